Context: an optimization exercise on an open-source flow, tuned for small area, a short achievable clock period and few clock cycles per item. The choices shown serve that exercise and are no tape-out recipe. Where RTL was checked, it was by simulation tests only, not by an equivalence proof against the original. The runs stand in the order in which they began. Some may have run side by side, so a run need not build on the results above it, and the first need not be the original design. Some runs may be left out. An edit can pass the tests and still lose a function that they never use. Function not checked in runs 1 to 8, 15, 17 to 22 and 27: the RTL went through the layout flow alone.

<file path="flow/config.mk">
export PLATFORM = sky130hd
export DESIGN_NAME = rgb_hsv_color_gate
export DESIGN_NICKNAME = rgb_hsv_color_gate
export VERILOG_FILES = /design/flow/design.v
export SDC_FILE = /design/flow/constraint.sdc
export NUM_CORES = 4
export LEC_CHECK = 0
export CAP_MARGIN = 20
export CORE_MARGIN = 2
export CORE_UTILIZATION = 40
export PLACE_DENSITY = 0.6
export SLEW_MARGIN = 20
</file>
<file path="flow/constraint.sdc">
create_clock -name core_clock -period 5.5 [get_ports {clk}]
set_input_delay 1.1000 -clock core_clock [delete_from_list [all_inputs] [get_ports {clk}]]
set_output_delay 1.1000 -clock core_clock [all_outputs]
set_load 0.01 [all_outputs]
</file>
<file path="flow/design.v">
`timescale 1ns / 1ps
`timescale 1ns / 1ps
`timescale 1ns / 1ps
`timescale 1ns / 1ps
`timescale 1ns / 1ps
module rgb_hsv_color_gate (
	input  logic        clk,
	input  logic        arst_n,
	input  logic        pix_valid,
	output logic        pix_ready,
	input  logic [7:0]  pix_red,
	input  logic [7:0]  pix_green,
	input  logic [7:0]  pix_blue,
	input  logic        pix_last_of_cloud,
	output logic        hsv_valid,
	input  logic        hsv_ready,
	output logic [11:0] hsv_hue,
	output logic [11:0] hsv_saturation,
	output logic [7:0]  hsv_brightness,
	output logic        hsv_keep,
	output logic        hsv_last_out,
	input  logic        cfg_en,
	input  logic [1:0]  cfg_index,
	input  logic [7:0]  cfg_data
);
	logic [7:0] lim_hmin, lim_hmax, lim_smin, lim_smax;
	always_ff @(posedge clk or negedge arst_n) begin
		if (!arst_n) begin
			lim_hmin <= 8'd90;
			lim_hmax <= 8'd180;
			lim_smin <= 8'd40;
			lim_smax <= 8'd90;
		end else if (cfg_en) begin
			case (cfg_index)
				2'd0: lim_hmin <= cfg_data;
				2'd1: lim_hmax <= cfg_data;
				2'd2: lim_smin <= cfg_data;
				default: lim_smax <= cfg_data;
			endcase
		end
	end
	logic adv;   
	logic [6:0] vld;   
	assign adv = hsv_ready || !vld[6];
	logic [7:0] in_r, in_g, in_b;
	logic       in_last, in_valid;
	logic       sk_v;
	logic [24:0] sk_q;
	assign pix_ready = !sk_v;
	assign in_valid  = sk_v || pix_valid;
	assign {in_last, in_r, in_g, in_b} = sk_v ? sk_q : {pix_last_of_cloud, pix_red, pix_green, pix_blue};
	always_ff @(posedge clk or negedge arst_n) begin
		if (!arst_n) sk_v <= 1'b0;
		else if (adv) sk_v <= 1'b0;
		else if (pix_valid && !sk_v) sk_v <= 1'b1;
	end
	always_ff @(posedge clk) begin
		if (!adv && !sk_v) sk_q <= {pix_last_of_cloud, pix_red, pix_green, pix_blue};
	end
	logic [8:0] drg_s0_p1, dgb_s0_p1, dbr_s0_p1, dgr_s0_p1, dbg_s0_p1, drb_s0_p1;
	assign drg_s0_p1 = {1'b0, in_r} - {1'b0, in_g};
	assign dgb_s0_p1 = {1'b0, in_g} - {1'b0, in_b};
	assign dbr_s0_p1 = {1'b0, in_b} - {1'b0, in_r};
	assign dgr_s0_p1 = {1'b0, in_g} - {1'b0, in_r};
	assign dbg_s0_p1 = {1'b0, in_b} - {1'b0, in_g};
	assign drb_s0_p1 = {1'b0, in_r} - {1'b0, in_b};
	logic rge_s0_p1, gge_s0_p1, bge_s0_p1;   
	assign rge_s0_p1 = !drg_s0_p1[8];
	assign gge_s0_p1 = !dgb_s0_p1[8];
	assign bge_s0_p1 = !dbr_s0_p1[8];
	logic [7:0] v_s0_p1, d_s0_p1, x_s0_p1;
	logic [2:0] k_s0_p1;
	always_comb begin
		if (rge_s0_p1 && !drb_s0_p1[8]) begin   
			v_s0_p1 = in_r;
			if (gge_s0_p1) begin k_s0_p1 = 3'd0; d_s0_p1 = drb_s0_p1[7:0]; x_s0_p1 = dgb_s0_p1[7:0]; end
			else begin k_s0_p1 = 3'd5; d_s0_p1 = drg_s0_p1[7:0]; x_s0_p1 = drb_s0_p1[7:0]; end
		end else if (gge_s0_p1) begin   
			v_s0_p1 = in_g;
			if (bge_s0_p1) begin k_s0_p1 = 3'd2; d_s0_p1 = dgr_s0_p1[7:0]; x_s0_p1 = dbr_s0_p1[7:0]; end
			else begin k_s0_p1 = 3'd1; d_s0_p1 = dgb_s0_p1[7:0]; x_s0_p1 = dgr_s0_p1[7:0]; end
		end else begin   
			v_s0_p1 = in_b;
			if (rge_s0_p1) begin k_s0_p1 = 3'd4; d_s0_p1 = dbg_s0_p1[7:0]; x_s0_p1 = drg_s0_p1[7:0]; end
			else begin k_s0_p1 = 3'd3; d_s0_p1 = dbr_s0_p1[7:0]; x_s0_p1 = dbg_s0_p1[7:0]; end
		end
	end
	logic [0:0] dz_s0_p2;
	assign dz_s0_p2 = (d_s0_p1 == 8'd0);
	logic [7:0] rs_s0_p2;
	assign rs_s0_p2 = d_s0_p1 - {7'd0, (d_s0_p1 != 8'd0)};
	logic [7:0] rh_s0_p2;
	assign rh_s0_p2 = x_s0_p1 - {4'd0, x_s0_p1[7:4]} - {7'd0, (x_s0_p1[3:0] != 4'd0)};
	logic [3:0] yb_s0_p2;
	assign yb_s0_p2 = 4'd0 - x_s0_p1[3:0];
	logic [7:0] d_q1;
	logic [0:0] dz_q1;
	logic [2:0] k_q1;
	logic [0:0] last_q1;
	logic [7:0] rh_q1;
	logic [7:0] rs_q1;
	logic [7:0] v_q1;
	logic [3:0] yb_q1;
	logic [8:0] ts_s1_s1;
	assign ts_s1_s1 = {rs_q1, (d_q1[7] ^ (|d_q1[6:0]))} - {1'b0, v_q1};
	logic [7:0] rs_s1_s1;
	assign rs_s1_s1 = ts_s1_s1[8] ? {rs_q1[6:0], (d_q1[7] ^ (|d_q1[6:0]))} : ts_s1_s1[7:0];
	logic [0:0] qs_s1_s1;
	assign qs_s1_s1 = (!ts_s1_s1[8] && !dz_q1);
	logic [8:0] th_s1_s1;
	assign th_s1_s1 = {rh_q1, yb_q1[3]} - {1'b0, d_q1};
	logic [7:0] rh_s1_s1;
	assign rh_s1_s1 = th_s1_s1[8] ? {rh_q1[6:0], yb_q1[3]} : th_s1_s1[7:0];
	logic [0:0] qh_s1_s1;
	assign qh_s1_s1 = (!th_s1_s1[8] && !dz_q1);
	logic [8:0] ts_s1_s2;
	assign ts_s1_s2 = {rs_s1_s1, (d_q1[6] ^ (|d_q1[5:0]))} - {1'b0, v_q1};
	logic [7:0] rs_s1_s2;
	assign rs_s1_s2 = ts_s1_s2[8] ? {rs_s1_s1[6:0], (d_q1[6] ^ (|d_q1[5:0]))} : ts_s1_s2[7:0];
	logic [1:0] qs_s1_s2;
	assign qs_s1_s2 = {qs_s1_s1, (!ts_s1_s2[8] && !dz_q1)};
	logic [8:0] th_s1_s2;
	assign th_s1_s2 = {rh_s1_s1, yb_q1[2]} - {1'b0, d_q1};
	logic [7:0] rh_s1_s2;
	assign rh_s1_s2 = th_s1_s2[8] ? {rh_s1_s1[6:0], yb_q1[2]} : th_s1_s2[7:0];
	logic [1:0] qh_s1_s2;
	assign qh_s1_s2 = {qh_s1_s1, (!th_s1_s2[8] && !dz_q1)};
	logic [7:0] d_q2;
	logic [0:0] dz_q2;
	logic [2:0] k_q2;
	logic [0:0] last_q2;
	logic [1:0] qh_q2;
	logic [1:0] qs_q2;
	logic [7:0] rh_q2;
	logic [7:0] rs_q2;
	logic [7:0] v_q2;
	logic [3:0] yb_q2;
	logic [8:0] ts_s2_s3;
	assign ts_s2_s3 = {rs_q2, (d_q2[5] ^ (|d_q2[4:0]))} - {1'b0, v_q2};
	logic [7:0] rs_s2_s3;
	assign rs_s2_s3 = ts_s2_s3[8] ? {rs_q2[6:0], (d_q2[5] ^ (|d_q2[4:0]))} : ts_s2_s3[7:0];
	logic [2:0] qs_s2_s3;
	assign qs_s2_s3 = {qs_q2, (!ts_s2_s3[8] && !dz_q2)};
	logic [8:0] th_s2_s3;
	assign th_s2_s3 = {rh_q2, yb_q2[1]} - {1'b0, d_q2};
	logic [7:0] rh_s2_s3;
	assign rh_s2_s3 = th_s2_s3[8] ? {rh_q2[6:0], yb_q2[1]} : th_s2_s3[7:0];
	logic [2:0] qh_s2_s3;
	assign qh_s2_s3 = {qh_q2, (!th_s2_s3[8] && !dz_q2)};
	logic [8:0] ts_s2_s4;
	assign ts_s2_s4 = {rs_s2_s3, (d_q2[4] ^ (|d_q2[3:0]))} - {1'b0, v_q2};
	logic [7:0] rs_s2_s4;
	assign rs_s2_s4 = ts_s2_s4[8] ? {rs_s2_s3[6:0], (d_q2[4] ^ (|d_q2[3:0]))} : ts_s2_s4[7:0];
	logic [3:0] qs_s2_s4;
	assign qs_s2_s4 = {qs_s2_s3, (!ts_s2_s4[8] && !dz_q2)};
	logic [8:0] th_s2_s4;
	assign th_s2_s4 = {rh_s2_s3, yb_q2[0]} - {1'b0, d_q2};
	logic [7:0] rh_s2_s4;
	assign rh_s2_s4 = th_s2_s4[8] ? {rh_s2_s3[6:0], yb_q2[0]} : th_s2_s4[7:0];
	logic [3:0] qh_s2_s4;
	assign qh_s2_s4 = {qh_s2_s3, (!th_s2_s4[8] && !dz_q2)};
	logic [7:0] d_q3;
	logic [0:0] dz_q3;
	logic [2:0] k_q3;
	logic [0:0] last_q3;
	logic [3:0] qh_q3;
	logic [3:0] qs_q3;
	logic [7:0] rh_q3;
	logic [7:0] rs_q3;
	logic [7:0] v_q3;
	logic [8:0] ts_s3_s5;
	assign ts_s3_s5 = {rs_q3, (d_q3[3] ^ (|d_q3[2:0]))} - {1'b0, v_q3};
	logic [7:0] rs_s3_s5;
	assign rs_s3_s5 = ts_s3_s5[8] ? {rs_q3[6:0], (d_q3[3] ^ (|d_q3[2:0]))} : ts_s3_s5[7:0];
	logic [4:0] qs_s3_s5;
	assign qs_s3_s5 = {qs_q3, (!ts_s3_s5[8] && !dz_q3)};
	logic [8:0] th_s3_s5;
	assign th_s3_s5 = {rh_q3, 1'b0} - {1'b0, d_q3};
	logic [7:0] rh_s3_s5;
	assign rh_s3_s5 = th_s3_s5[8] ? {rh_q3[6:0], 1'b0} : th_s3_s5[7:0];
	logic [4:0] qh_s3_s5;
	assign qh_s3_s5 = {qh_q3, (!th_s3_s5[8] && !dz_q3)};
	logic [8:0] ts_s3_s6;
	assign ts_s3_s6 = {rs_s3_s5, (d_q3[2] ^ (|d_q3[1:0]))} - {1'b0, v_q3};
	logic [7:0] rs_s3_s6;
	assign rs_s3_s6 = ts_s3_s6[8] ? {rs_s3_s5[6:0], (d_q3[2] ^ (|d_q3[1:0]))} : ts_s3_s6[7:0];
	logic [5:0] qs_s3_s6;
	assign qs_s3_s6 = {qs_s3_s5, (!ts_s3_s6[8] && !dz_q3)};
	logic [8:0] th_s3_s6;
	assign th_s3_s6 = {rh_s3_s5, 1'b0} - {1'b0, d_q3};
	logic [7:0] rh_s3_s6;
	assign rh_s3_s6 = th_s3_s6[8] ? {rh_s3_s5[6:0], 1'b0} : th_s3_s6[7:0];
	logic [5:0] qh_s3_s6;
	assign qh_s3_s6 = {qh_s3_s5, (!th_s3_s6[8] && !dz_q3)};
	logic [7:0] d_q4;
	logic [0:0] dz_q4;
	logic [2:0] k_q4;
	logic [0:0] last_q4;
	logic [5:0] qh_q4;
	logic [5:0] qs_q4;
	logic [7:0] rh_q4;
	logic [7:0] rs_q4;
	logic [7:0] v_q4;
	logic [8:0] ts_s4_s7;
	assign ts_s4_s7 = {rs_q4, (d_q4[1] ^ (|d_q4[0:0]))} - {1'b0, v_q4};
	logic [7:0] rs_s4_s7;
	assign rs_s4_s7 = ts_s4_s7[8] ? {rs_q4[6:0], (d_q4[1] ^ (|d_q4[0:0]))} : ts_s4_s7[7:0];
	logic [6:0] qs_s4_s7;
	assign qs_s4_s7 = {qs_q4, (!ts_s4_s7[8] && !dz_q4)};
	logic [8:0] th_s4_s7;
	assign th_s4_s7 = {rh_q4, 1'b0} - {1'b0, d_q4};
	logic [7:0] rh_s4_s7;
	assign rh_s4_s7 = th_s4_s7[8] ? {rh_q4[6:0], 1'b0} : th_s4_s7[7:0];
	logic [6:0] qh_s4_s7;
	assign qh_s4_s7 = {qh_q4, (!th_s4_s7[8] && !dz_q4)};
	logic [8:0] ts_s4_s8;
	assign ts_s4_s8 = {rs_s4_s7, d_q4[0]} - {1'b0, v_q4};
	logic [7:0] rs_s4_s8;
	assign rs_s4_s8 = ts_s4_s8[8] ? {rs_s4_s7[6:0], d_q4[0]} : ts_s4_s8[7:0];
	logic [7:0] qs_s4_s8;
	assign qs_s4_s8 = {qs_s4_s7, (!ts_s4_s8[8] && !dz_q4)};
	logic [0:0] sge_s4_s8;
	assign sge_s4_s8 = (qs_s4_s8 >= lim_smin);
	logic [0:0] slt_s4_s8;
	assign slt_s4_s8 = (qs_s4_s8 < lim_smax);
	logic [0:0] seq_s4_s8;
	assign seq_s4_s8 = (qs_s4_s8 == lim_smax);
	logic [8:0] th_s4_s8;
	assign th_s4_s8 = {rh_s4_s7, 1'b0} - {1'b0, d_q4};
	logic [7:0] rh_s4_s8;
	assign rh_s4_s8 = th_s4_s8[8] ? {rh_s4_s7[6:0], 1'b0} : th_s4_s8[7:0];
	logic [7:0] qh_s4_s8;
	assign qh_s4_s8 = {qh_s4_s7, (!th_s4_s8[8] && !dz_q4)};
	logic [7:0] d_q5;
	logic [0:0] dz_q5;
	logic [2:0] k_q5;
	logic [0:0] last_q5;
	logic [7:0] qh_q5;
	logic [7:0] qs_q5;
	logic [7:0] rh_q5;
	logic [7:0] rs_q5;
	logic [0:0] seq_q5;
	logic [0:0] sge_q5;
	logic [0:0] slt_q5;
	logic [7:0] v_q5;
	logic [8:0] ts_s5_s9;
	assign ts_s5_s9 = {rs_q5, 1'b0} - {1'b0, v_q5};
	logic [7:0] rs_s5_s9;
	assign rs_s5_s9 = ts_s5_s9[8] ? {rs_q5[6:0], 1'b0} : ts_s5_s9[7:0];
	logic [8:0] qs_s5_s9;
	assign qs_s5_s9 = {qs_q5, (!ts_s5_s9[8] && !dz_q5)};
	logic [8:0] th_s5_s9;
	assign th_s5_s9 = {rh_q5, 1'b0} - {1'b0, d_q5};
	logic [8:0] qh_s5_s9;
	assign qh_s5_s9 = {qh_q5, (!th_s5_s9[8] && !dz_q5)};
	logic [11:0] hue_s5_s9;
	assign hue_s5_s9 = {7'(qh_s5_s9[8:5] + 7'(k_q5) * 7'd15), qh_s5_s9[4:0]};
	logic [0:0] hok_s5_s9;
	assign hok_s5_s9 = (hue_s5_s9 >= {lim_hmin, 4'd0}) && (hue_s5_s9 <= {lim_hmax, 4'd0});
	logic [8:0] ts_s5_s10;
	assign ts_s5_s10 = {rs_s5_s9, 1'b0} - {1'b0, v_q5};
	logic [7:0] rs_s5_s10;
	assign rs_s5_s10 = ts_s5_s10[8] ? {rs_s5_s9[6:0], 1'b0} : ts_s5_s10[7:0];
	logic [9:0] qs_s5_s10;
	assign qs_s5_s10 = {qs_s5_s9, (!ts_s5_s10[8] && !dz_q5)};
	logic [0:0] dz_q6;
	logic [0:0] hok_q6;
	logic [11:0] hue_q6;
	logic [0:0] last_q6;
	logic [9:0] qs_q6;
	logic [7:0] rs_q6;
	logic [0:0] seq_q6;
	logic [0:0] sge_q6;
	logic [0:0] slt_q6;
	logic [7:0] v_q6;
	logic [8:0] ts_s6_s11;
	assign ts_s6_s11 = {rs_q6, 1'b0} - {1'b0, v_q6};
	logic [7:0] rs_s6_s11;
	assign rs_s6_s11 = ts_s6_s11[8] ? {rs_q6[6:0], 1'b0} : ts_s6_s11[7:0];
	logic [10:0] qs_s6_s11;
	assign qs_s6_s11 = {qs_q6, (!ts_s6_s11[8] && !dz_q6)};
	logic [8:0] ts_s6_s12;
	assign ts_s6_s12 = {rs_s6_s11, 1'b0} - {1'b0, v_q6};
	logic [11:0] qs_s6_s12;
	assign qs_s6_s12 = {qs_s6_s11, (!ts_s6_s12[8] && !dz_q6)};
	logic [0:0] keep_s6_s12;
	assign keep_s6_s12 = hok_q6 && sge_q6 && (slt_q6 || (seq_q6 && qs_s6_s12[3:0] == 4'd0));
	logic [11:0] hue_out;
	logic [11:0] qs_out;
	logic [7:0] v_out;
	logic [0:0] keep_out;
	logic [0:0] last_out;
	always_ff @(posedge clk or negedge arst_n) begin
		if (!arst_n) vld <= '0;
		else if (adv) vld <= {vld[5:0], in_valid};
	end
	always_ff @(posedge clk) begin
		if (adv) begin
			d_q1 <= d_s0_p1;
			dz_q1 <= dz_s0_p2;
			k_q1 <= k_s0_p1;
			last_q1 <= in_last;
			rh_q1 <= rh_s0_p2;
			rs_q1 <= rs_s0_p2;
			v_q1 <= v_s0_p1;
			yb_q1 <= yb_s0_p2;
			d_q2 <= d_q1;
			dz_q2 <= dz_q1;
			k_q2 <= k_q1;
			last_q2 <= last_q1;
			qh_q2 <= qh_s1_s2;
			qs_q2 <= qs_s1_s2;
			rh_q2 <= rh_s1_s2;
			rs_q2 <= rs_s1_s2;
			v_q2 <= v_q1;
			yb_q2 <= yb_q1;
			d_q3 <= d_q2;
			dz_q3 <= dz_q2;
			k_q3 <= k_q2;
			last_q3 <= last_q2;
			qh_q3 <= qh_s2_s4;
			qs_q3 <= qs_s2_s4;
			rh_q3 <= rh_s2_s4;
			rs_q3 <= rs_s2_s4;
			v_q3 <= v_q2;
			d_q4 <= d_q3;
			dz_q4 <= dz_q3;
			k_q4 <= k_q3;
			last_q4 <= last_q3;
			qh_q4 <= qh_s3_s6;
			qs_q4 <= qs_s3_s6;
			rh_q4 <= rh_s3_s6;
			rs_q4 <= rs_s3_s6;
			v_q4 <= v_q3;
			d_q5 <= d_q4;
			dz_q5 <= dz_q4;
			k_q5 <= k_q4;
			last_q5 <= last_q4;
			qh_q5 <= qh_s4_s8;
			qs_q5 <= qs_s4_s8;
			rh_q5 <= rh_s4_s8;
			rs_q5 <= rs_s4_s8;
			seq_q5 <= seq_s4_s8;
			sge_q5 <= sge_s4_s8;
			slt_q5 <= slt_s4_s8;
			v_q5 <= v_q4;
			dz_q6 <= dz_q5;
			hok_q6 <= hok_s5_s9;
			hue_q6 <= hue_s5_s9;
			last_q6 <= last_q5;
			qs_q6 <= qs_s5_s10;
			rs_q6 <= rs_s5_s10;
			seq_q6 <= seq_q5;
			sge_q6 <= sge_q5;
			slt_q6 <= slt_q5;
			v_q6 <= v_q5;
			hue_out <= hue_q6;
			qs_out <= qs_s6_s12;
			v_out <= v_q6;
			keep_out <= keep_s6_s12;
			last_out <= last_q6;
		end
	end
	assign hsv_valid      = vld[6];
	assign hsv_hue        = hue_out;
	assign hsv_saturation = qs_out;
	assign hsv_brightness = v_out;
	assign hsv_keep       = keep_out;
	assign hsv_last_out   = last_out;
endmodule
</file>
<file path="flow/run.sh">
#!/bin/bash
# synth_recipe.tcl (not shown) runs the flow's synth.tcl, then flattens the netlist and writes it again
# the make line also repeats each setting of config.mk as NAME=value (left out here)
make -C /OpenROAD-flow-scripts/flow DESIGN_CONFIG=/design/flow/config.mk WORK_HOME=/design/flow/orfs CLKGATE_MAP_FILE= SYNTH_SCRIPT=/design/flow/synth_recipe.tcl finish
</file>
==> impl_metrics.ini, run 1 <==
[worst_setup_path]
worstPathArrival_ps = 6110
start_kind = flip-flop
cp.required_ps = 5830
crit_type = reg -> reg
critPathCaptureType = flip-flop
critPathMaxStageDelay_ps = 410
cp_max_fo = 5
cp_common_cell = a21o_1
worst_path_max_delay_cell = edfxtp_1

[yosys]
yosysSeqAreaShare_pct = 43.9
synth_area_per_cell_sq_um = 11.1
synthArstFlopShare_pct = 10.6
syn_nets = 2609
synth-edff-count = 337
syn_inst = 2282
synth_top_cell_by_area = edfxtp_1
synth_flop_cell = edfxtp_1
synth_cell_types = 89
yosysWarnings = 1
ys_ff_latch = 377
synth_top_area_share_pct = 39.9
syn_area_sq_mm = 0.0254
synth_area_leaders = edfxtp_1, ha_1, mux2_2

[global_route]
grt-ovfl-total = 0
grt_max_degree = 99
grt_pass1_vias = 18800
grt_usage_pct = 18.0
grt_pass1_wl_um = 95700
antenna_found_initial = 0

[clocking]
clkTransAtPathRegs_ps = 60
cts_tree = built
cts.sinks = 377
htreeDepth = 2
cts_root_buffer = clkbuf_16
clk_path_buf_depth = 3
clk_latency_ps = 580
cts-buffers-inserted = 43

[job]
drv_cap = 0

[die]
dieHeight_um = 256
die_w_um = 256
row_count = 92
core_area_sq_mm = 0.0629
die-area_sq_mm = 0.0655
start_util_pct = 40.4
ios = 76

[sta]
fin_ws_ps = -274
slew_headroom_pct = 59.5
tightest_slew_ps = 604
skew_ps = 19.4
drv_slew = 0
fin_crit_ps = 5770
hold_violations = 0
period_share_pct = 105
setup_viol = 1
rsz0062_at_grt = yes
clock.fmax_ghz = 0.173

[routing]
wl_met1_um = 23600
drt-initial-drc-count = 871
routed_wl_um = 58900
drcViolationCount = 0
via_count = 18100
dr.pass1.iters = 5
viasPerCell = 5.10
wl_met3_um = 1630
route.met2.wl_um = 31300
wl_per_cell_um = 16.6
detail-route-antenna-nets = 0
top_layer = met4

[layout]
multi_input_area_sq_mm = 0.0135
antenna_cells_inserted = 0
area_delta_synth_final_pct = 23.1
fin_nets = 2998
drive_gt1_share_pct = 22.8
seq_area_sq_mm = 0.0111
num-fill-cells = 5609
fin_util_pct = 49.7

[place]
routabilityCongestion = 0.955
post-dp-hpwl_um = 46700
place.port_buffers = 75

[status]
so_faults = negative setup slack
status = failed layout checks

[hold_path]
hp-class = reg -> reg
[worst max-delay path, delay by kind of cell (launching register included)]
family	cells	cell delay [ps]
AO/OA/AOI/OAI	13	1960
adder cells (fa/ha/maj)	5	1260
AND/OR/NAND/NOR	8	920
flip-flops	1	410
XOR/XNOR	2	400
multiplexers	1	360
buffers and inverters	3	200
[logic make-up after synthesis]
group / share of synthesized area (%)
compound gates: 13.5
simple gates: 9.49
flops: 43.9
fa+ha+maj: 15.0
buf+inv: 4.39
xor+xnor: 6.45
mux: 7.25
[layer usage]
layer	track usage [%]	vias up
li1	-	9034
met1	20.1	8676
met2	34.5	263
met3	2.16	112
met4	6.90	0
met5	0	-
[stage by stage]
step           setup TNS (ps)  worst slack (ps)  instance area (sq um)  instances  hold slack, ps
2_1_floorplan            -340              -340                  25500       2282             400
3_3_place_gp            -5360              -513                  29300       3454             400
3_5_place_dp            -8070              -534                  29300       3454             405
4_1_cts                  -419              -419                  31000       3539             409
5_1_grt                  -704              -546                  31200       3549             408
6_report                 -274              -274                  31200       3549             404
[cell type report]
type                       instances  share of cell area, %
clock buffer                      46                   3.48
clock inverter                    31                   1.28
inverter                         242                   2.92
multi-input combinational       1619                   43.1
sequential                       377                   35.7
tap                              846                   3.39
timing repair buffer             388                   10.1
[timing repair]
| action | in CTS | in global routing |
|---|---|---|
| setup endpoints to repair | 27 | 33 |
| gates resized for setup | 27 | 31 |
| setup buffers | 8 | 10 |
| endpoints found under the hold margin | 0 | 0 |
| hold buffers | 0 | 0 |
| pin swaps | 17 | 22 |
| gates cloned | 0 | 0 |
[cells in the mapped netlist, types with 21 or more instances]
cell type	instances
mux2i_1	54
o21ai_0	101
nor2_1	123
inv_1	240
fa_1	29
nor2b_1	72
mux2_2	110
a21o_1	87
a21oi_1	114
xnor2_1	93
edfxtp_1	337
dfrtp_1	26
a211oi_1	29
nand3_1	21
nor3_1	45
xor2_1	72
nand2b_1	36
ha_1	258
nand2_1	99
[cells in the final DEF (no fill, tap or decap), drive strengths merged, types with 11 or more instances in the layout]
cell	instances
clkbuf	46
a21oi	120
o211ai	16
mux2	115
a21o	87
or2	11
o31ai	13
nor2b	72
clkdlybuf4s50	74
edfxtp	337
xor2	75
fa	29
nor2	124
mux2i	54
dfrtp	26
ha	258
o22ai	12
nand2	99
a211oi	34
nand2b	36
nand4	15
xnor2	101
nand3	21
dfstp	14
o21bai	11
o21a	17
buf	314
a31oi	14
a21boi	20
clkinv	15
o21ai	116
nor3	47
nor3b	11
inv	245
[flip-flops by register name, summed over array words and instances (netlist names), 10 cells and up]
register / count
hue_out: 12
hue_q6: 12
qs_out: 12
qs_q6: 10
sk_q: 25
[worst paths after layout]
path,from,endpoint,slack [ps],cells after the start
hold reg to reg,k_q4[0],k_q5[0],400,0
max in group asynchronous,arst_n,vld[3],4570,1
hold / removal,k_q4[0],k_q5[0],400,0
setup / recovery,d_q4[1],sge_q5,-270,32
setup reg to reg,d_q4[1],sge_q5,-270,32
min in group asynchronous,arst_n,lim_hmin[2],520,1
Power of run 1 is left out: the tool's default activity adds up to more than one toggle a clock period on the data nets, which glitch-free logic cannot reach.
==> inputs of run 2 (changes only) <==
--- a/flow/design.v
+++ b/flow/design.v
@@ -44,19 +44,9 @@
 	assign adv = hsv_ready || !vld[6];
 	logic [7:0] in_r, in_g, in_b;
 	logic       in_last, in_valid;
-	logic       sk_v;
-	logic [24:0] sk_q;
-	assign pix_ready = !sk_v;
-	assign in_valid  = sk_v || pix_valid;
-	assign {in_last, in_r, in_g, in_b} = sk_v ? sk_q : {pix_last_of_cloud, pix_red, pix_green, pix_blue};
-	always_ff @(posedge clk or negedge arst_n) begin
-		if (!arst_n) sk_v <= 1'b0;
-		else if (adv) sk_v <= 1'b0;
-		else if (pix_valid && !sk_v) sk_v <= 1'b1;
-	end
-	always_ff @(posedge clk) begin
-		if (!adv && !sk_v) sk_q <= {pix_last_of_cloud, pix_red, pix_green, pix_blue};
-	end
+	assign pix_ready = adv;
+	assign in_valid  = pix_valid;
+	assign {in_last, in_r, in_g, in_b} = {pix_last_of_cloud, pix_red, pix_green, pix_blue};
 	logic [8:0] drg_s0_p1, dgb_s0_p1, dbr_s0_p1, dgr_s0_p1, dbg_s0_p1, drb_s0_p1;
 	assign drg_s0_p1 = {1'b0, in_r} - {1'b0, in_g};
 	assign dgb_s0_p1 = {1'b0, in_g} - {1'b0, in_b};
==> flow/flow/run.sh (new file) <==
#!/bin/bash
# Standard layout, except that synthesis leaves adders to ABC instead of mapping
# them onto the library's full/half adder cells.
set -euo pipefail
export ADDER_MAP_FILE=
bash standard.sh synth > synth.log 2>&1
bash standard.sh > layout.log 2>&1
==> flow/standard.sh (new file) <==
#!/bin/bash
# synth_recipe.tcl (not shown) runs the flow's synth.tcl, then flattens the netlist and writes it again
# the make line also repeats each setting of config.mk as NAME=value (left out here)
make -C /OpenROAD-flow-scripts/flow DESIGN_CONFIG=/design/flow/config.mk WORK_HOME=/design/flow/orfs CLKGATE_MAP_FILE= SYNTH_SCRIPT=/design/flow/synth_recipe.tcl "${@:-finish}"
removed: flow/run.sh
==> run 2 against run 1 <==
Now clean on timing, DRC and antenna. Critical path depth down 16. Global-route usage is 0.99 points higher. Register-to-register slack better by 500 ps. First-iteration DRC count is 21% higher. Die area is 4.1% lower. Sequential share of layout area up 0.80 points. Non-clock buffer count shrank 132. Area after synthesis is 4.2% lower.
==> impl_metrics.ini, run 2 <==
[worst_setup_path]
regToRegSetupSlack_ps = 220
cp_common_cell = xor2_1
worstPathArrival_ps = 5560
cp_max_fo = 9
crit_type = reg -> reg
rr_endpoint = rs_q3[0]
critPathCaptureType = flip-flop
path_cells = nor4_4 > and3_1 > o21ai_2 > maj3_2 > a41oi_4 > a21o_1 > mux2i_1 > xor2_1 > and3b_1 > o31ai_4 > a221oi_1 > a2111oi_1 > nor4_1 > nor2_2 > nand2_1 > xor2_1
path_buf_inv = 0
start_kind = flip-flop
critPathMaxStageDelay_ps = 620
cp.required_ps = 5790
cpLargestDelayFamily = compound AO/OA/AOI/OAI gates
worst_path_max_delay_cell = a2111oi_1
rr_startpoint = d_q2[2]
reg2regPathDepth = 16

[global_route]
grt_usage_pct = 19.0
grt-ovfl-total = 0
antenna_found_initial = 0
grt_pass1_wl_um = 96800
grt_pass1_vias = 18500
grt_max_degree = 180

[sta]
fin_crit_ps = 5280
clock.fmax_ghz = 0.190
tightest_slew_ps = 1030
setup_viol = 0
skew_ps = 10.8
period_share_pct = 95.9
drv_slew = 0
hold_violations = 0
tns_ps = 0
slew_headroom_pct = 31.1
holdWs_ps = 408

[routing]
dr.pass1.iters = 7
viasPerCell = 5.46
via_count = 19000
drt-initial-drc-count = 1058
routed_wl_um = 60200
drcViolationCount = 0
detail-route-antenna-nets = 0
wl_per_cell_um = 17.3

[job]
drv_cap = 0

[die]
row_count = 90
die-area_sq_mm = 0.0628
core_area_sq_mm = 0.0602
ios = 76
die_w_um = 251
start_util_pct = 40.3
dieHeight_um = 251

[clocking]
cts-buffers-inserted = 40
cts.sinks = 351
clk_path_buf_depth = 3
clkTransAtPathRegs_ps = 60
hold_buffers = 0
cts_root_buffer = clkbuf_16
htreeDepth = 2
clk_latency_ps = 570
cts_tree = built

[layout]
mostFrequentLayoutCells = edfxtp_1, xnor2_1, nor2_1, nand2_1, buf_4
antenna_cells_inserted = 0
reg_top3 = hue_out x12, hue_q6 x12, qs_out x12
drive_gt1_share_pct = 16.2
layout_commonest_cell = edfxtp_1
fin_nets = 2702
area_delta_synth_final_pct = 16.9
fin_util_pct = 47.1

[place]
routabilityCongestion = 0.903
post-dp-hpwl_um = 46300
place.port_buffers = 75

[yosys]
synth_comb_area_leader = compound AO/OA/AOI/OAI gates
synth_area_leaders = edfxtp_1, xnor2_1, nor2_1
yosysSeqAreaShare_pct = 42.6
synth_top_area_share_pct = 38.5
synth-edff-count = 312
yosysMostFrequentCell = edfxtp_1
synthSimpleGateAreaFrac_pct = 15.9
syn_inst = 2468
synth-xor-area-share_pct = 12.8
syn_area_sq_mm = 0.0243
yosysWarnings = 1
synth-compound-area-share_pct = 16.6
synth_cell_types = 126
synth-adder-area-share_pct = 4.14
synthArstFlopShare_pct = 11.1
syn_nets = 2508
synth_area_per_cell_sq_um = 9.85
synth_top_cell_by_area = edfxtp_1
ys_ff_latch = 351
synthTopCellsByCount = edfxtp_1, xnor2_1, nor2_1
synth_flop_cell = edfxtp_1
synthMuxAreaShare_pct = 3.74

[hold_path]
hold_depth = 0
hp-class = reg -> reg
min-delay-start = k_q3[1]
whs_endpoint = k_q4[1]

[status]
status = timing/DRC/antenna clean
## run 2: changes by cell type after synthesis, moves of 25 or more
cell      before  now
fa_1          29    0
inv_1        240  135
xnor2_1       93  260
clkbuf_1      20   69
nand3_1       21   46
edfxtp_1     337  312
ha_1         258    0
nor2_1       123  233
a21o_1        87   16
maj3_1         0   78
nand2_1       99  204
mux2_2       110   41
## run 2: metrics by stage
step	instance area [sq um]	std cells	worst slack (ps)
after floorplan	24300	2468	422
after global placement	26900	3397	-100
after detailed placement	26900	3397	-116
after CTS	28300	3469	234
after global routing	28400	3474	-93.2
final	28400	3474	224
## run 2: area by class of cell
class                           instances  area, sq um
Clock buffer                           43         1010
Timing Repair Buffer                  256         2130
Inverter                              144          541
Fill cell                            5564        31800
Sequential cell                       351        10400
Tap cell                              782          978
Multi-Input combinational cell       1869        13000
Clock inverter                         29          397
## run 2: what timing repair did
action	4_1_cts	5_1_grt
setup buffers	0	5
setup endpoints to repair	0	17
resized for setup	0	7
## run 2: cells by family (layout without fill, tap and decap cells)
kind of cell | after synthesis | count (layout)
multiplexers | 84 | 84
buffers and inverters | 248 | 472
XOR/XNOR | 344 | 344
flip-flops | 351 | 351
AO/OA/AOI/OAI | 557 | 557
adder cells (fa/ha/maj) | 98 | 98
AND/OR/NAND/NOR | 786 | 786
## run 2: worst max-delay path by stage
| stage | from | end | slack [ps] | cells past startpoint |
|---|---|---|---|---|
| 6_report | d_q2[2] | rs_q3[0] | 220 | 16 |
| 5_1_grt | d_q2[2] | rs_q3[6] | -90 | 17 |
| 4_1_cts | d_q2[2] | rs_q3[6] | 230 | 16 |
| 3_5_place_dp | pix_green[0] | rh_q1[5] | -120 | 17 |
| 3_3_place_gp | pix_blue[0] | rh_q1[5] | -100 | 20 |
| 2_1_floorplan | pix_red[0] | rh_q1[5] | 420 | 17 |
## run 2: routing by layer
| metal | track usage, % | part of all wire [%] |
|---|---|---|
| met2 | 35.1 | 52 |
| met1 | 22.8 | 42 |
| met5 | 0 | 0 |
| met4 | 6.07 | 2.7 |
| met3 | 2.20 | 3.3 |
## run 2: worst register-to-register path: stages, from the launching register on
cell and delay (ps):
edfxtp_1 520, nor4_4 370, and3_1 270, o21ai_2 90
maj3_2 390, a41oi_4 230, a21o_1 410, mux2i_1 270
xor2_1 240, and3b_1 250, o31ai_4 300, a221oi_1 210
a2111oi_1 620, nor4_1 210, nor2_2 340, nand2_1 120
xor2_1 160
Power of run 2 is not shown: the default activity estimate is doubtful for this run.
==> inputs of run 3 (changes only) <==
==> flow/run.sh (new file) <==
#!/bin/bash
# synth_recipe.tcl (not shown) runs the flow's synth.tcl, then flattens the netlist and writes it again
# the make line also repeats each setting of config.mk as NAME=value (left out here)
make -C /OpenROAD-flow-scripts/flow DESIGN_CONFIG=/design/flow/config.mk WORK_HOME=/design/flow/orfs CLKGATE_MAP_FILE= SYNTH_SCRIPT=/design/flow/synth_recipe.tcl finish
--- a/flow/config.mk
+++ b/flow/config.mk
@@ -5,6 +5,7 @@
 export SDC_FILE = /design/flow/constraint.sdc
 export NUM_CORES = 4
 export LEC_CHECK = 0
+export ABC_AREA = 1
 export CAP_MARGIN = 20
 export CORE_MARGIN = 2
 export CORE_UTILIZATION = 40
removed: flow/flow/run.sh
removed: flow/standard.sh
==> run 3 against run 2 <==
Synthesized cell count is 11% higher. Worst setup slack improved by 240 ps. Fmax is 4.7% higher. Utilization fell by 1.4 points. Area after synthesis hardly changed. Sequential share of layout area increased by 1.1 points. Critical path depth is 16 higher. Sequential cell count stayed put. Critical endpoint is now slt_q5.
==> impl_metrics.ini, run 3 <==
[status]
status = timing/DRC/antenna clean

[routing]
drt-initial-drc-count = 960
viasPerCell = 5.01
routed_wl_um = 56900
via_count = 18400
dr.pass1.iters = 7
wl_per_cell_um = 15.5
detail-route-antenna-nets = 0
drcViolationCount = 0

[yosys]
synth-compound-area-share_pct = 10.4
ys_ff_latch = 351
synthSimpleGateAreaFrac_pct = 18.3
synth_area_leaders = edfxtp_1, ha_1, nand2_1
yosysWarnings = 1
synth_area_per_cell_sq_um = 8.83
synth_top_cell_by_area = edfxtp_1
synth-xor-area-share_pct = 5.18
synth_comb_area_leader = simple AND/OR/NAND/NOR gates
synthArstFlopShare_pct = 11.1
synth_flop_cell = edfxtp_1
syn_area_sq_mm = 0.0243
synthTopCellsByCount = nand2_1, inv_1, edfxtp_1
yosysMostFrequentCell = nand2_1
synth_cell_types = 55
synth-adder-area-share_pct = 15.7
synthMuxAreaShare_pct = 0.170
yosysSeqAreaShare_pct = 42.7
synth-edff-count = 312
syn_inst = 2751
syn_nets = 3078
synth_top_area_share_pct = 38.6

[worst_setup_path]
crit_type = reg -> reg
rr_startpoint = d_q4[0]
regToRegSetupSlack_ps = 460
cp.required_ps = 5800
critPathMaxStageDelay_ps = 450
path_buf_inv = 6
reg2regPathDepth = 32
cp_max_fo = 9
critPathCaptureType = flip-flop
start_kind = flip-flop
cpLargestDelayFamily = adder cells
rr_endpoint = slt_q5
worst_path_max_delay_cell = fa_1
worstPathArrival_ps = 5340

[layout]
mostFrequentLayoutCells = nand2_1, inv_1, edfxtp_1, ha_1, a21oi_1
fin_nets = 3192
seq_area_sq_mm = 0.0104
antenna_cells_inserted = 0
num-fill-cells = 5697
multi_input_area_sq_mm = 0.0121
fin_cells = 3677
layout_commonest_cell = nand2_1
area_delta_synth_final_pct = 13.4
fin_util_pct = 45.7
reg_top3 = hue_out x12, hue_q6 x12, qs_out x12
drive_gt1_share_pct = 6.15

[sta]
tightest_slew_ps = 1020
setup_viol = 0
slew_headroom_pct = 31.8
fin_crit_ps = 5040
drv_slew = 0
hold_violations = 0
period_share_pct = 91.6
fin_ws_ps = 462
skew_ps = 24.3
clock.fmax_ghz = 0.198

[place]
post-dp-hpwl_um = 45800
dp_cells = 3600
pre_cts_ws_ps = 99.5
routabilityCongestion = 0.910
place.port_buffers = 75

[die]
dieHeight_um = 250
core_area_sq_mm = 0.0602
row_count = 90
start_util_pct = 40.3
ios = 76
die_w_um = 250
die-area_sq_mm = 0.0627

[global_route]
antenna_found_initial = 0
grt_max_degree = 170
grt_pass1_vias = 18300
grt-ovfl-total = 0
grt_pass1_wl_um = 93000
grt_usage_pct = 18.3

[hold_path]
whs_endpoint = hue_out[7]
hp-class = reg -> reg
min-delay-start = hue_q6[7]
hold_depth = 0

[clocking]
htreeDepth = 2
hold_buffers = 0
clkTransAtPathRegs_ps = 60
cts-buffers-inserted = 40
cts_root_buffer = clkbuf_16
clk_path_buf_depth = 3
cts_tree = built
cts.sinks = 351
clk_latency_ps = 550

[job]
drv_cap = 0
run 3: changes by cell type after synthesis, sizes merged, moves of 41 or more:
| cell | delta |
|---|---|
| maj3 | -98 |
| o21ai | +70 |
| nand2 | +482 |
| clkbuf | -54 |
| nor2 | -129 |
| nor2b | -56 |
| xnor2 | -227 |
| ha | +258 |
| nand2b | -48 |
| nand3 | +131 |
| a21oi | +60 |
| nor3 | -43 |
| inv | +288 |
| mux2 | -41 |
run 3: how the worst max path moves through the flow:
stage               start       end  slack [ps]  depth (start not counted)
6_report          d_q4[0]    slt_q5         460                         32
5_1_grt           d_q4[0]    slt_q5        -0.4                         32
4_1_cts           d_q4[1]    slt_q5          90                         32
3_5_place_dp      d_q4[1]    slt_q5         100                         32
3_3_place_gp   pix_red[0]  rh_q1[6]         220                         26
2_1_floorplan     d_q4[0]    slt_q5         730                         33
run 3: layout make-up:
cell class                 count  share of cell area [%]
clock buffer                  54                    4.24
clock inverter                18                   0.981
inverter                     428                    5.85
multi-input combinational   1931                    44.0
sequential                   351                    37.6
tap                          782                    3.55
timing repair buffer         112                    3.78
timing repair inverter         1                  0.0182
run 3: per-layer routing:
layer	GRT usage, %	vias to the layer above	share of wire (%)
met3	2.36	82	3.1
met4	5.99	0	3.0
li1	-	9443	-
met2	33.2	292	50
met1	22.4	8621	44
met5	0	-	0
run 3: cells by family (layout without fill, tap and decap cells):
logic type                 after synthesis  count (layout)
buffers and inverters                  469             613
adders and majority gates              287             287
AOI/OAI and AO/OA                      454             454
DFF                                    351             351
and+or+nand+nor                       1044            1044
muxes                                    4               4
xor gates and xnor gates               142             142
run 3: timing repair:
item,CTS,global route
setup buffers,0,4
gates resized for setup,0,13
setup endpoints to repair,0,12
hold endpoints to repair,0,0
run 3: stage by stage:
step | setup TNS (ps) | hold WS, ps | cell area (sq um)
after global routing | -0.368 | 423 | 27600
after global placement | 0 | 400 | 26100
after CTS | 0 | 403 | 27500
after detailed placement | 0 | 405 | 26100
after floorplan | 0 | 400 | 24300
final | 0 | 405 | 27600
run 3: worst register-to-register path: cells and delay by family, from the launching register on:
| family | cells | cell delay (ps) |
|---|---|---|
| adder cells (fa/ha/maj) | 5 | 1480 |
| AND/OR/NAND/NOR | 12 | 1180 |
| flip-flops | 1 | 400 |
| buffers and inverters | 6 | 560 |
| AO/OA/AOI/OAI | 9 | 1170 |
Power of run 3 is not shown: default switching activity piles up to over one toggle a cycle in this logic, so the estimate is an artifact.
==> inputs of run 4 (changes only) <==
==> flow/flow/run.sh (new file) <==
#!/bin/bash
# The standard layout (standard.sh), except that synthesis leaves adders and
# comparators to ABC instead of mapping them onto the library's full/half adder
# cells (ADDER_MAP_FILE empty skips ORFS's extract_fa/techmap adder step).
# Each step's full output goes to its own log in this folder.
set -euo pipefail
export ADDER_MAP_FILE=
bash standard.sh synth > synth.log 2>&1
bash standard.sh floorplan > floorplan.log 2>&1
bash standard.sh place > place.log 2>&1
bash standard.sh cts > cts.log 2>&1
bash standard.sh route > route.log 2>&1
bash standard.sh finish > finish.log 2>&1
==> flow/standard.sh (new file) <==
#!/bin/bash
# synth_recipe.tcl (not shown) runs the flow's synth.tcl, then flattens the netlist and writes it again
# the make line also repeats each setting of config.mk as NAME=value (left out here)
make -C /OpenROAD-flow-scripts/flow DESIGN_CONFIG=/design/flow/config.mk WORK_HOME=/design/flow/orfs CLKGATE_MAP_FILE= SYNTH_SCRIPT=/design/flow/synth_recipe.tcl "${@:-finish}"
removed: flow/run.sh
==> run 4 against run 3 <==
Still clean on timing, DRC and antenna. Die area fell by 1.8%. Wire length fell by 4.9%. Final cell count increased by 12%. Sequential cell count unchanged. Critical path depth is 10 lower. First-iteration DRC count increased by 24%. Largest cell class unchanged.
==> impl_metrics.ini, run 4 <==
[routing]
wl_per_cell_um = 13.1
viasPerCell = 4.82
dr.pass1.iters = 5
drt-initial-drc-count = 1187
routed_wl_um = 54100
drcViolationCount = 0
via_count = 19900
detail-route-antenna-nets = 0

[yosys]
syn_inst = 3236
yosysWarnings = 1
synth_cell_types = 66
syn_nets = 3276
ys_ff_latch = 351
synth_area_leaders = edfxtp_1, nand2_1, inv_1
synthArstFlopShare_pct = 11.1
synthSimpleGateAreaFrac_pct = 32.7
synthMuxAreaShare_pct = 0.0892
synth-adder-area-share_pct = 0.0839
synth_top_cell_by_area = edfxtp_1
synth-compound-area-share_pct = 9.85
synth-edff-count = 312
synth_comb_area_leader = simple AND/OR/NAND/NOR gates
yosysMostFrequentCell = nand2_1
syn_area_sq_mm = 0.0239
synth_area_per_cell_sq_um = 7.37
synth_top_area_share_pct = 39.3
synth-xor-area-share_pct = 5.13
synth_flop_cell = edfxtp_1
synthTopCellsByCount = nand2_1, inv_1, nor2_1
yosysSeqAreaShare_pct = 43.4

[sta]
drv_slew = 0
rsz0062_at_grt = no
setup_viol = 0
slew_headroom_pct = 27.6
period_share_pct = 78.4
holdWs_ps = 415
skew_ps = 18.1
fin_crit_ps = 4310
clock.fmax_ghz = 0.232
hold_violations = 0
tns_ps = 0
tightest_slew_ps = 1090

[die]
ios = 76
die_w_um = 248
start_util_pct = 40.4
die-area_sq_mm = 0.0616
core_area_sq_mm = 0.0590
dieHeight_um = 248
row_count = 89

[worst_setup_path]
worstPathArrival_ps = 4600
start_kind = input port
cp_common_cell = nand2_1
path_cells = clkdlybuf4s50_1 > inv_1 > nand2_1 > nand2_1 > nor2_1 > nand2_1 > nand3_1 > nand2_1 > nand2_2 > inv_2 > nand2_4 > inv_2 > nand2_2 > inv_2 > nand2_1 > o21ai_1 > a41oi_2 > nand2_1 > nor2_2 > nand3_2 > nand4_1 > xor2_1
cp.required_ps = 5790
critPathMaxStageDelay_ps = 510
crit_type = in -> reg
critPathCaptureType = flip-flop
cp_max_fo = 19
worst_path_max_delay_cell = clkdlybuf4s50_1

[clocking]
cts_tree = built
clk_path_buf_depth = 3
clkTransAtPathRegs_ps = 60
cts_setup_buffers = 0
cts-buffers-inserted = 40
cts.sinks = 351
clk_latency_ps = 550
hold_buffers = 0
cts_root_buffer = clkbuf_16
cts_resized = 0
htreeDepth = 2

[layout]
area_delta_synth_final_pct = 12.0
seq_area_sq_mm = 0.0104
fin_nets = 3373
reg_top3 = hue_out x12, hue_q6 x12, qs_out x12
mostFrequentLayoutCells = nand2_1, inv_1, nor2_1, edfxtp_1, nand3_1
multi_input_area_sq_mm = 0.0114
num-fill-cells = 5942
drive_gt1_share_pct = 9.16
antenna_cells_inserted = 0
layout_commonest_cell = nand2_1

[global_route]
grt_pass1_wl_um = 90000
antenna_found_initial = 0
grt-ovfl-total = 0
grt_pass1_vias = 18700
grt_max_degree = 185
grt_usage_pct = 17.8

[job]
drv_cap = 0

[place]
routabilityCongestion = 0.946
place.port_buffers = 75
post-dp-hpwl_um = 42400

[status]
status = timing/DRC/antenna clean

[hold_path]
hp-class = reg -> reg
-- run 4: changes by cell type after synthesis, moves of 42 or more --
cell / delta
nand2_1: +391
nor2_1: +218
inv_1: +42
a21oi_1: -72
ha_1: -258
nand2_2: +75
-- run 4: area by class of cell --
type / instances / area share [%]
repair buffers: 81 / 3.01
clock buffers: 50 / 4.04
clock inverters: 22 / 0.749
multi-input cells: 2361 / 42.8
flip-flops and latches: 351 / 38.8
inverters: 498 / 7.02
well taps: 773 / 3.62
-- run 4: through the flow --
| stage | util [%] | setup slack [ps] | area [sq um] | std cells |
|---|---|---|---|---|
| after detailed placement | 43.1 | 673 | 25400 | 4064 |
| after CTS | 45.3 | 1270 | 26700 | 4136 |
| after global routing | 45.3 | 839 | 26700 | 4136 |
| after global placement | 43.1 | 726 | 25400 | 4064 |
| final | 45.3 | 1190 | 26700 | 4136 |
| after floorplan | - | 865 | 23900 | 3236 |
-- run 4: per-layer routing --
| layer | track usage (%) | wire (um) |
|---|---|---|
| met5 | 0 | 0 |
| met4 | 5.86 | 1510 |
| met3 | 2.15 | 2070 |
| met2 | 32.0 | 25900 |
| met1 | 22.2 | 24600 |
-- run 4: cell families after synthesis --
group,after synthesis
AND/OR/NAND/NOR,1812
adder cells (fa/ha/maj),2
AO/OA/AOI/OAI,406
XOR/XNOR,139
buffers and inverters,524
multiplexers,2
flip-flops,351
-- run 4: path summary, 6_finish.rpt --
check / end / startpoint / cells after the start / slack, ps
min in group asynchronous: vld[1] / arst_n / 1 / 680
min: slt_q6 / slt_q5 / 0 / 420
max reg2reg: rs_q6[3] / v_q5[1] / 23 / 1780
max in group asynchronous: lim_hmin[2] / arst_n / 1 / 4260
min reg2reg: slt_q6 / slt_q5 / 0 / 420
max: rs_q1[4] / pix_green[3] / 22 / 1190
-- run 4: worst max-delay path: cells and delay by family --
kind / cells / cell delay, ps
compound gates: 2 / 380
simple gates: 14 / 2000
xor+xnor: 1 / 80
buf+inv: 5 / 1010
Power of run 4 is left out for the same reason.
==> inputs of run 5 (changes only) <==
--- a/flow/design.v
+++ b/flow/design.v
@@ -75,34 +75,42 @@
 			else begin k_s0_p1 = 3'd3; d_s0_p1 = dbr_s0_p1[7:0]; x_s0_p1 = dbg_s0_p1[7:0]; end
 		end
 	end
-	logic [0:0] dz_s0_p2;
-	assign dz_s0_p2 = (d_s0_p1 == 8'd0);
-	logic [7:0] rs_s0_p2;
-	assign rs_s0_p2 = d_s0_p1 - {7'd0, (d_s0_p1 != 8'd0)};
-	logic [7:0] rh_s0_p2;
-	assign rh_s0_p2 = x_s0_p1 - {4'd0, x_s0_p1[7:4]} - {7'd0, (x_s0_p1[3:0] != 4'd0)};
-	logic [3:0] yb_s0_p2;
-	assign yb_s0_p2 = 4'd0 - x_s0_p1[3:0];
+	logic [7:0] m1rg_s0_p1, m1gb_s0_p1, m1br_s0_p1, m1gr_s0_p1, m1bg_s0_p1, m1rb_s0_p1, rs_s0_p1;
+	assign m1rg_s0_p1 = in_r + ~in_g;
+	assign m1gb_s0_p1 = in_g + ~in_b;
+	assign m1br_s0_p1 = in_b + ~in_r;
+	assign m1gr_s0_p1 = in_g + ~in_r;
+	assign m1bg_s0_p1 = in_b + ~in_g;
+	assign m1rb_s0_p1 = in_r + ~in_b;
+	always_comb begin
+		case (k_s0_p1)
+			3'd0: rs_s0_p1 = m1rb_s0_p1;
+			3'd5: rs_s0_p1 = m1rg_s0_p1;
+			3'd2: rs_s0_p1 = m1gr_s0_p1;
+			3'd1: rs_s0_p1 = m1gb_s0_p1;
+			3'd4: rs_s0_p1 = m1bg_s0_p1;
+			default: rs_s0_p1 = m1br_s0_p1;
+		endcase
+	end
+	logic [0:0] dz_s0_p1;
+	assign dz_s0_p1 = (d_s0_p1 == 8'd0);
 	logic [7:0] d_q1;
 	logic [0:0] dz_q1;
 	logic [2:0] k_q1;
 	logic [0:0] last_q1;
-	logic [7:0] rh_q1;
 	logic [7:0] rs_q1;
 	logic [7:0] v_q1;
-	logic [3:0] yb_q1;
+	logic [7:0] x_q1;
 	logic [8:0] ts_s1_s1;
 	assign ts_s1_s1 = {rs_q1, (d_q1[7] ^ (|d_q1[6:0]))} - {1'b0, v_q1};
 	logic [7:0] rs_s1_s1;
 	assign rs_s1_s1 = ts_s1_s1[8] ? {rs_q1[6:0], (d_q1[7] ^ (|d_q1[6:0]))} : ts_s1_s1[7:0];
 	logic [0:0] qs_s1_s1;
 	assign qs_s1_s1 = (!ts_s1_s1[8] && !dz_q1);
-	logic [8:0] th_s1_s1;
-	assign th_s1_s1 = {rh_q1, yb_q1[3]} - {1'b0, d_q1};
 	logic [7:0] rh_s1_s1;
-	assign rh_s1_s1 = th_s1_s1[8] ? {rh_q1[6:0], yb_q1[3]} : th_s1_s1[7:0];
-	logic [0:0] qh_s1_s1;
-	assign qh_s1_s1 = (!th_s1_s1[8] && !dz_q1);
+	assign rh_s1_s1 = x_q1 - {4'd0, x_q1[7:4]} - {7'd0, (x_q1[3:0] != 4'd0)};
+	logic [3:0] yb_s1_s1;
+	assign yb_s1_s1 = 4'd0 - x_q1[3:0];
 	logic [8:0] ts_s1_s2;
 	assign ts_s1_s2 = {rs_s1_s1, (d_q1[6] ^ (|d_q1[5:0]))} - {1'b0, v_q1};
 	logic [7:0] rs_s1_s2;
@@ -110,16 +118,16 @@
 	logic [1:0] qs_s1_s2;
 	assign qs_s1_s2 = {qs_s1_s1, (!ts_s1_s2[8] && !dz_q1)};
 	logic [8:0] th_s1_s2;
-	assign th_s1_s2 = {rh_s1_s1, yb_q1[2]} - {1'b0, d_q1};
+	assign th_s1_s2 = {rh_s1_s1, yb_s1_s1[3]} - {1'b0, d_q1};
 	logic [7:0] rh_s1_s2;
-	assign rh_s1_s2 = th_s1_s2[8] ? {rh_s1_s1[6:0], yb_q1[2]} : th_s1_s2[7:0];
-	logic [1:0] qh_s1_s2;
-	assign qh_s1_s2 = {qh_s1_s1, (!th_s1_s2[8] && !dz_q1)};
+	assign rh_s1_s2 = th_s1_s2[8] ? {rh_s1_s1[6:0], yb_s1_s1[3]} : th_s1_s2[7:0];
+	logic [0:0] qh_s1_s2;
+	assign qh_s1_s2 = (!th_s1_s2[8] && !dz_q1);
 	logic [7:0] d_q2;
 	logic [0:0] dz_q2;
 	logic [2:0] k_q2;
 	logic [0:0] last_q2;
-	logic [1:0] qh_q2;
+	logic [0:0] qh_q2;
 	logic [1:0] qs_q2;
 	logic [7:0] rh_q2;
 	logic [7:0] rs_q2;
@@ -132,10 +140,10 @@
 	logic [2:0] qs_s2_s3;
 	assign qs_s2_s3 = {qs_q2, (!ts_s2_s3[8] && !dz_q2)};
 	logic [8:0] th_s2_s3;
-	assign th_s2_s3 = {rh_q2, yb_q2[1]} - {1'b0, d_q2};
+	assign th_s2_s3 = {rh_q2, yb_q2[2]} - {1'b0, d_q2};
 	logic [7:0] rh_s2_s3;
-	assign rh_s2_s3 = th_s2_s3[8] ? {rh_q2[6:0], yb_q2[1]} : th_s2_s3[7:0];
-	logic [2:0] qh_s2_s3;
+	assign rh_s2_s3 = th_s2_s3[8] ? {rh_q2[6:0], yb_q2[2]} : th_s2_s3[7:0];
+	logic [1:0] qh_s2_s3;
 	assign qh_s2_s3 = {qh_q2, (!th_s2_s3[8] && !dz_q2)};
 	logic [8:0] ts_s2_s4;
 	assign ts_s2_s4 = {rs_s2_s3, (d_q2[4] ^ (|d_q2[3:0]))} - {1'b0, v_q2};
@@ -144,20 +152,21 @@
 	logic [3:0] qs_s2_s4;
 	assign qs_s2_s4 = {qs_s2_s3, (!ts_s2_s4[8] && !dz_q2)};
 	logic [8:0] th_s2_s4;
-	assign th_s2_s4 = {rh_s2_s3, yb_q2[0]} - {1'b0, d_q2};
+	assign th_s2_s4 = {rh_s2_s3, yb_q2[1]} - {1'b0, d_q2};
 	logic [7:0] rh_s2_s4;
-	assign rh_s2_s4 = th_s2_s4[8] ? {rh_s2_s3[6:0], yb_q2[0]} : th_s2_s4[7:0];
-	logic [3:0] qh_s2_s4;
+	assign rh_s2_s4 = th_s2_s4[8] ? {rh_s2_s3[6:0], yb_q2[1]} : th_s2_s4[7:0];
+	logic [2:0] qh_s2_s4;
 	assign qh_s2_s4 = {qh_s2_s3, (!th_s2_s4[8] && !dz_q2)};
 	logic [7:0] d_q3;
 	logic [0:0] dz_q3;
 	logic [2:0] k_q3;
 	logic [0:0] last_q3;
-	logic [3:0] qh_q3;
+	logic [2:0] qh_q3;
 	logic [3:0] qs_q3;
 	logic [7:0] rh_q3;
 	logic [7:0] rs_q3;
 	logic [7:0] v_q3;
+	logic [3:0] yb_q3;
 	logic [8:0] ts_s3_s5;
 	assign ts_s3_s5 = {rs_q3, (d_q3[3] ^ (|d_q3[2:0]))} - {1'b0, v_q3};
 	logic [7:0] rs_s3_s5;
@@ -165,10 +174,10 @@
 	logic [4:0] qs_s3_s5;
 	assign qs_s3_s5 = {qs_q3, (!ts_s3_s5[8] && !dz_q3)};
 	logic [8:0] th_s3_s5;
-	assign th_s3_s5 = {rh_q3, 1'b0} - {1'b0, d_q3};
+	assign th_s3_s5 = {rh_q3, yb_q3[0]} - {1'b0, d_q3};
 	logic [7:0] rh_s3_s5;
-	assign rh_s3_s5 = th_s3_s5[8] ? {rh_q3[6:0], 1'b0} : th_s3_s5[7:0];
-	logic [4:0] qh_s3_s5;
+	assign rh_s3_s5 = th_s3_s5[8] ? {rh_q3[6:0], yb_q3[0]} : th_s3_s5[7:0];
+	logic [3:0] qh_s3_s5;
 	assign qh_s3_s5 = {qh_q3, (!th_s3_s5[8] && !dz_q3)};
 	logic [8:0] ts_s3_s6;
 	assign ts_s3_s6 = {rs_s3_s5, (d_q3[2] ^ (|d_q3[1:0]))} - {1'b0, v_q3};
@@ -180,13 +189,13 @@
 	assign th_s3_s6 = {rh_s3_s5, 1'b0} - {1'b0, d_q3};
 	logic [7:0] rh_s3_s6;
 	assign rh_s3_s6 = th_s3_s6[8] ? {rh_s3_s5[6:0], 1'b0} : th_s3_s6[7:0];
-	logic [5:0] qh_s3_s6;
+	logic [4:0] qh_s3_s6;
 	assign qh_s3_s6 = {qh_s3_s5, (!th_s3_s6[8] && !dz_q3)};
 	logic [7:0] d_q4;
 	logic [0:0] dz_q4;
 	logic [2:0] k_q4;
 	logic [0:0] last_q4;
-	logic [5:0] qh_q4;
+	logic [4:0] qh_q4;
 	logic [5:0] qs_q4;
 	logic [7:0] rh_q4;
 	logic [7:0] rs_q4;
@@ -201,7 +210,7 @@
 	assign th_s4_s7 = {rh_q4, 1'b0} - {1'b0, d_q4};
 	logic [7:0] rh_s4_s7;
 	assign rh_s4_s7 = th_s4_s7[8] ? {rh_q4[6:0], 1'b0} : th_s4_s7[7:0];
-	logic [6:0] qh_s4_s7;
+	logic [5:0] qh_s4_s7;
 	assign qh_s4_s7 = {qh_q4, (!th_s4_s7[8] && !dz_q4)};
 	logic [8:0] ts_s4_s8;
 	assign ts_s4_s8 = {rs_s4_s7, d_q4[0]} - {1'b0, v_q4};
@@ -209,29 +218,20 @@
 	assign rs_s4_s8 = ts_s4_s8[8] ? {rs_s4_s7[6:0], d_q4[0]} : ts_s4_s8[7:0];
 	logic [7:0] qs_s4_s8;
 	assign qs_s4_s8 = {qs_s4_s7, (!ts_s4_s8[8] && !dz_q4)};
-	logic [0:0] sge_s4_s8;
-	assign sge_s4_s8 = (qs_s4_s8 >= lim_smin);
-	logic [0:0] slt_s4_s8;
-	assign slt_s4_s8 = (qs_s4_s8 < lim_smax);
-	logic [0:0] seq_s4_s8;
-	assign seq_s4_s8 = (qs_s4_s8 == lim_smax);
 	logic [8:0] th_s4_s8;
 	assign th_s4_s8 = {rh_s4_s7, 1'b0} - {1'b0, d_q4};
 	logic [7:0] rh_s4_s8;
 	assign rh_s4_s8 = th_s4_s8[8] ? {rh_s4_s7[6:0], 1'b0} : th_s4_s8[7:0];
-	logic [7:0] qh_s4_s8;
+	logic [6:0] qh_s4_s8;
 	assign qh_s4_s8 = {qh_s4_s7, (!th_s4_s8[8] && !dz_q4)};
 	logic [7:0] d_q5;
 	logic [0:0] dz_q5;
 	logic [2:0] k_q5;
 	logic [0:0] last_q5;
-	logic [7:0] qh_q5;
+	logic [6:0] qh_q5;
 	logic [7:0] qs_q5;
 	logic [7:0] rh_q5;
 	logic [7:0] rs_q5;
-	logic [0:0] seq_q5;
-	logic [0:0] sge_q5;
-	logic [0:0] slt_q5;
 	logic [7:0] v_q5;
 	logic [8:0] ts_s5_s9;
 	assign ts_s5_s9 = {rs_q5, 1'b0} - {1'b0, v_q5};
@@ -239,24 +239,32 @@
 	assign rs_s5_s9 = ts_s5_s9[8] ? {rs_q5[6:0], 1'b0} : ts_s5_s9[7:0];
 	logic [8:0] qs_s5_s9;
 	assign qs_s5_s9 = {qs_q5, (!ts_s5_s9[8] && !dz_q5)};
+	logic [0:0] sge_s5_s9;
+	assign sge_s5_s9 = (qs_s5_s9[8:1] >= lim_smin);
+	logic [0:0] slt_s5_s9;
+	assign slt_s5_s9 = (qs_s5_s9[8:1] < lim_smax);
+	logic [0:0] seq_s5_s9;
+	assign seq_s5_s9 = (qs_s5_s9[8:1] == lim_smax);
 	logic [8:0] th_s5_s9;
 	assign th_s5_s9 = {rh_q5, 1'b0} - {1'b0, d_q5};
-	logic [8:0] qh_s5_s9;
+	logic [7:0] rh_s5_s9;
+	assign rh_s5_s9 = th_s5_s9[8] ? {rh_q5[6:0], 1'b0} : th_s5_s9[7:0];
+	logic [7:0] qh_s5_s9;
 	assign qh_s5_s9 = {qh_q5, (!th_s5_s9[8] && !dz_q5)};
-	logic [11:0] hue_s5_s9;
-	assign hue_s5_s9 = {7'(qh_s5_s9[8:5] + 7'(k_q5) * 7'd15), qh_s5_s9[4:0]};
-	logic [0:0] hok_s5_s9;
-	assign hok_s5_s9 = (hue_s5_s9 >= {lim_hmin, 4'd0}) && (hue_s5_s9 <= {lim_hmax, 4'd0});
 	logic [8:0] ts_s5_s10;
 	assign ts_s5_s10 = {rs_s5_s9, 1'b0} - {1'b0, v_q5};
 	logic [7:0] rs_s5_s10;
 	assign rs_s5_s10 = ts_s5_s10[8] ? {rs_s5_s9[6:0], 1'b0} : ts_s5_s10[7:0];
 	logic [9:0] qs_s5_s10;
 	assign qs_s5_s10 = {qs_s5_s9, (!ts_s5_s10[8] && !dz_q5)};
+	logic [8:0] th_s5_s10;
+	assign th_s5_s10 = {rh_s5_s9, 1'b0} - {1'b0, d_q5};
+	logic [8:0] qh_s5_s10;
+	assign qh_s5_s10 = {qh_s5_s9, (!th_s5_s10[8] && !dz_q5)};
 	logic [0:0] dz_q6;
-	logic [0:0] hok_q6;
-	logic [11:0] hue_q6;
+	logic [2:0] k_q6;
 	logic [0:0] last_q6;
+	logic [8:0] qh_q6;
 	logic [9:0] qs_q6;
 	logic [7:0] rs_q6;
 	logic [0:0] seq_q6;
@@ -269,12 +277,16 @@
 	assign rs_s6_s11 = ts_s6_s11[8] ? {rs_q6[6:0], 1'b0} : ts_s6_s11[7:0];
 	logic [10:0] qs_s6_s11;
 	assign qs_s6_s11 = {qs_q6, (!ts_s6_s11[8] && !dz_q6)};
+	logic [11:0] hue_s6_s11;
+	assign hue_s6_s11 = {7'(qh_q6[8:5] + 7'(k_q6) * 7'd15), qh_q6[4:0]};
+	logic [0:0] hok_s6_s11;
+	assign hok_s6_s11 = (hue_s6_s11 >= {lim_hmin, 4'd0}) && (hue_s6_s11 <= {lim_hmax, 4'd0});
 	logic [8:0] ts_s6_s12;
 	assign ts_s6_s12 = {rs_s6_s11, 1'b0} - {1'b0, v_q6};
 	logic [11:0] qs_s6_s12;
 	assign qs_s6_s12 = {qs_s6_s11, (!ts_s6_s12[8] && !dz_q6)};
 	logic [0:0] keep_s6_s12;
-	assign keep_s6_s12 = hok_q6 && sge_q6 && (slt_q6 || (seq_q6 && qs_s6_s12[3:0] == 4'd0));
+	assign keep_s6_s12 = hok_s6_s11 && sge_q6 && (slt_q6 || (seq_q6 && qs_s6_s12[3:0] == 4'd0));
 	logic [11:0] hue_out;
 	logic [11:0] qs_out;
 	logic [7:0] v_out;
@@ -287,13 +299,12 @@
 	always_ff @(posedge clk) begin
 		if (adv) begin
 			d_q1 <= d_s0_p1;
-			dz_q1 <= dz_s0_p2;
+			dz_q1 <= dz_s0_p1;
 			k_q1 <= k_s0_p1;
 			last_q1 <= in_last;
-			rh_q1 <= rh_s0_p2;
-			rs_q1 <= rs_s0_p2;
+			rs_q1 <= rs_s0_p1;
 			v_q1 <= v_s0_p1;
-			yb_q1 <= yb_s0_p2;
+			x_q1 <= x_s0_p1;
 			d_q2 <= d_q1;
 			dz_q2 <= dz_q1;
 			k_q2 <= k_q1;
@@ -303,7 +314,7 @@
 			rh_q2 <= rh_s1_s2;
 			rs_q2 <= rs_s1_s2;
 			v_q2 <= v_q1;
-			yb_q2 <= yb_q1;
+			yb_q2 <= yb_s1_s1;
 			d_q3 <= d_q2;
 			dz_q3 <= dz_q2;
 			k_q3 <= k_q2;
@@ -313,6 +324,7 @@
 			rh_q3 <= rh_s2_s4;
 			rs_q3 <= rs_s2_s4;
 			v_q3 <= v_q2;
+			yb_q3 <= yb_q2;
 			d_q4 <= d_q3;
 			dz_q4 <= dz_q3;
 			k_q4 <= k_q3;
@@ -330,21 +342,18 @@
 			qs_q5 <= qs_s4_s8;
 			rh_q5 <= rh_s4_s8;
 			rs_q5 <= rs_s4_s8;
-			seq_q5 <= seq_s4_s8;
-			sge_q5 <= sge_s4_s8;
-			slt_q5 <= slt_s4_s8;
 			v_q5 <= v_q4;
 			dz_q6 <= dz_q5;
-			hok_q6 <= hok_s5_s9;
-			hue_q6 <= hue_s5_s9;
+			k_q6 <= k_q5;
 			last_q6 <= last_q5;
+			qh_q6 <= qh_s5_s10;
 			qs_q6 <= qs_s5_s10;
 			rs_q6 <= rs_s5_s10;
-			seq_q6 <= seq_q5;
-			sge_q6 <= sge_q5;
-			slt_q6 <= slt_q5;
+			seq_q6 <= seq_s5_s9;
+			sge_q6 <= sge_s5_s9;
+			slt_q6 <= slt_s5_s9;
 			v_q6 <= v_q5;
-			hue_out <= hue_q6;
+			hue_out <= hue_s6_s11;
 			qs_out <= qs_s6_s12;
 			v_out <= v_q6;
 			keep_out <= keep_s6_s12;
--- a/flow/config.mk
+++ b/flow/config.mk
@@ -10,4 +10,5 @@
 export CORE_MARGIN = 2
 export CORE_UTILIZATION = 40
 export PLACE_DENSITY = 0.6
+export SETUP_SLACK_MARGIN = 2.0
 export SLEW_MARGIN = 20
==> run 5 against run 4 <==
Via count up 15%. Utilization increased by 1.9 points. Fmax grew 27%.
==> impl_metrics.ini, run 5 <==
[yosys]
synth_top_area_share_pct = 36.1
syn_area_sq_mm = 0.0251
synth-edff-count = 302
yosysWarnings = 1
syn_nets = 3648
yosysMostFrequentCell = nand2_1
ys_ff_latch = 341
syn_inst = 3608
synth_area_per_cell_sq_um = 6.97
synth_flop_cell = edfxtp_1
synthTopCellsByCount = nand2_1, inv_1, nor2_1
synth_area_leaders = edfxtp_1, nand2_1, inv_1
yosysSeqAreaShare_pct = 40.0
synthArstFlopShare_pct = 11.4
synth_cell_types = 64
synth_top_cell_by_area = edfxtp_1

[layout]
area_delta_synth_final_pct = 16.3
drive_gt1_share_pct = 12.9
antenna_cells_inserted = 0
mostFrequentLayoutCells = nand2_1, inv_1, nand3_1, nor2_1, edfxtp_1
layout_commonest_cell = nand2_1
reg_top3 = hue_out x12, qs_out x12, qs_q6 x10
fin_nets = 3808

[hold_path]
hp-class = reg -> reg

[die]
die_w_um = 255
die-area_sq_mm = 0.0648
ios = 76
dieHeight_um = 255
core_area_sq_mm = 0.0619
row_count = 91
start_util_pct = 40.6

[routing]
wl_met1_um = 26700
routed_wl_um = 63000
drt-initial-drc-count = 1319
route.met2.wl_um = 31600
viasPerCell = 4.95
top_layer = met4
via_count = 22900
wl_met3_um = 2620
wl_per_cell_um = 13.6
dr.pass1.iters = 6
drcViolationCount = 0
detail-route-antenna-nets = 0

[clocking]
clk_latency_ps = 570
clk_path_buf_depth = 3
cts-buffers-inserted = 41
htreeDepth = 2
hold_buffers = 0
cts.sinks = 341
cts_root_buffer = clkbuf_16
cts_tree = built
clkTransAtPathRegs_ps = 60

[job]
drv_cap = 0

[sta]
slew_headroom_pct = 31.1
period_share_pct = 61.5
tightest_slew_ps = 1030
hold_violations = 0
skew_ps = 15.8
tns_ps = 0
rsz0062_at_grt = yes
drv_slew = 0
clock.fmax_ghz = 0.296
setup_viol = 0
fin_crit_ps = 3380

[place]
routabilityCongestion = 0.938
place.port_buffers = 75
post-dp-hpwl_um = 48400

[worst_setup_path]
cp_max_fo = 7
cp.required_ps = 4400
start_kind = input port
worstPathArrival_ps = 2280
critPathCaptureType = primary output
crit_type = in -> out

[global_route]
grt_usage_pct = 19.4
grt_max_degree = 189
grt_pass1_vias = 21500
grt-ovfl-total = 0
grt_pass1_wl_um = 103000
antenna_found_initial = 0

[status]
status = timing/DRC/antenna clean
## run 5: cell count changes in the layout (fill, tap and decap cells not counted), sizes merged, moves of 12 or more
| cell | previous run | this run |
|---|---|---|
| buf | 7 | 79 |
| clkdlybuf4s50 | 74 | 50 |
| inv | 498 | 522 |
| nand2 | 1155 | 1372 |
| nand3 | 220 | 358 |
| nor2 | 340 | 359 |
| o221ai | 4 | 16 |
## run 5: timing repair
action                     CTS  global route
setup buffers               15            43
pin swaps                    6            23
setup endpoints to repair   39            67
gates cloned                 3             0
gates resized for setup     92           152
## run 5: cell families (layout without fill, tap and decap cells)
kind of cell,Yosys count,after routing,synth area share [%]
muxes,1,1,0.0448
AOI/OAI and AO/OA,409,409,9.48
buffers and inverters,554,742,8.51
xor gates and xnor gates,134,134,4.77
and+or+nand+nor,2169,2172,37.1
DFF,341,341,40.0
## run 5: layout make-up
class / instances / area [sq um]
Fill cell: 6299 / 32700
Multi-Input combinational cell: 2716 / 13500
Tap cell: 837 / 1050
Timing Repair Buffer: 145 / 1220
Clock inverter: 30 / 362
Clock buffer: 44 / 1050
Inverter: 523 / 2000
Sequential cell: 341 / 10100
## run 5: metal layers
layer | track usage (%) | up-vias
met1 | 22.6 | 10300
li1 | - | 12000
met3 | 2.63 | 124
met2 | 36.1 | 483
met4 | 6.98 | 0
met5 | 0 | -
## run 5: critical path, cell delays in order
cell and delay, ps:
clkdlybuf4s50_1 450, inv_1 50, nand2_4 120, clkdlybuf4s50_1 550
## run 5: stage by stage
stage / hold slack [ps] / cell area, sq um / instances / setup slack, ps / utilization (%)
after detailed placement: 405 / 26900 / 4501 / 710 / 43.4
after global placement: 400 / 26900 / 4501 / 702 / 43.4
after global routing: 409 / 29200 / 4636 / 1920 / 47.2
after CTS: 402 / 28600 / 4593 / 1990 / 46.1
after floorplan: 400 / 25200 / 3608 / 2130 / -
final: 411 / 29200 / 4636 / 2120 / 47.2
## run 5: path summary, 6_finish.rpt
path,from,end,slack [ps],cells past startpoint
max in group asynchronous,arst_n,vld[6],4290,1
setup reg to reg,d_q1[1],rs_q2[6],2220,22
hold / removal,k_q4[1],k_q5[1],410,0
hold reg to reg,k_q4[1],k_q5[1],410,0
min in group asynchronous,arst_n,lim_hmin[5],650,1
setup / recovery,hsv_ready,pix_ready,2120,4
Power of run 5 is left out for the same reason.
==> inputs of run 6 (changes only) <==
--- a/flow/config.mk
+++ b/flow/config.mk
@@ -10,5 +10,4 @@
 export CORE_MARGIN = 2
 export CORE_UTILIZATION = 40
 export PLACE_DENSITY = 0.6
-export SETUP_SLACK_MARGIN = 2.0
 export SLEW_MARGIN = 20
==> run 6 against run 5 <==
Global-route usage shrank 0.41 points. First-iteration DRC count shrank 3.3%. Register-to-register slack lost 390 ps. Area after synthesis is the same. Fmax shrank 22%. Synthesized cell count is the same.
==> impl_metrics.ini, run 6 <==
[status]
status = timing/DRC/antenna clean

[sta]
fin_crit_ps = 4360
slew_headroom_pct = 35.8
period_share_pct = 79.3
skew_ps = 24.1
tightest_slew_ps = 964
setup_viol = 0
drv_slew = 0
clock.fmax_ghz = 0.229
hold_violations = 0
rsz0062_at_grt = no
tns_ps = 0

[global_route]
antenna_found_initial = 0
grt_pass1_wl_um = 101000
grt_pass1_vias = 20900
grt_usage_pct = 19.0
grt-ovfl-total = 0
grt_max_degree = 167

[routing]
via_count = 22300
wl_per_cell_um = 13.3
detail-route-antenna-nets = 0
dr.pass1.iters = 5
routed_wl_um = 60900
viasPerCell = 4.88
drt-initial-drc-count = 1276
drcViolationCount = 0

[yosys]
yosysSeqAreaShare_pct = 40.0
yosysWarnings = 1
syn_area_sq_mm = 0.0251
synth_area_leaders = edfxtp_1, nand2_1, inv_1
yosysMostFrequentCell = nand2_1
synth_top_cell_by_area = edfxtp_1
synthTopCellsByCount = nand2_1, inv_1, nor2_1
synth_flop_cell = edfxtp_1
synthArstFlopShare_pct = 11.4
ys_ff_latch = 341
syn_nets = 3648
synth_area_per_cell_sq_um = 6.97
synth_cell_types = 64
syn_inst = 3608
synth_top_area_share_pct = 36.1
synth-edff-count = 302

[clocking]
clk_path_buf_depth = 3
clk_latency_ps = 580
cts_root_buffer = clkbuf_16
cts_setup_buffers = 0
cts-buffers-inserted = 42
hold_buffers = 0
cts.sinks = 341
htreeDepth = 2
cts_tree = built
clkTransAtPathRegs_ps = 60
cts_resized = 0

[worst_setup_path]
crit_type = in -> reg
cp.required_ps = 5820
cp_max_fo = 24
critPathCaptureType = flip-flop
critPathLaunch = pix_green[0]
reg2regPathDepth = 22
rr_startpoint = d_q1[1]
start_kind = input port
worstPathArrival_ps = 4680

[place]
placed_area_sq_mm = 0.0269
post-dp-hpwl_um = 48400
routabilityCongestion = 0.940
place.port_buffers = 75

[die]
die-area_sq_mm = 0.0648
start_util_pct = 40.6
dieHeight_um = 255
ios = 76
row_count = 91
die_w_um = 255
core_area_sq_mm = 0.0619

[layout]
final_area_sq_mm = 0.0283
reg_top3 = hue_out x12, qs_out x12, qs_q6 x10
seq_area_sq_mm = 0.0101
antenna_cells_inserted = 0
fin_nets = 3748
drive_gt1_share_pct = 8.10
layout_commonest_cell = nand2_1
multi_input_area_sq_mm = 0.0129
mostFrequentLayoutCells = nand2_1, inv_1, nor2_1, nand3_1, edfxtp_1
num-fill-cells = 6388
area_delta_synth_final_pct = 12.6

[hold_path]
min-delay-start = qh_q4[4]
hp-class = reg -> reg
hold_depth = 0

[job]
drv_cap = 0
==> run 6: final timing paths <==
kind	end	slack, ps
setup / recovery	rs_q1[5]	1140
hold / removal	qh_q5[6]	410
setup reg to reg	rs_q2[3]	1830
hold reg to reg	qh_q5[6]	410
max in group asynchronous	lim_smin[6]	4320
min in group asynchronous	lim_hmax[6]	640
==> run 6: cells by family (layout without fill, tap and decap cells) <==
logic type,count (synthesis),in the layout,synth area share [%]
buffers and inverters,554,686,8.51
AND/OR/NAND/NOR,2169,2169,37.1
XOR/XNOR,134,134,4.77
flip-flops,341,341,40.0
AO/OA/AOI/OAI,409,409,9.48
multiplexers,1,1,0.0448
==> run 6: metal layers <==
layer	track usage (%)	wire [um]
met4	7.54	2340
met2	35.1	30200
met1	22.0	26100
met3	2.64	2280
met5	0	0
==> run 6: final cells by class <==
| class | count | area share [%] |
|---|---|---|
| repair buffers | 87 | 3.04 |
| well taps | 837 | 3.70 |
| inverters | 523 | 6.95 |
| flip-flops and latches | 341 | 35.6 |
| multi-input cells | 2713 | 45.7 |
| clock buffers | 49 | 3.81 |
| clock inverters | 27 | 1.20 |
==> run 6: through the flow <==
step	util (%)	worst slack [ps]	std cells	hold WS [ps]
5_1_grt	45.7	903	4577	420
6_report	45.7	1140	4577	415
4_1_cts	45.7	1260	4577	407
2_1_floorplan	-	933	3608	400
3_3_place_gp	43.4	655	4501	401
3_5_place_dp	43.4	641	4501	405
==> run 6: critical path, stage by stage <==
cell and delay [ps]:
clkdlybuf4s50_1 640, inv_2 100, nor2_1 200, inv_1 70
a21oi_1 310, o21ai_2 130, nand4_2 110, nand2_4 160
nand2_2 410, nand2_1 160, o211ai_2 130, nand2_1 170
nor2_1 340, nand3_1 230, nand3_1 130, nand2_1 60
nand3_1 120, nand3_1 90
Power of run 6 is left out for the same reason.
==> inputs of run 7 (changes only) <==
--- a/flow/config.mk
+++ b/flow/config.mk
@@ -10,4 +10,5 @@
 export CORE_MARGIN = 2
 export CORE_UTILIZATION = 40
 export PLACE_DENSITY = 0.6
+export SETUP_SLACK_MARGIN = 2.6
 export SLEW_MARGIN = 20
==> run 7 against run 6 <==
Sequential share of layout area decreased by 8.6 points. Synthesized cell count did not move. Sequential cell count stayed put. Die area unchanged. Via count grew 16%. Highest routed layer unchanged.
==> impl_metrics.ini, run 7 <==
[status]
status = timing/DRC/antenna clean

[worst_setup_path]
start_kind = input port
worstPathArrival_ps = 3510
critPathMaxStageDelay_ps = 220
reg2regPathDepth = 22
path_buf_inv = 4
crit_type = in -> reg
critPathLaunch = pix_red[2]
critPathCaptureType = flip-flop
cp_num_cells = 23
rr_startpoint = d_q1[5]
path_cells = buf_12 > inv_4 > nand2_4 > nand2_1 > inv_2 > nand2_4 > o21ai_4 > nand4_4 > nand2_8 > buf_12 > nand2_8 > o21ai_0 > nand2_1 > nand2_4 > nor2_2 > nor2_1 > nand2_1 > nand2_1 > nand2_1 > nand2_1 > nand2_1 > nand2_1 > nand3_2
cpLargestDelayFamily = simple AND/OR/NAND/NOR gates
regToRegSetupSlack_ps = 2350
cp_common_cell = nand2_1
critPathCapture = rs_q1[7]
cp_max_fo = 6
worst_path_max_delay_cell = o21ai_0
rr_endpoint = rs_q2[2]
cp.required_ps = 5820

[sta]
tightest_slew_ps = 996
hold_violations = 0
skew_ps = 27.4
fin_crit_ps = 3190
drv_slew = 0
setup_viol = 0
tns_ps = 0
clock.fmax_ghz = 0.313
slew_headroom_pct = 33.6
rsz0062_at_grt = yes
period_share_pct = 58.1

[place]
post-dp-hpwl_um = 48400
place.port_buffers = 75
routabilityCongestion = 0.920

[clocking]
htreeDepth = 2
clkTransAtPathRegs_ps = 60
cts_tree = built
cts_root_buffer = clkbuf_16
cts-buffers-inserted = 40
clk_path_buf_depth = 3
cts.sinks = 341
clk_latency_ps = 580

[yosys]
synthTopCellsByCount = nand2_1, inv_1, nor2_1
yosysSeqAreaShare_pct = 40.0
yosysWarnings = 1
synth_flop_cell = edfxtp_1
synthArstFlopShare_pct = 11.4
syn_nets = 3648
yosysMostFrequentCell = nand2_1
synth_area_per_cell_sq_um = 6.97
syn_inst = 3608
synth-edff-count = 302
synth_area_leaders = edfxtp_1, nand2_1, inv_1
ys_ff_latch = 341
synth_top_cell_by_area = edfxtp_1
synth_top_area_share_pct = 36.1
synth_cell_types = 64
syn_area_sq_mm = 0.0251

[global_route]
grt_pass1_wl_um = 116000
grt_usage_pct = 21.9
grt-ovfl-total = 0
top_usage_layer = met2
met3_usage_pct = 2.55
use_met2_pct = 40.6
grt_use_met1_pct = 25.5
grt_pass1_vias = 23700
antenna_found_initial = 0
grt_max_degree = 147

[die]
dieHeight_um = 255
start_util_pct = 40.6
row_count = 91
die_w_um = 255
die-area_sq_mm = 0.0648
core_area_sq_mm = 0.0619
ios = 76

[routing]
via_count = 25900
drt-initial-drc-count = 1552
viasPerCell = 5.20
drcViolationCount = 0
detail-route-antenna-nets = 0
routed_wl_um = 79400
wl_per_cell_um = 15.9
dr.pass1.iters = 5

[hold_path]
min-delay-start = k_q4[1]
hp-class = reg -> reg

[layout]
reg_top3 = hue_out x12, qs_out x12, qs_q6 x10
antenna_cells_inserted = 0
mostFrequentLayoutCells = nand2_1, inv_1, buf_4, nand2_2, edfxtp_1
area_delta_synth_final_pct = 48.5
drive_gt1_share_pct = 40.1
layout_commonest_cell = nand2_1
num-fill-cells = 5180
fin_nets = 4158

[job]
drv_cap = 0
==> run 7: cell counts after synthesis <==
No cell type changed its count.
==> run 7: metal layers <==
layer / part of all wire, % / wire, um
met1: 38 / 30000
met2: 52 / 41500
met3: 4.5 / 3600
met4: 5.4 / 4320
met5: 0 / 0
==> run 7: worst min-delay path by stage <==
stage	slack, ps	cells past startpoint	end
after floorplan	400	0	k_q2[0]
after global placement	400	0	qs_q5[7]
after detailed placement	400	0	k_q4[0]
after CTS	410	0	k_q5[1]
after global routing	420	0	k_q5[2]
final	410	0	k_q5[1]
==> run 7: what timing repair did <==
item | 4_1_cts | 5_1_grt
pin swaps | 213 | 337
cloned | 15 | 3
setup buffers | 235 | 163
resized for setup | 775 | 929
hold buffers | 0 | 0
endpoints found under the setup margin | 120 | 103
==> run 7: cells by family after synthesis <==
kind of cell / Yosys count / synth area share [%]
AOI/OAI and AO/OA: 409 / 9.48
xor gates and xnor gates: 134 / 4.77
and+or+nand+nor: 2169 / 37.1
buffers and inverters: 554 / 8.51
muxes: 1 / 0.0448
DFF: 341 / 40.0
==> run 7: area by class of cell <==
class / instances / area, sq um / share of cell area, %
multi-input cells: 2731 / 18600 / 49.9
flip-flops and latches: 341 / 10100 / 27.0
repair buffers: 481 / 4130 / 11.1
inverters: 523 / 2140 / 5.74
clock buffers: 52 / 1100 / 2.94
well taps: 837 / 1050 / 2.81
clock inverters: 20 / 226 / 0.607
==> run 7: stage by stage <==
stage	worst slack [ps]	util, %	std cells	hold slack [ps]	area (sq um)
final	2310	60.2	4985	414	37300
after global routing	2190	60.2	4985	421	37300
after CTS	2380	52.4	4819	412	32400
after detailed placement	633	43.5	4497	405	26900
after global placement	543	43.5	4497	401	26900
after floorplan	2240	-	3608	400	25300
Power of run 7 is left out for the same reason.
==> inputs of run 8 (changes only) <==
--- a/flow/config.mk
+++ b/flow/config.mk
@@ -10,5 +10,5 @@
 export CORE_MARGIN = 2
 export CORE_UTILIZATION = 40
 export PLACE_DENSITY = 0.6
-export SETUP_SLACK_MARGIN = 2.6
+export SETUP_SLACK_MARGIN = 3.0
 export SLEW_MARGIN = 20
==> run 8 against run 7 <==
Largest cell class unchanged. Still clean. Critical path type unchanged. Final area is 6.7% higher. Sequential share of layout area shrank 1.7 points. First-iteration DRC count rose by 21%.
==> impl_metrics.ini, run 8 <==
[yosys]
syn_inst = 3608
yosysMostFrequentCell = nand2_1
syn_nets = 3648
synth_top_area_share_pct = 36.1
synthTopCellsByCount = nand2_1, inv_1, nor2_1
synth_area_leaders = edfxtp_1, nand2_1, inv_1
synthArstFlopShare_pct = 11.4
ys_ff_latch = 341
syn_area_sq_mm = 0.0251
synth_area_per_cell_sq_um = 6.97
synth_cell_types = 64
synth_top_cell_by_area = edfxtp_1
yosysSeqAreaShare_pct = 40.0
synth-edff-count = 302
synth_flop_cell = edfxtp_1
yosysWarnings = 1

[clocking]
clk_path_buf_depth = 3
cts_tree = built
cts_root_buffer = clkbuf_16
clkTransAtPathRegs_ps = 60
cts.sinks = 341
cts-buffers-inserted = 42
htreeDepth = 2
clk_latency_ps = 590
hold_buffers = 0

[layout]
seq_area_sq_mm = 0.0101
reg_top3 = hue_out x12, qs_out x12, qs_q6 x10
multi_input_area_sq_mm = 0.0198
fin_nets = 4334
layout_commonest_cell = nand2_1
area_delta_synth_final_pct = 58.4
antenna_cells_inserted = 0
drive_gt1_share_pct = 45.9
mostFrequentLayoutCells = nand2_1, buf_4, inv_1, nand2_2, edfxtp_1
num-fill-cells = 4745

[die]
row_count = 91
ios = 76
start_util_pct = 40.6
die_w_um = 255
core_area_sq_mm = 0.0619
dieHeight_um = 255
die-area_sq_mm = 0.0648

[sta]
period_share_pct = 58.7
rsz0062_at_grt = yes
slew_headroom_pct = 31.5
tns_ps = 0
drv_slew = 0
fin_crit_ps = 3230
hold_violations = 0
tightest_slew_ps = 1030
clock.fmax_ghz = 0.310
setup_viol = 0
skew_ps = 19.1

[place]
post-dp-hpwl_um = 48200
place.port_buffers = 75
routabilityCongestion = 0.937

[global_route]
grt_max_degree = 170
grt_pass1_wl_um = 126000
antenna_found_initial = 0
grt_pass1_vias = 25900
grt-ovfl-total = 0
grt_usage_pct = 23.8

[job]
drv_cap = 0

[hold_path]
min-delay-start = k_q4[2]
hp-class = reg -> reg
whs_endpoint = k_q5[2]
hold_depth = 0

[routing]
routed_wl_um = 87400
wl_per_cell_um = 16.9
viasPerCell = 5.29
detail-route-antenna-nets = 0
dr.pass1.iters = 6
drt-initial-drc-count = 1881
via_count = 27300
drcViolationCount = 0

[worst_setup_path]
cp_max_fo = 6
cp.required_ps = 5820
path_cells = buf_8 > clkinvlp_4 > nand2_4 > buf_6 > a21oi_4 > o21ai_4 > a21oi_4 > buf_12 > inv_12 > nand2_8 > buf_6 > clkinvlp_4 > nor2_4 > o21ai_0 > o211ai_1 > nor2_1 > nand3_1 > nor4_1
start_kind = input port
regToRegSetupSlack_ps = 2310
reg2regPathDepth = 21
crit_type = in -> reg
critPathMaxStageDelay_ps = 260
path_buf_inv = 7
worst_path_max_delay_cell = nor2_4
critPathCaptureType = flip-flop
rr_startpoint = d_q1[5]
rr_endpoint = rs_q2[5]
worstPathArrival_ps = 3540
cpLargestDelayFamily = compound AO/OA/AOI/OAI gates

[status]
status = timing/DRC/antenna clean
[run 8: cell counts after synthesis]
Identical to the previous run, type by type.
[run 8: worst register-to-register path: stages, from the launching register on]
cell	delay [ps]
edfxtp_1	470
nor2_2	160
nand2_2	90
o21ai_4	200
nand3_2	120
nand2_2	90
nand2_2	60
nand2_2	60
nand2_2	60
nand2_4	130
nand3_4	150
nand2_8	190
nand2_8	80
nand2_4	80
nand2_4	60
nand2_4	100
nor2_4	50
a21oi_4	230
buf_6	140
nand3_4	170
nand3_2	160
nand2_2	70
[run 8: final cells by class]
class	instances	share of cell area [%]
inverter	523	5.31
multi-input combinational	2738	49.7
sequential	341	25.3
tap	837	2.63
clock buffer	50	2.72
clock inverter	26	0.569
timing repair buffer	648	13.8
[run 8: stage by stage]
step	cells	hold slack, ps	util (%)	instance area [sq um]	worst slack (ps)
detailed placement	4495	405	43.5	26900	597
CTS	4988	403	57.4	35600	2470
finish	5163	409	64.3	39800	2270
global route	5163	413	64.3	39800	2130
floorplan	3608	400	-	25300	2240
global placement	4495	400	43.5	26900	641
[run 8: worst max-delay path by stage]
stage | from | to | slack [ps] | cells past startpoint
after CTS | pix_green[6] | rs_q1[7] | 2470 | 22
after global placement | pix_green[3] | rs_q1[7] | 640 | 24
after detailed placement | pix_green[3] | rs_q1[7] | 600 | 24
after global routing | d_q1[5] | rs_q2[5] | 2130 | 21
final | pix_red[1] | dz_q1 | 2270 | 18
after floorplan | pix_green[1] | rs_q1[7] | 2240 | 21
[run 8: kinds of logic after synthesis]
family | count (synthesis) | share of synthesized area, %
multiplexers | 1 | 0.0448
XOR/XNOR | 134 | 4.77
AO/OA/AOI/OAI | 409 | 9.48
flip-flops | 341 | 40.0
buffers and inverters | 554 | 8.51
AND/OR/NAND/NOR | 2169 | 37.1
[run 8: layer usage]
metal / share of wire (%) / global-route usage [%] / vias up
met4: 6.3 / 13.2 / 0
met2: 52 / 45.1 / 968
met1: 37 / 25.4 / 12800
li1: - / - / 13100
met5: 0 / 0 / -
met3: 4.5 / 3.40 / 394
[run 8: timing repair]
item,CTS,global route
pin swaps,339,374
hold endpoints to repair,0,0
endpoints found under the setup margin,381,119
gates resized for setup,1278,737
setup buffers,392,174
cloned,25,1
Power of run 8 is left out for the same reason.
==> inputs of run 9 (changes only) <==
--- a/flow/design.v
+++ b/flow/design.v
@@ -47,53 +47,34 @@
 	assign pix_ready = adv;
 	assign in_valid  = pix_valid;
 	assign {in_last, in_r, in_g, in_b} = {pix_last_of_cloud, pix_red, pix_green, pix_blue};
-	logic [8:0] drg_s0_p1, dgb_s0_p1, dbr_s0_p1, dgr_s0_p1, dbg_s0_p1, drb_s0_p1;
-	assign drg_s0_p1 = {1'b0, in_r} - {1'b0, in_g};
-	assign dgb_s0_p1 = {1'b0, in_g} - {1'b0, in_b};
-	assign dbr_s0_p1 = {1'b0, in_b} - {1'b0, in_r};
-	assign dgr_s0_p1 = {1'b0, in_g} - {1'b0, in_r};
-	assign dbg_s0_p1 = {1'b0, in_b} - {1'b0, in_g};
-	assign drb_s0_p1 = {1'b0, in_r} - {1'b0, in_b};
-	logic rge_s0_p1, gge_s0_p1, bge_s0_p1;   
-	assign rge_s0_p1 = !drg_s0_p1[8];
-	assign gge_s0_p1 = !dgb_s0_p1[8];
-	assign bge_s0_p1 = !dbr_s0_p1[8];
-	logic [7:0] v_s0_p1, d_s0_p1, x_s0_p1;
+	logic rg_s0_p1, rb_s0_p1, gb_s0_p1;   
+	assign rg_s0_p1 = (in_r >= in_g);
+	assign rb_s0_p1 = (in_r >= in_b);
+	assign gb_s0_p1 = (in_g >= in_b);
+	logic [7:0] v_s0_p1, md_s0_p1, mn_s0_p1, xa_s0_p1, xb_s0_p1, d_s0_p1, x_s0_p1, rs_s0_p1;
 	logic [2:0] k_s0_p1;
 	always_comb begin
-		if (rge_s0_p1 && !drb_s0_p1[8]) begin   
+		if (rg_s0_p1 && rb_s0_p1) begin
 			v_s0_p1 = in_r;
-			if (gge_s0_p1) begin k_s0_p1 = 3'd0; d_s0_p1 = drb_s0_p1[7:0]; x_s0_p1 = dgb_s0_p1[7:0]; end
-			else begin k_s0_p1 = 3'd5; d_s0_p1 = drg_s0_p1[7:0]; x_s0_p1 = drb_s0_p1[7:0]; end
-		end else if (gge_s0_p1) begin   
+			if (gb_s0_p1) begin k_s0_p1 = 3'd0; md_s0_p1 = in_g; mn_s0_p1 = in_b; end
+			else begin k_s0_p1 = 3'd5; md_s0_p1 = in_b; mn_s0_p1 = in_g; end
+		end else if (gb_s0_p1) begin
 			v_s0_p1 = in_g;
-			if (bge_s0_p1) begin k_s0_p1 = 3'd2; d_s0_p1 = dgr_s0_p1[7:0]; x_s0_p1 = dbr_s0_p1[7:0]; end
-			else begin k_s0_p1 = 3'd1; d_s0_p1 = dgb_s0_p1[7:0]; x_s0_p1 = dgr_s0_p1[7:0]; end
-		end else begin   
+			if (!rb_s0_p1) begin k_s0_p1 = 3'd2; md_s0_p1 = in_b; mn_s0_p1 = in_r; end
+			else begin k_s0_p1 = 3'd1; md_s0_p1 = in_r; mn_s0_p1 = in_b; end
+		end else begin
 			v_s0_p1 = in_b;
-			if (rge_s0_p1) begin k_s0_p1 = 3'd4; d_s0_p1 = dbg_s0_p1[7:0]; x_s0_p1 = drg_s0_p1[7:0]; end
-			else begin k_s0_p1 = 3'd3; d_s0_p1 = dbr_s0_p1[7:0]; x_s0_p1 = dbg_s0_p1[7:0]; end
+			if (rg_s0_p1) begin k_s0_p1 = 3'd4; md_s0_p1 = in_r; mn_s0_p1 = in_g; end
+			else begin k_s0_p1 = 3'd3; md_s0_p1 = in_g; mn_s0_p1 = in_r; end
 		end
 	end
-	logic [7:0] m1rg_s0_p1, m1gb_s0_p1, m1br_s0_p1, m1gr_s0_p1, m1bg_s0_p1, m1rb_s0_p1, rs_s0_p1;
-	assign m1rg_s0_p1 = in_r + ~in_g;
-	assign m1gb_s0_p1 = in_g + ~in_b;
-	assign m1br_s0_p1 = in_b + ~in_r;
-	assign m1gr_s0_p1 = in_g + ~in_r;
-	assign m1bg_s0_p1 = in_b + ~in_g;
-	assign m1rb_s0_p1 = in_r + ~in_b;
-	always_comb begin
-		case (k_s0_p1)
-			3'd0: rs_s0_p1 = m1rb_s0_p1;
-			3'd5: rs_s0_p1 = m1rg_s0_p1;
-			3'd2: rs_s0_p1 = m1gr_s0_p1;
-			3'd1: rs_s0_p1 = m1gb_s0_p1;
-			3'd4: rs_s0_p1 = m1bg_s0_p1;
-			default: rs_s0_p1 = m1br_s0_p1;
-		endcase
-	end
+	assign xa_s0_p1 = k_s0_p1[0] ? v_s0_p1 : md_s0_p1;
+	assign xb_s0_p1 = k_s0_p1[0] ? md_s0_p1 : mn_s0_p1;
+	assign x_s0_p1 = xa_s0_p1 - xb_s0_p1;
+	assign d_s0_p1 = v_s0_p1 - mn_s0_p1;
+	assign rs_s0_p1 = v_s0_p1 + ~mn_s0_p1;   
 	logic [0:0] dz_s0_p1;
-	assign dz_s0_p1 = (d_s0_p1 == 8'd0);
+	assign dz_s0_p1 = (in_r == in_g) && (in_g == in_b);
 	logic [7:0] d_q1;
 	logic [0:0] dz_q1;
 	logic [2:0] k_q1;
--- a/flow/config.mk
+++ b/flow/config.mk
@@ -10,5 +10,5 @@
 export CORE_MARGIN = 2
 export CORE_UTILIZATION = 40
 export PLACE_DENSITY = 0.6
-export SETUP_SLACK_MARGIN = 3.0
+export SETUP_SLACK_MARGIN = 2.0
 export SLEW_MARGIN = 20
==> run 9 against run 8 <==
Sequential cell count did not move. Worst setup slack got worse by 240 ps. Synthesized cell count fell by 7.8%. Critical path type unchanged. Still clean. Via count fell by 25%. Largest cell class unchanged. Fmax fell by 6.9%. Area after synthesis fell by 4.5%. Critical endpoint is now d_q1[6].
==> impl_metrics.ini, run 9 <==
[worst_setup_path]
crit_type = in -> reg
worstPathArrival_ps = 3780
start_kind = input port
cp.required_ps = 5810
cp_max_fo = 8
critPathCaptureType = flip-flop
regToRegSetupSlack_ps = 2310

[sta]
rsz0062_at_grt = yes
slew_headroom_pct = 32.0
tns_ps = 0
tightest_slew_ps = 1020
setup_viol = 0
period_share_pct = 63.0
clock.fmax_ghz = 0.288
skew_ps = 21.6
drv_slew = 0
hold_violations = 0
fin_crit_ps = 3470

[place]
post-dp-hpwl_um = 39500
routabilityCongestion = 0.858
place.port_buffers = 75

[layout]
fin_nets = 3518
mostFrequentLayoutCells = nand2_1, inv_1, edfxtp_1, nand3_1, nor2_1
fin_util_pct = 47.3
reg_top3 = hue_out x12, qs_out x12, qs_q6 x10
num-fill-cells = 5867
area_delta_synth_final_pct = 16.6
drive_gt1_share_pct = 14.0
antenna_cells_inserted = 0
layout_commonest_cell = nand2_1

[global_route]
grt_pass1_vias = 18800
grt_usage_pct = 16.8
grt_max_degree = 194
grt-ovfl-total = 0
antenna_found_initial = 0
grt_pass1_wl_um = 88500

[yosys]
yosysSeqAreaShare_pct = 41.9
ys_ff_latch = 341
syn_area_sq_mm = 0.0240
synth_top_area_share_pct = 37.8
yosysMostFrequentCell = nand2_1
synth_area_per_cell_sq_um = 7.22
synth-edff-count = 302
synthArstFlopShare_pct = 11.4
synth_area_leaders = edfxtp_1, nand2_1, inv_1
yosysWarnings = 1
syn_nets = 3366
synth_cell_types = 65
synth_top_cell_by_area = edfxtp_1
syn_inst = 3326
synth_flop_cell = edfxtp_1
synthTopCellsByCount = nand2_1, inv_1, edfxtp_1

[routing]
drt-initial-drc-count = 1152
dr.pass1.iters = 5
drcViolationCount = 0
routed_wl_um = 53200
viasPerCell = 4.78
detail-route-antenna-nets = 0
wl_per_cell_um = 12.4
via_count = 20500

[clocking]
cts_tree = built
cts.sinks = 341
cts_root_buffer = clkbuf_16
cts-buffers-inserted = 41
clk_path_buf_depth = 3
htreeDepth = 2
clkTransAtPathRegs_ps = 60
clk_latency_ps = 560

[die]
die_w_um = 249
die-area_sq_mm = 0.0620
row_count = 89
ios = 76
core_area_sq_mm = 0.0591
dieHeight_um = 249
start_util_pct = 40.6

[status]
status = timing/DRC/antenna clean

[hold_path]
hp-class = reg -> reg

[job]
drv_cap = 0
[run 9: worst paths after layout]
| check | start | to | cells past startpoint |
|---|---|---|---|
| min in group asynchronous | arst_n | lim_hmax[3] | 1 |
| setup reg to reg | d_q1[6] | rs_q2[5] | 21 |
| setup / recovery | pix_blue[2] | d_q1[6] | 16 |
| hold reg to reg | k_q2[1] | k_q3[1] | 0 |
| hold / removal | k_q2[1] | k_q3[1] | 0 |
| max in group asynchronous | arst_n | lim_hmin[7] | 1 |
[run 9: cell type report]
type	count	area (sq um)	area share, %
multi-input combinational	2508	12700	45.2
timing repair buffer	123	1220	4.35
inverter	463	1760	6.28
clock buffer	56	1160	4.16
clock inverter	18	161	0.577
tap	773	967	3.46
sequential	341	10100	36.0
[run 9: kinds of logic after synthesis]
group / count (synthesis) / synth area share (%)
AO/OA/AOI/OAI: 343 / 8.55
XOR/XNOR: 105 / 3.91
adder cells (fa/ha/maj): 5 / 0.208
buffers and inverters: 488 / 8.04
flip-flops: 341 / 41.9
multiplexers: 1 / 0.0469
AND/OR/NAND/NOR: 2043 / 37.3
[run 9: critical path: stages]
cell             delay, ps
clkdlybuf4s50_1        540
nor2_1                  90
nor3_1                 170
nand2_1                100
o21ai_2                200
nand2_4                160
nand2_8                160
o21ai_1                130
a21oi_2                330
nor2_1                 150
nor2_4                 150
inv_2                   50
nor2_2                 100
nand2_1                110
o211ai_1               170
nand2_1                 70
[run 9: per-layer routing]
metal / up-vias / GRT usage (%) / share of wire (%)
met1: 9099 / 21.0 / 46
met2: 285 / 30.5 / 49
met3: 82 / 1.93 / 3.0
met4: 0 / 4.85 / 2.2
met5: - / 0 / 0
li1: 11000 / - / -
[run 9: through the flow]
stage / std cells / hold slack [ps] / instance area, sq um / setup slack, ps
after floorplan: 3326 / 400 / 24000 / 2180
after global placement: 4152 / 401 / 25600 / 870
after detailed placement: 4152 / 405 / 25600 / 835
after CTS: 4248 / 415 / 27300 / 2000
after global routing: 4282 / 422 / 28000 / 1870
final: 4282 / 415 / 28000 / 2030
[run 9: what timing repair did]
| action | 4_1_cts | 5_1_grt |
|---|---|---|
| setup buffers | 13 | 31 |
| endpoints found under the setup margin | 25 | 77 |
| gates resized for setup | 51 | 145 |
| hold buffers | 0 | 0 |
| gates cloned | 9 | 3 |
| endpoints found under the hold margin | 0 | 0 |
| pin swaps | 12 | 38 |
Testbench counts for the RTL of run 9, summed over its fixed seeds: cycles 12,056, items 12,000.
Power of run 9 is left out for the same reason.
==> inputs of run 10 (changes only) <==
==> flow/flow/run.sh (replaced) <==
#!/bin/bash
# The standard layout (standard.sh) with two synthesis changes:
#  - ADDER_MAP_FILE is empty, so adders and comparators are left to ABC instead of
#    being mapped onto the library's full/half adder cells;
#  - ABC runs flow/abc_area.script (ABC_AREA is 1 in config.mk), from a copy of
#    ORFS's scripts folder that differs from it only in that file.
# Each step's full output goes to its own log in this folder.
set -euo pipefail
W=$(pwd)
rm -rf "$W/orfs_scripts"
cp -r "$FLOW_HOME/scripts" "$W/orfs_scripts"
cp "$W/flow/abc_area.script" "$W/orfs_scripts/abc_area.script"
export ADDER_MAP_FILE=

S="SCRIPTS_DIR=$W/orfs_scripts"
bash standard.sh "$S" synth > synth.log 2>&1
bash standard.sh "$S" floorplan > floorplan.log 2>&1
bash standard.sh "$S" place > place.log 2>&1
bash standard.sh "$S" cts > cts.log 2>&1
bash standard.sh "$S" route > route.log 2>&1
bash standard.sh "$S" finish > finish.log 2>&1
==> flow/flow/abc_area.script (new file) <==
strash
&get -n
&deepsyn -T 20
&put
dch -f
map -B 0.9
topo
stime -c
buffer -c
upsize -c
dnsize -c
--- a/flow/config.mk
+++ b/flow/config.mk
@@ -10,5 +10,5 @@
 export CORE_MARGIN = 2
 export CORE_UTILIZATION = 40
 export PLACE_DENSITY = 0.6
-export SETUP_SLACK_MARGIN = 2.0
+export SETUP_SLACK_MARGIN = 2.3
 export SLEW_MARGIN = 20
==> run 10 against run 9 <==
Synthesized cell count shrank 29%. Final area is 12% higher. Still clean. Critical path depth grew 23.
==> impl_metrics.ini, run 10 <==
[place]
place.port_buffers = 75
dp_cells = 3039
post-dp-hpwl_um = 31200
routabilityCongestion = 0.891

[yosys]
synth_cell_types = 49
synthSimpleGateAreaFrac_pct = 28.5
yosysMostFrequentCell = nand2_1
synth-xor-area-share_pct = 4.02
synth_area_per_cell_sq_um = 8.23
synthArstFlopShare_pct = 11.4
synth_top_area_share_pct = 46.8
synth-adder-area-share_pct = 0.0516
syn_nets = 2397
yosysSeqAreaShare_pct = 51.9
yosysWarnings = 1
syn_inst = 2357
synth_area_leaders = edfxtp_1, nand2_1, nand3_1
syn_area_sq_mm = 0.0194
synth_top_cell_by_area = edfxtp_1
synthMuxAreaShare_pct = 0.0581
synth_comb_area_leader = simple AND/OR/NAND/NOR gates
synth-compound-area-share_pct = 7.85
synth_flop_cell = edfxtp_1
synthTopCellsByCount = nand2_1, inv_1, edfxtp_1
ys_ff_latch = 341
synth-edff-count = 302

[global_route]
antenna_found_initial = 0
grt_max_degree = 177
grt-ovfl-total = 0
grt_usage_pct = 21.2
grt_pass1_wl_um = 87700
grt_pass1_vias = 18700

[worst_setup_path]
start_kind = flip-flop
worst_path_max_delay_cell = edfxtp_1
cp.required_ps = 5810
cpLargestDelayFamily = simple AND/OR/NAND/NOR gates
path_buf_inv = 3
crit_type = reg -> reg
critPathCaptureType = flip-flop
worstPathArrival_ps = 5030
cp_max_fo = 7
critPathMaxStageDelay_ps = 390

[clocking]
cts_root_buffer = clkbuf_16
cts-buffers-inserted = 39
htreeDepth = 2
clk_path_buf_depth = 3
cts.sinks = 341
cts_tree = built
clk_latency_ps = 560
clkTransAtPathRegs_ps = 70

[routing]
dr.pass1.iters = 6
wl_per_cell_um = 17.2
drt-initial-drc-count = 1334
viasPerCell = 5.27
drcViolationCount = 0
routed_wl_um = 62900
detail-route-antenna-nets = 0
via_count = 19300

[sta]
setup_viol = 0
period_share_pct = 85.7
skew_ps = 22.1
slew_headroom_pct = 31.6
drv_slew = 0
rsz0062_at_grt = yes
fin_crit_ps = 4710
hold_violations = 0
tightest_slew_ps = 1030
clock.fmax_ghz = 0.212
tns_ps = 0

[layout]
area_delta_synth_final_pct = 62.2
fin_nets = 3057
layout_commonest_cell = nand2_1
num-fill-cells = 3371
mostFrequentLayoutCells = nand2_1, buf_4, inv_1, edfxtp_1, nand2_2
reg_top3 = hue_out x12, qs_out x12, qs_q6 x10
fin_cells = 3663
drive_gt1_share_pct = 47.4
antenna_cells_inserted = 0

[job]
drv_cap = 0

[die]
start_util_pct = 40.6
core_area_sq_mm = 0.0477
dieHeight_um = 224
die_w_um = 224
row_count = 80
ios = 76
die-area_sq_mm = 0.0503

[hold_path]
hp-class = reg -> reg

[status]
status = timing/DRC/antenna clean
[run 10: changes by cell type in the layout (fill, tap and decap cells not counted), moves of 97 or more]
cell / change
nand3_1: -188
nand3_2: +113
nand2_1: -758
nor2_1: -174
inv_1: -97
buf_4: +387
buf_6: +117
[run 10: kinds of logic after synthesis]
| group | after synthesis |
|---|---|
| buffers and inverters | 387 |
| AND/OR/NAND/NOR | 1288 |
| multiplexers | 1 |
| flip-flops | 341 |
| adder cells (fa/ha/maj) | 1 |
| XOR/XNOR | 89 |
| AO/OA/AOI/OAI | 250 |
[run 10: layer usage]
| metal | GRT usage, % | wire length, um | vias up |
|---|---|---|---|
| met3 | 3.23 | 2830 | 282 |
| met2 | 39.6 | 33600 | 676 |
| met5 | 0 | 0 | - |
| li1 | - | - | 9147 |
| met1 | 22.8 | 22700 | 9215 |
| met4 | 11.9 | 3720 | 0 |
[run 10: what timing repair did]
action	4_1_cts	5_1_grt
hold buffers	0	0
gates cloned	7	0
setup buffers	415	130
setup endpoints to repair	118	112
hold endpoints to repair	0	0
resized for setup	512	508
pin swaps	298	367
[run 10: path summary, 6_finish.rpt]
kind                       startpoint  depth (start not counted)        to  slack (ps)
max                           d_q2[0]                         39  rh_q3[1]         790
min in group asynchronous      arst_n                          1    vld[4]         660
min reg2reg                  qs_q2[0]                          0  qs_q3[2]         410
max reg2reg                   d_q2[0]                         39  rh_q3[1]         790
min                          qs_q2[0]                          0  qs_q3[2]         410
max in group asynchronous      arst_n                          1    vld[6]        4290
[run 10: metrics by stage]
stage	utilization (%)	instance area [sq um]	setup slack, ps	hold slack, ps
2_1_floorplan	-	20400	1350	400
3_3_place_gp	45.8	21900	117	400
3_5_place_dp	45.8	21900	-34.5	405
4_1_cts	59.1	28200	1210	407
5_1_grt	65.9	31500	583	415
6_report	65.9	31500	786	406
[run 10: cell type report]
class                      instances  area, sq um  share of cell area (%)
multi-input combinational       1636        12300                    39.3
sequential                       341        10100                    32.0
clock inverter                    25          347                    1.10
timing repair buffer             626         5410                    17.2
tap                              615          769                    2.45
inverter                         373         1470                    4.67
clock buffer                      47         1060                    3.36
Power of run 10 is left out for the same reason.
==> inputs of run 11 (changes only) <==
--- a/flow/config.mk
+++ b/flow/config.mk
@@ -10,5 +10,5 @@
 export CORE_MARGIN = 2
 export CORE_UTILIZATION = 40
 export PLACE_DENSITY = 0.6
-export SETUP_SLACK_MARGIN = 2.3
+export SETUP_SLACK_MARGIN = 2.0
 export SLEW_MARGIN = 20
==> run 11 against run 10 <==
Worst setup slack improved by 69 ps. Area after synthesis unchanged. Wire length fell by 6.9%. Critical path type unchanged. Global-route usage decreased by 0.51 points. Final area decreased by 2.4%. Largest cell class unchanged. Clock-buffer cell count shrank 2.
==> impl_metrics.ini, run 11 <==
[worst_setup_path]
crit_type = reg -> reg
start_kind = flip-flop
worst_path_max_delay_cell = edfxtp_1
rr_startpoint = d_q2[0]
cp.required_ps = 5800
reg2regPathDepth = 32
critPathLaunch = d_q2[0]
critPathCaptureType = flip-flop
cp_max_fo = 4
critPathMaxStageDelay_ps = 500
cp_common_cell = buf_4
worstPathArrival_ps = 4940

[global_route]
grt_pass1_vias = 18300
antenna_found_initial = 0
grt-ovfl-total = 0
grt_usage_pct = 20.7
grt_pass1_wl_um = 85900
grt_max_degree = 159

[yosys]
yosysMostFrequentCell = nand2_1
syn_inst = 2357
synth_area_per_cell_sq_um = 8.23
syn_area_sq_mm = 0.0194
yosysWarnings = 1
synth_area_leaders = edfxtp_1, nand2_1, nand3_1
synthArstFlopShare_pct = 11.4
synthTopCellsByCount = nand2_1, inv_1, edfxtp_1
syn_nets = 2397
synth_flop_cell = edfxtp_1
synth_top_area_share_pct = 46.8
synth-edff-count = 302
synth_top_cell_by_area = edfxtp_1
ys_ff_latch = 341
yosysSeqAreaShare_pct = 51.9
synth_cell_types = 49

[hold_path]
hold_depth = 0
hp-class = reg -> reg
min-delay-start = qh_q4[3]

[routing]
dr.pass1.iters = 5
route.met2.wl_um = 31400
drt-initial-drc-count = 935
detail-route-antenna-nets = 0
viasPerCell = 5.18
routed_wl_um = 58500
drcViolationCount = 0
wl_per_cell_um = 16.2
top_layer = met4
via_count = 18700
wl_met3_um = 1900
wl_met1_um = 22300

[place]
routabilityCongestion = 0.869
post-dp-hpwl_um = 31400
dp_cells = 3040
place.port_buffers = 75

[layout]
mostFrequentLayoutCells = nand2_1, buf_4, inv_1, edfxtp_1, nand2_2
reg_top3 = hue_out x12, qs_out x12, qs_q6 x10
area_delta_synth_final_pct = 58.3
drive_gt1_share_pct = 46.5
antenna_cells_inserted = 0
fin_cells = 3617
fin_nets = 3013

[die]
die-area_sq_mm = 0.0503
start_util_pct = 40.6
core_area_sq_mm = 0.0477
dieHeight_um = 224
die_w_um = 224
row_count = 80
ios = 76

[clocking]
cts_tree = built
clk_path_buf_depth = 3
cts.sinks = 341
htreeDepth = 2
cts-buffers-inserted = 38
cts_root_buffer = clkbuf_16
clkTransAtPathRegs_ps = 60
clk_latency_ps = 560
hold_buffers = 0

[sta]
period_share_pct = 84.5
rsz0062_at_grt = yes
hold_violations = 0
tightest_slew_ps = 885
drv_slew = 0
setup_viol = 0
slew_headroom_pct = 41.0
skew_ps = 15.5
clock.fmax_ghz = 0.215
fin_crit_ps = 4650

[status]
status = timing/DRC/antenna clean

[job]
drv_cap = 0
run 11: cell types whose count changed in the layout (fill, tap and decap cells not counted), moves of 9 or more:
cell     change
nor2_2       -9
nand2_4     -22
nand2_1      -9
nand2_2     +35
buf_6       -45
run 11: area by class of cell:
type | instances | area (sq um)
fillers | 3469 | 17000
multi-input cells | 1638 | 12300
flip-flops and latches | 341 | 10100
repair buffers | 581 | 4850
inverters | 373 | 1470
clock buffers | 45 | 977
well taps | 615 | 769
clock inverters | 24 | 310
run 11: cells by family after synthesis:
family / count (synthesis) / synth area share (%)
AND/OR/NAND/NOR: 1288 / 28.5
buffers and inverters: 387 / 7.61
flip-flops: 341 / 51.9
AO/OA/AOI/OAI: 250 / 7.85
XOR/XNOR: 89 / 4.02
multiplexers: 1 / 0.0581
adder cells (fa/ha/maj): 1 / 0.0516
run 11: per-layer routing:
layer	vias up	GRT usage [%]
li1	9069	-
met1	8957	22.8
met2	495	39.1
met3	209	2.39
met4	0	10.5
met5	-	0
run 11: timing repair:
action,in CTS,in global routing
hold endpoints to repair,0,0
setup buffers,371,128
setup endpoints to repair,112,107
pin swaps,287,339
cloned,9,0
resized for setup,470,517
run 11: final timing paths:
kind	to	slack (ps)
setup / recovery	rh_q3[0]	850
hold / removal	qh_q5[5]	410
setup reg to reg	rh_q3[0]	850
hold reg to reg	qh_q5[5]	410
max in group asynchronous	lim_hmin[5]	4280
min in group asynchronous	vld[0]	660
run 11: critical path: cells and delay by family, from the launching register on:
family,cells,cell delay (ps)
buffers and inverters,30,3680
AOI/OAI and AO/OA,1,100
and+or+nand+nor,1,110
DFF,1,500
run 11: stage by stage:
step / instance area (sq um) / utilization, % / TNS [ps] / setup WS [ps] / hold slack (ps)
global placement: 21800 / 45.7 / 0 / 134 / 400
floorplan: 20300 / - / 0 / 1350 / 400
detailed placement: 21800 / 45.7 / -26.6 / -26.6 / 405
finish: 30700 / 64.3 / 0 / 855 / 415
global route: 30700 / 64.3 / 0 / 625 / 418
CTS: 27500 / 57.7 / 0 / 1200 / 412
Power of run 11 is left out for the same reason.
==> inputs of run 12 (changes only) <==
==> flow/flow/run.sh (replaced) <==
#!/bin/bash
# The standard layout (standard.sh), except that synthesis leaves adders and
# comparators to ABC instead of mapping them onto the library's full/half adder
# cells (ADDER_MAP_FILE empty skips ORFS's extract_fa/techmap adder step).
# Each step's full output goes to its own log in this folder.
set -euo pipefail
export ADDER_MAP_FILE=
bash standard.sh synth > synth.log 2>&1
bash standard.sh floorplan > floorplan.log 2>&1
bash standard.sh place > place.log 2>&1
bash standard.sh cts > cts.log 2>&1
bash standard.sh route > route.log 2>&1
bash standard.sh finish > finish.log 2>&1
--- a/flow/config.mk
+++ b/flow/config.mk
@@ -10,5 +10,5 @@
 export CORE_MARGIN = 2
 export CORE_UTILIZATION = 40
 export PLACE_DENSITY = 0.6
-export SETUP_SLACK_MARGIN = 2.0
+export SETUP_SLACK_MARGIN = 2.3
 export SLEW_MARGIN = 20
removed: flow/flow/abc_area.script
==> run 12 against run 11 <==
Fmax increased by 46%. Area after synthesis increased by 24%. Sequential share of layout area increased by 0.71 points. Non-clock buffer count decreased by 328. Global-route usage decreased by 3.3 points. Die area increased by 23%. Via count increased by 15%. First-iteration DRC count increased by 12%. Sequential cell count unchanged. Clock-buffer cell count decreased by 1. Final area decreased by 2.1%.
==> impl_metrics.ini, run 12 <==
[worst_setup_path]
cp.required_ps = 5830
critPathMaxStageDelay_ps = 220
cp_common_cell = nand2_1
path_buf_inv = 6
worst_path_max_delay_cell = nor3_1
path_cells = clkbuf_2 > inv_2 > nor2_1 > nor3_1 > nand2_1 > o21ai_2 > nand2_2 > nand2_4 > buf_6 > buf_6 > nand3_4 > nand2_1 > o21ai_1 > nand2_1 > inv_2 > nor2_4 > inv_2 > o21ai_4 > nand2_2 > o211ai_1 > nand2_1
start_kind = input port
cpLargestDelayFamily = simple AND/OR/NAND/NOR gates
worstPathArrival_ps = 3520
crit_type = in -> reg
critPathCaptureType = flip-flop
cp_max_fo = 6

[die]
dieHeight_um = 249
core_area_sq_mm = 0.0591
row_count = 89
ios = 76
start_util_pct = 40.6
die-area_sq_mm = 0.0620
die_w_um = 249

[yosys]
synth_comb_area_leader = simple AND/OR/NAND/NOR gates
synth-compound-area-share_pct = 8.55
syn_nets = 3366
yosysWarnings = 1
synthSimpleGateAreaFrac_pct = 37.3
synth-edff-count = 302
synthArstFlopShare_pct = 11.4
yosysMostFrequentCell = nand2_1
synth_area_per_cell_sq_um = 7.22
synth_top_cell_by_area = edfxtp_1
synth_flop_cell = edfxtp_1
synth_top_area_share_pct = 37.8
synth-adder-area-share_pct = 0.208
yosysSeqAreaShare_pct = 41.9
synth-xor-area-share_pct = 3.91
syn_area_sq_mm = 0.0240
synthTopCellsByCount = nand2_1, inv_1, edfxtp_1
synth_area_leaders = edfxtp_1, nand2_1, inv_1
synth_cell_types = 65
syn_inst = 3326
synthMuxAreaShare_pct = 0.0469
ys_ff_latch = 341

[clocking]
cts.sinks = 341
cts-buffers-inserted = 40
htreeDepth = 2
hold_buffers = 0
cts_root_buffer = clkbuf_16
clkTransAtPathRegs_ps = 60
clk_latency_ps = 590
cts_tree = built
clk_path_buf_depth = 3

[global_route]
met3_usage_pct = 2.22
grt_pass1_wl_um = 91100
grt_usage_pct = 17.4
grt_max_degree = 158
use_met2_pct = 31.4
grt_pass1_vias = 19400
antenna_found_initial = 0
grt_use_met1_pct = 21.8
grt-ovfl-total = 0
top_usage_layer = met2

[routing]
via_count = 21500
dr.pass1.iters = 5
drt-initial-drc-count = 1049
detail-route-antenna-nets = 0
viasPerCell = 4.87
drcViolationCount = 0
routed_wl_um = 57300
wl_per_cell_um = 13.0

[layout]
antenna_cells_inserted = 0
drive_gt1_share_pct = 23.4
layout_commonest_cell = nand2_1
reg_top3 = hue_out x12, qs_out x12, qs_q6 x10
area_delta_synth_final_pct = 25.2
num-fill-cells = 5709
mostFrequentLayoutCells = nand2_1, inv_1, edfxtp_1, nor2_1, nand3_1
fin_nets = 3655

[sta]
fin_crit_ps = 3190
tightest_slew_ps = 973
drv_slew = 0
slew_headroom_pct = 35.1
hold_violations = 0
skew_ps = 46.2
setup_viol = 0
rsz0062_at_grt = yes
period_share_pct = 58.0
tns_ps = 0
clock.fmax_ghz = 0.314

[hold_path]
hp-class = reg -> reg

[job]
drv_cap = 0

[place]
routabilityCongestion = 0.873
post-dp-hpwl_um = 40100
place.port_buffers = 75

[status]
status = timing/DRC/antenna clean
## run 12: changes by cell type in the layout (fill, tap and decap cells not counted), moves of 38 or more
cell / previous run / this run
a21oi_1: 19 / 63
buf_4: 431 / 162
buf_6: 74 / 9
inv_1: 322 / 400
nand2_1: 431 / 1091
nand2_2: 244 / 206
nand3_1: 75 / 233
nand3_2: 138 / 36
nand3_4: 91 / 17
nor2_1: 85 / 235
o21ai_0: 55 / 117
## run 12: timing repair
item,CTS,global route
gates cloned,11,9
gates resized for setup,111,399
setup endpoints to repair,73,106
setup buffers,43,130
pin swaps,27,145
## run 12: final cells by class
cell class	count	area [sq um]	share of cell area, %
inverter	463	1800	5.98
clock inverter	25	295	0.983
multi-input combinational	2515	13800	45.8
clock buffer	44	1020	3.38
tap	773	967	3.22
timing repair buffer	253	2140	7.12
timing repair inverter	1	6.26	0.0208
sequential	341	10100	33.5
## run 12: kinds of logic after synthesis
| logic type | Yosys count |
|---|---|
| compound gates | 343 |
| xor+xnor | 105 |
| fa+ha+maj | 5 |
| buf+inv | 488 |
| flops | 341 |
| mux | 1 |
| simple gates | 2043 |
## run 12: metrics by stage
stage                     hold WS [ps]  setup slack [ps]  instances  cell area (sq um)  util (%)
after floorplan                    400              2290       3326              24200         -
after global placement             400              1080       4153              25800      43.6
after detailed placement           405              1040       4153              25800      43.6
after CTS                          394              2290       4276              27800      47.0
after global routing               401              2120       4415              30100      50.8
final                              399              2310       4415              30100      50.8
## run 12: layer usage
| layer | routed length, um | vias to the layer above |
|---|---|---|
| met4 | 1410 | 0 |
| met3 | 1580 | 101 |
| met2 | 28900 | 273 |
| li1 | - | 11300 |
| met5 | 0 | - |
| met1 | 25500 | 9795 |
## run 12: final timing paths
check                                  start     endpoint  slack [ps]  cells past startpoint
max in group asynchronous             arst_n       vld[6]        4290                      1
min in group asynchronous             arst_n  lim_hmax[3]         610                      1
worst max register to register       d_q2[1]     rs_q3[7]        2410                     21
worst min-delay path                 k_q4[2]      k_q5[2]         400                      0
worst min register to register       k_q4[2]      k_q5[2]         400                      0
worst max-delay path            pix_green[2]     rs_q1[6]        2310                     21
## run 12: worst reg2reg max path: cells and delay by family, from the launching register on
family           cells  cell delay, ps
AND/OR/NAND/NOR     19            1890
AO/OA/AOI/OAI        2             470
flip-flops           1             460
Power of run 12 is left out for the same reason.
==> inputs of run 13 (changes only) <==
--- a/flow/flow/run.sh
+++ b/flow/flow/run.sh
@@ -5,6 +5,8 @@
 # Each step's full output goes to its own log in this folder.
 set -euo pipefail
 export ADDER_MAP_FILE=
+# ports get a plain buf_2 instead of the delay buffer buffer_ports picks by default
+export BUFFER_PORTS_ARGS="-buffer_cell sky130_fd_sc_hd__buf_2"
 bash standard.sh synth > synth.log 2>&1
 bash standard.sh floorplan > floorplan.log 2>&1
 bash standard.sh place > place.log 2>&1
--- a/flow/config.mk
+++ b/flow/config.mk
@@ -9,6 +9,7 @@
 export CAP_MARGIN = 20
 export CORE_MARGIN = 2
 export CORE_UTILIZATION = 40
+export CTS_BUF_LIST = sky130_fd_sc_hd__clkbuf_4 sky130_fd_sc_hd__clkbuf_8
 export PLACE_DENSITY = 0.6
 export SETUP_SLACK_MARGIN = 2.3
 export SLEW_MARGIN = 20
==> run 13 against run 12 <==
Hold slack better by 2.8 ps. Critical path depth grew 1. Die area did not move. Sequential cell count unchanged. Register-to-register slack got worse by 50 ps. Non-clock buffer count fell by 15. Highest routed layer unchanged.
==> impl_metrics.ini, run 13 <==
[status]
status = timing/DRC/antenna clean

[yosys]
synth_cell_types = 65
synthArstFlopShare_pct = 11.4
syn_inst = 3326
synth_area_per_cell_sq_um = 7.22
synthTopCellsByCount = nand2_1, inv_1, edfxtp_1
ys_ff_latch = 341
synth_area_leaders = edfxtp_1, nand2_1, inv_1
synth_flop_cell = edfxtp_1
synth_top_cell_by_area = edfxtp_1
syn_area_sq_mm = 0.0240
yosysMostFrequentCell = nand2_1
syn_nets = 3366
synth-edff-count = 302
synth_top_area_share_pct = 37.8
yosysWarnings = 1
yosysSeqAreaShare_pct = 41.9

[global_route]
grt-ovfl-total = 0
grt_max_degree = 165
grt_usage_pct = 16.6
antenna_found_initial = 1
grt_pass1_wl_um = 87700
grt_pass1_vias = 19000

[worst_setup_path]
start_kind = flip-flop
cp_max_fo = 6
critPathCaptureType = flip-flop
regToRegSetupSlack_ps = 2360
worstPathArrival_ps = 3540
crit_type = reg -> reg
cp.required_ps = 5890

[layout]
layout_commonest_cell = nand2_1
num-fill-cells = 5655
reg_top3 = hue_out x12, qs_out x12, qs_q6 x10
final_area_sq_mm = 0.0299
mostFrequentLayoutCells = nand2_1, inv_1, edfxtp_1, nor2_1, nand3_1
area_delta_synth_final_pct = 24.7
fin_nets = 3653
drive_gt1_share_pct = 25.8

[routing]
dr.pass1.iters = 5
routed_wl_um = 56600
drcViolationCount = 0
wl_per_cell_um = 12.8
drt-initial-drc-count = 1102
detail-route-antenna-nets = 0
via_count = 21500
viasPerCell = 4.85

[sta]
fin_crit_ps = 3140
hold_violations = 0
tns_ps = 0
period_share_pct = 57.1
skew_ps = 62.9
slew_headroom_pct = 32.9
rsz0062_at_grt = yes
clock.fmax_ghz = 0.318
setup_viol = 0
tightest_slew_ps = 1010
drv_slew = 0

[die]
row_count = 89
start_util_pct = 40.6
dieHeight_um = 249
die-area_sq_mm = 0.0620
die_w_um = 249
core_area_sq_mm = 0.0591
ios = 76

[clocking]
cts-buffers-inserted = 60
cts.sinks = 341
clk_path_buf_depth = 3
hold_buffers = 0
clkTransAtPathRegs_ps = 60
cts_tree = built
htreeDepth = 2
clk_latency_ps = 690
cts_root_buffer = clkbuf_8

[place]
placed_area_sq_mm = 0.0254
place.port_buffers = 75
post-dp-hpwl_um = 39800
routabilityCongestion = 0.861

[hold_path]
hp-class = reg -> reg

[job]
drv_cap = 0
run 13: changes by cell type in the layout (fill, tap and decap cells not counted), sizes merged:
cell           before   now
buf               185   236
diode               0     1
clkinvlp            7     3
bufinv              4     2
clkbuf             63    89
nand2            1385  1379
clkinv             17    21
clkdlybuf4s50      49     0
run 13: path summary, 6_finish.rpt:
path	start	end	cells after the start
max in group asynchronous	arst_n	lim_hmin[2]	1
hold reg to reg	qs_q4[5]	qs_q5[7]	0
setup reg to reg	d_q2[3]	rh_q3[2]	22
min in group asynchronous	arst_n	lim_hmax[3]	1
setup / recovery	d_q2[3]	rh_q3[2]	22
hold / removal	qs_q4[5]	qs_q5[7]	0
run 13: per-stage QoR:
step	worst slack (ps)	std cells	utilization, %	hold slack [ps]
CTS	2310	4271	45.2	399
floorplan	2290	3326	-	400
global route	2170	4436	50.6	422
finish	2360	4436	50.6	402
detailed placement	1200	4152	42.9	405
global placement	1250	4152	42.9	401
run 13: kinds of logic (layout without fill, tap and decap cells):
family | Yosys count | in the layout | synth area share (%)
simple gates | 2043 | 2055 | 37.3
buf+inv | 488 | 812 | 8.04
compound gates | 343 | 343 | 8.55
flops | 341 | 341 | 41.9
xor+xnor | 105 | 105 | 3.91
fa+ha+maj | 5 | 5 | 0.208
mux | 1 | 1 | 0.0469
other cells | 0 | 1 | 0
run 13: final cells by class:
cell class | count | area [sq um] | area share [%]
multi-input combinational | 2509 | 14100 | 47.1
sequential | 341 | 10100 | 33.6
inverter | 463 | 1790 | 5.98
timing repair buffer | 238 | 1770 | 5.92
clock buffer | 87 | 1030 | 3.44
tap | 773 | 967 | 3.23
clock inverter | 24 | 199 | 0.665
antenna | 1 | 2.50 | 0.00836
run 13: metal layers:
layer  GRT usage, %  vias up  wire, um  share of wire (%)
met3           2.02       97      1630                2.9
met2           29.8      309     28400                 50
met4           4.92        0      1200                2.1
met1           20.9     9802     25400                 45
met5              0        -         0                  0
li1               -    11300         -                  -
run 13: timing repair:
item                                    4_1_cts  5_1_grt
cloned                                        0       13
endpoints found under the setup margin       60      100
gates resized for setup                      21      469
setup buffers                                 8      151
pin swaps                                     3      157
run 13: worst max-delay path, stage by stage, from the launching register on:
cell and delay (ps):
edfxtp_1 490, buf_6 170, buf_6 110, nand2_2 60, nand2_2 70, o21ai_2 150, a21oi_2 60, nand3b_1 200
nand2_1 100, nand2_2 100, nand2_4 140, clkinvlp_4 190, nand2_4 140, nand3_4 100, nand2_4 110, nor2_4 50
and2_4 150, nand2_4 100, nand2_4 80, nand2_4 90, nand2_4 80, nand2_1 70, nand2_1 50
Power of run 13 is left out for the same reason.
==> inputs of run 14 (changes only) <==
==> flow/design.v (replaced) <==
`timescale 1ns / 1ps
`timescale 1ns / 1ps
`timescale 1ns / 1ps
module rhc_step (
	input  logic [7:0] r,
	input  logic       b,
	input  logic [7:0] v,
	output logic [7:0] ro,
	output logic       q
);
	localparam int W = 9;
	logic [W-1:0] a, nv, g, p;
	assign a  = {r, b};
	assign nv = ~{1'b0, v};
	assign g  = a & nv;
	assign p  = a ^ nv;
	logic [W-1:0] gl [0:4];
	logic [W-1:0] pl [0:4];
	always_comb begin
		gl[0] = g;
		pl[0] = p;
		gl[0][0] = g[0] | p[0];
		pl[0][0] = 1'b0;
		for (int l = 0; l < 4; l++) begin
			for (int i = 0; i < W; i++) begin
				if ((i >> l) % 2 == 1) begin
					gl[l+1][i] = gl[l][i] | (pl[l][i] & gl[l][((i >> l) << l) - 1]);
					pl[l+1][i] = pl[l][i] & pl[l][((i >> l) << l) - 1];
				end else begin
					gl[l+1][i] = gl[l][i];
					pl[l+1][i] = pl[l][i];
				end
			end
		end
	end
	logic [W:0] c;
	assign c = {gl[4], 1'b1};
	assign q  = c[W];
	assign ro = q ? (p[7:0] ^ c[7:0]) : a[7:0];
endmodule
`timescale 1ns / 1ps
`timescale 1ns / 1ps
module rgb_hsv_color_gate (
	input  logic        clk,
	input  logic        arst_n,
	input  logic        pix_valid,
	output logic        pix_ready,
	input  logic [7:0]  pix_red,
	input  logic [7:0]  pix_green,
	input  logic [7:0]  pix_blue,
	input  logic        pix_last_of_cloud,
	output logic        hsv_valid,
	input  logic        hsv_ready,
	output logic [11:0] hsv_hue,
	output logic [11:0] hsv_saturation,
	output logic [7:0]  hsv_brightness,
	output logic        hsv_keep,
	output logic        hsv_last_out,
	input  logic        cfg_en,
	input  logic [1:0]  cfg_index,
	input  logic [7:0]  cfg_data
);
	logic [7:0] lim_hmin, lim_hmax, lim_smin, lim_smax;
	always_ff @(posedge clk or negedge arst_n) begin
		if (!arst_n) begin
			lim_hmin <= 8'd90;
			lim_hmax <= 8'd180;
			lim_smin <= 8'd40;
			lim_smax <= 8'd90;
		end else if (cfg_en) begin
			case (cfg_index)
				2'd0: lim_hmin <= cfg_data;
				2'd1: lim_hmax <= cfg_data;
				2'd2: lim_smin <= cfg_data;
				default: lim_smax <= cfg_data;
			endcase
		end
	end
	logic adv;   
	logic [6:0] vld;   
	assign adv = hsv_ready || !vld[6];
	logic [7:0] in_r, in_g, in_b;
	logic       in_last, in_valid;
	assign pix_ready = adv;
	assign in_valid  = pix_valid;
	assign {in_last, in_r, in_g, in_b} = {pix_last_of_cloud, pix_red, pix_green, pix_blue};
	logic rg_s0_p1, rb_s0_p1, gb_s0_p1;   
	assign rg_s0_p1 = (in_r >= in_g);
	assign rb_s0_p1 = (in_r >= in_b);
	assign gb_s0_p1 = (in_g >= in_b);
	logic [7:0] v_s0_p1, md_s0_p1, mn_s0_p1, xa_s0_p1, xb_s0_p1, d_s0_p1, x_s0_p1, rs_s0_p1;
	logic [2:0] k_s0_p1;
	always_comb begin
		if (rg_s0_p1 && rb_s0_p1) begin
			v_s0_p1 = in_r;
			if (gb_s0_p1) begin k_s0_p1 = 3'd0; md_s0_p1 = in_g; mn_s0_p1 = in_b; end
			else begin k_s0_p1 = 3'd5; md_s0_p1 = in_b; mn_s0_p1 = in_g; end
		end else if (gb_s0_p1) begin
			v_s0_p1 = in_g;
			if (!rb_s0_p1) begin k_s0_p1 = 3'd2; md_s0_p1 = in_b; mn_s0_p1 = in_r; end
			else begin k_s0_p1 = 3'd1; md_s0_p1 = in_r; mn_s0_p1 = in_b; end
		end else begin
			v_s0_p1 = in_b;
			if (rg_s0_p1) begin k_s0_p1 = 3'd4; md_s0_p1 = in_r; mn_s0_p1 = in_g; end
			else begin k_s0_p1 = 3'd3; md_s0_p1 = in_g; mn_s0_p1 = in_r; end
		end
	end
	assign xa_s0_p1 = k_s0_p1[0] ? v_s0_p1 : md_s0_p1;
	assign xb_s0_p1 = k_s0_p1[0] ? md_s0_p1 : mn_s0_p1;
	assign x_s0_p1 = xa_s0_p1 - xb_s0_p1;
	assign d_s0_p1 = v_s0_p1 - mn_s0_p1;
	assign rs_s0_p1 = v_s0_p1 + ~mn_s0_p1;   
	logic [0:0] dz_s0_p1;
	assign dz_s0_p1 = (in_r == in_g) && (in_g == in_b);
	logic [7:0] d_q1;
	logic [0:0] dz_q1;
	logic [2:0] k_q1;
	logic [0:0] last_q1;
	logic [7:0] rs_q1;
	logic [7:0] v_q1;
	logic [7:0] x_q1;
	logic [7:0] rsn_s1_s1;
	logic qsr_s1_s1;
	rhc_step u_ss_s1_s1 (.r(rs_q1), .b((d_q1[7] ^ (|d_q1[6:0]))), .v(v_q1), .ro(rsn_s1_s1), .q(qsr_s1_s1));
	logic [7:0] rs_s1_s1;
	assign rs_s1_s1 = rsn_s1_s1;
	logic [0:0] qs_s1_s1;
	assign qs_s1_s1 = (qsr_s1_s1 && !dz_q1);
	logic [7:0] rh_s1_s1;
	assign rh_s1_s1 = x_q1 - {4'd0, x_q1[7:4]} - {7'd0, (x_q1[3:0] != 4'd0)};
	logic [3:0] yb_s1_s1;
	assign yb_s1_s1 = 4'd0 - x_q1[3:0];
	logic [7:0] rsn_s1_s2;
	logic qsr_s1_s2;
	rhc_step u_ss_s1_s2 (.r(rs_s1_s1), .b((d_q1[6] ^ (|d_q1[5:0]))), .v(v_q1), .ro(rsn_s1_s2), .q(qsr_s1_s2));
	logic [7:0] rs_s1_s2;
	assign rs_s1_s2 = rsn_s1_s2;
	logic [1:0] qs_s1_s2;
	assign qs_s1_s2 = {qs_s1_s1, (qsr_s1_s2 && !dz_q1)};
	logic [7:0] rhn_s1_s2;
	logic qhr_s1_s2;
	rhc_step u_hs_s1_s2 (.r(rh_s1_s1), .b(yb_s1_s1[3]), .v(d_q1), .ro(rhn_s1_s2), .q(qhr_s1_s2));
	logic [7:0] rh_s1_s2;
	assign rh_s1_s2 = rhn_s1_s2;
	logic [0:0] qh_s1_s2;
	assign qh_s1_s2 = (qhr_s1_s2 && !dz_q1);
	logic [7:0] d_q2;
	logic [0:0] dz_q2;
	logic [2:0] k_q2;
	logic [0:0] last_q2;
	logic [0:0] qh_q2;
	logic [1:0] qs_q2;
	logic [7:0] rh_q2;
	logic [7:0] rs_q2;
	logic [7:0] v_q2;
	logic [3:0] yb_q2;
	logic [7:0] rsn_s2_s3;
	logic qsr_s2_s3;
	rhc_step u_ss_s2_s3 (.r(rs_q2), .b((d_q2[5] ^ (|d_q2[4:0]))), .v(v_q2), .ro(rsn_s2_s3), .q(qsr_s2_s3));
	logic [7:0] rs_s2_s3;
	assign rs_s2_s3 = rsn_s2_s3;
	logic [2:0] qs_s2_s3;
	assign qs_s2_s3 = {qs_q2, (qsr_s2_s3 && !dz_q2)};
	logic [7:0] rhn_s2_s3;
	logic qhr_s2_s3;
	rhc_step u_hs_s2_s3 (.r(rh_q2), .b(yb_q2[2]), .v(d_q2), .ro(rhn_s2_s3), .q(qhr_s2_s3));
	logic [7:0] rh_s2_s3;
	assign rh_s2_s3 = rhn_s2_s3;
	logic [1:0] qh_s2_s3;
	assign qh_s2_s3 = {qh_q2, (qhr_s2_s3 && !dz_q2)};
	logic [7:0] rsn_s2_s4;
	logic qsr_s2_s4;
	rhc_step u_ss_s2_s4 (.r(rs_s2_s3), .b((d_q2[4] ^ (|d_q2[3:0]))), .v(v_q2), .ro(rsn_s2_s4), .q(qsr_s2_s4));
	logic [7:0] rs_s2_s4;
	assign rs_s2_s4 = rsn_s2_s4;
	logic [3:0] qs_s2_s4;
	assign qs_s2_s4 = {qs_s2_s3, (qsr_s2_s4 && !dz_q2)};
	logic [7:0] rhn_s2_s4;
	logic qhr_s2_s4;
	rhc_step u_hs_s2_s4 (.r(rh_s2_s3), .b(yb_q2[1]), .v(d_q2), .ro(rhn_s2_s4), .q(qhr_s2_s4));
	logic [7:0] rh_s2_s4;
	assign rh_s2_s4 = rhn_s2_s4;
	logic [2:0] qh_s2_s4;
	assign qh_s2_s4 = {qh_s2_s3, (qhr_s2_s4 && !dz_q2)};
	logic [7:0] d_q3;
	logic [0:0] dz_q3;
	logic [2:0] k_q3;
	logic [0:0] last_q3;
	logic [2:0] qh_q3;
	logic [3:0] qs_q3;
	logic [7:0] rh_q3;
	logic [7:0] rs_q3;
	logic [7:0] v_q3;
	logic [3:0] yb_q3;
	logic [7:0] rsn_s3_s5;
	logic qsr_s3_s5;
	rhc_step u_ss_s3_s5 (.r(rs_q3), .b((d_q3[3] ^ (|d_q3[2:0]))), .v(v_q3), .ro(rsn_s3_s5), .q(qsr_s3_s5));
	logic [7:0] rs_s3_s5;
	assign rs_s3_s5 = rsn_s3_s5;
	logic [4:0] qs_s3_s5;
	assign qs_s3_s5 = {qs_q3, (qsr_s3_s5 && !dz_q3)};
	logic [7:0] rhn_s3_s5;
	logic qhr_s3_s5;
	rhc_step u_hs_s3_s5 (.r(rh_q3), .b(yb_q3[0]), .v(d_q3), .ro(rhn_s3_s5), .q(qhr_s3_s5));
	logic [7:0] rh_s3_s5;
	assign rh_s3_s5 = rhn_s3_s5;
	logic [3:0] qh_s3_s5;
	assign qh_s3_s5 = {qh_q3, (qhr_s3_s5 && !dz_q3)};
	logic [7:0] rsn_s3_s6;
	logic qsr_s3_s6;
	rhc_step u_ss_s3_s6 (.r(rs_s3_s5), .b((d_q3[2] ^ (|d_q3[1:0]))), .v(v_q3), .ro(rsn_s3_s6), .q(qsr_s3_s6));
	logic [7:0] rs_s3_s6;
	assign rs_s3_s6 = rsn_s3_s6;
	logic [5:0] qs_s3_s6;
	assign qs_s3_s6 = {qs_s3_s5, (qsr_s3_s6 && !dz_q3)};
	logic [7:0] rhn_s3_s6;
	logic qhr_s3_s6;
	rhc_step u_hs_s3_s6 (.r(rh_s3_s5), .b(1'b0), .v(d_q3), .ro(rhn_s3_s6), .q(qhr_s3_s6));
	logic [7:0] rh_s3_s6;
	assign rh_s3_s6 = rhn_s3_s6;
	logic [4:0] qh_s3_s6;
	assign qh_s3_s6 = {qh_s3_s5, (qhr_s3_s6 && !dz_q3)};
	logic [7:0] d_q4;
	logic [0:0] dz_q4;
	logic [2:0] k_q4;
	logic [0:0] last_q4;
	logic [4:0] qh_q4;
	logic [5:0] qs_q4;
	logic [7:0] rh_q4;
	logic [7:0] rs_q4;
	logic [7:0] v_q4;
	logic [7:0] rsn_s4_s7;
	logic qsr_s4_s7;
	rhc_step u_ss_s4_s7 (.r(rs_q4), .b((d_q4[1] ^ (|d_q4[0:0]))), .v(v_q4), .ro(rsn_s4_s7), .q(qsr_s4_s7));
	logic [7:0] rs_s4_s7;
	assign rs_s4_s7 = rsn_s4_s7;
	logic [6:0] qs_s4_s7;
	assign qs_s4_s7 = {qs_q4, (qsr_s4_s7 && !dz_q4)};
	logic [7:0] rhn_s4_s7;
	logic qhr_s4_s7;
	rhc_step u_hs_s4_s7 (.r(rh_q4), .b(1'b0), .v(d_q4), .ro(rhn_s4_s7), .q(qhr_s4_s7));
	logic [7:0] rh_s4_s7;
	assign rh_s4_s7 = rhn_s4_s7;
	logic [5:0] qh_s4_s7;
	assign qh_s4_s7 = {qh_q4, (qhr_s4_s7 && !dz_q4)};
	logic [7:0] rsn_s4_s8;
	logic qsr_s4_s8;
	rhc_step u_ss_s4_s8 (.r(rs_s4_s7), .b(d_q4[0]), .v(v_q4), .ro(rsn_s4_s8), .q(qsr_s4_s8));
	logic [7:0] rs_s4_s8;
	assign rs_s4_s8 = rsn_s4_s8;
	logic [7:0] qs_s4_s8;
	assign qs_s4_s8 = {qs_s4_s7, (qsr_s4_s8 && !dz_q4)};
	logic [7:0] rhn_s4_s8;
	logic qhr_s4_s8;
	rhc_step u_hs_s4_s8 (.r(rh_s4_s7), .b(1'b0), .v(d_q4), .ro(rhn_s4_s8), .q(qhr_s4_s8));
	logic [7:0] rh_s4_s8;
	assign rh_s4_s8 = rhn_s4_s8;
	logic [6:0] qh_s4_s8;
	assign qh_s4_s8 = {qh_s4_s7, (qhr_s4_s8 && !dz_q4)};
	logic [7:0] d_q5;
	logic [0:0] dz_q5;
	logic [2:0] k_q5;
	logic [0:0] last_q5;
	logic [6:0] qh_q5;
	logic [7:0] qs_q5;
	logic [7:0] rh_q5;
	logic [7:0] rs_q5;
	logic [7:0] v_q5;
	logic [7:0] rsn_s5_s9;
	logic qsr_s5_s9;
	rhc_step u_ss_s5_s9 (.r(rs_q5), .b(1'b0), .v(v_q5), .ro(rsn_s5_s9), .q(qsr_s5_s9));
	logic [7:0] rs_s5_s9;
	assign rs_s5_s9 = rsn_s5_s9;
	logic [8:0] qs_s5_s9;
	assign qs_s5_s9 = {qs_q5, (qsr_s5_s9 && !dz_q5)};
	logic [0:0] sge_s5_s9;
	assign sge_s5_s9 = (qs_s5_s9[8:1] >= lim_smin);
	logic [0:0] slt_s5_s9;
	assign slt_s5_s9 = (qs_s5_s9[8:1] < lim_smax);
	logic [0:0] seq_s5_s9;
	assign seq_s5_s9 = (qs_s5_s9[8:1] == lim_smax);
	logic [7:0] rhn_s5_s9;
	logic qhr_s5_s9;
	rhc_step u_hs_s5_s9 (.r(rh_q5), .b(1'b0), .v(d_q5), .ro(rhn_s5_s9), .q(qhr_s5_s9));
	logic [7:0] rh_s5_s9;
	assign rh_s5_s9 = rhn_s5_s9;
	logic [7:0] qh_s5_s9;
	assign qh_s5_s9 = {qh_q5, (qhr_s5_s9 && !dz_q5)};
	logic [7:0] rsn_s5_s10;
	logic qsr_s5_s10;
	rhc_step u_ss_s5_s10 (.r(rs_s5_s9), .b(1'b0), .v(v_q5), .ro(rsn_s5_s10), .q(qsr_s5_s10));
	logic [7:0] rs_s5_s10;
	assign rs_s5_s10 = rsn_s5_s10;
	logic [9:0] qs_s5_s10;
	assign qs_s5_s10 = {qs_s5_s9, (qsr_s5_s10 && !dz_q5)};
	logic [7:0] rhn_s5_s10;
	logic qhr_s5_s10;
	rhc_step u_hs_s5_s10 (.r(rh_s5_s9), .b(1'b0), .v(d_q5), .ro(rhn_s5_s10), .q(qhr_s5_s10));
	logic [8:0] qh_s5_s10;
	assign qh_s5_s10 = {qh_s5_s9, (qhr_s5_s10 && !dz_q5)};
	logic [0:0] dz_q6;
	logic [2:0] k_q6;
	logic [0:0] last_q6;
	logic [8:0] qh_q6;
	logic [9:0] qs_q6;
	logic [7:0] rs_q6;
	logic [0:0] seq_q6;
	logic [0:0] sge_q6;
	logic [0:0] slt_q6;
	logic [7:0] v_q6;
	logic [7:0] rsn_s6_s11;
	logic qsr_s6_s11;
	rhc_step u_ss_s6_s11 (.r(rs_q6), .b(1'b0), .v(v_q6), .ro(rsn_s6_s11), .q(qsr_s6_s11));
	logic [7:0] rs_s6_s11;
	assign rs_s6_s11 = rsn_s6_s11;
	logic [10:0] qs_s6_s11;
	assign qs_s6_s11 = {qs_q6, (qsr_s6_s11 && !dz_q6)};
	logic [11:0] hue_s6_s11;
	assign hue_s6_s11 = {7'(qh_q6[8:5] + 7'(k_q6) * 7'd15), qh_q6[4:0]};
	logic [0:0] hok_s6_s11;
	assign hok_s6_s11 = (hue_s6_s11 >= {lim_hmin, 4'd0}) && (hue_s6_s11 <= {lim_hmax, 4'd0});
	logic [7:0] rsn_s6_s12;
	logic qsr_s6_s12;
	rhc_step u_ss_s6_s12 (.r(rs_s6_s11), .b(1'b0), .v(v_q6), .ro(rsn_s6_s12), .q(qsr_s6_s12));
	logic [11:0] qs_s6_s12;
	assign qs_s6_s12 = {qs_s6_s11, (qsr_s6_s12 && !dz_q6)};
	logic [0:0] keep_s6_s12;
	assign keep_s6_s12 = hok_s6_s11 && sge_q6 && (slt_q6 || (seq_q6 && qs_s6_s12[3:0] == 4'd0));
	logic [11:0] hue_out;
	logic [11:0] qs_out;
	logic [7:0] v_out;
	logic [0:0] keep_out;
	logic [0:0] last_out;
	always_ff @(posedge clk or negedge arst_n) begin
		if (!arst_n) vld <= '0;
		else if (adv) vld <= {vld[5:0], in_valid};
	end
	always_ff @(posedge clk) begin
		if (adv) begin
			d_q1 <= d_s0_p1;
			dz_q1 <= dz_s0_p1;
			k_q1 <= k_s0_p1;
			last_q1 <= in_last;
			rs_q1 <= rs_s0_p1;
			v_q1 <= v_s0_p1;
			x_q1 <= x_s0_p1;
			d_q2 <= d_q1;
			dz_q2 <= dz_q1;
			k_q2 <= k_q1;
			last_q2 <= last_q1;
			qh_q2 <= qh_s1_s2;
			qs_q2 <= qs_s1_s2;
			rh_q2 <= rh_s1_s2;
			rs_q2 <= rs_s1_s2;
			v_q2 <= v_q1;
			yb_q2 <= yb_s1_s1;
			d_q3 <= d_q2;
			dz_q3 <= dz_q2;
			k_q3 <= k_q2;
			last_q3 <= last_q2;
			qh_q3 <= qh_s2_s4;
			qs_q3 <= qs_s2_s4;
			rh_q3 <= rh_s2_s4;
			rs_q3 <= rs_s2_s4;
			v_q3 <= v_q2;
			yb_q3 <= yb_q2;
			d_q4 <= d_q3;
			dz_q4 <= dz_q3;
			k_q4 <= k_q3;
			last_q4 <= last_q3;
			qh_q4 <= qh_s3_s6;
			qs_q4 <= qs_s3_s6;
			rh_q4 <= rh_s3_s6;
			rs_q4 <= rs_s3_s6;
			v_q4 <= v_q3;
			d_q5 <= d_q4;
			dz_q5 <= dz_q4;
			k_q5 <= k_q4;
			last_q5 <= last_q4;
			qh_q5 <= qh_s4_s8;
			qs_q5 <= qs_s4_s8;
			rh_q5 <= rh_s4_s8;
			rs_q5 <= rs_s4_s8;
			v_q5 <= v_q4;
			dz_q6 <= dz_q5;
			k_q6 <= k_q5;
			last_q6 <= last_q5;
			qh_q6 <= qh_s5_s10;
			qs_q6 <= qs_s5_s10;
			rs_q6 <= rs_s5_s10;
			seq_q6 <= seq_s5_s9;
			sge_q6 <= sge_s5_s9;
			slt_q6 <= slt_s5_s9;
			v_q6 <= v_q5;
			hue_out <= hue_s6_s11;
			qs_out <= qs_s6_s12;
			v_out <= v_q6;
			keep_out <= keep_s6_s12;
			last_out <= last_q6;
		end
	end
	assign hsv_valid      = vld[6];
	assign hsv_hue        = hue_out;
	assign hsv_saturation = qs_out;
	assign hsv_brightness = v_out;
	assign hsv_keep       = keep_out;
	assign hsv_last_out   = last_out;
endmodule
--- a/flow/config.mk
+++ b/flow/config.mk
@@ -11,5 +11,5 @@
 export CORE_UTILIZATION = 40
 export CTS_BUF_LIST = sky130_fd_sc_hd__clkbuf_4 sky130_fd_sc_hd__clkbuf_8
 export PLACE_DENSITY = 0.6
-export SETUP_SLACK_MARGIN = 2.3
+export SETUP_SLACK_MARGIN = 2.5
 export SLEW_MARGIN = 20
==> run 14 against run 13 <==
Still clean. Final cell count is 5.0% lower. Sequential share of layout area is 1.5 points higher. Register-to-register slack better by 250 ps. Non-clock buffer count is 21 higher. Utilization is 0.093 points higher. Highest routed layer unchanged.
==> impl_metrics.ini, run 14 <==
[status]
status = timing/DRC/antenna clean

[worst_setup_path]
reg2regPathDepth = 20
rr_startpoint = d_q2[2]
cp_max_fo = 6
cp.required_ps = 5930
rr_endpoint = rs_q3[6]
worstPathArrival_ps = 3400
critPathCaptureType = flip-flop
regToRegSetupSlack_ps = 2610
start_kind = input port
crit_type = in -> reg

[routing]
wl_per_cell_um = 12.8
drcViolationCount = 0
drt-initial-drc-count = 1114
detail-route-antenna-nets = 0
via_count = 20500
viasPerCell = 4.86
dr.pass1.iters = 6
routed_wl_um = 53900

[yosys]
yosysWarnings = 4
syn_inst = 3098
syn_nets = 3138
synth_flop_cell = edfxtp_1
yosysSeqAreaShare_pct = 43.9
synthArstFlopShare_pct = 11.4
synth_cell_types = 62
synth_top_area_share_pct = 39.5
synth_top_cell_by_area = edfxtp_1
synthTopCellsByCount = nand2_1, inv_1, edfxtp_1
synth_area_leaders = edfxtp_1, nand2_1, inv_1
synth_area_per_cell_sq_um = 7.40
syn_area_sq_mm = 0.0229
yosysMostFrequentCell = nand2_1
synth-edff-count = 302
ys_ff_latch = 341

[sta]
drv_slew = 0
rsz0062_at_grt = yes
tightest_slew_ps = 1040
hold_violations = 0
setup_viol = 0
period_share_pct = 54.0
clock.fmax_ghz = 0.336
holdWs_ps = 410
tns_ps = 0
slew_headroom_pct = 30.6
skew_ps = 34.8
fin_crit_ps = 2970

[clocking]
clk_latency_ps = 670
cts_root_buffer = clkbuf_8
cts-buffers-inserted = 59
hold_buffers = 0
cts.sinks = 341
clkTransAtPathRegs_ps = 60
htreeDepth = 2
cts_tree = built
clk_path_buf_depth = 3

[global_route]
grt_max_degree = 85
grt_use_met1_pct = 20.7
grt_pass1_vias = 18100
antenna_found_initial = 3
top_usage_layer = met2
use_met2_pct = 29.9
met3_usage_pct = 2.32
grt_pass1_wl_um = 84000
grt_usage_pct = 16.8
grt-ovfl-total = 0

[layout]
drive_gt1_share_pct = 25.6
mostFrequentLayoutCells = nand2_1, inv_1, edfxtp_1, nand3_1, nor2_1
layout_commonest_cell = nand2_1
area_delta_synth_final_pct = 24.9
fin_util_pct = 50.7
reg_top3 = hue_out x12, qs_out x12, qs_q6 x10
fin_nets = 3450

[place]
post-dp-hpwl_um = 35800
place.port_buffers = 75
routabilityCongestion = 0.845

[hold_path]
hp-class = reg -> reg
whs_endpoint = last_out
min-delay-start = last_q6
hold_depth = 0

[die]
ios = 76
die-area_sq_mm = 0.0593
dieHeight_um = 243
row_count = 87
core_area_sq_mm = 0.0565
start_util_pct = 40.6
die_w_um = 243

[job]
drv_cap = 0
[run 14: cell types whose count changed in the layout (fill, tap and decap cells not counted), moves of 21 or more]
cell,previous run,this run
nand4_1,20,43
nand2_1,1074,972
nand2_2,175,130
nand2_4,109,45
a21oi_1,65,44
o21ai_0,122,95
nand3_1,223,251
[run 14: per-layer routing]
metal  part of all wire (%)  vias up  wire (um)
met4                    2.6        0       1410
met2                     50      327      27000
met3                    3.2      105       1730
met1                     44     9299      23800
li1                       -    10700          -
met5                      0        -          0
[run 14: worst max-delay path by stage]
stage                       startpoint  depth (start not counted)  slack (ps)        to
after floorplan            pix_blue[7]                         21        2340   x_q1[7]
after global placement     pix_blue[7]                         20        1330   x_q1[6]
after detailed placement   pix_blue[7]                         20        1270   x_q1[6]
after CTS                      d_q1[5]                         22        2500  rs_q2[6]
after global routing          rs_q1[3]                         19        2360  rs_q2[0]
final                     pix_green[6]                         18        2530  rs_q1[7]
[run 14: cell type report]
cell class / instances / area [sq um]
Antenna cell: 2 / 5.00
Clock buffer: 79 / 975
Clock inverter: 28 / 170
Fill cell: 5364 / 27800
Inverter: 459 / 1810
Multi-Input combinational cell: 2289 / 12700
Sequential cell: 341 / 10100
Tap cell: 756 / 946
Timing Repair Buffer: 259 / 1970
Timing Repair inverter: 1 / 8.76
[run 14: per-stage QoR]
stage	instance area [sq um]	setup slack (ps)	instances
after global placement	24100	1330	3900
after global routing	28700	2360	4213
after detailed placement	24100	1270	3900
after floorplan	23100	2340	3098
final	28700	2530	4214
after CTS	26000	2500	4059
[run 14: worst max-delay path, cell delays in order]
cell,delay (ps)
buf_2,170
inv_2,70
nor2_4,100
nor3_4,50
buf_4,130
a21oi_4,240
nand2_8,110
buf_6,140
o21ai_0,220
nand2_1,120
nand2_2,140
nor2_2,90
nor2_4,150
nand2_2,110
nor3_4,220
nand2_2,90
nand3_2,80
nand2_1,50
[run 14: repair_timing]
action,in CTS,in global routing
setup buffers,44,135
resized for setup,52,380
pin swaps,20,133
cloned,8,18
endpoints found under the setup margin,92,101
[run 14: kinds of logic after synthesis]
kind of cell / synth area share [%]
XOR/XNOR: 3.55
AND/OR/NAND/NOR: 35.5
multiplexers: 0.0491
flip-flops: 43.9
adder cells (fa/ha/maj): 0.131
buffers and inverters: 8.68
AO/OA/AOI/OAI: 8.22
Testbench counts for the RTL of run 14, summed over its fixed seeds: cycles 12,056, items 12,000.
Power of run 14 is left out for the same reason.
==> inputs of run 15 (changes only) <==
--- a/flow/design.v
+++ b/flow/design.v
@@ -38,6 +38,43 @@
 	assign q  = c[W];
 	assign ro = q ? (p[7:0] ^ c[7:0]) : a[7:0];
 endmodule
+module rhc_sub #(
+	parameter int W = 8
+) (
+	input  logic [W-1:0] a,
+	input  logic [W-1:0] b,
+	output logic [W-1:0] diff,    
+	output logic [W-1:0] diffm,   
+	output logic         ge       
+);
+	localparam int L = $clog2(W);
+	logic [W-1:0] g, p;
+	assign g = a & ~b;
+	assign p = a ^ ~b;
+	logic [W-1:0] gl [0:L];
+	logic [W-1:0] pl [0:L];
+	always_comb begin
+		gl[0] = g;
+		pl[0] = p;
+		for (int l = 0; l < L; l++) begin
+			for (int i = 0; i < W; i++) begin
+				if ((i >> l) % 2 == 1) begin
+					gl[l+1][i] = gl[l][i] | (pl[l][i] & gl[l][((i >> l) << l) - 1]);
+					pl[l+1][i] = pl[l][i] & pl[l][((i >> l) << l) - 1];
+				end else begin
+					gl[l+1][i] = gl[l][i];
+					pl[l+1][i] = pl[l][i];
+				end
+			end
+		end
+	end
+	logic [W:0] c0, c1;
+	assign c0 = {gl[L], 1'b0};
+	assign c1 = {gl[L] | pl[L], 1'b1};
+	assign diff  = p ^ c1[W-1:0];
+	assign diffm = p ^ c0[W-1:0];
+	assign ge    = c1[W];
+endmodule
 `timescale 1ns / 1ps
 `timescale 1ns / 1ps
 module rgb_hsv_color_gate (
@@ -85,9 +122,9 @@
 	assign in_valid  = pix_valid;
 	assign {in_last, in_r, in_g, in_b} = {pix_last_of_cloud, pix_red, pix_green, pix_blue};
 	logic rg_s0_p1, rb_s0_p1, gb_s0_p1;   
-	assign rg_s0_p1 = (in_r >= in_g);
-	assign rb_s0_p1 = (in_r >= in_b);
-	assign gb_s0_p1 = (in_g >= in_b);
+	rhc_sub #(.W(8)) u_rg_s0_p1 (.a(in_r), .b(in_g), .diff(), .diffm(), .ge(rg_s0_p1));
+	rhc_sub #(.W(8)) u_rb_s0_p1 (.a(in_r), .b(in_b), .diff(), .diffm(), .ge(rb_s0_p1));
+	rhc_sub #(.W(8)) u_gb_s0_p1 (.a(in_g), .b(in_b), .diff(), .diffm(), .ge(gb_s0_p1));
 	logic [7:0] v_s0_p1, md_s0_p1, mn_s0_p1, xa_s0_p1, xb_s0_p1, d_s0_p1, x_s0_p1, rs_s0_p1;
 	logic [2:0] k_s0_p1;
 	always_comb begin
@@ -107,9 +144,8 @@
 	end
 	assign xa_s0_p1 = k_s0_p1[0] ? v_s0_p1 : md_s0_p1;
 	assign xb_s0_p1 = k_s0_p1[0] ? md_s0_p1 : mn_s0_p1;
-	assign x_s0_p1 = xa_s0_p1 - xb_s0_p1;
-	assign d_s0_p1 = v_s0_p1 - mn_s0_p1;
-	assign rs_s0_p1 = v_s0_p1 + ~mn_s0_p1;   
+	rhc_sub #(.W(8)) u_x_s0_p1 (.a(xa_s0_p1), .b(xb_s0_p1), .diff(x_s0_p1), .diffm(), .ge());
+	rhc_sub #(.W(8)) u_d_s0_p1 (.a(v_s0_p1), .b(mn_s0_p1), .diff(d_s0_p1), .diffm(rs_s0_p1), .ge());
 	logic [0:0] dz_s0_p1;
 	assign dz_s0_p1 = (in_r == in_g) && (in_g == in_b);
 	logic [7:0] d_q1;
@@ -273,10 +309,13 @@
 	assign rs_s5_s9 = rsn_s5_s9;
 	logic [8:0] qs_s5_s9;
 	assign qs_s5_s9 = {qs_q5, (qsr_s5_s9 && !dz_q5)};
+	logic sge_c_s5_s9, smx_c_s5_s9;
+	rhc_sub #(.W(8)) u_sge_s5_s9 (.a(qs_s5_s9[8:1]), .b(lim_smin), .diff(), .diffm(), .ge(sge_c_s5_s9));
+	rhc_sub #(.W(8)) u_smx_s5_s9 (.a(qs_s5_s9[8:1]), .b(lim_smax), .diff(), .diffm(), .ge(smx_c_s5_s9));
 	logic [0:0] sge_s5_s9;
-	assign sge_s5_s9 = (qs_s5_s9[8:1] >= lim_smin);
+	assign sge_s5_s9 = sge_c_s5_s9;
 	logic [0:0] slt_s5_s9;
-	assign slt_s5_s9 = (qs_s5_s9[8:1] < lim_smax);
+	assign slt_s5_s9 = !smx_c_s5_s9;
 	logic [0:0] seq_s5_s9;
 	assign seq_s5_s9 = (qs_s5_s9[8:1] == lim_smax);
 	logic [7:0] rhn_s5_s9;
@@ -317,8 +356,11 @@
 	assign qs_s6_s11 = {qs_q6, (qsr_s6_s11 && !dz_q6)};
 	logic [11:0] hue_s6_s11;
 	assign hue_s6_s11 = {7'(qh_q6[8:5] + 7'(k_q6) * 7'd15), qh_q6[4:0]};
+	logic hge_c_s6_s11, hmx_c_s6_s11;
+	rhc_sub #(.W(8)) u_hge_s6_s11 (.a(hue_s6_s11[11:4]), .b(lim_hmin), .diff(), .diffm(), .ge(hge_c_s6_s11));
+	rhc_sub #(.W(8)) u_hmx_s6_s11 (.a(hue_s6_s11[11:4]), .b(lim_hmax), .diff(), .diffm(), .ge(hmx_c_s6_s11));
 	logic [0:0] hok_s6_s11;
-	assign hok_s6_s11 = (hue_s6_s11 >= {lim_hmin, 4'd0}) && (hue_s6_s11 <= {lim_hmax, 4'd0});
+	assign hok_s6_s11 = hge_c_s6_s11 && (!hmx_c_s6_s11 || (hue_s6_s11[11:4] == lim_hmax && hue_s6_s11[3:0] == 4'd0));
 	logic [7:0] rsn_s6_s12;
 	logic qsr_s6_s12;
 	rhc_step u_ss_s6_s12 (.r(rs_s6_s11), .b(1'b0), .v(v_q6), .ro(rsn_s6_s12), .q(qsr_s6_s12));
--- a/flow/config.mk
+++ b/flow/config.mk
@@ -11,5 +11,5 @@
 export CORE_UTILIZATION = 40
 export CTS_BUF_LIST = sky130_fd_sc_hd__clkbuf_4 sky130_fd_sc_hd__clkbuf_8
 export PLACE_DENSITY = 0.6
-export SETUP_SLACK_MARGIN = 2.5
+export SETUP_SLACK_MARGIN = 2.3
 export SLEW_MARGIN = 20
==> run 15 against run 14 <==
Via count decreased by 6.6%. Non-clock buffer count shrank 91. Register-to-register slack lost 170 ps. Clock-buffer cell count down 7. Sequential share of layout area grew 2.9 points. Wire length is 11% lower. Synthesized cell count fell by 1.0%. Final area is 7.5% lower. Critical endpoint is now rs_q6[3]. Utilization shrank 3.6 points. Clock skew fell by 1.6 ps. Sequential cell count did not move. First-iteration DRC count down 24%.
==> impl_metrics.ini, run 15 <==
[status]
status = timing/DRC/antenna clean

[routing]
via_count = 19100
dr.pass1.iters = 5
viasPerCell = 4.69
detail-route-antenna-nets = 0
drcViolationCount = 0
wl_per_cell_um = 11.8
drt-initial-drc-count = 842
routed_wl_um = 47900

[clocking]
cts.sinks = 341
hold_buffers = 0
htreeDepth = 2
clkTransAtPathRegs_ps = 60
clk_path_buf_depth = 3
cts_tree = built
cts_root_buffer = clkbuf_8
cts-buffers-inserted = 57
clk_latency_ps = 660

[yosys]
synthMuxAreaShare_pct = 0.0495
synth-xor-area-share_pct = 4.11
yosysMostFrequentCell = nand2_1
syn_nets = 3106
synth_cell_types = 63
synth_top_cell_by_area = edfxtp_1
yosysSeqAreaShare_pct = 44.2
synth-adder-area-share_pct = 0.0440
synth_area_per_cell_sq_um = 7.42
synth_flop_cell = edfxtp_1
synthTopCellsByCount = nand2_1, inv_1, edfxtp_1
synthSimpleGateAreaFrac_pct = 35.2
synth_top_area_share_pct = 39.9
syn_area_sq_mm = 0.0227
yosysWarnings = 7
syn_inst = 3066
synth-edff-count = 302
synth_comb_area_leader = simple AND/OR/NAND/NOR gates
ys_ff_latch = 341
synth-compound-area-share_pct = 7.69
synthArstFlopShare_pct = 11.4
synth_area_leaders = edfxtp_1, nand2_1, inv_1

[sta]
tightest_slew_ps = 944
hold_violations = 0
tns_ps = 0
clock.fmax_ghz = 0.327
drv_slew = 0
slew_headroom_pct = 37.0
period_share_pct = 55.6
rsz0062_at_grt = yes
fin_crit_ps = 3060
skew_ps = 33.2
setup_viol = 0
holdWs_ps = 401

[worst_setup_path]
start_kind = flip-flop
crit_type = reg -> reg
reg2regPathDepth = 16
worstPathArrival_ps = 3440
cp_max_fo = 6
cp.required_ps = 5890
critPathCaptureType = flip-flop

[global_route]
grt_pass1_wl_um = 79200
grt-ovfl-total = 0
grt_usage_pct = 15.9
grt_pass1_vias = 17400
grt_max_degree = 168
antenna_found_initial = 1

[layout]
area_delta_synth_final_pct = 16.5
layout_commonest_cell = nand2_1
mostFrequentLayoutCells = nand2_1, inv_1, edfxtp_1, nor2_1, nand3_1
fin_nets = 3312
drive_gt1_share_pct = 17.3
reg_top3 = hue_out x12, qs_out x12, qs_q6 x10

[die]
dieHeight_um = 242
die_w_um = 242
core_area_sq_mm = 0.0563
start_util_pct = 40.4
die-area_sq_mm = 0.0588
ios = 76
row_count = 87

[place]
place.port_buffers = 75
post-dp-hpwl_um = 34600
routabilityCongestion = 0.848

[hold_path]
hp-class = reg -> reg
hold_depth = 0

[job]
drv_cap = 0
-- run 15: stage by stage --
stage                     utilization (%)  std cells  worst slack [ps]  area (sq um)
final                                47.1       4078              2440         26500
after global placement               42.4       3868              1020         23900
after detailed placement             42.4       3868               999         23900
after CTS                            44.8       3987              2290         25200
after floorplan                         -       3066              2300         22800
after global routing                 47.1       4078              2240         26500
-- run 15: metal layers --
metal / GRT usage [%] / part of all wire [%] / vias up / wire [um]
met5: 0 / 0 / - / 0
met4: 5.46 / 2.6 / 0 / 1250
met3: 2.48 / 3.3 / 84 / 1600
met2: 29.2 / 52 / 239 / 24700
met1: 18.7 / 43 / 8463 / 20400
li1: - / - / 10300 / -
-- run 15: kinds of logic (layout without fill, tap and decap cells) --
family | count (synthesis) | after routing
xor+xnor | 106 | 106
buf+inv | 484 | 728
simple gates | 1840 | 1849
compound gates | 293 | 295
other cells | 0 | 1
flops | 341 | 341
mux | 1 | 1
fa+ha+maj | 1 | 1
-- run 15: final timing paths --
| check | end | slack [ps] | from |
|---|---|---|---|
| setup / recovery | rs_q6[3] | 2440 | v_q5[7] |
| hold / removal | qh_q6[5] | 400 | qh_q5[3] |
| setup reg to reg | rs_q6[3] | 2440 | v_q5[7] |
| hold reg to reg | qh_q6[5] | 400 | qh_q5[3] |
| max in group asynchronous | lim_hmin[7] | 4380 | arst_n |
| min in group asynchronous | lim_hmin[2] | 570 | arst_n |
-- run 15: cell type report --
class | instances | area (sq um)
Antenna cell | 1 | 2.50
Clock buffer | 72 | 916
Clock inverter | 36 | 230
Fill cell | 5540 | 29800
Inverter | 452 | 1740
Multi-Input combinational cell | 2252 | 11400
Sequential cell | 341 | 10100
Tap cell | 756 | 946
Timing Repair Buffer | 168 | 1200
-- run 15: worst max-delay path: stages (launching register included) --
cell	delay, ps
edfxtp_1	460
nor2_2	230
nor2_1	100
inv_1	120
nor2_4	60
a211oi_4	260
buf_4	180
nand3_4	110
buf_4	170
o21ai_1	200
nand2_1	80
nand2_1	110
nor2_1	90
a21oi_2	290
nand2_2	170
nand2_1	90
o21ai_0	70
-- run 15: what timing repair did --
item / 4_1_cts / 5_1_grt
gates cloned: 4 / 7
pin swaps: 7 / 59
setup buffers: 7 / 82
gates resized for setup: 16 / 136
setup endpoints to repair: 59 / 99
Power of run 15 is left out for the same reason.
==> inputs of run 16 (changes only) <==
==> flow/design.v: back to that of run 14 <==
==> run 16 against run 15 <==
Clock-buffer cell count increased by 7. Clock skew increased by 17 ps. Via count increased by 2.3%. Synthesized cell count increased by 1.0%. Register-to-register slack improved by 50 ps. Final cell count increased by 0.69%. Area after synthesis increased by 0.82%. First-iteration DRC count increased by 12%. Global-route usage increased by 0.25 points. Sequential cell count unchanged. Hold slack got worse by 2.6 ps.
==> impl_metrics.ini, run 16 <==
[job]
drv_cap = 0

[layout]
mostFrequentLayoutCells = nand2_1, inv_1, edfxtp_1, nand3_1, nor2_1
layout_commonest_cell = nand2_1
fin_cells = 4106
reg_top3 = hue_out x12, qs_out x12, qs_q6 x10
fin_util_pct = 47.2
drive_gt1_share_pct = 17.0
final_area_sq_mm = 0.0266
area_delta_synth_final_pct = 16.2
fin_nets = 3338

[yosys]
syn_area_sq_mm = 0.0229
synth_top_area_share_pct = 39.5
syn_nets = 3138
synth_cell_types = 62
synth_top_cell_by_area = edfxtp_1
synthTopCellsByCount = nand2_1, inv_1, edfxtp_1
synthArstFlopShare_pct = 11.4
synth_area_leaders = edfxtp_1, nand2_1, inv_1
yosysSeqAreaShare_pct = 43.9
yosysMostFrequentCell = nand2_1
synth_area_per_cell_sq_um = 7.40
synth-edff-count = 302
syn_inst = 3098
yosysWarnings = 4
synth_flop_cell = edfxtp_1
ys_ff_latch = 341

[sta]
setup_viol = 0
period_share_pct = 56.6
skew_ps = 50.1
rsz0062_at_grt = yes
fin_crit_ps = 3110
clock.fmax_ghz = 0.321
hold_violations = 0
tightest_slew_ps = 964
slew_headroom_pct = 35.7
tns_ps = 0
drv_slew = 0

[place]
place.port_buffers = 75
dp_cells = 3901
placed_area_sq_mm = 0.0240
post-dp-hpwl_um = 35700
routabilityCongestion = 0.847

[die]
ios = 76
start_util_pct = 40.6
dieHeight_um = 243
core_area_sq_mm = 0.0565
die_w_um = 243
row_count = 87
die-area_sq_mm = 0.0593

[worst_setup_path]
critPathCaptureType = primary output
rr_endpoint = rs_q3[2]
cp_max_fo = 49
rr_startpoint = v_q2[5]
cp.required_ps = 4400
regToRegSetupSlack_ps = 2490
reg2regPathDepth = 19
start_kind = input port
crit_type = in -> out
worstPathArrival_ps = 2010

[clocking]
clk_path_buf_depth = 3
clkTransAtPathRegs_ps = 60
cts_root_buffer = clkbuf_8
htreeDepth = 2
cts.sinks = 341
clk_latency_ps = 680
hold_buffers = 0
cts-buffers-inserted = 60
cts_tree = built

[routing]
viasPerCell = 4.76
drcViolationCount = 0
routed_wl_um = 49500
via_count = 19600
dr.pass1.iters = 7
detail-route-antenna-nets = 0
drt-initial-drc-count = 941
wl_per_cell_um = 12.1

[status]
status = timing/DRC/antenna clean

[global_route]
antenna_found_initial = 1
grt_usage_pct = 16.1
grt-ovfl-total = 0
grt_max_degree = 105
grt_pass1_wl_um = 80800
grt_pass1_vias = 17500

[hold_path]
min-delay-start = qh_q4[4]
whs_endpoint = qh_q5[6]
hp-class = reg -> reg
hold_depth = 0
-- run 16: changes by cell type after synthesis, sizes merged, moves of 4 or more --
cell / change
nand3: +46
nand2: -22
o21ai: +17
xor2: -17
inv: +7
a31oi: -4
nor3: +4
o21bai: +4
or2: -4
-- run 16: logic make-up (layout without fill, tap and decap cells) --
kind of cell	count (synthesis)	count (layout)	synth area share, %
AND/OR/NAND/NOR	1862	1872	35.5
buffers and inverters	491	732	8.68
flip-flops	341	341	43.9
AO/OA/AOI/OAI	310	310	8.22
XOR/XNOR	90	90	3.55
adder cells (fa/ha/maj)	3	3	0.131
multiplexers	1	1	0.0491
other	0	1	0
-- run 16: routing by layer --
| metal | wire length [um] | vias to the layer above | global-route usage [%] |
|---|---|---|---|
| met5 | 0 | - | 0 |
| met1 | 21700 | 8717 | 19.2 |
| li1 | - | 10500 | - |
| met3 | 1510 | 93 | 2.15 |
| met2 | 25000 | 278 | 29.8 |
| met4 | 1280 | 0 | 5.38 |
-- run 16: worst max-delay path by stage --
stage	from	endpoint	slack [ps]
floorplan	pix_blue[7]	x_q1[6]	2300
global placement	pix_blue[7]	x_q1[6]	1310
detailed placement	pix_blue[7]	x_q1[6]	1280
CTS	d_q2[3]	rs_q3[6]	2320
global route	d_q2[3]	rs_q3[6]	2260
finish	hsv_ready	pix_ready	2390
-- run 16: cell type report --
class / count / area [sq um]
Fill cell: 5592 / 29900
Multi-Input combinational cell: 2276 / 11500
Sequential cell: 341 / 10100
Inverter: 459 / 1760
Timing Repair Buffer: 160 / 1140
Clock buffer: 79 / 968
Tap cell: 756 / 946
Clock inverter: 34 / 278
Antenna cell: 1 / 2.50
-- run 16: worst max-delay path: stages --
cell,delay [ps]
buf_2,100
inv_1,260
nand2_8,280
buf_2,260
-- run 16: per-stage QoR --
step | worst slack [ps] | hold WS (ps)
final | 2390 | 398
after global routing | 2260 | 403
after CTS | 2320 | 402
after detailed placement | 1280 | 405
after global placement | 1310 | 400
after floorplan | 2300 | 400
-- run 16: what timing repair did --
item,CTS,global route
setup buffers,6,73
setup endpoints to repair,38,95
pin swaps,6,37
resized for setup,18,120
gates cloned,4,8
Testbench counts for the RTL of run 16, summed over its fixed seeds: cycles 12,056, items 12,000.
Power of run 16 is left out for the same reason.
==> inputs of run 17 (changes only) <==
==> flow/design.v: back to that of run 15 <==
--- a/flow/config.mk
+++ b/flow/config.mk
@@ -11,5 +11,5 @@
 export CORE_UTILIZATION = 40
 export CTS_BUF_LIST = sky130_fd_sc_hd__clkbuf_4 sky130_fd_sc_hd__clkbuf_8
 export PLACE_DENSITY = 0.6
-export SETUP_SLACK_MARGIN = 2.3
+export SETUP_SLACK_MARGIN = 2.1
 export SLEW_MARGIN = 20
==> run 17 against run 16 <==
Critical path type is now in -> reg. Critical path depth increased by 17. Wire length down 6.9%. Final cell count decreased by 2.3%. Synthesized cell count down 1.0%. Critical endpoint is now d_q1[5]. Hold slack improved by 18 ps. Sequential cell count unchanged. Still clean on timing, DRC and antenna.
==> impl_metrics.ini, run 17 <==
[routing]
routed_wl_um = 46100
detail-route-antenna-nets = 0
via_count = 18800
wl_per_cell_um = 11.5
drcViolationCount = 0
viasPerCell = 4.69
dr.pass1.iters = 5
drt-initial-drc-count = 977

[place]
post-dp-hpwl_um = 35000
routabilityCongestion = 0.844
place.port_buffers = 75

[layout]
mostFrequentLayoutCells = nand2_1, inv_1, edfxtp_1, nor2_1, nand3_1
reg_top3 = hue_out x12, qs_out x12, qs_q6 x10
num-fill-cells = 5702
fin_nets = 3250
layout_commonest_cell = nand2_1
area_delta_synth_final_pct = 12.0
drive_gt1_share_pct = 13.5

[yosys]
synth_top_cell_by_area = edfxtp_1
yosysSeqAreaShare_pct = 44.2
synth_cell_types = 63
synth_top_area_share_pct = 39.9
synth_flop_cell = edfxtp_1
syn_inst = 3066
ys_ff_latch = 341
synth_area_per_cell_sq_um = 7.42
syn_area_sq_mm = 0.0227
synth-edff-count = 302
synthTopCellsByCount = nand2_1, inv_1, edfxtp_1
yosysWarnings = 7
synthArstFlopShare_pct = 11.4
syn_nets = 3106
synth_area_leaders = edfxtp_1, nand2_1, inv_1
yosysMostFrequentCell = nand2_1

[sta]
skew_ps = 41.2
rsz0062_at_grt = yes
drv_slew = 0
fin_crit_ps = 3230
setup_viol = 0
hold_violations = 0
tightest_slew_ps = 1010
period_share_pct = 58.7
clock.fmax_ghz = 0.310
tns_ps = 0
slew_headroom_pct = 32.4

[worst_setup_path]
critPathLaunch = pix_red[4]
critPathCaptureType = flip-flop
critPathMaxStageDelay_ps = 220
cp.required_ps = 5870
start_kind = input port
cp_max_fo = 13
path_cells = buf_2 > inv_1 > nand2_1 > nand2_1 > nor2_1 > nand2_1 > inv_2 > nand2_1 > nand3_4 > nand2_8 > inv_4 > nand2_1 > nand2_2 > nand2_1 > inv_2 > nor2_2 > nand4_1 > nor2_4 > nand2_1 > nand4_1 > nand2_1
rr_endpoint = rs_q2[5]
critPathCapture = d_q1[5]
worstPathArrival_ps = 3600
worst_path_max_delay_cell = nand3_4
cpLargestDelayFamily = simple AND/OR/NAND/NOR gates
regToRegSetupSlack_ps = 2400
rr_startpoint = d_q1[5]
crit_type = in -> reg
path_buf_inv = 5
cp_num_cells = 21
reg2regPathDepth = 24
cp_common_cell = nand2_1

[die]
ios = 76
dieHeight_um = 242
start_util_pct = 40.4
die_w_um = 242
die-area_sq_mm = 0.0588
row_count = 87
core_area_sq_mm = 0.0563

[status]
status = timing/DRC/antenna clean

[job]
drv_cap = 0

[clocking]
htreeDepth = 2
clk_path_buf_depth = 3
cts.sinks = 341
clk_latency_ps = 650
cts_tree = built
cts-buffers-inserted = 59
clkTransAtPathRegs_ps = 60
cts_root_buffer = clkbuf_8

[global_route]
grt_max_degree = 143
grt-ovfl-total = 0
antenna_found_initial = 1
grt_pass1_vias = 17200
grt_usage_pct = 15.6
grt_pass1_wl_um = 77800

[hold_path]
hp-class = reg -> reg
min-delay-start = last_q4
[run 17: final cells by class]
| class | instances | area, sq um | area share (%) |
|---|---|---|---|
| sequential | 341 | 10100 | 39.5 |
| inverter | 452 | 1720 | 6.77 |
| clock inverter | 24 | 126 | 0.496 |
| antenna | 1 | 2.50 | 0.00982 |
| timing repair buffer | 110 | 663 | 2.60 |
| clock buffer | 80 | 982 | 3.85 |
| tap | 756 | 946 | 3.71 |
| multi-input combinational | 2246 | 11000 | 43.1 |
[run 17: logic make-up after synthesis]
group                    share of synthesized area [%]
AND/OR/NAND/NOR                                   35.2
flip-flops                                        44.2
XOR/XNOR                                          4.11
multiplexers                                    0.0495
adder cells (fa/ha/maj)                         0.0440
buffers and inverters                             8.69
AO/OA/AOI/OAI                                     7.69
[run 17: stage by stage]
stage / instances / utilization [%] / instance area (sq um) / hold WS, ps / setup WS [ps]
after CTS: 3972 / 44.4 / 25000 / 418 / 2110
after global routing: 4010 / 45.3 / 25500 / 424 / 2080
after floorplan: 3066 / - / 22800 / 400 / 2280
after detailed placement: 3868 / 42.4 / 23800 / 405 / 1020
after global placement: 3868 / 42.4 / 23800 / 401 / 1080
final: 4010 / 45.3 / 25500 / 416 / 2270
[run 17: worst min-delay path by stage]
stage	endpoint	slack, ps	cells after the start
after floorplan	k_q2[0]	400	0
after global placement	qh_q3[2]	400	0
after detailed placement	k_q6[1]	400	0
after CTS	k_q2[0]	420	0
after global routing	qs_q5[7]	420	0
final	last_q5	420	0
[run 17: layer usage]
layer | share of wire, % | track usage (%) | wire (um) | up-vias
li1 | - | - | - | 10200
met1 | 44 | 18.3 | 20300 | 8344
met2 | 51 | 29.0 | 23300 | 233
met3 | 3.1 | 2.15 | 1430 | 61
met4 | 2.4 | 5.12 | 1090 | 0
met5 | 0 | 0 | 0 | -
[run 17: what timing repair did]
| item | 4_1_cts | 5_1_grt |
|---|---|---|
| pin swaps | 0 | 14 |
| endpoints found under the setup margin | 24 | 76 |
| setup buffers | 0 | 32 |
| hold buffers | 0 | 0 |
| gates cloned | 0 | 5 |
| resized for setup | 6 | 42 |
[run 17: worst register-to-register path, stage by stage (launching register included)]
cell and delay, ps:
edfxtp_1 490, inv_2 100, nand2_1 70, nor2_1 120, nand2_1 80, nand2_1 100, nand3_2 100, nand2_1 90
nand2_1 90, nand2_1 110, nand2_2 90, nand2_4 120, nand2_8 100, inv_8 110, nand2_1 80, nand2_1 80
nand2_1 90, nand2_2 90, inv_1 60, nand2_1 50, nor2_1 60, nor2_4 200, nand3_4 190, nand2_1 120
nand2_1 60
Power of run 17 is left out for the same reason.
==> inputs of run 18 (changes only) <==
--- a/flow/config.mk
+++ b/flow/config.mk
@@ -8,8 +8,8 @@
 export ABC_AREA = 1
 export CAP_MARGIN = 20
 export CORE_MARGIN = 2
-export CORE_UTILIZATION = 40
+export CORE_UTILIZATION = 55
 export CTS_BUF_LIST = sky130_fd_sc_hd__clkbuf_4 sky130_fd_sc_hd__clkbuf_8
-export PLACE_DENSITY = 0.6
-export SETUP_SLACK_MARGIN = 2.1
+export PLACE_DENSITY = 0.7
+export SETUP_SLACK_MARGIN = 2.3
 export SLEW_MARGIN = 20
==> run 18 against run 17 <==
Via count increased by 6.4%. Critical path type is now reg -> reg. Sequential cell count stayed put. Global-route usage increased by 7.1 points. Largest cell class unchanged. Still clean. Clock-buffer cell count grew 4.
==> impl_metrics.ini, run 18 <==
[global_route]
grt_usage_pct = 22.7
antenna_found_initial = 0
top_usage_layer = met2
grt_max_degree = 100
met3_usage_pct = 3.93
grt_pass1_wl_um = 82700
use_met2_pct = 41.6
grt-ovfl-total = 0
grt_pass1_vias = 18600
grt_use_met1_pct = 26.2

[routing]
viasPerCell = 5.20
drcViolationCount = 0
wl_per_cell_um = 13.3
routed_wl_um = 51400
drt-initial-drc-count = 1147
detail-route-antenna-nets = 0
via_count = 20000
dr.pass1.iters = 5

[sta]
slew_headroom_pct = 42.4
rsz0062_at_grt = no
drv_slew = 0
clock.fmax_ghz = 0.322
hold_violations = 0
holdWs_ps = 390
tightest_slew_ps = 865
fin_crit_ps = 3110
period_share_pct = 56.5
skew_ps = 46.6
tns_ps = 0
setup_viol = 0
fin_ws_ps = 2390

[worst_setup_path]
cp_max_fo = 10
cp_common_cell = nand2_1
start_kind = flip-flop
path_cells = nor2_2 > nor2_1 > a21oi_2 > nor2_1 > nor4_4 > buf_4 > nand2_8 > inv_8 > nand2_1 > nand2_2 > nand2_2 > nand2_2 > inv_1 > nand2_1 > nor2_1 > nor2_4 > nand3_4 > nand2_1 > nand2_1
critPathMaxStageDelay_ps = 500
cp.required_ps = 5860
worstPathArrival_ps = 3470
cpLargestDelayFamily = simple AND/OR/NAND/NOR gates
worst_path_max_delay_cell = edfxtp_1
path_buf_inv = 3
crit_type = reg -> reg
critPathCaptureType = flip-flop

[yosys]
yosysSeqAreaShare_pct = 44.2
synth_flop_cell = edfxtp_1
ys_ff_latch = 341
syn_nets = 3106
synth-compound-area-share_pct = 7.69
syn_inst = 3066
synth-xor-area-share_pct = 4.11
synth_comb_area_leader = simple AND/OR/NAND/NOR gates
synth-adder-area-share_pct = 0.0440
synthMuxAreaShare_pct = 0.0495
synth-edff-count = 302
synthTopCellsByCount = nand2_1, inv_1, edfxtp_1
synthSimpleGateAreaFrac_pct = 35.2
yosysWarnings = 7
syn_area_sq_mm = 0.0227
yosysMostFrequentCell = nand2_1
synthArstFlopShare_pct = 11.4
synth_top_cell_by_area = edfxtp_1
synth_area_per_cell_sq_um = 7.42
synth_top_area_share_pct = 39.9
synth_area_leaders = edfxtp_1, nand2_1, inv_1
synth_cell_types = 63

[status]
status = timing/DRC/antenna clean

[clocking]
htreeDepth = 2
clkTransAtPathRegs_ps = 60
cts.sinks = 341
cts_root_buffer = clkbuf_8
hold_buffers = 0
clk_latency_ps = 650
clk_path_buf_depth = 3
cts-buffers-inserted = 58
cts_tree = built

[place]
dp_cells = 3646
pre_cts_ws_ps = 927
place.port_buffers = 75
routabilityCongestion = 0.905
post-dp-hpwl_um = 37100

[layout]
fin_nets = 3312
mostFrequentLayoutCells = nand2_1, inv_1, edfxtp_1, nor2_1, nand3_1
seq_area_sq_mm = 0.0101
reg_top3 = hue_out x12, qs_out x12, qs_q6 x10
antenna_cells_inserted = 0
fin_cells = 3850
layout_commonest_cell = nand2_1
drive_gt1_share_pct = 18.1
area_delta_synth_final_pct = 16.0
multi_input_area_sq_mm = 0.0115
num-fill-cells = 3423

[job]
drv_cap = 0

[die]
die-area_sq_mm = 0.0430
die_w_um = 207
core_area_sq_mm = 0.0408
dieHeight_um = 207
start_util_pct = 55.7
ios = 76
row_count = 74

[hold_path]
hp-class = reg -> reg
[run 18: cell counts after synthesis]
Identical to the previous run, type by type.
[run 18: routing by layer]
metal | wire (um) | vias to the layer above
li1 | - | 10300
met1 | 21000 | 9119
met2 | 26200 | 458
met3 | 2350 | 130
met4 | 1810 | 0
met5 | 0 | -
[run 18: area by class of cell]
type | count | area share, %
multi-input combinational | 2252 | 43.6
sequential | 341 | 38.1
inverter | 452 | 6.61
timing repair buffer | 167 | 4.34
clock buffer | 84 | 3.86
tap | 532 | 2.52
clock inverter | 22 | 0.882
[run 18: repair_timing]
action | 4_1_cts | 5_1_grt
gates resized for setup | 23 | 157
pin swaps | 6 | 56
cloned | 3 | 9
setup buffers | 15 | 71
setup endpoints to repair | 56 | 100
[run 18: final timing paths]
path	from	end	slack (ps)	cells after the start
max	v_q1[5]	rs_q2[2]	2390	19
max in group asynchronous	arst_n	lim_smax[2]	4400	1
min in group asynchronous	arst_n	vld[5]	560	1
min	qh_q5[6]	qh_q6[8]	390	0
min reg2reg	qh_q5[6]	qh_q6[8]	390	0
max reg2reg	v_q1[5]	rs_q2[2]	2390	19
[run 18: kinds of logic after synthesis]
| group | count (synthesis) |
|---|---|
| XOR/XNOR | 106 |
| multiplexers | 1 |
| AO/OA/AOI/OAI | 293 |
| AND/OR/NAND/NOR | 1840 |
| flip-flops | 341 |
| adder cells (fa/ha/maj) | 1 |
| buffers and inverters | 484 |
[run 18: metrics by stage]
| step | util (%) | cell area (sq um) |
|---|---|---|
| after detailed placement | 57.8 | 23600 |
| final | 64.6 | 26400 |
| after floorplan | - | 22800 |
| after CTS | 61.6 | 25200 |
| after global placement | 57.8 | 23600 |
| after global routing | 64.6 | 26400 |
Power of run 18 is left out for the same reason.
==> inputs of run 19 (changes only) <==
--- a/flow/design.v
+++ b/flow/design.v
@@ -146,10 +146,9 @@
 	assign xb_s0_p1 = k_s0_p1[0] ? md_s0_p1 : mn_s0_p1;
 	rhc_sub #(.W(8)) u_x_s0_p1 (.a(xa_s0_p1), .b(xb_s0_p1), .diff(x_s0_p1), .diffm(), .ge());
 	rhc_sub #(.W(8)) u_d_s0_p1 (.a(v_s0_p1), .b(mn_s0_p1), .diff(d_s0_p1), .diffm(rs_s0_p1), .ge());
-	logic [0:0] dz_s0_p1;
-	assign dz_s0_p1 = (in_r == in_g) && (in_g == in_b);
+	logic [2:0] k_s0_p1z;
+	assign k_s0_p1z = ((in_r == in_g) && (in_g == in_b)) ? 3'd6 : k_s0_p1;
 	logic [7:0] d_q1;
-	logic [0:0] dz_q1;
 	logic [2:0] k_q1;
 	logic [0:0] last_q1;
 	logic [7:0] rs_q1;
@@ -161,7 +160,7 @@
 	logic [7:0] rs_s1_s1;
 	assign rs_s1_s1 = rsn_s1_s1;
 	logic [0:0] qs_s1_s1;
-	assign qs_s1_s1 = (qsr_s1_s1 && !dz_q1);
+	assign qs_s1_s1 = (qsr_s1_s1 && !(k_q1[2] & k_q1[1]));
 	logic [7:0] rh_s1_s1;
 	assign rh_s1_s1 = x_q1 - {4'd0, x_q1[7:4]} - {7'd0, (x_q1[3:0] != 4'd0)};
 	logic [3:0] yb_s1_s1;
@@ -172,16 +171,15 @@
 	logic [7:0] rs_s1_s2;
 	assign rs_s1_s2 = rsn_s1_s2;
 	logic [1:0] qs_s1_s2;
-	assign qs_s1_s2 = {qs_s1_s1, (qsr_s1_s2 && !dz_q1)};
+	assign qs_s1_s2 = {qs_s1_s1, (qsr_s1_s2 && !(k_q1[2] & k_q1[1]))};
 	logic [7:0] rhn_s1_s2;
 	logic qhr_s1_s2;
 	rhc_step u_hs_s1_s2 (.r(rh_s1_s1), .b(yb_s1_s1[3]), .v(d_q1), .ro(rhn_s1_s2), .q(qhr_s1_s2));
 	logic [7:0] rh_s1_s2;
 	assign rh_s1_s2 = rhn_s1_s2;
 	logic [0:0] qh_s1_s2;
-	assign qh_s1_s2 = (qhr_s1_s2 && !dz_q1);
+	assign qh_s1_s2 = (qhr_s1_s2 && !(k_q1[2] & k_q1[1]));
 	logic [7:0] d_q2;
-	logic [0:0] dz_q2;
 	logic [2:0] k_q2;
 	logic [0:0] last_q2;
 	logic [0:0] qh_q2;
@@ -196,30 +194,29 @@
 	logic [7:0] rs_s2_s3;
 	assign rs_s2_s3 = rsn_s2_s3;
 	logic [2:0] qs_s2_s3;
-	assign qs_s2_s3 = {qs_q2, (qsr_s2_s3 && !dz_q2)};
+	assign qs_s2_s3 = {qs_q2, (qsr_s2_s3 && !(k_q2[2] & k_q2[1]))};
 	logic [7:0] rhn_s2_s3;
 	logic qhr_s2_s3;
 	rhc_step u_hs_s2_s3 (.r(rh_q2), .b(yb_q2[2]), .v(d_q2), .ro(rhn_s2_s3), .q(qhr_s2_s3));
 	logic [7:0] rh_s2_s3;
 	assign rh_s2_s3 = rhn_s2_s3;
 	logic [1:0] qh_s2_s3;
-	assign qh_s2_s3 = {qh_q2, (qhr_s2_s3 && !dz_q2)};
+	assign qh_s2_s3 = {qh_q2, (qhr_s2_s3 && !(k_q2[2] & k_q2[1]))};
 	logic [7:0] rsn_s2_s4;
 	logic qsr_s2_s4;
 	rhc_step u_ss_s2_s4 (.r(rs_s2_s3), .b((d_q2[4] ^ (|d_q2[3:0]))), .v(v_q2), .ro(rsn_s2_s4), .q(qsr_s2_s4));
 	logic [7:0] rs_s2_s4;
 	assign rs_s2_s4 = rsn_s2_s4;
 	logic [3:0] qs_s2_s4;
-	assign qs_s2_s4 = {qs_s2_s3, (qsr_s2_s4 && !dz_q2)};
+	assign qs_s2_s4 = {qs_s2_s3, (qsr_s2_s4 && !(k_q2[2] & k_q2[1]))};
 	logic [7:0] rhn_s2_s4;
 	logic qhr_s2_s4;
 	rhc_step u_hs_s2_s4 (.r(rh_s2_s3), .b(yb_q2[1]), .v(d_q2), .ro(rhn_s2_s4), .q(qhr_s2_s4));
 	logic [7:0] rh_s2_s4;
 	assign rh_s2_s4 = rhn_s2_s4;
 	logic [2:0] qh_s2_s4;
-	assign qh_s2_s4 = {qh_s2_s3, (qhr_s2_s4 && !dz_q2)};
+	assign qh_s2_s4 = {qh_s2_s3, (qhr_s2_s4 && !(k_q2[2] & k_q2[1]))};
 	logic [7:0] d_q3;
-	logic [0:0] dz_q3;
 	logic [2:0] k_q3;
 	logic [0:0] last_q3;
 	logic [2:0] qh_q3;
@@ -234,30 +231,29 @@
 	logic [7:0] rs_s3_s5;
 	assign rs_s3_s5 = rsn_s3_s5;
 	logic [4:0] qs_s3_s5;
-	assign qs_s3_s5 = {qs_q3, (qsr_s3_s5 && !dz_q3)};
+	assign qs_s3_s5 = {qs_q3, (qsr_s3_s5 && !(k_q3[2] & k_q3[1]))};
 	logic [7:0] rhn_s3_s5;
 	logic qhr_s3_s5;
 	rhc_step u_hs_s3_s5 (.r(rh_q3), .b(yb_q3[0]), .v(d_q3), .ro(rhn_s3_s5), .q(qhr_s3_s5));
 	logic [7:0] rh_s3_s5;
 	assign rh_s3_s5 = rhn_s3_s5;
 	logic [3:0] qh_s3_s5;
-	assign qh_s3_s5 = {qh_q3, (qhr_s3_s5 && !dz_q3)};
+	assign qh_s3_s5 = {qh_q3, (qhr_s3_s5 && !(k_q3[2] & k_q3[1]))};
 	logic [7:0] rsn_s3_s6;
 	logic qsr_s3_s6;
 	rhc_step u_ss_s3_s6 (.r(rs_s3_s5), .b((d_q3[2] ^ (|d_q3[1:0]))), .v(v_q3), .ro(rsn_s3_s6), .q(qsr_s3_s6));
 	logic [7:0] rs_s3_s6;
 	assign rs_s3_s6 = rsn_s3_s6;
 	logic [5:0] qs_s3_s6;
-	assign qs_s3_s6 = {qs_s3_s5, (qsr_s3_s6 && !dz_q3)};
+	assign qs_s3_s6 = {qs_s3_s5, (qsr_s3_s6 && !(k_q3[2] & k_q3[1]))};
 	logic [7:0] rhn_s3_s6;
 	logic qhr_s3_s6;
 	rhc_step u_hs_s3_s6 (.r(rh_s3_s5), .b(1'b0), .v(d_q3), .ro(rhn_s3_s6), .q(qhr_s3_s6));
 	logic [7:0] rh_s3_s6;
 	assign rh_s3_s6 = rhn_s3_s6;
 	logic [4:0] qh_s3_s6;
-	assign qh_s3_s6 = {qh_s3_s5, (qhr_s3_s6 && !dz_q3)};
+	assign qh_s3_s6 = {qh_s3_s5, (qhr_s3_s6 && !(k_q3[2] & k_q3[1]))};
 	logic [7:0] d_q4;
-	logic [0:0] dz_q4;
 	logic [2:0] k_q4;
 	logic [0:0] last_q4;
 	logic [4:0] qh_q4;
@@ -271,30 +267,29 @@
 	logic [7:0] rs_s4_s7;
 	assign rs_s4_s7 = rsn_s4_s7;
 	logic [6:0] qs_s4_s7;
-	assign qs_s4_s7 = {qs_q4, (qsr_s4_s7 && !dz_q4)};
+	assign qs_s4_s7 = {qs_q4, (qsr_s4_s7 && !(k_q4[2] & k_q4[1]))};
 	logic [7:0] rhn_s4_s7;
 	logic qhr_s4_s7;
 	rhc_step u_hs_s4_s7 (.r(rh_q4), .b(1'b0), .v(d_q4), .ro(rhn_s4_s7), .q(qhr_s4_s7));
 	logic [7:0] rh_s4_s7;
 	assign rh_s4_s7 = rhn_s4_s7;
 	logic [5:0] qh_s4_s7;
-	assign qh_s4_s7 = {qh_q4, (qhr_s4_s7 && !dz_q4)};
+	assign qh_s4_s7 = {qh_q4, (qhr_s4_s7 && !(k_q4[2] & k_q4[1]))};
 	logic [7:0] rsn_s4_s8;
 	logic qsr_s4_s8;
 	rhc_step u_ss_s4_s8 (.r(rs_s4_s7), .b(d_q4[0]), .v(v_q4), .ro(rsn_s4_s8), .q(qsr_s4_s8));
 	logic [7:0] rs_s4_s8;
 	assign rs_s4_s8 = rsn_s4_s8;
 	logic [7:0] qs_s4_s8;
-	assign qs_s4_s8 = {qs_s4_s7, (qsr_s4_s8 && !dz_q4)};
+	assign qs_s4_s8 = {qs_s4_s7, (qsr_s4_s8 && !(k_q4[2] & k_q4[1]))};
 	logic [7:0] rhn_s4_s8;
 	logic qhr_s4_s8;
 	rhc_step u_hs_s4_s8 (.r(rh_s4_s7), .b(1'b0), .v(d_q4), .ro(rhn_s4_s8), .q(qhr_s4_s8));
 	logic [7:0] rh_s4_s8;
 	assign rh_s4_s8 = rhn_s4_s8;
 	logic [6:0] qh_s4_s8;
-	assign qh_s4_s8 = {qh_s4_s7, (qhr_s4_s8 && !dz_q4)};
+	assign qh_s4_s8 = {qh_s4_s7, (qhr_s4_s8 && !(k_q4[2] & k_q4[1]))};
 	logic [7:0] d_q5;
-	logic [0:0] dz_q5;
 	logic [2:0] k_q5;
 	logic [0:0] last_q5;
 	logic [6:0] qh_q5;
@@ -308,7 +303,7 @@
 	logic [7:0] rs_s5_s9;
 	assign rs_s5_s9 = rsn_s5_s9;
 	logic [8:0] qs_s5_s9;
-	assign qs_s5_s9 = {qs_q5, (qsr_s5_s9 && !dz_q5)};
+	assign qs_s5_s9 = {qs_q5, (qsr_s5_s9 && !(k_q5[2] & k_q5[1]))};
 	logic sge_c_s5_s9, smx_c_s5_s9;
 	rhc_sub #(.W(8)) u_sge_s5_s9 (.a(qs_s5_s9[8:1]), .b(lim_smin), .diff(), .diffm(), .ge(sge_c_s5_s9));
 	rhc_sub #(.W(8)) u_smx_s5_s9 (.a(qs_s5_s9[8:1]), .b(lim_smax), .diff(), .diffm(), .ge(smx_c_s5_s9));
@@ -324,20 +319,19 @@
 	logic [7:0] rh_s5_s9;
 	assign rh_s5_s9 = rhn_s5_s9;
 	logic [7:0] qh_s5_s9;
-	assign qh_s5_s9 = {qh_q5, (qhr_s5_s9 && !dz_q5)};
+	assign qh_s5_s9 = {qh_q5, (qhr_s5_s9 && !(k_q5[2] & k_q5[1]))};
 	logic [7:0] rsn_s5_s10;
 	logic qsr_s5_s10;
 	rhc_step u_ss_s5_s10 (.r(rs_s5_s9), .b(1'b0), .v(v_q5), .ro(rsn_s5_s10), .q(qsr_s5_s10));
 	logic [7:0] rs_s5_s10;
 	assign rs_s5_s10 = rsn_s5_s10;
 	logic [9:0] qs_s5_s10;
-	assign qs_s5_s10 = {qs_s5_s9, (qsr_s5_s10 && !dz_q5)};
+	assign qs_s5_s10 = {qs_s5_s9, (qsr_s5_s10 && !(k_q5[2] & k_q5[1]))};
 	logic [7:0] rhn_s5_s10;
 	logic qhr_s5_s10;
 	rhc_step u_hs_s5_s10 (.r(rh_s5_s9), .b(1'b0), .v(d_q5), .ro(rhn_s5_s10), .q(qhr_s5_s10));
 	logic [8:0] qh_s5_s10;
-	assign qh_s5_s10 = {qh_s5_s9, (qhr_s5_s10 && !dz_q5)};
-	logic [0:0] dz_q6;
+	assign qh_s5_s10 = {qh_s5_s9, (qhr_s5_s10 && !(k_q5[2] & k_q5[1]))};
 	logic [2:0] k_q6;
 	logic [0:0] last_q6;
 	logic [8:0] qh_q6;
@@ -353,9 +347,21 @@
 	logic [7:0] rs_s6_s11;
 	assign rs_s6_s11 = rsn_s6_s11;
 	logic [10:0] qs_s6_s11;
-	assign qs_s6_s11 = {qs_q6, (qsr_s6_s11 && !dz_q6)};
+	assign qs_s6_s11 = {qs_q6, (qsr_s6_s11 && !(k_q6[2] & k_q6[1]))};
+	logic [6:0] ko_s6_s11;
+	always_comb begin
+		case (k_q6)
+			3'd0: ko_s6_s11 = 7'd0;
+			3'd1: ko_s6_s11 = 7'd15;
+			3'd2: ko_s6_s11 = 7'd30;
+			3'd3: ko_s6_s11 = 7'd45;
+			3'd4: ko_s6_s11 = 7'd60;
+			3'd5: ko_s6_s11 = 7'd75;
+			default: ko_s6_s11 = 7'd0;
+		endcase
+	end
 	logic [11:0] hue_s6_s11;
-	assign hue_s6_s11 = {7'(qh_q6[8:5] + 7'(k_q6) * 7'd15), qh_q6[4:0]};
+	assign hue_s6_s11 = {7'(qh_q6[8:5] + ko_s6_s11), qh_q6[4:0]};
 	logic hge_c_s6_s11, hmx_c_s6_s11;
 	rhc_sub #(.W(8)) u_hge_s6_s11 (.a(hue_s6_s11[11:4]), .b(lim_hmin), .diff(), .diffm(), .ge(hge_c_s6_s11));
 	rhc_sub #(.W(8)) u_hmx_s6_s11 (.a(hue_s6_s11[11:4]), .b(lim_hmax), .diff(), .diffm(), .ge(hmx_c_s6_s11));
@@ -365,7 +371,7 @@
 	logic qsr_s6_s12;
 	rhc_step u_ss_s6_s12 (.r(rs_s6_s11), .b(1'b0), .v(v_q6), .ro(rsn_s6_s12), .q(qsr_s6_s12));
 	logic [11:0] qs_s6_s12;
-	assign qs_s6_s12 = {qs_s6_s11, (qsr_s6_s12 && !dz_q6)};
+	assign qs_s6_s12 = {qs_s6_s11, (qsr_s6_s12 && !(k_q6[2] & k_q6[1]))};
 	logic [0:0] keep_s6_s12;
 	assign keep_s6_s12 = hok_s6_s11 && sge_q6 && (slt_q6 || (seq_q6 && qs_s6_s12[3:0] == 4'd0));
 	logic [11:0] hue_out;
@@ -380,14 +386,12 @@
 	always_ff @(posedge clk) begin
 		if (adv) begin
 			d_q1 <= d_s0_p1;
-			dz_q1 <= dz_s0_p1;
-			k_q1 <= k_s0_p1;
+			k_q1 <= k_s0_p1z;
 			last_q1 <= in_last;
 			rs_q1 <= rs_s0_p1;
 			v_q1 <= v_s0_p1;
 			x_q1 <= x_s0_p1;
 			d_q2 <= d_q1;
-			dz_q2 <= dz_q1;
 			k_q2 <= k_q1;
 			last_q2 <= last_q1;
 			qh_q2 <= qh_s1_s2;
@@ -397,7 +401,6 @@
 			v_q2 <= v_q1;
 			yb_q2 <= yb_s1_s1;
 			d_q3 <= d_q2;
-			dz_q3 <= dz_q2;
 			k_q3 <= k_q2;
 			last_q3 <= last_q2;
 			qh_q3 <= qh_s2_s4;
@@ -407,7 +410,6 @@
 			v_q3 <= v_q2;
 			yb_q3 <= yb_q2;
 			d_q4 <= d_q3;
-			dz_q4 <= dz_q3;
 			k_q4 <= k_q3;
 			last_q4 <= last_q3;
 			qh_q4 <= qh_s3_s6;
@@ -416,7 +418,6 @@
 			rs_q4 <= rs_s3_s6;
 			v_q4 <= v_q3;
 			d_q5 <= d_q4;
-			dz_q5 <= dz_q4;
 			k_q5 <= k_q4;
 			last_q5 <= last_q4;
 			qh_q5 <= qh_s4_s8;
@@ -424,7 +425,6 @@
 			rh_q5 <= rh_s4_s8;
 			rs_q5 <= rs_s4_s8;
 			v_q5 <= v_q4;
-			dz_q6 <= dz_q5;
 			k_q6 <= k_q5;
 			last_q6 <= last_q5;
 			qh_q6 <= qh_s5_s10;
--- a/flow/config.mk
+++ b/flow/config.mk
@@ -8,8 +8,9 @@
 export ABC_AREA = 1
 export CAP_MARGIN = 20
 export CORE_MARGIN = 2
-export CORE_UTILIZATION = 55
+export CORE_UTILIZATION = 40
 export CTS_BUF_LIST = sky130_fd_sc_hd__clkbuf_4 sky130_fd_sc_hd__clkbuf_8
-export PLACE_DENSITY = 0.7
-export SETUP_SLACK_MARGIN = 2.3
+export PLACE_DENSITY = 0.6
+export SETUP_SLACK_MARGIN = 2.5
 export SLEW_MARGIN = 20
+export TNS_END_PERCENT = 5
==> run 19 against run 18 <==
Area after synthesis is 0.32% higher. First-iteration DRC count is 17% lower. Largest cell class unchanged. Hold slack worse by 9.6 ps.
==> impl_metrics.ini, run 19 <==
[status]
status = timing/DRC/antenna clean

[worst_setup_path]
worst_path_max_delay_cell = nor2_4
cp.required_ps = 5880
cp_max_fo = 15
cpLargestDelayFamily = simple AND/OR/NAND/NOR gates
path_cells = buf_2 > inv_8 > nand2_1 > nand2_2 > nor3_1 > nand2_1 > nor2_4 > nor2_4 > nand2_8 > inv_8 > nand2_1 > nand2_1 > nand2_1 > nand3_1 > nand2_1 > inv_1 > nor2_2 > a21oi_2 > nor2_1 > nor2_1 > nand3_1 > nand2_1 > inv_1
rr_startpoint = d_q2[1]
cp_common_cell = nand2_1
crit_type = in -> reg
critPathLaunch = pix_blue[6]
regToRegSetupSlack_ps = 2450
start_kind = input port
critPathCaptureType = flip-flop
critPathMaxStageDelay_ps = 260
worstPathArrival_ps = 3440
path_buf_inv = 5

[sta]
fin_crit_ps = 3060
drv_slew = 0
hold_violations = 0
tns_ps = 0
period_share_pct = 55.6
clock.fmax_ghz = 0.327
slew_headroom_pct = 35.9
rsz0062_at_grt = yes
setup_viol = 0
skew_ps = 41.9
tightest_slew_ps = 962

[yosys]
synth_area_leaders = edfxtp_1, nand2_1, inv_1
synth_cell_types = 60
yosysWarnings = 7
ys_ff_latch = 335
synthArstFlopShare_pct = 11.6
synth_top_area_share_pct = 38.9
synthSimpleGateAreaFrac_pct = 36.2
synthMuxAreaShare_pct = 0.0493
synth_comb_area_leader = simple AND/OR/NAND/NOR gates
synth-compound-area-share_pct = 7.49
synth_top_cell_by_area = edfxtp_1
yosysSeqAreaShare_pct = 43.3
synth-xor-area-share_pct = 4.22
yosysMostFrequentCell = nand2_1
synth_area_per_cell_sq_um = 7.42
synth-edff-count = 296
synth_flop_cell = edfxtp_1
syn_nets = 3115
synth-adder-area-share_pct = 0.0439
syn_inst = 3075
syn_area_sq_mm = 0.0228
synthTopCellsByCount = nand2_1, inv_1, edfxtp_1

[routing]
top_layer = met4
detail-route-antenna-nets = 0
drcViolationCount = 0
wl_met1_um = 21700
viasPerCell = 4.77
route.met2.wl_um = 26200
dr.pass1.iters = 5
via_count = 19600
routed_wl_um = 51100
drt-initial-drc-count = 947
wl_per_cell_um = 12.4
wl_met3_um = 1790

[die]
core_area_sq_mm = 0.0564
die-area_sq_mm = 0.0590
row_count = 87
die_w_um = 243
start_util_pct = 40.5
ios = 76
dieHeight_um = 243

[clocking]
cts_tree = built
clkTransAtPathRegs_ps = 60
htreeDepth = 2
clk_latency_ps = 650
cts_root_buffer = clkbuf_8
cts.sinks = 335
cts-buffers-inserted = 55
clk_path_buf_depth = 3
hold_buffers = 0

[layout]
fin_nets = 3356
reg_top3 = hue_out x12, qs_out x12, qs_q6 x10
area_delta_synth_final_pct = 19.2
mostFrequentLayoutCells = nand2_1, inv_1, edfxtp_1, nor2_1, nand3_1
drive_gt1_share_pct = 20.6
layout_commonest_cell = nand2_1
num-fill-cells = 5611
fin_util_pct = 48.3
multi_input_area_sq_mm = 0.0120
seq_area_sq_mm = 0.00988

[global_route]
grt-ovfl-total = 0
grt_usage_pct = 17.0
grt_max_degree = 180
grt_pass1_wl_um = 84100
antenna_found_initial = 1
grt_pass1_vias = 18100

[place]
place.port_buffers = 75
post-dp-hpwl_um = 35500
routabilityCongestion = 0.842

[hold_path]
min-delay-start = qs_q4[0]
hp-class = reg -> reg

[job]
drv_cap = 0
==> run 19: cell count changes after synthesis, sizes merged, moves of 3 or more <==
cell,previous run,this run
a21boi,12,9
edfxtp,302,296
a21oi,67,63
nand4,42,67
inv,451,455
xor2,68,62
a31oi,9,3
a221oi,0,3
nor4,3,6
nand3b,12,15
xnor2,38,47
nor2,293,286
nand2,1170,1159
==> run 19: through the flow <==
stage | cell area, sq um | std cells | hold slack (ps) | worst slack [ps]
2_1_floorplan | 23000 | 3075 | 400 | 2330
3_3_place_gp | 24000 | 3872 | 401 | 1210
3_5_place_dp | 24000 | 3872 | 405 | 1180
4_1_cts | 26100 | 4049 | 380 | 2430
5_1_grt | 27200 | 4117 | 404 | 2200
6_report | 27200 | 4117 | 381 | 2440
==> run 19: what timing repair did <==
action,CTS,global route
pin swaps,39,66
cloned,14,7
setup endpoints to repair,92,103
setup buffers,62,60
resized for setup,71,160
==> run 19: final timing paths <==
check / cells after the start / to
max: 23 / d_q1[7]
min: 0 / qs_q5[2]
max reg2reg: 22 / rs_q3[7]
min reg2reg: 0 / qs_q5[2]
max in group asynchronous: 1 / lim_smax[7]
min in group asynchronous: 1 / vld[0]
==> run 19: area by class of cell <==
| type | instances | area share, % |
|---|---|---|
| Antenna cell | 1 | 0.00920 |
| Multi-Input combinational cell | 2266 | 44.1 |
| Timing Repair Buffer | 199 | 5.21 |
| Inverter | 457 | 6.63 |
| Sequential cell | 335 | 36.3 |
| Tap cell | 756 | 3.48 |
| Clock inverter | 29 | 0.878 |
| Clock buffer | 72 | 3.37 |
| Timing Repair inverter | 2 | 0.0506 |
==> run 19: kinds of logic after synthesis <==
| family | Yosys count |
|---|---|
| adders and majority gates | 1 |
| DFF | 335 |
| buffers and inverters | 492 |
| xor gates and xnor gates | 109 |
| and+or+nand+nor | 1850 |
| AOI/OAI and AO/OA | 287 |
| muxes | 1 |
==> run 19: metal layers <==
| layer | vias up | GRT usage (%) |
|---|---|---|
| met5 | - | 0 |
| met4 | 0 | 5.74 |
| met3 | 102 | 2.21 |
| met2 | 314 | 31.3 |
| met1 | 8741 | 20.1 |
| li1 | 10500 | - |
Power of run 19 is left out for the same reason.
==> inputs of run 20 (changes only) <==
--- a/flow/config.mk
+++ b/flow/config.mk
@@ -11,6 +11,6 @@
 export CORE_UTILIZATION = 40
 export CTS_BUF_LIST = sky130_fd_sc_hd__clkbuf_4 sky130_fd_sc_hd__clkbuf_8
 export PLACE_DENSITY = 0.6
-export SETUP_SLACK_MARGIN = 2.5
+export SETUP_SLACK_MARGIN = 2.3
 export SLEW_MARGIN = 20
 export TNS_END_PERCENT = 5
==> run 20 against run 19 <==
Global-route usage down 1.1 points. Critical endpoint is now d_q1[5]. Final area decreased by 4.6%. Non-clock buffer count down 78. Clock-buffer cell count increased by 2. Hold slack improved by 27 ps. Clock skew shrank 14 ps. Die area unchanged. Largest cell class unchanged. Still clean on timing, DRC and antenna. Final cell count down 2.1%. Critical path depth down 4. Wire length shrank 6.2%. Register-to-register slack worse by 50 ps.
==> impl_metrics.ini, run 20 <==
[worst_setup_path]
regToRegSetupSlack_ps = 2400
rr_startpoint = d_q4[0]
cp.required_ps = 5880
critPathCaptureType = flip-flop
reg2regPathDepth = 21
start_kind = input port
worstPathArrival_ps = 3550
cp_max_fo = 6
rr_endpoint = rs_q5[0]
crit_type = in -> reg

[die]
start_util_pct = 40.5
die-area_sq_mm = 0.0590
dieHeight_um = 243
ios = 76
row_count = 87
core_area_sq_mm = 0.0564
die_w_um = 243

[layout]
area_delta_synth_final_pct = 13.8
reg_top3 = hue_out x12, qs_out x12, qs_q6 x10
layout_commonest_cell = nand2_1
multi_input_area_sq_mm = 0.0115
fin_cells = 4032
drive_gt1_share_pct = 15.6
seq_area_sq_mm = 0.00988
mostFrequentLayoutCells = nand2_1, inv_1, edfxtp_1, nor2_1, nand3_1
num-fill-cells = 5765
fin_nets = 3270

[yosys]
yosysWarnings = 7
synthTopCellsByCount = nand2_1, inv_1, edfxtp_1
syn_inst = 3075
synth_area_per_cell_sq_um = 7.42
synth_top_cell_by_area = edfxtp_1
yosysMostFrequentCell = nand2_1
ys_ff_latch = 335
syn_area_sq_mm = 0.0228
synth_flop_cell = edfxtp_1
yosysSeqAreaShare_pct = 43.3
syn_nets = 3115
synth-edff-count = 296
synth_area_leaders = edfxtp_1, nand2_1, inv_1
synthArstFlopShare_pct = 11.6
synth_cell_types = 60
synth_top_area_share_pct = 38.9

[sta]
period_share_pct = 57.7
fin_crit_ps = 3170
drv_slew = 0
tns_ps = 0
skew_ps = 27.7
tightest_slew_ps = 970
hold_violations = 0
slew_headroom_pct = 35.3
setup_viol = 0
rsz0062_at_grt = yes
clock.fmax_ghz = 0.315

[clocking]
hold_buffers = 0
cts-buffers-inserted = 57
htreeDepth = 2
cts.sinks = 335
clk_latency_ps = 640
clk_path_buf_depth = 3
clkTransAtPathRegs_ps = 60
cts_tree = built
cts_root_buffer = clkbuf_8

[global_route]
grt_pass1_wl_um = 79400
grt_max_degree = 162
grt_pass1_vias = 17300
grt-ovfl-total = 0
grt_usage_pct = 15.9
antenna_found_initial = 1

[routing]
routed_wl_um = 47900
viasPerCell = 4.72
drcViolationCount = 0
detail-route-antenna-nets = 0
drt-initial-drc-count = 899
wl_per_cell_um = 11.9
dr.pass1.iters = 5
via_count = 19000

[place]
post-dp-hpwl_um = 35300
routabilityCongestion = 0.832
place.port_buffers = 75
dp_cells = 3873

[hold_path]
whs_endpoint = last_q2
hp-class = reg -> reg
hold_depth = 0
min-delay-start = last_q1

[status]
status = timing/DRC/antenna clean

[job]
drv_cap = 0
-- run 20: worst max-delay path by stage --
stage                      startpoint         to  slack (ps)  depth (start not counted)
after CTS                   hsv_ready  pix_ready        2230                          4
final                      pix_red[6]    d_q1[5]        2330                         19
after global routing          d_q3[5]   rh_q4[7]        2130                         18
after floorplan             hsv_ready  pix_ready        2290                          3
after detailed placement  pix_blue[7]    x_q1[6]        1200                         24
after global placement    pix_blue[7]    x_q1[5]        1270                         24
-- run 20: what timing repair did --
item | 4_1_cts | 5_1_grt
pin swaps | 4 | 24
gates resized for setup | 19 | 68
setup endpoints to repair | 54 | 99
setup buffers | 5 | 39
cloned | 2 | 8
-- run 20: cell type report --
cell class / count / area share (%)
clock buffers: 74 / 3.63
diodes: 1 / 0.00963
inverters: 457 / 6.69
repair buffers: 121 / 2.82
clock inverters: 30 / 0.959
flip-flops and latches: 335 / 38.0
well taps: 756 / 3.64
multi-input cells: 2258 / 44.2
-- run 20: cell families (layout without fill, tap and decap cells) --
logic type	after synthesis	count (layout)	share of synthesized area, %
flops	335	335	43.3
fa+ha+maj	1	1	0.0439
buf+inv	492	682	8.69
compound gates	287	287	7.49
mux	1	1	0.0493
other cells	0	1	0
simple gates	1850	1860	36.2
xor+xnor	109	109	4.22
-- run 20: metal layers --
| metal | global-route usage [%] | up-vias | wire (um) |
|---|---|---|---|
| met3 | 2.45 | 73 | 1810 |
| met1 | 19.3 | 8401 | 21100 |
| met5 | 0 | - | 13 |
| met4 | 4.73 | 2 | 954 |
| met2 | 28.8 | 282 | 24000 |
| li1 | - | 10300 | - |
-- run 20: through the flow --
stage	area, sq um	hold WS (ps)	setup WS [ps]	util (%)
6_report	26000	408	2330	46.1
5_1_grt	26000	412	2130	46.1
4_1_cts	25300	401	2230	44.8
3_5_place_dp	24000	405	1200	42.5
3_3_place_gp	24000	401	1270	42.5
2_1_floorplan	22900	400	2290	-
-- run 20: critical path: stages --
cell and delay [ps]:
buf_2 130, clkinvlp_4 150, nand2_1 80, nand4_1 170, nor2_2 170, nand3_4 160, buf_4 180, nand2_4 110
nand2_1 70, o21ai_0 100, nand2_1 100, nand2_1 150, nand2_1 140, o21ai_2 220, nand3_2 120, o211ai_4 130
nand2_2 110, nand4_1 80, nand2_1 70
Power of run 20 is left out for the same reason.
==> inputs of run 21 (changes only) <==
--- a/flow/config.mk
+++ b/flow/config.mk
@@ -13,4 +13,3 @@
 export PLACE_DENSITY = 0.6
 export SETUP_SLACK_MARGIN = 2.3
 export SLEW_MARGIN = 20
-export TNS_END_PERCENT = 5
==> run 21 against run 20 <==
Die area did not move. Final cell count is 1.3% higher. Largest cell class unchanged. Via count rose by 1.4%. Fmax grew 4.1%. Non-clock buffer count rose by 52. Register-to-register slack improved by 50 ps. Area after synthesis stayed put. Highest routed layer is now met4. Final area increased by 2.7%. Wire length grew 2.8%.
==> impl_metrics.ini, run 21 <==
[global_route]
grt_pass1_wl_um = 80400
grt_usage_pct = 16.1
antenna_found_initial = 1
grt_pass1_vias = 17400
grt-ovfl-total = 0
grt_max_degree = 196

[routing]
detail-route-antenna-nets = 0
viasPerCell = 4.72
routed_wl_um = 49300
via_count = 19300
drt-initial-drc-count = 908
drcViolationCount = 0
dr.pass1.iters = 8
wl_per_cell_um = 12.1

[clocking]
clkTransAtPathRegs_ps = 70
cts_root_buffer = clkbuf_8
cts-buffers-inserted = 56
clk_latency_ps = 650
cts_tree = built
hold_buffers = 0
cts.sinks = 335
clk_path_buf_depth = 3
htreeDepth = 2

[yosys]
yosysSeqAreaShare_pct = 43.3
syn_inst = 3075
yosysWarnings = 7
synth_top_area_share_pct = 38.9
ys_ff_latch = 335
synth_top_cell_by_area = edfxtp_1
synth-edff-count = 296
synth_flop_cell = edfxtp_1
syn_nets = 3115
syn_area_sq_mm = 0.0228
synth_area_leaders = edfxtp_1, nand2_1, inv_1
synthTopCellsByCount = nand2_1, inv_1, edfxtp_1
yosysMostFrequentCell = nand2_1
synth_area_per_cell_sq_um = 7.42
synth_cell_types = 60
synthArstFlopShare_pct = 11.6

[sta]
tns_ps = 0
rsz0062_at_grt = yes
skew_ps = 35.0
setup_viol = 0
fin_crit_ps = 3050
tightest_slew_ps = 1050
drv_slew = 0
slew_headroom_pct = 30.3
clock.fmax_ghz = 0.328
period_share_pct = 55.4
hold_violations = 0

[layout]
layout_commonest_cell = nand2_1
reg_top3 = hue_out x12, qs_out x12, qs_q6 x10
mostFrequentLayoutCells = nand2_1, inv_1, edfxtp_1, nor2_1, nand3_1
fin_nets = 3322
area_delta_synth_final_pct = 16.9
drive_gt1_share_pct = 19.0

[place]
place.port_buffers = 75
post-dp-hpwl_um = 35600
routabilityCongestion = 0.838

[worst_setup_path]
cp_common_cell = buf_4
cp_max_fo = 5
critPathMaxStageDelay_ps = 460
worst_path_max_delay_cell = edfxtp_1
cp.required_ps = 5900
path_cells = nor2_1 > nor2_1 > a21oi_2 > nor3_2 > nor3_4 > buf_4 > nand3_4 > buf_4 > nand2_4 > nand3_2 > nand2_1 > nand2_2 > nor2_2 > a21oi_4 > buf_4 > nand4_1 > nand2_1
crit_type = reg -> reg
worstPathArrival_ps = 3450
critPathCaptureType = flip-flop
start_kind = flip-flop

[die]
core_area_sq_mm = 0.0564
die_w_um = 243
dieHeight_um = 243
die-area_sq_mm = 0.0590
row_count = 87
start_util_pct = 40.5
ios = 76

[job]
drv_cap = 0

[hold_path]
hp-class = reg -> reg

[status]
status = timing/DRC/antenna clean
## run 21: worst paths after layout
| check | endpoint | from | slack [ps] | depth (start not counted) |
|---|---|---|---|---|
| min | qs_q5[4] | qs_q4[2] | 400 | 0 |
| min in group asynchronous | lim_smin[2] | arst_n | 590 | 1 |
| max | rs_q5[3] | v_q4[5] | 2450 | 17 |
| min reg2reg | qs_q5[4] | qs_q4[2] | 400 | 0 |
| max reg2reg | rs_q5[3] | v_q4[5] | 2450 | 17 |
| max in group asynchronous | lim_smax[5] | arst_n | 4330 | 1 |
## run 21: critical path, delay by kind of cell (launching register included)
kind                   cells  cell delay (ps)
AO/OA/AOI/OAI              2              310
buffers and inverters      3              550
flip-flops                 1              460
AND/OR/NAND/NOR           12             1450
## run 21: per-stage QoR
step	util (%)	hold slack, ps	cell area [sq um]	setup WS [ps]	instances
5_1_grt	47.3	402	26700	2220	4084
4_1_cts	45.0	388	25400	2300	3998
3_3_place_gp	42.5	402	24000	1300	3873
3_5_place_dp	42.5	405	24000	1240	3873
2_1_floorplan	-	400	22900	2290	3075
6_report	47.3	396	26700	2450	4084
## run 21: logic make-up after synthesis
logic type               count (synthesis)  share of synthesized area, %
buffers and inverters                  492                          8.69
XOR/XNOR                               109                          4.22
adder cells (fa/ha/maj)                  1                        0.0439
multiplexers                             1                        0.0493
AND/OR/NAND/NOR                       1850                          36.2
AO/OA/AOI/OAI                          287                          7.49
flip-flops                             335                          43.3
## run 21: per-layer routing
| metal | vias to the layer above | global-route usage, % | wire, um |
|---|---|---|---|
| met5 | - | 0 | 0 |
| li1 | 10400 | - | - |
| met2 | 277 | 28.9 | 24400 |
| met1 | 8511 | 19.7 | 21700 |
| met4 | 0 | 5.67 | 1420 |
| met3 | 98 | 2.24 | 1700 |
## run 21: cell type report
| class | count | area, sq um |
|---|---|---|
| Clock buffer | 71 | 890 |
| Inverter | 457 | 1760 |
| Multi-Input combinational cell | 2259 | 11800 |
| Antenna cell | 1 | 2.50 |
| Sequential cell | 335 | 9880 |
| Timing Repair Buffer | 173 | 1160 |
| Fill cell | 5681 | 29700 |
| Clock inverter | 32 | 258 |
| Tap cell | 756 | 946 |
## run 21: what timing repair did
| item | 4_1_cts | 5_1_grt |
|---|---|---|
| setup buffers | 20 | 76 |
| resized for setup | 20 | 170 |
| pin swaps | 4 | 60 |
| cloned | 2 | 9 |
| endpoints found under the setup margin | 52 | 94 |
Power of run 21 is left out for the same reason.
==> inputs of run 22 (changes only) <==
==> flow/flow/run.sh (replaced) <==
#!/bin/bash
# The standard layout (standard.sh) with these changes:
#  - synthesis leaves adders and comparators to ABC (ADDER_MAP_FILE empty skips
#    ORFS's extract_fa/techmap step onto the library's full/half adder cells);
#  - ABC runs flow/abc_area.script (ABC_AREA is 1 in config.mk), from a copy of
#    ORFS's scripts folder that differs from it only in that file;
#  - ports are buffered with buf_2 instead of the delay buffer buffer_ports
#    picks by default.
# Each step's full output goes to its own log in this folder.
set -euo pipefail
W=$(pwd)
rm -rf "$W/orfs_scripts"
cp -r "$FLOW_HOME/scripts" "$W/orfs_scripts"
cp "$W/flow/abc_area.script" "$W/orfs_scripts/abc_area.script"
export ADDER_MAP_FILE=
export BUFFER_PORTS_ARGS="-buffer_cell sky130_fd_sc_hd__buf_2"
S="SCRIPTS_DIR=$W/orfs_scripts"
bash standard.sh "$S" synth > synth.log 2>&1
bash standard.sh "$S" floorplan > floorplan.log 2>&1
bash standard.sh "$S" place > place.log 2>&1
bash standard.sh "$S" cts > cts.log 2>&1
bash standard.sh "$S" route > route.log 2>&1
bash standard.sh "$S" finish > finish.log 2>&1
==> flow/flow/abc_area.script (new file) <==
strash
&get -n
&dc2
&put
dch -f
map -B 0.9
topo
stime -c
buffer -c
upsize -c
dnsize -c
==> run 22 against run 21 <==
Still clean on timing, DRC and antenna. Clock skew fell by 14 ps. Final cell count fell by 6.6%. Final area rose by 8.7%. Via count fell by 1.5%. Worst setup slack got worse by 340 ps. Register-to-register slack got worse by 340 ps. Synthesized cell count fell by 14%. Utilization rose by 8.1 points. Hold slack improved by 22 ps. Area after synthesis fell by 7.4%. Fmax fell by 10%. Critical endpoint is now rs_q3[1]. Largest cell class unchanged. Highest routed layer unchanged.
==> impl_metrics.ini, run 22 <==
[status]
status = timing/DRC/antenna clean

[worst_setup_path]
regToRegSetupSlack_ps = 2110
critPathMaxStageDelay_ps = 410
cp_common_cell = nand3_4
worstPathArrival_ps = 3790
cp.required_ps = 5900
cp_max_fo = 5
crit_type = reg -> reg
critPathLaunch = d_q2[1]
rr_startpoint = d_q2[1]
worst_path_max_delay_cell = edfxtp_1
start_kind = flip-flop
critPathCaptureType = flip-flop

[layout]
num-fill-cells = 4558
layout_commonest_cell = nand2_1
fin_cells = 3815
fin_nets = 3125
drive_gt1_share_pct = 38.3
area_delta_synth_final_pct = 37.3
final_area_sq_mm = 0.0290
reg_top3 = hue_out x12, qs_out x12, qs_q6 x10
mostFrequentLayoutCells = nand2_1, inv_1, edfxtp_1, buf_4, nand2_2

[yosys]
syn_area_sq_mm = 0.0211
synth-edff-count = 296
synth_top_area_share_pct = 42.1
yosysWarnings = 7
yosysSeqAreaShare_pct = 46.8
synthTopCellsByCount = nand2_1, inv_1, edfxtp_1
synth_area_leaders = edfxtp_1, nand2_1, inv_1
synth_area_per_cell_sq_um = 8.03
syn_inst = 2630
synth_top_cell_by_area = edfxtp_1
yosysMostFrequentCell = nand2_1
synth_flop_cell = edfxtp_1
syn_nets = 2670
ys_ff_latch = 335
synth_cell_types = 64
synthArstFlopShare_pct = 11.6

[die]
dieHeight_um = 234
die_w_um = 234
row_count = 84
die-area_sq_mm = 0.0547
core_area_sq_mm = 0.0523
ios = 76
start_util_pct = 40.4

[sta]
hold_violations = 0
skew_ps = 21.2
period_share_pct = 61.6
tns_ps = 0
fin_crit_ps = 3390
drv_slew = 0
clock.fmax_ghz = 0.295
rsz0062_at_grt = yes
tightest_slew_ps = 1010
slew_headroom_pct = 32.5
setup_viol = 0

[clocking]
cts_tree = built
cts.sinks = 335
clk_path_buf_depth = 3
clk_latency_ps = 640
hold_buffers = 0
clkTransAtPathRegs_ps = 60
htreeDepth = 2
cts-buffers-inserted = 56
cts_root_buffer = clkbuf_8

[routing]
dr.pass1.iters = 7
drcViolationCount = 0
viasPerCell = 4.98
drt-initial-drc-count = 920
routed_wl_um = 54000
wl_per_cell_um = 14.2
via_count = 19000
detail-route-antenna-nets = 0

[job]
drv_cap = 0

[hold_path]
min-delay-start = qs_q6[8]
hp-class = reg -> reg

[global_route]
grt_pass1_vias = 17600
grt-ovfl-total = 0
grt_pass1_wl_um = 81000
antenna_found_initial = 0
grt_max_degree = 178
grt_usage_pct = 18.0

[place]
post-dp-hpwl_um = 33200
routabilityCongestion = 0.849
placed_area_sq_mm = 0.0222
dp_cells = 3364
place.port_buffers = 75
[run 22: cell count changes in the layout (fill, tap and decap cells not counted), moves of 47 or more]
cell,delta
nand2_1,-479
buf_4,+182
nand2_2,+88
nand3_1,-88
nor2_1,-84
nand2_4,+66
nand4_1,-62
inv_1,-55
buf_6,+47
[run 22: worst paths after layout]
check,end,cells past startpoint
max,rs_q3[1],26
min in group asynchronous,vld[1],1
max reg2reg,rs_q3[1],26
max in group asynchronous,lim_hmax[6],1
min,qs_out[10],0
min reg2reg,qs_out[10],0
[run 22: worst max-delay path: cells and delay by family (launching register included)]
| kind | cells | cell delay (ps) |
|---|---|---|
| DFF | 1 | 410 |
| buffers and inverters | 9 | 1010 |
| AOI/OAI and AO/OA | 1 | 50 |
| and+or+nand+nor | 16 | 1670 |
[run 22: kinds of logic after synthesis]
group / count (synthesis) / synth area share [%]
AND/OR/NAND/NOR: 1378 / 30.0
multiplexers: 1 / 0.0533
XOR/XNOR: 94 / 3.90
AO/OA/AOI/OAI: 354 / 10.2
flip-flops: 335 / 46.8
adder cells (fa/ha/maj): 5 / 0.237
buffers and inverters: 463 / 8.91
[run 22: repair_timing]
action / 4_1_cts / 5_1_grt
pin swaps: 86 / 246
gates cloned: 12 / 7
setup buffers: 171 / 161
endpoints found under the setup margin: 86 / 101
gates resized for setup: 178 / 553
[run 22: per-layer routing]
metal / global-route usage [%] / share of wire [%] / vias to the layer above
li1: - / - / 9536
met1: 18.7 / 37 / 8936
met2: 35.5 / 56 / 368
met3: 2.32 / 3.2 / 146
met4: 8.39 / 3.7 / 0
met5: 0 / 0 / -
[run 22: layout make-up]
class / count / area [sq um] / share of cell area (%)
clock inverters: 18 / 150 / 0.518
inverters: 431 / 1750 / 6.04
diodes: 1 / 2.50 / 0.00863
repair inverters: 1 / 8.76 / 0.0302
well taps: 688 / 861 / 2.97
flip-flops and latches: 335 / 9880 / 34.1
multi-input cells: 1850 / 12000 / 41.5
repair buffers: 410 / 3310 / 11.4
clock buffers: 81 / 1000 / 3.46
[run 22: stage by stage]
step,hold slack (ps),setup slack (ps),util [%]
CTS,419,2200,48.7
global route,425,1900,55.4
floorplan,400,2120,-
global placement,400,1270,42.5
detailed placement,405,1260,42.5
finish,418,2110,55.4
Power of run 22 is left out for the same reason.
==> inputs of run 23 (changes only) <==
--- a/flow/design.v
+++ b/flow/design.v
@@ -47,7 +47,7 @@
 	output logic [W-1:0] diffm,   
 	output logic         ge       
 );
-	localparam int L = $clog2(W);
+	localparam int L = (W > 8) ? 4 : (W > 4) ? 3 : (W > 2) ? 2 : 1;   
 	logic [W-1:0] g, p;
 	assign g = a & ~b;
 	assign p = a ^ ~b;
==> flow/flow/run.sh (replaced) <==
#!/bin/bash
# The standard layout (standard.sh), except that synthesis leaves adders and
# comparators to ABC instead of mapping them onto the library's full/half adder
# cells (ADDER_MAP_FILE empty skips ORFS's extract_fa/techmap adder step).
# Each step's full output goes to its own log in this folder.
set -euo pipefail
export ADDER_MAP_FILE=
# ports get a plain buf_2 instead of the delay buffer buffer_ports picks by default
export BUFFER_PORTS_ARGS="-buffer_cell sky130_fd_sc_hd__buf_2"
bash standard.sh synth > synth.log 2>&1
bash standard.sh floorplan > floorplan.log 2>&1
bash standard.sh place > place.log 2>&1
bash standard.sh cts > cts.log 2>&1
bash standard.sh route > route.log 2>&1
bash standard.sh finish > finish.log 2>&1
removed: flow/flow/abc_area.script
==> run 23 against run 22 <==
Global-route usage fell by 1.9 points. Highest routed layer unchanged. Register-to-register slack improved by 340 ps. Utilization decreased by 8.1 points. Clock-buffer cell count decreased by 10. Final cell count up 7.1%. Wire length fell by 8.8%. Largest cell class unchanged. Critical path type unchanged. Worst setup slack improved by 340 ps.
==> impl_metrics.ini, run 23 <==
[status]
status = timing/DRC/antenna clean

[sta]
hold_violations = 0
tns_ps = 0
period_share_pct = 55.4
slew_headroom_pct = 30.3
setup_viol = 0
drv_slew = 0
skew_ps = 35.0
fin_crit_ps = 3050
clock.fmax_ghz = 0.328
tightest_slew_ps = 1050
rsz0062_at_grt = yes

[worst_setup_path]
critPathCaptureType = flip-flop
cp_common_cell = buf_4
cp.required_ps = 5900
path_cells = nor2_1 > nor2_1 > a21oi_2 > nor3_2 > nor3_4 > buf_4 > nand3_4 > buf_4 > nand2_4 > nand3_2 > nand2_1 > nand2_2 > nor2_2 > a21oi_4 > buf_4 > nand4_1 > nand2_1
start_kind = flip-flop
worstPathArrival_ps = 3450
cp_max_fo = 5
crit_type = reg -> reg
critPathMaxStageDelay_ps = 460
worst_path_max_delay_cell = edfxtp_1

[layout]
drive_gt1_share_pct = 19.0
area_delta_synth_final_pct = 16.9
mostFrequentLayoutCells = nand2_1, inv_1, edfxtp_1, nor2_1, nand3_1
reg_top3 = hue_out x12, qs_out x12, qs_q6 x10
seq_area_sq_mm = 0.00988
multi_input_area_sq_mm = 0.0118
fin_nets = 3322
layout_commonest_cell = nand2_1
num-fill-cells = 5681

[die]
core_area_sq_mm = 0.0564
row_count = 87
die_w_um = 243
die-area_sq_mm = 0.0590
ios = 76
start_util_pct = 40.5
dieHeight_um = 243

[routing]
routed_wl_um = 49300
drcViolationCount = 0
route.met2.wl_um = 24400
drt-initial-drc-count = 908
detail-route-antenna-nets = 0
via_count = 19300
wl_per_cell_um = 12.1
wl_met3_um = 1700
viasPerCell = 4.72
wl_met1_um = 21700
top_layer = met4
dr.pass1.iters = 8

[yosys]
syn_inst = 3075
synth_cell_types = 60
synthMuxAreaShare_pct = 0.0493
synth-edff-count = 296
syn_nets = 3115
yosysMostFrequentCell = nand2_1
synthArstFlopShare_pct = 11.6
synth_area_leaders = edfxtp_1, nand2_1, inv_1
syn_area_sq_mm = 0.0228
yosysSeqAreaShare_pct = 43.3
synth-compound-area-share_pct = 7.49
synth-xor-area-share_pct = 4.22
synthSimpleGateAreaFrac_pct = 36.2
synthTopCellsByCount = nand2_1, inv_1, edfxtp_1
yosysWarnings = 7
ys_ff_latch = 335
synth_comb_area_leader = simple AND/OR/NAND/NOR gates
synth_top_cell_by_area = edfxtp_1
synth-adder-area-share_pct = 0.0439
synth_flop_cell = edfxtp_1
synth_area_per_cell_sq_um = 7.42
synth_top_area_share_pct = 38.9

[clocking]
cts-buffers-inserted = 56
cts_tree = built
clk_path_buf_depth = 3
cts.sinks = 335
clkTransAtPathRegs_ps = 70
clk_latency_ps = 650
cts_root_buffer = clkbuf_8
htreeDepth = 2

[global_route]
grt_usage_pct = 16.1
grt_max_degree = 196
grt-ovfl-total = 0
grt_pass1_vias = 17400
grt_pass1_wl_um = 80400
antenna_found_initial = 1

[place]
place.port_buffers = 75
post-dp-hpwl_um = 35600
routabilityCongestion = 0.838

[job]
drv_cap = 0

[hold_path]
hp-class = reg -> reg
-- run 23: cell types whose count changed in the layout (fill, tap and decap cells not counted), sizes merged, moves of 12 or more --
cell and change:
nand2 +309, or2 -27, xor2 +18, o211ai +12, clkbuf -14, nor2 +85, nand4 +60, o21ai -47
buf -233, nor3 -13, nand3 +45, clkinv +12, o22ai -19, inv +24
-- run 23: layer usage --
metal	vias to the layer above	global-route usage, %
met5	-	0
met4	0	5.67
met3	98	2.24
met2	277	28.9
met1	8511	19.7
li1	10400	-
-- run 23: logic make-up (layout without fill, tap and decap cells) --
group | after synthesis | in the layout
AND/OR/NAND/NOR | 1850 | 1861
buffers and inverters | 492 | 733
flip-flops | 335 | 335
AO/OA/AOI/OAI | 287 | 287
XOR/XNOR | 109 | 109
adder cells (fa/ha/maj) | 1 | 1
multiplexers | 1 | 1
other | 0 | 1
-- run 23: area by class of cell --
type | count | area share, %
Antenna cell | 1 | 0.00938
Clock inverter | 32 | 0.966
Multi-Input combinational cell | 2259 | 44.2
Sequential cell | 335 | 37.0
Clock buffer | 71 | 3.34
Timing Repair Buffer | 173 | 4.33
Tap cell | 756 | 3.55
Inverter | 457 | 6.60
-- run 23: what timing repair did --
action | CTS | global route
hold buffers | 0 | 0
setup buffers | 20 | 76
resized for setup | 20 | 170
setup endpoints to repair | 52 | 94
pin swaps | 4 | 60
gates cloned | 2 | 9
-- run 23: path summary, 6_finish.rpt --
kind | cells after the start | startpoint | slack, ps | to
worst max-delay path | 17 | v_q4[5] | 2450 | rs_q5[3]
worst min-delay path | 0 | qs_q4[2] | 400 | qs_q5[4]
worst max register to register | 17 | v_q4[5] | 2450 | rs_q5[3]
worst min register to register | 0 | qs_q4[2] | 400 | qs_q5[4]
max in group asynchronous | 1 | arst_n | 4330 | lim_smax[5]
min in group asynchronous | 1 | arst_n | 590 | lim_smin[2]
-- run 23: critical path: cells and delay by family, from the launching register on --
family / cells / cell delay, ps
AOI/OAI and AO/OA: 2 / 310
DFF: 1 / 460
buffers and inverters: 3 / 550
and+or+nand+nor: 12 / 1450
-- run 23: metrics by stage --
step,cell area (sq um),util [%],setup slack [ps],instances,hold slack [ps]
2_1_floorplan,22900,-,2290,3075,400
3_3_place_gp,24000,42.5,1300,3873,402
3_5_place_dp,24000,42.5,1240,3873,405
4_1_cts,25400,45.0,2300,3998,388
5_1_grt,26700,47.3,2220,4084,402
6_report,26700,47.3,2450,4084,396
Testbench counts for the RTL of run 23, summed over its fixed seeds: cycles 12,056, items 12,000.
Power of run 23 is left out for the same reason.
==> inputs of run 24 (changes only) <==
--- a/flow/design.v
+++ b/flow/design.v
@@ -146,9 +146,10 @@
 	assign xb_s0_p1 = k_s0_p1[0] ? md_s0_p1 : mn_s0_p1;
 	rhc_sub #(.W(8)) u_x_s0_p1 (.a(xa_s0_p1), .b(xb_s0_p1), .diff(x_s0_p1), .diffm(), .ge());
 	rhc_sub #(.W(8)) u_d_s0_p1 (.a(v_s0_p1), .b(mn_s0_p1), .diff(d_s0_p1), .diffm(rs_s0_p1), .ge());
-	logic [2:0] k_s0_p1z;
-	assign k_s0_p1z = ((in_r == in_g) && (in_g == in_b)) ? 3'd6 : k_s0_p1;
+	logic [0:0] dz_s0_p1;
+	assign dz_s0_p1 = (in_r == in_g) && (in_g == in_b);
 	logic [7:0] d_q1;
+	logic [0:0] dz_q1;
 	logic [2:0] k_q1;
 	logic [0:0] last_q1;
 	logic [7:0] rs_q1;
@@ -160,7 +161,7 @@
 	logic [7:0] rs_s1_s1;
 	assign rs_s1_s1 = rsn_s1_s1;
 	logic [0:0] qs_s1_s1;
-	assign qs_s1_s1 = (qsr_s1_s1 && !(k_q1[2] & k_q1[1]));
+	assign qs_s1_s1 = (qsr_s1_s1 && !dz_q1);
 	logic [7:0] rh_s1_s1;
 	assign rh_s1_s1 = x_q1 - {4'd0, x_q1[7:4]} - {7'd0, (x_q1[3:0] != 4'd0)};
 	logic [3:0] yb_s1_s1;
@@ -171,15 +172,16 @@
 	logic [7:0] rs_s1_s2;
 	assign rs_s1_s2 = rsn_s1_s2;
 	logic [1:0] qs_s1_s2;
-	assign qs_s1_s2 = {qs_s1_s1, (qsr_s1_s2 && !(k_q1[2] & k_q1[1]))};
+	assign qs_s1_s2 = {qs_s1_s1, (qsr_s1_s2 && !dz_q1)};
 	logic [7:0] rhn_s1_s2;
 	logic qhr_s1_s2;
 	rhc_step u_hs_s1_s2 (.r(rh_s1_s1), .b(yb_s1_s1[3]), .v(d_q1), .ro(rhn_s1_s2), .q(qhr_s1_s2));
 	logic [7:0] rh_s1_s2;
 	assign rh_s1_s2 = rhn_s1_s2;
 	logic [0:0] qh_s1_s2;
-	assign qh_s1_s2 = (qhr_s1_s2 && !(k_q1[2] & k_q1[1]));
+	assign qh_s1_s2 = (qhr_s1_s2 && !dz_q1);
 	logic [7:0] d_q2;
+	logic [0:0] dz_q2;
 	logic [2:0] k_q2;
 	logic [0:0] last_q2;
 	logic [0:0] qh_q2;
@@ -194,29 +196,30 @@
 	logic [7:0] rs_s2_s3;
 	assign rs_s2_s3 = rsn_s2_s3;
 	logic [2:0] qs_s2_s3;
-	assign qs_s2_s3 = {qs_q2, (qsr_s2_s3 && !(k_q2[2] & k_q2[1]))};
+	assign qs_s2_s3 = {qs_q2, (qsr_s2_s3 && !dz_q2)};
 	logic [7:0] rhn_s2_s3;
 	logic qhr_s2_s3;
 	rhc_step u_hs_s2_s3 (.r(rh_q2), .b(yb_q2[2]), .v(d_q2), .ro(rhn_s2_s3), .q(qhr_s2_s3));
 	logic [7:0] rh_s2_s3;
 	assign rh_s2_s3 = rhn_s2_s3;
 	logic [1:0] qh_s2_s3;
-	assign qh_s2_s3 = {qh_q2, (qhr_s2_s3 && !(k_q2[2] & k_q2[1]))};
+	assign qh_s2_s3 = {qh_q2, (qhr_s2_s3 && !dz_q2)};
 	logic [7:0] rsn_s2_s4;
 	logic qsr_s2_s4;
 	rhc_step u_ss_s2_s4 (.r(rs_s2_s3), .b((d_q2[4] ^ (|d_q2[3:0]))), .v(v_q2), .ro(rsn_s2_s4), .q(qsr_s2_s4));
 	logic [7:0] rs_s2_s4;
 	assign rs_s2_s4 = rsn_s2_s4;
 	logic [3:0] qs_s2_s4;
-	assign qs_s2_s4 = {qs_s2_s3, (qsr_s2_s4 && !(k_q2[2] & k_q2[1]))};
+	assign qs_s2_s4 = {qs_s2_s3, (qsr_s2_s4 && !dz_q2)};
 	logic [7:0] rhn_s2_s4;
 	logic qhr_s2_s4;
 	rhc_step u_hs_s2_s4 (.r(rh_s2_s3), .b(yb_q2[1]), .v(d_q2), .ro(rhn_s2_s4), .q(qhr_s2_s4));
 	logic [7:0] rh_s2_s4;
 	assign rh_s2_s4 = rhn_s2_s4;
 	logic [2:0] qh_s2_s4;
-	assign qh_s2_s4 = {qh_s2_s3, (qhr_s2_s4 && !(k_q2[2] & k_q2[1]))};
+	assign qh_s2_s4 = {qh_s2_s3, (qhr_s2_s4 && !dz_q2)};
 	logic [7:0] d_q3;
+	logic [0:0] dz_q3;
 	logic [2:0] k_q3;
 	logic [0:0] last_q3;
 	logic [2:0] qh_q3;
@@ -231,29 +234,30 @@
 	logic [7:0] rs_s3_s5;
 	assign rs_s3_s5 = rsn_s3_s5;
 	logic [4:0] qs_s3_s5;
-	assign qs_s3_s5 = {qs_q3, (qsr_s3_s5 && !(k_q3[2] & k_q3[1]))};
+	assign qs_s3_s5 = {qs_q3, (qsr_s3_s5 && !dz_q3)};
 	logic [7:0] rhn_s3_s5;
 	logic qhr_s3_s5;
 	rhc_step u_hs_s3_s5 (.r(rh_q3), .b(yb_q3[0]), .v(d_q3), .ro(rhn_s3_s5), .q(qhr_s3_s5));
 	logic [7:0] rh_s3_s5;
 	assign rh_s3_s5 = rhn_s3_s5;
 	logic [3:0] qh_s3_s5;
-	assign qh_s3_s5 = {qh_q3, (qhr_s3_s5 && !(k_q3[2] & k_q3[1]))};
+	assign qh_s3_s5 = {qh_q3, (qhr_s3_s5 && !dz_q3)};
 	logic [7:0] rsn_s3_s6;
 	logic qsr_s3_s6;
 	rhc_step u_ss_s3_s6 (.r(rs_s3_s5), .b((d_q3[2] ^ (|d_q3[1:0]))), .v(v_q3), .ro(rsn_s3_s6), .q(qsr_s3_s6));
 	logic [7:0] rs_s3_s6;
 	assign rs_s3_s6 = rsn_s3_s6;
 	logic [5:0] qs_s3_s6;
-	assign qs_s3_s6 = {qs_s3_s5, (qsr_s3_s6 && !(k_q3[2] & k_q3[1]))};
+	assign qs_s3_s6 = {qs_s3_s5, (qsr_s3_s6 && !dz_q3)};
 	logic [7:0] rhn_s3_s6;
 	logic qhr_s3_s6;
 	rhc_step u_hs_s3_s6 (.r(rh_s3_s5), .b(1'b0), .v(d_q3), .ro(rhn_s3_s6), .q(qhr_s3_s6));
 	logic [7:0] rh_s3_s6;
 	assign rh_s3_s6 = rhn_s3_s6;
 	logic [4:0] qh_s3_s6;
-	assign qh_s3_s6 = {qh_s3_s5, (qhr_s3_s6 && !(k_q3[2] & k_q3[1]))};
+	assign qh_s3_s6 = {qh_s3_s5, (qhr_s3_s6 && !dz_q3)};
 	logic [7:0] d_q4;
+	logic [0:0] dz_q4;
 	logic [2:0] k_q4;
 	logic [0:0] last_q4;
 	logic [4:0] qh_q4;
@@ -267,29 +271,30 @@
 	logic [7:0] rs_s4_s7;
 	assign rs_s4_s7 = rsn_s4_s7;
 	logic [6:0] qs_s4_s7;
-	assign qs_s4_s7 = {qs_q4, (qsr_s4_s7 && !(k_q4[2] & k_q4[1]))};
+	assign qs_s4_s7 = {qs_q4, (qsr_s4_s7 && !dz_q4)};
 	logic [7:0] rhn_s4_s7;
 	logic qhr_s4_s7;
 	rhc_step u_hs_s4_s7 (.r(rh_q4), .b(1'b0), .v(d_q4), .ro(rhn_s4_s7), .q(qhr_s4_s7));
 	logic [7:0] rh_s4_s7;
 	assign rh_s4_s7 = rhn_s4_s7;
 	logic [5:0] qh_s4_s7;
-	assign qh_s4_s7 = {qh_q4, (qhr_s4_s7 && !(k_q4[2] & k_q4[1]))};
+	assign qh_s4_s7 = {qh_q4, (qhr_s4_s7 && !dz_q4)};
 	logic [7:0] rsn_s4_s8;
 	logic qsr_s4_s8;
 	rhc_step u_ss_s4_s8 (.r(rs_s4_s7), .b(d_q4[0]), .v(v_q4), .ro(rsn_s4_s8), .q(qsr_s4_s8));
 	logic [7:0] rs_s4_s8;
 	assign rs_s4_s8 = rsn_s4_s8;
 	logic [7:0] qs_s4_s8;
-	assign qs_s4_s8 = {qs_s4_s7, (qsr_s4_s8 && !(k_q4[2] & k_q4[1]))};
+	assign qs_s4_s8 = {qs_s4_s7, (qsr_s4_s8 && !dz_q4)};
 	logic [7:0] rhn_s4_s8;
 	logic qhr_s4_s8;
 	rhc_step u_hs_s4_s8 (.r(rh_s4_s7), .b(1'b0), .v(d_q4), .ro(rhn_s4_s8), .q(qhr_s4_s8));
 	logic [7:0] rh_s4_s8;
 	assign rh_s4_s8 = rhn_s4_s8;
 	logic [6:0] qh_s4_s8;
-	assign qh_s4_s8 = {qh_s4_s7, (qhr_s4_s8 && !(k_q4[2] & k_q4[1]))};
+	assign qh_s4_s8 = {qh_s4_s7, (qhr_s4_s8 && !dz_q4)};
 	logic [7:0] d_q5;
+	logic [0:0] dz_q5;
 	logic [2:0] k_q5;
 	logic [0:0] last_q5;
 	logic [6:0] qh_q5;
@@ -303,7 +308,7 @@
 	logic [7:0] rs_s5_s9;
 	assign rs_s5_s9 = rsn_s5_s9;
 	logic [8:0] qs_s5_s9;
-	assign qs_s5_s9 = {qs_q5, (qsr_s5_s9 && !(k_q5[2] & k_q5[1]))};
+	assign qs_s5_s9 = {qs_q5, (qsr_s5_s9 && !dz_q5)};
 	logic sge_c_s5_s9, smx_c_s5_s9;
 	rhc_sub #(.W(8)) u_sge_s5_s9 (.a(qs_s5_s9[8:1]), .b(lim_smin), .diff(), .diffm(), .ge(sge_c_s5_s9));
 	rhc_sub #(.W(8)) u_smx_s5_s9 (.a(qs_s5_s9[8:1]), .b(lim_smax), .diff(), .diffm(), .ge(smx_c_s5_s9));
@@ -319,19 +324,20 @@
 	logic [7:0] rh_s5_s9;
 	assign rh_s5_s9 = rhn_s5_s9;
 	logic [7:0] qh_s5_s9;
-	assign qh_s5_s9 = {qh_q5, (qhr_s5_s9 && !(k_q5[2] & k_q5[1]))};
+	assign qh_s5_s9 = {qh_q5, (qhr_s5_s9 && !dz_q5)};
 	logic [7:0] rsn_s5_s10;
 	logic qsr_s5_s10;
 	rhc_step u_ss_s5_s10 (.r(rs_s5_s9), .b(1'b0), .v(v_q5), .ro(rsn_s5_s10), .q(qsr_s5_s10));
 	logic [7:0] rs_s5_s10;
 	assign rs_s5_s10 = rsn_s5_s10;
 	logic [9:0] qs_s5_s10;
-	assign qs_s5_s10 = {qs_s5_s9, (qsr_s5_s10 && !(k_q5[2] & k_q5[1]))};
+	assign qs_s5_s10 = {qs_s5_s9, (qsr_s5_s10 && !dz_q5)};
 	logic [7:0] rhn_s5_s10;
 	logic qhr_s5_s10;
 	rhc_step u_hs_s5_s10 (.r(rh_s5_s9), .b(1'b0), .v(d_q5), .ro(rhn_s5_s10), .q(qhr_s5_s10));
 	logic [8:0] qh_s5_s10;
-	assign qh_s5_s10 = {qh_s5_s9, (qhr_s5_s10 && !(k_q5[2] & k_q5[1]))};
+	assign qh_s5_s10 = {qh_s5_s9, (qhr_s5_s10 && !dz_q5)};
+	logic [0:0] dz_q6;
 	logic [2:0] k_q6;
 	logic [0:0] last_q6;
 	logic [8:0] qh_q6;
@@ -347,21 +353,9 @@
 	logic [7:0] rs_s6_s11;
 	assign rs_s6_s11 = rsn_s6_s11;
 	logic [10:0] qs_s6_s11;
-	assign qs_s6_s11 = {qs_q6, (qsr_s6_s11 && !(k_q6[2] & k_q6[1]))};
-	logic [6:0] ko_s6_s11;
-	always_comb begin
-		case (k_q6)
-			3'd0: ko_s6_s11 = 7'd0;
-			3'd1: ko_s6_s11 = 7'd15;
-			3'd2: ko_s6_s11 = 7'd30;
-			3'd3: ko_s6_s11 = 7'd45;
-			3'd4: ko_s6_s11 = 7'd60;
-			3'd5: ko_s6_s11 = 7'd75;
-			default: ko_s6_s11 = 7'd0;
-		endcase
-	end
+	assign qs_s6_s11 = {qs_q6, (qsr_s6_s11 && !dz_q6)};
 	logic [11:0] hue_s6_s11;
-	assign hue_s6_s11 = {7'(qh_q6[8:5] + ko_s6_s11), qh_q6[4:0]};
+	assign hue_s6_s11 = {7'(qh_q6[8:5] + 7'(k_q6) * 7'd15), qh_q6[4:0]};
 	logic hge_c_s6_s11, hmx_c_s6_s11;
 	rhc_sub #(.W(8)) u_hge_s6_s11 (.a(hue_s6_s11[11:4]), .b(lim_hmin), .diff(), .diffm(), .ge(hge_c_s6_s11));
 	rhc_sub #(.W(8)) u_hmx_s6_s11 (.a(hue_s6_s11[11:4]), .b(lim_hmax), .diff(), .diffm(), .ge(hmx_c_s6_s11));
@@ -371,7 +365,7 @@
 	logic qsr_s6_s12;
 	rhc_step u_ss_s6_s12 (.r(rs_s6_s11), .b(1'b0), .v(v_q6), .ro(rsn_s6_s12), .q(qsr_s6_s12));
 	logic [11:0] qs_s6_s12;
-	assign qs_s6_s12 = {qs_s6_s11, (qsr_s6_s12 && !(k_q6[2] & k_q6[1]))};
+	assign qs_s6_s12 = {qs_s6_s11, (qsr_s6_s12 && !dz_q6)};
 	logic [0:0] keep_s6_s12;
 	assign keep_s6_s12 = hok_s6_s11 && sge_q6 && (slt_q6 || (seq_q6 && qs_s6_s12[3:0] == 4'd0));
 	logic [11:0] hue_out;
@@ -386,12 +380,14 @@
 	always_ff @(posedge clk) begin
 		if (adv) begin
 			d_q1 <= d_s0_p1;
-			k_q1 <= k_s0_p1z;
+			dz_q1 <= dz_s0_p1;
+			k_q1 <= k_s0_p1;
 			last_q1 <= in_last;
 			rs_q1 <= rs_s0_p1;
 			v_q1 <= v_s0_p1;
 			x_q1 <= x_s0_p1;
 			d_q2 <= d_q1;
+			dz_q2 <= dz_q1;
 			k_q2 <= k_q1;
 			last_q2 <= last_q1;
 			qh_q2 <= qh_s1_s2;
@@ -401,6 +397,7 @@
 			v_q2 <= v_q1;
 			yb_q2 <= yb_s1_s1;
 			d_q3 <= d_q2;
+			dz_q3 <= dz_q2;
 			k_q3 <= k_q2;
 			last_q3 <= last_q2;
 			qh_q3 <= qh_s2_s4;
@@ -410,6 +407,7 @@
 			v_q3 <= v_q2;
 			yb_q3 <= yb_q2;
 			d_q4 <= d_q3;
+			dz_q4 <= dz_q3;
 			k_q4 <= k_q3;
 			last_q4 <= last_q3;
 			qh_q4 <= qh_s3_s6;
@@ -418,6 +416,7 @@
 			rs_q4 <= rs_s3_s6;
 			v_q4 <= v_q3;
 			d_q5 <= d_q4;
+			dz_q5 <= dz_q4;
 			k_q5 <= k_q4;
 			last_q5 <= last_q4;
 			qh_q5 <= qh_s4_s8;
@@ -425,6 +424,7 @@
 			rh_q5 <= rh_s4_s8;
 			rs_q5 <= rs_s4_s8;
 			v_q5 <= v_q4;
+			dz_q6 <= dz_q5;
 			k_q6 <= k_q5;
 			last_q6 <= last_q5;
 			qh_q6 <= qh_s5_s10;
==> run 24 against run 23 <==
Global-route usage is 0.23 points lower. Critical path depth down 1. Utilization decreased by 0.22 points. Critical path type unchanged. Highest routed layer unchanged.
==> impl_metrics.ini, run 24 <==
[status]
status = timing/DRC/antenna clean

[sta]
setup_viol = 0
rsz0062_at_grt = yes
fin_crit_ps = 3060
tightest_slew_ps = 944
clock.fmax_ghz = 0.327
tns_ps = 0
hold_violations = 0
skew_ps = 33.2
slew_headroom_pct = 37.0
drv_slew = 0
period_share_pct = 55.6

[worst_setup_path]
start_kind = flip-flop
regToRegSetupSlack_ps = 2440
cp_max_fo = 6
rr_startpoint = v_q5[7]
cp.required_ps = 5890
critPathMaxStageDelay_ps = 460
critPathCapture = rs_q6[3]
worstPathArrival_ps = 3440
worst_path_max_delay_cell = edfxtp_1
critPathCaptureType = flip-flop
critPathLaunch = v_q5[7]
cp_common_cell = nand2_1
crit_type = reg -> reg
reg2regPathDepth = 16
rr_endpoint = rs_q6[3]
path_cells = nor2_2 > nor2_1 > inv_1 > nor2_4 > a211oi_4 > buf_4 > nand3_4 > buf_4 > o21ai_1 > nand2_1 > nand2_1 > nor2_1 > a21oi_2 > nand2_2 > nand2_1 > o21ai_0

[global_route]
antenna_found_initial = 1
grt_max_degree = 168
grt_use_met1_pct = 18.7
met3_usage_pct = 2.48
grt-ovfl-total = 0
use_met2_pct = 29.2
grt_pass1_vias = 17400
top_usage_layer = met2
grt_usage_pct = 15.9
grt_pass1_wl_um = 79200

[place]
post-dp-hpwl_um = 34600
place.port_buffers = 75
routabilityCongestion = 0.848

[yosys]
ys_ff_latch = 341
syn_nets = 3106
synth_cell_types = 63
synth_area_per_cell_sq_um = 7.42
synthArstFlopShare_pct = 11.4
synth_area_leaders = edfxtp_1, nand2_1, inv_1
yosysMostFrequentCell = nand2_1
syn_area_sq_mm = 0.0227
synth-edff-count = 302
synth_top_cell_by_area = edfxtp_1
synthTopCellsByCount = nand2_1, inv_1, edfxtp_1
synth_flop_cell = edfxtp_1
yosysSeqAreaShare_pct = 44.2
yosysWarnings = 7
syn_inst = 3066
synth_top_area_share_pct = 39.9

[die]
ios = 76
dieHeight_um = 242
start_util_pct = 40.4
die_w_um = 242
core_area_sq_mm = 0.0563
row_count = 87
die-area_sq_mm = 0.0588

[clocking]
clk_latency_ps = 660
htreeDepth = 2
cts-buffers-inserted = 57
clkTransAtPathRegs_ps = 60
cts.sinks = 341
clk_path_buf_depth = 3
cts_tree = built
hold_buffers = 0
cts_root_buffer = clkbuf_8

[routing]
wl_per_cell_um = 11.8
routed_wl_um = 47900
drt-initial-drc-count = 842
via_count = 19100
dr.pass1.iters = 5
viasPerCell = 4.69
drcViolationCount = 0
detail-route-antenna-nets = 0

[layout]
layout_commonest_cell = nand2_1
area_delta_synth_final_pct = 16.5
num-fill-cells = 5540
reg_top3 = hue_out x12, qs_out x12, qs_q6 x10
fin_util_pct = 47.1
mostFrequentLayoutCells = nand2_1, inv_1, edfxtp_1, nor2_1, nand3_1
fin_nets = 3312
drive_gt1_share_pct = 17.3

[hold_path]
min-delay-start = qh_q5[3]
hp-class = reg -> reg

[job]
drv_cap = 0
## run 24: changes by cell type after synthesis, sizes merged, moves of 6 or more
| cell | previous run | this run |
|---|---|---|
| nand4 | 67 | 42 |
| nand2 | 1159 | 1170 |
| xnor2 | 47 | 38 |
| nor2 | 286 | 293 |
| a31oi | 3 | 9 |
| edfxtp | 296 | 302 |
| xor2 | 62 | 68 |
## run 24: final cells by class
class / count / area, sq um / share of cell area (%)
diodes: 1 / 2.50 / 0.00944
clock buffers: 72 / 916 / 3.46
clock inverters: 36 / 230 / 0.869
inverters: 452 / 1740 / 6.55
multi-input cells: 2252 / 11400 / 43.0
flip-flops and latches: 341 / 10100 / 38.0
well taps: 756 / 946 / 3.57
repair buffers: 168 / 1200 / 4.54
## run 24: how the worst min path moves through the flow
stage                     slack (ps)  cells after the start        end
after floorplan                  400                      0    k_q2[0]
final                            400                      0   qh_q6[5]
after CTS                        400                      0   qh_q6[5]
after global routing             420                      0  qs_out[9]
after detailed placement         400                      0    k_q2[1]
after global placement           400                      0   qh_q6[8]
## run 24: kinds of logic (layout without fill, tap and decap cells)
| family | count (synthesis) | in the layout | share of synthesized area (%) |
|---|---|---|---|
| AOI/OAI and AO/OA | 293 | 295 | 7.69 |
| other | 0 | 1 | 0 |
| adders and majority gates | 1 | 1 | 0.0440 |
| muxes | 1 | 1 | 0.0495 |
| buffers and inverters | 484 | 728 | 8.69 |
| xor gates and xnor gates | 106 | 106 | 4.11 |
| DFF | 341 | 341 | 44.2 |
| and+or+nand+nor | 1840 | 1849 | 35.2 |
## run 24: critical path, delay by kind of cell (launching register included)
kind / cells / cell delay (ps)
compound gates: 4 / 820
buf+inv: 3 / 470
flops: 1 / 460
simple gates: 9 / 1040
## run 24: layer usage
| metal | vias to the layer above | share of wire [%] |
|---|---|---|
| li1 | 10300 | - |
| met1 | 8463 | 43 |
| met2 | 239 | 52 |
| met3 | 84 | 3.3 |
| met4 | 0 | 2.6 |
| met5 | - | 0 |
## run 24: what timing repair did
action | in CTS | in global routing
gates cloned | 4 | 7
pin swaps | 7 | 59
setup endpoints to repair | 59 | 99
setup buffers | 7 | 82
resized for setup | 16 | 136
## run 24: per-stage QoR
step	instances	cell area [sq um]	hold WS, ps	setup slack (ps)
2_1_floorplan	3066	22800	400	2300
3_3_place_gp	3868	23900	401	1020
3_5_place_dp	3868	23900	405	999
4_1_cts	3987	25200	401	2290
5_1_grt	4078	26500	418	2240
6_report	4078	26500	401	2440
Testbench counts for the RTL of run 24, summed over its fixed seeds: cycles 12,056, items 12,000.
Power of run 24 is left out for the same reason.
==> inputs of run 25 (changes only) <==
--- a/flow/config.mk
+++ b/flow/config.mk
@@ -11,5 +11,5 @@
 export CORE_UTILIZATION = 40
 export CTS_BUF_LIST = sky130_fd_sc_hd__clkbuf_4 sky130_fd_sc_hd__clkbuf_8
 export PLACE_DENSITY = 0.6
-export SETUP_SLACK_MARGIN = 2.3
+export SETUP_SLACK_MARGIN = 2.2
 export SLEW_MARGIN = 20
==> run 25 against run 24 <==
Still clean on timing, DRC and antenna. Register-to-register slack improved by 30 ps. Clock skew is 5.2 ps higher. Final cell count down 1.1%. Critical path depth is 4 higher. Sequential cell count stayed put. Via count shrank 0.40%. Worst setup slack got worse by 79 ps. Global-route usage is 0.27 points lower. Sequential share of layout area grew 0.96 points. Area after synthesis unchanged. Critical endpoint is now rs_q1[7]. Largest cell class unchanged.
==> impl_metrics.ini, run 25 <==
[hold_path]
hp-class = reg -> reg
min-delay-start = last_q4

[sta]
skew_ps = 38.4
clock.fmax_ghz = 0.319
fin_crit_ps = 3140
drv_slew = 0
setup_viol = 0
tns_ps = 0
tightest_slew_ps = 1030
period_share_pct = 57.0
hold_violations = 0
rsz0062_at_grt = yes
slew_headroom_pct = 31.6

[die]
die_w_um = 242
row_count = 87
dieHeight_um = 242
start_util_pct = 40.4
ios = 76
die-area_sq_mm = 0.0588
core_area_sq_mm = 0.0563

[clocking]
htreeDepth = 2
hold_buffers = 0
cts.sinks = 341
cts_root_buffer = clkbuf_8
clk_latency_ps = 650
clkTransAtPathRegs_ps = 70
cts-buffers-inserted = 59
cts_tree = built
clk_path_buf_depth = 3

[worst_setup_path]
critPathCaptureType = flip-flop
cp_common_cell = nand2_1
start_kind = input port
path_cells = buf_2 > inv_1 > nand2_1 > nand2_1 > nor3_4 > buf_4 > nand3_4 > nand3_4 > buf_4 > o21ai_1 > o21ai_2 > nand2_2 > buf_4 > a21oi_1 > inv_1 > o21ai_0 > inv_1 > nand2_1 > nand2_1 > o21ai_0
cp_max_fo = 7
worstPathArrival_ps = 3610
worst_path_max_delay_cell = o21ai_2
critPathLaunch = pix_blue[3]
cp.required_ps = 5980
rr_startpoint = v_q1[5]
crit_type = in -> reg
critPathMaxStageDelay_ps = 280

[global_route]
grt_usage_pct = 15.6
grt_pass1_wl_um = 77900
top_usage_layer = met2
grt_pass1_vias = 17300
antenna_found_initial = 1
grt_use_met1_pct = 18.3
use_met2_pct = 29.1
grt-ovfl-total = 0
grt_max_degree = 143
met3_usage_pct = 2.15

[yosys]
syn_inst = 3066
syn_nets = 3106
synth_cell_types = 63
synth_top_area_share_pct = 39.9
synthTopCellsByCount = nand2_1, inv_1, edfxtp_1
synth_area_per_cell_sq_um = 7.42
synth_top_cell_by_area = edfxtp_1
yosysSeqAreaShare_pct = 44.2
synth_flop_cell = edfxtp_1
syn_area_sq_mm = 0.0227
synth_area_leaders = edfxtp_1, nand2_1, inv_1
synth-edff-count = 302
ys_ff_latch = 341
synthArstFlopShare_pct = 11.4
yosysMostFrequentCell = nand2_1
yosysWarnings = 7

[routing]
via_count = 19000
routed_wl_um = 46700
wl_per_cell_um = 11.6
drt-initial-drc-count = 1074
drcViolationCount = 0
dr.pass1.iters = 7
detail-route-antenna-nets = 0
viasPerCell = 4.72

[place]
routabilityCongestion = 0.844
post-dp-hpwl_um = 35000
place.port_buffers = 75

[layout]
drive_gt1_share_pct = 14.9
num-fill-cells = 5686
layout_commonest_cell = nand2_1
fin_nets = 3274
mostFrequentLayoutCells = nand2_1, inv_1, edfxtp_1, nor2_1, nand3_1
area_delta_synth_final_pct = 13.6
reg_top3 = hue_out x12, qs_out x12, qs_q6 x10

[status]
status = timing/DRC/antenna clean

[job]
drv_cap = 0
-- run 25: metrics by stage --
stage               setup WS [ps]  instances  utilization, %  hold slack (ps)  area, sq um
floorplan                    2280       3066               -              400        22800
global placement             1080       3868            42.4              401        23800
detailed placement           1020       3868            42.4              405        23800
CTS                          2200       3978            44.6              418        25100
global route                 2130       4034            45.9              424        25800
finish                       2360       4034            45.9              416        25800
-- run 25: critical path, delay by kind of cell --
family | cells | cell delay, ps
simple gates | 8 | 940
compound gates | 5 | 740
buf+inv | 7 | 820
-- run 25: repair_timing --
| item | CTS | global route |
|---|---|---|
| resized for setup | 12 | 76 |
| gates cloned | 0 | 7 |
| pin swaps | 1 | 27 |
| setup buffers | 6 | 48 |
| endpoints found under the setup margin | 38 | 86 |
-- run 25: layout make-up --
type / instances / area (sq um) / area share [%]
Antenna cell: 1 / 2.50 / 0.00968
Clock buffer: 80 / 982 / 3.80
Clock inverter: 24 / 126 / 0.489
Inverter: 452 / 1730 / 6.69
Multi-Input combinational cell: 2248 / 11100 / 43.1
Sequential cell: 341 / 10100 / 38.9
Tap cell: 756 / 946 / 3.66
Timing Repair Buffer: 132 / 866 / 3.35
-- run 25: worst paths after layout --
kind,cells after the start,end,slack (ps)
max,20,rs_q1[7],2360
min,0,last_q5,420
max reg2reg,19,rs_q2[5],2470
min reg2reg,0,last_q5,420
max in group asynchronous,1,lim_smin[4],4400
min in group asynchronous,1,lim_hmin[2],550
-- run 25: logic make-up after synthesis --
kind of cell	synth area share, %
adders and majority gates	0.0440
xor gates and xnor gates	4.11
AOI/OAI and AO/OA	7.69
muxes	0.0495
buffers and inverters	8.69
DFF	44.2
and+or+nand+nor	35.2
-- run 25: per-layer routing --
metal	vias up	routed length (um)
met3	64	1570
met5	-	0
met2	255	23700
met4	0	1110
li1	10200	-
met1	8480	20300
Power of run 25 is left out for the same reason.
==> inputs of run 26 (changes only) <==
--- a/flow/config.mk
+++ b/flow/config.mk
@@ -11,5 +11,5 @@
 export CORE_UTILIZATION = 40
 export CTS_BUF_LIST = sky130_fd_sc_hd__clkbuf_4 sky130_fd_sc_hd__clkbuf_8
 export PLACE_DENSITY = 0.6
-export SETUP_SLACK_MARGIN = 2.2
+export SETUP_SLACK_MARGIN = 2.4
 export SLEW_MARGIN = 20
==> run 26 against run 25 <==
Non-clock buffer count up 77. Area after synthesis unchanged. Via count up 3.2%. Still clean on timing, DRC and antenna. Critical endpoint is now x_q1[7]. Critical path type unchanged.
==> impl_metrics.ini, run 26 <==
[sta]
hold_violations = 0
fin_crit_ps = 3110
period_share_pct = 56.6
tns_ps = 0
setup_viol = 0
drv_slew = 0
rsz0062_at_grt = no
tightest_slew_ps = 1010
slew_headroom_pct = 31.9
clock.fmax_ghz = 0.321
skew_ps = 34.9

[yosys]
synth-edff-count = 302
syn_area_sq_mm = 0.0227
synthArstFlopShare_pct = 11.4
synth_area_per_cell_sq_um = 7.42
synthTopCellsByCount = nand2_1, inv_1, edfxtp_1
synth_top_area_share_pct = 39.9
yosysSeqAreaShare_pct = 44.2
ys_ff_latch = 341
yosysWarnings = 7
syn_inst = 3066
synth_top_cell_by_area = edfxtp_1
yosysMostFrequentCell = nand2_1
synth_flop_cell = edfxtp_1
synth_area_leaders = edfxtp_1, nand2_1, inv_1
synth_cell_types = 63
syn_nets = 3106

[routing]
dr.pass1.iters = 6
drt-initial-drc-count = 967
via_count = 19600
viasPerCell = 4.76
drcViolationCount = 0
detail-route-antenna-nets = 0
routed_wl_um = 50100
wl_per_cell_um = 12.1

[worst_setup_path]
worst_path_max_delay_cell = o21ai_0
crit_type = in -> reg
critPathCaptureType = flip-flop
start_kind = input port
worstPathArrival_ps = 3520
cp_max_fo = 9
critPathMaxStageDelay_ps = 800
cp.required_ps = 5900
path_cells = buf_2 > inv_2 > o21ai_1 > nand2_1 > nor2_1 > nor2_4 > nand2_8 > nand2_8 > o21ai_0 > o21ai_0 > xor2_1 > nor2_2

[layout]
reg_top3 = hue_out x12, qs_out x12, qs_q6 x10
num-fill-cells = 5532
fin_nets = 3359
mostFrequentLayoutCells = nand2_1, inv_1, edfxtp_1, nor2_1, nand3_1
layout_commonest_cell = nand2_1
area_delta_synth_final_pct = 20.8
drive_gt1_share_pct = 21.3

[place]
place.port_buffers = 75
routabilityCongestion = 0.852
post-dp-hpwl_um = 35100

[global_route]
grt_usage_pct = 16.3
antenna_found_initial = 1
grt_pass1_wl_um = 81400
grt_max_degree = 167
grt-ovfl-total = 0
grt_pass1_vias = 17900

[clocking]
clk_latency_ps = 650
cts-buffers-inserted = 58
cts_root_buffer = clkbuf_8
htreeDepth = 2
cts_tree = built
clk_path_buf_depth = 3
cts.sinks = 341
clkTransAtPathRegs_ps = 60

[die]
core_area_sq_mm = 0.0563
ios = 76
die_w_um = 242
start_util_pct = 40.4
dieHeight_um = 242
die-area_sq_mm = 0.0588
row_count = 87

[hold_path]
hp-class = reg -> reg

[status]
status = timing/DRC/antenna clean

[job]
drv_cap = 0
[run 26: cell counts after synthesis]
No cell type changed its count.
[run 26: critical path, delay by kind of cell]
| kind | cells | cell delay (ps) |
|---|---|---|
| compound gates | 3 | 1260 |
| simple gates | 6 | 680 |
| xor+xnor | 1 | 260 |
| buf+inv | 2 | 210 |
[run 26: worst paths after layout]
path / from / end / slack (ps) / cells after the start
setup / recovery: pix_red[4] / x_q1[7] / 2390 / 12
hold / removal: qs_q4[5] / qs_q5[7] / 420 / 0
setup reg to reg: d_q1[5] / rs_q2[6] / 2540 / 23
hold reg to reg: qs_q4[5] / qs_q5[7] / 420 / 0
max in group asynchronous: arst_n / lim_hmin[7] / 4400 / 1
min in group asynchronous: arst_n / lim_hmax[1] / 560 / 1
[run 26: per-stage QoR]
stage / hold WS [ps] / std cells / instance area [sq um] / utilization (%) / setup slack (ps)
6_report: 416 / 4124 / 27500 / 48.8 / 2390
5_1_grt: 423 / 4124 / 27500 / 48.8 / 2360
4_1_cts: 417 / 4002 / 25600 / 45.4 / 2400
3_5_place_dp: 405 / 3868 / 24000 / 42.6 / 1070
3_3_place_gp: 400 / 3868 / 24000 / 42.6 / 1090
2_1_floorplan: 400 / 3066 / 22900 / - / 2320
[run 26: cells by family after synthesis]
logic type | Yosys count | synth area share, %
and+or+nand+nor | 1840 | 35.2
buffers and inverters | 484 | 8.69
DFF | 341 | 44.2
AOI/OAI and AO/OA | 293 | 7.69
xor gates and xnor gates | 106 | 4.11
muxes | 1 | 0.0495
adders and majority gates | 1 | 0.0440
[run 26: layout make-up]
type                       instances  area (sq um)  area share (%)
antenna                            1          2.50         0.00911
multi-input combinational       2257         11900            43.4
tap                              756           946            3.44
sequential                       341         10100            36.6
timing repair buffer             209          1590            5.79
clock buffer                      80           988            3.60
clock inverter                    28           173           0.628
inverter                         452          1790            6.52
[run 26: what timing repair did]
item / CTS / global route
gates resized for setup: 40 / 245
setup buffers: 22 / 104
hold buffers: 0 / 0
hold endpoints to repair: 0 / 0
endpoints found under the setup margin: 76 / 98
gates cloned: 4 / 17
pin swaps: 9 / 76
[run 26: layer usage]
| layer | up-vias | track usage (%) | part of all wire [%] |
|---|---|---|---|
| met1 | 8828 | 19.1 | 42 |
| met4 | 0 | 5.41 | 2.8 |
| met3 | 87 | 2.59 | 3.2 |
| li1 | 10400 | - | - |
| met2 | 283 | 30.2 | 52 |
| met5 | - | 0 | 0 |
Power of run 26 is left out for the same reason.
==> inputs of run 27 (changes only) <==
--- a/flow/design.v
+++ b/flow/design.v
@@ -8,34 +8,26 @@
 	output logic [7:0] ro,
 	output logic       q
 );
-	localparam int W = 9;
-	logic [W-1:0] a, nv, g, p;
+	logic [8:0] a, nv, g, p;
 	assign a  = {r, b};
 	assign nv = ~{1'b0, v};
 	assign g  = a & nv;
 	assign p  = a ^ nv;
-	logic [W-1:0] gl [0:4];
-	logic [W-1:0] pl [0:4];
-	always_comb begin
-		gl[0] = g;
-		pl[0] = p;
-		gl[0][0] = g[0] | p[0];
-		pl[0][0] = 1'b0;
-		for (int l = 0; l < 4; l++) begin
-			for (int i = 0; i < W; i++) begin
-				if ((i >> l) % 2 == 1) begin
-					gl[l+1][i] = gl[l][i] | (pl[l][i] & gl[l][((i >> l) << l) - 1]);
-					pl[l+1][i] = pl[l][i] & pl[l][((i >> l) << l) - 1];
-				end else begin
-					gl[l+1][i] = gl[l][i];
-					pl[l+1][i] = pl[l][i];
-				end
-			end
-		end
+	logic [2:0] gg, gp;
+	for (genvar k = 0; k < 3; k++) begin : grp
+		assign gg[k] = g[3*k+2] | (p[3*k+2] & g[3*k+1]) | (p[3*k+2] & p[3*k+1] & g[3*k]);
+		assign gp[k] = p[3*k+2] & p[3*k+1] & p[3*k];
+	end
+	logic [9:0] c;
+	assign c[0] = 1'b1;
+	assign c[3] = gg[0] | gp[0];
+	assign c[6] = gg[1] | (gp[1] & c[3]);
+	assign c[9] = gg[2] | (gp[2] & c[6]);
+	for (genvar k = 0; k < 3; k++) begin : inner
+		assign c[3*k+1] = g[3*k] | (p[3*k] & c[3*k]);
+		assign c[3*k+2] = g[3*k+1] | (p[3*k+1] & g[3*k]) | (p[3*k+1] & p[3*k] & c[3*k]);
 	end
-	logic [W:0] c;
-	assign c = {gl[4], 1'b1};
-	assign q  = c[W];
+	assign q  = c[9];
 	assign ro = q ? (p[7:0] ^ c[7:0]) : a[7:0];
 endmodule
 module rhc_sub #(
@@ -146,10 +138,9 @@
 	assign xb_s0_p1 = k_s0_p1[0] ? md_s0_p1 : mn_s0_p1;
 	rhc_sub #(.W(8)) u_x_s0_p1 (.a(xa_s0_p1), .b(xb_s0_p1), .diff(x_s0_p1), .diffm(), .ge());
 	rhc_sub #(.W(8)) u_d_s0_p1 (.a(v_s0_p1), .b(mn_s0_p1), .diff(d_s0_p1), .diffm(rs_s0_p1), .ge());
-	logic [0:0] dz_s0_p1;
-	assign dz_s0_p1 = (in_r == in_g) && (in_g == in_b);
+	logic [2:0] k_s0_p1z;
+	assign k_s0_p1z = ((in_r == in_g) && (in_g == in_b)) ? 3'd6 : k_s0_p1;
 	logic [7:0] d_q1;
-	logic [0:0] dz_q1;
 	logic [2:0] k_q1;
 	logic [0:0] last_q1;
 	logic [7:0] rs_q1;
@@ -161,7 +152,7 @@
 	logic [7:0] rs_s1_s1;
 	assign rs_s1_s1 = rsn_s1_s1;
 	logic [0:0] qs_s1_s1;
-	assign qs_s1_s1 = (qsr_s1_s1 && !dz_q1);
+	assign qs_s1_s1 = (qsr_s1_s1 && !(k_q1[2] & k_q1[1]));
 	logic [7:0] rh_s1_s1;
 	assign rh_s1_s1 = x_q1 - {4'd0, x_q1[7:4]} - {7'd0, (x_q1[3:0] != 4'd0)};
 	logic [3:0] yb_s1_s1;
@@ -172,16 +163,15 @@
 	logic [7:0] rs_s1_s2;
 	assign rs_s1_s2 = rsn_s1_s2;
 	logic [1:0] qs_s1_s2;
-	assign qs_s1_s2 = {qs_s1_s1, (qsr_s1_s2 && !dz_q1)};
+	assign qs_s1_s2 = {qs_s1_s1, (qsr_s1_s2 && !(k_q1[2] & k_q1[1]))};
 	logic [7:0] rhn_s1_s2;
 	logic qhr_s1_s2;
 	rhc_step u_hs_s1_s2 (.r(rh_s1_s1), .b(yb_s1_s1[3]), .v(d_q1), .ro(rhn_s1_s2), .q(qhr_s1_s2));
 	logic [7:0] rh_s1_s2;
 	assign rh_s1_s2 = rhn_s1_s2;
 	logic [0:0] qh_s1_s2;
-	assign qh_s1_s2 = (qhr_s1_s2 && !dz_q1);
+	assign qh_s1_s2 = (qhr_s1_s2 && !(k_q1[2] & k_q1[1]));
 	logic [7:0] d_q2;
-	logic [0:0] dz_q2;
 	logic [2:0] k_q2;
 	logic [0:0] last_q2;
 	logic [0:0] qh_q2;
@@ -196,30 +186,29 @@
 	logic [7:0] rs_s2_s3;
 	assign rs_s2_s3 = rsn_s2_s3;
 	logic [2:0] qs_s2_s3;
-	assign qs_s2_s3 = {qs_q2, (qsr_s2_s3 && !dz_q2)};
+	assign qs_s2_s3 = {qs_q2, (qsr_s2_s3 && !(k_q2[2] & k_q2[1]))};
 	logic [7:0] rhn_s2_s3;
 	logic qhr_s2_s3;
 	rhc_step u_hs_s2_s3 (.r(rh_q2), .b(yb_q2[2]), .v(d_q2), .ro(rhn_s2_s3), .q(qhr_s2_s3));
 	logic [7:0] rh_s2_s3;
 	assign rh_s2_s3 = rhn_s2_s3;
 	logic [1:0] qh_s2_s3;
-	assign qh_s2_s3 = {qh_q2, (qhr_s2_s3 && !dz_q2)};
+	assign qh_s2_s3 = {qh_q2, (qhr_s2_s3 && !(k_q2[2] & k_q2[1]))};
 	logic [7:0] rsn_s2_s4;
 	logic qsr_s2_s4;
 	rhc_step u_ss_s2_s4 (.r(rs_s2_s3), .b((d_q2[4] ^ (|d_q2[3:0]))), .v(v_q2), .ro(rsn_s2_s4), .q(qsr_s2_s4));
 	logic [7:0] rs_s2_s4;
 	assign rs_s2_s4 = rsn_s2_s4;
 	logic [3:0] qs_s2_s4;
-	assign qs_s2_s4 = {qs_s2_s3, (qsr_s2_s4 && !dz_q2)};
+	assign qs_s2_s4 = {qs_s2_s3, (qsr_s2_s4 && !(k_q2[2] & k_q2[1]))};
 	logic [7:0] rhn_s2_s4;
 	logic qhr_s2_s4;
 	rhc_step u_hs_s2_s4 (.r(rh_s2_s3), .b(yb_q2[1]), .v(d_q2), .ro(rhn_s2_s4), .q(qhr_s2_s4));
 	logic [7:0] rh_s2_s4;
 	assign rh_s2_s4 = rhn_s2_s4;
 	logic [2:0] qh_s2_s4;
-	assign qh_s2_s4 = {qh_s2_s3, (qhr_s2_s4 && !dz_q2)};
+	assign qh_s2_s4 = {qh_s2_s3, (qhr_s2_s4 && !(k_q2[2] & k_q2[1]))};
 	logic [7:0] d_q3;
-	logic [0:0] dz_q3;
 	logic [2:0] k_q3;
 	logic [0:0] last_q3;
 	logic [2:0] qh_q3;
@@ -234,30 +223,29 @@
 	logic [7:0] rs_s3_s5;
 	assign rs_s3_s5 = rsn_s3_s5;
 	logic [4:0] qs_s3_s5;
-	assign qs_s3_s5 = {qs_q3, (qsr_s3_s5 && !dz_q3)};
+	assign qs_s3_s5 = {qs_q3, (qsr_s3_s5 && !(k_q3[2] & k_q3[1]))};
 	logic [7:0] rhn_s3_s5;
 	logic qhr_s3_s5;
 	rhc_step u_hs_s3_s5 (.r(rh_q3), .b(yb_q3[0]), .v(d_q3), .ro(rhn_s3_s5), .q(qhr_s3_s5));
 	logic [7:0] rh_s3_s5;
 	assign rh_s3_s5 = rhn_s3_s5;
 	logic [3:0] qh_s3_s5;
-	assign qh_s3_s5 = {qh_q3, (qhr_s3_s5 && !dz_q3)};
+	assign qh_s3_s5 = {qh_q3, (qhr_s3_s5 && !(k_q3[2] & k_q3[1]))};
 	logic [7:0] rsn_s3_s6;
 	logic qsr_s3_s6;
 	rhc_step u_ss_s3_s6 (.r(rs_s3_s5), .b((d_q3[2] ^ (|d_q3[1:0]))), .v(v_q3), .ro(rsn_s3_s6), .q(qsr_s3_s6));
 	logic [7:0] rs_s3_s6;
 	assign rs_s3_s6 = rsn_s3_s6;
 	logic [5:0] qs_s3_s6;
-	assign qs_s3_s6 = {qs_s3_s5, (qsr_s3_s6 && !dz_q3)};
+	assign qs_s3_s6 = {qs_s3_s5, (qsr_s3_s6 && !(k_q3[2] & k_q3[1]))};
 	logic [7:0] rhn_s3_s6;
 	logic qhr_s3_s6;
 	rhc_step u_hs_s3_s6 (.r(rh_s3_s5), .b(1'b0), .v(d_q3), .ro(rhn_s3_s6), .q(qhr_s3_s6));
 	logic [7:0] rh_s3_s6;
 	assign rh_s3_s6 = rhn_s3_s6;
 	logic [4:0] qh_s3_s6;
-	assign qh_s3_s6 = {qh_s3_s5, (qhr_s3_s6 && !dz_q3)};
+	assign qh_s3_s6 = {qh_s3_s5, (qhr_s3_s6 && !(k_q3[2] & k_q3[1]))};
 	logic [7:0] d_q4;
-	logic [0:0] dz_q4;
 	logic [2:0] k_q4;
 	logic [0:0] last_q4;
 	logic [4:0] qh_q4;
@@ -271,30 +259,29 @@
 	logic [7:0] rs_s4_s7;
 	assign rs_s4_s7 = rsn_s4_s7;
 	logic [6:0] qs_s4_s7;
-	assign qs_s4_s7 = {qs_q4, (qsr_s4_s7 && !dz_q4)};
+	assign qs_s4_s7 = {qs_q4, (qsr_s4_s7 && !(k_q4[2] & k_q4[1]))};
 	logic [7:0] rhn_s4_s7;
 	logic qhr_s4_s7;
 	rhc_step u_hs_s4_s7 (.r(rh_q4), .b(1'b0), .v(d_q4), .ro(rhn_s4_s7), .q(qhr_s4_s7));
 	logic [7:0] rh_s4_s7;
 	assign rh_s4_s7 = rhn_s4_s7;
 	logic [5:0] qh_s4_s7;
-	assign qh_s4_s7 = {qh_q4, (qhr_s4_s7 && !dz_q4)};
+	assign qh_s4_s7 = {qh_q4, (qhr_s4_s7 && !(k_q4[2] & k_q4[1]))};
 	logic [7:0] rsn_s4_s8;
 	logic qsr_s4_s8;
 	rhc_step u_ss_s4_s8 (.r(rs_s4_s7), .b(d_q4[0]), .v(v_q4), .ro(rsn_s4_s8), .q(qsr_s4_s8));
 	logic [7:0] rs_s4_s8;
 	assign rs_s4_s8 = rsn_s4_s8;
 	logic [7:0] qs_s4_s8;
-	assign qs_s4_s8 = {qs_s4_s7, (qsr_s4_s8 && !dz_q4)};
+	assign qs_s4_s8 = {qs_s4_s7, (qsr_s4_s8 && !(k_q4[2] & k_q4[1]))};
 	logic [7:0] rhn_s4_s8;
 	logic qhr_s4_s8;
 	rhc_step u_hs_s4_s8 (.r(rh_s4_s7), .b(1'b0), .v(d_q4), .ro(rhn_s4_s8), .q(qhr_s4_s8));
 	logic [7:0] rh_s4_s8;
 	assign rh_s4_s8 = rhn_s4_s8;
 	logic [6:0] qh_s4_s8;
-	assign qh_s4_s8 = {qh_s4_s7, (qhr_s4_s8 && !dz_q4)};
+	assign qh_s4_s8 = {qh_s4_s7, (qhr_s4_s8 && !(k_q4[2] & k_q4[1]))};
 	logic [7:0] d_q5;
-	logic [0:0] dz_q5;
 	logic [2:0] k_q5;
 	logic [0:0] last_q5;
 	logic [6:0] qh_q5;
@@ -308,7 +295,7 @@
 	logic [7:0] rs_s5_s9;
 	assign rs_s5_s9 = rsn_s5_s9;
 	logic [8:0] qs_s5_s9;
-	assign qs_s5_s9 = {qs_q5, (qsr_s5_s9 && !dz_q5)};
+	assign qs_s5_s9 = {qs_q5, (qsr_s5_s9 && !(k_q5[2] & k_q5[1]))};
 	logic sge_c_s5_s9, smx_c_s5_s9;
 	rhc_sub #(.W(8)) u_sge_s5_s9 (.a(qs_s5_s9[8:1]), .b(lim_smin), .diff(), .diffm(), .ge(sge_c_s5_s9));
 	rhc_sub #(.W(8)) u_smx_s5_s9 (.a(qs_s5_s9[8:1]), .b(lim_smax), .diff(), .diffm(), .ge(smx_c_s5_s9));
@@ -324,20 +311,19 @@
 	logic [7:0] rh_s5_s9;
 	assign rh_s5_s9 = rhn_s5_s9;
 	logic [7:0] qh_s5_s9;
-	assign qh_s5_s9 = {qh_q5, (qhr_s5_s9 && !dz_q5)};
+	assign qh_s5_s9 = {qh_q5, (qhr_s5_s9 && !(k_q5[2] & k_q5[1]))};
 	logic [7:0] rsn_s5_s10;
 	logic qsr_s5_s10;
 	rhc_step u_ss_s5_s10 (.r(rs_s5_s9), .b(1'b0), .v(v_q5), .ro(rsn_s5_s10), .q(qsr_s5_s10));
 	logic [7:0] rs_s5_s10;
 	assign rs_s5_s10 = rsn_s5_s10;
 	logic [9:0] qs_s5_s10;
-	assign qs_s5_s10 = {qs_s5_s9, (qsr_s5_s10 && !dz_q5)};
+	assign qs_s5_s10 = {qs_s5_s9, (qsr_s5_s10 && !(k_q5[2] & k_q5[1]))};
 	logic [7:0] rhn_s5_s10;
 	logic qhr_s5_s10;
 	rhc_step u_hs_s5_s10 (.r(rh_s5_s9), .b(1'b0), .v(d_q5), .ro(rhn_s5_s10), .q(qhr_s5_s10));
 	logic [8:0] qh_s5_s10;
-	assign qh_s5_s10 = {qh_s5_s9, (qhr_s5_s10 && !dz_q5)};
-	logic [0:0] dz_q6;
+	assign qh_s5_s10 = {qh_s5_s9, (qhr_s5_s10 && !(k_q5[2] & k_q5[1]))};
 	logic [2:0] k_q6;
 	logic [0:0] last_q6;
 	logic [8:0] qh_q6;
@@ -353,9 +339,21 @@
 	logic [7:0] rs_s6_s11;
 	assign rs_s6_s11 = rsn_s6_s11;
 	logic [10:0] qs_s6_s11;
-	assign qs_s6_s11 = {qs_q6, (qsr_s6_s11 && !dz_q6)};
+	assign qs_s6_s11 = {qs_q6, (qsr_s6_s11 && !(k_q6[2] & k_q6[1]))};
+	logic [6:0] ko_s6_s11;
+	always_comb begin
+		case (k_q6)
+			3'd0: ko_s6_s11 = 7'd0;
+			3'd1: ko_s6_s11 = 7'd15;
+			3'd2: ko_s6_s11 = 7'd30;
+			3'd3: ko_s6_s11 = 7'd45;
+			3'd4: ko_s6_s11 = 7'd60;
+			3'd5: ko_s6_s11 = 7'd75;
+			default: ko_s6_s11 = 7'd0;
+		endcase
+	end
 	logic [11:0] hue_s6_s11;
-	assign hue_s6_s11 = {7'(qh_q6[8:5] + 7'(k_q6) * 7'd15), qh_q6[4:0]};
+	assign hue_s6_s11 = {7'(qh_q6[8:5] + ko_s6_s11), qh_q6[4:0]};
 	logic hge_c_s6_s11, hmx_c_s6_s11;
 	rhc_sub #(.W(8)) u_hge_s6_s11 (.a(hue_s6_s11[11:4]), .b(lim_hmin), .diff(), .diffm(), .ge(hge_c_s6_s11));
 	rhc_sub #(.W(8)) u_hmx_s6_s11 (.a(hue_s6_s11[11:4]), .b(lim_hmax), .diff(), .diffm(), .ge(hmx_c_s6_s11));
@@ -365,7 +363,7 @@
 	logic qsr_s6_s12;
 	rhc_step u_ss_s6_s12 (.r(rs_s6_s11), .b(1'b0), .v(v_q6), .ro(rsn_s6_s12), .q(qsr_s6_s12));
 	logic [11:0] qs_s6_s12;
-	assign qs_s6_s12 = {qs_s6_s11, (qsr_s6_s12 && !dz_q6)};
+	assign qs_s6_s12 = {qs_s6_s11, (qsr_s6_s12 && !(k_q6[2] & k_q6[1]))};
 	logic [0:0] keep_s6_s12;
 	assign keep_s6_s12 = hok_s6_s11 && sge_q6 && (slt_q6 || (seq_q6 && qs_s6_s12[3:0] == 4'd0));
 	logic [11:0] hue_out;
@@ -380,14 +378,12 @@
 	always_ff @(posedge clk) begin
 		if (adv) begin
 			d_q1 <= d_s0_p1;
-			dz_q1 <= dz_s0_p1;
-			k_q1 <= k_s0_p1;
+			k_q1 <= k_s0_p1z;
 			last_q1 <= in_last;
 			rs_q1 <= rs_s0_p1;
 			v_q1 <= v_s0_p1;
 			x_q1 <= x_s0_p1;
 			d_q2 <= d_q1;
-			dz_q2 <= dz_q1;
 			k_q2 <= k_q1;
 			last_q2 <= last_q1;
 			qh_q2 <= qh_s1_s2;
@@ -397,7 +393,6 @@
 			v_q2 <= v_q1;
 			yb_q2 <= yb_s1_s1;
 			d_q3 <= d_q2;
-			dz_q3 <= dz_q2;
 			k_q3 <= k_q2;
 			last_q3 <= last_q2;
 			qh_q3 <= qh_s2_s4;
@@ -407,7 +402,6 @@
 			v_q3 <= v_q2;
 			yb_q3 <= yb_q2;
 			d_q4 <= d_q3;
-			dz_q4 <= dz_q3;
 			k_q4 <= k_q3;
 			last_q4 <= last_q3;
 			qh_q4 <= qh_s3_s6;
@@ -416,7 +410,6 @@
 			rs_q4 <= rs_s3_s6;
 			v_q4 <= v_q3;
 			d_q5 <= d_q4;
-			dz_q5 <= dz_q4;
 			k_q5 <= k_q4;
 			last_q5 <= last_q4;
 			qh_q5 <= qh_s4_s8;
@@ -424,7 +417,6 @@
 			rh_q5 <= rh_s4_s8;
 			rs_q5 <= rs_s4_s8;
 			v_q5 <= v_q4;
-			dz_q6 <= dz_q5;
 			k_q6 <= k_q5;
 			last_q6 <= last_q5;
 			qh_q6 <= qh_s5_s10;
--- a/flow/config.mk
+++ b/flow/config.mk
@@ -11,5 +11,5 @@
 export CORE_UTILIZATION = 40
 export CTS_BUF_LIST = sky130_fd_sc_hd__clkbuf_4 sky130_fd_sc_hd__clkbuf_8
 export PLACE_DENSITY = 0.6
-export SETUP_SLACK_MARGIN = 2.4
+export SETUP_SLACK_MARGIN = 2.3
 export SLEW_MARGIN = 20
==> run 27 against run 26 <==
Still clean on timing, DRC and antenna. Critical path depth is 8 higher. Global-route usage is 0.97 points higher. Worst setup slack better by 13 ps. Area after synthesis is 1.1% lower.
==> impl_metrics.ini, run 27 <==
[worst_setup_path]
regToRegSetupSlack_ps = 2440
cp_common_cell = nand2_1
critPathMaxStageDelay_ps = 230
crit_type = in -> reg
critPathCaptureType = flip-flop
worst_path_max_delay_cell = nor2_1
path_cells = buf_2 > inv_2 > nand2_1 > nand3_1 > nor2_1 > nand3_4 > nand2_8 > buf_12 > nand2_8 > clkinv_8 > nand2_1 > o21ai_2 > inv_2 > nand2_1 > nand2_2 > nor3_4 > nand2_1 > nand2_2 > a21oi_4 > xor2_1
cpLargestDelayFamily = simple AND/OR/NAND/NOR gates
start_kind = input port
cp.required_ps = 5870
cp_max_fo = 15
worstPathArrival_ps = 3470
path_buf_inv = 5

[job]
drv_cap = 0

[place]
post-dp-hpwl_um = 37900
place.port_buffers = 75
routabilityCongestion = 0.837

[status]
status = timing/DRC/antenna clean

[sta]
fin_crit_ps = 3100
clock.fmax_ghz = 0.322
tns_ps = 0
rsz0062_at_grt = yes
setup_viol = 0
drv_slew = 0
period_share_pct = 56.4
tightest_slew_ps = 1010
hold_violations = 0
skew_ps = 44.3
slew_headroom_pct = 32.2

[routing]
drcViolationCount = 0
wl_per_cell_um = 12.9
drt-initial-drc-count = 890
viasPerCell = 4.86
dr.pass1.iters = 7
routed_wl_um = 52100
via_count = 19600
detail-route-antenna-nets = 0

[yosys]
synth_top_area_share_pct = 39.5
synthArstFlopShare_pct = 11.6
yosysSeqAreaShare_pct = 43.9
synth-edff-count = 296
syn_inst = 3019
ys_ff_latch = 335
syn_area_sq_mm = 0.0225
synth_top_cell_by_area = edfxtp_1
synth_flop_cell = edfxtp_1
synth_cell_types = 63
synth_area_leaders = edfxtp_1, nand2_1, inv_1
yosysWarnings = 4
synthTopCellsByCount = nand2_1, inv_1, edfxtp_1
syn_nets = 3059
yosysMostFrequentCell = nand2_1
synth_area_per_cell_sq_um = 7.45

[global_route]
grt_usage_pct = 17.3
grt_max_degree = 178
grt_pass1_vias = 18100
grt_pass1_wl_um = 83100
grt-ovfl-total = 0
antenna_found_initial = 0

[clocking]
htreeDepth = 2
cts_tree = built
clk_path_buf_depth = 3
cts.sinks = 335
cts_root_buffer = clkbuf_8
cts-buffers-inserted = 58
clkTransAtPathRegs_ps = 60
hold_buffers = 0
clk_latency_ps = 670

[layout]
drive_gt1_share_pct = 18.5
mostFrequentLayoutCells = nand2_1, inv_1, edfxtp_1, nand3_1, nor2_1
fin_nets = 3281
reg_top3 = hue_out x12, qs_out x12, qs_q6 x10
area_delta_synth_final_pct = 17.8
num-fill-cells = 5378
layout_commonest_cell = nand2_1

[die]
ios = 76
core_area_sq_mm = 0.0553
dieHeight_um = 241
start_util_pct = 40.7
die-area_sq_mm = 0.0582
row_count = 86
die_w_um = 241

[hold_path]
hp-class = reg -> reg
==> run 27: routing by layer <==
layer | up-vias | share of wire, % | global-route usage (%)
li1 | 10300 | - | -
met1 | 8820 | 41 | 19.5
met2 | 380 | 51 | 32.1
met3 | 146 | 3.5 | 2.52
met4 | 0 | 4.4 | 7.88
met5 | - | 0 | 0
==> run 27: worst paths after layout <==
kind	cells past startpoint	to	from
worst min-delay path	0	qs_q5[3]	qs_q4[1]
worst max register to register	20	rh_q3[0]	d_q2[1]
min in group asynchronous	1	lim_hmin[7]	arst_n
worst min register to register	0	qs_q5[3]	qs_q4[1]
max in group asynchronous	1	lim_smin[6]	arst_n
worst max-delay path	20	rs_q1[6]	pix_red[5]
==> run 27: final cells by class <==
class	instances	area (sq um)	area share, %
Clock inverter	34	297	1.12
Sequential cell	335	9880	37.3
Inverter	420	1620	6.11
Clock buffer	76	952	3.59
Antenna cell	1	2.50	0.00944
Multi-Input combinational cell	2244	11500	43.5
Tap cell	748	936	3.53
Timing Repair Buffer	182	1280	4.82
==> run 27: timing repair <==
item	in CTS	in global routing
endpoints found under the setup margin	29	94
setup buffers	14	91
endpoints found under the hold margin	0	0
cloned	2	13
pin swaps	3	44
gates resized for setup	15	160
==> run 27: logic make-up after synthesis <==
logic type      synth area share, %
simple gates                   34.6
mux                          0.0501
compound gates                 8.74
fa+ha+maj                     0.133
flops                          43.9
xor+xnor                       4.28
buf+inv                        8.23
==> run 27: stage by stage <==
stage | std cells | util (%) | cell area [sq um] | setup WS (ps) | hold WS [ps]
2_1_floorplan | 3019 | - | 22500 | 2300 | 400
3_3_place_gp | 3809 | 42.6 | 23600 | 1260 | 402
3_5_place_dp | 3809 | 42.6 | 23600 | 1160 | 405
4_1_cts | 3935 | 45.3 | 25000 | 2290 | 398
5_1_grt | 4039 | 47.9 | 26500 | 2210 | 422
6_report | 4040 | 47.9 | 26500 | 2400 | 398
Power of run 27 is left out for the same reason.
==> inputs of run 28 (changes only) <==
--- a/flow/design.v
+++ b/flow/design.v
@@ -138,9 +138,10 @@
 	assign xb_s0_p1 = k_s0_p1[0] ? md_s0_p1 : mn_s0_p1;
 	rhc_sub #(.W(8)) u_x_s0_p1 (.a(xa_s0_p1), .b(xb_s0_p1), .diff(x_s0_p1), .diffm(), .ge());
 	rhc_sub #(.W(8)) u_d_s0_p1 (.a(v_s0_p1), .b(mn_s0_p1), .diff(d_s0_p1), .diffm(rs_s0_p1), .ge());
-	logic [2:0] k_s0_p1z;
-	assign k_s0_p1z = ((in_r == in_g) && (in_g == in_b)) ? 3'd6 : k_s0_p1;
+	logic [0:0] dz_s0_p1;
+	assign dz_s0_p1 = (in_r == in_g) && (in_g == in_b);
 	logic [7:0] d_q1;
+	logic [0:0] dz_q1;
 	logic [2:0] k_q1;
 	logic [0:0] last_q1;
 	logic [7:0] rs_q1;
@@ -152,7 +153,7 @@
 	logic [7:0] rs_s1_s1;
 	assign rs_s1_s1 = rsn_s1_s1;
 	logic [0:0] qs_s1_s1;
-	assign qs_s1_s1 = (qsr_s1_s1 && !(k_q1[2] & k_q1[1]));
+	assign qs_s1_s1 = (qsr_s1_s1 && !dz_q1);
 	logic [7:0] rh_s1_s1;
 	assign rh_s1_s1 = x_q1 - {4'd0, x_q1[7:4]} - {7'd0, (x_q1[3:0] != 4'd0)};
 	logic [3:0] yb_s1_s1;
@@ -163,15 +164,16 @@
 	logic [7:0] rs_s1_s2;
 	assign rs_s1_s2 = rsn_s1_s2;
 	logic [1:0] qs_s1_s2;
-	assign qs_s1_s2 = {qs_s1_s1, (qsr_s1_s2 && !(k_q1[2] & k_q1[1]))};
+	assign qs_s1_s2 = {qs_s1_s1, (qsr_s1_s2 && !dz_q1)};
 	logic [7:0] rhn_s1_s2;
 	logic qhr_s1_s2;
 	rhc_step u_hs_s1_s2 (.r(rh_s1_s1), .b(yb_s1_s1[3]), .v(d_q1), .ro(rhn_s1_s2), .q(qhr_s1_s2));
 	logic [7:0] rh_s1_s2;
 	assign rh_s1_s2 = rhn_s1_s2;
 	logic [0:0] qh_s1_s2;
-	assign qh_s1_s2 = (qhr_s1_s2 && !(k_q1[2] & k_q1[1]));
+	assign qh_s1_s2 = (qhr_s1_s2 && !dz_q1);
 	logic [7:0] d_q2;
+	logic [0:0] dz_q2;
 	logic [2:0] k_q2;
 	logic [0:0] last_q2;
 	logic [0:0] qh_q2;
@@ -186,29 +188,30 @@
 	logic [7:0] rs_s2_s3;
 	assign rs_s2_s3 = rsn_s2_s3;
 	logic [2:0] qs_s2_s3;
-	assign qs_s2_s3 = {qs_q2, (qsr_s2_s3 && !(k_q2[2] & k_q2[1]))};
+	assign qs_s2_s3 = {qs_q2, (qsr_s2_s3 && !dz_q2)};
 	logic [7:0] rhn_s2_s3;
 	logic qhr_s2_s3;
 	rhc_step u_hs_s2_s3 (.r(rh_q2), .b(yb_q2[2]), .v(d_q2), .ro(rhn_s2_s3), .q(qhr_s2_s3));
 	logic [7:0] rh_s2_s3;
 	assign rh_s2_s3 = rhn_s2_s3;
 	logic [1:0] qh_s2_s3;
-	assign qh_s2_s3 = {qh_q2, (qhr_s2_s3 && !(k_q2[2] & k_q2[1]))};
+	assign qh_s2_s3 = {qh_q2, (qhr_s2_s3 && !dz_q2)};
 	logic [7:0] rsn_s2_s4;
 	logic qsr_s2_s4;
 	rhc_step u_ss_s2_s4 (.r(rs_s2_s3), .b((d_q2[4] ^ (|d_q2[3:0]))), .v(v_q2), .ro(rsn_s2_s4), .q(qsr_s2_s4));
 	logic [7:0] rs_s2_s4;
 	assign rs_s2_s4 = rsn_s2_s4;
 	logic [3:0] qs_s2_s4;
-	assign qs_s2_s4 = {qs_s2_s3, (qsr_s2_s4 && !(k_q2[2] & k_q2[1]))};
+	assign qs_s2_s4 = {qs_s2_s3, (qsr_s2_s4 && !dz_q2)};
 	logic [7:0] rhn_s2_s4;
 	logic qhr_s2_s4;
 	rhc_step u_hs_s2_s4 (.r(rh_s2_s3), .b(yb_q2[1]), .v(d_q2), .ro(rhn_s2_s4), .q(qhr_s2_s4));
 	logic [7:0] rh_s2_s4;
 	assign rh_s2_s4 = rhn_s2_s4;
 	logic [2:0] qh_s2_s4;
-	assign qh_s2_s4 = {qh_s2_s3, (qhr_s2_s4 && !(k_q2[2] & k_q2[1]))};
+	assign qh_s2_s4 = {qh_s2_s3, (qhr_s2_s4 && !dz_q2)};
 	logic [7:0] d_q3;
+	logic [0:0] dz_q3;
 	logic [2:0] k_q3;
 	logic [0:0] last_q3;
 	logic [2:0] qh_q3;
@@ -223,29 +226,30 @@
 	logic [7:0] rs_s3_s5;
 	assign rs_s3_s5 = rsn_s3_s5;
 	logic [4:0] qs_s3_s5;
-	assign qs_s3_s5 = {qs_q3, (qsr_s3_s5 && !(k_q3[2] & k_q3[1]))};
+	assign qs_s3_s5 = {qs_q3, (qsr_s3_s5 && !dz_q3)};
 	logic [7:0] rhn_s3_s5;
 	logic qhr_s3_s5;
 	rhc_step u_hs_s3_s5 (.r(rh_q3), .b(yb_q3[0]), .v(d_q3), .ro(rhn_s3_s5), .q(qhr_s3_s5));
 	logic [7:0] rh_s3_s5;
 	assign rh_s3_s5 = rhn_s3_s5;
 	logic [3:0] qh_s3_s5;
-	assign qh_s3_s5 = {qh_q3, (qhr_s3_s5 && !(k_q3[2] & k_q3[1]))};
+	assign qh_s3_s5 = {qh_q3, (qhr_s3_s5 && !dz_q3)};
 	logic [7:0] rsn_s3_s6;
 	logic qsr_s3_s6;
 	rhc_step u_ss_s3_s6 (.r(rs_s3_s5), .b((d_q3[2] ^ (|d_q3[1:0]))), .v(v_q3), .ro(rsn_s3_s6), .q(qsr_s3_s6));
 	logic [7:0] rs_s3_s6;
 	assign rs_s3_s6 = rsn_s3_s6;
 	logic [5:0] qs_s3_s6;
-	assign qs_s3_s6 = {qs_s3_s5, (qsr_s3_s6 && !(k_q3[2] & k_q3[1]))};
+	assign qs_s3_s6 = {qs_s3_s5, (qsr_s3_s6 && !dz_q3)};
 	logic [7:0] rhn_s3_s6;
 	logic qhr_s3_s6;
 	rhc_step u_hs_s3_s6 (.r(rh_s3_s5), .b(1'b0), .v(d_q3), .ro(rhn_s3_s6), .q(qhr_s3_s6));
 	logic [7:0] rh_s3_s6;
 	assign rh_s3_s6 = rhn_s3_s6;
 	logic [4:0] qh_s3_s6;
-	assign qh_s3_s6 = {qh_s3_s5, (qhr_s3_s6 && !(k_q3[2] & k_q3[1]))};
+	assign qh_s3_s6 = {qh_s3_s5, (qhr_s3_s6 && !dz_q3)};
 	logic [7:0] d_q4;
+	logic [0:0] dz_q4;
 	logic [2:0] k_q4;
 	logic [0:0] last_q4;
 	logic [4:0] qh_q4;
@@ -259,29 +263,30 @@
 	logic [7:0] rs_s4_s7;
 	assign rs_s4_s7 = rsn_s4_s7;
 	logic [6:0] qs_s4_s7;
-	assign qs_s4_s7 = {qs_q4, (qsr_s4_s7 && !(k_q4[2] & k_q4[1]))};
+	assign qs_s4_s7 = {qs_q4, (qsr_s4_s7 && !dz_q4)};
 	logic [7:0] rhn_s4_s7;
 	logic qhr_s4_s7;
 	rhc_step u_hs_s4_s7 (.r(rh_q4), .b(1'b0), .v(d_q4), .ro(rhn_s4_s7), .q(qhr_s4_s7));
 	logic [7:0] rh_s4_s7;
 	assign rh_s4_s7 = rhn_s4_s7;
 	logic [5:0] qh_s4_s7;
-	assign qh_s4_s7 = {qh_q4, (qhr_s4_s7 && !(k_q4[2] & k_q4[1]))};
+	assign qh_s4_s7 = {qh_q4, (qhr_s4_s7 && !dz_q4)};
 	logic [7:0] rsn_s4_s8;
 	logic qsr_s4_s8;
 	rhc_step u_ss_s4_s8 (.r(rs_s4_s7), .b(d_q4[0]), .v(v_q4), .ro(rsn_s4_s8), .q(qsr_s4_s8));
 	logic [7:0] rs_s4_s8;
 	assign rs_s4_s8 = rsn_s4_s8;
 	logic [7:0] qs_s4_s8;
-	assign qs_s4_s8 = {qs_s4_s7, (qsr_s4_s8 && !(k_q4[2] & k_q4[1]))};
+	assign qs_s4_s8 = {qs_s4_s7, (qsr_s4_s8 && !dz_q4)};
 	logic [7:0] rhn_s4_s8;
 	logic qhr_s4_s8;
 	rhc_step u_hs_s4_s8 (.r(rh_s4_s7), .b(1'b0), .v(d_q4), .ro(rhn_s4_s8), .q(qhr_s4_s8));
 	logic [7:0] rh_s4_s8;
 	assign rh_s4_s8 = rhn_s4_s8;
 	logic [6:0] qh_s4_s8;
-	assign qh_s4_s8 = {qh_s4_s7, (qhr_s4_s8 && !(k_q4[2] & k_q4[1]))};
+	assign qh_s4_s8 = {qh_s4_s7, (qhr_s4_s8 && !dz_q4)};
 	logic [7:0] d_q5;
+	logic [0:0] dz_q5;
 	logic [2:0] k_q5;
 	logic [0:0] last_q5;
 	logic [6:0] qh_q5;
@@ -295,7 +300,7 @@
 	logic [7:0] rs_s5_s9;
 	assign rs_s5_s9 = rsn_s5_s9;
 	logic [8:0] qs_s5_s9;
-	assign qs_s5_s9 = {qs_q5, (qsr_s5_s9 && !(k_q5[2] & k_q5[1]))};
+	assign qs_s5_s9 = {qs_q5, (qsr_s5_s9 && !dz_q5)};
 	logic sge_c_s5_s9, smx_c_s5_s9;
 	rhc_sub #(.W(8)) u_sge_s5_s9 (.a(qs_s5_s9[8:1]), .b(lim_smin), .diff(), .diffm(), .ge(sge_c_s5_s9));
 	rhc_sub #(.W(8)) u_smx_s5_s9 (.a(qs_s5_s9[8:1]), .b(lim_smax), .diff(), .diffm(), .ge(smx_c_s5_s9));
@@ -311,19 +316,20 @@
 	logic [7:0] rh_s5_s9;
 	assign rh_s5_s9 = rhn_s5_s9;
 	logic [7:0] qh_s5_s9;
-	assign qh_s5_s9 = {qh_q5, (qhr_s5_s9 && !(k_q5[2] & k_q5[1]))};
+	assign qh_s5_s9 = {qh_q5, (qhr_s5_s9 && !dz_q5)};
 	logic [7:0] rsn_s5_s10;
 	logic qsr_s5_s10;
 	rhc_step u_ss_s5_s10 (.r(rs_s5_s9), .b(1'b0), .v(v_q5), .ro(rsn_s5_s10), .q(qsr_s5_s10));
 	logic [7:0] rs_s5_s10;
 	assign rs_s5_s10 = rsn_s5_s10;
 	logic [9:0] qs_s5_s10;
-	assign qs_s5_s10 = {qs_s5_s9, (qsr_s5_s10 && !(k_q5[2] & k_q5[1]))};
+	assign qs_s5_s10 = {qs_s5_s9, (qsr_s5_s10 && !dz_q5)};
 	logic [7:0] rhn_s5_s10;
 	logic qhr_s5_s10;
 	rhc_step u_hs_s5_s10 (.r(rh_s5_s9), .b(1'b0), .v(d_q5), .ro(rhn_s5_s10), .q(qhr_s5_s10));
 	logic [8:0] qh_s5_s10;
-	assign qh_s5_s10 = {qh_s5_s9, (qhr_s5_s10 && !(k_q5[2] & k_q5[1]))};
+	assign qh_s5_s10 = {qh_s5_s9, (qhr_s5_s10 && !dz_q5)};
+	logic [0:0] dz_q6;
 	logic [2:0] k_q6;
 	logic [0:0] last_q6;
 	logic [8:0] qh_q6;
@@ -339,21 +345,9 @@
 	logic [7:0] rs_s6_s11;
 	assign rs_s6_s11 = rsn_s6_s11;
 	logic [10:0] qs_s6_s11;
-	assign qs_s6_s11 = {qs_q6, (qsr_s6_s11 && !(k_q6[2] & k_q6[1]))};
-	logic [6:0] ko_s6_s11;
-	always_comb begin
-		case (k_q6)
-			3'd0: ko_s6_s11 = 7'd0;
-			3'd1: ko_s6_s11 = 7'd15;
-			3'd2: ko_s6_s11 = 7'd30;
-			3'd3: ko_s6_s11 = 7'd45;
-			3'd4: ko_s6_s11 = 7'd60;
-			3'd5: ko_s6_s11 = 7'd75;
-			default: ko_s6_s11 = 7'd0;
-		endcase
-	end
+	assign qs_s6_s11 = {qs_q6, (qsr_s6_s11 && !dz_q6)};
 	logic [11:0] hue_s6_s11;
-	assign hue_s6_s11 = {7'(qh_q6[8:5] + ko_s6_s11), qh_q6[4:0]};
+	assign hue_s6_s11 = {7'(qh_q6[8:5] + 7'(k_q6) * 7'd15), qh_q6[4:0]};
 	logic hge_c_s6_s11, hmx_c_s6_s11;
 	rhc_sub #(.W(8)) u_hge_s6_s11 (.a(hue_s6_s11[11:4]), .b(lim_hmin), .diff(), .diffm(), .ge(hge_c_s6_s11));
 	rhc_sub #(.W(8)) u_hmx_s6_s11 (.a(hue_s6_s11[11:4]), .b(lim_hmax), .diff(), .diffm(), .ge(hmx_c_s6_s11));
@@ -363,7 +357,7 @@
 	logic qsr_s6_s12;
 	rhc_step u_ss_s6_s12 (.r(rs_s6_s11), .b(1'b0), .v(v_q6), .ro(rsn_s6_s12), .q(qsr_s6_s12));
 	logic [11:0] qs_s6_s12;
-	assign qs_s6_s12 = {qs_s6_s11, (qsr_s6_s12 && !(k_q6[2] & k_q6[1]))};
+	assign qs_s6_s12 = {qs_s6_s11, (qsr_s6_s12 && !dz_q6)};
 	logic [0:0] keep_s6_s12;
 	assign keep_s6_s12 = hok_s6_s11 && sge_q6 && (slt_q6 || (seq_q6 && qs_s6_s12[3:0] == 4'd0));
 	logic [11:0] hue_out;
@@ -378,12 +372,14 @@
 	always_ff @(posedge clk) begin
 		if (adv) begin
 			d_q1 <= d_s0_p1;
-			k_q1 <= k_s0_p1z;
+			dz_q1 <= dz_s0_p1;
+			k_q1 <= k_s0_p1;
 			last_q1 <= in_last;
 			rs_q1 <= rs_s0_p1;
 			v_q1 <= v_s0_p1;
 			x_q1 <= x_s0_p1;
 			d_q2 <= d_q1;
+			dz_q2 <= dz_q1;
 			k_q2 <= k_q1;
 			last_q2 <= last_q1;
 			qh_q2 <= qh_s1_s2;
@@ -393,6 +389,7 @@
 			v_q2 <= v_q1;
 			yb_q2 <= yb_s1_s1;
 			d_q3 <= d_q2;
+			dz_q3 <= dz_q2;
 			k_q3 <= k_q2;
 			last_q3 <= last_q2;
 			qh_q3 <= qh_s2_s4;
@@ -402,6 +399,7 @@
 			v_q3 <= v_q2;
 			yb_q3 <= yb_q2;
 			d_q4 <= d_q3;
+			dz_q4 <= dz_q3;
 			k_q4 <= k_q3;
 			last_q4 <= last_q3;
 			qh_q4 <= qh_s3_s6;
@@ -410,6 +408,7 @@
 			rs_q4 <= rs_s3_s6;
 			v_q4 <= v_q3;
 			d_q5 <= d_q4;
+			dz_q5 <= dz_q4;
 			k_q5 <= k_q4;
 			last_q5 <= last_q4;
 			qh_q5 <= qh_s4_s8;
@@ -417,6 +416,7 @@
 			rh_q5 <= rh_s4_s8;
 			rs_q5 <= rs_s4_s8;
 			v_q5 <= v_q4;
+			dz_q6 <= dz_q5;
 			k_q6 <= k_q5;
 			last_q6 <= last_q5;
 			qh_q6 <= qh_s5_s10;
==> run 28 against run 27 <==
Still clean. Clock-buffer cell count increased by 2. Hold slack gained 9.9 ps. Non-clock buffer count is 33 lower. Critical path type unchanged. Critical endpoint is now x_q1[5]. Highest routed layer unchanged.
==> impl_metrics.ini, run 28 <==
[sta]
holdWs_ps = 408
period_share_pct = 55.8
slew_headroom_pct = 40.1
drv_slew = 0
setup_viol = 0
clock.fmax_ghz = 0.326
tightest_slew_ps = 898
skew_ps = 40.6
hold_violations = 0
tns_ps = 0
fin_crit_ps = 3070
fin_ws_ps = 2430
rsz0062_at_grt = no

[clocking]
clkTransAtPathRegs_ps = 60
htreeDepth = 2
cts_root_buffer = clkbuf_8
clk_latency_ps = 660
cts.sinks = 341
cts-buffers-inserted = 58
clk_path_buf_depth = 3
cts_tree = built

[global_route]
grt_max_degree = 153
grt_pass1_wl_um = 81900
grt-ovfl-total = 0
antenna_found_initial = 1
grt_usage_pct = 17.0
grt_pass1_vias = 17800

[status]
status = timing/DRC/antenna clean

[place]
dp_cells = 3792
pre_cts_ws_ps = 1210
place.port_buffers = 75
routabilityCongestion = 0.877
post-dp-hpwl_um = 36700

[layout]
layout_commonest_cell = nand2_1
fin_cells = 3980
seq_area_sq_mm = 0.0101
mostFrequentLayoutCells = nand2_1, inv_1, edfxtp_1, nor2_1, nand3_1
fin_nets = 3223
multi_input_area_sq_mm = 0.0113
drive_gt1_share_pct = 16.7
num-fill-cells = 5348
reg_top3 = hue_out x12, qs_out x12, qs_q6 x10
area_delta_synth_final_pct = 16.8

[die]
die-area_sq_mm = 0.0578
die_w_um = 241
dieHeight_um = 241
ios = 76
row_count = 86
core_area_sq_mm = 0.0552
start_util_pct = 40.5

[worst_setup_path]
reg2regPathDepth = 16
critPathLaunch = pix_red[6]
start_kind = input port
worstPathArrival_ps = 3480
cp_max_fo = 7
cp.required_ps = 5910
rr_endpoint = rh_q3[0]
rr_startpoint = d_q2[5]
regToRegSetupSlack_ps = 2500
critPathCaptureType = flip-flop
crit_type = in -> reg

[routing]
dr.pass1.iters = 5
drt-initial-drc-count = 836
routed_wl_um = 50100
wl_per_cell_um = 12.6
via_count = 19200
drcViolationCount = 0
viasPerCell = 4.83
detail-route-antenna-nets = 0

[yosys]
synth_area_leaders = edfxtp_1, nand2_1, inv_1
synth_top_cell_by_area = edfxtp_1
synth_area_per_cell_sq_um = 7.47
yosysMostFrequentCell = nand2_1
yosysSeqAreaShare_pct = 45.0
syn_inst = 2994
synth-edff-count = 302
syn_nets = 3034
synth_top_area_share_pct = 40.5
yosysWarnings = 4
synth_flop_cell = edfxtp_1
synthTopCellsByCount = nand2_1, inv_1, edfxtp_1
synthArstFlopShare_pct = 11.4
synth_cell_types = 58
ys_ff_latch = 341
syn_area_sq_mm = 0.0224

[hold_path]
min-delay-start = qh_q5[6]
whs_endpoint = qh_q6[8]
hold_depth = 0
hp-class = reg -> reg

[job]
drv_cap = 0
==> run 28: cell count changes after synthesis, moves of 10 or more <==
| cell | previous run | this run |
|---|---|---|
| a21oi_1 | 57 | 77 |
| inv_1 | 382 | 392 |
| nand2_1 | 1094 | 1068 |
| xor2_1 | 68 | 83 |
| o21ai_0 | 125 | 139 |
| nor2_1 | 239 | 254 |
| o21ai_1 | 50 | 30 |
| nand2_2 | 56 | 40 |
==> run 28: cell families (layout without fill, tap and decap cells) <==
group / count (synthesis) / after routing / synth area share (%)
adder cells (fa/ha/maj): 1 / 1 / 0.0447
multiplexers: 1 / 1 / 0.0503
XOR/XNOR: 128 / 128 / 5.01
AO/OA/AOI/OAI: 328 / 329 / 8.42
other: 0 / 1 / 0
flip-flops: 341 / 341 / 45.0
AND/OR/NAND/NOR: 1743 / 1752 / 33.4
buffers and inverters: 452 / 679 / 8.06
==> run 28: what timing repair did <==
| action | CTS | global route |
|---|---|---|
| hold buffers | 0 | 0 |
| endpoints found under the setup margin | 36 | 97 |
| setup buffers | 14 | 54 |
| gates cloned | 2 | 9 |
| endpoints found under the hold margin | 0 | 0 |
| pin swaps | 4 | 39 |
| resized for setup | 13 | 170 |
==> run 28: per-layer routing <==
metal,part of all wire (%),wire (um),vias up,GRT usage (%)
met3,3.4,1680,94,2.46
met1,43,21300,8751,19.6
met5,0,0,-,0
met2,51,25500,297,31.8
li1,-,-,10100,-
met4,3.1,1540,0,6.06
==> run 28: critical path, cell delays in order <==
cell and delay (ps):
buf_2 110, inv_2 120, nand2_1 60, nand3_1 120
nor2_4 70, a21boi_4 300, nand2_8 90, inv_4 110
nor2_4 50, buf_4 140, o21ai_4 220, buf_4 150
nand2_1 50, nand2_1 90, nand2_1 90, a21oi_1 180
nand2_2 100, nand2_1 100, nand2_1 60, nand4_1 80
nand2_1 70
==> run 28: how the worst max path moves through the flow <==
stage               cells past startpoint  endpoint  slack, ps
floorplan                              22   x_q1[6]       2300
global placement                       21   x_q1[6]       1260
detailed placement                     21   x_q1[6]       1210
CTS                                    22  rs_q2[3]       2300
global route                           22   d_q1[7]       2270
finish                                 21   x_q1[5]       2430
==> run 28: per-stage QoR <==
| step | util, % | area (sq um) |
|---|---|---|
| 6_report | 47.4 | 26100 |
| 3_5_place_dp | 42.7 | 23600 |
| 2_1_floorplan | - | 22400 |
| 3_3_place_gp | 42.7 | 23600 |
| 4_1_cts | 45.3 | 25000 |
| 5_1_grt | 47.4 | 26100 |
==> run 28: layout make-up <==
cell class | count | area share [%]
multi-input combinational | 2211 | 43.2
sequential | 341 | 38.5
inverter | 422 | 6.16
timing repair buffer | 149 | 3.80
clock buffer | 78 | 3.72
tap | 748 | 3.58
clock inverter | 30 | 1.06
antenna | 1 | 0.00957
Testbench counts for the RTL of run 28, summed over its fixed seeds: cycles 12,056, items 12,000.
Power of run 28 is left out for the same reason.
==> inputs of run 29 (changes only) <==
--- a/flow/config.mk
+++ b/flow/config.mk
@@ -10,6 +10,6 @@
 export CORE_MARGIN = 2
 export CORE_UTILIZATION = 40
 export CTS_BUF_LIST = sky130_fd_sc_hd__clkbuf_4 sky130_fd_sc_hd__clkbuf_8
-export PLACE_DENSITY = 0.6
+export PLACE_DENSITY = 0.75
 export SETUP_SLACK_MARGIN = 2.3
 export SLEW_MARGIN = 20
==> run 29 against run 28 <==
Still clean. Non-clock buffer count unchanged. Die area unchanged. First-iteration DRC count rose by 41%. Worst setup slack got worse by 170 ps. Hold slack improved by 9.6 ps. Wire length shrank 6.5%. Sequential cell count is the same. Area after synthesis is the same. Utilization up 0.15 points. Global-route usage fell by 1.3 points. Critical endpoint is now d_q1[5]. Largest cell class unchanged. Highest routed layer unchanged.
==> impl_metrics.ini, run 29 <==
[clocking]
cts.sinks = 341
clk_latency_ps = 620
clk_path_buf_depth = 3
cts-buffers-inserted = 57
cts_root_buffer = clkbuf_8
cts_tree = built
clkTransAtPathRegs_ps = 60
htreeDepth = 2

[routing]
drt-initial-drc-count = 1178
dr.pass1.iters = 5
wl_per_cell_um = 11.8
detail-route-antenna-nets = 0
routed_wl_um = 46800
viasPerCell = 4.82
via_count = 19200
drcViolationCount = 0

[yosys]
synth-compound-area-share_pct = 8.42
syn_nets = 3034
synthMuxAreaShare_pct = 0.0503
syn_inst = 2994
synthTopCellsByCount = nand2_1, inv_1, edfxtp_1
synth_cell_types = 58
yosysWarnings = 4
ys_ff_latch = 341
synth_area_leaders = edfxtp_1, nand2_1, inv_1
synth-xor-area-share_pct = 5.01
yosysSeqAreaShare_pct = 45.0
synth_top_area_share_pct = 40.5
synthArstFlopShare_pct = 11.4
synth-edff-count = 302
syn_area_sq_mm = 0.0224
synth_area_per_cell_sq_um = 7.47
synthSimpleGateAreaFrac_pct = 33.4
synth_comb_area_leader = simple AND/OR/NAND/NOR gates
synth_top_cell_by_area = edfxtp_1
synth-adder-area-share_pct = 0.0447
synth_flop_cell = edfxtp_1
yosysMostFrequentCell = nand2_1

[hold_path]
whs_endpoint = k_q6[1]
hp-class = reg -> reg
hold_depth = 0
min-delay-start = k_q5[1]

[die]
dieHeight_um = 241
die-area_sq_mm = 0.0578
die_w_um = 241
row_count = 86
core_area_sq_mm = 0.0552
start_util_pct = 40.5
ios = 76

[layout]
reg_top3 = hue_out x12, qs_out x12, qs_q6 x10
mostFrequentLayoutCells = nand2_1, inv_1, edfxtp_1, nor2_1, nand3_1
num-fill-cells = 5194
fin_nets = 3223
layout_commonest_cell = nand2_1
antenna_cells_inserted = 0
area_delta_synth_final_pct = 17.2
fin_cells = 3977
drive_gt1_share_pct = 17.1

[sta]
skew_ps = 14.2
setup_viol = 0
fin_crit_ps = 3240
rsz0062_at_grt = yes
slew_headroom_pct = 21.0
hold_violations = 0
tightest_slew_ps = 1190
period_share_pct = 58.9
tns_ps = 0
drv_slew = 0
clock.fmax_ghz = 0.309
holdWs_ps = 417

[place]
routabilityCongestion = 0.903
post-dp-hpwl_um = 33200
dp_cells = 3794
place.port_buffers = 75

[worst_setup_path]
worstPathArrival_ps = 3580
rr_endpoint = rh_q3[3]
reg2regPathDepth = 19
cp_max_fo = 6
worst_path_max_delay_cell = a21oi_2
rr_startpoint = d_q2[1]
critPathMaxStageDelay_ps = 190
cp_common_cell = nand2_1
path_cells = clkbuf_4 > inv_1 > nand2_1 > nand2_1 > nor2_2 > nand2_4 > inv_4 > nand2_4 > nand3_4 > inv_8 > nor2_8 > buf_12 > buf_6 > nand2_1 > nand2_2 > nand2_1 > inv_2 > nor2_4 > a21oi_2 > nand2_4 > a21oi_4 > nand2_1 > nand2_1 > nand2_1
cp.required_ps = 5840
start_kind = input port
critPathCaptureType = flip-flop
crit_type = in -> reg
regToRegSetupSlack_ps = 2460

[global_route]
met3_usage_pct = 2.27
top_usage_layer = met2
grt_max_degree = 195
use_met2_pct = 29.8
antenna_found_initial = 0
grt_usage_pct = 15.7
grt_pass1_vias = 17400
grt-ovfl-total = 0
grt_use_met1_pct = 17.7
grt_pass1_wl_um = 76400

[status]
status = timing/DRC/antenna clean

[job]
drv_cap = 0
[run 29: cell counts after synthesis]
Identical to the previous run, type by type.
[run 29: cell type report]
type	instances	area, sq um	share of cell area, %
Multi-Input combinational cell	2212	11300	43.3
Sequential cell	341	10100	38.4
Clock buffer	72	916	3.49
Timing Repair Buffer	149	1050	4.01
Clock inverter	33	284	1.08
Tap cell	748	936	3.57
Inverter	422	1630	6.23
[run 29: worst max-delay path, delay by kind of cell]
kind	cells	cell delay [ps]
AND/OR/NAND/NOR	15	1450
buffers and inverters	7	660
AO/OA/AOI/OAI	2	350
[run 29: what timing repair did]
item | in CTS | in global routing
setup buffers | 9 | 57
hold buffers | 0 | 0
endpoints found under the hold margin | 0 | 0
endpoints found under the setup margin | 30 | 90
gates resized for setup | 19 | 191
pin swaps | 7 | 52
gates cloned | 3 | 9
[run 29: metal layers]
| layer | wire length [um] | up-vias |
|---|---|---|
| li1 | - | 10100 |
| met1 | 19500 | 8644 |
| met2 | 24400 | 358 |
| met3 | 1820 | 86 |
| met4 | 1180 | 0 |
| met5 | 0 | - |
[run 29: worst max path at each step]
stage,from,end,slack [ps],cells past startpoint
5_1_grt,pix_red[5],d_q1[5],2170,22
3_3_place_gp,pix_blue[3],x_q1[6],1240,22
4_1_cts,pix_blue[6],x_q1[6],2300,24
3_5_place_dp,pix_blue[3],x_q1[6],1170,22
2_1_floorplan,pix_blue[5],x_q1[6],2300,22
6_report,pix_green[5],d_q1[5],2260,24
[run 29: cells by family after synthesis]
logic type	Yosys count
simple gates	1743
buf+inv	452
flops	341
compound gates	328
xor+xnor	128
mux	1
fa+ha+maj	1
[run 29: metrics by stage]
stage                     utilization (%)  setup slack, ps  cell area (sq um)
after floorplan                         -             2300              22400
after global placement               42.7             1240              23600
after detailed placement             42.7             1170              23600
after CTS                            45.3             2300              25000
after global routing                 47.5             2170              26200
final                                47.5             2260              26200
Power of run 29 is left out for the same reason.
==> inputs of run 30 (changes only) <==
--- a/flow/config.mk
+++ b/flow/config.mk
@@ -10,6 +10,6 @@
 export CORE_MARGIN = 2
 export CORE_UTILIZATION = 40
 export CTS_BUF_LIST = sky130_fd_sc_hd__clkbuf_4 sky130_fd_sc_hd__clkbuf_8
-export PLACE_DENSITY = 0.75
-export SETUP_SLACK_MARGIN = 2.3
+export PLACE_DENSITY = 0.6
+export SETUP_SLACK_MARGIN = 2.2
 export SLEW_MARGIN = 20
==> run 30 against run 29 <==
Still clean on timing, DRC and antenna. Clock skew rose by 25 ps. Fmax up 4.2%. Synthesized cell count is the same. Register-to-register slack lost 30 ps. Sequential share of layout area increased by 0.94 points. Via count is 0.90% lower. Critical endpoint is now d_q1[7].
==> impl_metrics.ini, run 30 <==
[status]
status = timing/DRC/antenna clean

[yosys]
syn_inst = 2994
synthArstFlopShare_pct = 11.4
synth_area_per_cell_sq_um = 7.47
synthSimpleGateAreaFrac_pct = 33.4
synth_area_leaders = edfxtp_1, nand2_1, inv_1
synthTopCellsByCount = nand2_1, inv_1, edfxtp_1
synth-adder-area-share_pct = 0.0447
synth_flop_cell = edfxtp_1
synth_cell_types = 58
yosysSeqAreaShare_pct = 45.0
synth-xor-area-share_pct = 5.01
synthMuxAreaShare_pct = 0.0503
synth-edff-count = 302
yosysMostFrequentCell = nand2_1
yosysWarnings = 4
synth_comb_area_leader = simple AND/OR/NAND/NOR gates
syn_nets = 3034
ys_ff_latch = 341
synth_top_area_share_pct = 40.5
synth-compound-area-share_pct = 8.42
syn_area_sq_mm = 0.0224
synth_top_cell_by_area = edfxtp_1

[clocking]
clk_latency_ps = 660
clk_path_buf_depth = 3
clkTransAtPathRegs_ps = 60
cts-buffers-inserted = 58
cts_root_buffer = clkbuf_8
htreeDepth = 2
hold_buffers = 0
cts.sinks = 341
cts_tree = built

[worst_setup_path]
critPathMaxStageDelay_ps = 170
cp_max_fo = 7
start_kind = input port
worst_path_max_delay_cell = o21ai_1
crit_type = in -> reg
path_cells = buf_2 > inv_1 > nand2_1 > nand2_1 > nor2_4 > nand2_2 > inv_2 > nand2_2 > nand3_4 > inv_8 > nor2_8 > buf_4 > buf_4 > nand2_1 > nand2_2 > nand2_1 > inv_1 > nor2_2 > nand2_1 > nand2_1 > a21oi_1 > nand2_1 > o21ai_1 > inv_1
cp_common_cell = nand2_1
worstPathArrival_ps = 3510
critPathCaptureType = flip-flop
reg2regPathDepth = 17
cp.required_ps = 5900

[sta]
slew_headroom_pct = 38.8
period_share_pct = 56.6
hold_violations = 0
setup_viol = 0
clock.fmax_ghz = 0.321
tns_ps = 0
drv_slew = 0
tightest_slew_ps = 913
skew_ps = 39.7
fin_crit_ps = 3110
rsz0062_at_grt = yes

[global_route]
grt-ovfl-total = 0
grt_pass1_vias = 17600
grt_pass1_wl_um = 80200
grt_max_degree = 174
grt_usage_pct = 16.6
antenna_found_initial = 1

[layout]
area_delta_synth_final_pct = 14.4
drive_gt1_share_pct = 14.8
multi_input_area_sq_mm = 0.0110
num-fill-cells = 5440
fin_util_pct = 46.4
mostFrequentLayoutCells = nand2_1, inv_1, edfxtp_1, nor2_1, nand3_1
seq_area_sq_mm = 0.0101
reg_top3 = hue_out x12, qs_out x12, qs_q6 x10
fin_cells = 3954
layout_commonest_cell = nand2_1
fin_nets = 3199
final_area_sq_mm = 0.0256

[place]
place.port_buffers = 75
placed_area_sq_mm = 0.0235
post-dp-hpwl_um = 36800
routabilityCongestion = 0.864
dp_cells = 3793

[routing]
viasPerCell = 4.81
wl_per_cell_um = 12.3
drcViolationCount = 0
drt-initial-drc-count = 919
detail-route-antenna-nets = 0
dr.pass1.iters = 5
via_count = 19000
routed_wl_um = 48800

[die]
die-area_sq_mm = 0.0578
dieHeight_um = 241
die_w_um = 241
core_area_sq_mm = 0.0552
start_util_pct = 40.5
row_count = 86
ios = 76

[hold_path]
hold_depth = 0
hp-class = reg -> reg

[job]
drv_cap = 0
-- run 30: layer usage --
metal  global-route usage (%)  vias to the layer above  share of wire, %
met5                        0                        -                 0
met4                     5.61                        0               3.1
met3                     2.39                      103               3.3
met2                     31.4                      274                51
met1                     19.1                     8603                42
li1                         -                    10000                 -
-- run 30: logic make-up after synthesis --
logic type,after synthesis
simple gates,1743
buf+inv,452
flops,341
compound gates,328
xor+xnor,128
mux,1
fa+ha+maj,1
-- run 30: layout make-up --
cell class                      instances  area share [%]
Timing Repair Buffer                  128            3.16
Multi-Input combinational cell       2208            42.8
Inverter                              422            6.27
Sequential cell                       341            39.3
Clock buffer                           82            3.97
Clock inverter                         24           0.836
Tap cell                              748            3.66
Antenna cell                            1         0.00977
-- run 30: repair_timing --
item	in CTS	in global routing
gates cloned	2	5
pin swaps	4	21
setup buffers	9	38
hold endpoints to repair	0	0
resized for setup	9	92
setup endpoints to repair	20	86
-- run 30: through the flow --
| step | hold slack, ps | setup WS [ps] |
|---|---|---|
| floorplan | 400 | 2250 |
| CTS | 404 | 2230 |
| global route | 408 | 2180 |
| finish | 411 | 2390 |
| detailed placement | 405 | 1110 |
| global placement | 403 | 1130 |
-- run 30: worst paths after layout --
kind | from | to | slack, ps
max | pix_green[6] | d_q1[7] | 2390
min | qh_q5[6] | qh_q6[8] | 410
max reg2reg | d_q2[4] | rh_q3[1] | 2430
min reg2reg | qh_q5[6] | qh_q6[8] | 410
max in group asynchronous | arst_n | lim_smin[7] | 4390
min in group asynchronous | arst_n | lim_hmin[5] | 550
-- run 30: worst max-delay path, delay by kind of cell --
kind,cells,cell delay (ps)
buf+inv,8,760
compound gates,2,300
simple gates,14,1340
Power of run 30 is left out for the same reason.
==> inputs of run 31 (changes only) <==
--- a/flow/config.mk
+++ b/flow/config.mk
@@ -11,5 +11,5 @@
 export CORE_UTILIZATION = 40
 export CTS_BUF_LIST = sky130_fd_sc_hd__clkbuf_4 sky130_fd_sc_hd__clkbuf_8
 export PLACE_DENSITY = 0.6
-export SETUP_SLACK_MARGIN = 2.2
+export SETUP_SLACK_MARGIN = 2.1
 export SLEW_MARGIN = 20
==> run 31 against run 30 <==
Wire length decreased by 0.63%. Die area unchanged. Utilization decreased by 0.48 points. Global-route usage decreased by 0.087 points. First-iteration DRC count decreased by 4.5%. Sequential cell count unchanged. Clock-buffer cell count unchanged. Hold slack about the same. Register-to-register slack got worse by 40 ps. Fmax decreased by 3.8%. Critical path type unchanged.
==> impl_metrics.ini, run 31 <==
[status]
status = timing/DRC/antenna clean

[global_route]
grt_usage_pct = 16.5
grt_pass1_vias = 17500
grt-ovfl-total = 0
antenna_found_initial = 1
grt_max_degree = 174
grt_pass1_wl_um = 79800

[yosys]
syn_nets = 3034
synthSimpleGateAreaFrac_pct = 33.4
synth-compound-area-share_pct = 8.42
syn_inst = 2994
synth_flop_cell = edfxtp_1
synthArstFlopShare_pct = 11.4
synth_area_leaders = edfxtp_1, nand2_1, inv_1
yosysSeqAreaShare_pct = 45.0
synth-edff-count = 302
yosysWarnings = 4
synth-xor-area-share_pct = 5.01
synth_area_per_cell_sq_um = 7.47
synth-adder-area-share_pct = 0.0447
ys_ff_latch = 341
yosysMostFrequentCell = nand2_1
synth_cell_types = 58
synthTopCellsByCount = nand2_1, inv_1, edfxtp_1
synth_comb_area_leader = simple AND/OR/NAND/NOR gates
syn_area_sq_mm = 0.0224
synthMuxAreaShare_pct = 0.0503
synth_top_cell_by_area = edfxtp_1
synth_top_area_share_pct = 40.5

[sta]
fin_crit_ps = 3230
holdWs_ps = 411
tightest_slew_ps = 1120
drv_slew = 0
setup_viol = 0
hold_violations = 0
tns_ps = 0
slew_headroom_pct = 24.6
rsz0062_at_grt = yes
clock.fmax_ghz = 0.309
period_share_pct = 58.8
skew_ps = 38.6

[worst_setup_path]
cp.required_ps = 5910
rr_startpoint = v_q4[7]
cp_max_fo = 9
start_kind = input port
reg2regPathDepth = 15
crit_type = in -> reg
rr_endpoint = rs_q5[5]
critPathCaptureType = flip-flop
worstPathArrival_ps = 3650
regToRegSetupSlack_ps = 2390

[die]
die-area_sq_mm = 0.0578
row_count = 86
start_util_pct = 40.5
ios = 76
core_area_sq_mm = 0.0552
die_w_um = 241
dieHeight_um = 241

[job]
drv_cap = 0

[place]
routabilityCongestion = 0.864
place.port_buffers = 75
placed_area_sq_mm = 0.0235
post-dp-hpwl_um = 36800

[hold_path]
hold_depth = 0
min-delay-start = qh_q5[6]
hp-class = reg -> reg
whs_endpoint = qh_q6[8]

[layout]
fin_nets = 3184
area_delta_synth_final_pct = 13.2
final_area_sq_mm = 0.0253
reg_top3 = hue_out x12, qs_out x12, qs_q6 x10
num-fill-cells = 5459
drive_gt1_share_pct = 13.6
layout_commonest_cell = nand2_1
mostFrequentLayoutCells = nand2_1, inv_1, edfxtp_1, nor2_1, nand3_1

[clocking]
clk_latency_ps = 660
htreeDepth = 2
cts.sinks = 341
hold_buffers = 0
cts-buffers-inserted = 58
clkTransAtPathRegs_ps = 60
cts_root_buffer = clkbuf_8
clk_path_buf_depth = 3
cts_tree = built

[routing]
drcViolationCount = 0
dr.pass1.iters = 5
viasPerCell = 4.80
detail-route-antenna-nets = 0
via_count = 18900
routed_wl_um = 48500
wl_per_cell_um = 12.3
drt-initial-drc-count = 878
-- run 31: cell counts after synthesis --
Identical to the previous run, type by type.
-- run 31: worst max-delay path by stage --
stage,endpoint,cells after the start,start
global placement,x_q1[6],21,pix_blue[3]
global route,x_q1[7],22,pix_blue[4]
detailed placement,x_q1[6],21,pix_red[7]
finish,d_q1[5],17,pix_blue[7]
CTS,x_q1[6],21,pix_blue[3]
floorplan,x_q1[6],19,pix_red[7]
-- run 31: kinds of logic (layout without fill, tap and decap cells) --
kind of cell | count (synthesis) | count (layout)
AO/OA/AOI/OAI | 328 | 329
adder cells (fa/ha/maj) | 1 | 1
AND/OR/NAND/NOR | 1743 | 1747
XOR/XNOR | 128 | 128
multiplexers | 1 | 1
flip-flops | 341 | 341
buffers and inverters | 452 | 643
other | 0 | 1
-- run 31: final cells by class --
cell class	count	area, sq um	share of cell area (%)
Clock buffer	82	1020	4.01
Clock inverter	24	214	0.844
Antenna cell	1	2.50	0.00988
Multi-Input combinational cell	2206	10800	42.7
Tap cell	748	936	3.69
Sequential cell	341	10100	39.7
Timing Repair Buffer	115	702	2.77
Inverter	422	1600	6.31
-- run 31: layer usage --
layer | up-vias | share of wire (%) | global-route usage, %
li1 | 10000 | - | -
met1 | 8540 | 42 | 18.9
met2 | 273 | 51 | 31.2
met3 | 104 | 3.2 | 2.39
met4 | 0 | 3.1 | 5.61
met5 | - | 0 | 0
-- run 31: critical path, cell delays in order --
cell	delay, ps
buf_2	110
inv_2	60
nor2_1	170
nor3_1	100
a21oi_2	290
nand3_4	210
buf_4	180
nor2_2	210
nor2_2	100
nand2_1	90
nand3_1	190
nor2_2	320
nor2_2	130
a21oi_2	220
nand2_1	70
nand2_1	60
nand2_1	40
-- run 31: through the flow --
stage | instances | util, % | setup slack, ps
3_5_place_dp | 3793 | 42.6 | 1110
2_1_floorplan | 2994 | - | 2250
6_report | 3939 | 45.9 | 2270
4_1_cts | 3899 | 44.9 | 2130
3_3_place_gp | 3793 | 42.6 | 1130
5_1_grt | 3939 | 45.9 | 2060
-- run 31: repair_timing --
| item | in CTS | in global routing |
|---|---|---|
| pin swaps | 0 | 12 |
| endpoints found under the setup margin | 10 | 75 |
| setup buffers | 0 | 34 |
| cloned | 0 | 5 |
| resized for setup | 4 | 64 |
Power of run 31 is left out for the same reason.

## re-timing with driven ports
The results above use ideal ports. As a check the final layouts listed here were re-extracted and re-timed, cells and wires unchanged.
Step 1 assumes that a clkbuf_16 drives the clock port and a buf_2 every other input.
Step 2 adds t to the input delays and takes it off the output delays; t is the mean of the earliest and latest rising clock arrival at the registers after step 1. Input paths then give back, and output paths get back, about the clock's delay inside the block.
Slacks: ideal / step 1 / step 2; pairs: ideal / step 1.
run | t, ns | slack for setup (ns) | latest minus earliest clock arrival (ns)
run 1 | 0.627 | -0.274 / -0.274 / -0.362 | 0.023 / 0.023
run 2 | 0.627 | 0.224 / 0.224 / -0.250 | 0.015 / 0.015
run 3 | 0.604 | 0.462 / 0.462 / 0.135 | 0.025 / 0.024
run 4 | 0.598 | 1.187 / 1.220 / 0.622 | 0.020 / 0.020
run 5 | 0.625 | 2.117 / 2.089 / 1.541 | 0.021 / 0.021
run 6 | 0.628 | 1.139 / 1.167 / 0.539 | 0.026 / 0.026
run 7 | 0.627 | 2.306 / 2.299 / 1.672 | 0.028 / 0.028
run 8 | 0.637 | 2.273 / 2.294 / 1.657 | 0.019 / 0.019
run 9 | 0.609 | 2.033 / 2.068 / 1.459 | 0.022 / 0.022
run 10 | 0.595 | 0.786 / 0.786 / 0.662 | 0.027 / 0.027
run 11 | 0.604 | 0.855 / 0.855 / 0.826 | 0.017 / 0.018
run 12 | 0.624 | 2.312 / 2.344 / 1.720 | 0.048 / 0.048
run 13 | 0.715 | 2.357 / 2.357 / 1.739 | 0.066 / 0.065
run 14 | 0.708 | 2.528 / 2.556 / 1.848 | 0.036 / 0.036
run 15 | 0.697 | 2.443 / 2.443 / 1.772 | 0.035 / 0.034
run 16 | 0.718 | 2.389 / 2.371 / 1.761 | 0.053 / 0.053
run 17 | 0.685 | 2.274 / 2.307 / 1.621 | 0.043 / 0.043
run 18 | 0.684 | 2.392 / 2.392 / 1.759 | 0.052 / 0.052
run 19 | 0.676 | 2.442 / 2.453 / 1.799 | 0.053 / 0.053
run 20 | 0.681 | 2.329 / 2.362 / 1.681 | 0.035 / 0.035
run 21 | 0.686 | 2.452 / 2.452 / 1.806 | 0.038 / 0.038
run 22 | 0.689 | 2.110 / 2.110 / 1.540 | 0.027 / 0.026
run 23 | 0.686 | 2.452 / 2.452 / 1.806 | 0.038 / 0.038
run 24 | 0.697 | 2.443 / 2.443 / 1.772 | 0.035 / 0.034
run 25 | 0.686 | 2.363 / 2.375 / 1.698 | 0.039 / 0.040
run 26 | 0.694 | 2.386 / 2.419 / 1.725 | 0.035 / 0.035
run 27 | 0.701 | 2.398 / 2.412 / 1.733 | 0.049 / 0.050
run 28 | 0.694 | 2.430 / 2.406 / 1.774 | 0.042 / 0.041
run 29 | 0.657 | 2.260 / 2.284 / 1.627 | 0.019 / 0.018
run 30 | 0.700 | 2.390 / 2.428 / 1.728 | 0.042 / 0.042
run 31 | 0.700 | 2.266 / 2.304 / 1.604 | 0.042 / 0.042
Met with ideal ports but missed after step 2: setup timing in run 2. The setup slack of run 14, which loses most, moves by +0.028 ns with the drivers and by -0.680 ns with both steps.
